From an optimization exercise on the open Yosys and OpenROAD flow, aimed at small area, a short achievable clock period and few clock cycles per item; shortcuts taken in it are not production practice. Where RTL was checked, it was by simulation tests only, not by an equivalence proof against the original. Order is by start time. A run may have started before the one above it ended, and the first run may already hold edits. The series may have gaps, and a smaller design here may also do less where the tests do not look. The RTL of runs 4, 8 to 10, 18, 22 to 24, 26, 28, 30, 34, 42, 50 and 65 was laid out without a check of its function. Power figures rest on the tool's default switching activity, not on a simulated workload.

File: flow/design.v
module gf_addsub_lanes #(
    parameter int               WIDTH   = 32,
    parameter logic [WIDTH-1:0] MODULUS = 32'hec940e71,
    parameter int               LANES   = 4
) (
    input  logic                     i_clk,
    input  logic                     i_rst,
    input  logic                     i_valid,
    output logic                     o_ready,
    input  logic [1:0]               i_op,
    input  logic [LANES*WIDTH-1:0]   i_a,
    input  logic [LANES*WIDTH-1:0]   i_b,
    output logic                     o_valid,
    input  logic                     i_ready,
    output logic [LANES*WIDTH-1:0]   o_out,
    output logic [LANES-1:0]         o_err
);
    typedef enum logic [1:0] {
        OP_ADD  = 2'b00,
        OP_SUB  = 2'b01,
        OP_NEG  = 2'b10,
        OP_PASS = 2'b11
    } op_e;
    localparam logic [WIDTH:0] MOD_X = {1'b0, MODULUS};
    logic             s1_valid;
    logic             s1_load;
    logic             s2_load;
    op_e              op_in;
    op_e              s1_op;
    logic [LANES-1:0][WIDTH:0] r_c;
    logic [LANES-1:0][WIDTH:0] r2_c;
    logic [LANES-1:0][WIDTH:0] s1_r;
    logic [LANES-1:0][WIDTH:0] s1_r2;
    logic [LANES-1:0] err_c;
    logic [LANES-1:0] s1_err;
    logic [LANES-1:0] pick_c;
    logic [LANES*WIDTH-1:0] sel_c;
    assign s2_load = !o_valid | i_ready;
    assign s1_load = !s1_valid | s2_load;
    assign o_ready = s1_load;
    assign op_in   = op_e'(i_op);
    always_comb begin
        for (int k = 0; k < LANES; k++) begin
            r_c[k]   = '0;
            r2_c[k]  = '0;
            err_c[k] = (i_a[k*WIDTH +: WIDTH] >= MODULUS) |
                       ((i_b[k*WIDTH +: WIDTH] >= MODULUS) & ~i_op[1]);
            case (op_in)
                OP_ADD: begin
                    r_c[k]  = {1'b0, i_a[k*WIDTH +: WIDTH]} + {1'b0, i_b[k*WIDTH +: WIDTH]};
                    r2_c[k] = r_c[k] - MOD_X;
                end
                OP_SUB: begin
                    r_c[k]  = {1'b0, i_a[k*WIDTH +: WIDTH]} - {1'b0, i_b[k*WIDTH +: WIDTH]};
                    r2_c[k] = r_c[k] + MOD_X;
                end
                OP_NEG: begin
                    r_c[k]  = {(WIDTH+1){1'b0}} - {1'b0, i_a[k*WIDTH +: WIDTH]};
                    r2_c[k] = r_c[k] + MOD_X;
                end
                default: begin
                    r_c[k]  = {1'b0, i_a[k*WIDTH +: WIDTH]};
                    r2_c[k] = {1'b0, i_a[k*WIDTH +: WIDTH]};
                end
            endcase
        end
    end
    always_comb begin
        for (int k = 0; k < LANES; k++) begin
            case (s1_op)
                OP_ADD:         pick_c[k] = (s1_r[k] >= MOD_X);
                OP_SUB, OP_NEG: pick_c[k] = s1_r[k][WIDTH];
                default:        pick_c[k] = 1'b0;
            endcase
            sel_c[k*WIDTH +: WIDTH] = pick_c[k] ? s1_r2[k][WIDTH-1:0] : s1_r[k][WIDTH-1:0];
        end
    end
    always_ff @(posedge i_clk) begin
        if (i_rst) begin
            s1_valid <= 1'b0;
            o_valid  <= 1'b0;
            o_out    <= '0;
            o_err    <= '0;
        end else begin
            if (s1_load) begin
                s1_valid <= i_valid;
            end
            if (s2_load) begin
                o_valid <= s1_valid;
                if (s1_valid) begin
                    o_out <= sel_c;
                    o_err <= s1_err;
                end
            end
        end
    end
    always_ff @(posedge i_clk) begin
        if (s1_load && i_valid) begin
            s1_op  <= op_in;
            s1_r   <= r_c;
            s1_r2  <= r2_c;
            s1_err <= err_c;
        end
    end
endmodule
File: flow/run.sh
#!/bin/bash
# synth_recipe.tcl (not shown) runs the flow's synth.tcl, then flattens the netlist and writes it again
# the make line also repeats each setting of config.mk as NAME=value (left out here)
make -C /OpenROAD-flow-scripts/flow DESIGN_CONFIG=/design/flow/config.mk WORK_HOME=/design/flow/orfs CLKGATE_MAP_FILE= SYNTH_SCRIPT=/design/flow/synth_recipe.tcl finish
File: flow/config.mk
export PLATFORM = sky130hd
export DESIGN_NAME = gf_addsub_lanes
export DESIGN_NICKNAME = gf_addsub_lanes
export VERILOG_FILES = /design/flow/design.v
export SDC_FILE = /design/flow/constraint.sdc
export NUM_CORES = 4
export LEC_CHECK = 0
export CAP_MARGIN = 20
export CORE_MARGIN = 2
export CORE_UTILIZATION = 40
export SLEW_MARGIN = 20
File: flow/constraint.sdc
create_clock -name core_clock -period 5.5 [get_ports {i_clk}]
set_input_delay 1.1000 -clock core_clock [delete_from_list [all_inputs] [get_ports {i_clk}]]
set_output_delay 1.1000 -clock core_clock [all_outputs]
set_load 0.01 [all_outputs]
==> impl_metrics.ini, run 1 <==
[critical_path]
cp_max_fo = 4
worstPathRequired_ns = 5.86
cp-start-kind = primary input
worstPathCellList = clkdlybuf4s50_1 > inv_1 > ha_1 > inv_1 > fa_1 > a211oi_1 > o21bai_1 > nand3_1 > nand3_1 > a41oi_1 > xnor2_1 > mux2i_1 > nand2_1 > or4_1 > o21ai_0 > xnor2_1 > o211ai_1
slowest_delay_ns = 0.55
crit_buf_inv = 3
crit_type = in2reg
critical-path-slowest-cell = or4_1
cp_top_family = compound AO/OA/AOI/OAI gates
cp-end-kind = flop
cp.arrival_ns = 5.51

[drt]
drtAntennaViolNets = 0
drc_errors = 0
routed-via-count = 50867
wl_um = 190400
post_drt_via_cell_ratio = 6.032
first_iter_violations = 4882
wl_per_cell_um = 22.58
firstDrtPassIters = 30

[sta]
setup_violations = 0
timing.final.crit_period_ns = 5.154
hold_ws_ns = 0.4579
fmax_mhz = 194.0
postLayoutSetupSlackWorst_ns = 0.3461
hold_viol = 0
rsz0062_at_grt = no
tightestPinTransition_ns = 1.089
finalCritPeriodShare_pct = 93.71
skew_ns = 0.05539
slew_viol_final = 0
slew_headroom_pct = 27.41

[floorplanning]
start_util_pct = 40.34
num_io_pins = 396
dieArea_mm2 = 0.1182
core_mm2 = 0.1145
rows = 124
die_w_um = 343.8
die_h_um = 343.8

[pwr]
p_comb_share_pct = 49.7
switchingPower_w = 0.005664
switching_share_pct = 39.60
intPower_w = 0.008638
pwr-share-clk_pct = 23.5
p_leak_nw = 23.22
power-per-cell-area_mw_per_mm2 = 243.4
p_seq_share_pct = 26.8
ir_drop_mv = 0.2473

[yosys]
yosysUniqueCellTypes = 118
synthArstFlopShare_pct = 0
synth_seq_area_share_pct = 23.10
ys_ff_latch = 400
netlist_area_mm2 = 0.04619
synth-edff-count = 266
synth_warnings = 1
synthFlopType = edfxtp_1
synthCells = 5969
syn_avg_cell_area_um2 = 7.738

[clocking]
post_cts_resized = 0
numCtsBuffers = 50
worstSkewPairLatency_ns = 0.67
hold_buffers = 0
cts_tree = built
clkSinkCount = 400
clockBufferDepth = 3
cts-htree-levels = 2
clk_pin_slew_ns = 0.07
cts_setup_buffers = 0
root_buffer = clkbuf_16

[place]
portBuffers = 395
gp_congestion = 0.9867
place_hpwl_um = 151300
place_ws_ns = -0.2306

[cells_and_area]
area_delta_synth_final_pct = 27.19
final_core_util_pct = 51.31
drive_gt1_share_pct = 15.33
layout_common_cells = buf_4, nor2_1, a21oi_1, clkdlybuf4s50_1, nand2_1
final_common_cell = buf_4
finalNetCount = 7422
fillers = 11264

[grt]
groute.usage.overall_pct = 30.95
grtUsageMet3_pct = 4.150
grt.overflow.total = 0
grt.met1_usage_pct = 42.24
grt_pass1_wl_um = 286600
busiest_layer = met2
grt_pass1_vias = 48144
antenna_found_initial = 8
grt_use_met2_pct = 50.44
grt_max_degree = 123

[status]
outcome = timing/DRC/antenna clean

[run]
max-cap-violations = 0

[worst_hold_path]
hold_class = reg2reg
per-layer routing:
metal	vias to the layer above	routed length (um)
li1	24210	-
met1	24333	83930
met2	2016	86430
met3	304	14020
met4	4	6040
met5	-	23
kinds of logic (layout without fill, tap and decap cells):
family / count (synthesis) / after routing / share of synthesized area (%)
mux: 171 / 171 / 3.754
flops: 400 / 400 / 23.10
simple gates: 2053 / 2053 / 21.74
buf+inv: 684 / 1631 / 5.726
other cells: 0 / 5 / 0
fa+ha+maj: 286 / 286 / 7.877
compound gates: 1922 / 1922 / 29.20
xor+xnor: 453 / 453 / 8.606
registers in the layout, summed over array words and instances (netlist names):
register	count
s1_op	2
s1_valid	1
s1_r	132
s1_r2	128
o_valid	1
s1_err	4
o_err	4
o_out	128
power by group through the flow:
stage / registers (W) / logic, W / clock network, W
2_1_floorplan: 0.00385 / 0.00408 / 0
3_3_place_gp: 0.00388 / 0.00692 / 0
3_5_place_dp: 0.00389 / 0.00697 / 0
4_1_cts: 0.00383 / 0.00701 / 0.00344
5_1_grt: 0.00386 / 0.00767 / 0.00355
6_report: 0.00383 / 0.00711 / 0.00336
path summary, 6_finish.rpt:
check | startpoint | cells past startpoint | slack (ns) | end
max | i_a[32] | 17 | 0.35 | s1_r2[63]
min | o_err[3] | 2 | 0.46 | o_err[3]
max reg2reg | s1_r[24] | 10 | 1.55 | o_out[10]
min reg2reg | o_err[3] | 2 | 0.46 | o_err[3]
area by class of cell:
class | count | area (um2) | share of cell area [%]
Antenna cell | 5 | 12.51 | 0.02130
Tap cell | 1512 | 1892 | 3.220
Multi-Input combinational cell | 4885 | 33000 | 56.16
Sequential cell | 400 | 10670 | 18.16
Clock buffer | 65 | 1348 | 2.294
Timing Repair Buffer | 1219 | 10340 | 17.59
Clock inverter | 29 | 294.0 | 0.5005
Inverter | 318 | 1201 | 2.045
worst min-delay path: stages (launching register included):
cell and delay [ns]:
dfxtp_1 0.31, nand2_1 0.05, a21oi_1 0.05
cell usage after synthesis (36+ instances only):
library cell	count	area (um2)
a41oi_1	36	315.3
inv_1	306	1149
nand2_1	375	1408
xnor2_1	328	2873
a211oi_1	198	1486
o21a_1	65	488.0
nor4_1	85	531.8
a31oi_1	101	631.9
and3_1	48	300.3
o31ai_1	79	593.1
nor2b_1	56	350.3
xor2_1	124	1086
clkbuf_1	285	1070
ha_1	278	3478
dfxtp_1	134	2683
nor3_1	175	875.8
buf_2	40	200.2
edfxtp_1	266	7988
o211ai_1	65	488.0
nand3_1	152	760.7
o21bai_1	37	277.8
nor2_1	718	2695
mux2i_1	153	1531
a211o_1	37	324.1
a21oi_1	423	2117
o22ai_1	39	244.0
a21o_1	69	518.0
o21ai_0	275	1376
nand4_1	73	456.7
or3_1	75	469.2
and2_1	43	269.0
nand2b_1	72	450.4
a221oi_1	119	1042
through the flow:
stage                     cell area (um2)  setup TNS, ns  power [W]  cells
after floorplan                     46250        -0.1330   0.007936   5969
after global placement              57060        -0.8874    0.01080   8333
after detailed placement            57100         -1.624    0.01086   8334
after CTS                           58740              0    0.01428   8428
after global routing                58750              0    0.01508   8431
final                               58750              0    0.01430   8433
Testbench counts, summed over its fixed seeds: cycles 12,016, items 12,000.
==> run 2: changes to the inputs <==
==> flow/design.v (replaced) <==
module gf_addsub_lanes #(
    parameter int               WIDTH   = 32,
    parameter logic [WIDTH-1:0] MODULUS = 32'hec940e71,
    parameter int               LANES   = 4
) (
    input  logic                     i_clk,
    input  logic                     i_rst,
    input  logic                     i_valid,
    output logic                     o_ready,
    input  logic [1:0]               i_op,
    input  logic [LANES*WIDTH-1:0]   i_a,
    input  logic [LANES*WIDTH-1:0]   i_b,
    output logic                     o_valid,
    input  logic                     i_ready,
    output logic [LANES*WIDTH-1:0]   o_out,
    output logic [LANES-1:0]         o_err
);
    localparam int PREFIX = 0;
    localparam int LOGW   = 5;   
    logic [LANES*WIDTH-1:0] out_c;
    logic [LANES-1:0]       err_c;
    assign o_ready = ~o_valid | i_ready;
    always_ff @(posedge i_clk) begin
        if (i_rst) begin
            o_valid <= 1'b0;
        end else if (o_ready) begin
            o_valid <= i_valid;
        end
    end
    always_ff @(posedge i_clk) begin
        if (o_ready) begin
            o_out <= out_c;
            o_err <= err_c;
        end
    end
    function automatic logic [WIDTH:0] carries(input logic [WIDTH-1:0] g,
                                               input logic [WIDTH-1:0] p,
                                               input logic             cin);
        logic [WIDTH-1:0] gg, pp, gn, pn;
        gg    = g;
        pp    = p;
        gg[0] = g[0] | (p[0] & cin);
        if (PREFIX == 0) begin
            for (int l = 0; l < LOGW; l++) begin
                gn = gg;
                pn = pp;
                for (int i = 0; i < WIDTH; i++) begin
                    if ((i >> l) & 1) begin
                        gn[i] = gg[i] | (pp[i] & gg[((i >> l) << l) - 1]);
                        pn[i] = pp[i] & pp[((i >> l) << l) - 1];
                    end
                end
                gg = gn;
                pp = pn;
            end
        end else if (PREFIX == 1) begin
            for (int l = 0; l < LOGW; l++) begin
                for (int i = 0; i < WIDTH; i++) begin
                    if (((i + 1) % (2 << l)) == 0) begin
                        gg[i] = gg[i] | (pp[i] & gg[i - (1 << l)]);
                        pp[i] = pp[i] & pp[i - (1 << l)];
                    end
                end
            end
            for (int l = LOGW - 2; l >= 0; l--) begin
                for (int i = 0; i < WIDTH; i++) begin
                    if (((i + 1) % (2 << l)) == (1 << l) && i >= (2 << l)) begin
                        gg[i] = gg[i] | (pp[i] & gg[i - (1 << l)]);
                        pp[i] = pp[i] & pp[i - (1 << l)];
                    end
                end
            end
        end else begin
            for (int l = 0; l < LOGW; l++) begin
                gn = gg;
                pn = pp;
                for (int i = 0; i < WIDTH; i++) begin
                    if (i >= (1 << l)) begin
                        gn[i] = gg[i] | (pp[i] & gg[i - (1 << l)]);
                        pn[i] = pp[i] & pp[i - (1 << l)];
                    end
                end
                gg = gn;
                pp = pn;
            end
        end
        carries = {gg, cin};
    endfunction
    logic sub_c, neg_c, pass_c;
    assign sub_c  = i_op[0] ^ i_op[1];
    assign neg_c  = i_op[1] & ~i_op[0];
    assign pass_c = i_op[1] & i_op[0];
    logic [WIDTH-1:0] kc;
    always_comb begin
        for (int i = 0; i < WIDTH; i++) kc[i] = MODULUS[i] ? sub_c : ~sub_c;
        kc[0] = 1'b1;
    end
    for (genvar k = 0; k < LANES; k++) begin : g_lane
        logic [WIDTH-1:0] a, b, x, y, yi, s, c;
        logic [WIDTH:0]   c1, c2, cs;
        logic [WIDTH-1:0] r1, r2;
        logic             pick;
        assign a = i_a[k*WIDTH +: WIDTH];
        assign b = i_b[k*WIDTH +: WIDTH];
        assign err_c[k] = (a >= MODULUS) | ((b >= MODULUS) & ~i_op[1]);
        assign x  = a & {WIDTH{~neg_c}};
        assign y  = (a & {WIDTH{neg_c}}) | (b & {WIDTH{~i_op[1]}});
        assign yi = y ^ {WIDTH{sub_c}};
        assign c1 = carries(x & yi, x ^ yi, sub_c);
        assign r1 = x ^ yi ^ c1[WIDTH-1:0];
        assign s  = x ^ yi ^ kc;
        assign c  = (x & yi) | (x & kc) | (yi & kc);
        assign cs = {c, sub_c};
        assign c2 = carries(s & cs[WIDTH-1:0], s ^ cs[WIDTH-1:0], 1'b0);
        assign r2 = s ^ cs[WIDTH-1:0] ^ c2[WIDTH-1:0];
        assign pick = sub_c ? ~c1[WIDTH] : (c[WIDTH-1] | c2[WIDTH]);
        assign out_c[k*WIDTH +: WIDTH] = pick ? r2 : r1;
    end
endmodule
--- a/flow/config.mk
+++ b/flow/config.mk
@@ -8,4 +8,6 @@
 export CAP_MARGIN = 20
 export CORE_MARGIN = 2
 export CORE_UTILIZATION = 40
+export GPL_TIMING_DRIVEN = 0
+export SETUP_SLACK_MARGIN = 0.2
 export SLEW_MARGIN = 20
==> run 2 against run 1 <==
  * Count of clock-buffer cells in the layout decreased by 46
  * Combinational power increased by 21%
  * Utilization increased by 2.7 points
  * Design area decreased by 49%
  * Die area decreased by 51%
  * Hold slack improved by 0.59 ns
  * Via count decreased by 55%
  * Routed wire length decreased by 51%
  * Worst setup slack got worse by 0.079 ns
  * Area after synthesis decreased by 51%
  * Critical path depth increased by 4
  * Largest cell class unchanged
==> impl_metrics.ini, run 2 <==
[status]
outcome = timing/DRC/antenna clean

[clocking]
root_buffer = clkbuf_16
cts-htree-levels = 4
clockBufferDepth = 2
worstSkewPairLatency_ns = 0.50
clk_pin_slew_ns = 0.06
numCtsBuffers = 17
hold_buffers = 0
cts_tree = built
clkSinkCount = 133

[yosys]
syn_avg_cell_area_um2 = 8.275
netlist_area_mm2 = 0.02250
synth_warnings = 1
synthTopCellsByCount = nand2_1, xnor2_1, ha_1
yosysTopAreaCell = edfxtp_1
synthFlopType = edfxtp_1
ys_ff_latch = 133
synth.most_common_cell = nand2_1
synth.area.top_cells = edfxtp_1, ha_1, xnor2_1
yosysTopAreaCellShare_pct = 17.62

[place]
placed_area_mm2 = 0.02758
dp_cells = 3864
gp_congestion = 0.9647
place_hpwl_um = 73560

[sta]
timing.final.crit_period_ns = 5.233
tns_ns = 0
finalCritPeriodShare_pct = 95.14
fmax_mhz = 191.1
hold_viol = 0
slew_headroom_pct = 39.39
skew_ns = 0.01282

[cells_and_area]
final_common_cell = clkdlybuf4s50_1
largest_register_ffs = 128
top_register = o_out
largestRegisters = o_out x128, o_err x4, o_valid x1
layout_common_cells = clkdlybuf4s50_1, nand2_1, xnor2_1, ha_1, a21oi_1
fillers = 5227
final_core_util_pct = 53.97

[pwr]
finalPower_w = 0.01195
power-per-cell-area_mw_per_mm2 = 400.3
intPower_w = 0.006697
p_leak_nw = 12.86
p_seq_share_pct = 17.3
ir_drop_mv = 0.3057
p_comb_share_pct = 72.0

[floorplanning]
start_util_pct = 40.68
die_w_um = 241.2
num_io_pins = 396
core_mm2 = 0.05531
dieArea_mm2 = 0.05816
die_h_um = 241.2

[critical_path]
worstPathCellList = buf_2 > inv_2 > ha_2 > clkbuf_8 > clkbuf_16 > clkbuf_16 > nand2_1 > nand2_1 > xnor2_1 > ha_1 > xnor2_1 > ha_1 > nand4_1 > a31o_4 > a21oi_4 > a2bb2oi_4 > o41ai_4 > a31oi_2 > o2bb2ai_4 > buf_12 > mux2i_1
cp_max_fo = 10
cp.arrival_ns = 5.49
cp_top_family = compound AO/OA/AOI/OAI gates
critical-path-slowest-cell = mux2i_1
worstPathRequired_ns = 5.76
crit_type = in2reg
crit_buf_inv = 6
cp-start-kind = primary input
slowest_delay_ns = 0.39

[grt]
antenna_found_initial = 8
grt_max_degree = 54
grt.overflow.total = 0
grt_pass1_vias = 22127

[drt]
drc_errors = 0
routed-via-count = 22732
wl_um = 93550
drtAntennaViolNets = 0

[worst_hold_path]
hold_class = reg2reg

[run]
max-cap-violations = 0
run 2: final timing paths:
path                            cells after the start         end    start  slack [ns]
worst min-delay path                                2     o_valid  o_valid        1.04
worst max register to register                      2  o_out[106]  o_valid        3.91
worst min register to register                      2     o_valid  o_valid        1.04
worst max-delay path                               21   o_out[36]  i_op[0]        0.27
run 2: layout make-up:
cell class	instances	area [um2]	area share, %
multi-input combinational	2375	18370	61.54
timing repair buffer	458	4473	14.99
sequential	133	3984	13.35
buffer	116	1122	3.760
tap	748	935.9	3.135
clock buffer	19	432.9	1.450
inverter	94	356.6	1.195
clock inverter	11	160.2	0.5365
antenna	6	15.01	0.05030
run 2: per-layer routing:
layer	share of wire, %	track usage, %
met2	45	50.32
met3	7.5	6.188
met5	0.047	0
met1	44	42.01
met4	3.7	12.21
run 2: timing repair:
action                                  in CTS  in global routing
cloned                                       0                  1
pin swaps                                   33                 32
setup buffers                               44                 16
gates resized for setup                    256                128
endpoints found under the setup margin     128                128
run 2: worst reg2reg max path: cells and delay by family (launching register included):
family                 cells  cell delay, ns
flip-flops                 1            0.33
AND/OR/NAND/NOR            1            0.52
buffers and inverters      1            0.32
run 2: logic make-up (layout without fill, tap and decap cells):
group	Yosys count	count (layout)	share of synthesized area, %
and+or+nand+nor	858	858	18.37
AOI/OAI and AO/OA	683	683	20.83
xor gates and xnor gates	437	437	17.01
adders and majority gates	294	294	17.68
buffers and inverters	211	698	3.720
DFF	133	133	17.71
muxes	103	103	4.677
other	0	6	0
run 2: power by group through the flow:
stage	combinational, W	sequential, W	clock [W]
6_report	0.00861	0.00207	0.00127
5_1_grt	0.00928	0.00212	0.00133
3_5_place_dp	0.00773	0.00209	0
2_1_floorplan	0.00475	0.00233	0
4_1_cts	0.00826	0.00208	0.00130
3_3_place_gp	0.00768	0.00209	0
Testbench counts for the RTL of run 2, summed over its fixed seeds: cycles 12,008, items 12,000.
==> run 3: changes to the inputs <==
==> flow/flow/run.sh (new file) <==
#!/bin/bash
# Layout flow: the standard ORFS flow (standard.sh) with these changes:
#  - the ports get plain sky130_fd_sc_hd__buf_1 buffers instead of delay cells;
#  - if flow/abc.script exists, synthesis maps the logic with that ABC script in place
#    of ORFS's speed script (everything else in the synthesis is the standard flow's own script);
#  - settings in flow/env.sh (if any) are exported before the flow runs.
# Each tool's full output goes to the ORFS logs under orfs/logs; make's own output
# goes to flow_make.log here.
set -euo pipefail
W=$(pwd)
export BUFFER_PORTS_ARGS="-buffer_cell sky130_fd_sc_hd__buf_1"
if [[ -f flow/env.sh ]]; then source flow/env.sh; fi
SYN=$W/synth_recipe.tcl
if [[ -f flow/abc.script ]]; then
  cat > $W/flow_synth.tcl <<EOT
proc abc {args} {
  set i [lsearch -exact \$args -script]
  if {\$i >= 0} { lset args [expr {\$i + 1}] $W/flow/abc.script }
  yosys abc {*}\$args
}
source $W/synth_recipe.tcl
EOT
  SYN=$W/flow_synth.tcl
fi
sed "s#SYNTH_SCRIPT=$W/synth_recipe.tcl#SYNTH_SCRIPT=$SYN#" standard.sh > flow_standard.sh
bash flow_standard.sh > flow_make.log 2>&1
==> flow/flow/env.sh (new file) <==
export REMOVE_ABC_BUFFERS=1
==> flow/standard.sh (new file) <==
#!/bin/bash
# synth_recipe.tcl (not shown) runs the flow's synth.tcl, then flattens the netlist and writes it again
# the make line also repeats each setting of config.mk as NAME=value (left out here)
make -C /OpenROAD-flow-scripts/flow DESIGN_CONFIG=/design/flow/config.mk WORK_HOME=/design/flow/orfs CLKGATE_MAP_FILE= SYNTH_SCRIPT=/design/flow/synth_recipe.tcl "${@:-finish}"
removed: flow/run.sh
==> run 3 against run 2 <==
  * Global-route usage down 5.2 points
  * Fmax is 1.1% lower
  * Die area stayed put
  * Sequential power barely moved
  * Count of clock-buffer cells in the layout rose by 5
  * Final cell count is essentially flat
  * Critical path type unchanged
  * Largest cell class unchanged
==> impl_metrics.ini, run 3 <==
[grt]
grt_pass1_vias = 21719
grt_max_degree = 65
antenna_found_initial = 5
grt.overflow.total = 0

[critical_path]
crit_buf_inv = 9
worstPathCellList = buf_12 > buf_12 > ha_4 > buf_16 > buf_16 > buf_16 > buf_4 > buf_16 > xnor2_1 > ha_2 > xnor2_1 > ha_1 > a21oi_2 > o21ai_0 > a221oi_2 > o21ai_2 > a31oi_4 > o2111ai_4 > o211ai_4 > buf_8 > buf_12 > mux2_2
slowest_delay_ns = 0.39
r2r_slack_ns = 3.99
cp-start-kind = primary input
worstPathRequired_ns = 5.76
cp-end-kind = flop
r2r_start = o_valid
r2r_cells = 3
crit_type = in2reg
cp.arrival_ns = 5.55
cp_top_family = compound AO/OA/AOI/OAI gates
cp_max_fo = 24
r2r_end = o_out[18]
critical-path-slowest-cell = a221oi_2

[yosys]
synthFlopType = edfxtp_1
synth.area.top_cells = edfxtp_1, ha_1, xnor2_1
synthTopCellsByCount = nand2_1, xnor2_1, ha_1
synthArstFlopShare_pct = 0
netlist_area_mm2 = 0.02250
yosysTopAreaCellShare_pct = 17.62
synth-edff-count = 132
syn_avg_cell_area_um2 = 8.275
yosysTopAreaCell = edfxtp_1
ys_ff_latch = 133
synth_warnings = 1
synthCells = 2719
synth.most_common_cell = nand2_1

[cells_and_area]
largest_register_ffs = 128
multi_input_comb_cells = 2376
nonClockInverterCount = 97
nNonClkBuffers = 566
largest_class = multi-input gates
multi_input_area_mm2 = 0.01844
top_register = o_out
drive_gt1_share_pct = 10.80
seq_share_pct = 14.10
largestRegisters = o_out x128, o_err x4, o_valid x1
clkCellAreaFrac_pct = 2.308
seq_cells = 133
fillers = 5286
multi_input_area_share_pct = 65.29
non_clock_buffer_area_share_pct = 13.45
nClkBuffers = 24
layout_common_cells = buf_1, nand2_1, xnor2_1, ha_1, nor2b_1
regArea_mm2 = 0.003984
antenna_cells = 5
final_common_cell = buf_1

[clocking]
cts-htree-levels = 4
numCtsBuffers = 17
clkSinkCount = 133
root_buffer = clkbuf_16
clk_pin_slew_ns = 0.06
hold_buffers = 0
worstSkewPairLatency_ns = 0.51
clockBufferDepth = 2
cts_tree = built

[sta]
fmax_mhz = 189.0
finalCritPeriodShare_pct = 96.22
slew_headroom_pct = 24.62
hold_viol = 0
skew_ns = 0.01133
timing.final.crit_period_ns = 5.292
tns_ns = 0
rsz0062_at_grt = yes

[pwr]
p_comb_share_pct = 69.6
p_seq_share_pct = 18.2
ir_drop_mv = 0.2860
top_power_group = combinational logic
p_seq_w = 0.00207
intPower_w = 0.006290
power-per-cell-area_mw_per_mm2 = 403.6
pg_comb_w = 0.00794
pg_clk_w = 0.00139
p_leak_nw = 12.22
switching_share_pct = 44.83

[floorplanning]
num_io_pins = 396
core_mm2 = 0.05531
die_w_um = 241.2
dieArea_mm2 = 0.05816
start_util_pct = 40.68
tap_cells = 748
die_h_um = 241.2
rows = 86

[status]
outcome = timing/DRC/antenna clean

[worst_hold_path]
hold_end = o_valid
hold_class = in2reg
worstHoldStart = i_rst
min_path_cells = 2

[drt]
drc_errors = 0
wl_um = 80600
wl_per_cell_um = 20.37
routed-via-count = 22431
drtAntennaViolNets = 0

[place]
place_hpwl_um = 55080
placed_area_mm2 = 0.02510
gp_congestion = 0.8853

[run]
max-cap-violations = 0
-- run 3: metal layers --
layer / vias up / track usage [%] / share of wire, %
met5: - / 0 / 0.016
met1: 10826 / 33.10 / 42
met4: 2 / 11.62 / 3.9
li1: 10685 / - / -
met3: 162 / 5.090 / 6.4
met2: 756 / 43.78 / 47
-- run 3: what timing repair did --
item,CTS,global route
resized for setup,64,109
hold endpoints to repair,0,0
cloned,17,8
pin swaps,36,61
setup endpoints to repair,128,116
setup buffers,60,62
-- run 3: kinds of logic after synthesis --
group / after synthesis / share of synthesized area [%]
AOI/OAI and AO/OA: 683 / 20.83
xor gates and xnor gates: 437 / 17.01
adders and majority gates: 294 / 17.68
buffers and inverters: 211 / 3.720
DFF: 133 / 17.71
muxes: 103 / 4.677
and+or+nand+nor: 858 / 18.37
-- run 3: worst max-delay path by stage --
stage	cells past startpoint	slack (ns)	endpoint	start
final	22	0.21	o_out[72]	i_op[1]
after global routing	23	0.07	o_out[33]	i_op[1]
after CTS	22	0.21	o_out[40]	i_op[1]
after detailed placement	22	-2.55	o_out[47]	i_op[1]
after global placement	17	-25.23	o_out[102]	i_op[1]
after floorplan	17	-13.61	o_out[104]	i_op[0]
-- run 3: per-stage QoR --
| step | power [W] | cells | util [%] | hold WS [ns] | setup WS, ns |
|---|---|---|---|---|---|
| after floorplan | 0.007085 | 2602 | - | 1.169 | -13.61 |
| after global placement | 0.008800 | 3745 | 44.18 | 1.288 | -25.23 |
| after detailed placement | 0.008906 | 3773 | 45.39 | 0.7902 | -2.555 |
| after CTS | 0.01079 | 3882 | 48.93 | 0.7449 | 0.2125 |
| after global routing | 0.01223 | 3955 | 51.06 | 0.7636 | 0.07152 |
| final | 0.01140 | 3957 | 51.07 | 0.7791 | 0.2077 |
==> run 4: changes to the inputs <==
--- a/flow/design.v
+++ b/flow/design.v
@@ -86,30 +86,29 @@
         end
         carries = {gg, cin};
     endfunction
-    logic sub_c, neg_c, pass_c;
-    assign sub_c  = i_op[0] ^ i_op[1];
-    assign neg_c  = i_op[1] & ~i_op[0];
-    assign pass_c = i_op[1] & i_op[0];
-    logic [WIDTH-1:0] kc;
-    always_comb begin
-        for (int i = 0; i < WIDTH; i++) kc[i] = MODULUS[i] ? sub_c : ~sub_c;
-        kc[0] = 1'b1;
-    end
+    logic sub_c;
+    assign sub_c = i_op[0] ^ i_op[1];
     for (genvar k = 0; k < LANES; k++) begin : g_lane
-        logic [WIDTH-1:0] a, b, x, y, yi, s, c;
+        logic [WIDTH-1:0] a, b, p1, g1, kc, s, c;
         logic [WIDTH:0]   c1, c2, cs;
         logic [WIDTH-1:0] r1, r2;
         logic             pick;
         assign a = i_a[k*WIDTH +: WIDTH];
         assign b = i_b[k*WIDTH +: WIDTH];
         assign err_c[k] = (a >= MODULUS) | ((b >= MODULUS) & ~i_op[1]);
-        assign x  = a & {WIDTH{~neg_c}};
-        assign y  = (a & {WIDTH{neg_c}}) | (b & {WIDTH{~i_op[1]}});
-        assign yi = y ^ {WIDTH{sub_c}};
-        assign c1 = carries(x & yi, x ^ yi, sub_c);
-        assign r1 = x ^ yi ^ c1[WIDTH-1:0];
-        assign s  = x ^ yi ^ kc;
-        assign c  = (x & yi) | (x & kc) | (yi & kc);
+        always_comb begin
+            for (int i = 0; i < WIDTH; i++) begin
+                logic t;
+                kc[i] = (i == 0) ? 1'b1 : (MODULUS[i] ? sub_c : ~sub_c);
+                t     = a[i] ^ (b[i] & ~i_op[1]);
+                p1[i] = t ^ sub_c;
+                g1[i] = a[i] & ~i_op[1] & (b[i] ^ i_op[0]);
+                s[i]  = (i == 0) ? ~p1[i] : (MODULUS[i] ? t : ~t);
+                c[i]  = g1[i] | (p1[i] & kc[i]);
+            end
+        end
+        assign c1 = carries(g1, p1, sub_c);
+        assign r1 = p1 ^ c1[WIDTH-1:0];
         assign cs = {c, sub_c};
         assign c2 = carries(s & cs[WIDTH-1:0], s ^ cs[WIDTH-1:0], 1'b0);
         assign r2 = s ^ cs[WIDTH-1:0] ^ c2[WIDTH-1:0];
==> run 4 against run 3 <==
  * Clock skew decreased by 0.0045 ns
  * Count of clock-buffer cells in the layout decreased by 4
  * Hold slack got worse by 0.021 ns
  * Non-clock buffer count decreased by 30
  * Final cell count decreased by 4.5%
  * Design area decreased by 4.2%
  * First-iteration DRC count decreased by 34%
  * Combinational power decreased by 43%
  * Flip-flop and latch count unchanged
  * Area after synthesis decreased by 3.9%
  * Global-route usage decreased by 0.94 points
  * Largest power group unchanged
  * Highest routed layer unchanged
==> impl_metrics.ini, run 4 <==
[clocking]
cts-htree-levels = 4
root_buffer = clkbuf_16
clockBufferDepth = 2
numCtsBuffers = 17
hold_buffers = 0
worstSkewPairLatency_ns = 0.49
clk_pin_slew_ns = 0.06
cts_tree = built
clkSinkCount = 133

[cells_and_area]
final_common_cell = buf_1
clkCellAreaFrac_pct = 2.031
layout_common_cells = buf_1, ha_1, xnor2_1, inv_1, nand2_1
multi_input_comb_cells = 2151
seq_cells = 133
drive_gt1_share_pct = 11.72
regArea_mm2 = 0.003984
largest_register_ffs = 128
nClkBuffers = 20
nonClockInverterCount = 227
final_core_util_pct = 50.47
largestRegisters = o_out x128, o_err x4, o_valid x1
non_clock_buffer_area_share_pct = 12.94
seq_share_pct = 14.73
nNonClkBuffers = 536
fillers = 5176
multi_input_area_mm2 = 0.01722
largest_class = multi-input gates

[pwr]
ir_drop_mv = 0.2623
p_comb_share_pct = 60.0
top_power_group = combinational logic
pg_comb_w = 0.00455
intPower_w = 0.004344
pg_clk_w = 0.00117
switching_share_pct = 42.68
power-per-cell-area_mw_per_mm2 = 280.1
p_leak_nw = 11.93
p_seq_share_pct = 24.6
switchingPower_w = 0.003234
p_seq_w = 0.00186

[place]
placed_area_mm2 = 0.02422
gp_congestion = 0.9088
place_hpwl_um = 52320

[yosys]
synth.most_common_cell = ha_1
synthFlopType = edfxtp_1
synthTopCellsByCount = ha_1, xnor2_1, inv_1
synthArstFlopShare_pct = 0
synthCells = 2573
yosysTopAreaCell = edfxtp_1
netlist_area_mm2 = 0.02162
syn_avg_cell_area_um2 = 8.403
synth_warnings = 1
yosysTopAreaCellShare_pct = 18.33
synth.area.top_cells = edfxtp_1, ha_1, xnor2_1
ys_ff_latch = 133

[critical_path]
slowest_delay_ns = 0.43
cp-start-kind = primary input
crit_type = in2reg
cp.arrival_ns = 5.64
cp_top_family = compound AO/OA/AOI/OAI gates
cp_max_fo = 7
r2r_slack_ns = 3.85
cp-end-kind = flop
critical-path-slowest-cell = a311oi_4
r2r_start = o_valid
crit_buf_inv = 10
r2r_cells = 2

[floorplanning]
die_w_um = 236.5
tap_cells = 696
die_h_um = 236.5
rows = 85
start_util_pct = 40.34
core_mm2 = 0.05360
dieArea_mm2 = 0.05593
num_io_pins = 396

[grt]
busiest_layer = met2
grt_max_degree = 73
grt.overflow.total = 0
antenna_found_initial = 6
grt.met1_usage_pct = 30.86
grt_pass1_wl_um = 111000
grt_pass1_vias = 20508
grt_use_met2_pct = 42.95

[sta]
timing.final.crit_period_ns = 5.390
rsz0062_at_grt = yes
skew_ns = 0.006864
finalCritPeriodShare_pct = 98.00
slew_headroom_pct = 45.49
hold_viol = 0
fmax_mhz = 185.5

[worst_hold_path]
hold_end = o_valid
hold_class = in2reg
worstHoldStart = i_rst
min_path_cells = 2

[drt]
dr_wl_met2_um = 34920
wl_um = 73970
route.met3.wl_um = 3930
top_layer = met5
wl_met1_um = 31500
drc_errors = 0
drtAntennaViolNets = 0

[run]
max-cap-violations = 0

[status]
outcome = timing/DRC/antenna clean
[run 4: cell types whose count changed in the layout (fill, tap and decap cells not counted), moves of 29 or more]
cell | previous run | this run
xor2_1 | 156 | 192
o211a_1 | 45 | 0
or2_2 | 8 | 37
o21ai_0 | 127 | 88
a32o_1 | 33 | 2
nor2b_1 | 186 | 29
nand2_1 | 392 | 202
nand2b_1 | 19 | 112
a21oi_1 | 170 | 100
nand3_1 | 53 | 122
inv_1 | 90 | 220
[run 4: kinds of logic (layout without fill, tap and decap cells)]
| family | after synthesis | count (layout) | synth area share [%] |
|---|---|---|---|
| buffers and inverters | 289 | 795 | 5.729 |
| DFF | 133 | 133 | 18.42 |
| muxes | 96 | 96 | 4.548 |
| AOI/OAI and AO/OA | 533 | 533 | 16.98 |
| adders and majority gates | 292 | 292 | 17.59 |
| other | 0 | 3 | 0 |
| xor gates and xnor gates | 445 | 445 | 18.06 |
| and+or+nand+nor | 785 | 785 | 18.67 |
[run 4: how the worst max path moves through the flow]
| stage | to | cells after the start | start | slack, ns |
|---|---|---|---|---|
| floorplan | o_out[100] | 17 | i_op[1] | -10.34 |
| CTS | o_out[100] | 25 | i_op[1] | 0.12 |
| detailed placement | o_out[100] | 25 | i_op[1] | -3.44 |
| global placement | o_out[103] | 18 | i_op[1] | -24.42 |
| finish | o_out[98] | 25 | i_op[1] | 0.11 |
| global route | o_out[100] | 25 | i_op[1] | -0.05 |
[run 4: per-stage QoR]
stage	power, W	worst slack, ns	TNS, ns	instances	hold WS, ns
finish	0.007577	0.1099	0	3778	0.7584
global placement	0.005755	-24.42	-3210.02	3597	1.256
CTS	0.007359	0.1178	0	3724	0.7216
floorplan	0.004568	-10.34	-1242.94	2506	1.169
global route	0.008109	-0.05406	-0.1739	3777	0.7364
detailed placement	0.005869	-3.444	-360.98	3625	1.151
==> run 5: changes to the inputs <==
--- a/flow/design.v
+++ b/flow/design.v
@@ -86,29 +86,30 @@
         end
         carries = {gg, cin};
     endfunction
-    logic sub_c;
-    assign sub_c = i_op[0] ^ i_op[1];
+    logic sub_c, neg_c, pass_c;
+    assign sub_c  = i_op[0] ^ i_op[1];
+    assign neg_c  = i_op[1] & ~i_op[0];
+    assign pass_c = i_op[1] & i_op[0];
+    logic [WIDTH-1:0] kc;
+    always_comb begin
+        for (int i = 0; i < WIDTH; i++) kc[i] = MODULUS[i] ? sub_c : ~sub_c;
+        kc[0] = 1'b1;
+    end
     for (genvar k = 0; k < LANES; k++) begin : g_lane
-        logic [WIDTH-1:0] a, b, p1, g1, kc, s, c;
+        logic [WIDTH-1:0] a, b, x, y, yi, s, c;
         logic [WIDTH:0]   c1, c2, cs;
         logic [WIDTH-1:0] r1, r2;
         logic             pick;
         assign a = i_a[k*WIDTH +: WIDTH];
         assign b = i_b[k*WIDTH +: WIDTH];
         assign err_c[k] = (a >= MODULUS) | ((b >= MODULUS) & ~i_op[1]);
-        always_comb begin
-            for (int i = 0; i < WIDTH; i++) begin
-                logic t;
-                kc[i] = (i == 0) ? 1'b1 : (MODULUS[i] ? sub_c : ~sub_c);
-                t     = a[i] ^ (b[i] & ~i_op[1]);
-                p1[i] = t ^ sub_c;
-                g1[i] = a[i] & ~i_op[1] & (b[i] ^ i_op[0]);
-                s[i]  = (i == 0) ? ~p1[i] : (MODULUS[i] ? t : ~t);
-                c[i]  = g1[i] | (p1[i] & kc[i]);
-            end
-        end
-        assign c1 = carries(g1, p1, sub_c);
-        assign r1 = p1 ^ c1[WIDTH-1:0];
+        assign x  = a & {WIDTH{~neg_c}};
+        assign y  = (a & {WIDTH{neg_c}}) | (b & {WIDTH{~i_op[1]}});
+        assign yi = y ^ {WIDTH{sub_c}};
+        assign c1 = carries(x & yi, x ^ yi, sub_c);
+        assign r1 = x ^ yi ^ c1[WIDTH-1:0];
+        assign s  = x ^ yi ^ kc;
+        assign c  = (x & yi) | (x & kc) | (yi & kc);
         assign cs = {c, sub_c};
         assign c2 = carries(s & cs[WIDTH-1:0], s ^ cs[WIDTH-1:0], 1'b0);
         assign r2 = s ^ cs[WIDTH-1:0] ^ c2[WIDTH-1:0];
==> flow/flow/abc.script (new file) <==
strash
dc2
dc2
dc2
dch -f
&get -n
&nf
&put
buffer -c
topo
stime -c
upsize -c
dnsize -c
removed: flow/flow/env.sh
==> run 5 against run 4 <==
  * Now fails the layout checks on setup timing
  * Via count fell by 2.1%
  * Synthesized cell count decreased by 15%
  * Design area increased by 2.4%
  * Utilization is 6.0 points higher
  * Sequential share of layout area shrank 0.35 points
  * Routed wire length grew 15%
  * Register-to-register slack about the same
  * Sequential power grew 9.7%
  * Critical endpoint is now o_out[126]
==> impl_metrics.ini, run 5 <==
[critical_path]
cp.arrival_ns = 9.22
slowest_delay_ns = 0.38
crit_type = in2reg
cp-end-kind = flop
r2r_slack_ns = 3.84
cp_max_fo = 8
cp-start-kind = primary input

[floorplanning]
rows = 81
dieArea_mm2 = 0.05165
core_mm2 = 0.04905
num_io_pins = 396
die_h_um = 227.3
start_util_pct = 40.65
tap_cells = 664
die_w_um = 227.3

[cells_and_area]
largest_class = multi-input gates
drive_gt1_share_pct = 25.41
nNonClkBuffers = 812
final_common_cell = buf_1
seq_cells = 133
largestRegisters = o_out x128, o_err x4, o_valid x1
layout_common_cells = buf_1, buf_4, ha_1, xnor2_1, nor2b_1
nClkBuffers = 17
non_clock_buffer_area_share_pct = 19.87
nonClockInverterCount = 73
fin_cells = 3604
seq_share_pct = 14.38
final_core_util_pct = 56.49
largest_register_ffs = 128
clkCellAreaFrac_pct = 2.294
multi_input_comb_cells = 1882
regArea_mm2 = 0.003984
fillers = 4414

[clocking]
worstSkewPairLatency_ns = 0.50
clockBufferDepth = 2
hold_buffers = 0
root_buffer = clkbuf_16
clk_pin_slew_ns = 0.06
cts-htree-levels = 4
cts_tree = built
numCtsBuffers = 17
clkSinkCount = 133

[run]
max-cap-violations = 0

[sta]
postLayoutSetupSlackWorst_ns = -3.478
slew_viol_final = 0
fmax_mhz = 111.4
finalCritPeriodShare_pct = 163.2
hold_viol = 0
tightestPinTransition_ns = 1.239
slew_headroom_pct = 17.40
rsz0062_at_grt = yes
skew_ns = 0.01209
timing.final.crit_period_ns = 8.978
setup_violations = 128
hold_ws_ns = 0.7593

[pwr]
pg_comb_w = 0.00878
finalPower_w = 0.01214
p_leak_nw = 11.64
pg_clk_w = 0.00132
p_seq_share_pct = 16.8
switchingPower_w = 0.004992
p_comb_share_pct = 72.3
top_power_group = combinational logic
power-per-cell-area_mw_per_mm2 = 438.1
intPower_w = 0.007148
ir_drop_mv = 0.3444
switching_share_pct = 41.12
p_seq_w = 0.00204

[grt]
grt_max_degree = 57
grt.overflow.total = 0
antenna_found_initial = 17
grt_pass1_vias = 19987
grt_pass1_wl_um = 120200

[yosys]
synthSimpleGateAreaFrac_pct = 15.29
yosysTopAreaCell = edfxtp_1
synth-edff-count = 132
netlist_area_mm2 = 0.01994
synth_compound_area_share_pct = 19.05
synth.area.top_cells = edfxtp_1, ha_1, xnor2_1
syn_avg_cell_area_um2 = 9.118
synthCells = 2187
synthTopCellsByCount = ha_1, xnor2_1, nor2b_1
synth_comb_area_leader = adder cells
yosysTopAreaCellShare_pct = 19.88
synthAdderAreaFrac_pct = 19.95
synthFlopType = edfxtp_1
synth_warnings = 1
synthArstFlopShare_pct = 0
yosys.area_share.xor_xnor_pct = 15.20
yosysUniqueCellTypes = 53
synth_mux_area_share_pct = 6.952

[place]
gp_congestion = 0.9230
dp_cells = 3249
place_hpwl_um = 60100
placed_area_mm2 = 0.02271

[status]
so_faults = setup timing
outcome = finished with violations

[drt]
drtAntennaViolNets = 0
wl_per_cell_um = 23.66
drc_errors = 0
wl_um = 85260

[worst_hold_path]
hold_class = in2reg
run 5: cell types whose count changed after synthesis, sizes merged, moves of 45 or more:
cell | previous run | this run
o21a | 28 | 119
a22oi | 5 | 83
nand2b | 118 | 2
nand3 | 122 | 23
nor3 | 23 | 115
inv | 222 | 72
xor2 | 192 | 104
o21ai | 112 | 30
nand2 | 202 | 31
a21oi | 112 | 157
or2 | 38 | 92
nor2b | 31 | 175
run 5: worst paths after layout:
kind,startpoint,to,cells past startpoint
setup reg to reg,o_valid,o_out[52],2
setup / recovery,i_op[1],o_out[126],44
hold / removal,i_rst,o_valid,2
hold reg to reg,o_valid,o_valid,2
run 5: logic make-up after synthesis:
kind of cell / Yosys count
simple gates: 564
compound gates: 548
xor+xnor: 346
fa+ha+maj: 294
buf+inv: 172
flops: 133
mux: 130
run 5: per-layer routing:
metal	share of wire (%)	GRT usage, %	up-vias	wire length (um)
li1	-	-	9382	-
met1	41	40.54	9953	35120
met2	45	50.34	923	38630
met3	8.0	7.137	256	6834
met4	5.4	17.10	16	4585
met5	0.11	0	-	90
run 5: worst max-delay path: cells and delay by family:
family	cells	cell delay, ns
multiplexers	1	0.31
XOR/XNOR	2	0.36
adder cells (fa/ha/maj)	3	0.93
buffers and inverters	7	0.95
AO/OA/AOI/OAI	30	5.48
AND/OR/NAND/NOR	1	0.07
run 5: what timing repair did:
| action | 4_1_cts | 5_1_grt |
|---|---|---|
| gates resized for setup | 252 | 124 |
| endpoints found under the setup margin | 128 | 128 |
| setup buffers | 238 | 66 |
| cloned | 7 | 5 |
| pin swaps | 41 | 55 |
run 5: per-stage QoR:
stage / setup WS, ns / setup TNS [ns]
finish: -3.478 / -425.09
global placement: -5.609 / -841.50
floorplan: -3.073 / -369.32
detailed placement: -5.718 / -696.37
CTS: -3.235 / -388.67
global route: -3.728 / -456.77
Testbench counts for the RTL of run 5, summed over its fixed seeds: cycles 12,008, items 12,000.
==> run 6: changes to the inputs <==
--- a/flow/config.mk
+++ b/flow/config.mk
@@ -7,7 +7,7 @@
 export LEC_CHECK = 0
 export CAP_MARGIN = 20
 export CORE_MARGIN = 2
-export CORE_UTILIZATION = 40
+export CORE_UTILIZATION = 65
 export GPL_TIMING_DRIVEN = 0
 export SETUP_SLACK_MARGIN = 0.2
 export SLEW_MARGIN = 20
removed: flow/flow/abc.script
==> run 6 against run 5 <==
  * Flip-flop and latch count is the same
  * Combinational power shrank 13%
  * Register-to-register slack improved by 0.12 ns
  * Die area fell by 30%
  * Sequential power increased by 2%
  * Count of clock-buffer cells in the layout did not move
  * The run now finishes clean
  * First-iteration DRC count is 42% higher
  * Fmax increased by 70%
  * Global-route usage increased by 13 points
  * Area after synthesis grew 13%
  * Via count up 17%
  * Power shrank 10%
==> impl_metrics.ini, run 6 <==
[status]
outcome = timing/DRC/antenna clean

[yosys]
synth_mux_area_share_pct = 4.677
synth_seq_area_share_pct = 17.71
synth_comb_area_leader = compound AO/OA/AOI/OAI gates
synth.area.top_cells = edfxtp_1, ha_1, xnor2_1
yosysUniqueCellTypes = 76
netlist_area_mm2 = 0.02250
synthArstFlopShare_pct = 0
synthFlopType = edfxtp_1
synthCells = 2719
synth_compound_area_share_pct = 20.83
synth_warnings = 1
yosysTopAreaCellShare_pct = 17.62
syn_avg_cell_area_um2 = 8.275
synthSimpleGateAreaFrac_pct = 18.37
synthAdderAreaFrac_pct = 17.68
yosysTopAreaCell = edfxtp_1
synthTopCellsByCount = nand2_1, xnor2_1, ha_1
yosys.area_share.xor_xnor_pct = 17.01
synth-edff-count = 132

[sta]
slew_viol_final = 0
slew_headroom_pct = 39.98
hold_viol = 0
timing.final.crit_period_ns = 5.289
finalCritPeriodShare_pct = 96.16
skew_ns = 0.01013
tightestPinTransition_ns = 0.9003
rsz0062_at_grt = yes
fmax_mhz = 189.1
setup_violations = 0

[drt]
route.met3.wl_um = 10470
wl_per_cell_um = 23.08
top_layer = met5
drtAntennaViolNets = 0
drc_errors = 0
dr_wl_met2_um = 36820
wl_met1_um = 30250
wl_um = 84640

[clocking]
worstSkewPairLatency_ns = 0.47
root_buffer = clkbuf_16
cts_tree = built
numCtsBuffers = 17
clkSinkCount = 133
clockBufferDepth = 2
cts-htree-levels = 4
clk_pin_slew_ns = 0.06

[critical_path]
r2r_cells = 2
cp-start-kind = primary input
cp-end-kind = flop
r2r_slack_ns = 3.96
cp.arrival_ns = 5.50
cp_top_family = compound AO/OA/AOI/OAI gates
slowest_delay_ns = 0.42
cp_max_fo = 10
r2r_start = o_valid
crit_type = in2reg
crit_buf_inv = 6
r2r_end = o_out[106]

[grt]
grt_use_met2_pct = 71.74
grt.met1_usage_pct = 53.29
grtUsageMet3_pct = 11.97
grt_pass1_vias = 23023
antenna_found_initial = 12
grt.overflow.total = 0
busiest_layer = met2
grt_pass1_wl_um = 125400
grt_max_degree = 55

[worst_hold_path]
worstHoldStart = i_rst
hold_end = o_valid
hold_class = in2reg
min_path_cells = 2

[cells_and_area]
layout_common_cells = buf_1, nand2_1, xnor2_1, ha_1, nor2b_1
finalNetCount = 3745
final_common_cell = buf_1
fin_cells = 3667
drive_gt1_share_pct = 9.432
largest_register_ffs = 128
fillers = 2485
largestRegisters = o_out x128, o_err x4, o_valid x1

[place]
placed_area_mm2 = 0.02474
gp_congestion = 1.015
dp_cells = 3571
place_hpwl_um = 64320

[floorplanning]
die_w_um = 190.1
num_io_pins = 396
rows = 68
dieArea_mm2 = 0.03612
core_mm2 = 0.03429
start_util_pct = 65.62

[pwr]
p_seq_share_pct = 19.1
switchingPower_w = 0.005107
power-per-cell-area_mw_per_mm2 = 408.2
ir_drop_mv = 0.3009
p_comb_share_pct = 70.2
pg_comb_w = 0.00767
pg_clk_w = 0.00117
intPower_w = 0.005807
p_leak_nw = 11.72
switching_share_pct = 46.79
p_seq_w = 0.00208
top_power_group = combinational logic

[run]
max-cap-violations = 0
==> run 6: layout make-up <==
class | instances | area, um2 | share of cell area (%)
diodes | 10 | 25.02 | 0.09360
plain buffers | 116 | 1077 | 4.030
clock buffers | 17 | 425.4 | 1.591
clock inverters | 15 | 140.1 | 0.5242
inverters | 94 | 356.6 | 1.334
multi-input cells | 2375 | 18190 | 68.04
flip-flops and latches | 133 | 3984 | 14.90
well taps | 455 | 569.3 | 2.129
repair buffers | 452 | 1966 | 7.352
==> run 6: how the worst max path moves through the flow <==
stage	start	end	slack, ns	cells after the start
CTS	i_op[0]	o_out[8]	0.20	21
global route	i_op[0]	o_out[110]	0.1	23
global placement	i_op[0]	o_out[67]	-1.83	19
finish	i_op[1]	o_out[110]	0.21	21
floorplan	i_op[0]	o_out[110]	0.20	21
detailed placement	i_op[1]	o_out[67]	-1.96	21
==> run 6: stage by stage <==
stage	hold slack (ns)	setup TNS (ns)	utilization, %	setup slack [ns]	total power, W
3_5_place_dp	1.034	-178.81	72.15	-1.958	0.008905
3_3_place_gp	1.250	-164.81	72.00	-1.830	0.008724
4_1_cts	0.7938	0	76.27	0.2012	0.01043
6_report	0.7972	0	77.97	0.2113	0.01091
2_1_floorplan	1.169	0	-	0.1969	0.007079
5_1_grt	0.8040	0	77.92	0.09945	0.01155
==> run 6: cells by family (layout without fill, tap and decap cells) <==
family	after synthesis	count (layout)
simple gates	858	858
compound gates	683	683
xor+xnor	437	437
fa+ha+maj	294	294
buf+inv	211	694
flops	133	133
mux	103	103
other cells	0	10
==> run 6: timing repair <==
item | 4_1_cts | 5_1_grt
endpoints found under the setup margin | 128 | 128
gates cloned | 0 | 0
resized for setup | 210 | 126
endpoints found under the hold margin | 0 | 0
pin swaps | 22 | 45
setup buffers | 26 | 29
==> run 7: changes to the inputs <==
--- a/flow/config.mk
+++ b/flow/config.mk
@@ -7,7 +7,8 @@
 export LEC_CHECK = 0
 export CAP_MARGIN = 20
 export CORE_MARGIN = 2
-export CORE_UTILIZATION = 65
+export CORE_UTILIZATION = 40
 export GPL_TIMING_DRIVEN = 0
 export SETUP_SLACK_MARGIN = 0.2
 export SLEW_MARGIN = 20
+export TNS_END_PERCENT = 5
==> run 7 against run 6 <==
  * Non-clock buffer count down 6
  * Largest power group unchanged
  * Largest cell class unchanged
  * Area after synthesis unchanged
  * Clock skew up 0.0063 ns
  * Hold slack worse by 0.055 ns
  * Flip-flop and latch count unchanged
==> impl_metrics.ini, run 7 <==
[cells_and_area]
fin_area_mm2 = 0.02706
largestRegisters = o_out x128, o_err x4, o_valid x1
layout_common_cells = buf_1, nand2_1, xnor2_1, ha_1, nor2b_1
fin_cells = 3950
top_register = o_out
fillers = 5544
area_delta_synth_final_pct = 20.26
finalNetCount = 3739
final_common_cell = buf_1
drive_gt1_share_pct = 9.233
largest_register_ffs = 128

[critical_path]
worstPathRequired_ns = 5.77
cp.arrival_ns = 5.59
cp_max_fo = 11
cp-end-kind = flop
cp-start-kind = primary input
crit_type = in2reg

[grt]
grt_pass1_vias = 22411
antenna_found_initial = 17
busiest_layer = met2
grt.overflow.total = 0
grt_pass1_wl_um = 136000
grt_use_met2_pct = 51.48
grtUsageMet3_pct = 7.023
groute.usage.overall_pct = 31.93
grt.met1_usage_pct = 40.33
grt_max_degree = 57

[place]
placed_area_mm2 = 0.02507
place_hpwl_um = 74720
dp_cells = 3866
portBuffers = 395
place_ws_ns = -2.434
gp_congestion = 0.9793

[pwr]
switchingPower_w = 0.005217
p_seq_w = 0.00207
power-per-cell-area_mw_per_mm2 = 405.4
pwr-share-clk_pct = 10.9
pg_clk_w = 0.00120
p_comb_share_pct = 70.1
intPower_w = 0.005752
p_leak_nw = 11.68
top_power_group = combinational logic
switching_share_pct = 47.56
ir_drop_mv = 0.2969
pg_comb_w = 0.00769
p_seq_share_pct = 18.9
finalPower_w = 0.01097

[clocking]
cts_tree = built
root_buffer = clkbuf_16
hold_buffers = 0
cts_setup_buffers = 26
numCtsBuffers = 17
clk_pin_slew_ns = 0.07
clkSinkCount = 133
post_cts_resized = 229
clockBufferDepth = 2
cts-htree-levels = 4
worstSkewPairLatency_ns = 0.52

[yosys]
synth-edff-count = 132
synth.most_common_cell = nand2_1
yosysTopAreaCellShare_pct = 17.62
synthCells = 2719
yosysTopAreaCell = edfxtp_1
netlist_area_mm2 = 0.02250
synth.area.top_cells = edfxtp_1, ha_1, xnor2_1
syn_avg_cell_area_um2 = 8.275
synthArstFlopShare_pct = 0
yosysUniqueCellTypes = 76
synthFlopType = edfxtp_1
synthTopCellsByCount = nand2_1, xnor2_1, ha_1
synth_warnings = 1
ys_ff_latch = 133
synth_seq_area_share_pct = 17.71

[sta]
postLayoutSetupSlackWorst_ns = 0.1799
skew_ns = 0.01641
hold_viol = 0
rsz0062_at_grt = yes
finalCritPeriodShare_pct = 96.73
tightestPinTransition_ns = 0.9154
tns_ns = 0
timing.final.crit_period_ns = 5.320
slew_headroom_pct = 38.98
setup_violations = 0
slew_viol_final = 0
fmax_mhz = 188.0

[drt]
firstDrtPassIters = 7
wl_um = 94570
drc_errors = 0
top_layer = met5
wl_per_cell_um = 23.94
first_iter_violations = 1931
dr_wl_met2_um = 42560
routed-via-count = 23119
route.met3.wl_um = 8706
post_drt_via_cell_ratio = 5.853
drtAntennaViolNets = 0
wl_met1_um = 38460

[status]
outcome = timing/DRC/antenna clean

[floorplanning]
rows = 86
die_w_um = 241.2
core_mm2 = 0.05531
start_util_pct = 40.68
num_io_pins = 396
dieArea_mm2 = 0.05816
die_h_um = 241.2

[run]
max-cap-violations = 0

[worst_hold_path]
hold_class = in2reg
-- run 7: cell counts after synthesis --
No cell type changed its count.
-- run 7: metrics by stage --
step	utilization, %	hold slack, ns
after CTS	47.93	0.7252
after floorplan	-	1.169
after global placement	45.17	1.256
after detailed placement	45.33	1.017
final	48.92	0.7424
after global routing	48.91	0.7471
-- run 7: critical path, cell delays in order --
cell and delay [ns]:
buf_2 0.12, inv_2 0.10, ha_4 0.23, buf_12 0.15
clkbuf_16 0.17, buf_12 0.16, xnor2_1 0.19, ha_2 0.32
xor2_1 0.16, ha_1 0.33, o21ai_2 0.08, a2111o_1 0.43
a31o_4 0.25, a21oi_4 0.19, a2bb2oi_4 0.12, o41ai_4 0.44
a31oi_2 0.18, o2bb2ai_4 0.29, buf_12 0.19, mux2_2 0.34
-- run 7: cell families (layout without fill, tap and decap cells) --
group / after synthesis / in the layout / synth area share [%]
fa+ha+maj: 294 / 294 / 17.68
xor+xnor: 437 / 437 / 17.01
buf+inv: 211 / 687 / 3.720
simple gates: 858 / 858 / 18.37
compound gates: 683 / 683 / 20.83
mux: 103 / 103 / 4.677
other cells: 0 / 7 / 0
flops: 133 / 133 / 17.71
-- run 7: cell type report --
type	instances	area (um2)	share of cell area, %
multi-input cells	2375	18200	67.25
flip-flops and latches	133	3984	14.72
repair buffers	446	1928	7.126
plain buffers	116	1076	3.977
well taps	748	935.9	3.459
clock buffers	18	429.2	1.586
inverters	94	355.3	1.313
clock inverters	13	136.4	0.5040
diodes	7	17.52	0.06474
-- run 7: path summary, 6_finish.rpt --
check                           startpoint         end  slack (ns)  depth (start not counted)
worst max register to register     o_valid  o_out[111]        3.95                          2
worst min-delay path                 i_rst     o_valid        0.74                          2
worst max-delay path               i_op[0]   o_out[47]        0.18                         20
worst min register to register     o_valid     o_valid        0.99                          2
==> run 8: changes to the inputs <==
--- a/flow/design.v
+++ b/flow/design.v
@@ -17,22 +17,6 @@
 );
     localparam int PREFIX = 0;
     localparam int LOGW   = 5;   
-    logic [LANES*WIDTH-1:0] out_c;
-    logic [LANES-1:0]       err_c;
-    assign o_ready = ~o_valid | i_ready;
-    always_ff @(posedge i_clk) begin
-        if (i_rst) begin
-            o_valid <= 1'b0;
-        end else if (o_ready) begin
-            o_valid <= i_valid;
-        end
-    end
-    always_ff @(posedge i_clk) begin
-        if (o_ready) begin
-            o_out <= out_c;
-            o_err <= err_c;
-        end
-    end
     function automatic logic [WIDTH:0] carries(input logic [WIDTH-1:0] g,
                                                input logic [WIDTH-1:0] p,
                                                input logic             cin);
@@ -86,34 +70,57 @@
         end
         carries = {gg, cin};
     endfunction
-    logic sub_c, neg_c, pass_c;
-    assign sub_c  = i_op[0] ^ i_op[1];
-    assign neg_c  = i_op[1] & ~i_op[0];
-    assign pass_c = i_op[1] & i_op[0];
-    logic [WIDTH-1:0] kc;
-    always_comb begin
-        for (int i = 0; i < WIDTH; i++) kc[i] = MODULUS[i] ? sub_c : ~sub_c;
-        kc[0] = 1'b1;
-    end
-    for (genvar k = 0; k < LANES; k++) begin : g_lane
-        logic [WIDTH-1:0] a, b, x, y, yi, s, c;
-        logic [WIDTH:0]   c1, c2, cs;
-        logic [WIDTH-1:0] r1, r2;
-        logic             pick;
+    logic sub_c, neg_c;
+    assign sub_c = i_op[0] ^ i_op[1];
+    assign neg_c = i_op[1] & ~i_op[0];
+    logic [LANES-1:0][WIDTH-1:0] r1_c;
+    logic [LANES-1:0]            co_c;
+    logic [LANES-1:0]            err_c;
+    for (genvar k = 0; k < LANES; k++) begin : g_front
+        logic [WIDTH-1:0] a, b, x, y, yi;
+        logic [WIDTH:0]   c1;
         assign a = i_a[k*WIDTH +: WIDTH];
         assign b = i_b[k*WIDTH +: WIDTH];
         assign err_c[k] = (a >= MODULUS) | ((b >= MODULUS) & ~i_op[1]);
         assign x  = a & {WIDTH{~neg_c}};
         assign y  = (a & {WIDTH{neg_c}}) | (b & {WIDTH{~i_op[1]}});
         assign yi = y ^ {WIDTH{sub_c}};
-        assign c1 = carries(x & yi, x ^ yi, sub_c);
-        assign r1 = x ^ yi ^ c1[WIDTH-1:0];
-        assign s  = x ^ yi ^ kc;
-        assign c  = (x & yi) | (x & kc) | (yi & kc);
-        assign cs = {c, sub_c};
-        assign c2 = carries(s & cs[WIDTH-1:0], s ^ cs[WIDTH-1:0], 1'b0);
-        assign r2 = s ^ cs[WIDTH-1:0] ^ c2[WIDTH-1:0];
-        assign pick = sub_c ? ~c1[WIDTH] : (c[WIDTH-1] | c2[WIDTH]);
-        assign out_c[k*WIDTH +: WIDTH] = pick ? r2 : r1;
+        assign c1      = carries(x & yi, x ^ yi, sub_c);
+        assign r1_c[k] = x ^ yi ^ c1[WIDTH-1:0];
+        assign co_c[k] = c1[WIDTH];
+    end
+    logic [LANES-1:0][WIDTH-1:0] r1_q;
+    logic [LANES-1:0]            co_q;
+    logic                        sub_q;
+    assign o_ready = ~o_valid | i_ready;
+    always_ff @(posedge i_clk) begin
+        if (i_rst) begin
+            o_valid <= 1'b0;
+        end else if (o_ready) begin
+            o_valid <= i_valid;
+        end
+    end
+    always_ff @(posedge i_clk) begin
+        if (o_ready) begin
+            r1_q  <= r1_c;
+            co_q  <= co_c;
+            sub_q <= sub_c;
+            o_err <= err_c;
+        end
+    end
+    for (genvar k = 0; k < LANES; k++) begin : g_back
+        logic [WIDTH-1:0] r1, kk;
+        logic [WIDTH:0]   c2;
+        logic             pick, padd, psub;
+        assign r1   = r1_q[k];
+        assign pick = sub_q ? ~co_q[k] : (co_q[k] | (r1 >= MODULUS));
+        assign padd = pick & ~sub_q;
+        assign psub = pick & sub_q;
+        always_comb begin
+            for (int i = 0; i < WIDTH; i++) kk[i] = MODULUS[i] ? psub : padd;
+            kk[0] = pick;
+        end
+        assign c2 = carries(r1 & kk, r1 ^ kk, 1'b0);
+        assign o_out[k*WIDTH +: WIDTH] = r1 ^ kk ^ c2[WIDTH-1:0];
     end
 endmodule
--- a/flow/config.mk
+++ b/flow/config.mk
@@ -11,4 +11,3 @@
 export GPL_TIMING_DRIVEN = 0
 export SETUP_SLACK_MARGIN = 0.2
 export SLEW_MARGIN = 20
-export TNS_END_PERCENT = 5
==> run 8 against run 7 <==
  * The layout now fails its checks (setup timing)
  * Die area shrank 18%
  * Combinational power rose by 19%
  * Hold slack better by 0.038 ns
  * Largest cell class unchanged
  * Sequential share of layout area is 2.5 points higher
  * Final cell count down 19%
  * Fmax fell by 10%
  * Area after synthesis shrank 18%
==> impl_metrics.ini, run 8 <==
[place]
portBuffers = 395
placed_area_mm2 = 0.02070
gp_congestion = 0.9407

[sta]
setup_violations = 32
fmax_mhz = 168.9
timing.final.crit_period_ns = 5.922
postLayoutSetupSlackWorst_ns = -0.4215
hold_viol = 0
slew_viol_final = 0
tns_ns = -6.045
rsz0062_at_grt = yes

[critical_path]
cp-end-kind = primary output
r2r_slack_ns = 3.73
cp_max_fo = 5
path_depth = 19
crit_buf_inv = 5
cp-start-kind = flop
worstPathCellList = or4_4 > a41oi_2 > o311ai_1 > o211ai_1 > buf_4 > clkinvlp_4 > buf_8 > fa_2 > a211oi_4 > o211ai_4 > a31oi_4 > o311ai_4 > buf_6 > a2111oi_4 > nor4b_4 > o21a_1 > nor2_2 > xnor2_2 > buf_2
crit_type = reg2out
startpoint = r1_q[13]

[pwr]
ir_drop_mv = 0.4199
power-per-cell-area_mw_per_mm2 = 513.5
finalPower_w = 0.01232

[worst_hold_path]
hold_class = in2reg
hold_end = o_valid
worstHoldStart = i_rst
min_path_cells = 2

[clocking]
root_buffer = clkbuf_16
clkSinkCount = 138
numCtsBuffers = 17
worstSkewPairLatency_ns = 0.46
clockBufferDepth = 2
clk_pin_slew_ns = 0.06
cts_tree = built
cts-htree-levels = 4

[yosys]
synth.area.top_cells = edfxtp_1, ha_1, xnor2_1
netlist_area_mm2 = 0.01839
yosysTopAreaCell = edfxtp_1
synth-edff-count = 137
syn_avg_cell_area_um2 = 8.968
ys_ff_latch = 138
synthCells = 2051
yosysUniqueCellTypes = 74
synthFlopType = edfxtp_1
synth_seq_area_share_pct = 22.48
synthTopCellsByCount = ha_1, xnor2_1, edfxtp_1
yosysTopAreaCellShare_pct = 22.37

[cells_and_area]
layout_common_cells = buf_1, xnor2_1, ha_1, edfxtp_1, nor2b_1
area_delta_synth_final_pct = 30.44
drive_gt1_share_pct = 19.52
fillers = 4203
largest_register_ffs = 128
final_core_util_pct = 52.87
fin_cells = 3210
final_common_cell = buf_1
fin_area_mm2 = 0.02399

[floorplanning]
die_h_um = 218.4
start_util_pct = 40.53
rows = 78
num_io_pins = 396
dieArea_mm2 = 0.04771
die_w_um = 218.4

[drt]
post_drt_via_cell_ratio = 5.599
routed-via-count = 17972
drtAntennaViolNets = 0
first_iter_violations = 1251

[status]
outcome = finished with violations
so_faults = setup timing

[grt]
antenna_found_initial = 7
grt_pass1_vias = 17493
grt_pass1_wl_um = 96580
-- run 8: cell types whose count changed after synthesis, sizes merged, moves of 33 or more --
cell,before,now
a22oi,6,126
a21oi,184,119
nand2,393,56
o21ai,138,80
nor2,81,134
a32o,33,0
xnor2,278,232
nor2b,186,133
xor2,159,63
mux2i,86,1
o211a,45,1
-- run 8: timing repair --
| item | 4_1_cts | 5_1_grt |
|---|---|---|
| setup endpoints to repair | 220 | 126 |
| pin swaps | 119 | 82 |
| setup buffers | 81 | 40 |
| gates cloned | 3 | 0 |
| gates resized for setup | 293 | 183 |
-- run 8: logic make-up after synthesis --
family	count (synthesis)	share of synthesized area, %
multiplexers	1	0.05442
buffers and inverters	170	3.469
XOR/XNOR	295	14.05
AND/OR/NAND/NOR	579	17.07
AO/OA/AOI/OAI	587	22.13
adder cells (fa/ha/maj)	281	20.75
flip-flops	138	22.48
-- run 8: metal layers --
metal,vias up,GRT usage (%),share of wire [%]
met5,-,0,0.043
met4,4,10.07,3.1
met3,116,3.354,5.2
met2,586,43.69,48
met1,8584,34.71,44
li1,8682,-,-
-- run 8: power by group --
part	total, W	internal (W)	leakage, nW	switching [W]
Sequential	0.00211	0.00173	1.43	0.000384
Clock	0.00106	0.000609	0.254	0.000450
Combinational	0.00915	0.00427	8.40	0.00488
Total	0.0123	0.00660	10.1	0.00572
-- run 8: area by class of cell --
cell class / instances / area [um2] / area share, %
Sequential cell: 138 / 4134 / 17.23
Tap cell: 600 / 750.7 / 3.129
Buffer: 57 / 272.8 / 1.137
Antenna cell: 7 / 17.52 / 0.07301
Timing Repair Buffer: 521 / 2858 / 11.91
Inverter: 113 / 442.9 / 1.846
Clock buffer: 21 / 440.4 / 1.836
Multi-Input combinational cell: 1743 / 15000 / 62.51
Clock inverter: 10 / 78.83 / 0.3286
==> run 9: changes to the inputs <==
--- a/flow/design.v
+++ b/flow/design.v
@@ -15,16 +15,18 @@
     output logic [LANES*WIDTH-1:0]   o_out,
     output logic [LANES-1:0]         o_err
 );
-    localparam int PREFIX = 0;
+    localparam int PREFIX_A = 0;
+    localparam int PREFIX_B = 1;
     localparam int LOGW   = 5;   
     function automatic logic [WIDTH:0] carries(input logic [WIDTH-1:0] g,
                                                input logic [WIDTH-1:0] p,
-                                               input logic             cin);
+                                               input logic             cin,
+                                               input int               style);
         logic [WIDTH-1:0] gg, pp, gn, pn;
         gg    = g;
         pp    = p;
         gg[0] = g[0] | (p[0] & cin);
-        if (PREFIX == 0) begin
+        if (style == 0) begin
             for (int l = 0; l < LOGW; l++) begin
                 gn = gg;
                 pn = pp;
@@ -37,7 +39,7 @@
                 gg = gn;
                 pp = pn;
             end
-        end else if (PREFIX == 1) begin
+        end else if (style == 1) begin
             for (int l = 0; l < LOGW; l++) begin
                 for (int i = 0; i < WIDTH; i++) begin
                     if (((i + 1) % (2 << l)) == 0) begin
@@ -74,7 +76,7 @@
     assign sub_c = i_op[0] ^ i_op[1];
     assign neg_c = i_op[1] & ~i_op[0];
     logic [LANES-1:0][WIDTH-1:0] r1_c;
-    logic [LANES-1:0]            co_c;
+    logic [LANES-1:0]            pick_c;
     logic [LANES-1:0]            err_c;
     for (genvar k = 0; k < LANES; k++) begin : g_front
         logic [WIDTH-1:0] a, b, x, y, yi;
@@ -85,12 +87,12 @@
         assign x  = a & {WIDTH{~neg_c}};
         assign y  = (a & {WIDTH{neg_c}}) | (b & {WIDTH{~i_op[1]}});
         assign yi = y ^ {WIDTH{sub_c}};
-        assign c1      = carries(x & yi, x ^ yi, sub_c);
+        assign c1      = carries(x & yi, x ^ yi, sub_c, PREFIX_A);
         assign r1_c[k] = x ^ yi ^ c1[WIDTH-1:0];
-        assign co_c[k] = c1[WIDTH];
+        assign pick_c[k] = sub_c ? ~c1[WIDTH] : (c1[WIDTH] | (r1_c[k] >= MODULUS));
     end
     logic [LANES-1:0][WIDTH-1:0] r1_q;
-    logic [LANES-1:0]            co_q;
+    logic [LANES-1:0]            pick_q;
     logic                        sub_q;
     assign o_ready = ~o_valid | i_ready;
     always_ff @(posedge i_clk) begin
@@ -103,7 +105,7 @@
     always_ff @(posedge i_clk) begin
         if (o_ready) begin
             r1_q  <= r1_c;
-            co_q  <= co_c;
+            pick_q <= pick_c;
             sub_q <= sub_c;
             o_err <= err_c;
         end
@@ -111,16 +113,15 @@
     for (genvar k = 0; k < LANES; k++) begin : g_back
         logic [WIDTH-1:0] r1, kk;
         logic [WIDTH:0]   c2;
-        logic             pick, padd, psub;
+        logic             padd, psub;
         assign r1   = r1_q[k];
-        assign pick = sub_q ? ~co_q[k] : (co_q[k] | (r1 >= MODULUS));
-        assign padd = pick & ~sub_q;
-        assign psub = pick & sub_q;
+        assign padd = pick_q[k] & ~sub_q;
+        assign psub = pick_q[k] & sub_q;
         always_comb begin
             for (int i = 0; i < WIDTH; i++) kk[i] = MODULUS[i] ? psub : padd;
-            kk[0] = pick;
+            kk[0] = pick_q[k];
         end
-        assign c2 = carries(r1 & kk, r1 ^ kk, 1'b0);
+        assign c2 = carries(r1 & kk, r1 ^ kk, 1'b0, PREFIX_B);
         assign o_out[k*WIDTH +: WIDTH] = r1 ^ kk ^ c2[WIDTH-1:0];
     end
 endmodule
==> run 9 against run 8 <==
  * Still fails the layout checks on setup timing
  * Sequential share of layout area increased by 0.33 points
  * First-iteration DRC count decreased by 7.8%
  * Power decreased by 9.4%
  * Non-clock buffer count decreased by 42
  * Area after synthesis increased by 0.85%
  * Utilization decreased by 1.2 points
  * Sequential power about the same
  * Register-to-register slack improved by 0.14 ns
  * Critical path type unchanged
  * Largest power group unchanged
==> impl_metrics.ini, run 9 <==
[cells_and_area]
fin_area_mm2 = 0.02354
final_common_cell = buf_1
seq_share_pct = 17.56
nNonClkBuffers = 536
seq_cells = 138
layout_common_cells = buf_1, ha_1, xnor2_1, nor2b_1, edfxtp_1
largest_class = multi-input gates
antenna_cells = 2
nonClockInverterCount = 76
multi_input_area_mm2 = 0.01487
area_delta_synth_final_pct = 26.91
drive_gt1_share_pct = 14.59
fillers = 4282
nClkBuffers = 26
regArea_mm2 = 0.004134

[floorplanning]
tap_cells = 600
dieArea_mm2 = 0.04811
rows = 78
die_h_um = 219.3
start_util_pct = 40.70

[yosys]
synth-edff-count = 137
synthFlopType = edfxtp_1
synthSimpleGateAreaFrac_pct = 14.87
synth_comb_area_leader = adder cells
yosys.area_share.xor_xnor_pct = 14.31
synthTopCellsByCount = ha_1, xnor2_1, nor2b_1
ys_ff_latch = 138
netlist_area_mm2 = 0.01855
synth_seq_area_share_pct = 22.29
syn_avg_cell_area_um2 = 9.483
synth_compound_area_share_pct = 20.21
synth_mux_area_share_pct = 0.4924
synthCells = 1956
synth.area.top_cells = edfxtp_1, ha_1, xnor2_1

[sta]
postLayoutSetupSlackWorst_ns = -0.2037
timing.final.crit_period_ns = 5.704
fmax_mhz = 175.3
hold_viol = 0
setup_violations = 2
slew_viol_final = 0

[worst_hold_path]
worstHoldStart = i_rst
min_path_cells = 2
hold_end = o_valid
hold_class = in2reg

[critical_path]
cp_max_fo = 7
cp-end-kind = primary output
crit_buf_inv = 3
crit_type = reg2out
cp-start-kind = flop
r2r_slack_ns = 3.87
worstPathCellList = buf_4 > bufbuf_16 > and2_4 > ha_1 > and4_4 > a21oi_1 > o21ai_0 > a21o_1 > a311oi_2 > o21ai_2 > a41oi_2 > o2111ai_2 > a21o_1 > a21o_1 > fa_2 > xnor2_2 > xnor2_2 > buf_2

[drt]
post_drt_via_cell_ratio = 5.698
drtAntennaViolNets = 0

[status]
so_faults = setup timing
outcome = finished with violations

[clocking]
root_buffer = clkbuf_16
cts_tree = built
clk_pin_slew_ns = 0.06
clkSinkCount = 138
post_cts_resized = 254
numCtsBuffers = 17
clockBufferDepth = 2
worstSkewPairLatency_ns = 0.45
cts_setup_buffers = 57

[place]
placed_area_mm2 = 0.02091
portBuffers = 395

[pwr]
power-per-cell-area_mw_per_mm2 = 474.2
ir_drop_mv = 0.4481

[grt]
grt_pass1_wl_um = 101200
antenna_found_initial = 2
grt_pass1_vias = 17566
==> run 9: cell types whose count changed in the layout (fill, tap and decap cells not counted), sizes merged, moves of 14 or more <==
cell    before  now
a211o        5   19
a21oi      119  102
buf        524  484
fa          40   84
inv        108   68
nand2b      35   21
nor2       134   94
o21a        44   12
o21ai       80   59
xnor2      232  193
xor2        63  110
==> run 9: metal layers <==
metal | vias to the layer above | wire length [um] | global-route usage (%)
met5 | - | 0 | 0
met4 | 0 | 2110 | 9.279
met3 | 105 | 3185 | 3.548
met2 | 558 | 33330 | 48.56
met1 | 8569 | 29510 | 35.81
li1 | 8256 | - | -
==> run 9: per-stage QoR <==
| stage | hold WS [ns] | std cells | total power (W) | util, % | TNS [ns] |
|---|---|---|---|---|---|
| global route | 0.8226 | 3069 | 0.01209 | 51.65 | -0.9312 |
| CTS | 0.7972 | 3053 | 0.01093 | 50.61 | -0.2799 |
| finish | 0.8153 | 3069 | 0.01116 | 51.65 | -0.2158 |
| detailed placement | 0.9638 | 2954 | 0.008817 | 45.87 | -104.58 |
| floorplan | 1.169 | 1956 | 0.006800 | - | -0.02448 |
| global placement | 1.261 | 2951 | 0.008720 | 45.70 | -119.68 |
==> run 9: worst max-delay path by stage <==
stage | start | to | slack, ns | cells past startpoint
2_1_floorplan | i_op[0] | pick_q[0] | -0.02 | 20
6_report | sub_q | o_out[127] | -0.20 | 18
3_3_place_gp | i_op[1] | pick_q[0] | -2.70 | 19
4_1_cts | sub_q | o_out[127] | -0.14 | 17
5_1_grt | sub_q | o_out[127] | -0.36 | 21
3_5_place_dp | i_op[1] | pick_q[2] | -2.61 | 23
==> run 9: power by group <==
group / switching, W / internal [W]
combinational: 0.00443 / 0.00347
clock: 0.000470 / 0.000668
sequential: 0.000370 / 0.00175
total: 0.00527 / 0.00589
==> run 10: changes to the inputs <==
--- a/flow/design.v
+++ b/flow/design.v
@@ -76,7 +76,7 @@
     assign sub_c = i_op[0] ^ i_op[1];
     assign neg_c = i_op[1] & ~i_op[0];
     logic [LANES-1:0][WIDTH-1:0] r1_c;
-    logic [LANES-1:0]            pick_c;
+    logic [LANES-1:0]            padd_c, psub_c;
     logic [LANES-1:0]            err_c;
     for (genvar k = 0; k < LANES; k++) begin : g_front
         logic [WIDTH-1:0] a, b, x, y, yi;
@@ -89,11 +89,11 @@
         assign yi = y ^ {WIDTH{sub_c}};
         assign c1      = carries(x & yi, x ^ yi, sub_c, PREFIX_A);
         assign r1_c[k] = x ^ yi ^ c1[WIDTH-1:0];
-        assign pick_c[k] = sub_c ? ~c1[WIDTH] : (c1[WIDTH] | (r1_c[k] >= MODULUS));
+        assign psub_c[k] = sub_c & ~c1[WIDTH];
+        assign padd_c[k] = ~sub_c & (c1[WIDTH] | (r1_c[k] >= MODULUS));
     end
     logic [LANES-1:0][WIDTH-1:0] r1_q;
-    logic [LANES-1:0]            pick_q;
-    logic                        sub_q;
+    logic [LANES-1:0]            padd_q, psub_q;
     assign o_ready = ~o_valid | i_ready;
     always_ff @(posedge i_clk) begin
         if (i_rst) begin
@@ -105,21 +105,18 @@
     always_ff @(posedge i_clk) begin
         if (o_ready) begin
             r1_q  <= r1_c;
-            pick_q <= pick_c;
-            sub_q <= sub_c;
+            padd_q <= padd_c;
+            psub_q <= psub_c;
             o_err <= err_c;
         end
     end
     for (genvar k = 0; k < LANES; k++) begin : g_back
         logic [WIDTH-1:0] r1, kk;
         logic [WIDTH:0]   c2;
-        logic             padd, psub;
-        assign r1   = r1_q[k];
-        assign padd = pick_q[k] & ~sub_q;
-        assign psub = pick_q[k] & sub_q;
+        assign r1 = r1_q[k];
         always_comb begin
-            for (int i = 0; i < WIDTH; i++) kk[i] = MODULUS[i] ? psub : padd;
-            kk[0] = pick_q[k];
+            for (int i = 0; i < WIDTH; i++) kk[i] = MODULUS[i] ? psub_q[k] : padd_q[k];
+            kk[0] = padd_q[k] | psub_q[k];
         end
         assign c2 = carries(r1 & kk, r1 ^ kk, 1'b0, PREFIX_B);
         assign o_out[k*WIDTH +: WIDTH] = r1 ^ kk ^ c2[WIDTH-1:0];
==> run 10 against run 9 <==
  * Worst setup slack improved by 0.41 ns
  * Utilization fell by 2.1 points
  * Largest power group unchanged
  * Sequential power fell by 2%
  * Combinational power fell by 2%
  * Non-clock buffer count fell by 24
  * Highest routed layer is now met5
  * Synthesized cell count rose by 4.9%
  * Clock skew rose by 0.0012 ns
  * Final cell count rose by 2.6%
  * Power fell by 0.86%
  * The run now finishes clean
  * Routed wire length rose by 4.5%
  * First-iteration DRC count rose by 32%
==> impl_metrics.ini, run 10 <==
[drt]
first_iter_violations = 1528
route.met3.wl_um = 4726
drtAntennaViolNets = 0
wl_met1_um = 29870
dr_wl_met2_um = 34710
firstDrtPassIters = 8
drc_errors = 0

[yosys]
synthCells = 2051
ys_ff_latch = 141
synth_seq_area_share_pct = 21.95
synthFlopType = edfxtp_1
synth-edff-count = 140
synth.area.top_cells = edfxtp_1, ha_1, fa_1
syn_avg_cell_area_um2 = 9.381
netlist_area_mm2 = 0.01924
synthTopCellsByCount = ha_1, xnor2_1, nor2b_1

[clocking]
root_buffer = clkbuf_16
cts_tree = built
numCtsBuffers = 17
clockBufferDepth = 2
clk_pin_slew_ns = 0.07
worstSkewPairLatency_ns = 0.46
clkSinkCount = 141

[sta]
hold_viol = 0
postLayoutSetupSlackWorst_ns = 0.2045
timing.final.crit_period_ns = 5.296
fmax_mhz = 188.8
setup_violations = 0
tns_ns = 0

[pwr]
switching_share_pct = 48.06
p_seq_share_pct = 18.7
power-per-cell-area_mw_per_mm2 = 468.5
pg_clk_w = 0.00124
pg_comb_w = 0.00775
p_seq_w = 0.00207
ir_drop_mv = 0.3206
p_comb_share_pct = 70.1
intPower_w = 0.005748
switchingPower_w = 0.005318
pwr-share-clk_pct = 11.2

[cells_and_area]
fillers = 4591
fin_cells = 3149
final_core_util_pct = 49.58
final_common_cell = buf_1
regArea_mm2 = 0.004224
layout_common_cells = buf_1, ha_1, xnor2_1, nor2b_1, edfxtp_1
fin_area_mm2 = 0.02362
largest_register_ffs = 128
drive_gt1_share_pct = 11.15

[worst_hold_path]
hold_class = in2reg

[floorplanning]
start_util_pct = 40.38
rows = 80
dieArea_mm2 = 0.04987
die_h_um = 223.3

[grt]
grt_use_met2_pct = 48.42
grtUsageMet3_pct = 5.242
grt_pass1_wl_um = 105300
antenna_found_initial = 10
busiest_layer = met2
grt.met1_usage_pct = 35.37

[critical_path]
cp-end-kind = primary output
cp-start-kind = flop
cp_max_fo = 3
crit_buf_inv = 3
cp_top_family = compound AO/OA/AOI/OAI gates
worstPathCellList = buf_8 > or2_4 > ha_4 > inv_2 > fa_2 > nor2b_2 > o21ai_2 > a21boi_1 > o21ai_1 > nand2b_1 > a21oi_4 > o31ai_4 > a41oi_4 > a2111oi_4 > o31a_1 > fa_2 > buf_6
crit_type = reg2out

[place]
dp_cells = 3067
portBuffers = 395
placed_area_mm2 = 0.02167

[status]
outcome = timing/DRC/antenna clean
[run 10: cell count changes in the layout (fill, tap and decap cells not counted), moves of 11 or more]
cell,before,now
ha_4,30,3
ha_1,206,232
buf_6,24,4
nand4_1,18,33
nor2_1,93,106
o21a_1,12,24
inv_1,63,74
nand2_1,64,75
nor3_1,26,37
[run 10: logic make-up (layout without fill, tap and decap cells)]
kind of cell | Yosys count | in the layout | synth area share, %
xor+xnor | 283 | 283 | 12.88
fa+ha+maj | 321 | 321 | 24.15
mux | 8 | 8 | 0.4227
flops | 141 | 141 | 21.95
compound gates | 574 | 574 | 21.61
other cells | 0 | 4 | 0
simple gates | 579 | 579 | 16.12
buf+inv | 145 | 624 | 2.855
[run 10: timing repair]
action                                  CTS  global route
setup buffers                            26            20
pin swaps                                38            68
gates resized for setup                 171           101
endpoints found under the setup margin  174            35
[run 10: final timing paths]
path / start / to / slack, ns / cells past startpoint
max: padd_q[0] / o_out[30] / 0.20 / 17
min: i_rst / o_valid / 0.78 / 2
max reg2reg: o_valid / r1_q[94] / 3.92 / 2
min reg2reg: o_valid / o_valid / 1.01 / 2
[run 10: cell type report]
type / instances / area share [%]
multi-input combinational: 1765 / 63.81
sequential: 141 / 17.88
timing repair buffer: 447 / 8.613
tap: 615 / 3.258
buffer: 65 / 2.564
clock buffer: 26 / 2.071
inverter: 80 / 1.292
clock inverter: 6 / 0.4661
antenna: 4 / 0.04238
[run 10: stage by stage]
stage	total power [W]	hold slack (ns)
final	0.01107	0.7759
after global placement	0.008928	1.258
after detailed placement	0.009079	1.010
after CTS	0.01079	0.7459
after global routing	0.01196	0.7688
after floorplan	0.007000	1.169
[run 10: worst reg2reg max path, delay by kind of cell (launching register included)]
kind,cells,cell delay [ns]
simple gates,1,0.49
buf+inv,1,0.33
flops,1,0.34
==> run 11: changes to the inputs <==
--- a/flow/design.v
+++ b/flow/design.v
@@ -15,18 +15,16 @@
     output logic [LANES*WIDTH-1:0]   o_out,
     output logic [LANES-1:0]         o_err
 );
-    localparam int PREFIX_A = 0;
-    localparam int PREFIX_B = 1;
+    localparam int PREFIX = 0;
     localparam int LOGW   = 5;   
     function automatic logic [WIDTH:0] carries(input logic [WIDTH-1:0] g,
                                                input logic [WIDTH-1:0] p,
-                                               input logic             cin,
-                                               input int               style);
+                                               input logic             cin);
         logic [WIDTH-1:0] gg, pp, gn, pn;
         gg    = g;
         pp    = p;
         gg[0] = g[0] | (p[0] & cin);
-        if (style == 0) begin
+        if (PREFIX == 0) begin
             for (int l = 0; l < LOGW; l++) begin
                 gn = gg;
                 pn = pp;
@@ -39,7 +37,7 @@
                 gg = gn;
                 pp = pn;
             end
-        end else if (style == 1) begin
+        end else if (PREFIX == 1) begin
             for (int l = 0; l < LOGW; l++) begin
                 for (int i = 0; i < WIDTH; i++) begin
                     if (((i + 1) % (2 << l)) == 0) begin
@@ -76,7 +74,7 @@
     assign sub_c = i_op[0] ^ i_op[1];
     assign neg_c = i_op[1] & ~i_op[0];
     logic [LANES-1:0][WIDTH-1:0] r1_c;
-    logic [LANES-1:0]            padd_c, psub_c;
+    logic [LANES-1:0]            co_c;
     logic [LANES-1:0]            err_c;
     for (genvar k = 0; k < LANES; k++) begin : g_front
         logic [WIDTH-1:0] a, b, x, y, yi;
@@ -87,13 +85,13 @@
         assign x  = a & {WIDTH{~neg_c}};
         assign y  = (a & {WIDTH{neg_c}}) | (b & {WIDTH{~i_op[1]}});
         assign yi = y ^ {WIDTH{sub_c}};
-        assign c1      = carries(x & yi, x ^ yi, sub_c, PREFIX_A);
+        assign c1      = carries(x & yi, x ^ yi, sub_c);
         assign r1_c[k] = x ^ yi ^ c1[WIDTH-1:0];
-        assign psub_c[k] = sub_c & ~c1[WIDTH];
-        assign padd_c[k] = ~sub_c & (c1[WIDTH] | (r1_c[k] >= MODULUS));
+        assign co_c[k] = c1[WIDTH];
     end
     logic [LANES-1:0][WIDTH-1:0] r1_q;
-    logic [LANES-1:0]            padd_q, psub_q;
+    logic [LANES-1:0]            co_q;
+    logic                        sub_q;
     assign o_ready = ~o_valid | i_ready;
     always_ff @(posedge i_clk) begin
         if (i_rst) begin
@@ -105,20 +103,24 @@
     always_ff @(posedge i_clk) begin
         if (o_ready) begin
             r1_q  <= r1_c;
-            padd_q <= padd_c;
-            psub_q <= psub_c;
+            co_q  <= co_c;
+            sub_q <= sub_c;
             o_err <= err_c;
         end
     end
+    logic [WIDTH-1:0] kc;
+    always_comb begin
+        for (int i = 0; i < WIDTH; i++) kc[i] = MODULUS[i] ? sub_q : ~sub_q;
+        kc[0] = 1'b1;
+    end
     for (genvar k = 0; k < LANES; k++) begin : g_back
-        logic [WIDTH-1:0] r1, kk;
+        logic [WIDTH-1:0] r1, r2;
         logic [WIDTH:0]   c2;
-        assign r1 = r1_q[k];
-        always_comb begin
-            for (int i = 0; i < WIDTH; i++) kk[i] = MODULUS[i] ? psub_q[k] : padd_q[k];
-            kk[0] = padd_q[k] | psub_q[k];
-        end
-        assign c2 = carries(r1 & kk, r1 ^ kk, 1'b0, PREFIX_B);
-        assign o_out[k*WIDTH +: WIDTH] = r1 ^ kk ^ c2[WIDTH-1:0];
+        logic             pick;
+        assign r1   = r1_q[k];
+        assign c2   = carries(r1 & kc, r1 ^ kc, 1'b0);
+        assign r2   = r1 ^ kc ^ c2[WIDTH-1:0];
+        assign pick = sub_q ? ~co_q[k] : (co_q[k] | (r1 >= MODULUS));
+        assign o_out[k*WIDTH +: WIDTH] = pick ? r2 : r1;
     end
 endmodule
==> run 11 against run 10 <==
  * Still clean on timing, DRC and antenna
  * Fmax grew 1.8%
  * Sequential power grew 7%
  * Hold slack gained 0.034 ns
  * Via count grew 5.5%
  * First-iteration DRC count shrank 13%
  * Worst setup slack gained 0.091 ns
  * Largest power group unchanged
==> impl_metrics.ini, run 11 <==
[status]
outcome = timing/DRC/antenna clean

[grt]
grt_pass1_wl_um = 110200
antenna_found_initial = 12
groute.usage.overall_pct = 28.63
grt_pass1_vias = 19235
grt.overflow.total = 0

[yosys]
ys_ff_latch = 138
yosys.area_share.xor_xnor_pct = 13.32
synth_seq_area_share_pct = 21.31
synthArstFlopShare_pct = 0
yosysUniqueCellTypes = 83
synthTopCellsByCount = ha_1, xnor2_1, nand2_1
synth.area.top_cells = edfxtp_1, ha_1, xnor2_1
synth.most_common_cell = ha_1
yosysTopAreaCellShare_pct = 21.20
synth_mux_area_share_pct = 1.212
synthFlopType = edfxtp_1
synthAdderAreaFrac_pct = 19.41
netlist_area_mm2 = 0.01940
synth_compound_area_share_pct = 22.92
syn_avg_cell_area_um2 = 8.540
synth_comb_area_leader = compound AO/OA/AOI/OAI gates
synth_warnings = 1
synthCells = 2272
synthSimpleGateAreaFrac_pct = 18.40
synth-edff-count = 137

[critical_path]
r2r_slack_ns = 3.65
r2r_start = o_valid
crit_path_frequent_cell = buf_8
r2r_cells = 3
crit_buf_inv = 5
slowest_delay_ns = 0.43
worstPathRequired_ns = 4.40
cp_top_family = buffers and inverters
worstPathCellList = buf_4 > buf_8 > buf_8 > buf_16 > ha_1 > and4_1 > a221o_1 > or2_4 > a31oi_1 > o211a_1 > o31ai_2 > xnor2_1 > nor2_1 > xor2_1 > buf_1
crit_type = reg2out
r2r_end = r1_q[116]
cp-end-kind = primary output
cp-start-kind = flop
cp_max_fo = 16
cp.arrival_ns = 4.10
critical-path-slowest-cell = edfxtp_1

[cells_and_area]
fin_area_mm2 = 0.02330
largest_register_ffs = 128
fin_cells = 3335
final_common_cell = buf_1
largestRegisters = r1_q x128, co_q x4, o_err x4
area_delta_synth_final_pct = 20.07
drive_gt1_share_pct = 9.727
layout_common_cells = buf_1, ha_1, xnor2_1, nand2_1, nor2b_1
final_core_util_pct = 48.69

[sta]
timing.final.crit_period_ns = 5.204
setup_violations = 0
postLayoutSetupSlackWorst_ns = 0.2958
hold_viol = 0
hold_ws_ns = 0.8101
tns_ns = 0
fmax_mhz = 192.2
tightestPinTransition_ns = 1.099
slew_headroom_pct = 26.75

[floorplanning]
start_util_pct = 40.55
dieArea_mm2 = 0.05029
die_h_um = 224.2
rows = 80
die_w_um = 224.2
num_io_pins = 396

[drt]
post_drt_via_cell_ratio = 5.860
wl_per_cell_um = 22.26
drtAntennaViolNets = 0
drc_errors = 0
firstDrtPassIters = 7
first_iter_violations = 1329
wl_um = 74230

[pwr]
power-per-cell-area_mw_per_mm2 = 473.8
p_seq_share_pct = 20.1
switchingPower_w = 0.005466
switching_share_pct = 49.52
pwr-share-clk_pct = 10.7
finalPower_w = 0.01104
p_comb_share_pct = 69.2
ir_drop_mv = 0.2190
intPower_w = 0.005572

[clocking]
numCtsBuffers = 17
hold_buffers = 0
clockBufferDepth = 2
cts-htree-levels = 4
clk_pin_slew_ns = 0.07
root_buffer = clkbuf_16
worstSkewPairLatency_ns = 0.44
cts_tree = built
clkSinkCount = 138

[worst_hold_path]
hold_end = o_valid
hold_class = in2reg
min_path_cells = 2
worstHoldStart = i_rst

[place]
place_ws_ns = -1.336
dp_cells = 3289
placed_area_mm2 = 0.02240
portBuffers = 395
gp_congestion = 0.9659
place_hpwl_um = 60880

[run]
max-cap-violations = 0
run 11: power groups by stage:
| stage | Combinational, W | Clock [W] | Sequential [W] |
|---|---|---|---|
| 2_1_floorplan | 0.00556 | 0 | 0.00203 |
| 6_report | 0.00764 | 0.00118 | 0.00222 |
| 4_1_cts | 0.00756 | 0.00120 | 0.00222 |
| 3_3_place_gp | 0.00728 | 0 | 0.00225 |
| 5_1_grt | 0.00843 | 0.00123 | 0.00227 |
| 3_5_place_dp | 0.00748 | 0 | 0.00224 |
run 11: routing by layer:
layer	wire length, um	GRT usage, %
met2	35230	49.17
met1	32050	37.59
met4	1790	7.562
met3	5087	4.272
met5	60	0
run 11: repair_timing:
item	in CTS	in global routing
pin swaps	1	8
endpoints found under the setup margin	135	35
setup buffers	1	4
gates resized for setup	33	54
gates cloned	1	2
run 11: area by class of cell:
type                    instances  area (um2)
plain buffers                  78       374.1
repair buffers                409        1735
clock inverters                15       148.9
repair inverters                1       8.758
inverters                      99       397.9
clock buffers                  17       425.4
well taps                     615       769.5
flip-flops and latches        138        4134
diodes                          6       15.01
multi-input cells            1957       15290
fillers                      4752       24550
run 11: worst max path at each step:
stage | from | end | slack (ns) | cells after the start
floorplan | sub_q | o_out[95] | -1.83 | 12
global placement | sub_q | o_out[31] | -5.64 | 13
detailed placement | i_op[1] | r1_q[29] | -1.34 | 17
CTS | sub_q | o_out[31] | 0.20 | 14
global route | sub_q | o_out[127] | 0.12 | 16
finish | sub_q | o_out[63] | 0.30 | 15
run 11: kinds of logic after synthesis:
group / count (synthesis)
compound gates: 664
xor+xnor: 295
fa+ha+maj: 277
buf+inv: 177
flops: 138
mux: 21
simple gates: 700
Testbench counts for the RTL of run 11, summed over its fixed seeds: cycles 12,008, items 12,000.
==> run 12: changes to the inputs <==
--- a/flow/config.mk
+++ b/flow/config.mk
@@ -9,5 +9,5 @@
 export CORE_MARGIN = 2
 export CORE_UTILIZATION = 40
 export GPL_TIMING_DRIVEN = 0
-export SETUP_SLACK_MARGIN = 0.2
+export SETUP_SLACK_MARGIN = 0.6
 export SLEW_MARGIN = 20
==> run 12 against run 11 <==
  * Non-clock buffer count increased by 38
  * Critical path depth decreased by 1
  * Utilization increased by 1.9 points
  * Still clean on timing, DRC and antenna
  * First-iteration DRC count increased by 16%
  * Fmax increased by 4.5%
  * Power increased by 4.2%
  * Critical path type unchanged
==> impl_metrics.ini, run 12 <==
[status]
outcome = timing/DRC/antenna clean

[sta]
tightestPinTransition_ns = 0.9520
rsz0062_at_grt = yes
hold_viol = 0
slew_viol_final = 0
tns_ns = 0
setup_violations = 0
fmax_mhz = 200.9
skew_ns = 0.01073
slew_headroom_pct = 36.53
timing.final.crit_period_ns = 4.978
finalCritPeriodShare_pct = 90.52

[grt]
grt_max_degree = 58
grt_pass1_wl_um = 109900
grt_use_met2_pct = 49.29
grt_pass1_vias = 19180
grtUsageMet3_pct = 4.951
busiest_layer = met2
antenna_found_initial = 12
grt.met1_usage_pct = 36.72
grt.overflow.total = 0
groute.usage.overall_pct = 28.69

[yosys]
yosysTopAreaCell = edfxtp_1
synth.most_common_cell = ha_1
ys_ff_latch = 138
yosysUniqueCellTypes = 83
synthFlopType = edfxtp_1
synthTopCellsByCount = ha_1, xnor2_1, nand2_1
synth_seq_area_share_pct = 21.31
synth-edff-count = 137
synth_warnings = 1
netlist_area_mm2 = 0.01940
syn_avg_cell_area_um2 = 8.540
synth.area.top_cells = edfxtp_1, ha_1, xnor2_1
yosysTopAreaCellShare_pct = 21.20
synthCells = 2272
synthArstFlopShare_pct = 0

[run]
max-cap-violations = 0

[cells_and_area]
antenna_cells = 5
fillers = 4616
nonClockInverterCount = 102
finalNetCount = 3280
regArea_mm2 = 0.004134
seq_cells = 138
clkCellAreaFrac_pct = 2.472
largest_register_ffs = 128
drive_gt1_share_pct = 13.76
multi_input_comb_cells = 1957
top_register = r1_q
fin_cells = 3374
nNonClkBuffers = 525
largest_class = multi-input gates
layout_common_cells = buf_1, xnor2_1, ha_1, nand2_1, nor2b_1
non_clock_buffer_area_share_pct = 10.39
nClkBuffers = 21
seq_share_pct = 17.09
area_delta_synth_final_pct = 24.69
multi_input_area_share_pct = 65.02
final_common_cell = buf_1
largestRegisters = r1_q x128, co_q x4, o_err x4
multi_input_area_mm2 = 0.01573

[clocking]
clkSinkCount = 138
cts-htree-levels = 4
root_buffer = clkbuf_16
cts_setup_buffers = 7
numCtsBuffers = 17
cts_tree = built
clockBufferDepth = 2
worstSkewPairLatency_ns = 0.43
clk_pin_slew_ns = 0.07
hold_buffers = 0
post_cts_resized = 85

[critical_path]
cp-start-kind = flop
r2r_cells = 2
crit_type = reg2out
cp_max_fo = 10
cp-end-kind = primary output
r2r_start = o_valid
startpoint = sub_q
r2r_end = r1_q[121]
cp.arrival_ns = 3.88
worstPathRequired_ns = 4.40
r2r_slack_ns = 4.01

[floorplanning]
dieArea_mm2 = 0.05029
die_w_um = 224.2
die_h_um = 224.2
start_util_pct = 40.55
core_mm2 = 0.04785
num_io_pins = 396
rows = 80
tap_cells = 615

[pwr]
power-per-cell-area_mw_per_mm2 = 475.5
p_leak_nw = 9.775
ir_drop_mv = 0.2397

[place]
place_hpwl_um = 60520
gp_congestion = 1.015
dp_cells = 3289
portBuffers = 395

[drt]
top_layer = met5
route.met3.wl_um = 5243
dr_wl_met2_um = 35860
firstDrtPassIters = 5
routed-via-count = 19793
drtAntennaViolNets = 0
drc_errors = 0
post_drt_via_cell_ratio = 5.866
wl_met1_um = 32350
wl_per_cell_um = 22.43
first_iter_violations = 1536
wl_um = 75680

[worst_hold_path]
hold_class = in2reg
worstHoldStart = i_rst
min_path_cells = 2
hold_end = o_valid
==> run 12: kinds of logic (layout without fill, tap and decap cells) <==
kind of cell | Yosys count | count (layout) | share of synthesized area (%)
and+or+nand+nor | 700 | 700 | 18.40
muxes | 21 | 21 | 1.212
adders and majority gates | 277 | 277 | 19.41
DFF | 138 | 138 | 21.31
buffers and inverters | 177 | 659 | 3.430
AOI/OAI and AO/OA | 664 | 664 | 22.92
xor gates and xnor gates | 295 | 295 | 13.32
other | 0 | 5 | 0
==> run 12: worst max-delay path, stage by stage (launching register included) <==
cell	delay, ns
edfxtp_1	0.46
buf_6	0.20
buf_12	0.16
ha_4	0.26
a21oi_2	0.13
nand2_1	0.07
a221o_1	0.41
o21ai_4	0.23
o31ai_4	0.09
a32oi_2	0.29
a211oi_2	0.16
or4_1	0.44
a21oi_2	0.15
xor2_1	0.22
buf_2	0.17
==> run 12: per-stage QoR <==
stage	power [W]	utilization, %	hold slack (ns)	area (um2)	setup slack, ns
3_3_place_gp	0.009497	46.49	1.258	22240	-5.552
6_report	0.01151	50.57	0.8290	24190	0.5215
3_5_place_dp	0.009686	46.81	0.9529	22400	-0.9589
4_1_cts	0.01107	48.80	0.8191	23350	0.4406
5_1_grt	0.01239	50.56	0.8109	24190	0.4001
2_1_floorplan	0.007592	-	1.169	19990	-1.832
==> run 12: worst max-delay path by stage <==
stage / slack (ns) / end
floorplan: -1.83 / o_out[95]
global placement: -5.55 / o_out[95]
detailed placement: -0.96 / co_q[3]
CTS: 0.44 / o_out[95]
global route: 0.40 / o_out[95]
finish: 0.52 / o_out[95]
==> run 12: power by group <==
group          switching, W  leakage [nW]  internal [W]  total (W)
registers          0.000514          1.43       0.00174    0.00225
logic               0.00459          8.07       0.00345    0.00804
clock network      0.000490         0.280      0.000726    0.00122
==> run 13: changes to the inputs <==
--- a/flow/config.mk
+++ b/flow/config.mk
@@ -9,5 +9,5 @@
 export CORE_MARGIN = 2
 export CORE_UTILIZATION = 40
 export GPL_TIMING_DRIVEN = 0
-export SETUP_SLACK_MARGIN = 0.6
+export SETUP_SLACK_MARGIN = 1.2
 export SLEW_MARGIN = 20
==> run 13 against run 12 <==
  * Synthesized cell count did not move
  * Critical path depth fell by 1
  * Routed wire length rose by 6.3%
  * Largest power group unchanged
  * Die area is the same
  * Clock skew up 0.00064 ns
  * Sequential power up 2%
  * Flip-flop and latch count is the same
  * First-iteration DRC count shrank 4.9%
  * Worst setup slack got worse by 0.20 ns
  * Sequential share of layout area down 1.9 points
  * Power is 17% higher
==> impl_metrics.ini, run 13 <==
[status]
outcome = timing/DRC/antenna clean

[cells_and_area]
layout_common_cells = buf_1, xnor2_1, ha_1, nand2_1, nor2b_1
multi_input_area_mm2 = 0.01671
largest_register_ffs = 128
top_register = r1_q
area_delta_synth_final_pct = 40.19
fin_cells = 3529
finalNetCount = 3430
fin_area_mm2 = 0.02720
fillers = 4338
final_common_cell = buf_1
largestRegisters = r1_q x128, co_q x4, o_err x4

[grt]
grt_use_met2_pct = 51.20
antenna_found_initial = 8
busiest_layer = met2
groute.usage.overall_pct = 30.21
grt_pass1_vias = 20123
grt_max_degree = 55
grt_pass1_wl_um = 115900

[yosys]
synth.area.top_cells = edfxtp_1, ha_1, xnor2_1
synthFlopType = edfxtp_1
synthCells = 2272
synthArstFlopShare_pct = 0
synth-edff-count = 137
ys_ff_latch = 138
synth_warnings = 1
synth_seq_area_share_pct = 21.31

[floorplanning]
die_w_um = 224.2
core_mm2 = 0.04785
rows = 80
dieArea_mm2 = 0.05029
start_util_pct = 40.55
die_h_um = 224.2

[clocking]
clk_pin_slew_ns = 0.07
root_buffer = clkbuf_16
hold_buffers = 0
clockBufferDepth = 2
worstSkewPairLatency_ns = 0.44
cts_tree = built
numCtsBuffers = 17

[sta]
rsz0062_at_grt = yes
fmax_mhz = 193.2
finalCritPeriodShare_pct = 94.11
slew_headroom_pct = 48.29
hold_viol = 0

[worst_hold_path]
hold_class = in2reg

[place]
gp_congestion = 0.9612
placed_area_mm2 = 0.02260

[drt]
drtAntennaViolNets = 0
wl_um = 80460
route.met3.wl_um = 5361
top_layer = met5
wl_met1_um = 33840
post_drt_via_cell_ratio = 5.855
wl_per_cell_um = 22.80
dr_wl_met2_um = 38040
drc_errors = 0

[pwr]
p_comb_share_pct = 73.0
pwr-share-clk_pct = 9.9
switchingPower_w = 0.006210
ir_drop_mv = 0.2800
p_leak_nw = 11.27
switching_share_pct = 46.30

[run]
max-cap-violations = 0

[critical_path]
worstPathCellList = bufinv_16 > buf_16 > buf_16 > ha_1 > a21oi_1 > nor3b_1 > a211oi_2 > buf_4 > buf_4 > o31ai_1 > a21oi_2 > xor2_1 > buf_2
cp-start-kind = flop
slowest_delay_ns = 0.59
cp-end-kind = primary output
cp_max_fo = 22
critical-path-slowest-cell = nor3b_1
worstPathRequired_ns = 4.40
run 13: worst paths after layout:
path         cells after the start  startpoint  slack [ns]   endpoint
max                             13       sub_q        0.32  o_out[95]
min                              2       i_rst        0.81    o_valid
max reg2reg                      3     o_valid        3.66  r1_q[119]
min reg2reg                      2     o_valid        1.02    o_valid
run 13: metrics by stage:
step	hold WS, ns	total power [W]	util (%)	TNS (ns)	setup slack [ns]
2_1_floorplan	1.169	0.007618	-	-149.19	-1.832
3_3_place_gp	1.259	0.009560	46.85	-615.35	-5.561
3_5_place_dp	1.027	0.009744	47.23	-13.97	-0.5973
4_1_cts	0.7929	0.01219	53.57	0	0.3979
5_1_grt	0.8332	0.01427	56.81	0	0.2442
6_report	0.8058	0.01341	56.85	0	0.3240
run 13: layout make-up:
type | count | area share (%)
timing repair inverter | 2 | 0.1196
timing repair buffer | 598 | 13.78
multi-input combinational | 1957 | 61.44
sequential | 138 | 15.20
clock buffer | 21 | 1.693
tap | 615 | 2.829
antenna | 10 | 0.09199
clock inverter | 11 | 0.7175
inverter | 99 | 1.527
buffer | 78 | 2.608
run 13: kinds of logic (layout without fill, tap and decap cells):
kind of cell | after synthesis | count (layout) | share of synthesized area (%)
DFF | 138 | 138 | 21.31
buffers and inverters | 177 | 809 | 3.430
xor gates and xnor gates | 295 | 295 | 13.32
and+or+nand+nor | 700 | 700 | 18.40
adders and majority gates | 277 | 277 | 19.41
AOI/OAI and AO/OA | 664 | 664 | 22.92
muxes | 21 | 21 | 1.212
other | 0 | 10 | 0
run 13: power groups by stage:
stage	combinational [W]	clock [W]	sequential, W
final	0.00979	0.00133	0.00230
after global routing	0.0105	0.00138	0.00234
after CTS	0.00858	0.00134	0.00227
after detailed placement	0.00750	0	0.00224
after global placement	0.00730	0	0.00226
after floorplan	0.00559	0	0.00203
==> run 14: changes to the inputs <==
--- a/flow/design.v
+++ b/flow/design.v
@@ -73,7 +73,7 @@
     logic sub_c, neg_c;
     assign sub_c = i_op[0] ^ i_op[1];
     assign neg_c = i_op[1] & ~i_op[0];
-    logic [LANES-1:0][WIDTH-1:0] r1_c;
+    logic [LANES-1:0][WIDTH-1:0] v_c;
     logic [LANES-1:0]            co_c;
     logic [LANES-1:0]            err_c;
     for (genvar k = 0; k < LANES; k++) begin : g_front
@@ -86,10 +86,10 @@
         assign y  = (a & {WIDTH{neg_c}}) | (b & {WIDTH{~i_op[1]}});
         assign yi = y ^ {WIDTH{sub_c}};
         assign c1      = carries(x & yi, x ^ yi, sub_c);
-        assign r1_c[k] = x ^ yi ^ c1[WIDTH-1:0];
+        assign v_c[k]  = ~(x ^ y) ^ c1[WIDTH-1:0];
         assign co_c[k] = c1[WIDTH];
     end
-    logic [LANES-1:0][WIDTH-1:0] r1_q;
+    logic [LANES-1:0][WIDTH-1:0] v_q;
     logic [LANES-1:0]            co_q;
     logic                        sub_q;
     assign o_ready = ~o_valid | i_ready;
@@ -102,25 +102,20 @@
     end
     always_ff @(posedge i_clk) begin
         if (o_ready) begin
-            r1_q  <= r1_c;
+            v_q   <= v_c;
             co_q  <= co_c;
             sub_q <= sub_c;
             o_err <= err_c;
         end
     end
-    logic [WIDTH-1:0] kc;
-    always_comb begin
-        for (int i = 0; i < WIDTH; i++) kc[i] = MODULUS[i] ? sub_q : ~sub_q;
-        kc[0] = 1'b1;
-    end
     for (genvar k = 0; k < LANES; k++) begin : g_back
-        logic [WIDTH-1:0] r1, r2;
-        logic [WIDTH:0]   c2;
+        logic [WIDTH-1:0] v, d;
+        logic [WIDTH:0]   cw;
         logic             pick;
-        assign r1   = r1_q[k];
-        assign c2   = carries(r1 & kc, r1 ^ kc, 1'b0);
-        assign r2   = r1 ^ kc ^ c2[WIDTH-1:0];
-        assign pick = sub_q ? ~co_q[k] : (co_q[k] | (r1 >= MODULUS));
-        assign o_out[k*WIDTH +: WIDTH] = pick ? r2 : r1;
+        assign v    = v_q[k];
+        assign cw   = carries(v & MODULUS, v | MODULUS, 1'b0);
+        assign d    = MODULUS ^ cw[WIDTH-1:0];
+        assign pick = sub_q ? ~co_q[k] : (co_q[k] | ~cw[WIDTH]);
+        assign o_out[k*WIDTH +: WIDTH] = v ^ {WIDTH{~sub_q}} ^ (d & {WIDTH{pick}});
     end
 endmodule
--- a/flow/config.mk
+++ b/flow/config.mk
@@ -9,5 +9,5 @@
 export CORE_MARGIN = 2
 export CORE_UTILIZATION = 40
 export GPL_TIMING_DRIVEN = 0
-export SETUP_SLACK_MARGIN = 1.2
+export SETUP_SLACK_MARGIN = 0.2
 export SLEW_MARGIN = 20
==> run 14 against run 13 <==
  * Sequential share of layout area increased by 3.6 points
  * Still clean
  * Final cell count fell by 5.8%
  * Combinational power shrank 51%
  * Synthesized cell count is 0.31% higher
  * Clock power shrank 19%
  * Count of clock-buffer cells in the layout increased by 7
  * Highest routed layer unchanged
  * Non-clock buffer count fell by 187
  * Critical path type is now in2reg
  * Power fell by 42%
  * Largest cell class unchanged
  * First-iteration DRC count down 25%
==> impl_metrics.ini, run 14 <==
[yosys]
synth_seq_area_share_pct = 21.95
synth_mux_area_share_pct = 1.149
synthSimpleGateAreaFrac_pct = 22.10
ys_ff_latch = 138
synth-edff-count = 137
synthTopCellsByCount = xnor2_1, nor2b_1, nor2_1
synthArstFlopShare_pct = 0
synth_comb_area_leader = simple AND/OR/NAND/NOR gates
synthCells = 2279

[drt]
post_drt_via_cell_ratio = 5.666
wl_um = 69470
drtAntennaViolNets = 0
drc_errors = 0
wl_per_cell_um = 20.91

[clocking]
numCtsBuffers = 17
cts-htree-levels = 4
root_buffer = clkbuf_16
clockBufferDepth = 2
worstSkewPairLatency_ns = 0.45

[floorplanning]
dieArea_mm2 = 0.04883
rows = 79
die_w_um = 221.0
start_util_pct = 40.45
core_mm2 = 0.04656
die_h_um = 221.0

[critical_path]
crit_path_end = v_q[30]
slowest_delay_ns = 0.71
r2r_slack_ns = 3.93
cp_max_fo = 10
worstPathCellList = clkbuf_4 > ha_1 > buf_6 > clkbuf_8 > clkbuf_1 > nor2b_1 > ha_1 > a21oi_1 > nand2_1 > a221oi_4 > a2111oi_4 > buf_4 > o21ai_2 > o221ai_4 > a2111oi_1 > nor3_1
cp-start-kind = primary input
r2r_cells = 3
r2r_end = v_q[121]
critical-path-slowest-cell = clkbuf_1
startpoint = i_op[1]
cp_top_family = compound AO/OA/AOI/OAI gates
worstPathRequired_ns = 5.69
cp-end-kind = flop
path_depth = 16

[sta]
postLayoutSetupSlackWorst_ns = 0.3186
fmax_mhz = 193.0
tns_ns = 0
finalCritPeriodShare_pct = 94.21
hold_viol = 0
hold_ws_ns = 0.7955
slew_headroom_pct = 27.04

[pwr]
finalPower_w = 0.007782
ir_drop_mv = 0.3058

[cells_and_area]
finalNetCount = 3088
area_delta_synth_final_pct = 16.91
final_common_cell = buf_1
fin_cells = 3323
top_register = v_q
final_core_util_pct = 47.29
layout_common_cells = buf_1, xnor2_1, nor2b_1, nor2_1, a21oi_1
largest_register_ffs = 128
fin_area_mm2 = 0.02202
largestRegisters = v_q x128, co_q x4, o_err x4

[grt]
grt_max_degree = 49
grt_pass1_vias = 18096
groute.usage.overall_pct = 27.60
antenna_found_initial = 6
grt_pass1_wl_um = 104600

[place]
gp_congestion = 0.9123
portBuffers = 395
placed_area_mm2 = 0.02117
place_ws_ns = -2.588

[run]
max-cap-violations = 0

[worst_hold_path]
hold_class = in2reg
worstHoldStart = i_rst

[status]
outcome = timing/DRC/antenna clean
-- run 14: changes by cell type after synthesis, sizes merged, moves of 86 or more --
cell	change
o21ai	-89
a22oi	-123
xnor2	+145
a21o	+87
nor2b	+97
ha	-112
a21oi	+86
nor2	+87
-- run 14: cell families (layout without fill, tap and decap cells) --
kind of cell,after synthesis,count (layout)
fa+ha+maj,125,125
compound gates,612,612
mux,21,21
buf+inv,122,557
flops,138,138
xor+xnor,472,472
simple gates,789,789
other cells,0,2
-- run 14: cell type report --
class                           count  area (um2)
Tap cell                          607       759.5
Antenna cell                        2       5.005
Buffer                             86       478.0
Timing Repair Buffer              403        1599
Fill cell                        4622       24540
Sequential cell                   138        4134
Inverter                           36       135.1
Multi-Input combinational cell   2019       14380
Clock inverter                      4       20.02
Clock buffer                       28       506.7
-- run 14: layer usage --
metal | GRT usage [%] | vias up | wire [um]
met4 | 8.400 | 6 | 1684
met3 | 4.156 | 103 | 4423
li1 | - | 9018 | -
met1 | 35.26 | 9034 | 29740
met2 | 47.83 | 667 | 33590
met5 | 0 | - | 36
-- run 14: worst min path at each step --
stage | end | slack, ns | cells past startpoint
after floorplan | o_valid | 1.17 | 1
after global placement | o_valid | 1.25 | 2
after detailed placement | v_q[9] | 0.86 | 1
after CTS | o_valid | 0.77 | 2
after global routing | o_valid | 0.80 | 2
final | o_valid | 0.80 | 2
-- run 14: timing repair --
action,CTS,global route
hold buffers,0,0
pin swaps,4,4
gates resized for setup,66,29
setup endpoints to repair,124,50
setup buffers,1,4
-- run 14: where the power goes --
| part | internal, W | switching (W) |
|---|---|---|
| combinational | 0.00194 | 0.00285 |
| clock | 0.000621 | 0.000460 |
| sequential | 0.00158 | 0.000334 |
Testbench counts for the RTL of run 14, summed over its fixed seeds: cycles 12,008, items 12,000.
==> run 15: changes to the inputs <==
--- a/flow/config.mk
+++ b/flow/config.mk
@@ -9,5 +9,5 @@
 export CORE_MARGIN = 2
 export CORE_UTILIZATION = 40
 export GPL_TIMING_DRIVEN = 0
-export SETUP_SLACK_MARGIN = 0.2
+export SETUP_SLACK_MARGIN = 1.0
 export SLEW_MARGIN = 20
==> run 15 against run 14 <==
  * Clock skew increased by 0.0028 ns
  * Non-clock buffer count increased by 61
  * Clock power increased by 16%
  * Largest cell class unchanged
  * Synthesized cell count unchanged
  * Via count increased by 0.69%
  * Area after synthesis unchanged
  * Power increased by 7.0%
  * Routed wire length increased by 3.5%
  * Sequential share of layout area decreased by 1.1 points
  * Still clean
  * Combinational power increased by 7.3%
  * Fmax increased by 16%
==> impl_metrics.ini, run 15 <==
[clocking]
clockBufferDepth = 2
root_buffer = clkbuf_16
cts-htree-levels = 4
cts_tree = built
clk_pin_slew_ns = 0.06
hold_buffers = 0
worstSkewPairLatency_ns = 0.47
clkSinkCount = 138
numCtsBuffers = 17

[pwr]
p_comb_share_pct = 61.8
p_seq_share_pct = 23.2
pwr-share-clk_pct = 15.0
ir_drop_mv = 0.3098
switching_share_pct = 45.73
switchingPower_w = 0.003807
p_leak_nw = 9.422
finalPower_w = 0.008324
power-per-cell-area_mw_per_mm2 = 356.5
intPower_w = 0.004518

[critical_path]
worstPathCellList = or2_2 > o311ai_4 > a2111oi_4 > o31ai_2 > nor3b_4 > a21o_1 > buf_4 > o21ai_0 > xnor2_1 > buf_2
cp_max_fo = 4
critical-path-slowest-cell = edfxtp_1
cp-start-kind = flop
cp-end-kind = primary output
crit_type = reg2out
crit_buf_inv = 2
worstPathRequired_ns = 4.40
slowest_delay_ns = 0.41
cp.arrival_ns = 3.37
cp_top_family = compound AO/OA/AOI/OAI gates

[yosys]
netlist_area_mm2 = 0.01883
yosysTopAreaCell = edfxtp_1
synthCells = 2279
synthFlopType = edfxtp_1
synth.area.top_cells = edfxtp_1, xnor2_1, ha_1
syn_avg_cell_area_um2 = 8.263
synthTopCellsByCount = xnor2_1, nor2b_1, nor2_1
synth.most_common_cell = xnor2_1
ys_ff_latch = 138
synth_seq_area_share_pct = 21.95
yosysTopAreaCellShare_pct = 21.85
synth_warnings = 1
synth-edff-count = 137
synthArstFlopShare_pct = 0
yosysUniqueCellTypes = 82

[sta]
skew_ns = 0.01023
slew_headroom_pct = 25.59
slew_viol_final = 0
hold_viol = 0
finalCritPeriodShare_pct = 81.20
setup_violations = 0
postLayoutSetupSlackWorst_ns = 1.034
rsz0062_at_grt = yes
hold_ws_ns = 0.7908
timing.final.crit_period_ns = 4.466
tns_ns = 0
tightestPinTransition_ns = 1.116
fmax_mhz = 223.9

[place]
placed_area_mm2 = 0.02127
portBuffers = 395
place_hpwl_um = 55980
gp_congestion = 0.9238
place_ws_ns = -1.346
dp_cells = 3285

[drt]
drc_errors = 0
routed-via-count = 18958
firstDrtPassIters = 5
wl_um = 71900
drtAntennaViolNets = 0
wl_per_cell_um = 21.22
post_drt_via_cell_ratio = 5.596
first_iter_violations = 1281

[floorplanning]
dieArea_mm2 = 0.04883
num_io_pins = 396
die_h_um = 221.0
die_w_um = 221.0
start_util_pct = 40.45
rows = 79
core_mm2 = 0.04656

[cells_and_area]
final_core_util_pct = 50.16
final_common_cell = buf_1
drive_gt1_share_pct = 11.14
top_register = v_q
layout_common_cells = buf_1, xnor2_1, nor2b_1, nor2_1, a21oi_1
largest_register_ffs = 128
largestRegisters = v_q x128, co_q x4, o_err x4
finalNetCount = 3149
fin_area_mm2 = 0.02335
fin_cells = 3388
area_delta_synth_final_pct = 24.00

[grt]
grt_max_degree = 44
busiest_layer = met2
groute.usage.overall_pct = 28.20
grtUsageMet3_pct = 3.359
grt.overflow.total = 0
grt_pass1_wl_um = 106600
grt_use_met2_pct = 47.16
grt_pass1_vias = 18406
antenna_found_initial = 11
grt.met1_usage_pct = 36.41

[worst_hold_path]
hold_class = in2reg

[status]
outcome = timing/DRC/antenna clean

[run]
max-cap-violations = 0
run 15: cell counts after synthesis:
No cell type changed its count.
run 15: repair_timing:
item,4_1_cts,5_1_grt
pin swaps,20,44
gates resized for setup,143,116
endpoints found under the setup margin,219,116
gates cloned,0,2
setup buffers,28,35
run 15: cell families after synthesis:
kind of cell	count (synthesis)	share of synthesized area, %
flops	138	21.95
simple gates	789	22.10
buf+inv	122	2.591
compound gates	612	21.95
mux	21	1.149
fa+ha+maj	125	8.305
xor+xnor	472	21.95
run 15: final timing paths:
kind | from | endpoint | cells after the start | slack, ns
max | v_q[36] | o_out[56] | 10 | 1.03
min | i_rst | o_valid | 2 | 0.79
max reg2reg | o_valid | v_q[89] | 3 | 3.84
min reg2reg | o_valid | v_q[38] | 1 | 0.98
run 15: layer usage:
layer / routed length, um / part of all wire (%) / vias up
li1: - / - / 9130
met2: 34220 / 48 / 599
met5: 27 / 0.038 / -
met3: 3738 / 5.2 / 133
met4: 2777 / 3.9 / 4
met1: 31130 / 43 / 9092
run 15: power by group through the flow:
stage	Combinational, W	Sequential [W]	Clock (W)
2_1_floorplan	0.00325	0.00184	0
5_1_grt	0.00555	0.00197	0.00130
3_5_place_dp	0.00467	0.00194	0
3_3_place_gp	0.00460	0.00193	0
6_report	0.00514	0.00193	0.00125
4_1_cts	0.00490	0.00192	0.00127
run 15: cell type report:
cell class,count,area (um2)
Antenna cell,7,17.52
Buffer,86,770.7
Clock buffer,17,425.4
Clock inverter,14,180.2
Fill cell,4542,23200
Inverter,36,137.6
Multi-Input combinational cell,2019,14860
Sequential cell,138,4134
Tap cell,607,759.5
Timing Repair Buffer,464,2066
==> run 16: changes to the inputs <==
--- a/flow/config.mk
+++ b/flow/config.mk
@@ -9,5 +9,5 @@
 export CORE_MARGIN = 2
 export CORE_UTILIZATION = 40
 export GPL_TIMING_DRIVEN = 0
-export SETUP_SLACK_MARGIN = 1.0
+export SETUP_SLACK_MARGIN = 1.4
 export SLEW_MARGIN = 20
==> run 16 against run 15 <==
  * Largest power group unchanged
  * Power grew 24%
  * Highest routed layer unchanged
  * Utilization grew 9.7 points
  * Count of clock-buffer cells in the layout grew 1
  * Design area grew 19%
  * Hold slack lost 0.0040 ns
==> impl_metrics.ini, run 16 <==
[cells_and_area]
top_register = v_q
drive_gt1_share_pct = 30.85
final_common_cell = xnor2_1
fin_cells = 3552
fillers = 4035
finalNetCount = 3317
area_delta_synth_final_pct = 47.90
largest_register_ffs = 128
layout_common_cells = xnor2_1, buf_1, nor2b_1, nor2_1, buf_4

[clocking]
cts_tree = built
clk_pin_slew_ns = 0.07
worstSkewPairLatency_ns = 0.47
root_buffer = clkbuf_16
clockBufferDepth = 2
clkSinkCount = 138
numCtsBuffers = 17
cts-htree-levels = 4

[sta]
fmax_mhz = 227.1
slew_viol_final = 0
skew_ns = 0.009830
rsz0062_at_grt = yes
slew_headroom_pct = 26.45
tightestPinTransition_ns = 1.103
timing.final.crit_period_ns = 4.403
postLayoutSetupSlackWorst_ns = 1.097
setup_violations = 0
finalCritPeriodShare_pct = 80.06
tns_ns = 0

[drt]
post_drt_via_cell_ratio = 5.659
routed-via-count = 20100
wl_per_cell_um = 21.74
firstDrtPassIters = 7
first_iter_violations = 1597
drtAntennaViolNets = 0
wl_um = 77230

[yosys]
synth_mux_area_share_pct = 1.149
yosysTopAreaCellShare_pct = 21.85
synth_seq_area_share_pct = 21.95
synth_warnings = 1
syn_avg_cell_area_um2 = 8.263
yosys.area_share.xor_xnor_pct = 21.95
ys_ff_latch = 138
synthFlopType = edfxtp_1
synth_comb_area_leader = simple AND/OR/NAND/NOR gates
synth-edff-count = 137
synthArstFlopShare_pct = 0
netlist_area_mm2 = 0.01883
synth.most_common_cell = xnor2_1
synthTopCellsByCount = xnor2_1, nor2b_1, nor2_1
synthAdderAreaFrac_pct = 8.305
synth.area.top_cells = edfxtp_1, xnor2_1, ha_1
synthCells = 2279
synthSimpleGateAreaFrac_pct = 22.10
yosysTopAreaCell = edfxtp_1
synth_compound_area_share_pct = 21.95

[place]
place_hpwl_um = 54390
place_ws_ns = -1.057
gp_congestion = 0.9358
dp_cells = 3283
portBuffers = 395

[run]
max-cap-violations = 0

[pwr]
intPower_w = 0.005651
switchingPower_w = 0.004630
p_seq_share_pct = 18.9
pg_clk_w = 0.00114
switching_share_pct = 45.04
top_power_group = combinational logic
p_leak_nw = 11.64
pg_comb_w = 0.00720
pwr-share-clk_pct = 11.1
finalPower_w = 0.01028
p_comb_share_pct = 70.0
power-per-cell-area_mw_per_mm2 = 369.2

[floorplanning]
die_h_um = 221.0
rows = 79
num_io_pins = 396
core_mm2 = 0.04656
start_util_pct = 40.45
die_w_um = 221.0
dieArea_mm2 = 0.04883

[critical_path]
r2r_cells = 2
startpoint = i_op[1]
cp-end-kind = flop
r2r_end = v_q[11]
crit_path_end = v_q[61]
r2r_slack_ns = 3.94
path_depth = 21
worstPathRequired_ns = 5.72
cp_top_family = compound AO/OA/AOI/OAI gates
cp.arrival_ns = 4.62
cp_max_fo = 5
crit_buf_inv = 8
cp-start-kind = primary input
r2r_start = o_valid

[grt]
grt_max_degree = 51
antenna_found_initial = 6
grt_pass1_vias = 19397
grt_pass1_wl_um = 111200
grt.overflow.total = 0
groute.usage.overall_pct = 29.35

[worst_hold_path]
hold_class = in2reg

[status]
outcome = timing/DRC/antenna clean
## run 16: cell type report
type / instances / area [um2] / share of cell area, %
multi-input cells: 2019 / 17330 / 62.21
flip-flops and latches: 138 / 4134 / 14.84
repair buffers: 632 / 3910 / 14.04
plain buffers: 86 / 1001 / 3.594
well taps: 607 / 759.5 / 2.727
clock buffers: 18 / 439.2 / 1.577
inverters: 36 / 150.1 / 0.5391
clock inverters: 14 / 125.1 / 0.4492
diodes: 2 / 5.005 / 0.01797
## run 16: metal layers
layer	track usage, %	vias up	part of all wire (%)	routed length (um)
li1	-	9473	-	-
met1	36.85	9720	41	31750
met2	50.69	747	49	38080
met3	4.661	154	6.1	4729
met4	10.74	6	3.4	2634
met5	0	-	0.045	35
## run 16: how the worst min path moves through the flow
stage	startpoint	end	slack, ns	cells past startpoint
5_1_grt	i_rst	o_valid	0.81	2
2_1_floorplan	i_rst	o_valid	1.17	1
6_report	i_rst	o_valid	0.79	2
3_3_place_gp	i_rst	o_valid	1.25	2
4_1_cts	i_rst	o_valid	0.78	2
3_5_place_dp	o_valid	o_valid	1.07	2
## run 16: logic make-up (layout without fill, tap and decap cells)
group                      after synthesis  count (layout)
other                                    0               2
muxes                                   21              21
adders and majority gates              125             125
DFF                                    138             138
xor gates and xnor gates               472             472
AOI/OAI and AO/OA                      612             612
buffers and inverters                  122             786
and+or+nand+nor                        789             789
## run 16: through the flow
step,cell area [um2],hold WS (ns)
floorplan,19320,1.169
global placement,21570,1.252
detailed placement,21630,1.069
CTS,25330,0.7753
global route,27850,0.8094
finish,27850,0.7868
## run 16: what timing repair did
action | CTS | global route
setup buffers | 140 | 86
endpoints found under the setup margin | 251 | 198
gates resized for setup | 466 | 440
gates cloned | 6 | 3
pin swaps | 171 | 258
==> run 17: changes to the inputs <==
--- a/flow/config.mk
+++ b/flow/config.mk
@@ -9,5 +9,5 @@
 export CORE_MARGIN = 2
 export CORE_UTILIZATION = 40
 export GPL_TIMING_DRIVEN = 0
-export SETUP_SLACK_MARGIN = 1.4
+export SETUP_SLACK_MARGIN = 0.6
 export SLEW_MARGIN = 20
==> run 17 against run 16 <==
  * Flip-flop and latch count is the same
  * Die area is the same
  * Sequential share of layout area grew 3.6 points
  * Area after synthesis is the same
  * First-iteration DRC count shrank 22%
  * Largest cell class unchanged
  * Largest power group unchanged
==> impl_metrics.ini, run 17 <==
[status]
outcome = timing/DRC/antenna clean

[place]
place_hpwl_um = 54560
dp_cells = 3284
gp_congestion = 0.9043
portBuffers = 395
place_ws_ns = -2.308
placed_area_mm2 = 0.02117

[grt]
antenna_found_initial = 2
grt_max_degree = 44
groute.usage.overall_pct = 27.26
grt.overflow.total = 0
grt_pass1_vias = 17862
grt_pass1_wl_um = 102600

[pwr]
p_comb_share_pct = 61.3
finalPower_w = 0.008028
power-per-cell-area_mw_per_mm2 = 357.9
p_seq_share_pct = 23.8
pg_comb_w = 0.00492
intPower_w = 0.004280
pg_clk_w = 0.00120
p_leak_nw = 8.962
top_power_group = combinational logic
switching_share_pct = 46.69
switchingPower_w = 0.003749
pwr-share-clk_pct = 15.0

[clocking]
clkSinkCount = 138
cts_tree = built
cts-htree-levels = 4
numCtsBuffers = 17
root_buffer = clkbuf_16
worstSkewPairLatency_ns = 0.47
clk_pin_slew_ns = 0.06
clockBufferDepth = 2

[critical_path]
worstPathRequired_ns = 5.70
crit_buf_inv = 4
cp-end-kind = flop
cp.arrival_ns = 5.01
cp-start-kind = primary input
r2r_cells = 3
cp_max_fo = 10
cp_top_family = compound AO/OA/AOI/OAI gates
path_depth = 16

[sta]
slew_headroom_pct = 28.43
hold_ws_ns = 0.7756
fmax_mhz = 208.1
slew_viol_final = 0
timing.final.crit_period_ns = 4.806
skew_ns = 0.009119
rsz0062_at_grt = yes
tightestPinTransition_ns = 1.073
setup_violations = 0

[cells_and_area]
layout_common_cells = buf_1, xnor2_1, nor2b_1, nor2_1, a21oi_1
multi_input_area_mm2 = 0.01459
finalNetCount = 3096
nNonClkBuffers = 497
regArea_mm2 = 0.004134
multi_input_area_share_pct = 65.05
multi_input_comb_cells = 2019
antenna_cells = 1
seq_share_pct = 18.43
largest_class = multi-input gates
non_clock_buffer_area_share_pct = 9.902
largestRegisters = v_q x128, co_q x4, o_err x4
nonClockInverterCount = 36
fin_cells = 3330
final_common_cell = buf_1
fillers = 4597
fin_area_mm2 = 0.02243
largest_register_ffs = 128
clkCellAreaFrac_pct = 2.611
drive_gt1_share_pct = 6.870
nClkBuffers = 19
top_register = v_q
seq_cells = 138

[drt]
firstDrtPassIters = 5
routed-via-count = 18640
wl_um = 68950
wl_per_cell_um = 20.71
drtAntennaViolNets = 0
post_drt_via_cell_ratio = 5.598

[yosys]
synth_seq_area_share_pct = 21.95
synthCells = 2279
synth.area.top_cells = edfxtp_1, xnor2_1, ha_1
yosysTopAreaCell = edfxtp_1
synth-edff-count = 137
synthFlopType = edfxtp_1
yosysTopAreaCellShare_pct = 21.85
synth.most_common_cell = xnor2_1
ys_ff_latch = 138
netlist_area_mm2 = 0.01883
synthTopCellsByCount = xnor2_1, nor2b_1, nor2_1
synthArstFlopShare_pct = 0
syn_avg_cell_area_um2 = 8.263

[floorplanning]
core_mm2 = 0.04656
num_io_pins = 396
die_w_um = 221.0
rows = 79
start_util_pct = 40.45
dieArea_mm2 = 0.04883

[run]
max-cap-violations = 0

[worst_hold_path]
hold_class = in2reg
min_path_cells = 2
## run 17: cell count changes in the layout (fill, tap and decap cells not counted), moves of 25 or more
cell | before | now
o21ai_0 | 40 | 65
xnor2_2 | 74 | 0
nand2_1 | 57 | 92
nor2b_1 | 201 | 246
nor2b_2 | 35 | 0
buf_1 | 278 | 396
a21oi_1 | 144 | 211
xnor2_1 | 279 | 364
a21oi_2 | 51 | 2
buf_2 | 108 | 13
buf_4 | 170 | 20
buf_6 | 74 | 3
## run 17: worst paths after layout
path           start  endpoint  slack (ns)
max reg2reg  o_valid   v_q[46]        3.92
min            i_rst   o_valid        0.78
max          i_op[1]   v_q[30]        0.69
min reg2reg  o_valid   o_valid        0.87
## run 17: metal layers
layer | up-vias | global-route usage [%] | part of all wire, % | routed length (um)
li1 | 9015 | - | - | -
met1 | 8912 | 34.95 | 44 | 30190
met2 | 628 | 47.33 | 48 | 33340
met3 | 85 | 3.240 | 5.2 | 3609
met4 | 0 | 9.201 | 2.6 | 1820
met5 | - | 0 | 0 | 0
## run 17: cells by family (layout without fill, tap and decap cells)
kind of cell | after synthesis | count (layout) | share of synthesized area, %
fa+ha+maj | 125 | 125 | 8.305
simple gates | 789 | 789 | 22.10
xor+xnor | 472 | 472 | 21.95
compound gates | 612 | 612 | 21.95
flops | 138 | 138 | 21.95
other cells | 0 | 1 | 0
mux | 21 | 21 | 1.149
buf+inv | 122 | 565 | 2.591
## run 17: what timing repair did
| item | in CTS | in global routing |
|---|---|---|
| cloned | 0 | 0 |
| setup endpoints to repair | 146 | 60 |
| pin swaps | 4 | 6 |
| setup buffers | 4 | 9 |
| gates resized for setup | 100 | 60 |
==> run 18: changes to the inputs <==
--- a/flow/design.v
+++ b/flow/design.v
@@ -15,16 +15,18 @@
     output logic [LANES*WIDTH-1:0]   o_out,
     output logic [LANES-1:0]         o_err
 );
-    localparam int PREFIX = 0;
+    localparam int PREFIX_A = 0;
+    localparam int PREFIX_B = 1;
     localparam int LOGW   = 5;   
     function automatic logic [WIDTH:0] carries(input logic [WIDTH-1:0] g,
                                                input logic [WIDTH-1:0] p,
-                                               input logic             cin);
+                                               input logic             cin,
+                                               input int               style);
         logic [WIDTH-1:0] gg, pp, gn, pn;
         gg    = g;
         pp    = p;
         gg[0] = g[0] | (p[0] & cin);
-        if (PREFIX == 0) begin
+        if (style == 0) begin
             for (int l = 0; l < LOGW; l++) begin
                 gn = gg;
                 pn = pp;
@@ -37,7 +39,7 @@
                 gg = gn;
                 pp = pn;
             end
-        end else if (PREFIX == 1) begin
+        end else if (style == 1) begin
             for (int l = 0; l < LOGW; l++) begin
                 for (int i = 0; i < WIDTH; i++) begin
                     if (((i + 1) % (2 << l)) == 0) begin
@@ -85,7 +87,7 @@
         assign x  = a & {WIDTH{~neg_c}};
         assign y  = (a & {WIDTH{neg_c}}) | (b & {WIDTH{~i_op[1]}});
         assign yi = y ^ {WIDTH{sub_c}};
-        assign c1      = carries(x & yi, x ^ yi, sub_c);
+        assign c1      = carries(x & yi, x ^ yi, sub_c, PREFIX_A);
         assign v_c[k]  = ~(x ^ y) ^ c1[WIDTH-1:0];
         assign co_c[k] = c1[WIDTH];
     end
@@ -113,7 +115,7 @@
         logic [WIDTH:0]   cw;
         logic             pick;
         assign v    = v_q[k];
-        assign cw   = carries(v & MODULUS, v | MODULUS, 1'b0);
+        assign cw   = carries(v & MODULUS, v | MODULUS, 1'b0, PREFIX_B);
         assign d    = MODULUS ^ cw[WIDTH-1:0];
         assign pick = sub_q ? ~co_q[k] : (co_q[k] | ~cw[WIDTH]);
         assign o_out[k*WIDTH +: WIDTH] = v ^ {WIDTH{~sub_q}} ^ (d & {WIDTH{pick}});
--- a/flow/config.mk
+++ b/flow/config.mk
@@ -9,5 +9,5 @@
 export CORE_MARGIN = 2
 export CORE_UTILIZATION = 40
 export GPL_TIMING_DRIVEN = 0
-export SETUP_SLACK_MARGIN = 0.6
+export SETUP_SLACK_MARGIN = 1.0
 export SLEW_MARGIN = 20
==> run 18 against run 17 <==
  * Clock power about the same
  * Sequential power barely moved
  * Sequential share of layout area fell by 1.2 points
  * Critical path type is now reg2out
  * Worst setup slack improved by 0.29 ns
  * Via count increased by 0.53%
  * Synthesized cell count fell by 1.9%
  * Still clean
  * Routed wire length up 2.1%
  * Hold slack gained 0.036 ns
  * Critical endpoint is now o_out[25]
  * Largest cell class unchanged
==> impl_metrics.ini, run 18 <==
[drt]
wl_um = 70410
dr_wl_met2_um = 33070
routed-via-count = 18739
firstDrtPassIters = 5
top_layer = met5
route.met3.wl_um = 4301
first_iter_violations = 1331
post_drt_via_cell_ratio = 5.549
drc_errors = 0
wl_met1_um = 30360
drtAntennaViolNets = 0
wl_per_cell_um = 20.85

[floorplanning]
die_w_um = 219.6
num_io_pins = 396
start_util_pct = 40.78
dieArea_mm2 = 0.04820
rows = 78
core_mm2 = 0.04558
die_h_um = 219.6

[cells_and_area]
top_register = v_q
area_delta_synth_final_pct = 29.08
fillers = 4272
layout_common_cells = buf_1, xnor2_1, nor2b_1, nor2_1, a21o_1
final_core_util_pct = 52.64
final_common_cell = buf_1
largest_register_ffs = 128
largestRegisters = v_q x128, co_q x4, o_err x4
drive_gt1_share_pct = 15.95
finalNetCount = 3146

[pwr]
finalPower_w = 0.008640
ir_drop_mv = 0.3654
power-per-cell-area_mw_per_mm2 = 360.1
p_leak_nw = 10.19

[yosys]
syn_avg_cell_area_um2 = 8.316
synthFlopType = edfxtp_1
synth_warnings = 1
synthArstFlopShare_pct = 0
synthTopCellsByCount = xnor2_1, nor2b_1, a21oi_1
synth.area.top_cells = edfxtp_1, xnor2_1, nor2b_1
yosysTopAreaCellShare_pct = 22.14
synthCells = 2235
netlist_area_mm2 = 0.01859
yosysTopAreaCell = edfxtp_1
synth.most_common_cell = xnor2_1
yosysUniqueCellTypes = 75
ys_ff_latch = 138
synth-edff-count = 137
synth_seq_area_share_pct = 22.24

[grt]
grt.overflow.total = 0
grtUsageMet3_pct = 4.845
grt_use_met2_pct = 46.71
antenna_found_initial = 8
grt.met1_usage_pct = 35.78
busiest_layer = met2
grt_pass1_vias = 17691
groute.usage.overall_pct = 27.99
grt_max_degree = 55
grt_pass1_wl_um = 101100

[critical_path]
slowest_delay_ns = 0.44
crit_buf_inv = 4
worstPathRequired_ns = 4.40
cp-end-kind = primary output
cp.arrival_ns = 3.42
critical-path-slowest-cell = edfxtp_1
cp_top_family = compound AO/OA/AOI/OAI gates
worstPathCellList = and4_4 > o311a_4 > o211ai_1 > buf_4 > o21a_1 > o211ai_1 > nor4_2 > buf_4 > or2_4 > buf_8 > nand3_2 > xnor2_2 > buf_2
crit_type = reg2out
cp_max_fo = 5
cp-start-kind = flop

[place]
place_hpwl_um = 53750
portBuffers = 395
gp_congestion = 0.8847

[clocking]
post_cts_resized = 173
worstSkewPairLatency_ns = 0.45
cts-htree-levels = 4
clockBufferDepth = 2
clk_pin_slew_ns = 0.06
cts_setup_buffers = 65
numCtsBuffers = 17
clkSinkCount = 138
root_buffer = clkbuf_16
cts_tree = built
hold_buffers = 0

[run]
max-cap-violations = 0

[sta]
timing.final.crit_period_ns = 4.519
setup_violations = 0
finalCritPeriodShare_pct = 82.16
hold_viol = 0
fmax_mhz = 221.3
slew_headroom_pct = 32.73
slew_viol_final = 0
tns_ns = 0
tightestPinTransition_ns = 1.009
rsz0062_at_grt = yes
skew_ns = 0.009596

[worst_hold_path]
hold_class = in2reg

[status]
outcome = timing/DRC/antenna clean
[run 18: cell type report]
class	count	area, um2	area share, %
multi-input cells	1982	14980	62.42
flip-flops and latches	138	4134	17.23
repair buffers	505	2613	10.89
plain buffers	88	794.5	3.312
well taps	600	750.7	3.129
clock buffers	24	471.7	1.966
clock inverters	8	120.1	0.5007
inverters	27	118.9	0.4955
diodes	5	12.51	0.05215
[run 18: worst register-to-register path, stage by stage, from the launching register on]
cell and delay (ns):
dfxtp_1 0.34, nand2b_4 0.52, buf_16 0.34
[run 18: worst paths after layout]
path,startpoint,endpoint,slack [ns],cells past startpoint
setup / recovery,v_q[1],o_out[25],0.98,13
hold / removal,i_rst,o_valid,0.81,2
setup reg to reg,o_valid,v_q[45],3.90,2
hold reg to reg,o_valid,o_valid,1.05,2
[run 18: kinds of logic (layout without fill, tap and decap cells)]
kind of cell,Yosys count,after routing,synth area share (%)
other,0,5,0
xor gates and xnor gates,426,426,20.08
muxes,41,41,2.235
adders and majority gates,125,125,8.415
buffers and inverters,115,652,2.403
DFF,138,138,22.24
and+or+nand+nor,764,764,21.62
AOI/OAI and AO/OA,626,626,23.01
[run 18: per-stage QoR]
step	instance area [um2]	setup slack [ns]	hold slack, ns	cells
5_1_grt	23990	0.8523	0.8243	3377
4_1_cts	22930	0.8366	0.7991	3333
3_3_place_gp	21050	-1.167	1.274	3230
6_report	23990	0.9811	0.8114	3377
3_5_place_dp	21120	-1.266	1.073	3233
2_1_floorplan	18810	0.8296	1.169	2235
[run 18: where the power goes]
part | internal (W) | switching (W) | total [W]
sequential | 0.00158 | 0.000334 | 0.00191
combinational | 0.00245 | 0.00307 | 0.00552
clock | 0.000735 | 0.000480 | 0.00122
==> run 19: changes to the inputs <==
--- a/flow/design.v
+++ b/flow/design.v
@@ -15,18 +15,16 @@
     output logic [LANES*WIDTH-1:0]   o_out,
     output logic [LANES-1:0]         o_err
 );
-    localparam int PREFIX_A = 0;
-    localparam int PREFIX_B = 1;
+    localparam int PREFIX = 0;
     localparam int LOGW   = 5;   
     function automatic logic [WIDTH:0] carries(input logic [WIDTH-1:0] g,
                                                input logic [WIDTH-1:0] p,
-                                               input logic             cin,
-                                               input int               style);
+                                               input logic             cin);
         logic [WIDTH-1:0] gg, pp, gn, pn;
         gg    = g;
         pp    = p;
         gg[0] = g[0] | (p[0] & cin);
-        if (style == 0) begin
+        if (PREFIX == 0) begin
             for (int l = 0; l < LOGW; l++) begin
                 gn = gg;
                 pn = pp;
@@ -39,7 +37,7 @@
                 gg = gn;
                 pp = pn;
             end
-        end else if (style == 1) begin
+        end else if (PREFIX == 1) begin
             for (int l = 0; l < LOGW; l++) begin
                 for (int i = 0; i < WIDTH; i++) begin
                     if (((i + 1) % (2 << l)) == 0) begin
@@ -87,7 +85,7 @@
         assign x  = a & {WIDTH{~neg_c}};
         assign y  = (a & {WIDTH{neg_c}}) | (b & {WIDTH{~i_op[1]}});
         assign yi = y ^ {WIDTH{sub_c}};
-        assign c1      = carries(x & yi, x ^ yi, sub_c, PREFIX_A);
+        assign c1      = carries(x & yi, x ^ yi, sub_c);
         assign v_c[k]  = ~(x ^ y) ^ c1[WIDTH-1:0];
         assign co_c[k] = c1[WIDTH];
     end
@@ -115,7 +113,7 @@
         logic [WIDTH:0]   cw;
         logic             pick;
         assign v    = v_q[k];
-        assign cw   = carries(v & MODULUS, v | MODULUS, 1'b0, PREFIX_B);
+        assign cw   = carries(v & MODULUS, v | MODULUS, 1'b0);
         assign d    = MODULUS ^ cw[WIDTH-1:0];
         assign pick = sub_q ? ~co_q[k] : (co_q[k] | ~cw[WIDTH]);
         assign o_out[k*WIDTH +: WIDTH] = v ^ {WIDTH{~sub_q}} ^ (d & {WIDTH{pick}});
--- a/flow/config.mk
+++ b/flow/config.mk
@@ -9,5 +9,5 @@
 export CORE_MARGIN = 2
 export CORE_UTILIZATION = 40
 export GPL_TIMING_DRIVEN = 0
-export SETUP_SLACK_MARGIN = 1.0
+export SETUP_SLACK_MARGIN = 1.2
 export SLEW_MARGIN = 20
==> run 19 against run 18 <==
  * Non-clock buffer count decreased by 3
  * Sequential power hardly changed
  * Flip-flop and latch count unchanged
  * Critical path type unchanged
==> impl_metrics.ini, run 19 <==
[status]
outcome = timing/DRC/antenna clean

[clocking]
cts_setup_buffers = 59
cts-htree-levels = 4
worstSkewPairLatency_ns = 0.46
clkSinkCount = 138
hold_buffers = 0
clk_pin_slew_ns = 0.06
clockBufferDepth = 2
root_buffer = clkbuf_16
post_cts_resized = 189
cts_tree = built
numCtsBuffers = 17

[grt]
grt_pass1_wl_um = 106800
grt.overflow.total = 0
busiest_layer = met2
groute.usage.overall_pct = 28.26
grtUsageMet3_pct = 3.824
grt_max_degree = 56
antenna_found_initial = 11
grt_use_met2_pct = 47.32
grt_pass1_vias = 18407
grt.met1_usage_pct = 36.29

[yosys]
synthCells = 2279
synth_compound_area_share_pct = 21.95
synth.area.top_cells = edfxtp_1, xnor2_1, ha_1
synthTopCellsByCount = xnor2_1, nor2b_1, nor2_1
synth_warnings = 1
synth.most_common_cell = xnor2_1
netlist_area_mm2 = 0.01883
synthSimpleGateAreaFrac_pct = 22.10
synthFlopType = edfxtp_1
synthArstFlopShare_pct = 0
yosysTopAreaCell = edfxtp_1
yosysUniqueCellTypes = 82
synth_mux_area_share_pct = 1.149
synthAdderAreaFrac_pct = 8.305
synth-edff-count = 137
syn_avg_cell_area_um2 = 8.263
synth_comb_area_leader = simple AND/OR/NAND/NOR gates
yosysTopAreaCellShare_pct = 21.85
ys_ff_latch = 138
yosys.area_share.xor_xnor_pct = 21.95
synth_seq_area_share_pct = 21.95

[drt]
dr_wl_met2_um = 34750
drtAntennaViolNets = 0
first_iter_violations = 1226
wl_met1_um = 31280
drc_errors = 0
firstDrtPassIters = 5
route.met3.wl_um = 4006
wl_per_cell_um = 21.26
top_layer = met5
wl_um = 72950
post_drt_via_cell_ratio = 5.613
routed-via-count = 19259

[floorplanning]
die_w_um = 221.0
start_util_pct = 40.45
core_mm2 = 0.04656
dieArea_mm2 = 0.04883
die_h_um = 221.0
num_io_pins = 396
rows = 79

[cells_and_area]
multi_input_area_mm2 = 0.01556
drive_gt1_share_pct = 16.65
fin_cells = 3431
final_common_cell = buf_1
finalNetCount = 3191
top_register = v_q
area_delta_synth_final_pct = 30.36
regArea_mm2 = 0.004134
layout_common_cells = buf_1, xnor2_1, nor2b_1, nor2_1, a21oi_1
largest_register_ffs = 128
final_core_util_pct = 52.73
largestRegisters = v_q x128, co_q x4, o_err x4
fillers = 4432
fin_area_mm2 = 0.02455

[critical_path]
cp_max_fo = 6
cp-end-kind = primary output
worstPathRequired_ns = 4.40
cp-start-kind = flop
crit_type = reg2out
cp.arrival_ns = 3.25

[sta]
rsz0062_at_grt = yes
postLayoutSetupSlackWorst_ns = 1.154
slew_viol_final = 0
hold_viol = 0
fmax_mhz = 230.1
setup_violations = 0
hold_ws_ns = 0.7866
finalCritPeriodShare_pct = 79.02
tightestPinTransition_ns = 0.7506
timing.final.crit_period_ns = 4.346
tns_ns = 0
skew_ns = 0.009708
slew_headroom_pct = 49.96

[run]
max-cap-violations = 0

[place]
portBuffers = 395
placed_area_mm2 = 0.02146
place_ws_ns = -0.9996
dp_cells = 3284
place_hpwl_um = 55490
gp_congestion = 0.9325

[worst_hold_path]
hold_class = in2reg

[pwr]
ir_drop_mv = 0.2405
power-per-cell-area_mw_per_mm2 = 354.6
p_leak_nw = 9.950
finalPower_w = 0.008704
[run 19: cell types whose count changed in the layout (fill, tap and decap cells not counted), moves of 10 or more]
cell / delta
nand2b_1: +11
nor2b_1: -21
a211o_1: -11
nand2_1: +12
xor2_1: -15
mux2i_1: -14
xnor2_1: +65
a21o_1: -33
clkbuf_1: -19
buf_2: -16
nand2_4: -10
buf_1: +13
[run 19: cell families after synthesis]
group	after synthesis
buffers and inverters	122
AND/OR/NAND/NOR	789
XOR/XNOR	472
multiplexers	21
AO/OA/AOI/OAI	612
adder cells (fa/ha/maj)	125
flip-flops	138
[run 19: report_power, final]
| part | total [W] | leakage [nW] | switching, W | internal, W |
|---|---|---|---|---|
| clock | 0.00119 | 0.281 | 0.000487 | 0.000702 |
| combinational | 0.00558 | 8.22 | 0.00313 | 0.00245 |
| sequential | 0.00193 | 1.45 | 0.000355 | 0.00158 |
| total | 0.00870 | 9.95 | 0.00397 | 0.00473 |
[run 19: path summary, 6_finish.rpt]
check          start         to  slack [ns]  cells after the start
max          v_q[33]  o_out[49]        1.15                     12
min reg2reg  o_valid    o_valid        1.04                      2
max reg2reg  o_valid    v_q[19]        3.87                      2
min            i_rst    o_valid        0.79                      2
[run 19: critical path: stages, from the launching register on]
cell,delay (ns)
edfxtp_1,0.38
and4_1,0.23
buf_6,0.12
o311ai_4,0.40
a2111oi_4,0.16
o31ai_2,0.28
nor3b_4,0.27
buf_6,0.14
a21oi_4,0.11
buf_8,0.20
nor3_4,0.11
xnor2_1,0.19
buf_2,0.19
[run 19: final cells by class]
type,instances,area share [%]
Inverter,36,0.5708
Clock inverter,15,0.6422
Timing Repair Buffer,504,10.13
Buffer,86,3.537
Clock buffer,17,1.733
Multi-Input combinational cell,2021,63.38
Tap cell,607,3.094
Antenna cell,7,0.07136
Sequential cell,138,16.84
Testbench counts for the RTL of run 19, summed over its fixed seeds: cycles 12,008, items 12,000.
==> run 20: changes to the inputs <==
--- a/flow/design.v
+++ b/flow/design.v
@@ -15,16 +15,18 @@
     output logic [LANES*WIDTH-1:0]   o_out,
     output logic [LANES-1:0]         o_err
 );
-    localparam int PREFIX = 0;
+    localparam int PREFIX_A = 1;
+    localparam int PREFIX_B = 0;
     localparam int LOGW   = 5;   
     function automatic logic [WIDTH:0] carries(input logic [WIDTH-1:0] g,
                                                input logic [WIDTH-1:0] p,
-                                               input logic             cin);
+                                               input logic             cin,
+                                               input int               style);
         logic [WIDTH-1:0] gg, pp, gn, pn;
         gg    = g;
         pp    = p;
         gg[0] = g[0] | (p[0] & cin);
-        if (PREFIX == 0) begin
+        if (style == 0) begin
             for (int l = 0; l < LOGW; l++) begin
                 gn = gg;
                 pn = pp;
@@ -37,7 +39,7 @@
                 gg = gn;
                 pp = pn;
             end
-        end else if (PREFIX == 1) begin
+        end else if (style == 1) begin
             for (int l = 0; l < LOGW; l++) begin
                 for (int i = 0; i < WIDTH; i++) begin
                     if (((i + 1) % (2 << l)) == 0) begin
@@ -85,7 +87,7 @@
         assign x  = a & {WIDTH{~neg_c}};
         assign y  = (a & {WIDTH{neg_c}}) | (b & {WIDTH{~i_op[1]}});
         assign yi = y ^ {WIDTH{sub_c}};
-        assign c1      = carries(x & yi, x ^ yi, sub_c);
+        assign c1      = carries(x & yi, x ^ yi, sub_c, PREFIX_A);
         assign v_c[k]  = ~(x ^ y) ^ c1[WIDTH-1:0];
         assign co_c[k] = c1[WIDTH];
     end
@@ -113,7 +115,7 @@
         logic [WIDTH:0]   cw;
         logic             pick;
         assign v    = v_q[k];
-        assign cw   = carries(v & MODULUS, v | MODULUS, 1'b0);
+        assign cw   = carries(v & MODULUS, v | MODULUS, 1'b0, PREFIX_B);
         assign d    = MODULUS ^ cw[WIDTH-1:0];
         assign pick = sub_q ? ~co_q[k] : (co_q[k] | ~cw[WIDTH]);
         assign o_out[k*WIDTH +: WIDTH] = v ^ {WIDTH{~sub_q}} ^ (d & {WIDTH{pick}});
--- a/flow/config.mk
+++ b/flow/config.mk
@@ -9,5 +9,5 @@
 export CORE_MARGIN = 2
 export CORE_UTILIZATION = 40
 export GPL_TIMING_DRIVEN = 0
-export SETUP_SLACK_MARGIN = 1.2
+export SETUP_SLACK_MARGIN = 0.8
 export SLEW_MARGIN = 20
==> run 20 against run 19 <==
  * Still clean on timing, DRC and antenna
  * Count of clock-buffer cells in the layout increased by 3
  * Hold slack gained 0.016 ns
  * Flip-flop and latch count is the same
  * Non-clock buffer count decreased by 88
  * Clock skew rose by 0.0019 ns
  * Global-route usage decreased by 0.91 points
  * Clock power grew 5%
  * Utilization is 4.4 points lower
  * Critical path depth is 6 higher
  * Area after synthesis shrank 2.3%
  * Sequential share of layout area rose by 2.0 points
  * Highest routed layer is now met4
==> impl_metrics.ini, run 20 <==
[status]
outcome = timing/DRC/antenna clean

[sta]
finalCritPeriodShare_pct = 84.01
skew_ns = 0.01163
timing.final.crit_period_ns = 4.620
postLayoutSetupSlackWorst_ns = 0.8796
tightestPinTransition_ns = 0.9030
rsz0062_at_grt = yes
slew_viol_final = 0
slew_headroom_pct = 39.80
fmax_mhz = 216.4
hold_ws_ns = 0.8021

[critical_path]
worstPathRequired_ns = 5.69
r2r_cells = 2
r2r_slack_ns = 3.88
critical-path-slowest-cell = ha_1
crit_type = in2reg
cp_max_fo = 10
r2r_start = o_valid
cp_top_family = compound AO/OA/AOI/OAI gates
r2r_end = v_q[53]
cp-start-kind = primary input
cp.arrival_ns = 4.82
crit_buf_inv = 5

[cells_and_area]
final_common_cell = buf_1
top_register = v_q
area_delta_synth_final_pct = 19.14
fin_area_mm2 = 0.02193
final_core_util_pct = 48.32
fillers = 4500
finalNetCount = 3026
drive_gt1_share_pct = 7.278
fin_cells = 3258
largest_register_ffs = 128
layout_common_cells = buf_1, xnor2_1, nor2b_1, a21oi_1, nor2_1

[grt]
grt_pass1_vias = 17400
grt_pass1_wl_um = 98390
grt_max_degree = 56
antenna_found_initial = 5
groute.usage.overall_pct = 27.35

[yosys]
synthArstFlopShare_pct = 0
synth.area.top_cells = edfxtp_1, xnor2_1, nor2b_1
yosysTopAreaCellShare_pct = 22.35
synth_comb_area_leader = simple AND/OR/NAND/NOR gates
synthTopCellsByCount = xnor2_1, nor2b_1, a21oi_1
synth_warnings = 1
syn_avg_cell_area_um2 = 8.348
netlist_area_mm2 = 0.01841
synth_mux_area_share_pct = 4.786
yosysTopAreaCell = edfxtp_1
yosys.area_share.xor_xnor_pct = 19.84
synth-edff-count = 137
ys_ff_latch = 138
yosysUniqueCellTypes = 79
synth_seq_area_share_pct = 22.46
synthSimpleGateAreaFrac_pct = 21.36
synthFlopType = edfxtp_1
synthCells = 2205
synth.most_common_cell = xnor2_1
synthAdderAreaFrac_pct = 8.497

[pwr]
switching_share_pct = 45.60
intPower_w = 0.004283
p_leak_nw = 9.006
power-per-cell-area_mw_per_mm2 = 359.0
p_seq_share_pct = 24.3
switchingPower_w = 0.003590
ir_drop_mv = 0.1984
finalPower_w = 0.007873
p_comb_share_pct = 59.8

[worst_hold_path]
min_path_cells = 2
hold_class = in2reg
worstHoldStart = i_rst

[run]
max-cap-violations = 0

[place]
place_ws_ns = -1.233
gp_congestion = 0.9114
portBuffers = 395
dp_cells = 3203
placed_area_mm2 = 0.02074
place_hpwl_um = 52650

[clocking]
root_buffer = clkbuf_16
cts_setup_buffers = 5
cts-htree-levels = 4
hold_buffers = 0
cts_tree = built
clkSinkCount = 138
clockBufferDepth = 2
post_cts_resized = 77
clk_pin_slew_ns = 0.07
numCtsBuffers = 17

[floorplanning]
core_mm2 = 0.04538
start_util_pct = 40.56
rows = 78
die_h_um = 218.5
num_io_pins = 396
dieArea_mm2 = 0.04775

[drt]
wl_per_cell_um = 20.57
firstDrtPassIters = 5
routed-via-count = 18017
drtAntennaViolNets = 0
wl_um = 67030
post_drt_via_cell_ratio = 5.530
drc_errors = 0
first_iter_violations = 1108
[run 20: changes by cell type after synthesis, moves of 20 or more]
cell,change
mux2i_1,+45
o21ai_0,-21
xnor2_1,-82
nor2b_1,+20
xor2_1,+27
a211o_1,+21
a21o_1,-25
a21oi_1,+37
[run 20: layer usage]
| layer | share of wire, % | track usage (%) | vias to the layer above | wire length [um] |
|---|---|---|---|---|
| li1 | - | - | 8716 | - |
| met1 | 44 | 34.76 | 8587 | 29250 |
| met2 | 48 | 46.07 | 596 | 31910 |
| met3 | 5.2 | 3.549 | 118 | 3508 |
| met4 | 3.5 | 12.36 | 0 | 2362 |
| met5 | 0 | 0 | - | 0 |
[run 20: cell type report]
class	instances	area, um2	area share [%]
sequential	138	4134	18.85
clock buffer	20	436.7	1.991
multi-input combinational	1947	14000	63.82
antenna	6	15.01	0.06847
inverter	33	123.9	0.5648
timing repair buffer	415	1698	7.742
clock inverter	12	175.2	0.7988
buffer	87	600.6	2.739
tap	600	750.7	3.423
[run 20: worst max path at each step]
stage / start / endpoint / cells after the start
floorplan: i_op[0] / co_q[0] / 18
global placement: i_op[1] / co_q[2] / 16
detailed placement: i_op[1] / v_q[31] / 17
CTS: i_op[1] / v_q[31] / 18
global route: sub_q / o_out[61] / 6
finish: i_op[1] / v_q[63] / 18
[run 20: power by group through the flow]
| stage | sequential, W | clock, W | combinational [W] |
|---|---|---|---|
| 2_1_floorplan | 0.00183 | 0 | 0.00312 |
| 6_report | 0.00191 | 0.00125 | 0.00471 |
| 4_1_cts | 0.00190 | 0.00127 | 0.00460 |
| 3_3_place_gp | 0.00191 | 0 | 0.00443 |
| 5_1_grt | 0.00196 | 0.00131 | 0.00509 |
| 3_5_place_dp | 0.00192 | 0 | 0.00450 |
Testbench counts for the RTL of run 20, summed over its fixed seeds: cycles 12,008, items 12,000.
==> run 21: changes to the inputs <==
--- a/flow/config.mk
+++ b/flow/config.mk
@@ -9,5 +9,5 @@
 export CORE_MARGIN = 2
 export CORE_UTILIZATION = 40
 export GPL_TIMING_DRIVEN = 0
-export SETUP_SLACK_MARGIN = 0.8
+export SETUP_SLACK_MARGIN = 1.2
 export SLEW_MARGIN = 20
==> run 21 against run 20 <==
  * Hold slack worse by 0.012 ns
  * Worst setup slack better by 0.073 ns
  * Fmax increased by 1.6%
  * Via count up 3.7%
  * Design area rose by 11%
  * Final cell count rose by 2.4%
  * Critical path depth fell by 6
  * Flip-flop and latch count unchanged
  * Still clean on timing, DRC and antenna
==> impl_metrics.ini, run 21 <==
[pwr]
ir_drop_mv = 0.1879
switching_share_pct = 44.24
power-per-cell-area_mw_per_mm2 = 371.0
p_seq_share_pct = 21.5
p_comb_share_pct = 65.3
p_leak_nw = 10.06
intPower_w = 0.005020
switchingPower_w = 0.003983
finalPower_w = 0.009003

[clocking]
cts-htree-levels = 4
clk_pin_slew_ns = 0.06
cts_tree = built
clkSinkCount = 138
clockBufferDepth = 2
root_buffer = clkbuf_16
numCtsBuffers = 17

[yosys]
synthCells = 2205
netlist_area_mm2 = 0.01841
synth_seq_area_share_pct = 22.46
synth_warnings = 1
synthTopCellsByCount = xnor2_1, nor2b_1, a21oi_1
synthFlopType = edfxtp_1
synthArstFlopShare_pct = 0
yosysTopAreaCellShare_pct = 22.35
synth.area.top_cells = edfxtp_1, xnor2_1, nor2b_1
synth.most_common_cell = xnor2_1
syn_avg_cell_area_um2 = 8.348
yosysTopAreaCell = edfxtp_1
yosysUniqueCellTypes = 79
synth-edff-count = 137
ys_ff_latch = 138

[place]
place_hpwl_um = 53940
place_ws_ns = -1.116
placed_area_mm2 = 0.02083
portBuffers = 395
dp_cells = 3202
gp_congestion = 0.9836

[drt]
top_layer = met5
wl_per_cell_um = 21.34
wl_met1_um = 29470
wl_um = 71220
route.met3.wl_um = 4807
first_iter_violations = 1115
drc_errors = 0
post_drt_via_cell_ratio = 5.599
drtAntennaViolNets = 0
routed-via-count = 18684

[floorplanning]
rows = 78
start_util_pct = 40.56
die_w_um = 218.5
core_mm2 = 0.04538
num_io_pins = 396
die_h_um = 218.5

[sta]
slew_headroom_pct = 43.24
postLayoutSetupSlackWorst_ns = 0.9528
rsz0062_at_grt = yes
slew_viol_final = 0
timing.final.crit_period_ns = 4.547
hold_ws_ns = 0.7903
skew_ns = 0.005320
finalCritPeriodShare_pct = 82.68
tightestPinTransition_ns = 0.8514

[critical_path]
r2r_start = o_valid
worstPathRequired_ns = 4.40
cp.arrival_ns = 3.45
r2r_slack_ns = 3.65
cp_max_fo = 6
r2r_end = o_err[3]
cp_top_family = compound AO/OA/AOI/OAI gates
r2r_cells = 3
cp-start-kind = flop
critical-path-slowest-cell = edfxtp_1
crit_type = reg2out
crit_buf_inv = 4
startpoint = v_q[65]

[grt]
antenna_found_initial = 7
busiest_layer = met2
grt_pass1_vias = 18154
grt.met1_usage_pct = 35.99
grt_max_degree = 50
grtUsageMet3_pct = 5.038
grt_pass1_wl_um = 103800
groute.usage.overall_pct = 28.82
grt_use_met2_pct = 48.07
grt.overflow.total = 0

[cells_and_area]
final_core_util_pct = 53.47
largest_register_ffs = 128
fin_area_mm2 = 0.02426
area_delta_synth_final_pct = 31.83
final_common_cell = buf_1
fin_cells = 3337
top_register = v_q
finalNetCount = 3107
fillers = 4224
layout_common_cells = buf_1, xnor2_1, nor2b_1, a21oi_1, nor2_1
drive_gt1_share_pct = 19.40

[worst_hold_path]
worstHoldStart = i_rst
hold_end = o_valid
hold_class = in2reg
min_path_cells = 2

[run]
max-cap-violations = 0

[status]
outcome = timing/DRC/antenna clean
==> run 21: layout make-up <==
cell class | instances | area (um2) | share of cell area, %
flip-flops and latches | 138 | 4134 | 17.04
clock inverters | 14 | 155.1 | 0.6394
inverters | 33 | 126.4 | 0.5208
multi-input cells | 1947 | 15180 | 62.57
well taps | 600 | 750.7 | 3.094
diodes | 5 | 12.51 | 0.05157
plain buffers | 87 | 830.8 | 3.424
repair buffers | 496 | 2648 | 10.91
clock buffers | 17 | 425.4 | 1.753
==> run 21: cell families after synthesis <==
group | after synthesis | share of synthesized area, %
AND/OR/NAND/NOR | 757 | 21.37
AO/OA/AOI/OAI | 572 | 20.21
XOR/XNOR | 417 | 19.84
flip-flops | 138 | 22.46
adder cells (fa/ha/maj) | 125 | 8.497
buffers and inverters | 120 | 2.841
multiplexers | 76 | 4.786
==> run 21: power groups by stage <==
stage | Sequential, W | Clock, W | Combinational (W)
6_report | 0.00193 | 0.00119 | 0.00588
3_5_place_dp | 0.00192 | 0 | 0.00451
4_1_cts | 0.00191 | 0.00121 | 0.00529
3_3_place_gp | 0.00190 | 0 | 0.00445
2_1_floorplan | 0.00183 | 0 | 0.00314
5_1_grt | 0.00197 | 0.00125 | 0.00629
==> run 21: how the worst max path moves through the flow <==
stage	to	slack, ns	cells past startpoint
6_report	o_out[67]	0.95	12
5_1_grt	o_out[79]	0.87	13
4_1_cts	o_out[67]	0.91	12
3_5_place_dp	v_q[31]	-1.12	17
3_3_place_gp	co_q[0]	-0.99	17
2_1_floorplan	co_q[0]	1.12	18
==> run 21: repair_timing <==
action                     CTS  global route
setup endpoints to repair  246           172
gates cloned                 6             1
setup buffers               55            37
resized for setup          298           263
hold buffers                 0             0
pin swaps                   74            97
==> run 22: changes to the inputs <==
--- a/flow/design.v
+++ b/flow/design.v
@@ -16,7 +16,7 @@
     output logic [LANES-1:0]         o_err
 );
     localparam int PREFIX_A = 1;
-    localparam int PREFIX_B = 0;
+    localparam int PREFIX_B = 1;
     localparam int LOGW   = 5;   
     function automatic logic [WIDTH:0] carries(input logic [WIDTH-1:0] g,
                                                input logic [WIDTH-1:0] p,
--- a/flow/config.mk
+++ b/flow/config.mk
@@ -9,5 +9,5 @@
 export CORE_MARGIN = 2
 export CORE_UTILIZATION = 40
 export GPL_TIMING_DRIVEN = 0
-export SETUP_SLACK_MARGIN = 1.2
+export SETUP_SLACK_MARGIN = 1.0
 export SLEW_MARGIN = 20
==> run 22 against run 21 <==
  * Still clean
  * Clock power is 17% higher
  * Utilization fell by 0.38 points
  * Worst setup slack got worse by 0.22 ns
  * Critical path depth increased by 1
  * Global-route usage is 0.18 points higher
  * Routed wire length is 0.14% higher
  * Via count up 1.5%
  * Die area decreased by 0.27%
  * Sequential share of layout area is 0.12 points higher
  * Synthesized cell count rose by 0.63%
  * Register-to-register slack improved by 0.33 ns
  * Critical path type unchanged
  * Critical endpoint is now o_out[36]
  * Largest cell class unchanged
==> impl_metrics.ini, run 22 <==
[status]
outcome = timing/DRC/antenna clean

[place]
place_ws_ns = -0.9974
dp_cells = 3216
portBuffers = 395
place_hpwl_um = 54070
placed_area_mm2 = 0.02094
gp_congestion = 0.9475

[cells_and_area]
fin_area_mm2 = 0.02409
final_common_cell = buf_1
drive_gt1_share_pct = 17.08
layout_common_cells = buf_1, nor2b_1, nor2_1, a21oi_1, xnor2_1
largest_register_ffs = 128
largestRegisters = v_q x128, co_q x4, o_err x4
final_core_util_pct = 53.09
top_register = v_q
fin_cells = 3361
finalNetCount = 3131
area_delta_synth_final_pct = 31.25

[grt]
groute.usage.overall_pct = 29.00
grt_pass1_wl_um = 103700
grt_pass1_vias = 18104
antenna_found_initial = 7
grt.overflow.total = 0
grt_max_degree = 55

[floorplanning]
die_h_um = 218.2
num_io_pins = 396
rows = 78
die_w_um = 218.2
dieArea_mm2 = 0.04762
start_util_pct = 40.45
core_mm2 = 0.04538

[pwr]
switching_share_pct = 43.86
p_seq_w = 0.00191
top_power_group = combinational logic
pg_comb_w = 0.00523
power-per-cell-area_mw_per_mm2 = 354.5
p_leak_nw = 10.14
pwr-share-clk_pct = 16.3
p_seq_share_pct = 22.4
intPower_w = 0.004795
switchingPower_w = 0.003746
pg_clk_w = 0.00139
ir_drop_mv = 0.2187
finalPower_w = 0.008540
p_comb_share_pct = 61.3

[yosys]
syn_avg_cell_area_um2 = 8.272
ys_ff_latch = 138
synth_seq_area_share_pct = 22.52
yosysUniqueCellTypes = 79
synth_warnings = 1
synth-edff-count = 137
synth.most_common_cell = a21oi_1
synthArstFlopShare_pct = 0
synthFlopType = edfxtp_1
synthCells = 2219
synthTopCellsByCount = a21oi_1, nor2b_1, nor2_1
yosysTopAreaCellShare_pct = 22.41
yosysTopAreaCell = edfxtp_1
netlist_area_mm2 = 0.01836
synth.area.top_cells = edfxtp_1, xnor2_1, nor2b_1

[critical_path]
r2r_slack_ns = 3.98
worstPathRequired_ns = 4.40
cp-start-kind = flop
cp_max_fo = 6
cp.arrival_ns = 3.67
r2r_end = v_q[79]
r2r_cells = 2
startpoint = v_q[32]
r2r_start = o_valid
crit_type = reg2out

[sta]
finalCritPeriodShare_pct = 86.66
fmax_mhz = 209.8
timing.final.crit_period_ns = 4.766
rsz0062_at_grt = yes
tightestPinTransition_ns = 0.9997
postLayoutSetupSlackWorst_ns = 0.7339
tns_ns = 0
skew_ns = 0.009343
slew_viol_final = 0
hold_ws_ns = 0.7518
slew_headroom_pct = 33.35

[drt]
post_drt_via_cell_ratio = 5.642
drtAntennaViolNets = 0
drc_errors = 0
firstDrtPassIters = 5
routed-via-count = 18963
first_iter_violations = 1163
wl_um = 71320
wl_per_cell_um = 21.22

[clocking]
clkSinkCount = 138
cts_tree = built
numCtsBuffers = 17
root_buffer = clkbuf_16
clk_pin_slew_ns = 0.06
clockBufferDepth = 2
hold_buffers = 0
cts-htree-levels = 4

[worst_hold_path]
worstHoldStart = i_rst
hold_end = o_valid
min_path_cells = 2
hold_class = in2reg

[run]
max-cap-violations = 0
==> run 22: worst max-delay path: stages, from the launching register on <==
cell	delay (ns)
edfxtp_1	0.39
buf_6	0.13
a41o_4	0.26
o311a_4	0.32
o41a_4	0.39
a2111oi_4	0.39
o31a_2	0.24
nor2_2	0.06
a21oi_4	0.14
buf_12	0.15
buf_8	0.13
mux2i_1	0.08
xor2_1	0.29
buf_2	0.19
==> run 22: worst max-delay path by stage <==
stage                      to  slack [ns]  cells past startpoint
finish              o_out[36]        0.73                     13
detailed placement    v_q[95]        -1.0                     16
floorplan             co_q[2]        0.91                     18
global route        o_out[35]        0.62                     13
global placement      co_q[0]       -1.25                     18
CTS                 o_out[35]        0.62                     13
==> run 22: logic make-up (layout without fill, tap and decap cells) <==
group           count (synthesis)  in the layout  share of synthesized area [%]
simple gates                  752            752                          21.32
xor+xnor                      370            370                          17.66
buf+inv                       120            658                          2.665
flops                         138            138                          22.52
compound gates                613            613                          21.75
mux                           101            101                          5.576
other cells                     0              4                              0
fa+ha+maj                     125            125                          8.521
==> run 22: layer usage <==
metal / vias up / wire, um / GRT usage, %
li1: 9043 / - / -
met1: 9139 / 30380 / 37.03
met2: 664 / 34190 / 48.53
met3: 113 / 4241 / 4.537
met4: 4 / 2472 / 12.22
met5: - / 27 / 0
==> run 22: area by class of cell <==
class                           instances  area, um2
Tap cell                              600      750.7
Timing Repair Buffer                  506       2635
Clock inverter                         13      246.5
Clock buffer                           19      432.9
Multi-Input combinational cell       1961      14770
Antenna cell                            4      10.01
Inverter                               29      128.9
Sequential cell                       138       4134
Buffer                                 91      987.2
Fill cell                            4322      21290
==> run 22: what timing repair did <==
action | in CTS | in global routing
resized for setup | 205 | 232
pin swaps | 49 | 90
endpoints found under the setup margin | 232 | 131
setup buffers | 59 | 44
gates cloned | 2 | 4
==> run 23: changes to the inputs <==
--- a/flow/design.v
+++ b/flow/design.v
@@ -16,7 +16,7 @@
     output logic [LANES-1:0]         o_err
 );
     localparam int PREFIX_A = 1;
-    localparam int PREFIX_B = 1;
+    localparam int PREFIX_B = 0;
     localparam int LOGW   = 5;   
     function automatic logic [WIDTH:0] carries(input logic [WIDTH-1:0] g,
                                                input logic [WIDTH-1:0] p,
@@ -72,9 +72,8 @@
         end
         carries = {gg, cin};
     endfunction
-    logic sub_c, neg_c;
+    logic sub_c;
     assign sub_c = i_op[0] ^ i_op[1];
-    assign neg_c = i_op[1] & ~i_op[0];
     logic [LANES-1:0][WIDTH-1:0] v_c;
     logic [LANES-1:0]            co_c;
     logic [LANES-1:0]            err_c;
@@ -84,8 +83,8 @@
         assign a = i_a[k*WIDTH +: WIDTH];
         assign b = i_b[k*WIDTH +: WIDTH];
         assign err_c[k] = (a >= MODULUS) | ((b >= MODULUS) & ~i_op[1]);
-        assign x  = a & {WIDTH{~neg_c}};
-        assign y  = (a & {WIDTH{neg_c}}) | (b & {WIDTH{~i_op[1]}});
+        assign x  = a & {WIDTH{~i_op[1]}};
+        assign y  = i_op[1] ? a : b;
         assign yi = y ^ {WIDTH{sub_c}};
         assign c1      = carries(x & yi, x ^ yi, sub_c, PREFIX_A);
         assign v_c[k]  = ~(x ^ y) ^ c1[WIDTH-1:0];
==> run 23 against run 22 <==
  * Non-clock buffer count shrank 64
  * Critical path depth fell by 2
  * Worst setup slack better by 0.30 ns
  * Area after synthesis rose by 2.2%
  * Combinational power shrank 25%
  * Power is 18% lower
  * Final cell count fell by 0.18%
  * Clock skew down 0.0023 ns
  * Critical path type unchanged
==> impl_metrics.ini, run 23 <==
[yosys]
synth-edff-count = 137
synth_comb_area_leader = XOR/XNOR gates
synthCells = 2265
netlist_area_mm2 = 0.01877
syn_avg_cell_area_um2 = 8.286
synth_seq_area_share_pct = 22.03
synth_warnings = 1
yosys.area_share.xor_xnor_pct = 26.09
synthAdderAreaFrac_pct = 8.267
synth_compound_area_share_pct = 17.63
synth_mux_area_share_pct = 3.300
yosysTopAreaCellShare_pct = 21.92
synthFlopType = edfxtp_1
ys_ff_latch = 138
synthArstFlopShare_pct = 0
synth.area.top_cells = edfxtp_1, xnor2_1, ha_1

[cells_and_area]
antenna_cells = 5
multi_input_comb_cells = 1884
layout_common_cells = xnor2_1, buf_1, a21oi_1, nor2_1, inv_1
top_register = v_q
multi_input_area_share_pct = 61.66
largestRegisters = v_q x128, co_q x4, o_err x4
final_core_util_pct = 49.18
area_delta_synth_final_pct = 21.73
non_clock_buffer_area_share_pct = 11.52
nonClockInverterCount = 156
nNonClkBuffers = 533
final_common_cell = xnor2_1
finalNetCount = 3116
largest_class = multi-input gates
multi_input_area_mm2 = 0.01409
regArea_mm2 = 0.004134
seq_share_pct = 18.09
fillers = 4585
largest_register_ffs = 128
nClkBuffers = 18
fin_cells = 3355

[critical_path]
slowest_delay_ns = 0.54
crit_type = reg2out
critical-path-slowest-cell = o41a_1
cp_max_fo = 5
crit_buf_inv = 3
cp_top_family = compound AO/OA/AOI/OAI gates
cp-start-kind = flop
worstPathCellList = and4_4 > o41ai_4 > buf_4 > a211oi_4 > o311ai_4 > a21boi_4 > o41a_1 > buf_6 > nor3b_4 > xnor2_2 > buf_2
worstPathRequired_ns = 4.40

[sta]
finalCritPeriodShare_pct = 81.23
postLayoutSetupSlackWorst_ns = 1.032
fmax_mhz = 223.8
slew_viol_final = 0
rsz0062_at_grt = yes
tightestPinTransition_ns = 1.011
slew_headroom_pct = 32.63
tns_ns = 0
skew_ns = 0.007082

[pwr]
switchingPower_w = 0.003028
switching_share_pct = 43.45
p_leak_nw = 8.909
power-per-cell-area_mw_per_mm2 = 305.0
ir_drop_mv = 0.2157
p_seq_share_pct = 25.3
p_comb_share_pct = 56.4
intPower_w = 0.003941
pwr-share-clk_pct = 18.4

[worst_hold_path]
hold_class = in2reg

[run]
max-cap-violations = 0

[place]
portBuffers = 394
dp_cells = 3268
place_hpwl_um = 51820
gp_congestion = 0.9369
place_ws_ns = -1.576

[floorplanning]
rows = 79
die_h_um = 220.6
core_mm2 = 0.04646
num_io_pins = 396
dieArea_mm2 = 0.04867

[drt]
firstDrtPassIters = 5
routed-via-count = 18253
wl_per_cell_um = 19.46
post_drt_via_cell_ratio = 5.441
first_iter_violations = 988
drc_errors = 0
wl_um = 65300
drtAntennaViolNets = 0

[clocking]
hold_buffers = 0
cts_tree = built
clk_pin_slew_ns = 0.06
clkSinkCount = 138
root_buffer = clkbuf_16
cts-htree-levels = 4
numCtsBuffers = 17
clockBufferDepth = 2

[grt]
grt_pass1_wl_um = 96430
grt.overflow.total = 0
busiest_layer = met2
grt_pass1_vias = 17366
grtUsageMet3_pct = 2.997
grt_use_met2_pct = 44.39
grt_max_degree = 54
grt.met1_usage_pct = 34.06
groute.usage.overall_pct = 26.09

[status]
outcome = timing/DRC/antenna clean
run 23: layer usage:
metal | vias to the layer above | routed length, um
met2 | 558 | 31360
met1 | 8741 | 28340
met5 | - | 0
met3 | 101 | 3660
met4 | 0 | 1933
li1 | 8853 | -
run 23: what timing repair did:
item	in CTS	in global routing
setup buffers	23	24
resized for setup	121	86
pin swaps	25	36
endpoints found under the hold margin	0	0
cloned	2	1
setup endpoints to repair	235	120
run 23: cells by family after synthesis:
| kind of cell | count (synthesis) |
|---|---|
| AND/OR/NAND/NOR | 641 |
| XOR/XNOR | 559 |
| multiplexers | 61 |
| buffers and inverters | 243 |
| flip-flops | 138 |
| AO/OA/AOI/OAI | 499 |
| adder cells (fa/ha/maj) | 124 |
run 23: stage by stage:
step	hold WS [ns]	area (um2)	total power, W
6_report	0.7824	22850	0.006969
3_5_place_dp	0.9663	21100	0.005397
2_1_floorplan	1.169	18800	0.004210
5_1_grt	0.7887	22850	0.007394
3_3_place_gp	1.251	21040	0.005336
4_1_cts	0.7585	22380	0.006846
run 23: power by group through the flow:
| stage | combinational (W) | clock, W | sequential (W) |
|---|---|---|---|
| floorplan | 0.00252 | 0 | 0.00169 |
| global placement | 0.00358 | 0 | 0.00176 |
| detailed placement | 0.00363 | 0 | 0.00176 |
| CTS | 0.00379 | 0.00130 | 0.00175 |
| global route | 0.00427 | 0.00133 | 0.00179 |
| finish | 0.00393 | 0.00128 | 0.00176 |
run 23: worst paths after layout:
| path | startpoint | endpoint | slack (ns) | cells after the start |
|---|---|---|---|---|
| worst max-delay path | v_q[66] | o_out[72] | 1.03 | 11 |
| worst min-delay path | i_rst | o_valid | 0.78 | 2 |
| worst max register to register | o_valid | v_q[117] | 4.00 | 2 |
| worst min register to register | o_valid | o_valid | 0.94 | 2 |
==> run 24: changes to the inputs <==
--- a/flow/config.mk
+++ b/flow/config.mk
@@ -8,6 +8,7 @@
 export CAP_MARGIN = 20
 export CORE_MARGIN = 2
 export CORE_UTILIZATION = 40
+export CTS_BUF_LIST = sky130_fd_sc_hd__clkbuf_4 sky130_fd_sc_hd__clkbuf_8
 export GPL_TIMING_DRIVEN = 0
 export SETUP_SLACK_MARGIN = 1.0
 export SLEW_MARGIN = 20
==> run 24 against run 23 <==
  * Die area is the same
  * Critical path type unchanged
  * Combinational power increased by 1%
  * Power fell by 3.4%
  * Synthesized cell count is the same
  * Utilization shrank 0.21 points
  * Largest cell class unchanged
  * Clock power shrank 23%
  * Sequential power barely moved
==> impl_metrics.ini, run 24 <==
[critical_path]
slowest_delay_ns = 0.51
worstPathCellList = o41ai_4 > buf_4 > a211oi_4 > o311ai_4 > a21boi_4 > o41a_1 > buf_6 > nor4_4 > xnor2_1 > buf_2
cp_max_fo = 4
crit_type = reg2out
cp-end-kind = primary output
critical-path-slowest-cell = edfxtp_1
cp-start-kind = flop
worstPathRequired_ns = 4.40
cp.arrival_ns = 3.33

[grt]
grt_pass1_vias = 17423
groute.usage.overall_pct = 26.14
grt_pass1_wl_um = 96680
grt.overflow.total = 0
antenna_found_initial = 3
grt_max_degree = 54

[drt]
post_drt_via_cell_ratio = 5.432
first_iter_violations = 941
wl_um = 65500
top_layer = met4
wl_per_cell_um = 19.48
drc_errors = 0
firstDrtPassIters = 6
route.met3.wl_um = 3186
wl_met1_um = 28940
drtAntennaViolNets = 0
dr_wl_met2_um = 31680
routed-via-count = 18263

[floorplanning]
core_mm2 = 0.04646
rows = 79
dieArea_mm2 = 0.04867
die_w_um = 220.6
die_h_um = 220.6
num_io_pins = 396

[cells_and_area]
final_common_cell = xnor2_1
layout_common_cells = xnor2_1, buf_1, a21oi_1, nor2_1, inv_1
final_core_util_pct = 48.97
largest_register_ffs = 128
top_register = v_q
area_delta_synth_final_pct = 21.22
largestRegisters = v_q x128, co_q x4, o_err x4
fin_area_mm2 = 0.02275
finalNetCount = 3124

[pwr]
pwr-share-clk_pct = 14.6
pg_clk_w = 0.000986
p_seq_share_pct = 26.2
p_comb_share_pct = 59.2
ir_drop_mv = 0.1765
p_leak_nw = 8.895
switching_share_pct = 44.74
finalPower_w = 0.006733
power-per-cell-area_mw_per_mm2 = 295.9
p_seq_w = 0.00176
pg_comb_w = 0.00398
switchingPower_w = 0.003012
intPower_w = 0.003721
top_power_group = combinational logic

[sta]
hold_viol = 0
postLayoutSetupSlackWorst_ns = 1.074
fmax_mhz = 225.9
slew_headroom_pct = 31.01
tightestPinTransition_ns = 1.035
rsz0062_at_grt = yes
setup_violations = 0
finalCritPeriodShare_pct = 80.48
tns_ns = 0
skew_ns = 0.01105
slew_viol_final = 0

[clocking]
root_buffer = clkbuf_8
hold_buffers = 0
clk_pin_slew_ns = 0.08
cts-htree-levels = 4
cts_tree = built
worstSkewPairLatency_ns = 0.52
numCtsBuffers = 17
clockBufferDepth = 2
clkSinkCount = 138

[yosys]
yosys.area_share.xor_xnor_pct = 26.09
syn_avg_cell_area_um2 = 8.286
synth_warnings = 1
synth_comb_area_leader = XOR/XNOR gates
synth_compound_area_share_pct = 17.63
synth_seq_area_share_pct = 22.03
synth.area.top_cells = edfxtp_1, xnor2_1, ha_1
synthAdderAreaFrac_pct = 8.267
yosysTopAreaCellShare_pct = 21.92
yosysTopAreaCell = edfxtp_1
synthCells = 2265
synth_mux_area_share_pct = 3.300
synthArstFlopShare_pct = 0
synth-edff-count = 137
netlist_area_mm2 = 0.01877
yosysUniqueCellTypes = 89
ys_ff_latch = 138
synthFlopType = edfxtp_1

[place]
gp_congestion = 0.9369
place_hpwl_um = 51820
portBuffers = 394
placed_area_mm2 = 0.02110
place_ws_ns = -1.576

[worst_hold_path]
hold_class = in2reg

[status]
outcome = timing/DRC/antenna clean

[run]
max-cap-violations = 0
run 24: cell counts after synthesis:
No cell type changed its count.
run 24: cells by family after synthesis:
group                    after synthesis
AO/OA/AOI/OAI                        499
XOR/XNOR                             559
flip-flops                           138
adder cells (fa/ha/maj)              124
multiplexers                          61
buffers and inverters                243
AND/OR/NAND/NOR                      641
run 24: path summary, 6_finish.rpt:
kind                            depth (start not counted)  slack [ns]   endpoint    start
worst max-delay path                                   10        1.07  o_out[75]  v_q[68]
worst min-delay path                                    2        0.71    o_valid    i_rst
worst max register to register                          2        3.99   v_q[115]  o_valid
worst min register to register                          2        0.94    o_valid  o_valid
run 24: routing by layer:
metal,track usage [%],vias up
met5,0,-
met1,34.04,8779
li1,-,8864
met3,3.024,83
met4,8.467,0
met2,45.02,537
run 24: repair_timing:
item	in CTS	in global routing
resized for setup	141	82
setup buffers	36	19
pin swaps	34	23
cloned	2	1
endpoints found under the setup margin	244	145
run 24: through the flow:
step                      cells  hold WS [ns]
after floorplan            2265         1.169
after global placement     3266         1.251
after detailed placement   3268        0.9663
after CTS                  3338        0.6717
after global routing       3362        0.7118
final                      3362        0.7129
run 24: area by class of cell:
class / instances / area (um2)
Tap cell: 607 / 759.5
Buffer: 87 / 650.6
Timing Repair Buffer: 454 / 2052
Clock inverter: 14 / 202.7
Antenna cell: 4 / 10.01
Multi-Input combinational cell: 1884 / 14110
Fill cell: 4592 / 23710
Sequential cell: 138 / 4134
Inverter: 156 / 590.6
Clock buffer: 18 / 241.5
run 24: worst max-delay path: cells and delay by family, from the launching register on:
family	cells	cell delay, ns
AO/OA/AOI/OAI	5	1.26
buffers and inverters	3	0.56
flip-flops	1	0.51
AND/OR/NAND/NOR	1	0.28
XOR/XNOR	1	0.19
==> run 25: changes to the inputs <==
--- a/flow/design.v
+++ b/flow/design.v
@@ -72,8 +72,9 @@
         end
         carries = {gg, cin};
     endfunction
-    logic sub_c;
+    logic sub_c, neg_c;
     assign sub_c = i_op[0] ^ i_op[1];
+    assign neg_c = i_op[1] & ~i_op[0];
     logic [LANES-1:0][WIDTH-1:0] v_c;
     logic [LANES-1:0]            co_c;
     logic [LANES-1:0]            err_c;
@@ -83,8 +84,8 @@
         assign a = i_a[k*WIDTH +: WIDTH];
         assign b = i_b[k*WIDTH +: WIDTH];
         assign err_c[k] = (a >= MODULUS) | ((b >= MODULUS) & ~i_op[1]);
-        assign x  = a & {WIDTH{~i_op[1]}};
-        assign y  = i_op[1] ? a : b;
+        assign x  = a & {WIDTH{~neg_c}};
+        assign y  = (a & {WIDTH{neg_c}}) | (b & {WIDTH{~i_op[1]}});
         assign yi = y ^ {WIDTH{sub_c}};
         assign c1      = carries(x & yi, x ^ yi, sub_c, PREFIX_A);
         assign v_c[k]  = ~(x ^ y) ^ c1[WIDTH-1:0];
--- a/flow/config.mk
+++ b/flow/config.mk
@@ -8,7 +8,6 @@
 export CAP_MARGIN = 20
 export CORE_MARGIN = 2
 export CORE_UTILIZATION = 40
-export CTS_BUF_LIST = sky130_fd_sc_hd__clkbuf_4 sky130_fd_sc_hd__clkbuf_8
 export GPL_TIMING_DRIVEN = 0
 export SETUP_SLACK_MARGIN = 1.0
 export SLEW_MARGIN = 20
==> run 25 against run 24 <==
  * Critical path depth up 1
  * Sequential share of layout area up 0.37 points
  * Count of clock-buffer cells in the layout up 2
  * Die area down 1.9%
  * Power up 18%
  * Largest cell class unchanged
  * Largest power group unchanged
==> impl_metrics.ini, run 25 <==
[status]
outcome = timing/DRC/antenna clean

[pwr]
ir_drop_mv = 0.2008
power-per-cell-area_mw_per_mm2 = 355.0
finalPower_w = 0.007916
p_leak_nw = 9.216

[cells_and_area]
layout_common_cells = buf_1, xnor2_1, nor2b_1, a21oi_1, nor2_1
drive_gt1_share_pct = 9.346
final_common_cell = buf_1
final_core_util_pct = 49.14
area_delta_synth_final_pct = 21.15
largest_register_ffs = 128
finalNetCount = 3049
largestRegisters = v_q x128, co_q x4, o_err x4
top_register = v_q

[floorplanning]
die_h_um = 218.5
num_io_pins = 396
dieArea_mm2 = 0.04775
start_util_pct = 40.56
core_mm2 = 0.04538
die_w_um = 218.5
rows = 78

[drt]
drc_errors = 0
post_drt_via_cell_ratio = 5.536
first_iter_violations = 1114
drtAntennaViolNets = 0
route.met3.wl_um = 3707
dr_wl_met2_um = 32500
routed-via-count = 18164
firstDrtPassIters = 6
top_layer = met5
wl_met1_um = 28500
wl_um = 66810
wl_per_cell_um = 20.36

[worst_hold_path]
hold_class = in2reg

[clocking]
worstSkewPairLatency_ns = 0.45
hold_buffers = 0
numCtsBuffers = 17
cts-htree-levels = 4
post_cts_resized = 125
cts_tree = built
clkSinkCount = 138
clockBufferDepth = 2
root_buffer = clkbuf_16
clk_pin_slew_ns = 0.06
cts_setup_buffers = 24

[sta]
tightestPinTransition_ns = 0.9327
slew_viol_final = 0
hold_viol = 0
setup_violations = 0
skew_ns = 0.005698
slew_headroom_pct = 37.82
fmax_mhz = 225.3
hold_ws_ns = 0.8071
finalCritPeriodShare_pct = 80.70
rsz0062_at_grt = yes
timing.final.crit_period_ns = 4.438

[critical_path]
cp_max_fo = 5
crit_type = reg2out
crit_buf_inv = 3
slowest_delay_ns = 0.38
cp-end-kind = primary output
cp-start-kind = flop
worstPathRequired_ns = 4.40
crit_path_frequent_cell = o311ai_4
worstPathCellList = buf_6 > a41o_4 > o311ai_4 > a211oi_4 > o311ai_4 > buf_4 > and2_1 > mux2_2 > o21ai_0 > o21a_1 > buf_1
cp_top_family = compound AO/OA/AOI/OAI gates
critical-path-slowest-cell = edfxtp_1
cp.arrival_ns = 3.34

[yosys]
synthAdderAreaFrac_pct = 8.497
yosysTopAreaCell = edfxtp_1
synthArstFlopShare_pct = 0
synthTopCellsByCount = xnor2_1, nor2b_1, a21oi_1
synthCells = 2205
syn_avg_cell_area_um2 = 8.348
synth.most_common_cell = xnor2_1
synth_compound_area_share_pct = 20.21
synth_mux_area_share_pct = 4.786
synth_comb_area_leader = simple AND/OR/NAND/NOR gates
ys_ff_latch = 138
yosys.area_share.xor_xnor_pct = 19.84
synth_seq_area_share_pct = 22.46
yosysTopAreaCellShare_pct = 22.35
synth.area.top_cells = edfxtp_1, xnor2_1, nor2b_1
yosysUniqueCellTypes = 79
synth_warnings = 1
synthSimpleGateAreaFrac_pct = 21.36
synthFlopType = edfxtp_1
netlist_area_mm2 = 0.01841
synth-edff-count = 137

[grt]
groute.usage.overall_pct = 27.18
grt.overflow.total = 0
grt_pass1_wl_um = 98220
grt_pass1_vias = 17351
grt_max_degree = 54
antenna_found_initial = 10

[run]
max-cap-violations = 0

[place]
gp_congestion = 0.9007
portBuffers = 395
place_hpwl_um = 52280
## run 25: cell count changes in the layout (fill, tap and decap cells not counted), moves of 12 or more
cell,delta
buf_2,-14
xnor2_1,-186
a21o_1,+92
nor3_1,-13
nor2b_1,+138
a21oi_1,+22
clkbuf_16,+17
buf_4,-13
a211o_1,+17
nand2_1,+17
inv_1,-122
o211ai_1,-12
clkbuf_8,-15
xor2_1,+38
## run 25: final timing paths
check | startpoint | to | slack, ns | cells after the start
max | v_q[0] | o_out[28] | 1.06 | 11
min | i_rst | o_valid | 0.81 | 2
max reg2reg | o_valid | v_q[13] | 3.99 | 2
min reg2reg | o_valid | o_valid | 0.96 | 2
## run 25: cell type report
class | count | area, um2
Antenna cell | 6 | 15.01
Buffer | 87 | 684.4
Clock buffer | 20 | 436.7
Clock inverter | 12 | 106.4
Fill cell | 4485 | 23080
Inverter | 33 | 123.9
Multi-Input combinational cell | 1947 | 14160
Sequential cell | 138 | 4134
Tap cell | 600 | 750.7
Timing Repair Buffer | 438 | 1886
## run 25: per-layer routing
metal	global-route usage, %	up-vias
met5	0	-
met4	11.72	4
met3	3.438	106
met2	46.30	613
met1	34.38	8688
li1	-	8753
## run 25: power breakdown
group / leakage [nW] / total, W / internal (W) / switching [W]
logic: 7.50 / 0.00488 / 0.00206 / 0.00282
registers: 1.45 / 0.00190 / 0.00158 / 0.000326
clock network: 0.273 / 0.00113 / 0.000655 / 0.000477
## run 25: through the flow
stage	instance area [um2]	worst slack, ns	setup TNS, ns	instances
after floorplan	18440	1.001	0	2205
after global placement	20670	-1.346	-76.76	3200
after detailed placement	20740	-1.254	-78.01	3202
after CTS	21920	1.002	0	3258
after global routing	22300	0.9480	0	3281
final	22300	1.062	0	3281
Testbench counts for the RTL of run 25, summed over its fixed seeds: cycles 12,008, items 12,000.
==> run 26: changes to the inputs <==
--- a/flow/design.v
+++ b/flow/design.v
@@ -72,24 +72,23 @@
         end
         carries = {gg, cin};
     endfunction
-    logic sub_c, neg_c;
+    logic sub_c, cin_c, neg_c;
     assign sub_c = i_op[0] ^ i_op[1];
+    assign cin_c = i_op[0] & ~i_op[1];
     assign neg_c = i_op[1] & ~i_op[0];
     logic [LANES-1:0][WIDTH-1:0] v_c;
     logic [LANES-1:0]            co_c;
     logic [LANES-1:0]            err_c;
     for (genvar k = 0; k < LANES; k++) begin : g_front
-        logic [WIDTH-1:0] a, b, x, y, yi;
+        logic [WIDTH-1:0] a, b, y;
         logic [WIDTH:0]   c1;
         assign a = i_a[k*WIDTH +: WIDTH];
         assign b = i_b[k*WIDTH +: WIDTH];
         assign err_c[k] = (a >= MODULUS) | ((b >= MODULUS) & ~i_op[1]);
-        assign x  = a & {WIDTH{~neg_c}};
-        assign y  = (a & {WIDTH{neg_c}}) | (b & {WIDTH{~i_op[1]}});
-        assign yi = y ^ {WIDTH{sub_c}};
-        assign c1      = carries(x & yi, x ^ yi, sub_c, PREFIX_A);
-        assign v_c[k]  = ~(x ^ y) ^ c1[WIDTH-1:0];
-        assign co_c[k] = c1[WIDTH];
+        assign y = (b & {WIDTH{~i_op[1]}}) ^ {WIDTH{sub_c}};
+        assign c1      = carries(a & y, a ^ y, cin_c, PREFIX_A);
+        assign v_c[k]  = a ^ y ^ c1[WIDTH-1:0] ^ {WIDTH{~cin_c}};
+        assign co_c[k] = c1[WIDTH] ^ neg_c;
     end
     logic [LANES-1:0][WIDTH-1:0] v_q;
     logic [LANES-1:0]            co_q;
==> run 26 against run 25 <==
  * Sequential share of layout area down 0.13 points
  * Final cell count down 8.3%
  * Hold slack worse by 0.0058 ns
  * Largest power group unchanged
==> impl_metrics.ini, run 26 <==
[critical_path]
worstPathCellList = buf_12 > ha_4 > clkbuf_16 > inv_8 > buf_12 > buf_4 > xnor2_4 > fa_2 > inv_2 > fa_2 > a211oi_2 > o211ai_1 > a221o_1 > a21o_1 > a31oi_4 > o31ai_4 > a31oi_2 > o21a_1 > fa_2 > xor2_2
startpoint = i_op[1]
slowest_delay_ns = 0.46
critical-path-slowest-cell = fa_2
crit_path_frequent_cell = fa_2
r2r_cells = 2
crit_path_end = v_q[126]
cp_max_fo = 5
cp.arrival_ns = 4.92
r2r_end = co_q[2]
cp-start-kind = primary input
r2r_slack_ns = 3.92
cp-end-kind = flop
r2r_start = o_valid
crit_type = in2reg
worstPathRequired_ns = 5.66

[clocking]
clkSinkCount = 138
numCtsBuffers = 17
worstSkewPairLatency_ns = 0.44
root_buffer = clkbuf_16
cts_tree = built
cts-htree-levels = 4
clockBufferDepth = 2
hold_buffers = 0
clk_pin_slew_ns = 0.06

[yosys]
syn_avg_cell_area_um2 = 9.201
synth_seq_area_share_pct = 23.66
yosysTopAreaCellShare_pct = 23.55
synthTopCellsByCount = xnor2_1, edfxtp_1, ha_1
yosysUniqueCellTypes = 77
netlist_area_mm2 = 0.01747
yosysTopAreaCell = edfxtp_1
synthFlopType = edfxtp_1
ys_ff_latch = 138
synth.area.top_cells = edfxtp_1, xnor2_1, ha_1
synth-edff-count = 137
synthCells = 1899
synth_warnings = 1
synth.most_common_cell = xnor2_1
synthArstFlopShare_pct = 0

[cells_and_area]
fin_cells = 3009
finalNetCount = 2859
fin_area_mm2 = 0.02246
fillers = 4053
final_common_cell = buf_1
multi_input_area_mm2 = 0.01350
regArea_mm2 = 0.004134
area_delta_synth_final_pct = 28.56
top_register = v_q
largest_register_ffs = 128
drive_gt1_share_pct = 14.55
layout_common_cells = buf_1, xnor2_1, edfxtp_1, ha_1, xor2_1
largestRegisters = v_q x128, co_q x4, o_err x4

[place]
place_hpwl_um = 50570
placed_area_mm2 = 0.02001
gp_congestion = 0.9225
place_ws_ns = -0.6797
dp_cells = 2881
portBuffers = 395

[sta]
postLayoutSetupSlackWorst_ns = 0.7361
tightestPinTransition_ns = 1.110
fmax_mhz = 209.9
timing.final.crit_period_ns = 4.764
slew_headroom_pct = 26.00
hold_viol = 0
setup_violations = 0
rsz0062_at_grt = yes
hold_ws_ns = 0.8013
slew_viol_final = 0
finalCritPeriodShare_pct = 86.62
skew_ns = 0.009419

[status]
outcome = timing/DRC/antenna clean

[worst_hold_path]
min_path_cells = 2
hold_class = in2reg
worstHoldStart = i_rst
hold_end = o_valid

[drt]
first_iter_violations = 1079
drc_errors = 0
wl_per_cell_um = 21.23
drtAntennaViolNets = 0
wl_um = 63900
post_drt_via_cell_ratio = 5.361
routed-via-count = 16132
firstDrtPassIters = 5

[floorplanning]
dieArea_mm2 = 0.04537
core_mm2 = 0.04308
num_io_pins = 396
die_h_um = 213.0
die_w_um = 213.0
start_util_pct = 40.56
rows = 76

[pwr]
p_leak_nw = 8.808
ir_drop_mv = 0.2174
finalPower_w = 0.009645
power-per-cell-area_mw_per_mm2 = 429.4

[run]
max-cap-violations = 0

[grt]
grt_pass1_wl_um = 91010
grt.overflow.total = 0
grt_max_degree = 53
grt_pass1_vias = 15320
groute.usage.overall_pct = 27.15
antenna_found_initial = 5
run 26: kinds of logic after synthesis:
logic type,count (synthesis),synth area share [%]
adder cells (fa/ha/maj),190,16.53
flip-flops,138,23.66
AND/OR/NAND/NOR,491,14.57
AO/OA/AOI/OAI,389,15.02
buffers and inverters,181,4.103
multiplexers,46,2.857
XOR/XNOR,464,23.26
run 26: stage by stage:
step	setup TNS [ns]	util, %
after floorplan	0	-
after global placement	-4.898	46.32
after detailed placement	-6.096	46.45
after CTS	0	49.76
after global routing	0	52.14
final	0	52.14
run 26: area by class of cell:
| cell class | count | share of cell area [%] |
|---|---|---|
| clock buffers | 18 | 1.911 |
| inverters | 105 | 1.883 |
| clock inverters | 14 | 0.9860 |
| multi-input cells | 1580 | 60.10 |
| diodes | 4 | 0.04456 |
| flip-flops and latches | 138 | 18.40 |
| well taps | 585 | 3.259 |
| plain buffers | 76 | 2.674 |
| repair buffers | 489 | 10.73 |
run 26: layer usage:
layer	routed length (um)	vias up	track usage (%)
li1	-	7708	-
met1	27140	7764	35.66
met2	30730	568	45.39
met3	3933	92	3.309
met4	2086	0	10.92
met5	0	-	0
run 26: timing repair:
action,CTS,global route
pin swaps,79,104
hold endpoints to repair,0,0
cloned,1,4
endpoints found under the setup margin,180,128
gates resized for setup,116,141
setup buffers,35,52
run 26: worst max-delay path: cells and delay by family:
kind	cells	cell delay (ns)
compound gates	8	1.61
fa+ha+maj	4	1.29
buf+inv	6	0.58
xor+xnor	2	0.35
run 26: power breakdown:
part	switching, W	internal (W)
Sequential	0.000517	0.00177
Combinational	0.00343	0.00264
Clock	0.000484	0.000807
Total	0.00443	0.00522
==> run 27: changes to the inputs <==
--- a/flow/design.v
+++ b/flow/design.v
@@ -72,23 +72,24 @@
         end
         carries = {gg, cin};
     endfunction
-    logic sub_c, cin_c, neg_c;
+    logic sub_c, neg_c;
     assign sub_c = i_op[0] ^ i_op[1];
-    assign cin_c = i_op[0] & ~i_op[1];
     assign neg_c = i_op[1] & ~i_op[0];
     logic [LANES-1:0][WIDTH-1:0] v_c;
     logic [LANES-1:0]            co_c;
     logic [LANES-1:0]            err_c;
     for (genvar k = 0; k < LANES; k++) begin : g_front
-        logic [WIDTH-1:0] a, b, y;
+        logic [WIDTH-1:0] a, b, x, y, yi;
         logic [WIDTH:0]   c1;
         assign a = i_a[k*WIDTH +: WIDTH];
         assign b = i_b[k*WIDTH +: WIDTH];
         assign err_c[k] = (a >= MODULUS) | ((b >= MODULUS) & ~i_op[1]);
-        assign y = (b & {WIDTH{~i_op[1]}}) ^ {WIDTH{sub_c}};
-        assign c1      = carries(a & y, a ^ y, cin_c, PREFIX_A);
-        assign v_c[k]  = a ^ y ^ c1[WIDTH-1:0] ^ {WIDTH{~cin_c}};
-        assign co_c[k] = c1[WIDTH] ^ neg_c;
+        assign x  = a & {WIDTH{~neg_c}};
+        assign y  = (a & {WIDTH{neg_c}}) | (b & {WIDTH{~i_op[1]}});
+        assign yi = y ^ {WIDTH{sub_c}};
+        assign c1      = carries(x & yi, x ^ yi, sub_c, PREFIX_A);
+        assign v_c[k]  = ~(x ^ y) ^ c1[WIDTH-1:0];
+        assign co_c[k] = c1[WIDTH];
     end
     logic [LANES-1:0][WIDTH-1:0] v_q;
     logic [LANES-1:0]            co_q;
--- a/flow/config.mk
+++ b/flow/config.mk
@@ -8,6 +8,7 @@
 export CAP_MARGIN = 20
 export CORE_MARGIN = 2
 export CORE_UTILIZATION = 40
+export CTS_BUF_LIST = sky130_fd_sc_hd__clkbuf_4 sky130_fd_sc_hd__clkbuf_8
 export GPL_TIMING_DRIVEN = 0
 export SETUP_SLACK_MARGIN = 1.0
 export SLEW_MARGIN = 20
==> run 27 against run 26 <==
  * Register-to-register slack better by 0.06 ns
  * Fmax is 3.8% higher
  * Hold slack worse by 0.058 ns
  * Utilization is 2.6 points lower
  * Clock skew is 0.0013 ns higher
  * Global-route usage is 0.23 points higher
  * Worst setup slack better by 0.17 ns
==> impl_metrics.ini, run 27 <==
[clocking]
hold_buffers = 0
clockBufferDepth = 2
clkSinkCount = 138
cts-htree-levels = 4
clk_pin_slew_ns = 0.08
numCtsBuffers = 17
cts_tree = built
worstSkewPairLatency_ns = 0.52
root_buffer = clkbuf_8

[yosys]
synth-edff-count = 137
synthCells = 2205
yosysUniqueCellTypes = 79
yosysTopAreaCell = edfxtp_1
netlist_area_mm2 = 0.01841
synth.most_common_cell = xnor2_1
syn_avg_cell_area_um2 = 8.348
synthFlopType = edfxtp_1
ys_ff_latch = 138
synth.area.top_cells = edfxtp_1, xnor2_1, nor2b_1
synth_warnings = 1
synth_seq_area_share_pct = 22.46
synthArstFlopShare_pct = 0
synthTopCellsByCount = xnor2_1, nor2b_1, a21oi_1
yosysTopAreaCellShare_pct = 22.35

[floorplanning]
die_w_um = 218.5
core_mm2 = 0.04538
dieArea_mm2 = 0.04775
start_util_pct = 40.56
num_io_pins = 396
die_h_um = 218.5
rows = 78

[critical_path]
cp-end-kind = primary output
cp-start-kind = flop
cp.arrival_ns = 3.49
r2r_cells = 2
r2r_end = v_q[8]
r2r_start = o_valid
cp_max_fo = 5
crit_type = reg2out
worstPathRequired_ns = 4.40
r2r_slack_ns = 3.98

[grt]
grt_pass1_vias = 17507
grt.overflow.total = 0
grt_pass1_wl_um = 98970
groute.usage.overall_pct = 27.38
busiest_layer = met2
antenna_found_initial = 12
grt_use_met2_pct = 46.65
grtUsageMet3_pct = 3.340
grt_max_degree = 54
grt.met1_usage_pct = 34.68

[worst_hold_path]
hold_end = o_valid
min_path_cells = 2
hold_class = in2reg
worstHoldStart = i_rst

[pwr]
finalPower_w = 0.007871
p_leak_nw = 9.320
ir_drop_mv = 0.2022
power-per-cell-area_mw_per_mm2 = 350.2

[drt]
top_layer = met5
dr_wl_met2_um = 32560
routed-via-count = 18152
wl_met1_um = 29020
drc_errors = 0
first_iter_violations = 1063
post_drt_via_cell_ratio = 5.512
firstDrtPassIters = 6
wl_per_cell_um = 20.48
drtAntennaViolNets = 0
route.met3.wl_um = 3424
wl_um = 67430

[sta]
hold_ws_ns = 0.7435
hold_viol = 0
finalCritPeriodShare_pct = 83.44
postLayoutSetupSlackWorst_ns = 0.9109
slew_viol_final = 0
setup_violations = 0
fmax_mhz = 217.9
skew_ns = 0.01074
rsz0062_at_grt = yes
tightestPinTransition_ns = 0.9161
timing.final.crit_period_ns = 4.589
slew_headroom_pct = 38.93
tns_ns = 0

[status]
outcome = timing/DRC/antenna clean

[cells_and_area]
largest_register_ffs = 128
regArea_mm2 = 0.004134
finalNetCount = 3059
fin_cells = 3293
multi_input_area_mm2 = 0.01436
final_common_cell = buf_1
fillers = 4491
area_delta_synth_final_pct = 22.11
layout_common_cells = buf_1, xnor2_1, nor2b_1, a21oi_1, nor2_1
final_core_util_pct = 49.53
drive_gt1_share_pct = 12.18
fin_area_mm2 = 0.02248
top_register = v_q
largestRegisters = v_q x128, co_q x4, o_err x4

[place]
gp_congestion = 0.9007
dp_cells = 3202
placed_area_mm2 = 0.02074
portBuffers = 395
place_ws_ns = -1.254
place_hpwl_um = 52280

[run]
max-cap-violations = 0
run 27: power breakdown:
group	total, W	internal (W)	switching [W]
logic	0.00512	0.00223	0.00289
clock network	0.000849	0.000406	0.000444
registers	0.00191	0.00158	0.000330
run 27: worst max-delay path, cell delays in order, from the launching register on:
cell and delay, ns:
edfxtp_1 0.43, a41o_4 0.33, o311ai_4 0.35, a211oi_4 0.15
o311ai_4 0.39, a21boi_2 0.13, buf_4 0.15, buf_4 0.14
or2_4 0.25, o21a_1 0.20, o21ai_2 0.15, o311ai_2 0.12
buf_2 0.18
run 27: worst max-delay path by stage:
stage,startpoint,endpoint,slack [ns]
3_5_place_dp,i_op[1],v_q[127],-1.25
4_1_cts,v_q[64],o_out[79],0.98
6_report,v_q[1],o_out[31],0.91
3_3_place_gp,i_op[1],co_q[2],-1.35
5_1_grt,v_q[1],o_out[31],0.86
2_1_floorplan,i_op[0],co_q[0],1.00
run 27: layout make-up:
class	count	share of cell area, %
antenna	8	0.08907
buffer	87	3.051
clock buffer	20	1.141
clock inverter	12	0.4732
inverter	33	0.5511
multi-input combinational	1947	63.88
sequential	138	18.39
tap	600	3.340
timing repair buffer	448	9.085
run 27: repair_timing:
| item | CTS | global route |
|---|---|---|
| setup endpoints to repair | 245 | 145 |
| gates resized for setup | 163 | 121 |
| setup buffers | 34 | 15 |
| cloned | 1 | 1 |
| pin swaps | 32 | 42 |
run 27: cell families after synthesis:
logic type / count (synthesis) / share of synthesized area, %
buf+inv: 120 / 2.841
mux: 76 / 4.786
xor+xnor: 417 / 19.84
simple gates: 757 / 21.37
fa+ha+maj: 125 / 8.497
compound gates: 572 / 20.21
flops: 138 / 22.46
Testbench counts for the RTL of run 27, summed over its fixed seeds: cycles 12,008, items 12,000.
==> run 28: changes to the inputs <==
--- a/flow/design.v
+++ b/flow/design.v
@@ -72,24 +72,23 @@
         end
         carries = {gg, cin};
     endfunction
-    logic sub_c, neg_c;
+    logic sub_c, cin_c, neg_c;
     assign sub_c = i_op[0] ^ i_op[1];
+    assign cin_c = i_op[0] & ~i_op[1];
     assign neg_c = i_op[1] & ~i_op[0];
     logic [LANES-1:0][WIDTH-1:0] v_c;
     logic [LANES-1:0]            co_c;
     logic [LANES-1:0]            err_c;
     for (genvar k = 0; k < LANES; k++) begin : g_front
-        logic [WIDTH-1:0] a, b, x, y, yi;
+        logic [WIDTH-1:0] a, b, y;
         logic [WIDTH:0]   c1;
         assign a = i_a[k*WIDTH +: WIDTH];
         assign b = i_b[k*WIDTH +: WIDTH];
         assign err_c[k] = (a >= MODULUS) | ((b >= MODULUS) & ~i_op[1]);
-        assign x  = a & {WIDTH{~neg_c}};
-        assign y  = (a & {WIDTH{neg_c}}) | (b & {WIDTH{~i_op[1]}});
-        assign yi = y ^ {WIDTH{sub_c}};
-        assign c1      = carries(x & yi, x ^ yi, sub_c, PREFIX_A);
-        assign v_c[k]  = ~(x ^ y) ^ c1[WIDTH-1:0];
-        assign co_c[k] = c1[WIDTH];
+        assign y = (b & {WIDTH{~i_op[1]}}) ^ {WIDTH{sub_c}};
+        assign c1      = carries(a & y, a ^ y, cin_c, PREFIX_A);
+        assign v_c[k]  = a ^ y ^ c1[WIDTH-1:0] ^ {WIDTH{~cin_c}};
+        assign co_c[k] = c1[WIDTH] ^ neg_c;
     end
     logic [LANES-1:0][WIDTH-1:0] v_q;
     logic [LANES-1:0]            co_q;
--- a/flow/config.mk
+++ b/flow/config.mk
@@ -8,7 +8,6 @@
 export CAP_MARGIN = 20
 export CORE_MARGIN = 2
 export CORE_UTILIZATION = 40
-export CTS_BUF_LIST = sky130_fd_sc_hd__clkbuf_4 sky130_fd_sc_hd__clkbuf_8
 export GPL_TIMING_DRIVEN = 0
-export SETUP_SLACK_MARGIN = 1.0
+export SETUP_SLACK_MARGIN = 0.8
 export SLEW_MARGIN = 20
==> run 28 against run 27 <==
  * Still clean
  * Synthesized cell count is 14% lower
  * Combinational power is 12% higher
  * First-iteration DRC count is 3.5% higher
  * Global-route usage is 0.77 points higher
  * Routed wire length is 3.8% lower
  * Fmax is 2.0% lower
  * Clock power is 52% higher
  * Critical path depth is 10 higher
  * Highest routed layer unchanged
==> impl_metrics.ini, run 28 <==
[status]
outcome = timing/DRC/antenna clean

[pwr]
ir_drop_mv = 0.2079
finalPower_w = 0.009278
p_leak_nw = 8.219

[floorplanning]
die_w_um = 213.0
rows = 76
core_mm2 = 0.04308
dieArea_mm2 = 0.04537
num_io_pins = 396
start_util_pct = 40.56

[critical_path]
cp-start-kind = primary input
worstPathRequired_ns = 5.63
crit_type = in2reg
r2r_end = v_q[84]
critical-path-slowest-cell = fa_1
cp-end-kind = flop
crit_path_end = v_q[62]
worstPathCellList = buf_8 > buf_8 > inv_4 > clkbuf_16 > ha_4 > clkbuf_8 > buf_12 > inv_16 > buf_4 > fa_1 > inv_1 > fa_2 > a211oi_2 > o211ai_1 > a221oi_2 > o21ai_2 > a21oi_2 > nand2b_1 > nand2b_1 > a21oi_2 > fa_1 > xor2_1
slowest_delay_ns = 0.44
crit_buf_inv = 9
cp_top_family = compound AO/OA/AOI/OAI gates
r2r_cells = 3
cp_max_fo = 6

[clocking]
root_buffer = clkbuf_16
clkSinkCount = 138
clockBufferDepth = 2
worstSkewPairLatency_ns = 0.44
numCtsBuffers = 17

[drt]
routed-via-count = 15876
first_iter_violations = 1100
firstDrtPassIters = 6
wl_um = 64870
post_drt_via_cell_ratio = 5.393
wl_per_cell_um = 22.03
drtAntennaViolNets = 0

[grt]
antenna_found_initial = 3
grt_max_degree = 56
grt_pass1_vias = 15545
groute.usage.overall_pct = 28.15

[yosys]
synthCells = 1899
synth.most_common_cell = xnor2_1
synth-edff-count = 137
synth_mux_area_share_pct = 2.857
synth_warnings = 1
synthAdderAreaFrac_pct = 16.53
synthTopCellsByCount = xnor2_1, edfxtp_1, ha_1
yosysUniqueCellTypes = 77
synthSimpleGateAreaFrac_pct = 14.57
syn_avg_cell_area_um2 = 9.201
synth_seq_area_share_pct = 23.66
netlist_area_mm2 = 0.01747
yosys.area_share.xor_xnor_pct = 23.26

[place]
gp_congestion = 0.9254
portBuffers = 395
place_hpwl_um = 52980
placed_area_mm2 = 0.01988

[worst_hold_path]
hold_end = o_valid
min_path_cells = 2
hold_class = in2reg

[sta]
fmax_mhz = 213.5
slew_headroom_pct = 20.60
slew_viol_final = 0
skew_ns = 0.009727
timing.final.crit_period_ns = 4.684
finalCritPeriodShare_pct = 85.16
setup_violations = 0

[cells_and_area]
fin_area_mm2 = 0.02118
final_core_util_pct = 49.16
layout_common_cells = buf_1, xnor2_1, edfxtp_1, ha_1, xor2_1
finalNetCount = 2796

[run]
max-cap-violations = 0
run 28: changes by cell type after synthesis, sizes merged, moves of 15 or more:
cell / previous run / this run
a21oi: 252 / 86
nor2b: 266 / 112
nor2: 211 / 90
a21o: 138 / 60
inv: 33 / 104
xnor2: 282 / 353
fa: 0 / 68
o31ai: 2 / 33
o21ai: 52 / 82
mux2i: 70 / 45
xor2: 135 / 111
a211o: 22 / 2
o21bai: 21 / 6
run 28: timing repair:
item / in CTS / in global routing
hold buffers: 0 / 0
pin swaps: 17 / 37
resized for setup: 80 / 38
setup buffers: 16 / 12
endpoints found under the setup margin: 146 / 57
run 28: layout make-up:
cell class | instances | area (um2) | area share, %
diodes | 2 | 5.005 | 0.02363
plain buffers | 76 | 561.8 | 2.653
clock buffers | 18 | 429.2 | 2.026
clock inverters | 14 | 202.7 | 0.9571
inverters | 105 | 427.9 | 2.021
multi-input cells | 1580 | 12890 | 60.85
flip-flops and latches | 138 | 4134 | 19.52
well taps | 585 | 732.0 | 3.456
repair buffers | 426 | 1798 | 8.490
run 28: logic make-up after synthesis:
family,after synthesis
mux,46
buf+inv,181
compound gates,389
fa+ha+maj,190
flops,138
xor+xnor,464
simple gates,491
run 28: power breakdown:
| part | switching [W] | leakage, nW | internal, W | total, W |
|---|---|---|---|---|
| Sequential | 0.000512 | 1.43 | 0.00177 | 0.00228 |
| Combinational | 0.00335 | 6.49 | 0.00235 | 0.00571 |
| Clock | 0.000494 | 0.300 | 0.000799 | 0.00129 |
run 28: layer usage:
metal | part of all wire, % | routed length, um | GRT usage, %
met5 | 0.035 | 23 | 0
met3 | 5.9 | 3824 | 3.633
met4 | 2.5 | 1613 | 9.091
met2 | 50 | 32330 | 49.47
met1 | 42 | 27080 | 35.71
==> run 29: changes to the inputs <==
--- a/flow/design.v
+++ b/flow/design.v
@@ -15,7 +15,7 @@
     output logic [LANES*WIDTH-1:0]   o_out,
     output logic [LANES-1:0]         o_err
 );
-    localparam int PREFIX_A = 1;
+    localparam int PREFIX_A = 0;
     localparam int PREFIX_B = 0;
     localparam int LOGW   = 5;   
     function automatic logic [WIDTH:0] carries(input logic [WIDTH-1:0] g,
@@ -85,7 +85,7 @@
         assign a = i_a[k*WIDTH +: WIDTH];
         assign b = i_b[k*WIDTH +: WIDTH];
         assign err_c[k] = (a >= MODULUS) | ((b >= MODULUS) & ~i_op[1]);
-        assign y = (b & {WIDTH{~i_op[1]}}) ^ {WIDTH{sub_c}};
+        assign y = i_op[1] ? {WIDTH{~i_op[0]}} : (b ^ {WIDTH{i_op[0]}});
         assign c1      = carries(a & y, a ^ y, cin_c, PREFIX_A);
         assign v_c[k]  = a ^ y ^ c1[WIDTH-1:0] ^ {WIDTH{~cin_c}};
         assign co_c[k] = c1[WIDTH] ^ neg_c;
==> run 29 against run 28 <==
  * Largest cell class unchanged
  * Power shrank 15%
  * Non-clock buffer count increased by 2
  * Clock power decreased by 8%
  * Hold slack worse by 0.024 ns
  * Flip-flop and latch count unchanged
  * Sequential power is 9.2% lower
  * Critical path depth increased by 1
  * Combinational power shrank 19%
  * Synthesized cell count decreased by 2.8%
  * Global-route usage fell by 0.10 points
  * Highest routed layer is now met4
  * Design area decreased by 4.4%
==> impl_metrics.ini, run 29 <==
[status]
outcome = timing/DRC/antenna clean

[yosys]
synth_comb_area_leader = XOR/XNOR gates
yosysTopAreaCell = edfxtp_1
netlist_area_mm2 = 0.01657
yosys.area_share.xor_xnor_pct = 28.01
synthFlopType = edfxtp_1
syn_avg_cell_area_um2 = 8.982
synth_seq_area_share_pct = 24.95
synth.most_common_cell = xnor2_1
synth_warnings = 1
synthAdderAreaFrac_pct = 12.11
ys_ff_latch = 138
synth-edff-count = 137
synth_mux_area_share_pct = 3.835
synthArstFlopShare_pct = 0
synthSimpleGateAreaFrac_pct = 14.74
synthCells = 1845
yosysUniqueCellTypes = 73
synthTopCellsByCount = xnor2_1, nor2_1, xor2_1
synth.area.top_cells = edfxtp_1, xnor2_1, ha_1

[cells_and_area]
largestRegisters = v_q x128, co_q x4, o_err x4
finalNetCount = 2708
top_register = v_q
fin_cells = 2848
fin_area_mm2 = 0.02024
final_common_cell = buf_1
area_delta_synth_final_pct = 22.16
drive_gt1_share_pct = 8.560
final_core_util_pct = 49.58
layout_common_cells = buf_1, xnor2_1, nor2_1, xor2_1, edfxtp_1

[floorplanning]
core_mm2 = 0.04083
start_util_pct = 40.59
rows = 74
die_w_um = 207.5
num_io_pins = 396
dieArea_mm2 = 0.04307

[pwr]
top_power_group = combinational logic
p_comb_share_pct = 58.7
intPower_w = 0.004196
switchingPower_w = 0.003680
p_leak_nw = 7.795
pg_comb_w = 0.00462
p_seq_w = 0.00207
switching_share_pct = 46.72
pg_clk_w = 0.00119
p_seq_share_pct = 26.3
pwr-share-clk_pct = 15.1
ir_drop_mv = 0.1695
finalPower_w = 0.007875
power-per-cell-area_mw_per_mm2 = 389.0

[drt]
wl_per_cell_um = 21.89
dr_wl_met2_um = 27570
firstDrtPassIters = 5
first_iter_violations = 1048
route.met3.wl_um = 3793
wl_met1_um = 28350
drc_errors = 0
post_drt_via_cell_ratio = 5.467
drtAntennaViolNets = 0
wl_um = 62330
top_layer = met4
routed-via-count = 15570

[clocking]
clkSinkCount = 138
worstSkewPairLatency_ns = 0.44
hold_buffers = 0
numCtsBuffers = 17
root_buffer = clkbuf_16
cts_tree = built
cts-htree-levels = 4
clockBufferDepth = 2

[grt]
grt_max_degree = 56
antenna_found_initial = 4
groute.usage.overall_pct = 28.05
grt_pass1_vias = 14859
grt.overflow.total = 0

[sta]
fmax_mhz = 215.0
tns_ns = 0
finalCritPeriodShare_pct = 84.57
hold_ws_ns = 0.8052
postLayoutSetupSlackWorst_ns = 0.8484
rsz0062_at_grt = yes
setup_violations = 0
slew_viol_final = 0
tightestPinTransition_ns = 1.146
hold_viol = 0
slew_headroom_pct = 23.61
timing.final.crit_period_ns = 4.652
skew_ns = 0.01033

[critical_path]
r2r_cells = 2
crit_type = in2reg
cp.arrival_ns = 4.96
cp-end-kind = flop
worstPathRequired_ns = 5.81
cp-start-kind = primary input
cp_max_fo = 4

[run]
max-cap-violations = 0

[place]
portBuffers = 395
placed_area_mm2 = 0.01891
place_hpwl_um = 51020
gp_congestion = 0.9629

[worst_hold_path]
hold_class = in2reg
min_path_cells = 2
run 29: critical path, stage by stage:
cell and delay, ns:
buf_8 0.09, clkbuf_16 0.16, clkinv_16 0.05, ha_4 0.15, buf_6 0.12, buf_8 0.11, buf_12 0.12, buf_12 0.12
clkinvlp_4 0.09, buf_12 0.12, buf_12 0.10, fa_2 0.19, inv_2 0.04, fa_2 0.36, a21o_1 0.18, nand4_1 0.08
nand2_2 0.07, a21o_1 0.22, a31o_4 0.26, a221o_1 0.39, a31o_1 0.24, or4_1 0.49, nand4_1 0.08
run 29: final timing paths:
kind / slack (ns) / end / start
worst max-delay path: 0.85 / co_q[0] / i_op[1]
worst min-delay path: 0.81 / o_valid / i_rst
worst max register to register: 3.93 / v_q[27] / o_valid
worst min register to register: 1.00 / o_valid / o_valid
run 29: final cells by class:
type	instances	area (um2)
Timing Repair Buffer	436	1871
Clock inverter	14	160.2
Clock buffer	18	429.2
Antenna cell	3	7.507
Sequential cell	138	4134
Fill cell	3966	20590
Buffer	68	421.7
Inverter	56	241.5
Multi-Input combinational cell	1583	12310
Tap cell	532	665.6
run 29: timing repair:
item,CTS,global route
resized for setup,61,63
setup buffers,18,20
pin swaps,19,22
setup endpoints to repair,148,128
hold endpoints to repair,0,0
run 29: kinds of logic after synthesis:
kind of cell / after synthesis
AO/OA/AOI/OAI: 330
XOR/XNOR: 530
adder cells (fa/ha/maj): 146
buffers and inverters: 124
flip-flops: 138
multiplexers: 63
AND/OR/NAND/NOR: 514
run 29: per-layer routing:
metal / track usage (%) / vias to the layer above
met5: 0 / -
met4: 12.17 / 0
met3: 2.738 / 118
met2: 43.84 / 610
met1: 39.42 / 7372
li1: - / 7470
Testbench counts for the RTL of run 29, summed over its fixed seeds: cycles 12,008, items 12,000.
==> run 30: changes to the inputs <==
--- a/flow/design.v
+++ b/flow/design.v
@@ -15,7 +15,7 @@
     output logic [LANES*WIDTH-1:0]   o_out,
     output logic [LANES-1:0]         o_err
 );
-    localparam int PREFIX_A = 0;
+    localparam int PREFIX_A = 1;
     localparam int PREFIX_B = 0;
     localparam int LOGW   = 5;   
     function automatic logic [WIDTH:0] carries(input logic [WIDTH-1:0] g,
==> run 30 against run 29 <==
  * Still clean on timing, DRC and antenna
  * Sequential power decreased by 2%
  * First-iteration DRC count decreased by 8.5%
  * Clock power about the same
  * Worst setup slack got worse by 0.071 ns
  * Clock skew decreased by 0.0018 ns
  * Critical endpoint is now v_q[94]
  * Largest power group unchanged
  * Highest routed layer is now met5
==> impl_metrics.ini, run 30 <==
[status]
outcome = timing/DRC/antenna clean

[sta]
fmax_mhz = 211.8
postLayoutSetupSlackWorst_ns = 0.7777
finalCritPeriodShare_pct = 85.86
tns_ns = 0
setup_violations = 0
timing.final.crit_period_ns = 4.722
slew_headroom_pct = 28.61
hold_viol = 0
hold_ws_ns = 0.7899
tightestPinTransition_ns = 1.071
skew_ns = 0.008529
rsz0062_at_grt = yes
slew_viol_final = 0

[place]
gp_congestion = 0.9354
place_hpwl_um = 49350
portBuffers = 395

[worst_hold_path]
hold_class = in2reg
min_path_cells = 2
hold_end = o_valid
worstHoldStart = i_rst

[critical_path]
path_depth = 22
r2r_slack_ns = 4.05
crit_buf_inv = 8
cp.arrival_ns = 4.90
r2r_start = o_valid
cp_max_fo = 6
r2r_cells = 2
crit_type = in2reg
cp-start-kind = primary input
worstPathCellList = buf_12 > clkbuf_16 > clkbuf_16 > inv_12 > ha_4 > buf_8 > clkbuf_16 > clkinv_16 > fa_2 > inv_2 > fa_2 > a21o_1 > a21o_1 > a211oi_4 > o21ba_4 > o31ai_4 > a221oi_2 > o31a_1 > nor2_2 > a211oi_2 > fa_1 > xor2_1
cp-end-kind = flop
critical-path-slowest-cell = fa_1
r2r_end = v_q[41]
worstPathRequired_ns = 5.68
slowest_delay_ns = 0.45
cp_top_family = compound AO/OA/AOI/OAI gates
crit_path_frequent_cell = clkbuf_16

[grt]
grt_pass1_vias = 15452
groute.usage.overall_pct = 27.52
grt.overflow.total = 0
grt_max_degree = 59
antenna_found_initial = 7
grt_pass1_wl_um = 90200

[yosys]
ys_ff_latch = 138
synth_seq_area_share_pct = 24.39
netlist_area_mm2 = 0.01695
synth_comb_area_leader = XOR/XNOR gates
synthArstFlopShare_pct = 0
yosysTopAreaCell = edfxtp_1
synth.most_common_cell = xnor2_1
synthCells = 1853
syn_avg_cell_area_um2 = 9.146
synthSimpleGateAreaFrac_pct = 13.81
synthFlopType = edfxtp_1
synthTopCellsByCount = xnor2_1, nor2_1, xor2_1
yosys.area_share.xor_xnor_pct = 24.70
synth_mux_area_share_pct = 3.787
synth.area.top_cells = edfxtp_1, xnor2_1, ha_1
synth-edff-count = 137
yosysUniqueCellTypes = 72

[run]
max-cap-violations = 0

[drt]
post_drt_via_cell_ratio = 5.363
drtAntennaViolNets = 0
firstDrtPassIters = 5
first_iter_violations = 959
drc_errors = 0
routed-via-count = 15435
wl_per_cell_um = 21.18
wl_um = 60970

[cells_and_area]
area_delta_synth_final_pct = 23.87
top_register = v_q
final_common_cell = buf_1
largestRegisters = v_q x128, co_q x4, o_err x4
finalNetCount = 2774
drive_gt1_share_pct = 9.722
layout_common_cells = buf_1, xnor2_1, nor2_1, xor2_1, edfxtp_1
fin_cells = 2878

[floorplanning]
die_w_um = 209.8
start_util_pct = 40.49
rows = 75
num_io_pins = 396

[clocking]
clockBufferDepth = 2
cts_tree = built
hold_buffers = 0
worstSkewPairLatency_ns = 0.46
clkSinkCount = 138
numCtsBuffers = 17
cts-htree-levels = 4
root_buffer = clkbuf_16

[pwr]
ir_drop_mv = 0.2330
finalPower_w = 0.007840
p_comb_share_pct = 59.0
p_leak_nw = 8.405
intPower_w = 0.004337
p_seq_w = 0.00203
p_seq_share_pct = 25.9
switchingPower_w = 0.003503
pg_comb_w = 0.00463
pwr-share-clk_pct = 15.1
switching_share_pct = 44.68
power-per-cell-area_mw_per_mm2 = 373.5
run 30: cell families after synthesis:
| family | after synthesis |
|---|---|
| buffers and inverters | 177 |
| xor gates and xnor gates | 478 |
| muxes | 64 |
| DFF | 138 |
| adders and majority gates | 190 |
| and+or+nand+nor | 500 |
| AOI/OAI and AO/OA | 306 |
run 30: metal layers:
metal	GRT usage, %	wire length [um]	vias up
met4	10.83	2325	8
met5	0	49	-
met2	46.95	28890	552
li1	-	-	7394
met1	35.36	26320	7369
met3	3.666	3379	112
run 30: timing repair:
item | CTS | global route
setup endpoints to repair | 193 | 105
gates cloned | 3 | 0
setup buffers | 30 | 20
gates resized for setup | 93 | 57
pin swaps | 33 | 33
run 30: through the flow:
| step | utilization (%) | instance area [um2] |
|---|---|---|
| finish | 50.16 | 20990 |
| global route | 50.15 | 20990 |
| CTS | 49.31 | 20640 |
| detailed placement | 46.25 | 19360 |
| global placement | 46.10 | 19300 |
| floorplan | - | 17140 |
run 30: worst max path at each step:
stage | endpoint | slack (ns) | startpoint
2_1_floorplan | v_q[94] | 0.51 | i_op[1]
3_3_place_gp | v_q[94] | -0.67 | i_op[1]
3_5_place_dp | v_q[94] | -0.63 | i_op[1]
4_1_cts | v_q[94] | 0.69 | i_op[1]
5_1_grt | v_q[94] | 0.66 | i_op[1]
6_report | v_q[94] | 0.78 | i_op[1]
run 30: cell type report:
class                      count  area (um2)
sequential                   138        4134
inverter                     107       445.4
clock buffer                  26       509.2
buffer                        70       485.5
tap                          539       674.4
fill                        4052       20860
multi-input combinational   1538       12580
timing repair buffer         450        2064
antenna                        4       10.01
clock inverter                 6       86.33
==> run 31: changes to the inputs <==
--- a/flow/design.v
+++ b/flow/design.v
@@ -15,7 +15,7 @@
     output logic [LANES*WIDTH-1:0]   o_out,
     output logic [LANES-1:0]         o_err
 );
-    localparam int PREFIX_A = 1;
+    localparam int PREFIX_A = 0;
     localparam int PREFIX_B = 0;
     localparam int LOGW   = 5;   
     function automatic logic [WIDTH:0] carries(input logic [WIDTH-1:0] g,
--- a/flow/config.mk
+++ b/flow/config.mk
@@ -9,5 +9,5 @@
 export CORE_MARGIN = 2
 export CORE_UTILIZATION = 40
 export GPL_TIMING_DRIVEN = 0
-export SETUP_SLACK_MARGIN = 0.8
+export SETUP_SLACK_MARGIN = 1.0
 export SLEW_MARGIN = 20
==> run 31 against run 30 <==
  * Still clean
  * First-iteration DRC count grew 46%
  * Non-clock buffer count grew 13
  * Die area shrank 2.2%
  * Area after synthesis shrank 2.2%
  * Flip-flop and latch count is the same
  * Worst setup slack gained 0.25 ns
  * Utilization grew 0.65 points
==> impl_metrics.ini, run 31 <==
[yosys]
synth.area.top_cells = edfxtp_1, xnor2_1, ha_1
synth-edff-count = 137
synth.most_common_cell = xnor2_1
synthCells = 1845
synth_seq_area_share_pct = 24.95
syn_avg_cell_area_um2 = 8.982
netlist_area_mm2 = 0.01657
synthFlopType = edfxtp_1
synthSimpleGateAreaFrac_pct = 14.74
yosys.area_share.xor_xnor_pct = 28.01
ys_ff_latch = 138
synth_mux_area_share_pct = 3.835
synthTopCellsByCount = xnor2_1, nor2_1, xor2_1
yosysTopAreaCell = edfxtp_1
yosysUniqueCellTypes = 73
synthArstFlopShare_pct = 0
synth_comb_area_leader = XOR/XNOR gates

[critical_path]
critical-path-slowest-cell = xor2_1
cp_max_fo = 10
cp-start-kind = flop
slowest_delay_ns = 0.45
cp-end-kind = primary output
r2r_slack_ns = 3.93
worstPathCellList = buf_2 > a41oi_4 > a31oi_4 > o21ai_2 > a21boi_2 > nor4_4 > a21o_1 > clkbuf_4 > o31ai_1 > xor2_1 > clkbuf_2
cp_top_family = compound AO/OA/AOI/OAI gates
worstPathRequired_ns = 4.40
cp.arrival_ns = 3.38
crit_buf_inv = 3
crit_type = reg2out

[floorplanning]
rows = 74
num_io_pins = 396
start_util_pct = 40.59
die_w_um = 207.5
core_mm2 = 0.04083

[clocking]
cts-htree-levels = 4
root_buffer = clkbuf_16
worstSkewPairLatency_ns = 0.45
clockBufferDepth = 2
numCtsBuffers = 17
clkSinkCount = 138
cts_tree = built

[sta]
postLayoutSetupSlackWorst_ns = 1.024
finalCritPeriodShare_pct = 81.38
skew_ns = 0.007989
setup_violations = 0
slew_headroom_pct = 20.58
tns_ns = 0
fmax_mhz = 223.4
hold_ws_ns = 0.8049
timing.final.crit_period_ns = 4.476
tightestPinTransition_ns = 1.191
slew_viol_final = 0
rsz0062_at_grt = yes
hold_viol = 0

[cells_and_area]
final_core_util_pct = 50.81
fin_area_mm2 = 0.02075
fillers = 3990
final_common_cell = buf_1
layout_common_cells = buf_1, xnor2_1, nor2_1, xor2_1, edfxtp_1
area_delta_synth_final_pct = 25.19
largestRegisters = v_q x128, co_q x4, o_err x4
top_register = v_q
finalNetCount = 2737
largest_register_ffs = 128
fin_cells = 2877
drive_gt1_share_pct = 11.61

[drt]
drc_errors = 0
post_drt_via_cell_ratio = 5.505
firstDrtPassIters = 5
first_iter_violations = 1398
drtAntennaViolNets = 0
routed-via-count = 15837
wl_per_cell_um = 22.38
wl_um = 64390

[pwr]
pg_clk_w = 0.00122
intPower_w = 0.004323
switching_share_pct = 46.60
p_comb_share_pct = 59.5
power-per-cell-area_mw_per_mm2 = 390.3
finalPower_w = 0.008097
top_power_group = combinational logic
pg_comb_w = 0.00482
p_seq_share_pct = 25.4
ir_drop_mv = 0.1843
pwr-share-clk_pct = 15.1
switchingPower_w = 0.003773
p_leak_nw = 8.077
p_seq_w = 0.00206

[place]
placed_area_mm2 = 0.01896
dp_cells = 2774
place_hpwl_um = 51170
gp_congestion = 0.9031
portBuffers = 395

[status]
outcome = timing/DRC/antenna clean

[worst_hold_path]
hold_class = in2reg

[grt]
grt_max_degree = 57
groute.usage.overall_pct = 28.87
grt_pass1_wl_um = 93860
antenna_found_initial = 3
grt.overflow.total = 0
grt_pass1_vias = 15270

[run]
max-cap-violations = 0
-- run 31: cell types whose count changed after synthesis, moves of 7 or more --
cell / previous run / this run
inv_1: 105 / 54
xnor2_1: 338 / 387
fa_1: 68 / 24
a21oi_1: 68 / 93
o21ai_0: 58 / 48
nand3_1: 43 / 52
nor2b_1: 8 / 16
o21bai_1: 5 / 13
buf_1: 15 / 22
o31ai_1: 18 / 11
-- run 31: area by class of cell --
cell class,instances,area (um2),area share (%)
buffer,68,475.5,2.292
clock inverter,15,167.7,0.8082
tap,532,665.6,3.208
inverter,56,231.5,1.116
clock buffer,17,425.4,2.051
sequential,138,4134,19.93
multi-input combinational,1583,12520,60.36
antenna,3,7.507,0.03619
timing repair buffer,465,2116,10.20
-- run 31: kinds of logic after synthesis --
kind of cell | after synthesis
AO/OA/AOI/OAI | 330
XOR/XNOR | 530
adder cells (fa/ha/maj) | 146
buffers and inverters | 124
flip-flops | 138
multiplexers | 63
AND/OR/NAND/NOR | 514
-- run 31: worst paths after layout --
check | startpoint | end | cells after the start
max | v_q[32] | o_out[40] | 11
min | i_rst | o_valid | 2
min reg2reg | o_valid | o_valid | 2
max reg2reg | o_valid | v_q[114] | 2
-- run 31: routing by layer --
metal | vias up | track usage [%] | part of all wire [%]
met3 | 121 | 3.192 | 6.6
met5 | - | 0 | 0
met4 | 0 | 11.95 | 4.1
met1 | 7560 | 39.55 | 44
li1 | 7512 | - | -
met2 | 644 | 46.33 | 45
-- run 31: what timing repair did --
item / 4_1_cts / 5_1_grt
resized for setup: 95 / 87
setup buffers: 35 / 32
setup endpoints to repair: 203 / 112
pin swaps: 32 / 57
hold buffers: 0 / 0
Testbench counts for the RTL of run 31, summed over its fixed seeds: cycles 12,008, items 12,000.
==> run 32: changes to the inputs <==
--- a/flow/config.mk
+++ b/flow/config.mk
@@ -9,5 +9,5 @@
 export CORE_MARGIN = 2
 export CORE_UTILIZATION = 40
 export GPL_TIMING_DRIVEN = 0
-export SETUP_SLACK_MARGIN = 1.0
+export SETUP_SLACK_MARGIN = 1.2
 export SLEW_MARGIN = 20
==> run 32 against run 31 <==
  * Sequential share of layout area decreased by 0.58 points
  * Largest cell class unchanged
  * Still clean
  * First-iteration DRC count decreased by 12%
  * Largest power group unchanged
  * Critical path type is now in2reg
  * Fmax decreased by 0.83%
  * Highest routed layer unchanged
==> impl_metrics.ini, run 32 <==
[yosys]
synth-edff-count = 137
ys_ff_latch = 138
yosysUniqueCellTypes = 73
yosys.area_share.xor_xnor_pct = 28.01
synth.most_common_cell = xnor2_1
synth_comb_area_leader = XOR/XNOR gates
synthSimpleGateAreaFrac_pct = 14.74
yosysTopAreaCell = edfxtp_1
synthAdderAreaFrac_pct = 12.11
synthTopCellsByCount = xnor2_1, nor2_1, xor2_1
synthCells = 1845
synth_mux_area_share_pct = 3.835
synthFlopType = edfxtp_1
syn_avg_cell_area_um2 = 8.982
synth_seq_area_share_pct = 24.95
netlist_area_mm2 = 0.01657
synthArstFlopShare_pct = 0
synth.area.top_cells = edfxtp_1, xnor2_1, ha_1

[sta]
tns_ns = 0
skew_ns = 0.01060
postLayoutSetupSlackWorst_ns = 0.9864
timing.final.crit_period_ns = 4.514
fmax_mhz = 221.6
rsz0062_at_grt = yes
slew_viol_final = 0
slew_headroom_pct = 20.50
setup_violations = 0
finalCritPeriodShare_pct = 82.06
hold_viol = 0
hold_ws_ns = 0.6514
tightestPinTransition_ns = 1.192

[worst_hold_path]
hold_end = o_valid
hold_class = reg2reg
min_path_cells = 2
worstHoldStart = o_valid

[clocking]
root_buffer = clkbuf_16
worstSkewPairLatency_ns = 0.44
numCtsBuffers = 17
clkSinkCount = 138
clockBufferDepth = 2
cts_tree = built
cts-htree-levels = 4

[cells_and_area]
drive_gt1_share_pct = 15.53
fillers = 3876
largestRegisters = v_q x128, co_q x4, o_err x4
regArea_mm2 = 0.004134
fin_area_mm2 = 0.02136
fin_cells = 2904
area_delta_synth_final_pct = 28.91
final_core_util_pct = 52.32
top_register = v_q
finalNetCount = 2767
multi_input_area_mm2 = 0.01286
largest_register_ffs = 128
layout_common_cells = buf_1, xnor2_1, nor2_1, xor2_1, edfxtp_1
final_common_cell = buf_1

[pwr]
p_leak_nw = 8.366
ir_drop_mv = 0.2036
power-per-cell-area_mw_per_mm2 = 382.9
finalPower_w = 0.008180

[run]
max-cap-violations = 0

[drt]
first_iter_violations = 1233
drtAntennaViolNets = 0
routed-via-count = 15917
firstDrtPassIters = 8
drc_errors = 0
wl_um = 64430
post_drt_via_cell_ratio = 5.481
wl_per_cell_um = 22.19

[place]
dp_cells = 2775
portBuffers = 395
placed_area_mm2 = 0.01906
gp_congestion = 0.9504
place_hpwl_um = 51170
place_ws_ns = -0.2699

[critical_path]
cp-start-kind = primary input
crit_path_end = co_q[0]
crit_type = in2reg
r2r_cells = 3
worstPathRequired_ns = 5.80
slowest_delay_ns = 0.43
cp.arrival_ns = 4.82
startpoint = i_op[1]
r2r_slack_ns = 4.02
r2r_end = v_q[21]
worstPathCellList = buf_8 > clkbuf_16 > inv_16 > ha_4 > buf_8 > clkbuf_16 > buf_12 > buf_12 > clkinvlp_4 > buf_6 > fa_2 > inv_2 > fa_2 > a21o_1 > nand4_1 > nand2_2 > a21o_1 > a31o_4 > a221o_1 > a31o_4 > or4_1 > nand4_1
r2r_start = o_valid
critical-path-slowest-cell = a221o_1
cp-end-kind = flop
cp_max_fo = 3

[grt]
groute.usage.overall_pct = 28.71
grt_pass1_vias = 15367
grt_pass1_wl_um = 93740
antenna_found_initial = 2
grt.overflow.total = 0
grt_max_degree = 47

[floorplanning]
num_io_pins = 396
rows = 74
die_w_um = 207.5
start_util_pct = 40.59
core_mm2 = 0.04083

[status]
outcome = timing/DRC/antenna clean
==> run 32: cell counts after synthesis <==
No cell type changed its count.
==> run 32: per-layer routing <==
metal,part of all wire (%),GRT usage (%),routed length (um),up-vias
li1,-,-,-,7586
met1,44,38.38,28600,7663
met2,47,47.68,30320,562
met3,5.5,4.085,3549,106
met4,3.0,9.433,1961,0
met5,0,0,0,-
==> run 32: worst max-delay path, delay by kind of cell <==
family          cells  cell delay [ns]
simple gates        4             0.66
compound gates      5             1.34
buf+inv            10             0.98
fa+ha+maj           3             0.72
==> run 32: logic make-up (layout without fill, tap and decap cells) <==
family	count (synthesis)	count (layout)
fa+ha+maj	146	146
buf+inv	124	649
simple gates	514	514
xor+xnor	530	530
compound gates	330	330
mux	63	63
flops	138	138
other cells	0	2
==> run 32: area by class of cell <==
type / count / area share, %
repair buffers: 495 / 11.29
well taps: 532 / 3.116
flip-flops and latches: 138 / 19.35
plain buffers: 68 / 2.419
inverters: 56 / 1.084
clock buffers: 17 / 1.991
clock inverters: 13 / 0.5037
diodes: 2 / 0.02343
multi-input cells: 1583 / 60.22
==> run 32: repair_timing <==
| action | CTS | global route |
|---|---|---|
| endpoints found under the setup margin | 224 | 143 |
| cloned | 0 | 1 |
| resized for setup | 137 | 133 |
| pin swaps | 75 | 85 |
| hold buffers | 0 | 0 |
| setup buffers | 54 | 42 |
==> run 32: where the power goes <==
| part | internal (W) | leakage, nW | switching [W] |
|---|---|---|---|
| clock network | 0.000611 | 0.258 | 0.000480 |
| registers | 0.00164 | 1.43 | 0.000414 |
| logic | 0.00217 | 6.68 | 0.00286 |
| total | 0.00442 | 8.37 | 0.00376 |
==> run 33: changes to the inputs <==
--- a/flow/config.mk
+++ b/flow/config.mk
@@ -8,6 +8,8 @@
 export CAP_MARGIN = 20
 export CORE_MARGIN = 2
 export CORE_UTILIZATION = 40
+export CTS_CLUSTER_DIAMETER = 150
+export CTS_CLUSTER_SIZE = 40
 export GPL_TIMING_DRIVEN = 0
-export SETUP_SLACK_MARGIN = 1.2
+export SETUP_SLACK_MARGIN = 1.0
 export SLEW_MARGIN = 20
==> run 33 against run 32 <==
  * Fmax grew 0.84%
  * Largest cell class unchanged
  * Sequential share of layout area grew 0.58 points
  * Critical path type is now reg2out
  * Flip-flop and latch count is the same
  * First-iteration DRC count grew 13%
==> impl_metrics.ini, run 33 <==
[sta]
tightestPinTransition_ns = 1.191
timing.final.crit_period_ns = 4.476
setup_violations = 0
postLayoutSetupSlackWorst_ns = 1.024
hold_ws_ns = 0.8049
skew_ns = 0.007989
slew_headroom_pct = 20.58
finalCritPeriodShare_pct = 81.38
fmax_mhz = 223.4
tns_ns = 0
hold_viol = 0
slew_viol_final = 0
rsz0062_at_grt = yes

[grt]
groute.usage.overall_pct = 28.87
grt.met1_usage_pct = 39.55
grt_use_met2_pct = 46.33
busiest_layer = met2
grt_pass1_vias = 15270
grt_max_degree = 57
grt_pass1_wl_um = 93860
grtUsageMet3_pct = 3.192
grt.overflow.total = 0
antenna_found_initial = 3

[yosys]
yosysUniqueCellTypes = 73
ys_ff_latch = 138
netlist_area_mm2 = 0.01657
synth_warnings = 1
synth_seq_area_share_pct = 24.95
synthTopCellsByCount = xnor2_1, nor2_1, xor2_1
yosysTopAreaCell = edfxtp_1
syn_avg_cell_area_um2 = 8.982
synthArstFlopShare_pct = 0
synth.most_common_cell = xnor2_1
synthCells = 1845
synth.area.top_cells = edfxtp_1, xnor2_1, ha_1
synthFlopType = edfxtp_1
yosysTopAreaCellShare_pct = 24.82
synth-edff-count = 137

[place]
dp_cells = 2774
place_hpwl_um = 51170
gp_congestion = 0.9031
placed_area_mm2 = 0.01896
place_ws_ns = -0.4352
portBuffers = 395

[clocking]
clockBufferDepth = 2
cts-htree-levels = 4
clkSinkCount = 138
cts_tree = built
root_buffer = clkbuf_16
numCtsBuffers = 17
worstSkewPairLatency_ns = 0.45
hold_buffers = 0
clk_pin_slew_ns = 0.07

[pwr]
pwr-share-clk_pct = 15.1
intPower_w = 0.004323
p_comb_share_pct = 59.5
power-per-cell-area_mw_per_mm2 = 390.3
switching_share_pct = 46.60
p_seq_share_pct = 25.4
finalPower_w = 0.008097
p_leak_nw = 8.077
switchingPower_w = 0.003773
ir_drop_mv = 0.1843

[cells_and_area]
multi_input_area_mm2 = 0.01252
layout_common_cells = buf_1, xnor2_1, nor2_1, xor2_1, edfxtp_1
largestRegisters = v_q x128, co_q x4, o_err x4
fin_area_mm2 = 0.02075
regArea_mm2 = 0.004134
largest_register_ffs = 128
final_common_cell = buf_1
top_register = v_q
fin_cells = 2877
area_delta_synth_final_pct = 25.19
final_core_util_pct = 50.81
finalNetCount = 2737
fillers = 3990
drive_gt1_share_pct = 11.61

[critical_path]
cp_max_fo = 10
r2r_slack_ns = 3.93
r2r_cells = 2
cp-end-kind = primary output
crit_path_end = o_out[40]
cp-start-kind = flop
cp.arrival_ns = 3.38
worstPathRequired_ns = 4.40
crit_type = reg2out
r2r_start = o_valid
r2r_end = v_q[114]
startpoint = v_q[32]

[status]
outcome = timing/DRC/antenna clean

[run]
max-cap-violations = 0

[floorplanning]
rows = 74
start_util_pct = 40.59
die_w_um = 207.5
die_h_um = 207.5
core_mm2 = 0.04083
num_io_pins = 396
dieArea_mm2 = 0.04307

[drt]
wl_um = 64390
wl_per_cell_um = 22.38
first_iter_violations = 1398
routed-via-count = 15837
drc_errors = 0
drtAntennaViolNets = 0
post_drt_via_cell_ratio = 5.505
firstDrtPassIters = 5

[worst_hold_path]
hold_end = o_valid
hold_class = in2reg
min_path_cells = 2
worstHoldStart = i_rst
==> run 33: worst max-delay path: stages (launching register included) <==
cell and delay [ns]:
edfxtp_1 0.36, buf_2 0.18, a41oi_4 0.27, a31oi_4 0.20, o21ai_2 0.24, a21boi_2 0.14, nor4_4 0.35, a21o_1 0.19
clkbuf_4 0.22, o31ai_1 0.10, xor2_1 0.45, clkbuf_2 0.23
==> run 33: cell families (layout without fill, tap and decap cells) <==
kind of cell               Yosys count  in the layout  synth area share (%)
xor gates and xnor gates           530            530                 28.01
and+or+nand+nor                    514            514                 14.74
AOI/OAI and AO/OA                  330            330                 13.49
adders and majority gates          146            146                 12.11
DFF                                138            138                 24.95
buffers and inverters              124            621                 2.869
muxes                               63             63                 3.835
other                                0              3                     0
==> run 33: power by group through the flow <==
stage / Combinational, W / Sequential, W / Clock, W
6_report: 0.00482 / 0.00206 / 0.00122
3_5_place_dp: 0.00441 / 0.00205 / 0
4_1_cts: 0.00458 / 0.00203 / 0.00123
5_1_grt: 0.00518 / 0.00210 / 0.00127
3_3_place_gp: 0.00435 / 0.00204 / 0
2_1_floorplan: 0.00299 / 0.00193 / 0
==> run 33: layout make-up <==
class	count	area share, %
inverters	56	1.116
multi-input cells	1583	60.36
plain buffers	68	2.292
clock inverters	15	0.8082
well taps	532	3.208
flip-flops and latches	138	19.93
clock buffers	17	2.051
repair buffers	465	10.20
diodes	3	0.03619
==> run 33: layer usage <==
metal  vias to the layer above  part of all wire [%]
met2                       644                    45
met3                       121                   6.6
met5                         -                     0
met4                         0                   4.1
li1                       7512                     -
met1                      7560                    44
==> run 33: what timing repair did <==
action	4_1_cts	5_1_grt
endpoints found under the setup margin	203	112
pin swaps	32	57
resized for setup	95	87
setup buffers	35	32
==> run 34: changes to the inputs <==
--- a/flow/design.v
+++ b/flow/design.v
@@ -85,9 +85,11 @@
         assign a = i_a[k*WIDTH +: WIDTH];
         assign b = i_b[k*WIDTH +: WIDTH];
         assign err_c[k] = (a >= MODULUS) | ((b >= MODULUS) & ~i_op[1]);
-        assign y = i_op[1] ? {WIDTH{~i_op[0]}} : (b ^ {WIDTH{i_op[0]}});
-        assign c1      = carries(a & y, a ^ y, cin_c, PREFIX_A);
-        assign v_c[k]  = a ^ y ^ c1[WIDTH-1:0] ^ {WIDTH{~cin_c}};
+        logic [WIDTH-1:0] yv;
+        assign y  = i_op[1] ? {WIDTH{~i_op[0]}} : (b ^ {WIDTH{i_op[0]}});
+        assign yv = i_op[1] ? {WIDTH{i_op[0]}} : ~b;
+        assign c1      = carries(a & y, a | y, cin_c, PREFIX_A);
+        assign v_c[k]  = a ^ yv ^ c1[WIDTH-1:0];
         assign co_c[k] = c1[WIDTH] ^ neg_c;
     end
     logic [LANES-1:0][WIDTH-1:0] v_q;
--- a/flow/config.mk
+++ b/flow/config.mk
@@ -8,8 +8,6 @@
 export CAP_MARGIN = 20
 export CORE_MARGIN = 2
 export CORE_UTILIZATION = 40
-export CTS_CLUSTER_DIAMETER = 150
-export CTS_CLUSTER_SIZE = 40
 export GPL_TIMING_DRIVEN = 0
-export SETUP_SLACK_MARGIN = 1.0
+export SETUP_SLACK_MARGIN = 1.2
 export SLEW_MARGIN = 20
==> run 34 against run 33 <==
  * Design area is 23% higher
  * Routed wire length is 41% higher
  * Count of clock-buffer cells in the layout is 5 higher
  * Critical path type unchanged
  * Largest power group unchanged
==> impl_metrics.ini, run 34 <==
[critical_path]
worstPathRequired_ns = 4.40
r2r_slack_ns = 3.90
cp_max_fo = 5
cp.arrival_ns = 3.91
worstPathCellList = buf_6 > a41o_1 > o311a_4 > o311ai_4 > o21ai_2 > a21oi_2 > o31ai_2 > o21a_1 > or2_4 > nor3_4 > a21o_1 > buf_6 > buf_6 > buf_6 > mux2i_2 > xor2_1 > buf_2
crit_path_frequent_cell = buf_6
cp-start-kind = flop
r2r_cells = 2
critical-path-slowest-cell = edfxtp_1
cp-end-kind = primary output
r2r_end = v_q[69]

[floorplanning]
core_mm2 = 0.04775
num_io_pins = 396
die_w_um = 223.8
start_util_pct = 40.46
die_h_um = 223.8
dieArea_mm2 = 0.05007
rows = 80

[drt]
top_layer = met5
post_drt_via_cell_ratio = 6.066
drc_errors = 0
firstDrtPassIters = 6
routed-via-count = 22182
wl_per_cell_um = 24.89
first_iter_violations = 2170
dr_wl_met2_um = 41530
drtAntennaViolNets = 0
route.met3.wl_um = 8094

[cells_and_area]
area_delta_synth_final_pct = 32.55
final_core_util_pct = 53.63
final_common_cell = xnor2_1
top_register = v_q
largest_register_ffs = 128
drive_gt1_share_pct = 22.92
fin_area_mm2 = 0.02561
layout_common_cells = xnor2_1, a21oi_1, buf_1, nor2_1, nand2_1
largestRegisters = v_q x128, co_q x4, o_err x4
fin_cells = 3657
finalNetCount = 3270

[sta]
tns_ns = 0
rsz0062_at_grt = yes
slew_viol_final = 0
fmax_mhz = 199.7
postLayoutSetupSlackWorst_ns = 0.4931
finalCritPeriodShare_pct = 91.03
timing.final.crit_period_ns = 5.007
hold_ws_ns = 0.7780
tightestPinTransition_ns = 1.120
hold_viol = 0
slew_headroom_pct = 25.35
skew_ns = 0.01021

[grt]
grt_pass1_vias = 20430
grt.overflow.total = 0
busiest_layer = met2
grt_max_degree = 53
grtUsageMet3_pct = 5.417
groute.usage.overall_pct = 34.25
grt_use_met2_pct = 54.20
grt_pass1_wl_um = 127600
grt.met1_usage_pct = 44.65
antenna_found_initial = 22

[clocking]
clockBufferDepth = 2
clkSinkCount = 138
numCtsBuffers = 17
clk_pin_slew_ns = 0.06
worstSkewPairLatency_ns = 0.47
root_buffer = clkbuf_16
hold_buffers = 0
cts-htree-levels = 4
cts_tree = built

[place]
place_hpwl_um = 65810
dp_cells = 3443
gp_congestion = 0.9511
placed_area_mm2 = 0.02133
portBuffers = 305

[pwr]
intPower_w = 0.004707
p_comb_share_pct = 65.3
finalPower_w = 0.008413
p_leak_nw = 9.484
power-per-cell-area_mw_per_mm2 = 328.5
switchingPower_w = 0.003706
ir_drop_mv = 0.2271
pwr-share-clk_pct = 12.8
p_seq_share_pct = 21.9

[worst_hold_path]
min_path_cells = 2
worstHoldStart = i_rst
hold_class = in2reg
hold_end = o_valid

[yosys]
synth-edff-count = 137
syn_avg_cell_area_um2 = 7.663
synthArstFlopShare_pct = 0
synthTopCellsByCount = xnor2_1, a21oi_1, nor2_1
synthFlopType = edfxtp_1
synth_seq_area_share_pct = 21.40
synth.most_common_cell = xnor2_1
synth_warnings = 1
yosysTopAreaCellShare_pct = 21.30
ys_ff_latch = 138
synthCells = 2521
netlist_area_mm2 = 0.01932
yosysUniqueCellTypes = 97

[status]
outcome = timing/DRC/antenna clean
## run 34: cell count changes after synthesis, moves of 85 or more
cell	previous run	this run
a21oi_1	93	258
clkbuf_1	40	134
ha_1	122	2
nand2_1	87	183
o21ai_0	48	136
o22ai_1	4	89
## run 34: timing repair
| item | in CTS | in global routing |
|---|---|---|
| gates cloned | 6 | 1 |
| setup buffers | 102 | 50 |
| pin swaps | 121 | 158 |
| gates resized for setup | 438 | 220 |
| endpoints found under the setup margin | 265 | 154 |
## run 34: worst max-delay path: cells and delay by family (launching register included)
family / cells / cell delay (ns)
compound gates: 8 / 1.69
buf+inv: 5 / 0.64
flops: 1 / 0.43
simple gates: 2 / 0.39
xor+xnor: 1 / 0.21
mux: 1 / 0.08
## run 34: cell families after synthesis
| family | count (synthesis) | share of synthesized area [%] |
|---|---|---|
| AO/OA/AOI/OAI | 793 | 26.63 |
| XOR/XNOR | 522 | 23.67 |
| adder cells (fa/ha/maj) | 69 | 3.666 |
| buffers and inverters | 332 | 7.157 |
| flip-flops | 138 | 21.40 |
| multiplexers | 45 | 2.351 |
| AND/OR/NAND/NOR | 622 | 15.13 |
## run 34: power groups by stage
stage               Combinational (W)  Sequential (W)  Clock, W
floorplan                     0.00264         0.00174         0
global placement              0.00379         0.00181         0
detailed placement            0.00385         0.00181         0
CTS                           0.00483         0.00182   0.00109
global route                  0.00577         0.00188   0.00112
finish                        0.00549         0.00184   0.00108
## run 34: area by class of cell
| type | instances | area [um2] |
|---|---|---|
| inverter | 130 | 491.7 |
| clock inverter | 10 | 77.57 |
| buffer | 202 | 1222 |
| clock buffer | 22 | 444.2 |
| multi-input combinational | 2051 | 15510 |
| fill | 4479 | 22140 |
| tap | 615 | 769.5 |
| antenna | 23 | 57.56 |
| timing repair buffer | 466 | 2894 |
| sequential | 138 | 4134 |
==> run 35: changes to the inputs <==
--- a/flow/design.v
+++ b/flow/design.v
@@ -85,11 +85,9 @@
         assign a = i_a[k*WIDTH +: WIDTH];
         assign b = i_b[k*WIDTH +: WIDTH];
         assign err_c[k] = (a >= MODULUS) | ((b >= MODULUS) & ~i_op[1]);
-        logic [WIDTH-1:0] yv;
-        assign y  = i_op[1] ? {WIDTH{~i_op[0]}} : (b ^ {WIDTH{i_op[0]}});
-        assign yv = i_op[1] ? {WIDTH{i_op[0]}} : ~b;
-        assign c1      = carries(a & y, a | y, cin_c, PREFIX_A);
-        assign v_c[k]  = a ^ yv ^ c1[WIDTH-1:0];
+        assign y = i_op[1] ? {WIDTH{~i_op[0]}} : (b ^ {WIDTH{i_op[0]}});
+        assign c1      = carries(a & y, a ^ y, cin_c, PREFIX_A);
+        assign v_c[k]  = a ^ y ^ c1[WIDTH-1:0] ^ {WIDTH{~cin_c}};
         assign co_c[k] = c1[WIDTH] ^ neg_c;
     end
     logic [LANES-1:0][WIDTH-1:0] v_q;
--- a/flow/config.mk
+++ b/flow/config.mk
@@ -8,6 +8,7 @@
 export CAP_MARGIN = 20
 export CORE_MARGIN = 2
 export CORE_UTILIZATION = 40
+export CTS_BUF_LIST = sky130_fd_sc_hd__clkbuf_8
 export GPL_TIMING_DRIVEN = 0
-export SETUP_SLACK_MARGIN = 1.2
+export SETUP_SLACK_MARGIN = 1.0
 export SLEW_MARGIN = 20
==> run 35 against run 34 <==
  * Register-to-register slack improved by 0.03 ns
  * Non-clock buffer count decreased by 136
  * Final cell count decreased by 21%
  * Combinational power decreased by 12%
  * Die area decreased by 14%
  * Sequential share of layout area increased by 4.0 points
  * Fmax increased by 12%
  * Largest cell class unchanged
  * Largest power group unchanged
  * Highest routed layer is now met4
==> impl_metrics.ini, run 35 <==
[status]
outcome = timing/DRC/antenna clean

[critical_path]
cp-start-kind = flop
crit_type = reg2out
cp-end-kind = primary output
critical-path-slowest-cell = or4_4
worstPathCellList = a41o_1 > o311a_4 > o2111ai_4 > nor3_2 > o31a_1 > o21ai_2 > o21ai_4 > or4_4 > xnor2_2 > buf_2
slowest_delay_ns = 0.44
cp_max_fo = 6
cp.arrival_ns = 3.37
worstPathRequired_ns = 4.40

[sta]
fmax_mhz = 223.9
slew_headroom_pct = 21.45
hold_ws_ns = 0.7675
tightestPinTransition_ns = 1.178
tns_ns = 0
hold_viol = 0
setup_violations = 0
skew_ns = 0.009187
postLayoutSetupSlackWorst_ns = 1.034
slew_viol_final = 0
timing.final.crit_period_ns = 4.466
finalCritPeriodShare_pct = 81.20
rsz0062_at_grt = yes

[grt]
grt.met1_usage_pct = 39.29
grt.overflow.total = 0
grt_pass1_wl_um = 93870
busiest_layer = met2
grtUsageMet3_pct = 3.555
groute.usage.overall_pct = 28.84
antenna_found_initial = 3
grt_pass1_vias = 15343
grt_max_degree = 57
grt_use_met2_pct = 46.06

[cells_and_area]
layout_common_cells = buf_1, xnor2_1, nor2_1, xor2_1, edfxtp_1
largestRegisters = v_q x128, co_q x4, o_err x4
final_common_cell = buf_1
fin_area_mm2 = 0.02048
fin_cells = 2876
finalNetCount = 2736
drive_gt1_share_pct = 11.66
largest_register_ffs = 128
top_register = v_q
final_core_util_pct = 50.16
area_delta_synth_final_pct = 23.58

[floorplanning]
rows = 74
num_io_pins = 396
die_w_um = 207.5
core_mm2 = 0.04083
die_h_um = 207.5
dieArea_mm2 = 0.04307
start_util_pct = 40.59

[pwr]
finalPower_w = 0.007790
power-per-cell-area_mw_per_mm2 = 380.4
p_leak_nw = 7.957
ir_drop_mv = 0.1862

[yosys]
yosysUniqueCellTypes = 73
synth_warnings = 1
yosysTopAreaCellShare_pct = 24.82
synth.area.top_cells = edfxtp_1, xnor2_1, ha_1
synth-edff-count = 137
synth.most_common_cell = xnor2_1
synth_seq_area_share_pct = 24.95
synthCells = 1845
netlist_area_mm2 = 0.01657
syn_avg_cell_area_um2 = 8.982
synthTopCellsByCount = xnor2_1, nor2_1, xor2_1
synthFlopType = edfxtp_1
yosysTopAreaCell = edfxtp_1
synthArstFlopShare_pct = 0
ys_ff_latch = 138

[drt]
post_drt_via_cell_ratio = 5.484
wl_um = 64020
wl_per_cell_um = 22.26
routed-via-count = 15772
top_layer = met4
route.met3.wl_um = 4016
drtAntennaViolNets = 0
first_iter_violations = 1462
dr_wl_met2_um = 28820
wl_met1_um = 28430
firstDrtPassIters = 5
drc_errors = 0

[worst_hold_path]
hold_class = in2reg

[place]
place_hpwl_um = 51170
place_ws_ns = -0.4352
gp_congestion = 0.9031
placed_area_mm2 = 0.01896
portBuffers = 395
dp_cells = 2774

[run]
max-cap-violations = 0

[clocking]
cts_tree = built
clockBufferDepth = 2
hold_buffers = 0
worstSkewPairLatency_ns = 0.48
root_buffer = clkbuf_8
clk_pin_slew_ns = 0.10
clkSinkCount = 138
numCtsBuffers = 17
cts-htree-levels = 4
run 35: cell types whose count changed after synthesis, sizes merged, moves of 68 or more:
cell	change
o21ai	-99
ha	+120
xor2	+68
clkbuf	-94
a21oi	-166
nand2	-97
inv	-76
o22ai	-85
run 35: logic make-up after synthesis:
logic type / count (synthesis) / synth area share (%)
xor+xnor: 530 / 28.01
simple gates: 514 / 14.74
compound gates: 330 / 13.49
fa+ha+maj: 146 / 12.11
flops: 138 / 24.95
buf+inv: 124 / 2.869
mux: 63 / 3.835
run 35: path summary, 6_finish.rpt:
check	start	to	slack [ns]	cells after the start
min	i_rst	o_valid	0.77	2
max	v_q[98]	o_out[107]	1.03	10
min reg2reg	o_valid	o_valid	1.02	2
max reg2reg	o_valid	v_q[115]	3.93	2
run 35: power breakdown:
| part | switching (W) | internal, W |
|---|---|---|
| Sequential | 0.000415 | 0.00164 |
| Combinational | 0.00280 | 0.00202 |
| Clock | 0.000499 | 0.000412 |
run 35: worst max-delay path: cells and delay by family (launching register included):
family,cells,cell delay [ns]
compound gates,6,1.63
xor+xnor,1,0.14
buf+inv,1,0.15
flops,1,0.43
simple gates,2,0.53
run 35: cell type report:
type / instances / area, um2
Fill cell: 4034 / 20350
Multi-Input combinational cell: 1583 / 12490
Sequential cell: 138 / 4134
Timing Repair Buffer: 464 / 2091
Tap cell: 532 / 665.6
Buffer: 68 / 459.2
Clock buffer: 17 / 234.0
Inverter: 56 / 231.5
Clock inverter: 15 / 167.7
Antenna cell: 3 / 7.507
run 35: timing repair:
action	4_1_cts	5_1_grt
setup endpoints to repair	204	111
pin swaps	33	55
setup buffers	38	28
gates resized for setup	94	75
Testbench counts for the RTL of run 35, summed over its fixed seeds: cycles 12,008, items 12,000.
==> run 36: changes to the inputs <==
--- a/flow/config.mk
+++ b/flow/config.mk
@@ -8,7 +8,7 @@
 export CAP_MARGIN = 20
 export CORE_MARGIN = 2
 export CORE_UTILIZATION = 40
-export CTS_BUF_LIST = sky130_fd_sc_hd__clkbuf_8
 export GPL_TIMING_DRIVEN = 0
+export PLACE_DENSITY = 0.75
 export SETUP_SLACK_MARGIN = 1.0
 export SLEW_MARGIN = 20
==> run 36 against run 35 <==
  * Non-clock buffer count is 1 lower
  * First-iteration DRC count is 9.0% lower
  * Register-to-register slack worse by 0.25 ns
  * Fmax is 1.8% lower
  * Final cell count is 0.10% lower
  * Worst setup slack worse by 0.080 ns
  * Clock power is 32% higher
  * Synthesized cell count stayed put
  * Flip-flop and latch count stayed put
  * Global-route usage is 0.95 points lower
  * Critical path depth is 12 higher
  * Sequential power is 2% higher
==> impl_metrics.ini, run 36 <==
[pwr]
switching_share_pct = 47.08
intPower_w = 0.004285
p_comb_share_pct = 59.2
pwr-share-clk_pct = 14.8
finalPower_w = 0.008096
p_seq_share_pct = 25.9
switchingPower_w = 0.003812
power-per-cell-area_mw_per_mm2 = 391.8

[critical_path]
crit_buf_inv = 10
r2r_cells = 3
cp-end-kind = flop
r2r_slack_ns = 3.68
crit_path_end = v_q[46]
slowest_delay_ns = 0.41
r2r_start = o_valid
crit_type = in2reg
cp_max_fo = 4
r2r_end = v_q[15]
startpoint = i_op[1]
cp_top_family = compound AO/OA/AOI/OAI gates
critical-path-slowest-cell = a2111o_1
cp.arrival_ns = 4.73

[yosys]
synthTopCellsByCount = xnor2_1, nor2_1, xor2_1
synthAdderAreaFrac_pct = 12.11
yosysTopAreaCell = edfxtp_1
synthCells = 1845
synth.most_common_cell = xnor2_1
synth-edff-count = 137
yosysTopAreaCellShare_pct = 24.82
synth_warnings = 1
synth_compound_area_share_pct = 13.49
yosysUniqueCellTypes = 73
syn_avg_cell_area_um2 = 8.982
synthArstFlopShare_pct = 0
synthFlopType = edfxtp_1
yosys.area_share.xor_xnor_pct = 28.01
synth_mux_area_share_pct = 3.835
netlist_area_mm2 = 0.01657
synth_seq_area_share_pct = 24.95
ys_ff_latch = 138
synth_comb_area_leader = XOR/XNOR gates
synthSimpleGateAreaFrac_pct = 14.74

[cells_and_area]
top_register = v_q
finalNetCount = 2735
largestRegisters = v_q x128, co_q x4, o_err x4
drive_gt1_share_pct = 11.15
fin_area_mm2 = 0.02067
largest_register_ffs = 128
fin_cells = 2873
layout_common_cells = buf_1, xnor2_1, nor2_1, xor2_1, edfxtp_1
area_delta_synth_final_pct = 24.71
final_common_cell = buf_1

[drt]
first_iter_violations = 1330
wl_per_cell_um = 21.95
wl_met1_um = 26070
wl_um = 63050
top_layer = met4
route.met3.wl_um = 4738
drtAntennaViolNets = 0
firstDrtPassIters = 5
drc_errors = 0

[place]
dp_cells = 2774
gp_congestion = 0.9784
place_ws_ns = -0.1664
portBuffers = 395
place_hpwl_um = 50820

[sta]
skew_ns = 0.008890
postLayoutSetupSlackWorst_ns = 0.9535
tightestPinTransition_ns = 1.162
rsz0062_at_grt = yes
setup_violations = 0
hold_viol = 0
tns_ns = 0
fmax_mhz = 220.0
hold_ws_ns = 0.8064
slew_viol_final = 0
timing.final.crit_period_ns = 4.546
slew_headroom_pct = 22.51

[clocking]
worstSkewPairLatency_ns = 0.45
clockBufferDepth = 2
clk_pin_slew_ns = 0.06
cts_tree = built
root_buffer = clkbuf_16
clkSinkCount = 138
numCtsBuffers = 17

[floorplanning]
start_util_pct = 40.59
core_mm2 = 0.04083
num_io_pins = 396
die_h_um = 207.5
die_w_um = 207.5
dieArea_mm2 = 0.04307

[grt]
grt_pass1_vias = 15581
grt.met1_usage_pct = 35.57
grtUsageMet3_pct = 4.690
antenna_found_initial = 2
grt_use_met2_pct = 46.20
busiest_layer = met2
grt.overflow.total = 0
grt_max_degree = 55
grt_pass1_wl_um = 91660

[status]
outcome = timing/DRC/antenna clean

[worst_hold_path]
min_path_cells = 2
==> run 36: cell counts after synthesis <==
No cell type changed its count.
==> run 36: power groups by stage <==
stage                     clock (W)  combinational, W  sequential [W]
after floorplan                   0           0.00299         0.00193
after global placement            0           0.00434         0.00207
after detailed placement          0           0.00442         0.00208
after CTS                   0.00121           0.00458         0.00206
after global routing        0.00125           0.00514         0.00214
final                       0.00120           0.00480         0.00210
==> run 36: how the worst min path moves through the flow <==
stage | start | end | slack, ns
after floorplan | i_rst | o_valid | 1.17
after global placement | i_rst | o_valid | 1.26
after detailed placement | o_valid | o_valid | 0.97
after CTS | i_rst | o_valid | 0.80
after global routing | i_rst | o_valid | 0.82
final | i_rst | o_valid | 0.81
==> run 36: timing repair <==
action,in CTS,in global routing
resized for setup,88,69
pin swaps,40,47
cloned,0,1
endpoints found under the setup margin,188,103
setup buffers,36,29
==> run 36: layout make-up <==
type,instances,area (um2),area share [%]
Clock buffer,17,425.4,2.058
Timing Repair Buffer,463,2115,10.23
Buffer,68,422.9,2.046
Multi-Input combinational cell,1583,12490,60.45
Antenna cell,1,2.502,0.01211
Sequential cell,138,4134,20.00
Tap cell,532,665.6,3.221
Inverter,56,231.5,1.120
Clock inverter,15,177.7,0.8597
==> run 36: kinds of logic after synthesis <==
logic type,after synthesis
adder cells (fa/ha/maj),146
AO/OA/AOI/OAI,330
buffers and inverters,124
AND/OR/NAND/NOR,514
XOR/XNOR,530
flip-flops,138
multiplexers,63
==> run 36: worst register-to-register path, cell delays in order (launching register included) <==
cell	delay (ns)
dfxtp_1	0.33
nand2b_4	0.45
buf_16	0.33
buf_16	0.37
==> run 37: changes to the inputs <==
--- a/flow/config.mk
+++ b/flow/config.mk
@@ -9,6 +9,5 @@
 export CORE_MARGIN = 2
 export CORE_UTILIZATION = 40
 export GPL_TIMING_DRIVEN = 0
-export PLACE_DENSITY = 0.75
-export SETUP_SLACK_MARGIN = 1.0
+export SETUP_SLACK_MARGIN = 0.9
 export SLEW_MARGIN = 20
==> run 37 against run 36 <==
  * Fmax shrank 2.5%
  * Final cell count shrank 0.42%
  * Via count shrank 3.0%
  * Synthesized cell count is the same
  * Hold slack lost 0.0080 ns
  * Design area shrank 0.94%
  * Critical endpoint is now co_q[0]
  * Largest cell class unchanged
  * Highest routed layer unchanged
==> impl_metrics.ini, run 37 <==
[status]
outcome = timing/DRC/antenna clean

[clocking]
root_buffer = clkbuf_16
hold_buffers = 0
numCtsBuffers = 17
cts_tree = built
clockBufferDepth = 2
worstSkewPairLatency_ns = 0.45
clkSinkCount = 138
cts-htree-levels = 4
clk_pin_slew_ns = 0.07

[yosys]
synth_comb_area_leader = XOR/XNOR gates
netlist_area_mm2 = 0.01657
yosysTopAreaCell = edfxtp_1
synthSimpleGateAreaFrac_pct = 14.74
synthTopCellsByCount = xnor2_1, nor2_1, xor2_1
yosysTopAreaCellShare_pct = 24.82
syn_avg_cell_area_um2 = 8.982
synth.most_common_cell = xnor2_1
synth_seq_area_share_pct = 24.95
ys_ff_latch = 138
synth_compound_area_share_pct = 13.49
synth_mux_area_share_pct = 3.835
synthAdderAreaFrac_pct = 12.11
synthArstFlopShare_pct = 0
synth_warnings = 1
synth.area.top_cells = edfxtp_1, xnor2_1, ha_1
synthFlopType = edfxtp_1
synthCells = 1845
synth-edff-count = 137
yosysUniqueCellTypes = 73
yosys.area_share.xor_xnor_pct = 28.01

[floorplanning]
die_h_um = 207.5
num_io_pins = 396
rows = 74
die_w_um = 207.5
dieArea_mm2 = 0.04307
start_util_pct = 40.59
core_mm2 = 0.04083

[critical_path]
critical-path-slowest-cell = clkbuf_1
startpoint = i_op[1]
path_depth = 16
crit_buf_inv = 3
slowest_delay_ns = 0.64
r2r_end = o_err[0]
r2r_cells = 2
cp-start-kind = primary input
worstPathRequired_ns = 5.81
r2r_start = o_valid
worstPathCellList = buf_8 > clkbuf_1 > nor2_1 > xnor2_1 > fa_2 > inv_2 > fa_2 > a21o_1 > nand4_1 > nand2_2 > a21o_1 > a31o_4 > a221o_1 > a31o_1 > or4_1 > nand4_1
crit_type = in2reg
cp_top_family = compound AO/OA/AOI/OAI gates
r2r_slack_ns = 3.88
cp_max_fo = 10
cp.arrival_ns = 4.97
cp-end-kind = flop

[worst_hold_path]
min_path_cells = 2
hold_end = o_valid
worstHoldStart = i_rst

[sta]
rsz0062_at_grt = yes
slew_headroom_pct = 23.71
skew_ns = 0.007807
hold_ws_ns = 0.7984
fmax_mhz = 214.5
tns_ns = 0
timing.final.crit_period_ns = 4.663
hold_viol = 0
tightestPinTransition_ns = 1.144
slew_viol_final = 0
setup_violations = 0

[grt]
grt_max_degree = 60
grtUsageMet3_pct = 3.616
grt_use_met2_pct = 46.61
grt_pass1_vias = 15216
grt.overflow.total = 0
antenna_found_initial = 2
grt_pass1_wl_um = 91600
busiest_layer = met2
grt.met1_usage_pct = 36.22

[place]
portBuffers = 395
gp_congestion = 0.9433
place_hpwl_um = 50120

[drt]
firstDrtPassIters = 7
drc_errors = 0
routed-via-count = 15545
post_drt_via_cell_ratio = 5.433
wl_um = 61870
first_iter_violations = 1068
wl_per_cell_um = 21.62
drtAntennaViolNets = 0

[cells_and_area]
finalNetCount = 2722
area_delta_synth_final_pct = 23.53
drive_gt1_share_pct = 9.927
fillers = 3922
top_register = v_q
largest_register_ffs = 128
final_common_cell = buf_1
largestRegisters = v_q x128, co_q x4, o_err x4
layout_common_cells = buf_1, xnor2_1, nor2_1, xor2_1, edfxtp_1

[pwr]
p_leak_nw = 7.919
ir_drop_mv = 0.1770
power-per-cell-area_mw_per_mm2 = 387.3

[run]
max-cap-violations = 0
==> run 37: cell counts after synthesis <==
Identical to the previous run, type by type.
==> run 37: per-stage QoR <==
step / power (W) / instance area [um2] / worst slack, ns / instances / utilization (%)
detailed placement: 0.006423 / 18930 / -0.5795 / 2774 / 46.37
CTS: 0.007787 / 20070 / 0.9019 / 2835 / 49.14
global route: 0.008414 / 20470 / 0.8045 / 2861 / 50.14
floorplan: 0.004917 / 16730 / 0.7598 / 1845 / -
finish: 0.007929 / 20470 / 0.8371 / 2861 / 50.14
global placement: 0.006356 / 18880 / -0.5289 / 2772 / 46.24
==> run 37: final cells by class <==
class	count	area, um2	area share (%)
Antenna cell	2	5.005	0.02445
Buffer	68	439.2	2.145
Clock buffer	17	425.4	2.078
Clock inverter	15	186.4	0.9106
Inverter	56	231.5	1.131
Multi-Input combinational cell	1583	12400	60.59
Sequential cell	138	4134	20.19
Tap cell	532	665.6	3.251
Timing Repair Buffer	450	1981	9.675
==> run 37: how the worst max path moves through the flow <==
stage	to	slack, ns
after floorplan	v_q[46]	0.76
after global placement	co_q[1]	-0.53
after detailed placement	co_q[1]	-0.58
after CTS	o_out[59]	0.90
after global routing	co_q[0]	0.80
final	co_q[0]	0.84
==> run 37: power breakdown <==
group / switching (W) / internal (W) / total [W]
clock network: 0.000507 / 0.000721 / 0.00123
logic: 0.00273 / 0.00193 / 0.00466
registers: 0.000400 / 0.00164 / 0.00204
==> run 37: timing repair <==
action,CTS,global route
setup buffers,29,22
gates cloned,0,0
pin swaps,25,45
setup endpoints to repair,183,105
gates resized for setup,82,57
endpoints found under the hold margin,0,0
==> run 37: per-layer routing <==
metal	share of wire, %	wire length, um
met1	44	27010
met2	47	29320
met3	5.1	3169
met4	3.8	2370
met5	0	0
==> run 38: changes to the inputs <==
==> flow/flow/env.sh (new file) <==
export REMOVE_ABC_BUFFERS=1
--- a/flow/config.mk
+++ b/flow/config.mk
@@ -9,5 +9,5 @@
 export CORE_MARGIN = 2
 export CORE_UTILIZATION = 40
 export GPL_TIMING_DRIVEN = 0
-export SETUP_SLACK_MARGIN = 0.9
+export SETUP_SLACK_MARGIN = 1.0
 export SLEW_MARGIN = 20
==> run 38 against run 37 <==
  * Final cell count is 1.8% lower
  * Register-to-register slack better by 0.07 ns
  * Fmax is 5.1% higher
  * Critical path depth is 1 higher
  * Utilization is 0.14 points higher
  * First-iteration DRC count is 32% lower
  * Design area is 0.29% higher
  * Count of clock-buffer cells in the layout is 5 higher
  * Combinational power is 4.7% lower
  * Sequential power hardly changed
  * Synthesized cell count stayed put
  * Critical endpoint is now co_q[1]
==> impl_metrics.ini, run 38 <==
[cells_and_area]
finalNetCount = 2669
fillers = 3865
area_delta_synth_final_pct = 23.89
largest_register_ffs = 128
fin_area_mm2 = 0.02053
fin_cells = 2810
final_common_cell = buf_1
final_core_util_pct = 50.28
layout_common_cells = buf_1, xnor2_1, nor2_1, xor2_1, edfxtp_1
largestRegisters = v_q x128, co_q x4, o_err x4
drive_gt1_share_pct = 8.047
top_register = v_q

[yosys]
syn_avg_cell_area_um2 = 8.982
synthArstFlopShare_pct = 0
synth_seq_area_share_pct = 24.95
synth_warnings = 1
yosysTopAreaCell = edfxtp_1
netlist_area_mm2 = 0.01657
synthCells = 1845
synthTopCellsByCount = xnor2_1, nor2_1, xor2_1
synth-edff-count = 137
synth.area.top_cells = edfxtp_1, xnor2_1, ha_1
yosysTopAreaCellShare_pct = 24.82
synthFlopType = edfxtp_1
ys_ff_latch = 138
synth.most_common_cell = xnor2_1
yosysUniqueCellTypes = 73

[pwr]
switchingPower_w = 0.003389
p_leak_nw = 7.934
pwr-share-clk_pct = 16.5
intPower_w = 0.004373
pg_comb_w = 0.00444
top_power_group = combinational logic
pg_clk_w = 0.00128
ir_drop_mv = 0.1931
switching_share_pct = 43.66
p_seq_w = 0.00204
finalPower_w = 0.007762
power-per-cell-area_mw_per_mm2 = 378.0
p_comb_share_pct = 57.2
p_seq_share_pct = 26.3

[clocking]
cts_tree = built
root_buffer = clkbuf_16
clk_pin_slew_ns = 0.07
hold_buffers = 0
worstSkewPairLatency_ns = 0.44
cts_setup_buffers = 20
post_cts_resized = 47
clockBufferDepth = 2
clkSinkCount = 138
cts-htree-levels = 4
numCtsBuffers = 17

[place]
place_ws_ns = -1.420
place_hpwl_um = 39070
dp_cells = 2726
gp_congestion = 0.9374
placed_area_mm2 = 0.01892
portBuffers = 395

[floorplanning]
die_h_um = 207.5
core_mm2 = 0.04083
start_util_pct = 40.59
rows = 74
die_w_um = 207.5
num_io_pins = 396
dieArea_mm2 = 0.04307

[sta]
slew_headroom_pct = 51.74
finalCritPeriodShare_pct = 80.69
tightestPinTransition_ns = 0.7173
setup_violations = 0
hold_ws_ns = 0.8157
postLayoutSetupSlackWorst_ns = 1.062
slew_viol_final = 0
fmax_mhz = 225.3
tns_ns = 0
rsz0062_at_grt = yes
skew_ns = 0.006173
hold_viol = 0
timing.final.crit_period_ns = 4.438

[worst_hold_path]
hold_end = o_valid
min_path_cells = 2
hold_class = in2reg
worstHoldStart = i_rst

[critical_path]
r2r_cells = 2
cp.arrival_ns = 4.62
crit_type = in2reg
r2r_start = o_valid
cp_max_fo = 21
cp-end-kind = flop
r2r_slack_ns = 3.95
worstPathRequired_ns = 5.69
cp-start-kind = primary input
r2r_end = v_q[32]

[run]
max-cap-violations = 0

[drt]
post_drt_via_cell_ratio = 5.304
first_iter_violations = 723
wl_um = 49640
wl_per_cell_um = 17.66
routed-via-count = 14903
drc_errors = 0
drtAntennaViolNets = 0
firstDrtPassIters = 5

[grt]
grt_pass1_vias = 14522
groute.usage.overall_pct = 22.38
antenna_found_initial = 7
grt.overflow.total = 0
grt_max_degree = 51
grt_pass1_wl_um = 77300

[status]
outcome = timing/DRC/antenna clean
## run 38: cell counts after synthesis
No cell type changed its count.
## run 38: routing by layer
metal,wire length [um],vias up,GRT usage (%)
met5,60,-,0
met4,1446,10,8.547
met3,2347,80,3.722
met2,24390,339,38.75
met1,21400,7081,27.81
li1,-,7393,-
## run 38: final cells by class
class                           count  area, um2  area share, %
Antenna cell                        4      10.01        0.04875
Tap cell                          532      665.6          3.242
Timing Repair Buffer              464       2554          12.44
Sequential cell                   138       4134          20.14
Clock buffer                       22      484.2          2.358
Multi-Input combinational cell   1584      12300          59.89
Clock inverter                     10      162.7         0.7922
Inverter                           56      224.0          1.091
## run 38: worst max-delay path, stage by stage
cell and delay (ns):
buf_12 0.18, buf_16 0.19, buf_16 0.17, clkinv_4 0.15
xnor2_2 0.18, fa_1 0.17, inv_1 0.06, fa_2 0.39
a21o_1 0.19, and4_1 0.17, o2111ai_1 0.38, a211oi_2 0.16
a21oi_2 0.38, o311ai_4 0.15, a21o_1 0.24, a21oi_1 0.25
xnor2_1 0.09
## run 38: worst max-delay path by stage
stage                 start         to  slack [ns]  depth (start not counted)
finish              i_op[0]    co_q[1]        1.06                         17
global route        i_op[0]    co_q[3]        0.86                         18
CTS                 v_q[64]  o_out[91]        0.97                         11
detailed placement  i_op[1]    co_q[3]       -1.42                         18
global placement    i_op[0]    co_q[3]      -13.98                         15
floorplan           i_op[1]    co_q[1]       -3.72                         15
## run 38: cells by family after synthesis
group / share of synthesized area [%]
multiplexers: 3.835
buffers and inverters: 2.869
XOR/XNOR: 28.01
AO/OA/AOI/OAI: 13.49
adder cells (fa/ha/maj): 12.11
AND/OR/NAND/NOR: 14.74
flip-flops: 24.95
==> run 39: changes to the inputs <==
--- a/flow/config.mk
+++ b/flow/config.mk
@@ -8,6 +8,7 @@
 export CAP_MARGIN = 20
 export CORE_MARGIN = 2
 export CORE_UTILIZATION = 40
+export CTS_BUF_LIST = sky130_fd_sc_hd__clkbuf_8
 export GPL_TIMING_DRIVEN = 0
 export SETUP_SLACK_MARGIN = 1.0
 export SLEW_MARGIN = 20
==> run 39 against run 38 <==
  * Still clean on timing, DRC and antenna
  * Area after synthesis did not move
  * Die area did not move
  * Hold slack got worse by 0.047 ns
  * Critical path depth fell by 7
  * Combinational power rose by 1%
  * Count of clock-buffer cells in the layout fell by 1
  * Clock skew rose by 0.0037 ns
  * Clock power fell by 24%
  * Worst setup slack improved by 0.027 ns
  * Critical path type is now reg2out
  * Largest cell class unchanged
  * Highest routed layer unchanged
==> impl_metrics.ini, run 39 <==
[worst_hold_path]
hold_class = in2reg
worstHoldStart = i_rst

[place]
placed_area_mm2 = 0.01892
dp_cells = 2726
place_hpwl_um = 39070
gp_congestion = 0.9374
portBuffers = 395
place_ws_ns = -1.420

[critical_path]
worstPathRequired_ns = 4.40
cp_top_family = compound AO/OA/AOI/OAI gates
worstPathCellList = a41o_1 > o311a_4 > o2111ai_4 > nor3_2 > o31a_1 > o21a_4 > nor3_2 > mux2i_1 > xor2_1 > buf_2
critical-path-slowest-cell = edfxtp_1
crit_type = reg2out
cp-end-kind = primary output
crit_buf_inv = 1
r2r_start = o_valid
startpoint = v_q[97]
cp_max_fo = 5
crit_path_frequent_cell = nor3_2
cp-start-kind = flop
slowest_delay_ns = 0.39
cp.arrival_ns = 3.31

[floorplanning]
dieArea_mm2 = 0.04307
die_h_um = 207.5
start_util_pct = 40.59
rows = 74
num_io_pins = 396
core_mm2 = 0.04083
die_w_um = 207.5

[sta]
finalCritPeriodShare_pct = 80.20
tightestPinTransition_ns = 0.7307
tns_ns = 0
hold_viol = 0
rsz0062_at_grt = yes
timing.final.crit_period_ns = 4.411
slew_headroom_pct = 50.84
postLayoutSetupSlackWorst_ns = 1.089
fmax_mhz = 226.7
setup_violations = 0
skew_ns = 0.009859
slew_viol_final = 0
hold_ws_ns = 0.7688

[run]
max-cap-violations = 0

[grt]
groute.usage.overall_pct = 22.36
grt.overflow.total = 0
antenna_found_initial = 7
grt_pass1_vias = 14495
grt_pass1_wl_um = 77110
grt_max_degree = 51

[yosys]
synth-edff-count = 137
syn_avg_cell_area_um2 = 8.982
synth_seq_area_share_pct = 24.95
synthArstFlopShare_pct = 0
yosysTopAreaCell = edfxtp_1
netlist_area_mm2 = 0.01657
synth.most_common_cell = xnor2_1
synthTopCellsByCount = xnor2_1, nor2_1, xor2_1
yosysUniqueCellTypes = 73
synthCells = 1845
synth.area.top_cells = edfxtp_1, xnor2_1, ha_1
ys_ff_latch = 138
yosysTopAreaCellShare_pct = 24.82
synth_warnings = 1
synthFlopType = edfxtp_1

[cells_and_area]
largestRegisters = v_q x128, co_q x4, o_err x4
regArea_mm2 = 0.004134
fillers = 3885
fin_cells = 2812
final_common_cell = xnor2_1
final_core_util_pct = 49.91
multi_input_area_mm2 = 0.01231
largest_register_ffs = 128
fin_area_mm2 = 0.02038
drive_gt1_share_pct = 8.568
finalNetCount = 2671
layout_common_cells = xnor2_1, buf_1, nor2_1, xor2_1, edfxtp_1
top_register = v_q
area_delta_synth_final_pct = 22.98

[status]
outcome = timing/DRC/antenna clean

[drt]
firstDrtPassIters = 5
wl_um = 49700
routed-via-count = 14935
first_iter_violations = 753
drc_errors = 0
drtAntennaViolNets = 0
post_drt_via_cell_ratio = 5.311
wl_per_cell_um = 17.68

[clocking]
cts_tree = built
worstSkewPairLatency_ns = 0.48
clk_pin_slew_ns = 0.08
cts-htree-levels = 4
root_buffer = clkbuf_8
clockBufferDepth = 2
numCtsBuffers = 17
clkSinkCount = 138

[pwr]
ir_drop_mv = 0.1403
power-per-cell-area_mw_per_mm2 = 368.9
finalPower_w = 0.007518
p_leak_nw = 7.892
run 39: kinds of logic after synthesis:
group / Yosys count / share of synthesized area (%)
xor gates and xnor gates: 530 / 28.01
and+or+nand+nor: 514 / 14.74
AOI/OAI and AO/OA: 330 / 13.49
adders and majority gates: 146 / 12.11
DFF: 138 / 24.95
buffers and inverters: 124 / 2.869
muxes: 63 / 3.835
run 39: area by class of cell:
class / instances / share of cell area [%]
sequential: 138 / 20.28
clock inverter: 11 / 0.8165
tap: 532 / 3.266
clock buffer: 21 / 1.418
timing repair buffer: 465 / 12.66
multi-input combinational: 1585 / 60.41
inverter: 56 / 1.099
antenna: 4 / 0.04911
run 39: report_power, final:
part	total, W	switching [W]	leakage (nW)	internal (W)
Sequential	0.00204	0.000402	1.43	0.00164
Clock	0.000978	0.000436	0.230	0.000541
Combinational	0.00450	0.00253	6.23	0.00197
run 39: layer usage:
| metal | vias up | global-route usage, % | routed length (um) |
|---|---|---|---|
| li1 | 7384 | - | - |
| met1 | 7106 | 27.80 | 21380 |
| met2 | 348 | 38.13 | 24210 |
| met3 | 87 | 3.828 | 2394 |
| met4 | 10 | 9.631 | 1655 |
| met5 | - | 0 | 60 |
run 39: worst paths after layout:
kind	slack, ns	endpoint	depth (start not counted)
hold reg to reg	1.04	o_valid	2
hold / removal	0.77	o_valid	2
setup reg to reg	3.94	v_q[32]	2
setup / recovery	1.09	o_out[106]	10
run 39: what timing repair did:
item,CTS,global route
endpoints found under the setup margin,237,82
cloned,7,2
gates resized for setup,56,45
setup buffers,22,19
pin swaps,13,19
hold buffers,0,0
==> run 40: changes to the inputs <==
--- a/flow/config.mk
+++ b/flow/config.mk
@@ -10,5 +10,5 @@
 export CORE_UTILIZATION = 40
 export CTS_BUF_LIST = sky130_fd_sc_hd__clkbuf_8
 export GPL_TIMING_DRIVEN = 0
-export SETUP_SLACK_MARGIN = 1.0
+export SETUP_SLACK_MARGIN = 1.1
 export SLEW_MARGIN = 20
==> run 40 against run 39 <==
  * Critical endpoint is now o_out[100]
  * Critical path depth up 1
  * Flip-flop and latch count did not move
  * Power is 2.1% higher
  * Clock skew barely moved
  * Utilization up 0.82 points
  * Worst setup slack better by 0.013 ns
==> impl_metrics.ini, run 40 <==
[status]
outcome = timing/DRC/antenna clean

[pwr]
switchingPower_w = 0.003436
p_seq_w = 0.00205
switching_share_pct = 44.75
intPower_w = 0.004242
finalPower_w = 0.007678
pg_clk_w = 0.000978
power-per-cell-area_mw_per_mm2 = 370.6
p_seq_share_pct = 26.7
p_comb_share_pct = 60.6
ir_drop_mv = 0.1614
p_leak_nw = 8.062

[yosys]
synth_warnings = 1
synth_seq_area_share_pct = 24.95
yosysTopAreaCell = edfxtp_1
synth.most_common_cell = xnor2_1
synth_mux_area_share_pct = 3.835
yosysUniqueCellTypes = 73
synth.area.top_cells = edfxtp_1, xnor2_1, ha_1
synthAdderAreaFrac_pct = 12.11
synthTopCellsByCount = xnor2_1, nor2_1, xor2_1
synthFlopType = edfxtp_1
synthCells = 1845
synth_comb_area_leader = XOR/XNOR gates
yosys.area_share.xor_xnor_pct = 28.01
yosysTopAreaCellShare_pct = 24.82
syn_avg_cell_area_um2 = 8.982
netlist_area_mm2 = 0.01657
synthSimpleGateAreaFrac_pct = 14.74
synth_compound_area_share_pct = 13.49

[critical_path]
worstPathCellList = a41o_1 > o311a_4 > o2111ai_4 > nor3_2 > o31a_1 > o21a_4 > buf_4 > a21oi_2 > mux2i_1 > xor2_1 > buf_4
r2r_end = v_q[32]
cp.arrival_ns = 3.30
r2r_cells = 2
slowest_delay_ns = 0.39
startpoint = v_q[97]
cp-end-kind = primary output
crit_path_end = o_out[100]
r2r_slack_ns = 3.95
cp-start-kind = flop
crit_type = reg2out
r2r_start = o_valid
critical-path-slowest-cell = edfxtp_1
cp_max_fo = 5

[drt]
top_layer = met5
post_drt_via_cell_ratio = 5.304
firstDrtPassIters = 5
dr_wl_met2_um = 24380
wl_um = 50400
routed-via-count = 15032
wl_per_cell_um = 17.78
wl_met1_um = 21440
drtAntennaViolNets = 0
drc_errors = 0
first_iter_violations = 792

[clocking]
clk_pin_slew_ns = 0.08
cts_tree = built
cts-htree-levels = 4
clockBufferDepth = 2
root_buffer = clkbuf_8
numCtsBuffers = 17
clkSinkCount = 138
hold_buffers = 0

[cells_and_area]
top_register = v_q
drive_gt1_share_pct = 10.57
area_delta_synth_final_pct = 25.01
final_common_cell = xnor2_1
fin_area_mm2 = 0.02072
largestRegisters = v_q x128, co_q x4, o_err x4
largest_register_ffs = 128
layout_common_cells = xnor2_1, buf_1, nor2_1, xor2_1, edfxtp_1

[grt]
grt.met1_usage_pct = 27.83
grt.overflow.total = 0
busiest_layer = met2
grtUsageMet3_pct = 3.964
antenna_found_initial = 7
grt_pass1_wl_um = 77500
grt_pass1_vias = 14604
grt_use_met2_pct = 38.03

[sta]
skew_ns = 0.009610
finalCritPeriodShare_pct = 79.97
slew_headroom_pct = 49.24
rsz0062_at_grt = yes
fmax_mhz = 227.4
setup_violations = 0
slew_viol_final = 0
tightestPinTransition_ns = 0.7544
timing.final.crit_period_ns = 4.398

[floorplanning]
dieArea_mm2 = 0.04307
rows = 74
num_io_pins = 396
core_mm2 = 0.04083
die_h_um = 207.5
die_w_um = 207.5
start_util_pct = 40.59

[worst_hold_path]
hold_end = o_valid
worstHoldStart = i_rst
min_path_cells = 2
hold_class = in2reg

[place]
portBuffers = 395
placed_area_mm2 = 0.01892
place_hpwl_um = 39070
[run 40: critical path, delay by kind of cell (launching register included)]
| family | cells | cell delay [ns] |
|---|---|---|
| AO/OA/AOI/OAI | 6 | 1.61 |
| XOR/XNOR | 1 | 0.19 |
| buffers and inverters | 2 | 0.31 |
| multiplexers | 1 | 0.22 |
| AND/OR/NAND/NOR | 1 | 0.09 |
| flip-flops | 1 | 0.39 |
[run 40: layout make-up]
cell class              count  area (um2)
fillers                  3849       20120
repair buffers            486        2774
clock buffers              21       289.0
diodes                      4       10.01
multi-input cells        1586       12450
flip-flops and latches    138        4134
inverters                  56       224.0
clock inverters            11       166.4
well taps                 532       665.6
[run 40: what timing repair did]
item / CTS / global route
pin swaps: 21 / 35
endpoints found under the setup margin: 245 / 93
gates resized for setup: 68 / 77
setup buffers: 34 / 28
gates cloned: 8 / 2
[run 40: stage by stage]
stage | hold slack (ns) | cells | TNS (ns) | setup slack [ns]
2_1_floorplan | 1.169 | 1777 | -412.81 | -3.717
3_3_place_gp | 1.262 | 2704 | -2126.69 | -13.98
3_5_place_dp | 1.049 | 2726 | -57.79 | -1.420
4_1_cts | 0.7306 | 2800 | 0 | 1.030
5_1_grt | 0.7439 | 2830 | 0 | 0.9324
6_report | 0.7684 | 2834 | 0 | 1.102
[run 40: logic make-up (layout without fill, tap and decap cells)]
group | after synthesis | count (layout)
adders and majority gates | 146 | 146
AOI/OAI and AO/OA | 330 | 331
buffers and inverters | 124 | 574
DFF | 138 | 138
muxes | 63 | 63
and+or+nand+nor | 514 | 516
xor gates and xnor gates | 530 | 530
other | 0 | 4
==> run 41: changes to the inputs <==
--- a/flow/design.v
+++ b/flow/design.v
@@ -16,7 +16,7 @@
     output logic [LANES-1:0]         o_err
 );
     localparam int PREFIX_A = 0;
-    localparam int PREFIX_B = 0;
+    localparam int PREFIX_B = 2;
     localparam int LOGW   = 5;   
     function automatic logic [WIDTH:0] carries(input logic [WIDTH-1:0] g,
                                                input logic [WIDTH-1:0] p,
--- a/flow/config.mk
+++ b/flow/config.mk
@@ -10,5 +10,5 @@
 export CORE_UTILIZATION = 40
 export CTS_BUF_LIST = sky130_fd_sc_hd__clkbuf_8
 export GPL_TIMING_DRIVEN = 0
-export SETUP_SLACK_MARGIN = 1.1
+export SETUP_SLACK_MARGIN = 1.0
 export SLEW_MARGIN = 20
==> run 41 against run 40 <==
  * Combinational power is 1% higher
  * Sequential share of layout area up 0.15 points
  * Clock skew increased by 0.0043 ns
  * Utilization decreased by 1.5 points
  * Largest power group unchanged
  * Critical endpoint is now v_q[122]
  * Area after synthesis rose by 1.7%
  * Still clean
  * First-iteration DRC count is 27% higher
  * Global-route usage fell by 1.2 points
  * Hold slack worse by 0.023 ns
  * Critical path depth up 10
  * Flip-flop and latch count is the same
  * Fmax is 1.3% higher
==> impl_metrics.ini, run 41 <==
[sta]
finalCritPeriodShare_pct = 78.94
postLayoutSetupSlackWorst_ns = 1.158
slew_viol_final = 0
setup_violations = 0
skew_ns = 0.01392
hold_viol = 0
slew_headroom_pct = 51.04
tns_ns = 0
fmax_mhz = 230.3
rsz0062_at_grt = no
hold_ws_ns = 0.7452
timing.final.crit_period_ns = 4.342
tightestPinTransition_ns = 0.7344

[place]
dp_cells = 2759
place_hpwl_um = 38480
placed_area_mm2 = 0.01922
portBuffers = 395
place_ws_ns = -0.9594

[critical_path]
crit_type = in2reg
cp.arrival_ns = 4.60
cp-end-kind = flop
cp_max_fo = 19
cp-start-kind = primary input

[cells_and_area]
clkCellAreaFrac_pct = 1.704
regArea_mm2 = 0.004134
final_common_cell = xnor2_1
seq_share_pct = 20.11
multi_input_comb_cells = 1611
largest_class = multi-input gates
area_delta_synth_final_pct = 21.96
drive_gt1_share_pct = 8.012
seq_cells = 138
largestRegisters = v_q x128, co_q x4, o_err x4
antenna_cells = 5
non_clock_buffer_area_share_pct = 12.76
top_register = v_q
largest_register_ffs = 128
nNonClkBuffers = 475
fin_area_mm2 = 0.02056
nonClockInverterCount = 53
fin_cells = 2853
layout_common_cells = xnor2_1, buf_1, nor2_1, edfxtp_1
nClkBuffers = 20
multi_input_area_mm2 = 0.01254
fillers = 4018
multi_input_area_share_pct = 61.02

[pwr]
pg_clk_w = 0.000769
p_seq_share_pct = 27.0
finalPower_w = 0.007490
p_comb_share_pct = 62.7
ir_drop_mv = 0.1940
power-per-cell-area_mw_per_mm2 = 364.3
switchingPower_w = 0.003405
p_seq_w = 0.00202
p_leak_nw = 7.721
intPower_w = 0.004084
switching_share_pct = 45.47

[floorplanning]
die_w_um = 209.3
tap_cells = 539
dieArea_mm2 = 0.04380
num_io_pins = 396
rows = 75
core_mm2 = 0.04176
die_h_um = 209.3
start_util_pct = 40.37

[grt]
antenna_found_initial = 5
grt_pass1_wl_um = 74370
grt_pass1_vias = 14048
grt.overflow.total = 0

[drt]
firstDrtPassIters = 5
post_drt_via_cell_ratio = 5.233
drc_errors = 0
wl_per_cell_um = 16.76
routed-via-count = 14931
wl_um = 47820
drtAntennaViolNets = 0
first_iter_violations = 1009

[yosys]
synth.area.top_cells = edfxtp_1, xnor2_1, ha_1
synthArstFlopShare_pct = 0
synth-edff-count = 137
synthCells = 1870
netlist_area_mm2 = 0.01686
yosysTopAreaCell = edfxtp_1
synth.most_common_cell = xnor2_1
synthTopCellsByCount = xnor2_1, nor2_1, edfxtp_1
syn_avg_cell_area_um2 = 9.014
synth_seq_area_share_pct = 24.52
synth_warnings = 1
yosysTopAreaCellShare_pct = 24.41
synthFlopType = edfxtp_1
yosysUniqueCellTypes = 85

[run]
max-cap-violations = 0

[status]
outcome = timing/DRC/antenna clean

[clocking]
clockBufferDepth = 2
hold_buffers = 0
numCtsBuffers = 17
root_buffer = clkbuf_8
cts_tree = built
clk_pin_slew_ns = 0.08
cts-htree-levels = 4
clkSinkCount = 138

[worst_hold_path]
hold_class = in2reg
-- run 41: kinds of logic (layout without fill, tap and decap cells) --
| family | after synthesis | after routing | synth area share (%) |
|---|---|---|---|
| AOI/OAI and AO/OA | 332 | 332 | 13.98 |
| buffers and inverters | 121 | 560 | 2.798 |
| other | 0 | 5 | 0 |
| xor gates and xnor gates | 586 | 586 | 30.45 |
| adders and majority gates | 146 | 146 | 11.91 |
| DFF | 138 | 138 | 24.52 |
| and+or+nand+nor | 526 | 526 | 15.08 |
| muxes | 21 | 21 | 1.254 |
-- run 41: layer usage --
layer / wire length (um) / vias up / GRT usage (%)
li1: - / 7461 / -
met3: 1608 / 69 / 2.409
met5: 13 / - / 0
met4: 1342 / 2 / 8.448
met1: 21540 / 7054 / 27.21
met2: 23320 / 345 / 36.91
-- run 41: worst max-delay path: stages --
cell and delay (ns):
buf_12 0.15, buf_12 0.13, clkinvlp_4 0.09, ha_4 0.18, buf_12 0.12, clkinvlp_4 0.08, buf_4 0.12, buf_12 0.09
fa_2 0.18, inv_2 0.04, fa_2 0.39, a211oi_2 0.23, o211ai_1 0.13, buf_4 0.16, a311oi_4 0.32, nor4_4 0.10
buf_4 0.15, o32a_1 0.37, a21o_1 0.23, a21oi_2 0.15, xnor2_1 0.07
-- run 41: worst paths after layout --
| kind | start | end | slack [ns] | cells past startpoint |
|---|---|---|---|---|
| worst min-delay path | i_rst | o_valid | 0.75 | 2 |
| worst min register to register | o_valid | o_valid | 1.12 | 2 |
| worst max register to register | o_valid | v_q[48] | 3.87 | 2 |
| worst max-delay path | i_op[1] | v_q[122] | 1.16 | 21 |
-- run 41: repair_timing --
action                                  in CTS  in global routing
pin swaps                                   15                 20
gates resized for setup                     42                 24
endpoints found under the setup margin     169                 95
setup buffers                               20                 30
cloned                                       6                  1
Testbench counts for the RTL of run 41, summed over its fixed seeds: cycles 12,008, items 12,000.
==> run 42: changes to the inputs <==
--- a/flow/design.v
+++ b/flow/design.v
@@ -16,7 +16,7 @@
     output logic [LANES-1:0]         o_err
 );
     localparam int PREFIX_A = 0;
-    localparam int PREFIX_B = 2;
+    localparam int PREFIX_B = 0;
     localparam int LOGW   = 5;   
     function automatic logic [WIDTH:0] carries(input logic [WIDTH-1:0] g,
                                                input logic [WIDTH-1:0] p,
@@ -72,23 +72,22 @@
         end
         carries = {gg, cin};
     endfunction
-    logic sub_c, cin_c, neg_c;
+    logic sub_c;
     assign sub_c = i_op[0] ^ i_op[1];
-    assign cin_c = i_op[0] & ~i_op[1];
-    assign neg_c = i_op[1] & ~i_op[0];
     logic [LANES-1:0][WIDTH-1:0] v_c;
     logic [LANES-1:0]            co_c;
     logic [LANES-1:0]            err_c;
     for (genvar k = 0; k < LANES; k++) begin : g_front
-        logic [WIDTH-1:0] a, b, y;
+        logic [WIDTH-1:0] a, b, xx, yy;
         logic [WIDTH:0]   c1;
         assign a = i_a[k*WIDTH +: WIDTH];
         assign b = i_b[k*WIDTH +: WIDTH];
         assign err_c[k] = (a >= MODULUS) | ((b >= MODULUS) & ~i_op[1]);
-        assign y = i_op[1] ? {WIDTH{~i_op[0]}} : (b ^ {WIDTH{i_op[0]}});
-        assign c1      = carries(a & y, a ^ y, cin_c, PREFIX_A);
-        assign v_c[k]  = a ^ y ^ c1[WIDTH-1:0] ^ {WIDTH{~cin_c}};
-        assign co_c[k] = c1[WIDTH] ^ neg_c;
+        assign xx = a ^ {WIDTH{~(i_op[0] & ~i_op[1])}};
+        assign yy = i_op[1] ? {WIDTH{i_op[0]}} : ~b;
+        assign c1      = carries(xx & yy, xx ^ yy, 1'b1, PREFIX_A);
+        assign v_c[k]  = xx ^ yy ^ c1[WIDTH-1:0];
+        assign co_c[k] = c1[WIDTH] ^ ~sub_c;
     end
     logic [LANES-1:0][WIDTH-1:0] v_q;
     logic [LANES-1:0]            co_q;
==> run 42 against run 41 <==
  * Critical path type is now reg2out
  * Critical path depth is 8 lower
  * Clock skew shrank 0.0023 ns
  * Non-clock buffer count is 52 higher
  * Synthesized cell count fell by 6.8%
  * Design area increased by 0.24%
  * Final cell count shrank 3.5%
  * Largest cell class unchanged
  * Routed wire length is 3.4% higher
  * Global-route usage rose by 2.0 points
  * Critical endpoint is now o_out[63]
  * Sequential power hardly changed
==> impl_metrics.ini, run 42 <==
[status]
outcome = timing/DRC/antenna clean

[critical_path]
r2r_start = o_valid
crit_buf_inv = 3
slowest_delay_ns = 0.45
crit_type = reg2out
cp_max_fo = 3
cp.arrival_ns = 3.65
cp_top_family = compound AO/OA/AOI/OAI gates
cp-end-kind = primary output
worstPathRequired_ns = 4.40
startpoint = v_q[35]
critical-path-slowest-cell = edfxtp_1
cp-start-kind = flop
worstPathCellList = a41o_2 > o311ai_4 > a2111oi_4 > o311a_1 > o31a_2 > or2_4 > buf_4 > buf_6 > nor2_4 > mux2_4 > nand2_1 > o311ai_1 > buf_2

[yosys]
synthTopCellsByCount = xnor2_1, a21oi_1, edfxtp_1
synth.most_common_cell = xnor2_1
synthArstFlopShare_pct = 0
synth.area.top_cells = edfxtp_1, xnor2_1, ha_1
synthFlopType = edfxtp_1
synthCells = 1742
synth_seq_area_share_pct = 26.57
yosysTopAreaCell = edfxtp_1
synth-edff-count = 137
yosysUniqueCellTypes = 73
syn_avg_cell_area_um2 = 8.933
yosysTopAreaCellShare_pct = 26.44
netlist_area_mm2 = 0.01556
synth_warnings = 1

[drt]
drc_errors = 0
routed-via-count = 14803
drtAntennaViolNets = 0
wl_per_cell_um = 17.96
first_iter_violations = 724
firstDrtPassIters = 4
post_drt_via_cell_ratio = 5.375
wl_um = 49470

[place]
place_hpwl_um = 36050
portBuffers = 395
gp_congestion = 0.8994
place_ws_ns = -1.534
placed_area_mm2 = 0.01786
dp_cells = 2605

[sta]
hold_viol = 0
rsz0062_at_grt = yes
slew_headroom_pct = 35.64
timing.final.crit_period_ns = 4.754
finalCritPeriodShare_pct = 86.44
tns_ns = 0
skew_ns = 0.01167
slew_viol_final = 0
postLayoutSetupSlackWorst_ns = 0.7459
setup_violations = 0
fmax_mhz = 210.3
tightestPinTransition_ns = 0.9410
hold_ws_ns = 0.7976

[cells_and_area]
area_delta_synth_final_pct = 32.42
fillers = 3606
finalNetCount = 2630
fin_area_mm2 = 0.02061
largestRegisters = v_q x128, co_q x4, o_err x4
drive_gt1_share_pct = 18.34
final_common_cell = buf_1
layout_common_cells = buf_1, xnor2_1, a21oi_1, edfxtp_1
fin_cells = 2754
largest_register_ffs = 128
top_register = v_q

[clocking]
worstSkewPairLatency_ns = 0.46
clockBufferDepth = 2
clkSinkCount = 138
cts_tree = built
hold_buffers = 0
numCtsBuffers = 17
root_buffer = clkbuf_8
cts-htree-levels = 4
clk_pin_slew_ns = 0.09

[pwr]
top_power_group = combinational logic
finalPower_w = 0.007960
ir_drop_mv = 0.1671
switching_share_pct = 44.06
p_seq_share_pct = 25.2
switchingPower_w = 0.003507
p_leak_nw = 8.162
p_seq_w = 0.00201
power-per-cell-area_mw_per_mm2 = 386.3
intPower_w = 0.004453
p_comb_share_pct = 63.4
pg_clk_w = 0.000908

[floorplanning]
core_mm2 = 0.03856
die_w_um = 201.2
num_io_pins = 396
dieArea_mm2 = 0.04050
rows = 72
start_util_pct = 40.36
die_h_um = 201.2

[worst_hold_path]
hold_class = in2reg
worstHoldStart = i_rst

[grt]
antenna_found_initial = 1
grt_pass1_vias = 14543
grt.overflow.total = 0
grt_max_degree = 59
grt_pass1_wl_um = 75550

[run]
max-cap-violations = 0
## run 42: changes by cell type after synthesis, moves of 15 or more
cell,previous run,this run
nor2b_1,10,28
nor2_1,215,136
a21o_1,55,40
inv_1,51,70
nand4_1,38,21
mux2i_1,20,61
a21oi_1,93,191
xnor2_1,465,262
## run 42: final timing paths
check         endpoint  slack (ns)  cells past startpoint
max          o_out[63]        0.75                     13
min            o_valid        0.80                      2
max reg2reg    v_q[13]        3.77                      3
min reg2reg    o_valid        0.90                      2
## run 42: cells by family (layout without fill, tap and decap cells)
kind of cell,after synthesis,after routing,synth area share [%]
buf+inv,142,631,3.803
simple gates,460,464,14.57
mux,64,64,4.141
flops,138,138,26.57
other cells,0,1,0
fa+ha+maj,145,145,12.62
compound gates,407,407,16.57
xor+xnor,386,386,21.73
## run 42: layout make-up
type / instances / area, um2 / share of cell area [%]
Tap cell: 518 / 648.1 / 3.145
Clock buffer: 17 / 234.0 / 1.135
Clock inverter: 14 / 180.2 / 0.8744
Inverter: 71 / 282.8 / 1.372
Multi-Input combinational cell: 1466 / 11820 / 57.35
Timing Repair inverter: 2 / 17.52 / 0.08501
Timing Repair Buffer: 527 / 3289 / 15.96
Antenna cell: 1 / 2.502 / 0.01214
Sequential cell: 138 / 4134 / 20.06
## run 42: layer usage
metal / global-route usage, % / wire [um] / vias up
met4: 8.246 / 1535 / 0
met5: 0 / 0 / -
li1: - / - / 7222
met3: 2.559 / 2103 / 69
met2: 41.86 / 24890 / 398
met1: 28.83 / 20950 / 7114
## run 42: what timing repair did
action / CTS / global route
cloned: 16 / 1
endpoints found under the hold margin: 0 / 0
gates resized for setup: 194 / 149
setup buffers: 56 / 44
pin swaps: 51 / 93
setup endpoints to repair: 231 / 156
==> run 43: changes to the inputs <==
--- a/flow/design.v
+++ b/flow/design.v
@@ -16,7 +16,7 @@
     output logic [LANES-1:0]         o_err
 );
     localparam int PREFIX_A = 0;
-    localparam int PREFIX_B = 0;
+    localparam int PREFIX_B = 2;
     localparam int LOGW   = 5;   
     function automatic logic [WIDTH:0] carries(input logic [WIDTH-1:0] g,
                                                input logic [WIDTH-1:0] p,
==> run 43 against run 42 <==
  * Fmax is 8.1% higher
  * Clock power up 1%
  * First-iteration DRC count fell by 12%
  * Final cell count is 2.6% lower
  * Combinational power down 13%
  * Routed wire length fell by 7.7%
  * Power shrank 7.7%
  * Critical path depth down 2
  * Utilization down 4.4 points
  * Critical endpoint is now o_out[37]
  * Largest power group unchanged
  * Highest routed layer is now met5
==> impl_metrics.ini, run 43 <==
[status]
outcome = timing/DRC/antenna clean

[grt]
grtUsageMet3_pct = 4.708
grt.overflow.total = 0
grt_pass1_vias = 13638
grt_use_met2_pct = 36.09
groute.usage.overall_pct = 21.49
antenna_found_initial = 9
grt_max_degree = 86
busiest_layer = met2
grt_pass1_wl_um = 69970
grt.met1_usage_pct = 27.34

[worst_hold_path]
hold_class = in2reg

[sta]
tns_ns = 0
tightestPinTransition_ns = 0.7577
hold_ws_ns = 0.7633
timing.final.crit_period_ns = 4.398
slew_viol_final = 0
fmax_mhz = 227.4
skew_ns = 0.01140
hold_viol = 0
slew_headroom_pct = 48.18
setup_violations = 0
rsz0062_at_grt = yes
finalCritPeriodShare_pct = 79.96
postLayoutSetupSlackWorst_ns = 1.102

[place]
gp_congestion = 0.9004
portBuffers = 395
placed_area_mm2 = 0.01797
place_ws_ns = -0.7598
place_hpwl_um = 36320
dp_cells = 2616

[pwr]
power-per-cell-area_mw_per_mm2 = 386.8
ir_drop_mv = 0.1508
switchingPower_w = 0.003389
pwr-share-clk_pct = 12.5
p_comb_share_pct = 59.9
p_seq_share_pct = 27.5
p_leak_nw = 7.233
intPower_w = 0.003961
finalPower_w = 0.007349
switching_share_pct = 46.11

[clocking]
clockBufferDepth = 2
hold_buffers = 0
numCtsBuffers = 17
root_buffer = clkbuf_8
clk_pin_slew_ns = 0.08
cts_tree = built
clkSinkCount = 138
worstSkewPairLatency_ns = 0.50
cts-htree-levels = 4

[floorplanning]
rows = 72
die_w_um = 202.1
core_mm2 = 0.03874
start_util_pct = 40.53
die_h_um = 202.1
dieArea_mm2 = 0.04085
num_io_pins = 396

[cells_and_area]
drive_gt1_share_pct = 7.136
area_delta_synth_final_pct = 21.01
finalNetCount = 2552
fillers = 3782
final_core_util_pct = 49.05
fin_cells = 2683
largestRegisters = v_q x128, co_q x4, o_err x4
layout_common_cells = buf_1, xnor2_1, a21oi_1, edfxtp_1, xor2_1
final_common_cell = buf_1
top_register = v_q
largest_register_ffs = 128
fin_area_mm2 = 0.01900

[yosys]
synthFlopType = edfxtp_1
synth_comb_area_leader = XOR/XNOR gates
yosys.area_share.xor_xnor_pct = 22.48
synthTopCellsByCount = xnor2_1, a21oi_1, edfxtp_1
synth.most_common_cell = xnor2_1
netlist_area_mm2 = 0.01570
synthArstFlopShare_pct = 0
synthAdderAreaFrac_pct = 12.51
syn_avg_cell_area_um2 = 8.952
synth_mux_area_share_pct = 3.251
synth_compound_area_share_pct = 19.06
synth-edff-count = 137
yosysTopAreaCellShare_pct = 26.20
synth_seq_area_share_pct = 26.33
synth_warnings = 1
synthCells = 1754
yosysTopAreaCell = edfxtp_1
yosysUniqueCellTypes = 78
ys_ff_latch = 138
synth.area.top_cells = edfxtp_1, xnor2_1, ha_1
synthSimpleGateAreaFrac_pct = 12.76

[critical_path]
cp.arrival_ns = 3.30
crit_type = reg2out
cp-end-kind = primary output
cp-start-kind = flop
worstPathRequired_ns = 4.40
cp_max_fo = 7

[drt]
firstDrtPassIters = 7
wl_um = 45650
routed-via-count = 14290
wl_per_cell_um = 17.01
first_iter_violations = 634
post_drt_via_cell_ratio = 5.326
drc_errors = 0
drtAntennaViolNets = 0

[run]
max-cap-violations = 0
## run 43: critical path, cell delays in order, from the launching register on
cell and delay (ns):
edfxtp_1 0.44, and4_1 0.25, o311a_4 0.40, o41a_4 0.40, o21ai_4 0.24, a21boi_2 0.17, o21ai_4 0.22, buf_4 0.19
nand2_1 0.08, nor2_1 0.12, xnor2_1 0.13, buf_1 0.16
## run 43: worst paths after layout
check	start	endpoint	slack, ns	cells after the start
setup reg to reg	o_valid	v_q[75]	3.93	2
hold / removal	i_rst	o_valid	0.76	2
hold reg to reg	o_valid	o_valid	1.05	2
setup / recovery	v_q[33]	o_out[37]	1.10	11
## run 43: metal layers
layer | vias up | share of wire [%]
met5 | - | 0.057
met4 | 4 | 2.4
met3 | 61 | 5.7
met2 | 353 | 48
met1 | 6740 | 44
li1 | 7132 | -
## run 43: what timing repair did
| action | 4_1_cts | 5_1_grt |
|---|---|---|
| resized for setup | 31 | 35 |
| endpoints found under the setup margin | 170 | 109 |
| cloned | 2 | 1 |
| pin swaps | 8 | 18 |
| setup buffers | 12 | 13 |
## run 43: power groups by stage
stage,sequential (W),combinational [W],clock [W]
after floorplan,0.00196,0.00290,0
after global placement,0.00206,0.00413,0
after detailed placement,0.00203,0.00422,0
after CTS,0.00201,0.00432,0.000950
after global routing,0.00207,0.00482,0.000981
final,0.00202,0.00440,0.000921
## run 43: final cells by class
cell class	count	area [um2]	area share (%)
Clock buffer	17	234.0	1.231
Timing Repair Buffer	439	2145	11.29
Sequential cell	138	4134	21.76
Tap cell	518	648.1	3.411
Inverter	82	334.1	1.758
Clock inverter	15	186.4	0.9812
Antenna cell	7	17.52	0.09220
Multi-Input combinational cell	1466	11290	59.42
Timing Repair inverter	1	11.26	0.05927
Testbench counts for the RTL of run 43, summed over its fixed seeds: cycles 12,008, items 12,000.
==> run 44: changes to the inputs <==
--- a/flow/config.mk
+++ b/flow/config.mk
@@ -10,5 +10,5 @@
 export CORE_UTILIZATION = 40
 export CTS_BUF_LIST = sky130_fd_sc_hd__clkbuf_8
 export GPL_TIMING_DRIVEN = 0
-export SETUP_SLACK_MARGIN = 1.0
+export SETUP_SLACK_MARGIN = 0.9
 export SLEW_MARGIN = 20
==> run 44 against run 43 <==
  * Count of clock-buffer cells in the layout unchanged
  * Fmax decreased by 0.98%
  * Sequential share of layout area increased by 0.16 points
  * Largest cell class unchanged
  * Largest power group unchanged
  * Highest routed layer unchanged
==> impl_metrics.ini, run 44 <==
[clocking]
cts-htree-levels = 4
clk_pin_slew_ns = 0.08
clockBufferDepth = 2
worstSkewPairLatency_ns = 0.49
root_buffer = clkbuf_8
numCtsBuffers = 17
cts_tree = built
clkSinkCount = 138

[yosys]
synth_warnings = 1
yosysUniqueCellTypes = 78
synthCells = 1754
netlist_area_mm2 = 0.01570
synth-edff-count = 137
synthTopCellsByCount = xnor2_1, a21oi_1, edfxtp_1
yosysTopAreaCell = edfxtp_1
synth.area.top_cells = edfxtp_1, xnor2_1, ha_1
syn_avg_cell_area_um2 = 8.952
synth_seq_area_share_pct = 26.33
ys_ff_latch = 138
yosysTopAreaCellShare_pct = 26.20
synthArstFlopShare_pct = 0
synthFlopType = edfxtp_1
synth.most_common_cell = xnor2_1

[floorplanning]
num_io_pins = 396
die_h_um = 202.1
start_util_pct = 40.53
die_w_um = 202.1
rows = 72
core_mm2 = 0.03874
dieArea_mm2 = 0.04085

[place]
dp_cells = 2616
place_ws_ns = -0.7598
gp_congestion = 0.9004
placed_area_mm2 = 0.01797
portBuffers = 395
place_hpwl_um = 36320

[cells_and_area]
area_delta_synth_final_pct = 20.13
final_common_cell = buf_1
layout_common_cells = buf_1, xnor2_1, a21oi_1, edfxtp_1, xor2_1
largest_register_ffs = 128
drive_gt1_share_pct = 6.410
top_register = v_q
finalNetCount = 2547
largestRegisters = v_q x128, co_q x4, o_err x4
fin_area_mm2 = 0.01886
fin_cells = 2678
final_core_util_pct = 48.69

[drt]
wl_per_cell_um = 17.00
drtAntennaViolNets = 0
routed-via-count = 14230
drc_errors = 0
firstDrtPassIters = 5
post_drt_via_cell_ratio = 5.314
wl_um = 45530
first_iter_violations = 682

[sta]
hold_ws_ns = 0.7712
fmax_mhz = 225.2
tns_ns = 0
slew_viol_final = 0
hold_viol = 0
postLayoutSetupSlackWorst_ns = 1.059
finalCritPeriodShare_pct = 80.75
rsz0062_at_grt = yes
setup_violations = 0
tightestPinTransition_ns = 0.7574
slew_headroom_pct = 48.20
timing.final.crit_period_ns = 4.441
skew_ns = 0.01322

[worst_hold_path]
worstHoldStart = i_rst
hold_class = in2reg

[grt]
grt_max_degree = 86
groute.usage.overall_pct = 21.24
grt_pass1_wl_um = 69350
grt.met1_usage_pct = 26.86
grt_pass1_vias = 13540
grtUsageMet3_pct = 4.708
grt.overflow.total = 0
grt_use_met2_pct = 35.87
antenna_found_initial = 9
busiest_layer = met2

[pwr]
ir_drop_mv = 0.1438
finalPower_w = 0.007289
p_leak_nw = 7.176
power-per-cell-area_mw_per_mm2 = 386.4

[critical_path]
worstPathRequired_ns = 4.40
cp.arrival_ns = 3.34
r2r_start = o_valid
worstPathCellList = or2_2 > o311ai_4 > a21o_1 > a2111oi_4 > o21ai_2 > a21oi_1 > o31ai_2 > xnor2_1 > buf_1
cp-end-kind = primary output
startpoint = v_q[68]
crit_type = reg2out
cp_top_family = compound AO/OA/AOI/OAI gates
cp_max_fo = 5
crit_buf_inv = 1
r2r_slack_ns = 3.93
cp-start-kind = flop
critical-path-slowest-cell = edfxtp_1
slowest_delay_ns = 0.44

[status]
outcome = timing/DRC/antenna clean

[run]
max-cap-violations = 0
run 44: cell types whose count changed in the layout (fill, tap and decap cells not counted), sizes merged:
| cell | change |
|---|---|
| bufbuf | -2 |
| clkbuf | -1 |
| buf | -3 |
| clkinv | -1 |
| inv | +2 |
run 44: area by class of cell:
cell class | count | area (um2)
Timing Repair Buffer | 433 | 2086
Tap cell | 518 | 648.1
Inverter | 82 | 320.3
Clock inverter | 15 | 186.4
Multi-Input combinational cell | 1466 | 11220
Antenna cell | 7 | 17.52
Sequential cell | 138 | 4134
Clock buffer | 17 | 234.0
Fill cell | 3789 | 19880
Timing Repair inverter | 2 | 17.52
run 44: layer usage:
layer	wire length [um]	up-vias	share of wire (%)
met5	30	-	0.066
met4	1118	4	2.5
met3	2693	59	5.9
met2	21670	363	48
met1	20020	6677	44
li1	-	7127	-
run 44: kinds of logic after synthesis:
family | Yosys count | synth area share (%)
AND/OR/NAND/NOR | 404 | 12.76
adder cells (fa/ha/maj) | 145 | 12.51
XOR/XNOR | 403 | 22.48
AO/OA/AOI/OAI | 463 | 19.06
multiplexers | 51 | 3.251
buffers and inverters | 150 | 3.610
flip-flops | 138 | 26.33
run 44: worst paths after layout:
check / to / cells past startpoint
worst max-delay path: o_out[65] / 9
worst min-delay path: o_valid / 2
worst min register to register: o_valid / 2
worst max register to register: v_q[65] / 2
run 44: what timing repair did:
item / in CTS / in global routing
endpoints found under the hold margin: 0 / 0
resized for setup: 22 / 25
setup endpoints to repair: 158 / 88
setup buffers: 7 / 11
hold buffers: 0 / 0
cloned: 1 / 4
pin swaps: 5 / 10
run 44: power breakdown:
group	leakage, nW	switching (W)	internal, W
clock	0.221	0.000432	0.000487
sequential	1.43	0.000391	0.00163
combinational	5.53	0.00254	0.00181
==> run 45: changes to the inputs <==
--- a/flow/config.mk
+++ b/flow/config.mk
@@ -10,5 +10,5 @@
 export CORE_UTILIZATION = 40
 export CTS_BUF_LIST = sky130_fd_sc_hd__clkbuf_8
 export GPL_TIMING_DRIVEN = 0
-export SETUP_SLACK_MARGIN = 0.9
+export SETUP_SLACK_MARGIN = 1.2
 export SLEW_MARGIN = 20
==> run 45 against run 44 <==
  * Final cell count up 2.4%
  * Largest power group unchanged
  * Highest routed layer unchanged
  * Fmax grew 3.3%
  * Clock power increased by 0.4%
  * Register-to-register slack about the same
  * Synthesized cell count unchanged
  * Critical endpoint is now o_out[35]
  * Flip-flop and latch count stayed put
  * Sequential power about the same
==> impl_metrics.ini, run 45 <==
[drt]
routed-via-count = 14706
wl_per_cell_um = 17.54
drc_errors = 0
post_drt_via_cell_ratio = 5.361
wl_um = 48120
firstDrtPassIters = 5
first_iter_violations = 755
drtAntennaViolNets = 0

[critical_path]
cp.arrival_ns = 3.20
worstPathRequired_ns = 4.40
cp-end-kind = primary output
cp_max_fo = 6
cp-start-kind = flop
crit_type = reg2out
r2r_cells = 2

[cells_and_area]
largestRegisters = v_q x128, co_q x4, o_err x4
seq_share_pct = 20.74
final_common_cell = buf_1
fin_area_mm2 = 0.01993
fillers = 3700
seq_cells = 138
finalNetCount = 2612
non_clock_buffer_area_share_pct = 13.61
antenna_cells = 7
multi_input_comb_cells = 1468
drive_gt1_share_pct = 12.67
area_delta_synth_final_pct = 26.95
nNonClkBuffers = 496
layout_common_cells = buf_1, xnor2_1, a21oi_1, edfxtp_1, xor2_1
top_register = v_q
clkCellAreaFrac_pct = 2.109
multi_input_area_mm2 = 0.01165
final_core_util_pct = 51.46
regArea_mm2 = 0.004134
nonClockInverterCount = 84
largest_class = multi-input gates
largest_register_ffs = 128
multi_input_area_share_pct = 58.43
nClkBuffers = 17

[place]
place_hpwl_um = 36320
place_ws_ns = -0.7598
portBuffers = 395
placed_area_mm2 = 0.01797
gp_congestion = 0.9004

[sta]
rsz0062_at_grt = yes
slew_viol_final = 0
fmax_mhz = 232.6
skew_ns = 0.01248
tightestPinTransition_ns = 1.040
slew_headroom_pct = 30.06
setup_violations = 0
finalCritPeriodShare_pct = 78.16
tns_ns = 0
hold_viol = 0
timing.final.crit_period_ns = 4.299
postLayoutSetupSlackWorst_ns = 1.201

[yosys]
synth-edff-count = 137
synthCells = 1754
synthArstFlopShare_pct = 0
synth_seq_area_share_pct = 26.33
yosysTopAreaCellShare_pct = 26.20
netlist_area_mm2 = 0.01570
yosysTopAreaCell = edfxtp_1
synthFlopType = edfxtp_1
synth.most_common_cell = xnor2_1
synthTopCellsByCount = xnor2_1, a21oi_1, edfxtp_1
yosysUniqueCellTypes = 78
synth_warnings = 1
ys_ff_latch = 138
synth.area.top_cells = edfxtp_1, xnor2_1, ha_1
syn_avg_cell_area_um2 = 8.952

[pwr]
switching_share_pct = 45.75
p_comb_share_pct = 61.8
pg_comb_w = 0.00477
switchingPower_w = 0.003535
p_seq_w = 0.00203
intPower_w = 0.004192
ir_drop_mv = 0.1620
pg_clk_w = 0.000922
power-per-cell-area_mw_per_mm2 = 387.7
finalPower_w = 0.007727
top_power_group = combinational logic
p_seq_share_pct = 26.3
p_leak_nw = 7.709
pwr-share-clk_pct = 11.9

[clocking]
worstSkewPairLatency_ns = 0.50
numCtsBuffers = 17
clk_pin_slew_ns = 0.08
root_buffer = clkbuf_8
cts_tree = built
cts-htree-levels = 4
hold_buffers = 0
clkSinkCount = 138
clockBufferDepth = 2

[grt]
grt.overflow.total = 0
grt_pass1_vias = 13837
antenna_found_initial = 9
grt_max_degree = 86
grt_pass1_wl_um = 71190
groute.usage.overall_pct = 21.85

[floorplanning]
tap_cells = 518
num_io_pins = 396
die_h_um = 202.1
dieArea_mm2 = 0.04085
rows = 72
die_w_um = 202.1
core_mm2 = 0.03874
start_util_pct = 40.53

[worst_hold_path]
min_path_cells = 2
hold_class = in2reg

[status]
outcome = timing/DRC/antenna clean

[run]
max-cap-violations = 0
[run 45: cell counts after synthesis]
No cell type changed its count.
[run 45: through the flow]
| stage | hold slack, ns | cells |
|---|---|---|
| 6_report | 0.7686 | 2743 |
| 5_1_grt | 0.7365 | 2740 |
| 4_1_cts | 0.7121 | 2688 |
| 3_5_place_dp | 1.069 | 2616 |
| 3_3_place_gp | 1.262 | 2599 |
| 2_1_floorplan | 1.169 | 1686 |
[run 45: critical path, stage by stage, from the launching register on]
cell and delay [ns]:
edfxtp_1 0.38, or2_1 0.26, o311a_4 0.37, o41a_4 0.39
o21ai_4 0.24, a21boi_4 0.14, o21ai_4 0.28, buf_6 0.19
nand4_1 0.12, xnor2_1 0.18, buf_2 0.15
[run 45: what timing repair did]
item                       CTS  global route
pin swaps                   22            58
cloned                       3             7
resized for setup           65           113
setup buffers               37            41
setup endpoints to repair  210           110
[run 45: kinds of logic (layout without fill, tap and decap cells)]
kind of cell / Yosys count / after routing / synth area share, %
AO/OA/AOI/OAI: 463 / 465 / 19.06
XOR/XNOR: 403 / 403 / 22.48
adder cells (fa/ha/maj): 145 / 145 / 12.51
buffers and inverters: 150 / 612 / 3.610
flip-flops: 138 / 138 / 26.33
multiplexers: 51 / 51 / 3.251
other: 0 / 7 / 0
AND/OR/NAND/NOR: 404 / 404 / 12.76
[run 45: routing by layer]
layer	routed length (um)	vias up	global-route usage [%]
met5	26	-	0
met4	1425	4	8.264
met3	2742	80	4.789
met2	23020	404	36.50
met1	20900	6954	27.63
li1	-	7264	-
[run 45: worst paths after layout]
path	slack, ns	to	startpoint
setup / recovery	1.20	o_out[35]	v_q[36]
hold / removal	0.77	o_valid	i_rst
setup reg to reg	3.94	v_q[65]	o_valid
hold reg to reg	1.06	o_valid	o_valid
==> run 46: changes to the inputs <==
--- a/flow/config.mk
+++ b/flow/config.mk
@@ -10,5 +10,5 @@
 export CORE_UTILIZATION = 40
 export CTS_BUF_LIST = sky130_fd_sc_hd__clkbuf_8
 export GPL_TIMING_DRIVEN = 0
-export SETUP_SLACK_MARGIN = 1.2
+export SETUP_SLACK_MARGIN = 1.3
 export SLEW_MARGIN = 20
==> run 46 against run 45 <==
  * Die area unchanged
  * Register-to-register slack about the same
  * Via count increased by 1.7%
  * Clock skew decreased by 0.0018 ns
  * Non-clock buffer count increased by 22
  * Combinational power increased by 9.2%
  * Fmax about the same
  * Synthesized cell count unchanged
  * Sequential share of layout area decreased by 0.84 points
  * First-iteration DRC count increased by 0.13%
  * Critical path type unchanged
  * Largest cell class unchanged
==> impl_metrics.ini, run 46 <==
[floorplanning]
num_io_pins = 396
rows = 72
start_util_pct = 40.53
dieArea_mm2 = 0.04085
die_w_um = 202.1
die_h_um = 202.1
core_mm2 = 0.03874

[cells_and_area]
largestRegisters = v_q x128, co_q x4, o_err x4
top_register = v_q
final_common_cell = buf_1
drive_gt1_share_pct = 17.83
layout_common_cells = buf_1, xnor2_1, a21oi_1, edfxtp_1, xor2_1
largest_register_ffs = 128
area_delta_synth_final_pct = 32.29
final_core_util_pct = 53.62
finalNetCount = 2637

[sta]
timing.final.crit_period_ns = 4.297
finalCritPeriodShare_pct = 78.13
fmax_mhz = 232.7
rsz0062_at_grt = yes
tightestPinTransition_ns = 0.9616
hold_viol = 0
slew_viol_final = 0
setup_violations = 0
postLayoutSetupSlackWorst_ns = 1.203
slew_headroom_pct = 35.30
skew_ns = 0.01064

[clocking]
clk_pin_slew_ns = 0.08
cts_tree = built
cts-htree-levels = 4
clockBufferDepth = 2
root_buffer = clkbuf_8
numCtsBuffers = 17
worstSkewPairLatency_ns = 0.49
clkSinkCount = 138

[grt]
grt_use_met2_pct = 37.04
grt_max_degree = 86
grtUsageMet3_pct = 4.724
grt_pass1_wl_um = 72110
antenna_found_initial = 9
grt.met1_usage_pct = 28.17
groute.usage.overall_pct = 22.11
grt.overflow.total = 0
grt_pass1_vias = 13963
busiest_layer = met2

[critical_path]
worstPathRequired_ns = 4.40
path_depth = 11
cp-start-kind = flop
r2r_end = v_q[65]
startpoint = v_q[65]
cp_top_family = compound AO/OA/AOI/OAI gates
cp_max_fo = 6
crit_type = reg2out
r2r_cells = 2
critical-path-slowest-cell = edfxtp_1
crit_buf_inv = 3
r2r_start = o_valid
worstPathCellList = and4_4 > o311ai_4 > a21o_1 > a2111oi_4 > buf_4 > o21ai_4 > buf_12 > a21o_2 > a21oi_1 > xor2_1 > buf_1
slowest_delay_ns = 0.40
crit_path_end = o_out[84]
cp.arrival_ns = 3.20
cp-end-kind = primary output
r2r_slack_ns = 3.93

[run]
max-cap-violations = 0

[yosys]
synth.most_common_cell = xnor2_1
yosysTopAreaCell = edfxtp_1
synth_seq_area_share_pct = 26.33
synthTopCellsByCount = xnor2_1, a21oi_1, edfxtp_1
synthArstFlopShare_pct = 0
synth.area.top_cells = edfxtp_1, xnor2_1, ha_1
ys_ff_latch = 138
syn_avg_cell_area_um2 = 8.952
synthCells = 1754
synth_warnings = 1
netlist_area_mm2 = 0.01570
synthFlopType = edfxtp_1
yosysUniqueCellTypes = 78
synth-edff-count = 137
yosysTopAreaCellShare_pct = 26.20

[drt]
firstDrtPassIters = 5
post_drt_via_cell_ratio = 5.400
wl_um = 50820
first_iter_violations = 756
routed-via-count = 14953
drc_errors = 0
wl_per_cell_um = 18.35
drtAntennaViolNets = 0

[pwr]
p_leak_nw = 8.109
ir_drop_mv = 0.1503
finalPower_w = 0.008203
power-per-cell-area_mw_per_mm2 = 394.9

[place]
place_ws_ns = -0.7598
gp_congestion = 0.9004
place_hpwl_um = 36320
portBuffers = 395

[worst_hold_path]
worstHoldStart = i_rst
hold_class = in2reg
hold_end = o_valid
min_path_cells = 2

[status]
outcome = timing/DRC/antenna clean
## run 46: cell counts after synthesis
Identical to the previous run, type by type.
## run 46: per-layer routing
metal,wire [um],vias up
li1,-,7315
met1,21750,7111
met2,24510,440
met3,3040,83
met4,1494,4
met5,30,-
## run 46: cells by family after synthesis
group / after synthesis / synth area share (%)
xor+xnor: 403 / 22.48
simple gates: 404 / 12.76
fa+ha+maj: 145 / 12.51
compound gates: 463 / 19.06
buf+inv: 150 / 3.610
flops: 138 / 26.33
mux: 51 / 3.251
## run 46: repair_timing
item | 4_1_cts | 5_1_grt
pin swaps | 36 | 101
endpoints found under the setup margin | 218 | 137
gates cloned | 4 | 13
setup buffers | 44 | 52
hold buffers | 0 | 0
gates resized for setup | 113 | 213
## run 46: cell type report
type / count / area (um2)
repair buffers: 518 / 3069
clock buffers: 17 / 234.0
clock inverters: 15 / 186.4
multi-input cells: 1471 / 12130
repair inverters: 2 / 20.02
flip-flops and latches: 138 / 4134
diodes: 8 / 20.02
inverters: 82 / 334.1
fillers: 3592 / 17970
well taps: 518 / 648.1
## run 46: through the flow
stage,hold WS (ns),setup TNS [ns],cell area (um2),std cells
detailed placement,1.069,-15.30,17970,2616
floorplan,1.169,-439.35,15440,1686
finish,0.7676,0,20770,2769
global placement,1.262,-1244.92,17570,2599
global route,0.7384,0,20760,2765
CTS,0.7121,0,19280,2696
## run 46: power breakdown
group          switching, W  leakage, nW  internal, W
Combinational       0.00287         6.46      0.00234
Clock              0.000437        0.221     0.000487
Sequential         0.000432         1.43      0.00163
Total               0.00374         8.11      0.00446
==> run 47: changes to the inputs <==
--- a/flow/config.mk
+++ b/flow/config.mk
@@ -10,5 +10,5 @@
 export CORE_UTILIZATION = 40
 export CTS_BUF_LIST = sky130_fd_sc_hd__clkbuf_8
 export GPL_TIMING_DRIVEN = 0
-export SETUP_SLACK_MARGIN = 1.3
+export SETUP_SLACK_MARGIN = 1.1
 export SLEW_MARGIN = 20
==> run 47 against run 46 <==
  * Clock skew barely moved
  * Count of clock-buffer cells in the layout stayed put
  * Final cell count fell by 2.4%
  * Flip-flop and latch count stayed put
  * Global-route usage shrank 0.34 points
  * Register-to-register slack hardly changed
  * Design area is 7.2% lower
  * Worst setup slack lost 0.032 ns
  * Clock power hardly changed
  * Routed wire length down 8.1%
  * Largest cell class unchanged
  * Synthesized cell count is the same
==> impl_metrics.ini, run 47 <==
[status]
outcome = timing/DRC/antenna clean

[critical_path]
cp_max_fo = 4
critical-path-slowest-cell = edfxtp_1
worstPathRequired_ns = 4.40
crit_path_end = o_out[60]
cp-start-kind = flop
startpoint = v_q[37]
worstPathCellList = or2_1 > o311a_4 > o41a_4 > o21ai_4 > buf_4 > a21boi_2 > or3_4 > o21a_1 > a21oi_2 > xor2_1 > buf_2
r2r_slack_ns = 3.93
slowest_delay_ns = 0.40
cp_top_family = compound AO/OA/AOI/OAI gates
crit_buf_inv = 2
r2r_cells = 2
path_depth = 11
r2r_start = o_valid
cp.arrival_ns = 3.23

[sta]
fmax_mhz = 231.0
finalCritPeriodShare_pct = 78.72
rsz0062_at_grt = yes
hold_viol = 0
timing.final.crit_period_ns = 4.329
slew_viol_final = 0
hold_ws_ns = 0.7628
setup_violations = 0
slew_headroom_pct = 35.34
skew_ns = 0.01023
tightestPinTransition_ns = 0.9610

[worst_hold_path]
hold_end = o_valid
min_path_cells = 2
worstHoldStart = i_rst
hold_class = in2reg

[floorplanning]
rows = 72
num_io_pins = 396
start_util_pct = 40.53
die_h_um = 202.1
core_mm2 = 0.03874
die_w_um = 202.1

[yosys]
synthAdderAreaFrac_pct = 12.51
yosysUniqueCellTypes = 78
synth_comb_area_leader = XOR/XNOR gates
synth_mux_area_share_pct = 3.251
synth.most_common_cell = xnor2_1
synth_compound_area_share_pct = 19.06
synthFlopType = edfxtp_1
synth-edff-count = 137
netlist_area_mm2 = 0.01570
synthTopCellsByCount = xnor2_1, a21oi_1, edfxtp_1
synth_warnings = 1
syn_avg_cell_area_um2 = 8.952
synth_seq_area_share_pct = 26.33
yosysTopAreaCell = edfxtp_1
synthSimpleGateAreaFrac_pct = 12.76
synthArstFlopShare_pct = 0
synthCells = 1754
yosysTopAreaCellShare_pct = 26.20
ys_ff_latch = 138
synth.area.top_cells = edfxtp_1, xnor2_1, ha_1
yosys.area_share.xor_xnor_pct = 22.48

[pwr]
intPower_w = 0.004031
p_leak_nw = 7.374
pwr-share-clk_pct = 12.3
power-per-cell-area_mw_per_mm2 = 387.0
switching_share_pct = 45.99
p_comb_share_pct = 60.6
p_seq_share_pct = 27.1
switchingPower_w = 0.003432
finalPower_w = 0.007462
ir_drop_mv = 0.1496

[drt]
first_iter_violations = 655
drc_errors = 0
drtAntennaViolNets = 0
post_drt_via_cell_ratio = 5.321
wl_um = 46720
routed-via-count = 14382
wl_per_cell_um = 17.29

[grt]
grt.overflow.total = 0
grt_pass1_wl_um = 70840
groute.usage.overall_pct = 21.78
grt_pass1_vias = 13782
antenna_found_initial = 9

[clocking]
root_buffer = clkbuf_8
numCtsBuffers = 17
clkSinkCount = 138
cts-htree-levels = 4
clk_pin_slew_ns = 0.08
hold_buffers = 0
cts_tree = built
clockBufferDepth = 2
worstSkewPairLatency_ns = 0.49

[cells_and_area]
drive_gt1_share_pct = 8.586
fin_cells = 2703
area_delta_synth_final_pct = 22.81
final_common_cell = buf_1
largest_register_ffs = 128
top_register = v_q
finalNetCount = 2572
layout_common_cells = buf_1, xnor2_1, a21oi_1, edfxtp_1, xor2_1
fillers = 3758

[place]
gp_congestion = 0.9004
dp_cells = 2616
place_hpwl_um = 36320

[run]
max-cap-violations = 0
[run 47: metal layers]
metal	vias up	GRT usage [%]	share of wire, %
met2	369	36.67	48
met5	-	0	0.064
met3	67	4.757	5.6
met1	6763	27.49	44
met4	4	7.742	2.6
li1	7179	-	-
[run 47: through the flow]
step | setup slack (ns) | setup TNS (ns) | util, % | cell area, um2
after floorplan | -4.125 | -439.35 | - | 15440
after global placement | -7.782 | -1244.92 | 45.37 | 17570
after detailed placement | -0.7598 | -15.30 | 46.39 | 17970
after CTS | 1.078 | 0 | 48.70 | 18870
after global routing | 1.020 | 0 | 49.76 | 19270
final | 1.171 | 0 | 49.78 | 19280
[run 47: area by class of cell]
| cell class | instances | area (um2) | area share (%) |
|---|---|---|---|
| Inverter | 82 | 324.1 | 1.681 |
| Multi-Input combinational cell | 1466 | 11370 | 58.98 |
| Clock buffer | 17 | 234.0 | 1.213 |
| Sequential cell | 138 | 4134 | 21.44 |
| Tap cell | 518 | 648.1 | 3.361 |
| Clock inverter | 15 | 186.4 | 0.9668 |
| Timing Repair Buffer | 459 | 2356 | 12.22 |
| Antenna cell | 7 | 17.52 | 0.09084 |
| Timing Repair inverter | 1 | 8.758 | 0.04542 |
[run 47: power groups by stage]
stage	Combinational (W)	Clock (W)	Sequential, W
final	0.00452	0.000922	0.00202
after global routing	0.00494	0.000981	0.00207
after CTS	0.00440	0.000950	0.00200
after detailed placement	0.00422	0	0.00203
after global placement	0.00413	0	0.00206
after floorplan	0.00290	0	0.00196
[run 47: what timing repair did]
| action | 4_1_cts | 5_1_grt |
|---|---|---|
| pin swaps | 15 | 17 |
| setup buffers | 27 | 15 |
| resized for setup | 42 | 44 |
| gates cloned | 3 | 3 |
| endpoints found under the setup margin | 188 | 129 |
==> run 48: changes to the inputs <==
--- a/flow/config.mk
+++ b/flow/config.mk
@@ -7,7 +7,7 @@
 export LEC_CHECK = 0
 export CAP_MARGIN = 20
 export CORE_MARGIN = 2
-export CORE_UTILIZATION = 40
+export CORE_UTILIZATION = 55
 export CTS_BUF_LIST = sky130_fd_sc_hd__clkbuf_8
 export GPL_TIMING_DRIVEN = 0
 export SETUP_SLACK_MARGIN = 1.1
==> run 48 against run 47 <==
  * Critical path depth decreased by 2
  * Die area decreased by 27%
  * Combinational power decreased by 1%
  * Critical endpoint is now o_out[65]
  * Still clean
  * Area after synthesis unchanged
  * Global-route usage increased by 6.6 points
==> impl_metrics.ini, run 48 <==
[yosys]
yosysTopAreaCellShare_pct = 26.20
yosysUniqueCellTypes = 78
yosysTopAreaCell = edfxtp_1
synth_seq_area_share_pct = 26.33
synth-edff-count = 137
ys_ff_latch = 138
synthArstFlopShare_pct = 0
syn_avg_cell_area_um2 = 8.952
synth.most_common_cell = xnor2_1
synthTopCellsByCount = xnor2_1, a21oi_1, edfxtp_1
synthFlopType = edfxtp_1
synth_warnings = 1
synth.area.top_cells = edfxtp_1, xnor2_1, ha_1
synthCells = 1754
netlist_area_mm2 = 0.01570

[clocking]
hold_buffers = 0
worstSkewPairLatency_ns = 0.48
clkSinkCount = 138
root_buffer = clkbuf_8
clk_pin_slew_ns = 0.10
cts_tree = built
clockBufferDepth = 2
cts-htree-levels = 4
numCtsBuffers = 17

[floorplanning]
dieArea_mm2 = 0.02992
core_mm2 = 0.02793
die_h_um = 173.0
die_w_um = 173.0
rows = 61
start_util_pct = 56.21
num_io_pins = 396

[critical_path]
worstPathRequired_ns = 4.40
slowest_delay_ns = 0.45
critical-path-slowest-cell = edfxtp_1
cp_max_fo = 7
worstPathCellList = or2_2 > o311ai_4 > a21o_1 > a2111oi_4 > o21ai_4 > a21oi_2 > o31ai_2 > xnor2_1 > buf_1
cp_top_family = compound AO/OA/AOI/OAI gates
crit_type = reg2out
cp-end-kind = primary output
crit_buf_inv = 1
cp.arrival_ns = 3.26
cp-start-kind = flop

[drt]
post_drt_via_cell_ratio = 5.646
top_layer = met5
firstDrtPassIters = 8
wl_met1_um = 18530
route.met3.wl_um = 3340
wl_per_cell_um = 17.60
drtAntennaViolNets = 0
wl_um = 45080
first_iter_violations = 861
drc_errors = 0
dr_wl_met2_um = 21790
routed-via-count = 14465

[cells_and_area]
layout_common_cells = buf_1, xnor2_1, a21oi_1, edfxtp_1, xor2_1
drive_gt1_share_pct = 8.778
final_core_util_pct = 68.64
final_common_cell = buf_1
area_delta_synth_final_pct = 22.11
finalNetCount = 2570
largest_register_ffs = 128
top_register = v_q
fillers = 2424
fin_area_mm2 = 0.01917
largestRegisters = v_q x128, co_q x4, o_err x4
fin_cells = 2562

[sta]
hold_ws_ns = 0.7582
timing.final.crit_period_ns = 4.359
skew_ns = 0.01781
hold_viol = 0
slew_headroom_pct = 34.29
postLayoutSetupSlackWorst_ns = 1.141
tns_ns = 0
setup_violations = 0
finalCritPeriodShare_pct = 79.26
fmax_mhz = 229.4
slew_viol_final = 0
tightestPinTransition_ns = 0.9845
rsz0062_at_grt = yes

[place]
portBuffers = 395
place_hpwl_um = 34380
gp_congestion = 0.9192
placed_area_mm2 = 0.01781
place_ws_ns = -0.6499
dp_cells = 2477

[grt]
antenna_found_initial = 9
groute.usage.overall_pct = 28.39
grt_pass1_vias = 13879
grt_pass1_wl_um = 68520
grt_use_met2_pct = 49.18
grt.met1_usage_pct = 34.68
grt_max_degree = 82
busiest_layer = met2
grtUsageMet3_pct = 6.201
grt.overflow.total = 0

[worst_hold_path]
hold_class = in2reg

[run]
max-cap-violations = 0

[pwr]
finalPower_w = 0.007392
p_leak_nw = 7.416
power-per-cell-area_mw_per_mm2 = 385.5
ir_drop_mv = 0.1718

[status]
outcome = timing/DRC/antenna clean
[run 48: final cells by class]
| type | instances | area, um2 | area share, % |
|---|---|---|---|
| Clock buffer | 17 | 234.0 | 1.220 |
| Inverter | 82 | 324.1 | 1.690 |
| Antenna cell | 8 | 20.02 | 0.1044 |
| Timing Repair Buffer | 454 | 2405 | 12.54 |
| Timing Repair inverter | 2 | 17.52 | 0.09136 |
| Multi-Input combinational cell | 1468 | 11390 | 59.41 |
| Clock inverter | 15 | 175.2 | 0.9136 |
| Sequential cell | 138 | 4134 | 21.56 |
| Tap cell | 378 | 473.0 | 2.467 |
[run 48: what timing repair did]
| item | 4_1_cts | 5_1_grt |
|---|---|---|
| cloned | 5 | 5 |
| setup buffers | 16 | 19 |
| endpoints found under the setup margin | 179 | 115 |
| pin swaps | 11 | 21 |
| gates resized for setup | 36 | 53 |
[run 48: path summary, 6_finish.rpt]
kind,startpoint,to,slack [ns],cells after the start
max,v_q[68],o_out[65],1.14,9
min,i_rst,o_valid,0.76,2
max reg2reg,o_valid,v_q[56],3.98,2
min reg2reg,o_valid,v_q[109],1.06,1
[run 48: logic make-up (layout without fill, tap and decap cells)]
kind of cell               Yosys count  count (layout)  synth area share (%)
AOI/OAI and AO/OA                  463             465                 19.06
and+or+nand+nor                    404             404                 12.76
xor gates and xnor gates           403             403                 22.48
buffers and inverters              150             570                 3.610
adders and majority gates          145             145                 12.51
DFF                                138             138                 26.33
muxes                               51              51                 3.251
other                                0               8                     0
[run 48: power breakdown]
| part | total [W] | leakage (nW) | internal, W | switching [W] |
|---|---|---|---|---|
| logic | 0.00447 | 5.78 | 0.00189 | 0.00258 |
| registers | 0.00203 | 1.43 | 0.00163 | 0.000393 |
| clock network | 0.000893 | 0.204 | 0.000420 | 0.000473 |
| total | 0.00739 | 7.42 | 0.00395 | 0.00345 |
==> run 49: changes to the inputs <==
--- a/flow/config.mk
+++ b/flow/config.mk
@@ -7,8 +7,8 @@
 export LEC_CHECK = 0
 export CAP_MARGIN = 20
 export CORE_MARGIN = 2
-export CORE_UTILIZATION = 55
-export CTS_BUF_LIST = sky130_fd_sc_hd__clkbuf_8
+export CORE_UTILIZATION = 40
+export CTS_BUF_LIST = sky130_fd_sc_hd__clkbuf_4 sky130_fd_sc_hd__clkbuf_8
 export GPL_TIMING_DRIVEN = 0
 export SETUP_SLACK_MARGIN = 1.1
 export SLEW_MARGIN = 20
==> run 49 against run 48 <==
  * Combinational power up 2%
  * Sequential share of layout area down 0.27 points
  * Critical path depth grew 2
  * Power increased by 2.0%
  * Clock power up 6.3%
  * Non-clock buffer count is 12 higher
  * Clock skew fell by 0.0070 ns
  * Via count is 0.13% higher
  * Routed wire length grew 4.7%
  * Global-route usage fell by 6.5 points
  * Area after synthesis unchanged
==> impl_metrics.ini, run 49 <==
[status]
outcome = timing/DRC/antenna clean

[yosys]
synthTopCellsByCount = xnor2_1, a21oi_1, edfxtp_1
ys_ff_latch = 138
synthArstFlopShare_pct = 0
synthCells = 1754
yosysTopAreaCellShare_pct = 26.20
yosysUniqueCellTypes = 78
synth_warnings = 1
synth.area.top_cells = edfxtp_1, xnor2_1, ha_1
synth.most_common_cell = xnor2_1
syn_avg_cell_area_um2 = 8.952
yosysTopAreaCell = edfxtp_1
synthFlopType = edfxtp_1
synth_seq_area_share_pct = 26.33
netlist_area_mm2 = 0.01570
synth-edff-count = 137

[sta]
slew_viol_final = 0
finalCritPeriodShare_pct = 79.02
tightestPinTransition_ns = 0.7481
hold_viol = 0
rsz0062_at_grt = yes
setup_violations = 0
slew_headroom_pct = 48.84
tns_ns = 0
skew_ns = 0.01080
fmax_mhz = 230.1
hold_ws_ns = 0.7655
postLayoutSetupSlackWorst_ns = 1.154
timing.final.crit_period_ns = 4.346

[grt]
grt.overflow.total = 0
grt_max_degree = 86
groute.usage.overall_pct = 21.89
grt_pass1_vias = 13799
grt_pass1_wl_um = 71190
antenna_found_initial = 9

[clocking]
cts-htree-levels = 4
clockBufferDepth = 2
numCtsBuffers = 17
cts_tree = built
root_buffer = clkbuf_8
worstSkewPairLatency_ns = 0.50
clk_pin_slew_ns = 0.08
clkSinkCount = 138

[cells_and_area]
fillers = 3750
final_core_util_pct = 50.12
area_delta_synth_final_pct = 23.64
final_common_cell = buf_1
fin_cells = 2712
multi_input_area_mm2 = 0.01142
largest_register_ffs = 128
largestRegisters = v_q x128, co_q x4, o_err x4
fin_area_mm2 = 0.01941
finalNetCount = 2580
regArea_mm2 = 0.004134
top_register = v_q
layout_common_cells = buf_1, xnor2_1, a21oi_1, edfxtp_1, xor2_1
drive_gt1_share_pct = 9.469

[critical_path]
cp-start-kind = flop
crit_buf_inv = 2
crit_type = reg2out
slowest_delay_ns = 0.40
worstPathRequired_ns = 4.40
cp.arrival_ns = 3.25
critical-path-slowest-cell = edfxtp_1
cp_max_fo = 4
worstPathCellList = or2_1 > o311a_4 > o41a_4 > o21ai_4 > buf_4 > a21boi_2 > or3_4 > o21a_1 > a21oi_2 > xor2_1 > buf_2
cp-end-kind = primary output
cp_top_family = compound AO/OA/AOI/OAI gates

[floorplanning]
rows = 72
die_w_um = 202.1
die_h_um = 202.1
num_io_pins = 396
start_util_pct = 40.53
dieArea_mm2 = 0.04085
core_mm2 = 0.03874

[place]
portBuffers = 395
place_hpwl_um = 36320
place_ws_ns = -0.7598
gp_congestion = 0.9004
placed_area_mm2 = 0.01797
dp_cells = 2616

[drt]
wl_um = 47230
first_iter_violations = 732
wl_per_cell_um = 17.41
routed-via-count = 14484
drtAntennaViolNets = 0
top_layer = met5
route.met3.wl_um = 2853
drc_errors = 0
post_drt_via_cell_ratio = 5.341
firstDrtPassIters = 4
wl_met1_um = 20390
dr_wl_met2_um = 22600

[pwr]
power-per-cell-area_mw_per_mm2 = 388.3
p_leak_nw = 7.428
ir_drop_mv = 0.1466
finalPower_w = 0.007539

[worst_hold_path]
hold_class = in2reg

[run]
max-cap-violations = 0
[run 49: cell counts after synthesis]
Identical to the previous run, type by type.
[run 49: cell families after synthesis]
family                   after synthesis  synth area share (%)
XOR/XNOR                             403                 22.48
buffers and inverters                150                 3.610
multiplexers                          51                 3.251
AND/OR/NAND/NOR                      404                 12.76
AO/OA/AOI/OAI                        463                 19.06
flip-flops                           138                 26.33
adder cells (fa/ha/maj)              145                 12.51
[run 49: cell type report]
| cell class | instances | area share (%) |
|---|---|---|
| diodes | 8 | 0.1031 |
| repair buffers | 466 | 12.49 |
| flip-flops and latches | 138 | 21.29 |
| clock buffers | 21 | 1.360 |
| inverters | 82 | 1.669 |
| multi-input cells | 1467 | 58.82 |
| clock inverters | 11 | 0.8830 |
| repair inverters | 1 | 0.04511 |
| well taps | 518 | 3.338 |
[run 49: where the power goes]
part           internal, W  leakage, nW  switching [W]
registers          0.00163         1.43       0.000392
clock network     0.000514        0.218       0.000435
logic              0.00194         5.78        0.00263
[run 49: path summary, 6_finish.rpt]
kind / start / to / slack (ns) / cells after the start
setup / recovery: v_q[37] / o_out[60] / 1.15 / 11
setup reg to reg: o_valid / v_q[65] / 3.94 / 2
hold reg to reg: o_valid / o_valid / 1.07 / 2
hold / removal: i_rst / o_valid / 0.77 / 2
[run 49: timing repair]
item,in CTS,in global routing
gates cloned,4,4
setup buffers,27,21
gates resized for setup,44,49
setup endpoints to repair,188,128
pin swaps,14,25
hold buffers,0,0
[run 49: per-layer routing]
metal | up-vias | track usage (%)
li1 | 7192 | -
met4 | 4 | 7.769
met2 | 404 | 36.86
met3 | 74 | 4.740
met5 | - | 0
met1 | 6810 | 27.66
==> run 50: changes to the inputs <==
--- a/flow/design.v
+++ b/flow/design.v
@@ -15,7 +15,7 @@
     output logic [LANES*WIDTH-1:0]   o_out,
     output logic [LANES-1:0]         o_err
 );
-    localparam int PREFIX_A = 0;
+    localparam int PREFIX_A = 2;
     localparam int PREFIX_B = 2;
     localparam int LOGW   = 5;   
     function automatic logic [WIDTH:0] carries(input logic [WIDTH-1:0] g,
--- a/flow/config.mk
+++ b/flow/config.mk
@@ -8,7 +8,7 @@
 export CAP_MARGIN = 20
 export CORE_MARGIN = 2
 export CORE_UTILIZATION = 40
-export CTS_BUF_LIST = sky130_fd_sc_hd__clkbuf_4 sky130_fd_sc_hd__clkbuf_8
+export CTS_BUF_LIST = sky130_fd_sc_hd__clkbuf_8
 export GPL_TIMING_DRIVEN = 0
-export SETUP_SLACK_MARGIN = 1.1
+export SETUP_SLACK_MARGIN = 1.3
 export SLEW_MARGIN = 20
==> run 50 against run 49 <==
  * Clock power down 8.2%
  * Sequential share of layout area shrank 2.6 points
  * Highest routed layer unchanged
  * Largest power group unchanged
  * Die area is 10% higher
==> impl_metrics.ini, run 50 <==
[pwr]
finalPower_w = 0.008614
ir_drop_mv = 0.1976
power-per-cell-area_mw_per_mm2 = 389.9
p_leak_nw = 8.228

[sta]
fmax_mhz = 234.9
tightestPinTransition_ns = 0.7573
slew_viol_final = 0
slew_headroom_pct = 48.98
rsz0062_at_grt = yes
hold_viol = 0
hold_ws_ns = 0.7519
setup_violations = 0
timing.final.crit_period_ns = 4.258
skew_ns = 0.01534
postLayoutSetupSlackWorst_ns = 1.242
finalCritPeriodShare_pct = 77.41
tns_ns = 0

[critical_path]
r2r_cells = 2
r2r_slack_ns = 3.98
cp-end-kind = primary output
cp-start-kind = flop
cp.arrival_ns = 3.16
cp_max_fo = 9
crit_type = reg2out
worstPathRequired_ns = 4.40

[grt]
antenna_found_initial = 18
grt_pass1_vias = 16290
groute.usage.overall_pct = 24.62
grt_pass1_wl_um = 86620
grt.overflow.total = 0
grt_max_degree = 52

[cells_and_area]
largestRegisters = v_q x128, co_q x4, o_err x4
nonClockInverterCount = 49
multi_input_area_mm2 = 0.01357
regArea_mm2 = 0.004134
largest_register_ffs = 128
fin_area_mm2 = 0.02209
non_clock_buffer_area_share_pct = 13.64
final_core_util_pct = 51.51
drive_gt1_share_pct = 13.65
seq_cells = 138
top_register = v_q
nNonClkBuffers = 517
finalNetCount = 2924
fillers = 4126
largest_class = multi-input gates
area_delta_synth_final_pct = 27.39
layout_common_cells = xnor2_1, buf_1, a21oi_1, edfxtp_1, nand2_1
nClkBuffers = 17
multi_input_comb_cells = 1806
multi_input_area_share_pct = 61.42
fin_cells = 3135
final_common_cell = xnor2_1
antenna_cells = 8
clkCellAreaFrac_pct = 1.807
seq_share_pct = 18.71

[yosys]
synthTopCellsByCount = xnor2_1, a21oi_1, edfxtp_1, nor2_1, ha_1
synthCells = 2075
synth.most_common_cell = xnor2_1
synth_seq_area_share_pct = 23.84
synthFlopType = edfxtp_1
yosysTopAreaCellShare_pct = 23.72
yosysUniqueCellTypes = 78
ys_ff_latch = 138
syn_avg_cell_area_um2 = 8.357
netlist_area_mm2 = 0.01734
synth-edff-count = 137
yosysTopAreaCell = edfxtp_1
synth_warnings = 1
synth.area.top_cells = edfxtp_1, xnor2_1, ha_1
synthArstFlopShare_pct = 0

[place]
gp_congestion = 0.9051
placed_area_mm2 = 0.01963
place_hpwl_um = 44220
place_ws_ns = -0.7382
dp_cells = 2989
portBuffers = 395

[drt]
first_iter_violations = 854
wl_um = 57850
firstDrtPassIters = 5
routed-via-count = 17253
drc_errors = 0
post_drt_via_cell_ratio = 5.503
drtAntennaViolNets = 0
wl_per_cell_um = 18.45

[clocking]
numCtsBuffers = 17
cts_tree = built
clockBufferDepth = 2
clk_pin_slew_ns = 0.08
worstSkewPairLatency_ns = 0.51
cts-htree-levels = 4
root_buffer = clkbuf_8
clkSinkCount = 138

[run]
max-cap-violations = 0

[floorplanning]
die_w_um = 212.2
num_io_pins = 396
dieArea_mm2 = 0.04503
start_util_pct = 40.43
core_mm2 = 0.04289
tap_cells = 585
rows = 76
die_h_um = 212.2

[worst_hold_path]
min_path_cells = 2
hold_class = in2reg

[status]
outcome = timing/DRC/antenna clean
-- run 50: metal layers --
metal,GRT usage [%],routed length [um],up-vias
met1,30.66,24970,8125
li1,-,-,8516
met4,7.331,1200,24
met3,5.864,3891,89
met2,42.19,27620,499
met5,0,161,-
-- run 50: kinds of logic (layout without fill, tap and decap cells) --
| kind of cell | count (synthesis) | after routing | synth area share [%] |
|---|---|---|---|
| other cells | 0 | 8 | 0 |
| mux | 4 | 4 | 0.2309 |
| simple gates | 552 | 552 | 15.92 |
| compound gates | 634 | 635 | 22.98 |
| xor+xnor | 482 | 482 | 24.35 |
| buf+inv | 132 | 598 | 2.908 |
| flops | 138 | 138 | 23.84 |
| fa+ha+maj | 133 | 133 | 9.770 |
-- run 50: final timing paths --
| path | start | end |
|---|---|---|
| min | i_rst | o_valid |
| min reg2reg | o_valid | v_q[98] |
| max reg2reg | o_valid | v_q[30] |
| max | v_q[100] | o_out[107] |
-- run 50: worst max-delay path, cell delays in order (launching register included) --
cell and delay, ns:
edfxtp_1 0.40, or2_1 0.28, o311a_4 0.32, o41a_1 0.37, o31a_4 0.33, a41oi_4 0.23, buf_12 0.15, nand2b_2 0.10
nor3_2 0.14, xnor2_1 0.17, buf_2 0.18
-- run 50: what timing repair did --
action                                 in CTS  in global routing
setup endpoints to repair                 224                119
gates cloned                                9                  1
pin swaps                                  29                 55
resized for setup                         130                129
setup buffers                              53                 43
endpoints found under the hold margin       0                  0
hold buffers                                0                  0
-- run 50: power by group --
part | internal (W) | switching [W] | leakage [nW] | total [W]
registers | 0.00165 | 0.000393 | 1.43 | 0.00204
logic | 0.00255 | 0.00316 | 6.61 | 0.00570
clock network | 0.000408 | 0.000463 | 0.190 | 0.000871
total | 0.00460 | 0.00401 | 8.23 | 0.00861
==> run 51: changes to the inputs <==
--- a/flow/design.v
+++ b/flow/design.v
@@ -15,7 +15,7 @@
     output logic [LANES*WIDTH-1:0]   o_out,
     output logic [LANES-1:0]         o_err
 );
-    localparam int PREFIX_A = 2;
+    localparam int PREFIX_A = 0;
     localparam int PREFIX_B = 2;
     localparam int LOGW   = 5;   
     function automatic logic [WIDTH:0] carries(input logic [WIDTH-1:0] g,
@@ -84,10 +84,10 @@
         assign b = i_b[k*WIDTH +: WIDTH];
         assign err_c[k] = (a >= MODULUS) | ((b >= MODULUS) & ~i_op[1]);
         assign xx = a ^ {WIDTH{~(i_op[0] & ~i_op[1])}};
-        assign yy = i_op[1] ? {WIDTH{i_op[0]}} : ~b;
-        assign c1      = carries(xx & yy, xx ^ yy, 1'b1, PREFIX_A);
+        assign yy = ~(b | {WIDTH{i_op[1]}});
+        assign c1      = carries(xx & yy, xx ^ yy, ~(i_op[0] & i_op[1]), PREFIX_A);
         assign v_c[k]  = xx ^ yy ^ c1[WIDTH-1:0];
-        assign co_c[k] = c1[WIDTH] ^ ~sub_c;
+        assign co_c[k] = c1[WIDTH] ^ ~(i_op[0] | i_op[1]);
     end
     logic [LANES-1:0][WIDTH-1:0] v_q;
     logic [LANES-1:0]            co_q;
--- a/flow/config.mk
+++ b/flow/config.mk
@@ -10,5 +10,5 @@
 export CORE_UTILIZATION = 40
 export CTS_BUF_LIST = sky130_fd_sc_hd__clkbuf_8
 export GPL_TIMING_DRIVEN = 0
-export SETUP_SLACK_MARGIN = 1.3
+export SETUP_SLACK_MARGIN = 1.1
 export SLEW_MARGIN = 20
==> run 51 against run 50 <==
  * Utilization fell by 1.1 points
  * Sequential power fell by 12%
  * Sequential share of layout area rose by 3.1 points
  * Design area fell by 14%
  * Clock power rose by 5.1%
  * Highest routed layer unchanged
==> impl_metrics.ini, run 51 <==
[status]
outcome = timing/DRC/antenna clean

[critical_path]
r2r_slack_ns = 3.66
crit_path_end = co_q[3]
worstPathRequired_ns = 5.72
crit_buf_inv = 5
startpoint = i_op[1]
cp-end-kind = flop
crit_path_frequent_cell = buf_16
critical-path-slowest-cell = fa_2
r2r_cells = 3
path_depth = 18
cp.arrival_ns = 4.58
r2r_end = v_q[0]
cp_max_fo = 11
worstPathCellList = buf_16 > buf_12 > clkinvlp_4 > ha_4 > buf_16 > buf_16 > xnor2_2 > fa_2 > fa_2 > a21o_1 > nand4_1 > a21oi_4 > o2111ai_2 > nand3_2 > a311o_1 > a31o_2 > a21oi_2 > xnor2_1
crit_type = in2reg
cp_top_family = compound AO/OA/AOI/OAI gates
cp-start-kind = primary input
slowest_delay_ns = 0.40
r2r_start = o_valid

[floorplanning]
rows = 71
num_io_pins = 396
die_w_um = 199.1
core_mm2 = 0.03758
die_h_um = 199.1
start_util_pct = 40.53

[yosys]
ys_ff_latch = 138
yosysUniqueCellTypes = 65
synth_warnings = 1
synthArstFlopShare_pct = 0
synth-edff-count = 137
synth.most_common_cell = xnor2_1
yosysTopAreaCell = edfxtp_1
synthCells = 1702
syn_avg_cell_area_um2 = 8.948
synth.area.top_cells = edfxtp_1, xnor2_1, ha_1
netlist_area_mm2 = 0.01523
synthFlopType = edfxtp_1
synth_seq_area_share_pct = 27.14
synthTopCellsByCount = xnor2_1, nor2_1, edfxtp_1

[sta]
postLayoutSetupSlackWorst_ns = 1.137
tns_ns = 0
finalCritPeriodShare_pct = 79.33
hold_viol = 0
slew_headroom_pct = 49.57
rsz0062_at_grt = yes
setup_violations = 0
slew_viol_final = 0
timing.final.crit_period_ns = 4.363
tightestPinTransition_ns = 0.7564
hold_ws_ns = 0.7687
fmax_mhz = 229.2

[place]
dp_cells = 2578
portBuffers = 395
place_hpwl_um = 36480
gp_congestion = 0.9276
place_ws_ns = -0.7307

[grt]
grt.met1_usage_pct = 27.54
grt_max_degree = 54
groute.usage.overall_pct = 22.88
grt_pass1_vias = 13853
grt_pass1_wl_um = 70170
grtUsageMet3_pct = 4.068
grt.overflow.total = 0
grt_use_met2_pct = 39.17
busiest_layer = met2
antenna_found_initial = 12

[drt]
wl_per_cell_um = 17.22
dr_wl_met2_um = 21880
first_iter_violations = 570
firstDrtPassIters = 5
post_drt_via_cell_ratio = 5.192
routed-via-count = 13848
drc_errors = 0
top_layer = met5
wl_met1_um = 19800
drtAntennaViolNets = 0

[pwr]
finalPower_w = 0.006261
power-per-cell-area_mw_per_mm2 = 330.8
ir_drop_mv = 0.1374

[cells_and_area]
largest_register_ffs = 128
fin_area_mm2 = 0.01893
drive_gt1_share_pct = 8.858
top_register = v_q
layout_common_cells = buf_1, xnor2_1, nor2_1, edfxtp_1, ha_1
final_common_cell = buf_1
final_core_util_pct = 50.38
fin_cells = 2667
finalNetCount = 2542
largestRegisters = v_q x128, co_q x4, o_err x4

[clocking]
hold_buffers = 0
numCtsBuffers = 17
root_buffer = clkbuf_8
worstSkewPairLatency_ns = 0.47
cts-htree-levels = 4
clk_pin_slew_ns = 0.08
clkSinkCount = 138
cts_tree = built

[worst_hold_path]
worstHoldStart = i_rst
hold_class = in2reg
min_path_cells = 2

[run]
max-cap-violations = 0
[run 51: cell count changes in the layout (fill, tap and decap cells not counted), moves of 17 or more]
cell | previous run | this run
fa_1 | 1 | 21
buf_1 | 352 | 374
a21o_1 | 69 | 31
mux2i_1 | 4 | 21
o21ai_0 | 82 | 54
nand2_1 | 121 | 80
a21oi_1 | 255 | 70
nor2_1 | 120 | 255
xnor2_1 | 372 | 333
buf_4 | 107 | 33
[run 51: where the power goes]
| part | internal, W | total (W) | switching, W | leakage [nW] |
|---|---|---|---|---|
| clock | 0.000485 | 0.000915 | 0.000429 | 0.204 |
| sequential | 0.00152 | 0.00179 | 0.000273 | 1.43 |
| combinational | 0.00155 | 0.00355 | 0.00201 | 5.70 |
| total | 0.00355 | 0.00626 | 0.00271 | 7.33 |
[run 51: what timing repair did]
item / 4_1_cts / 5_1_grt
gates resized for setup: 54 / 57
pin swaps: 14 / 25
setup endpoints to repair: 183 / 108
setup buffers: 25 / 14
gates cloned: 7 / 1
[run 51: cell type report]
type | count | area [um2]
clock inverter | 14 | 181.4
timing repair buffer | 459 | 2432
sequential | 138 | 4134
tap | 511 | 639.4
inverter | 42 | 161.4
clock buffer | 17 | 234.0
antenna | 11 | 27.53
multi-input combinational | 1475 | 11120
fill | 3631 | 18650
[run 51: cells by family (layout without fill, tap and decap cells)]
family | after synthesis | count (layout) | share of synthesized area, %
buffers and inverters | 90 | 532 | 2.333
adders and majority gates | 147 | 147 | 13.26
other | 0 | 11 | 0
and+or+nand+nor | 559 | 559 | 16.95
xor gates and xnor gates | 447 | 447 | 25.71
muxes | 25 | 25 | 1.643
AOI/OAI and AO/OA | 296 | 297 | 12.96
DFF | 138 | 138 | 27.14
Testbench counts for the RTL of run 51, summed over its fixed seeds: cycles 12,008, items 12,000.
==> run 52: changes to the inputs <==
--- a/flow/config.mk
+++ b/flow/config.mk
@@ -10,5 +10,5 @@
 export CORE_UTILIZATION = 40
 export CTS_BUF_LIST = sky130_fd_sc_hd__clkbuf_8
 export GPL_TIMING_DRIVEN = 0
-export SETUP_SLACK_MARGIN = 1.1
+export SETUP_SLACK_MARGIN = 1.2
 export SLEW_MARGIN = 20
==> run 52 against run 51 <==
  * Combinational power increased by 3%
  * Sequential power about the same
  * Still clean on timing, DRC and antenna
  * Count of clock-buffer cells in the layout unchanged
  * Worst setup slack improved by 0.068 ns
  * Synthesized cell count unchanged
  * Area after synthesis unchanged
  * Hold slack improved by 0.0057 ns
  * Largest power group unchanged
  * Die area unchanged
  * Fmax increased by 1.6%
  * Clock skew decreased by 0.0019 ns
  * Via count increased by 1.8%
==> impl_metrics.ini, run 52 <==
[status]
outcome = timing/DRC/antenna clean

[clocking]
root_buffer = clkbuf_8
post_cts_resized = 89
cts-htree-levels = 4
cts_tree = built
numCtsBuffers = 17
worstSkewPairLatency_ns = 0.47
clk_pin_slew_ns = 0.08

[yosys]
synth_warnings = 1
ys_ff_latch = 138
synthSimpleGateAreaFrac_pct = 16.95
synth.most_common_cell = xnor2_1
synthArstFlopShare_pct = 0
synth_compound_area_share_pct = 12.96
synthTopCellsByCount = xnor2_1, nor2_1, edfxtp_1
yosysTopAreaCell = edfxtp_1
synth-edff-count = 137
synth_mux_area_share_pct = 1.643
synth_comb_area_leader = XOR/XNOR gates

[critical_path]
worstPathCellList = and4_4 > o311a_4 > o41a_1 > a211o_1 > nand4_1 > nand2_2 > buf_6 > o21bai_4 > buf_6 > mux2i_1 > xor2_1 > buf_2
crit_path_frequent_cell = buf_6
cp.arrival_ns = 3.19
cp_top_family = compound AO/OA/AOI/OAI gates
slowest_delay_ns = 0.40
cp-end-kind = primary output
r2r_cells = 3
r2r_start = o_valid
cp-start-kind = flop
cp_max_fo = 6
critical-path-slowest-cell = edfxtp_1

[worst_hold_path]
min_path_cells = 2
hold_class = in2reg

[grt]
busiest_layer = met2
groute.usage.overall_pct = 22.99
grt_max_degree = 54
grt.met1_usage_pct = 27.60
grt_use_met2_pct = 39.55
grt.overflow.total = 0

[run]
max-cap-violations = 0

[pwr]
p_seq_share_pct = 28.1
ir_drop_mv = 0.1366
pwr-share-clk_pct = 14.3
p_comb_share_pct = 57.6
switching_share_pct = 42.89
intPower_w = 0.003642

[sta]
tns_ns = 0
slew_viol_final = 0
finalCritPeriodShare_pct = 78.09
fmax_mhz = 232.8
hold_viol = 0
tightestPinTransition_ns = 0.7638
postLayoutSetupSlackWorst_ns = 1.205

[drt]
drc_errors = 0
drtAntennaViolNets = 0
wl_met1_um = 19690
routed-via-count = 14101
firstDrtPassIters = 7
first_iter_violations = 576
wl_per_cell_um = 17.21
top_layer = met5

[floorplanning]
die_h_um = 199.1
die_w_um = 199.1
start_util_pct = 40.53
num_io_pins = 396
rows = 71

[cells_and_area]
layout_common_cells = buf_1, xnor2_1, nor2_1, edfxtp_1, ha_1
top_register = v_q
final_common_cell = buf_1
finalNetCount = 2581

[place]
gp_congestion = 0.9276
place_hpwl_um = 36480
==> run 52: cell counts after synthesis <==
Identical to the previous run, type by type.
==> run 52: logic make-up after synthesis <==
group / count (synthesis)
simple gates: 559
buf+inv: 90
compound gates: 296
mux: 25
flops: 138
fa+ha+maj: 147
xor+xnor: 447
==> run 52: through the flow <==
step                instances  cell area (um2)  hold slack, ns  total power [W]
CTS                      2651            18740          0.7356         0.006286
detailed placement       2578            17510           1.069         0.005157
global placement         2560            17150           1.255         0.005098
finish                   2706            19430          0.7744         0.006377
global route             2705            19420          0.7418         0.006862
floorplan                1654            15030           1.169         0.004035
==> run 52: area by class of cell <==
type,count,area (um2)
fill,3563,18150
multi-input combinational,1475,11240
sequential,138,4134
timing repair buffer,498,2806
tap,511,639.4
clock buffer,17,234.0
clock inverter,14,181.4
inverter,42,161.4
antenna,11,27.53
==> run 52: how the worst max path moves through the flow <==
stage                  from        end  cells past startpoint
floorplan           i_op[1]    v_q[90]                     15
global placement    i_op[1]    v_q[90]                     16
detailed placement  i_op[1]    co_q[0]                     19
CTS                  v_q[5]  o_out[11]                     12
global route         v_q[4]  o_out[14]                     12
finish               v_q[1]   o_out[4]                     12
==> run 52: worst register-to-register path, delay by kind of cell (launching register included) <==
family | cells | cell delay (ns)
buffers and inverters | 2 | 0.63
AND/OR/NAND/NOR | 1 | 0.53
flip-flops | 1 | 0.34
==> run 52: power groups by stage <==
stage / clock (W) / sequential (W) / combinational (W)
2_1_floorplan: 0 / 0.00178 / 0.00226
5_1_grt: 0.000986 / 0.00184 / 0.00404
6_report: 0.000914 / 0.00179 / 0.00367
4_1_cts: 0.000942 / 0.00179 / 0.00356
3_5_place_dp: 0 / 0.00182 / 0.00334
3_3_place_gp: 0 / 0.00186 / 0.00324
==> run 53: changes to the inputs <==
--- a/flow/config.mk
+++ b/flow/config.mk
@@ -10,5 +10,5 @@
 export CORE_UTILIZATION = 40
 export CTS_BUF_LIST = sky130_fd_sc_hd__clkbuf_8
 export GPL_TIMING_DRIVEN = 0
-export SETUP_SLACK_MARGIN = 1.2
+export SETUP_SLACK_MARGIN = 1.0
 export SLEW_MARGIN = 20
==> run 53 against run 52 <==
  * Hold slack is essentially flat
  * Sequential power hardly changed
  * Worst setup slack worse by 0.13 ns
==> impl_metrics.ini, run 53 <==
[cells_and_area]
area_delta_synth_final_pct = 22.61
layout_common_cells = buf_1, xnor2_1, nor2_1, edfxtp_1, ha_1
fin_area_mm2 = 0.01867
largest_register_ffs = 128
largestRegisters = v_q x128, co_q x4, o_err x4
drive_gt1_share_pct = 7.537
top_register = v_q
finalNetCount = 2533
final_common_cell = buf_1

[critical_path]
worstPathRequired_ns = 5.73
worstPathCellList = buf_12 > buf_12 > clkinvlp_4 > ha_4 > buf_12 > buf_16 > xor2_2 > fa_1 > inv_1 > fa_2 > a211o_1 > a21oi_4 > o311a_4 > buf_4 > nor2_1 > nor2_1 > inv_1 > a21oi_1 > nor2b_1 > o21a_1 > nor2_2 > xnor2_1
cp_top_family = compound AO/OA/AOI/OAI gates
cp-start-kind = primary input
crit_path_frequent_cell = buf_12
r2r_cells = 3
path_depth = 22
slowest_delay_ns = 0.36
r2r_slack_ns = 3.65
crit_buf_inv = 8
r2r_end = v_q[0]
crit_type = in2reg
crit_path_end = v_q[83]
cp-end-kind = flop
critical-path-slowest-cell = fa_2
cp.arrival_ns = 4.66
r2r_start = o_valid
cp_max_fo = 21
startpoint = i_op[1]

[drt]
post_drt_via_cell_ratio = 5.171
drtAntennaViolNets = 0
drc_errors = 0
first_iter_violations = 546
wl_met1_um = 19450
top_layer = met5
route.met3.wl_um = 2170
wl_um = 45350
routed-via-count = 13733
dr_wl_met2_um = 21720
wl_per_cell_um = 17.07
firstDrtPassIters = 5

[yosys]
synth.area.top_cells = edfxtp_1, xnor2_1, ha_1
synthTopCellsByCount = xnor2_1, nor2_1, edfxtp_1
yosysUniqueCellTypes = 65
synth_warnings = 1
synthArstFlopShare_pct = 0
yosysTopAreaCell = edfxtp_1
ys_ff_latch = 138
synth.most_common_cell = xnor2_1
synthCells = 1702
synth_seq_area_share_pct = 27.14
synthFlopType = edfxtp_1
syn_avg_cell_area_um2 = 8.948
yosysTopAreaCellShare_pct = 27.01
netlist_area_mm2 = 0.01523
synth-edff-count = 137

[grt]
grt_use_met2_pct = 38.62
grtUsageMet3_pct = 3.865
antenna_found_initial = 10
grt_max_degree = 54
grt.met1_usage_pct = 27.22
grt_pass1_vias = 13657
grt_pass1_wl_um = 69190
grt.overflow.total = 0
busiest_layer = met2
groute.usage.overall_pct = 22.49

[sta]
fmax_mhz = 225.8
tightestPinTransition_ns = 0.7539
setup_violations = 0
skew_ns = 0.01099
rsz0062_at_grt = yes
slew_headroom_pct = 49.74
hold_viol = 0
finalCritPeriodShare_pct = 80.53
timing.final.crit_period_ns = 4.429
slew_viol_final = 0

[run]
max-cap-violations = 0

[clocking]
root_buffer = clkbuf_8
clk_pin_slew_ns = 0.08
numCtsBuffers = 17
worstSkewPairLatency_ns = 0.47
cts_tree = built
clockBufferDepth = 2
cts-htree-levels = 4
clkSinkCount = 138

[pwr]
power-per-cell-area_mw_per_mm2 = 331.2
finalPower_w = 0.006184
ir_drop_mv = 0.1361
p_leak_nw = 7.230

[floorplanning]
die_w_um = 199.1
core_mm2 = 0.03758
rows = 71
num_io_pins = 396
die_h_um = 199.1
start_util_pct = 40.53
dieArea_mm2 = 0.03965

[place]
gp_congestion = 0.9276
portBuffers = 395
placed_area_mm2 = 0.01751
place_hpwl_um = 36480

[status]
outcome = timing/DRC/antenna clean

[worst_hold_path]
hold_end = o_valid
worstHoldStart = i_rst
hold_class = in2reg
min_path_cells = 2
[run 53: through the flow]
| step | worst slack (ns) | instances | util, % | hold slack [ns] | setup TNS (ns) |
|---|---|---|---|---|---|
| finish | 1.071 | 2656 | 49.69 | 0.7742 | 0 |
| global route | 0.9009 | 2655 | 49.69 | 0.7393 | 0 |
| CTS | 0.9300 | 2626 | 48.66 | 0.7356 | 0 |
| detailed placement | -0.7307 | 2578 | 46.61 | 1.069 | -18.47 |
| global placement | -8.775 | 2560 | 45.65 | 1.255 | -1495.83 |
| floorplan | -3.071 | 1654 | - | 1.169 | -380.55 |
[run 53: cells by family (layout without fill, tap and decap cells)]
kind of cell	count (synthesis)	after routing	share of synthesized area, %
AND/OR/NAND/NOR	559	559	16.95
XOR/XNOR	447	447	25.71
AO/OA/AOI/OAI	296	297	12.96
adder cells (fa/ha/maj)	147	147	13.26
flip-flops	138	138	27.14
buffers and inverters	90	523	2.333
multiplexers	25	25	1.643
other	0	9	0
[run 53: repair_timing]
action,in CTS,in global routing
hold buffers,0,0
pin swaps,8,19
endpoints found under the setup margin,158,95
cloned,5,1
gates resized for setup,25,56
setup buffers,12,20
[run 53: cell type report]
cell class	count	area, um2
inverters	42	161.4
flip-flops and latches	138	4134
well taps	511	639.4
clock buffers	17	234.0
clock inverters	14	181.4
repair buffers	450	2297
diodes	9	22.52
fillers	3660	18900
multi-input cells	1475	11000
[run 53: power breakdown]
| group | total [W] | switching, W | internal (W) |
|---|---|---|---|
| sequential | 0.00179 | 0.000274 | 0.00152 |
| clock | 0.000916 | 0.000431 | 0.000485 |
| combinational | 0.00348 | 0.00198 | 0.00150 |
==> run 54: changes to the inputs <==
--- a/flow/config.mk
+++ b/flow/config.mk
@@ -10,5 +10,5 @@
 export CORE_UTILIZATION = 40
 export CTS_BUF_LIST = sky130_fd_sc_hd__clkbuf_8
 export GPL_TIMING_DRIVEN = 0
-export SETUP_SLACK_MARGIN = 1.0
+export SETUP_SLACK_MARGIN = 1.15
 export SLEW_MARGIN = 20
==> run 54 against run 53 <==
  * Via count up 1.8%
  * Routed wire length rose by 2.8%
  * Clock power barely moved
  * Area after synthesis unchanged
  * Design area up 3.4%
  * Synthesized cell count stayed put
==> impl_metrics.ini, run 54 <==
[grt]
grt.overflow.total = 0
grtUsageMet3_pct = 4.051
grt.met1_usage_pct = 27.54
grt_pass1_vias = 13886
groute.usage.overall_pct = 22.98
antenna_found_initial = 12
busiest_layer = met2
grt_pass1_wl_um = 70390
grt_max_degree = 54
grt_use_met2_pct = 39.53

[yosys]
synth.area.top_cells = edfxtp_1, xnor2_1, ha_1
synth-edff-count = 137
yosysUniqueCellTypes = 65
yosysTopAreaCell = edfxtp_1
synthCells = 1702
syn_avg_cell_area_um2 = 8.948
synth_warnings = 1
synthTopCellsByCount = xnor2_1, nor2_1, edfxtp_1
synthArstFlopShare_pct = 0
synthFlopType = edfxtp_1
synth.most_common_cell = xnor2_1
synth_seq_area_share_pct = 27.14
netlist_area_mm2 = 0.01523
yosysTopAreaCellShare_pct = 27.01
ys_ff_latch = 138

[pwr]
p_leak_nw = 7.505
power-per-cell-area_mw_per_mm2 = 329.6
ir_drop_mv = 0.1380

[sta]
slew_headroom_pct = 49.30
rsz0062_at_grt = yes
skew_ns = 0.01088
fmax_mhz = 227.3
timing.final.crit_period_ns = 4.400
finalCritPeriodShare_pct = 79.99
postLayoutSetupSlackWorst_ns = 1.100
tightestPinTransition_ns = 0.7605
setup_violations = 0
slew_viol_final = 0
hold_viol = 0

[floorplanning]
die_w_um = 199.1
dieArea_mm2 = 0.03965
rows = 71
core_mm2 = 0.03758
num_io_pins = 396
start_util_pct = 40.53
die_h_um = 199.1

[clocking]
hold_buffers = 0
cts_tree = built
clk_pin_slew_ns = 0.08
numCtsBuffers = 17
clkSinkCount = 138
clockBufferDepth = 2
root_buffer = clkbuf_8
cts-htree-levels = 4
worstSkewPairLatency_ns = 0.47

[critical_path]
cp_top_family = compound AO/OA/AOI/OAI gates
critical-path-slowest-cell = fa_2
cp-start-kind = primary input
worstPathRequired_ns = 5.73
worstPathCellList = buf_16 > buf_12 > clkinvlp_4 > ha_4 > buf_12 > buf_16 > xor2_4 > fa_2 > inv_1 > fa_2 > a211o_1 > a21oi_4 > o311a_4 > buf_6 > nor2_1 > nor2_1 > inv_1 > a21oi_1 > nor2b_1 > o21a_1 > nor2_2 > xnor2_1
cp_max_fo = 11
cp.arrival_ns = 4.63
slowest_delay_ns = 0.37
crit_type = in2reg
crit_buf_inv = 8
cp-end-kind = flop

[run]
max-cap-violations = 0

[drt]
drtAntennaViolNets = 0
routed-via-count = 13985
first_iter_violations = 551
wl_per_cell_um = 17.32
wl_um = 46610
top_layer = met5
post_drt_via_cell_ratio = 5.197
dr_wl_met2_um = 22260
route.met3.wl_um = 2238
firstDrtPassIters = 5
drc_errors = 0
wl_met1_um = 19910

[cells_and_area]
largest_register_ffs = 128
fin_area_mm2 = 0.01931
largestRegisters = v_q x128, co_q x4, o_err x4
layout_common_cells = buf_1, xnor2_1, nor2_1, edfxtp_1, ha_1
final_common_cell = buf_1
top_register = v_q
fin_cells = 2691
final_core_util_pct = 51.38
drive_gt1_share_pct = 11.43
finalNetCount = 2566
area_delta_synth_final_pct = 26.77

[worst_hold_path]
hold_class = in2reg

[place]
place_ws_ns = -0.7307
place_hpwl_um = 36480
portBuffers = 395
gp_congestion = 0.9276
dp_cells = 2578
placed_area_mm2 = 0.01751

[status]
outcome = timing/DRC/antenna clean
[run 54: cell counts after synthesis]
No cell type changed its count.
[run 54: through the flow]
stage | setup TNS [ns] | hold slack, ns | power (W)
after floorplan | -380.55 | 1.169 | 0.004035
after global placement | -1495.83 | 1.255 | 0.005098
after detailed placement | -18.47 | 1.069 | 0.005157
after CTS | 0 | 0.7356 | 0.006262
after global routing | 0 | 0.7354 | 0.006844
final | 0 | 0.7726 | 0.006364
[run 54: final cells by class]
| cell class | count | area, um2 |
|---|---|---|
| flip-flops and latches | 138 | 4134 |
| clock inverters | 14 | 181.4 |
| multi-input cells | 1475 | 11290 |
| clock buffers | 17 | 234.0 |
| fillers | 3591 | 18270 |
| repair buffers | 483 | 2640 |
| well taps | 511 | 639.4 |
| inverters | 42 | 161.4 |
| diodes | 11 | 27.53 |
[run 54: what timing repair did]
item / CTS / global route
endpoints found under the hold margin: 0 / 0
gates cloned: 7 / 1
setup buffers: 29 / 34
endpoints found under the setup margin: 192 / 115
pin swaps: 16 / 49
resized for setup: 79 / 84
[run 54: power by group]
group          internal, W  total [W]  switching [W]
registers          0.00152    0.00179       0.000274
clock network     0.000485   0.000915       0.000430
logic              0.00162    0.00366        0.00204
[run 54: final timing paths]
kind | start | to | slack, ns | cells past startpoint
max reg2reg | o_valid | v_q[0] | 3.66 | 3
min reg2reg | o_valid | o_valid | 1.05 | 2
min | i_rst | o_valid | 0.77 | 2
max | i_op[1] | v_q[83] | 1.10 | 22
[run 54: logic make-up after synthesis]
kind of cell / share of synthesized area (%)
AND/OR/NAND/NOR: 16.95
XOR/XNOR: 25.71
AO/OA/AOI/OAI: 12.96
adder cells (fa/ha/maj): 13.26
flip-flops: 27.14
buffers and inverters: 2.333
multiplexers: 1.643
==> run 55: changes to the inputs <==
--- a/flow/config.mk
+++ b/flow/config.mk
@@ -10,5 +10,6 @@
 export CORE_UTILIZATION = 40
 export CTS_BUF_LIST = sky130_fd_sc_hd__clkbuf_8
 export GPL_TIMING_DRIVEN = 0
-export SETUP_SLACK_MARGIN = 1.15
+export SETUP_SLACK_MARGIN = 1.1
 export SLEW_MARGIN = 20
+export TNS_END_PERCENT = 20
==> run 55 against run 54 <==
  * Count of clock-buffer cells in the layout unchanged
  * Global-route usage down 0.28 points
  * Highest routed layer unchanged
  * Still clean on timing, DRC and antenna
  * Design area down 3.4%
  * Combinational power is 5% lower
  * Via count decreased by 1.2%
  * Fmax is essentially flat
  * Sequential share of layout area increased by 0.75 points
  * Utilization fell by 1.7 points
  * Non-clock buffer count shrank 40
  * Clock skew is 0.0023 ns higher
  * Synthesized cell count unchanged
==> impl_metrics.ini, run 55 <==
[status]
outcome = timing/DRC/antenna clean

[floorplanning]
die_h_um = 199.1
rows = 71
die_w_um = 199.1
dieArea_mm2 = 0.03965
core_mm2 = 0.03758

[yosys]
synth.most_common_cell = xnor2_1
yosysTopAreaCellShare_pct = 27.01
synthArstFlopShare_pct = 0
synth_compound_area_share_pct = 12.96
yosysUniqueCellTypes = 65
synthSimpleGateAreaFrac_pct = 16.95
yosysTopAreaCell = edfxtp_1
synth_mux_area_share_pct = 1.643
synth_comb_area_leader = XOR/XNOR gates
synthCells = 1702
synth_warnings = 1
netlist_area_mm2 = 0.01523

[place]
place_ws_ns = -0.7307
portBuffers = 395
gp_congestion = 0.9276
place_hpwl_um = 36480

[clocking]
cts_tree = built
numCtsBuffers = 17
cts-htree-levels = 4
worstSkewPairLatency_ns = 0.47
clockBufferDepth = 2

[drt]
routed-via-count = 13818
post_drt_via_cell_ratio = 5.212
firstDrtPassIters = 5

[cells_and_area]
final_common_cell = buf_1
largest_register_ffs = 128
top_register = v_q
drive_gt1_share_pct = 7.046

[grt]
grt_pass1_vias = 13747
grt_pass1_wl_um = 69740
grt.met1_usage_pct = 27.53
grt_max_degree = 54
grtUsageMet3_pct = 4.051
groute.usage.overall_pct = 22.71
grt_use_met2_pct = 38.65
grt.overflow.total = 0
antenna_found_initial = 12

[pwr]
p_seq_w = 0.00180
pg_clk_w = 0.000915
intPower_w = 0.003507
pwr-share-clk_pct = 14.8
p_leak_nw = 7.189
p_comb_share_pct = 56.3
top_power_group = combinational logic
power-per-cell-area_mw_per_mm2 = 332.2
finalPower_w = 0.006198
switchingPower_w = 0.002691

[critical_path]
r2r_start = o_valid
critical-path-slowest-cell = fa_1
crit_type = in2reg
cp-end-kind = flop
cp_max_fo = 21
cp.arrival_ns = 4.63
r2r_end = v_q[0]
cp-start-kind = primary input

[sta]
setup_violations = 0
skew_ns = 0.01320
tightestPinTransition_ns = 0.7624
tns_ns = 0
hold_viol = 0
slew_headroom_pct = 49.17

[run]
max-cap-violations = 0

[worst_hold_path]
min_path_cells = 2
worstHoldStart = i_rst
hold_class = in2reg
run 55: metrics by stage:
step | std cells | cell area (um2)
after global placement | 2560 | 17150
after detailed placement | 2578 | 17510
after CTS | 2629 | 18360
after floorplan | 1654 | 15030
after global routing | 2650 | 18650
final | 2651 | 18660
run 55: critical path: cells and delay by family:
kind,cells,cell delay [ns]
AOI/OAI and AO/OA,5,1.11
buffers and inverters,7,0.86
adders and majority gates,3,0.85
and+or+nand+nor,4,0.41
xor gates and xnor gates,2,0.27
run 55: cell type report:
| type | instances | area, um2 |
|---|---|---|
| inverters | 42 | 161.4 |
| diodes | 11 | 27.53 |
| clock inverters | 14 | 181.4 |
| flip-flops and latches | 138 | 4134 |
| clock buffers | 17 | 234.0 |
| fillers | 3654 | 18920 |
| well taps | 511 | 639.4 |
| repair buffers | 443 | 2245 |
| multi-input cells | 1475 | 11030 |
run 55: repair_timing:
item	in CTS	in global routing
setup buffers	14	10
pin swaps	9	5
resized for setup	35	43
hold endpoints to repair	0	0
hold buffers	0	0
gates cloned	6	1
setup endpoints to repair	183	131
run 55: worst max-delay path by stage:
stage                       start    endpoint  slack, ns  cells after the start
after CTS                 v_q[97]  o_out[127]       0.84                     10
final                     i_op[1]     v_q[83]       1.10                     21
after floorplan           i_op[1]     v_q[90]      -3.07                     15
after global routing       v_q[4]   o_out[23]       0.94                     11
after global placement    i_op[1]     v_q[90]      -8.77                     16
after detailed placement  i_op[1]     co_q[0]      -0.73                     19
run 55: routing by layer:
layer | share of wire [%] | wire [um]
met5 | 0.028 | 13
met4 | 4.7 | 2156
met3 | 5.3 | 2398
met2 | 47 | 21610
met1 | 43 | 19480
==> run 56: changes to the inputs <==
--- a/flow/config.mk
+++ b/flow/config.mk
@@ -7,9 +7,8 @@
 export LEC_CHECK = 0
 export CAP_MARGIN = 20
 export CORE_MARGIN = 2
-export CORE_UTILIZATION = 40
+export CORE_UTILIZATION = 30
 export CTS_BUF_LIST = sky130_fd_sc_hd__clkbuf_8
 export GPL_TIMING_DRIVEN = 0
 export SETUP_SLACK_MARGIN = 1.1
 export SLEW_MARGIN = 20
-export TNS_END_PERCENT = 20
==> run 56 against run 55 <==
  * Non-clock buffer count grew 49
  * Combinational power rose by 7.2%
  * Worst setup slack worse by 0.071 ns
  * Global-route usage down 4.6 points
  * Via count rose by 2.5%
  * Design area increased by 4.9%
  * Sequential share of layout area shrank 1.0 points
  * Clock power down 16%
  * Power increased by 1.7%
==> impl_metrics.ini, run 56 <==
[grt]
grt_max_degree = 54
grt.overflow.total = 0
grt_pass1_vias = 14076
grt_use_met2_pct = 32.14
grtUsageMet3_pct = 3.586
busiest_layer = met2
groute.usage.overall_pct = 18.14
grt.met1_usage_pct = 21.48
antenna_found_initial = 5
grt_pass1_wl_um = 74550

[floorplanning]
rows = 82
dieArea_mm2 = 0.05258
num_io_pins = 396
die_w_um = 229.3
core_mm2 = 0.05017
die_h_um = 229.3
start_util_pct = 30.36

[critical_path]
crit_buf_inv = 3
critical-path-slowest-cell = o41a_1
worstPathRequired_ns = 4.40
worstPathCellList = or2_1 > o311a_4 > o41a_1 > a211o_1 > nand4_1 > nand2_4 > buf_4 > o21bai_4 > buf_6 > mux2i_2 > xor2_1 > buf_2
r2r_cells = 2
slowest_delay_ns = 0.39
cp-start-kind = flop
cp_top_family = compound AO/OA/AOI/OAI gates
cp.arrival_ns = 3.37
cp-end-kind = primary output
cp_max_fo = 6
crit_type = reg2out
path_depth = 12

[yosys]
yosys.area_share.xor_xnor_pct = 25.71
synthAdderAreaFrac_pct = 13.26
yosysTopAreaCellShare_pct = 27.01
yosysTopAreaCell = edfxtp_1
synth.most_common_cell = xnor2_1
synth.area.top_cells = edfxtp_1, xnor2_1, ha_1
synthArstFlopShare_pct = 0
synthFlopType = edfxtp_1
synthCells = 1702
synth_compound_area_share_pct = 12.96
ys_ff_latch = 138
synth_comb_area_leader = XOR/XNOR gates
synthSimpleGateAreaFrac_pct = 16.95
synth_mux_area_share_pct = 1.643
yosysUniqueCellTypes = 65
synthTopCellsByCount = xnor2_1, nor2_1, edfxtp_1
synth_seq_area_share_pct = 27.14
synth-edff-count = 137
netlist_area_mm2 = 0.01523
syn_avg_cell_area_um2 = 8.948
synth_warnings = 1

[cells_and_area]
layout_common_cells = buf_1, xnor2_1, nor2_1, edfxtp_1, ha_1
largest_register_ffs = 128
largestRegisters = v_q x128, co_q x4, o_err x4
final_core_util_pct = 39.00
fin_cells = 2852
finalNetCount = 2575
top_register = v_q
drive_gt1_share_pct = 12.40
final_common_cell = buf_1
area_delta_synth_final_pct = 28.48

[clocking]
clockBufferDepth = 2
root_buffer = clkbuf_8
post_cts_resized = 93
worstSkewPairLatency_ns = 0.56
clk_pin_slew_ns = 0.08
numCtsBuffers = 17
cts_setup_buffers = 37
hold_buffers = 0
cts-htree-levels = 4
cts_tree = built
clkSinkCount = 138

[sta]
fmax_mhz = 223.6
skew_ns = 0.01872
finalCritPeriodShare_pct = 81.33
slew_viol_final = 0
tightestPinTransition_ns = 0.7635
setup_violations = 0
rsz0062_at_grt = yes
slew_headroom_pct = 49.10
hold_viol = 0
timing.final.crit_period_ns = 4.473

[pwr]
ir_drop_mv = 0.1325
p_leak_nw = 7.581
power-per-cell-area_mw_per_mm2 = 322.1

[drt]
drc_errors = 0
wl_met1_um = 20710
route.met3.wl_um = 2446
first_iter_violations = 682
dr_wl_met2_um = 24720
drtAntennaViolNets = 0
top_layer = met5
wl_um = 49470
routed-via-count = 14160
wl_per_cell_um = 17.35
firstDrtPassIters = 5
post_drt_via_cell_ratio = 4.965

[place]
place_hpwl_um = 37830
portBuffers = 395
dp_cells = 2738
gp_congestion = 0.9358

[worst_hold_path]
min_path_cells = 2
hold_class = in2reg

[status]
outcome = timing/DRC/antenna clean

[run]
max-cap-violations = 0
run 56: cell counts after synthesis:
No cell type changed its count.
run 56: kinds of logic after synthesis:
family,after synthesis
AND/OR/NAND/NOR,559
buffers and inverters,90
flip-flops,138
XOR/XNOR,447
adder cells (fa/ha/maj),147
multiplexers,25
AO/OA/AOI/OAI,296
run 56: metrics by stage:
step | setup WS (ns) | cell area (um2) | total power (W) | setup TNS, ns | hold WS [ns]
floorplan | -3.071 | 15030 | 0.004035 | -380.55 | 1.169
global placement | -9.507 | 17360 | 0.005161 | -1623.03 | 1.254
detailed placement | -1.032 | 17740 | 0.005216 | -41.84 | 1.121
CTS | 0.8647 | 18870 | 0.006220 | 0 | 0.6183
global route | 0.8666 | 19560 | 0.006736 | 0 | 0.6487
finish | 1.027 | 19570 | 0.006302 | 0 | 0.6908
run 56: worst paths after layout:
path                            slack (ns)     from        to
worst max-delay path                  1.03   v_q[5]  o_out[5]
worst min-delay path                  0.69    i_rst   o_valid
worst max register to register        3.88  o_valid   v_q[26]
worst min register to register        1.10  o_valid   o_valid
run 56: report_power, final:
part	internal, W	leakage [nW]	switching [W]
Clock	0.000338	0.177	0.000431
Sequential	0.00152	1.43	0.000271
Combinational	0.00163	5.97	0.00211
Total	0.00349	7.58	0.00281
run 56: area by class of cell:
class / instances / area [um2]
clock inverters: 14 / 92.59
repair buffers: 492 / 2759
diodes: 2 / 5.005
multi-input cells: 1475 / 11340
well taps: 672 / 840.8
inverters: 42 / 161.4
flip-flops and latches: 138 / 4134
clock buffers: 17 / 234.0
fillers: 5012 / 30600
run 56: worst reg2reg max path, cell delays in order, from the launching register on:
cell,delay [ns]
dfxtp_1,0.34
nand2b_4,0.57
buf_16,0.32
==> run 57: changes to the inputs <==
==> flow/flow/abc.script (new file) <==
strash
dc2
dc2
dc2
dch -f
&get -n
&nf
&put
buffer -c
topo
stime -c
upsize -c
dnsize -c
--- a/flow/config.mk
+++ b/flow/config.mk
@@ -7,7 +7,7 @@
 export LEC_CHECK = 0
 export CAP_MARGIN = 20
 export CORE_MARGIN = 2
-export CORE_UTILIZATION = 30
+export CORE_UTILIZATION = 40
 export CTS_BUF_LIST = sky130_fd_sc_hd__clkbuf_8
 export GPL_TIMING_DRIVEN = 0
 export SETUP_SLACK_MARGIN = 1.1
==> run 57 against run 56 <==
  * Now fails the layout checks on setup timing
  * Sequential share of layout area shrank 4.5 points
  * Power grew 38%
  * Combinational power grew 59%
  * Via count grew 7.1%
  * Count of clock-buffer cells in the layout is the same
  * Final cell count grew 1.5%
  * Sequential power grew 3%
  * Register-to-register slack gained 0.05 ns
  * Die area shrank 30%
  * Critical endpoint is now co_q[3]
  * Largest cell class unchanged
  * Largest power group unchanged
==> impl_metrics.ini, run 57 <==
[grt]
grt.met1_usage_pct = 28.55
grt_pass1_wl_um = 76170
antenna_found_initial = 3
grt_use_met2_pct = 49.88
busiest_layer = met2
grtUsageMet3_pct = 5.801
grt.overflow.total = 0
grt_pass1_vias = 14969
groute.usage.overall_pct = 26.66
grt_max_degree = 48

[floorplanning]
die_h_um = 191.5
core_mm2 = 0.03454
die_w_um = 191.5
dieArea_mm2 = 0.03667
start_util_pct = 40.71
rows = 68
num_io_pins = 396

[critical_path]
cp.arrival_ns = 7.78
cp-start-kind = primary input
crit_type = in2reg
slowest_delay_ns = 0.38
cp_max_fo = 5
cp_top_family = compound AO/OA/AOI/OAI gates
crit_path_frequent_cell = a21o_1
critical-path-slowest-cell = fa_2
cp-end-kind = flop
crit_buf_inv = 5
worstPathRequired_ns = 5.72

[place]
gp_congestion = 0.8443
placed_area_mm2 = 0.01634
place_hpwl_um = 30190
dp_cells = 2305
portBuffers = 395
place_ws_ns = -4.018

[clocking]
hold_buffers = 0
root_buffer = clkbuf_8
numCtsBuffers = 17
cts_tree = built
cts_setup_buffers = 426
cts-htree-levels = 4
clockBufferDepth = 2
clkSinkCount = 138
clk_pin_slew_ns = 0.09
post_cts_resized = 544
worstSkewPairLatency_ns = 0.48

[sta]
finalCritPeriodShare_pct = 137.4
postLayoutSetupSlackWorst_ns = -2.056
hold_ws_ns = 0.8559
tightestPinTransition_ns = 0.5687
slew_headroom_pct = 61.80
tns_ns = -67.28
hold_viol = 0
fmax_mhz = 132.3
rsz0062_at_grt = yes
timing.final.crit_period_ns = 7.556
skew_ns = 0.02018
slew_viol_final = 0
setup_violations = 86

[pwr]
ir_drop_mv = 0.2227
p_leak_nw = 10.95
power-per-cell-area_mw_per_mm2 = 349.3
finalPower_w = 0.008699

[drt]
first_iter_violations = 750
wl_per_cell_um = 19.84
drtAntennaViolNets = 0
routed-via-count = 15161
firstDrtPassIters = 5
wl_um = 57440
drc_errors = 0
post_drt_via_cell_ratio = 5.235

[cells_and_area]
final_core_util_pct = 72.10
final_common_cell = buf_6
largestRegisters = v_q x128, co_q x4, o_err x4
largest_register_ffs = 128
top_register = v_q
fin_cells = 2896
fin_area_mm2 = 0.02491
drive_gt1_share_pct = 43.68
layout_common_cells = buf_6, buf_1, xnor2_1, buf_4, nor2_1
finalNetCount = 2832
area_delta_synth_final_pct = 77.11

[yosys]
synth-edff-count = 137
synthTopCellsByCount = xnor2_1, nor2_1, edfxtp_1
synthCells = 1483
ys_ff_latch = 138
yosysUniqueCellTypes = 44
netlist_area_mm2 = 0.01406
yosysTopAreaCell = edfxtp_1
synth_seq_area_share_pct = 29.40
synth_warnings = 1
synth.area.top_cells = edfxtp_1, xnor2_1, ha_1
synth.most_common_cell = xnor2_1
yosysTopAreaCellShare_pct = 29.26
syn_avg_cell_area_um2 = 9.482
synthFlopType = edfxtp_1
synthArstFlopShare_pct = 0

[status]
so_faults = setup timing
outcome = finished with violations

[worst_hold_path]
hold_class = in2reg

[run]
max-cap-violations = 0
-- run 57: worst paths after layout --
| path | from | endpoint | slack, ns | cells after the start |
|---|---|---|---|---|
| setup / recovery | i_op[1] | co_q[3] | -2.06 | 38 |
| hold / removal | i_valid | o_valid | 0.86 | 3 |
| setup reg to reg | o_valid | v_q[11] | 3.93 | 3 |
| hold reg to reg | o_valid | o_valid | 0.86 | 2 |
-- run 57: kinds of logic (layout without fill, tap and decap cells) --
kind of cell / count (synthesis) / count (layout) / share of synthesized area [%]
buf+inv: 109 / 1061 / 2.909
simple gates: 405 / 406 / 13.15
compound gates: 212 / 212 / 10.78
flops: 138 / 138 / 29.40
xor+xnor: 472 / 472 / 29.40
fa+ha+maj: 147 / 147 / 14.36
other cells: 0 / 5 / 0
-- run 57: cell type report --
cell class	count	area [um2]
clock inverters	15	175.2
multi-input cells	1237	11780
repair buffers	970	7775
well taps	455	569.3
fillers	2253	9638
clock buffers	17	234.0
inverters	59	225.2
flip-flops and latches	138	4134
diodes	5	12.51
-- run 57: worst min-delay path: cells and delay by family --
family / cells / cell delay, ns
AOI/OAI and AO/OA: 1 / 0.05
buffers and inverters: 2 / 0.12
-- run 57: metal layers --
| layer | up-vias | routed length (um) | share of wire (%) |
|---|---|---|---|
| met5 | - | 0 | 0 |
| met4 | 0 | 3005 | 5.2 |
| met3 | 216 | 3673 | 6.4 |
| li1 | 6947 | - | - |
| met1 | 7317 | 20430 | 36 |
| met2 | 681 | 30340 | 53 |
-- run 57: report_power, final --
group          switching (W)  internal, W
Sequential          0.000324      0.00153
Combinational        0.00276      0.00319
Clock               0.000457     0.000449
Total                0.00354      0.00516
==> run 58: changes to the inputs <==
==> flow/flow/abc.script (replaced) <==
&get -n
&st
&syn2
&dch
&nf
&put
buffer -c
topo
stime -c
upsize -c
dnsize -c
==> run 58 against run 57 <==
  * Design area is 25% lower
  * Global-route usage is 5.6 points lower
  * Flip-flop and latch count stayed put
  * Die area is 7.7% higher
  * The run now finishes clean
  * Combinational power is 37% lower
==> impl_metrics.ini, run 58 <==
[sta]
hold_viol = 0
slew_headroom_pct = 53.76
setup_violations = 0
rsz0062_at_grt = yes
timing.final.crit_period_ns = 4.332
tightestPinTransition_ns = 0.6864
postLayoutSetupSlackWorst_ns = 1.168
finalCritPeriodShare_pct = 78.76
slew_viol_final = 0
tns_ns = 0

[cells_and_area]
top_register = v_q
final_core_util_pct = 50.04
layout_common_cells = xnor2_1, buf_1, nor2_1, edfxtp_1, ha_1
fillers = 3624
drive_gt1_share_pct = 8.774
regArea_mm2 = 0.004134
final_common_cell = xnor2_1
multi_input_area_mm2 = 0.01108
area_delta_synth_final_pct = 23.63
largestRegisters = v_q x128, co_q x4, o_err x4
fin_cells = 2638
finalNetCount = 2516

[clocking]
numCtsBuffers = 17
cts-htree-levels = 4
hold_buffers = 0
worstSkewPairLatency_ns = 0.46
clockBufferDepth = 2
cts_tree = built
clkSinkCount = 138
clk_pin_slew_ns = 0.08
root_buffer = clkbuf_8

[yosys]
netlist_area_mm2 = 0.01517
yosys.area_share.xor_xnor_pct = 28.11
synth.area.top_cells = edfxtp_1, xnor2_1, ha_1
ys_ff_latch = 138
yosysTopAreaCell = edfxtp_1
synth.most_common_cell = xnor2_1
synthSimpleGateAreaFrac_pct = 15.95
syn_avg_cell_area_um2 = 9.059
synthFlopType = edfxtp_1
synth_seq_area_share_pct = 27.24
synth_comb_area_leader = XOR/XNOR gates
yosysTopAreaCellShare_pct = 27.11
synthAdderAreaFrac_pct = 13.31
synthTopCellsByCount = xnor2_1, nor2_1, edfxtp_1
synth_compound_area_share_pct = 13.21
synthArstFlopShare_pct = 0
yosysUniqueCellTypes = 61

[pwr]
power-per-cell-area_mw_per_mm2 = 345.8
switchingPower_w = 0.002864
pg_comb_w = 0.00373
p_seq_w = 0.00185
p_leak_nw = 7.062
ir_drop_mv = 0.1263
pg_clk_w = 0.000910
intPower_w = 0.003624
p_seq_share_pct = 28.5
top_power_group = combinational logic
p_comb_share_pct = 57.5

[drt]
wl_um = 42940
routed-via-count = 13573
wl_per_cell_um = 16.28
post_drt_via_cell_ratio = 5.145
drc_errors = 0
first_iter_violations = 567
drtAntennaViolNets = 0

[floorplanning]
rows = 71
start_util_pct = 40.48
num_io_pins = 396
die_h_um = 198.8
die_w_um = 198.8

[critical_path]
cp_max_fo = 16
crit_buf_inv = 7
crit_path_end = v_q[92]
r2r_cells = 2
worstPathRequired_ns = 5.71
cp-start-kind = primary input
cp.arrival_ns = 4.54
r2r_end = v_q[73]
cp_top_family = compound AO/OA/AOI/OAI gates
critical-path-slowest-cell = fa_2
path_depth = 19
startpoint = i_op[1]
cp-end-kind = flop
r2r_start = o_valid
crit_type = in2reg
r2r_slack_ns = 4.00

[grt]
grt_pass1_wl_um = 64970
groute.usage.overall_pct = 21.01
grt.overflow.total = 0
grt_pass1_vias = 13069
grt_max_degree = 57

[status]
outcome = timing/DRC/antenna clean

[worst_hold_path]
hold_end = o_valid
worstHoldStart = i_rst
min_path_cells = 2
hold_class = in2reg

[run]
max-cap-violations = 0

[place]
portBuffers = 395
place_hpwl_um = 34520
place_ws_ns = -0.7172
gp_congestion = 0.8610
## run 58: cell count changes after synthesis, sizes merged, moves of 26 or more
| cell | previous run | this run |
|---|---|---|
| xnor2 | 357 | 398 |
| xor2 | 115 | 89 |
| nor2 | 192 | 224 |
| a21oi | 50 | 84 |
| nand3 | 33 | 81 |
| o21ai | 32 | 58 |
| inv | 59 | 31 |
| o21bai | 30 | 3 |
## run 58: worst reg2reg max path: stages (launching register included)
cell and delay (ns):
dfxtp_1 0.34, nand2b_4 0.47, buf_16 0.33
## run 58: kinds of logic (layout without fill, tap and decap cells)
group                    count (synthesis)  after routing
buffers and inverters                   82            525
other                                    0              7
flip-flops                             138            138
AO/OA/AOI/OAI                          301            303
adder cells (fa/ha/maj)                147            147
AND/OR/NAND/NOR                        520            520
XOR/XNOR                               487            487
## run 58: routing by layer
metal / global-route usage [%] / vias up / wire [um] / share of wire [%]
met2: 37.08 / 335 / 21480 / 50
met4: 9.176 / 0 / 1401 / 3.3
met3: 3.493 / 68 / 2160 / 5.0
li1: - / 6806 / - / -
met1: 25.11 / 6364 / 17900 / 42
met5: 0 / - / 0 / 0
## run 58: final cells by class
type                    instances  share of cell area [%]
repair buffers                462                   12.59
well taps                     511                   3.408
inverters                      31                  0.6202
diodes                          7                 0.09337
clock buffers                  17                   1.247
multi-input cells            1457                   59.04
flip-flops and latches        138                   22.04
clock inverters                15                  0.9671
## run 58: what timing repair did
action | CTS | global route
gates cloned | 5 | 1
gates resized for setup | 38 | 41
setup endpoints to repair | 159 | 118
setup buffers | 16 | 29
pin swaps | 12 | 27
## run 58: through the flow
stage,instance area [um2],hold WS (ns)
6_report,18760,0.7791
4_1_cts,18350,0.7346
2_1_floorplan,14960,1.169
5_1_grt,18760,0.7533
3_3_place_gp,17080,1.253
3_5_place_dp,17440,1.010
==> run 59: changes to the inputs <==
--- a/flow/config.mk
+++ b/flow/config.mk
@@ -9,6 +9,6 @@
 export CORE_MARGIN = 2
 export CORE_UTILIZATION = 40
 export CTS_BUF_LIST = sky130_fd_sc_hd__clkbuf_8
-export GPL_TIMING_DRIVEN = 0
+export GPL_TIMING_DRIVEN = 1
 export SETUP_SLACK_MARGIN = 1.1
 export SLEW_MARGIN = 20
removed: flow/flow/abc.script
==> run 59 against run 58 <==
  * Power is 6.9% lower
  * Critical endpoint is now o_out[4]
  * Sequential share of layout area rose by 0.84 points
  * Flip-flop and latch count is the same
  * First-iteration DRC count is 24% higher
  * Critical path type is now reg2out
  * Sequential power decreased by 3%
  * Routed wire length is 3.9% higher
  * Clock power is 11% lower
  * Final cell count unchanged
  * Worst setup slack worse by 0.012 ns
  * Register-to-register slack worse by 0.06 ns
  * Largest cell class unchanged
  * Critical path depth is 8 lower
  * Clock skew grew 0.0025 ns
==> impl_metrics.ini, run 59 <==
[pwr]
switchingPower_w = 0.002665
pg_clk_w = 0.000810
p_seq_share_pct = 29.7
p_seq_w = 0.00180
ir_drop_mv = 0.1404
p_leak_nw = 7.000
top_power_group = combinational logic
p_comb_share_pct = 56.9

[critical_path]
cp.arrival_ns = 3.24
worstPathRequired_ns = 4.40
cp_max_fo = 6
cp-end-kind = primary output
cp-start-kind = flop
crit_type = reg2out
critical-path-slowest-cell = edfxtp_1
crit_buf_inv = 2

[clocking]
root_buffer = clkbuf_8
worstSkewPairLatency_ns = 0.48
clockBufferDepth = 2
numCtsBuffers = 17
cts-htree-levels = 4
clkSinkCount = 138
hold_buffers = 0
clk_pin_slew_ns = 0.08

[cells_and_area]
fin_cells = 2638
final_core_util_pct = 48.10
finalNetCount = 2516
layout_common_cells = buf_1, xnor2_1, nor2_1, edfxtp_1, ha_1
largestRegisters = v_q x128, co_q x4, o_err x4
area_delta_synth_final_pct = 18.68
fin_area_mm2 = 0.01807
top_register = v_q

[grt]
grt.overflow.total = 0
grt_pass1_vias = 13060
grt_pass1_wl_um = 67670

[yosys]
synth_seq_area_share_pct = 27.14
synth.most_common_cell = xnor2_1
syn_avg_cell_area_um2 = 8.948
synthTopCellsByCount = xnor2_1, nor2_1, edfxtp_1
yosysTopAreaCellShare_pct = 27.01
netlist_area_mm2 = 0.01523
yosysTopAreaCell = edfxtp_1
synthFlopType = edfxtp_1
synth.area.top_cells = edfxtp_1, xnor2_1, ha_1
yosysUniqueCellTypes = 65
synthArstFlopShare_pct = 0

[drt]
wl_per_cell_um = 16.91
wl_um = 44610
post_drt_via_cell_ratio = 5.183
drtAntennaViolNets = 0
drc_errors = 0
first_iter_violations = 702

[sta]
tightestPinTransition_ns = 0.8066
slew_headroom_pct = 46.23
timing.final.crit_period_ns = 4.344
tns_ns = 0
postLayoutSetupSlackWorst_ns = 1.156
hold_ws_ns = 0.6424
hold_viol = 0

[floorplanning]
num_io_pins = 396
die_h_um = 199.1
rows = 71
start_util_pct = 40.53
die_w_um = 199.1

[status]
outcome = timing/DRC/antenna clean

[run]
max-cap-violations = 0

[place]
gp_congestion = 0.9033
portBuffers = 395
placed_area_mm2 = 0.01733
place_hpwl_um = 36820

[worst_hold_path]
hold_class = reg2reg
run 59: cell types whose count changed after synthesis, sizes merged, moves of 9 or more:
cell    previous run  this run
a21o              51        31
mux2i              0        25
nor3              20        31
nand3             81        58
nand4             38        20
nor2b              4        21
a31oi             30        10
xnor2            398       337
xor2              89       110
a211o              0        11
o21a               9        18
nor2             224       258
inv               31        42
o211ai            17         3
run 59: cell families after synthesis:
group / Yosys count / share of synthesized area (%)
AND/OR/NAND/NOR: 559 / 16.95
flip-flops: 138 / 27.14
AO/OA/AOI/OAI: 296 / 12.96
multiplexers: 25 / 1.643
XOR/XNOR: 447 / 25.71
adder cells (fa/ha/maj): 147 / 13.26
buffers and inverters: 90 / 2.333
run 59: final timing paths:
kind | startpoint | end | slack [ns] | cells after the start
worst max-delay path | v_q[1] | o_out[4] | 1.16 | 11
worst min-delay path | o_valid | v_q[47] | 0.64 | 1
worst max register to register | o_valid | v_q[101] | 3.94 | 2
worst min register to register | o_valid | v_q[47] | 0.64 | 1
run 59: final cells by class:
cell class / instances / area (um2)
well taps: 511 / 639.4
flip-flops and latches: 138 / 4134
clock buffers: 17 / 234.0
fillers: 3694 / 19500
repair buffers: 433 / 1873
diodes: 7 / 17.52
multi-input cells: 1475 / 10880
inverters: 42 / 157.7
clock inverters: 15 / 135.1
run 59: layer usage:
metal | vias up | global-route usage, % | wire, um
met5 | - | 0 | 13
met4 | 2 | 7.352 | 936
met3 | 55 | 3.105 | 1953
met2 | 362 | 38.31 | 22020
met1 | 6436 | 28.19 | 19690
li1 | 6819 | - | -
run 59: what timing repair did:
action,CTS,global route
setup endpoints to repair,80,79
gates resized for setup,16,43
setup buffers,13,8
pin swaps,8,11
gates cloned,1,0
==> run 60: changes to the inputs <==
==> flow/flow/abc.script (new file) <==
&get -n
&st
&syn2
&dch
&nf
&put
buffer -c
topo
stime -c
upsize -c
dnsize -c
==> run 60 against run 59 <==
  * Sequential share of layout area decreased by 0.18 points
  * Still clean on timing, DRC and antenna
  * Area after synthesis decreased by 0.36%
  * First-iteration DRC count decreased by 13%
  * Utilization increased by 0.49 points
  * Power increased by 6.2%
  * Critical path depth increased by 4
  * Register-to-register slack got worse by 0.12 ns
  * Critical endpoint is now v_q[49]
  * Largest power group unchanged
  * Hold slack improved by 0.14 ns
  * Largest cell class unchanged
  * Design area increased by 0.78%
  * Clock power increased by 6.9%
==> impl_metrics.ini, run 60 <==
[status]
outcome = timing/DRC/antenna clean

[drt]
wl_met1_um = 18830
dr_wl_met2_um = 21100
first_iter_violations = 614
wl_per_cell_um = 16.36
post_drt_via_cell_ratio = 5.138
route.met3.wl_um = 1781
drc_errors = 0
top_layer = met4
drtAntennaViolNets = 0
routed-via-count = 13478
wl_um = 42920
firstDrtPassIters = 4

[place]
portBuffers = 395
place_hpwl_um = 35140
gp_congestion = 0.8600

[cells_and_area]
layout_common_cells = xnor2_1, buf_1, nor2_1, edfxtp_1, ha_1
multi_input_area_mm2 = 0.01098
antenna_cells = 9
nClkBuffers = 17
multi_input_comb_cells = 1457
seq_cells = 138
largest_class = multi-input gates
seq_share_pct = 22.70
nonClockInverterCount = 31
drive_gt1_share_pct = 7.275
nNonClkBuffers = 445
non_clock_buffer_area_share_pct = 10.61
regArea_mm2 = 0.004134
multi_input_area_share_pct = 60.26
finalNetCount = 2499
area_delta_synth_final_pct = 20.04
top_register = v_q
largestRegisters = v_q x128, co_q x4, o_err x4
clkCellAreaFrac_pct = 2.157
fillers = 3660

[sta]
slew_headroom_pct = 31.12
skew_ns = 0.009193
slew_viol_final = 0
rsz0062_at_grt = yes
timing.final.crit_period_ns = 4.282
tns_ns = 0
hold_viol = 0
tightestPinTransition_ns = 1.033
fmax_mhz = 233.5

[grt]
grtUsageMet3_pct = 2.865
antenna_found_initial = 8
grt_use_met2_pct = 36.22
grt_pass1_vias = 12931
busiest_layer = met2
grt.overflow.total = 0
grt.met1_usage_pct = 26.90
grt_pass1_wl_um = 65330

[floorplanning]
core_mm2 = 0.03749
die_w_um = 198.8
tap_cells = 511
start_util_pct = 40.48
rows = 71
num_io_pins = 396
die_h_um = 198.8

[critical_path]
cp.arrival_ns = 4.50
worstPathRequired_ns = 5.71
critical-path-slowest-cell = fa_1
cp-start-kind = primary input
startpoint = i_op[1]
cp_top_family = adder cells
crit_buf_inv = 3
r2r_start = o_valid
crit_type = in2reg
slowest_delay_ns = 0.39
cp_max_fo = 10
cp-end-kind = flop

[yosys]
synth-edff-count = 137
synth_seq_area_share_pct = 27.24
yosysTopAreaCell = edfxtp_1
yosysTopAreaCellShare_pct = 27.11
synth_warnings = 1
netlist_area_mm2 = 0.01517
synthTopCellsByCount = xnor2_1, nor2_1, edfxtp_1
syn_avg_cell_area_um2 = 9.059
synth.most_common_cell = xnor2_1
synthArstFlopShare_pct = 0
synth.area.top_cells = edfxtp_1, xnor2_1, ha_1
yosysUniqueCellTypes = 61
synthFlopType = edfxtp_1

[worst_hold_path]
worstHoldStart = i_rst
hold_class = in2reg

[pwr]
finalPower_w = 0.006415
ir_drop_mv = 0.1380
p_leak_nw = 6.810

[clocking]
worstSkewPairLatency_ns = 0.47
cts_setup_buffers = 3
clockBufferDepth = 2
numCtsBuffers = 17
post_cts_resized = 14
clk_pin_slew_ns = 0.08
hold_buffers = 0
clkSinkCount = 138
root_buffer = clkbuf_8
cts-htree-levels = 4
cts_tree = built

[run]
max-cap-violations = 0
## run 60: cell count changes in the layout (fill, tap and decap cells not counted), moves of 14 or more
cell      change
xnor2_1      +62
nand3_1      +24
o211ai_1     +14
buf_1        +15
a21o_1       +20
o21ai_0      -14
nand4_1      +17
mux2i_1      -25
buf_4        +14
xor2_1       -21
nor2b_1      -15
a31oi_1      +17
nor3_1       -14
nor2_1       -33
## run 60: final timing paths
kind / slack (ns) / endpoint / cells past startpoint
worst max-delay path: 1.22 / v_q[49] / 15
worst min-delay path: 0.79 / o_valid / 2
worst max register to register: 3.82 / v_q[69] / 2
worst min register to register: 1.10 / o_valid / 3
## run 60: report_power, final
part	switching, W	internal, W
Sequential	0.000314	0.00153
Combinational	0.00212	0.00158
Clock	0.000427	0.000439
Total	0.00286	0.00355
## run 60: cell families (layout without fill, tap and decap cells)
group                    after synthesis  count (layout)  share of synthesized area, %
AO/OA/AOI/OAI                        301             303                         13.21
XOR/XNOR                             487             487                         28.11
adder cells (fa/ha/maj)              147             147                         13.31
buffers and inverters                 82             508                         2.177
flip-flops                           138             138                         27.24
other                                  0               9                             0
AND/OR/NAND/NOR                      520             520                         15.95
## run 60: stage by stage
| step | setup WS, ns | area [um2] | std cells | util [%] | hold slack, ns |
|---|---|---|---|---|---|
| after floorplan | -3.330 | 14960 | 1624 | - | 1.169 |
| after global placement | 0.4673 | 17230 | 2546 | 45.95 | 1.090 |
| after detailed placement | 0.3909 | 17230 | 2546 | 45.95 | 1.116 |
| after CTS | 1.100 | 17720 | 2581 | 47.26 | 0.7432 |
| after global routing | 1.028 | 18210 | 2622 | 48.58 | 0.7628 |
| final | 1.218 | 18220 | 2623 | 48.59 | 0.7861 |
==> run 61: changes to the inputs <==
--- a/flow/config.mk
+++ b/flow/config.mk
@@ -10,5 +10,5 @@
 export CORE_UTILIZATION = 40
 export CTS_BUF_LIST = sky130_fd_sc_hd__clkbuf_8
 export GPL_TIMING_DRIVEN = 1
-export SETUP_SLACK_MARGIN = 1.1
+export SETUP_SLACK_MARGIN = 1.2
 export SLEW_MARGIN = 20
removed: flow/flow/abc.script
==> run 61 against run 60 <==
  * First-iteration DRC count rose by 22%
  * Design area rose by 1.7%
  * Via count rose by 2.0%
  * Synthesized cell count rose by 1.6%
  * Combinational power fell by 3%
  * Sequential power fell by 3%
  * Power fell by 3.2%
  * Critical path depth fell by 3
  * Largest power group unchanged
  * Area after synthesis rose by 0.36%
  * Routed wire length rose by 5.7%
  * Non-clock buffer count rose by 13
==> impl_metrics.ini, run 61 <==
[critical_path]
cp_top_family = compound AO/OA/AOI/OAI gates
worstPathRequired_ns = 4.40
startpoint = v_q[2]
cp-end-kind = primary output
r2r_start = o_valid
r2r_end = v_q[101]
r2r_cells = 2
crit_buf_inv = 3
slowest_delay_ns = 0.41
crit_type = reg2out
crit_path_end = o_out[3]
cp-start-kind = flop
r2r_slack_ns = 3.94
cp.arrival_ns = 3.20
cp_max_fo = 6
path_depth = 12

[yosys]
synth_seq_area_share_pct = 27.14
yosysTopAreaCellShare_pct = 27.01
synthArstFlopShare_pct = 0
synth.area.top_cells = edfxtp_1, xnor2_1, ha_1
yosysUniqueCellTypes = 65
synthCells = 1702
netlist_area_mm2 = 0.01523
synth.most_common_cell = xnor2_1
synth-edff-count = 137
syn_avg_cell_area_um2 = 8.948
synth_warnings = 1
yosysTopAreaCell = edfxtp_1
ys_ff_latch = 138
synthFlopType = edfxtp_1
synthTopCellsByCount = xnor2_1, nor2_1, edfxtp_1

[floorplanning]
core_mm2 = 0.03758
num_io_pins = 396
rows = 71
die_h_um = 199.1
start_util_pct = 40.53

[drt]
drc_errors = 0
firstDrtPassIters = 5
wl_met1_um = 19680
drtAntennaViolNets = 0
dr_wl_met2_um = 22710
wl_per_cell_um = 17.03
route.met3.wl_um = 2070
routed-via-count = 13752
top_layer = met5
first_iter_violations = 750
post_drt_via_cell_ratio = 5.164
wl_um = 45350

[sta]
slew_headroom_pct = 45.87
tns_ns = 0
skew_ns = 0.01180
tightestPinTransition_ns = 0.8120
hold_viol = 0
rsz0062_at_grt = yes
fmax_mhz = 232.5
slew_viol_final = 0
hold_ws_ns = 0.6456
timing.final.crit_period_ns = 4.301

[run]
max-cap-violations = 0

[grt]
antenna_found_initial = 7
grt_pass1_vias = 13167
groute.usage.overall_pct = 22.31
grt_pass1_wl_um = 68300
grt.overflow.total = 0

[clocking]
numCtsBuffers = 17
cts-htree-levels = 4
root_buffer = clkbuf_8
clkSinkCount = 138
worstSkewPairLatency_ns = 0.48
post_cts_resized = 63
hold_buffers = 0
cts_tree = built
clk_pin_slew_ns = 0.08
cts_setup_buffers = 26
clockBufferDepth = 2

[pwr]
switching_share_pct = 43.79
p_leak_nw = 7.233
pwr-share-clk_pct = 13.0
switchingPower_w = 0.002718
p_seq_share_pct = 29.0
p_comb_share_pct = 58.0
ir_drop_mv = 0.1413
intPower_w = 0.003489

[cells_and_area]
finalNetCount = 2541
top_register = v_q
layout_common_cells = buf_1, xnor2_1, nor2_1, edfxtp_1, ha_1
fillers = 3652
final_core_util_pct = 49.32
drive_gt1_share_pct = 9.324
regArea_mm2 = 0.004134
fin_area_mm2 = 0.01853
multi_input_area_mm2 = 0.01103
area_delta_synth_final_pct = 21.68
fin_cells = 2663
largestRegisters = v_q x128, co_q x4, o_err x4

[place]
dp_cells = 2577
placed_area_mm2 = 0.01733
portBuffers = 395
place_hpwl_um = 36820
gp_congestion = 0.9033

[worst_hold_path]
hold_class = reg2reg

[status]
outcome = timing/DRC/antenna clean
run 61: final cells by class:
cell class / count / share of cell area, %
diodes: 7 / 0.09452
clock inverters: 15 / 0.7292
repair buffers: 458 / 11.75
multi-input cells: 1475 / 59.53
well taps: 511 / 3.450
flip-flops and latches: 138 / 22.31
clock buffers: 17 / 1.263
inverters: 42 / 0.8710
run 61: worst min path at each step:
stage	start	to	depth (start not counted)
2_1_floorplan	i_rst	o_valid	1
3_3_place_gp	o_valid	v_q[47]	1
3_5_place_dp	o_valid	v_q[47]	1
4_1_cts	o_valid	v_q[47]	1
5_1_grt	o_valid	v_q[47]	1
6_report	o_valid	v_q[47]	1
run 61: routing by layer:
metal | vias to the layer above | GRT usage [%]
li1 | 6880 | -
met1 | 6472 | 28.20
met2 | 351 | 38.99
met3 | 47 | 3.156
met4 | 2 | 7.463
met5 | - | 0
run 61: cells by family after synthesis:
group | share of synthesized area [%]
DFF | 27.14
AOI/OAI and AO/OA | 12.96
xor gates and xnor gates | 25.71
buffers and inverters | 2.333
and+or+nand+nor | 16.95
muxes | 1.643
adders and majority gates | 13.26
run 61: stage by stage:
| step | total power, W | setup WS, ns |
|---|---|---|
| floorplan | 0.004035 | -3.071 |
| CTS | 0.006129 | 1.084 |
| global placement | 0.005094 | 0.4468 |
| detailed placement | 0.005143 | 0.2961 |
| global route | 0.006655 | 1.027 |
| finish | 0.006207 | 1.199 |
run 61: power groups by stage:
stage	registers [W]	logic [W]	clock network, W
after CTS	0.00179	0.00350	0.000835
after floorplan	0.00178	0.00226	0
after global placement	0.00180	0.00329	0
final	0.00180	0.00360	0.000809
after detailed placement	0.00181	0.00333	0
after global routing	0.00184	0.00394	0.000873
==> run 62: changes to the inputs <==
--- a/flow/design.v
+++ b/flow/design.v
@@ -84,10 +84,10 @@
         assign b = i_b[k*WIDTH +: WIDTH];
         assign err_c[k] = (a >= MODULUS) | ((b >= MODULUS) & ~i_op[1]);
         assign xx = a ^ {WIDTH{~(i_op[0] & ~i_op[1])}};
-        assign yy = ~(b | {WIDTH{i_op[1]}});
-        assign c1      = carries(xx & yy, xx ^ yy, ~(i_op[0] & i_op[1]), PREFIX_A);
+        assign yy = i_op[1] ? {WIDTH{i_op[0]}} : ~b;
+        assign c1      = carries(xx & yy, xx ^ yy, 1'b1, PREFIX_A);
         assign v_c[k]  = xx ^ yy ^ c1[WIDTH-1:0];
-        assign co_c[k] = c1[WIDTH] ^ ~(i_op[0] | i_op[1]);
+        assign co_c[k] = c1[WIDTH] ^ ~sub_c;
     end
     logic [LANES-1:0][WIDTH-1:0] v_q;
     logic [LANES-1:0]            co_q;
--- a/flow/config.mk
+++ b/flow/config.mk
@@ -10,5 +10,5 @@
 export CORE_UTILIZATION = 40
 export CTS_BUF_LIST = sky130_fd_sc_hd__clkbuf_8
 export GPL_TIMING_DRIVEN = 1
-export SETUP_SLACK_MARGIN = 1.2
+export SETUP_SLACK_MARGIN = 1.1
 export SLEW_MARGIN = 20
==> run 62 against run 61 <==
  * Final cell count grew 1.9%
  * Clock skew grew 0.0027 ns
  * Die area grew 3.0%
  * Flip-flop and latch count unchanged
  * Sequential share of layout area decreased by 0.75 points
  * Still clean
  * Design area grew 3.5%
  * Critical endpoint is now o_out[41]
  * Clock power rose by 16%
  * Hold slack better by 0.069 ns
  * Power up 21%
  * Routed wire length increased by 7.0%
==> impl_metrics.ini, run 62 <==
[yosys]
netlist_area_mm2 = 0.01570
yosysTopAreaCellShare_pct = 26.20
ys_ff_latch = 138
synthCells = 1754
synth_seq_area_share_pct = 26.33
synth_comb_area_leader = XOR/XNOR gates
yosys.area_share.xor_xnor_pct = 22.48
yosysTopAreaCell = edfxtp_1
synthTopCellsByCount = xnor2_1, a21oi_1, edfxtp_1
synthFlopType = edfxtp_1
synth-edff-count = 137
syn_avg_cell_area_um2 = 8.952
synth.area.top_cells = edfxtp_1, xnor2_1, ha_1
yosysUniqueCellTypes = 78
synth_mux_area_share_pct = 3.251
synthAdderAreaFrac_pct = 12.51
synth.most_common_cell = xnor2_1
synthSimpleGateAreaFrac_pct = 12.76
synthArstFlopShare_pct = 0
synth_compound_area_share_pct = 19.06
synth_warnings = 1

[clocking]
clkSinkCount = 138
numCtsBuffers = 17
clk_pin_slew_ns = 0.09
cts-htree-levels = 4
worstSkewPairLatency_ns = 0.46
root_buffer = clkbuf_8
clockBufferDepth = 2
cts_tree = built

[drt]
wl_um = 48520
drc_errors = 0
post_drt_via_cell_ratio = 5.316
first_iter_violations = 730
wl_per_cell_um = 17.88
routed-via-count = 14428
drtAntennaViolNets = 0
firstDrtPassIters = 5

[status]
outcome = timing/DRC/antenna clean

[critical_path]
startpoint = v_q[37]
cp-end-kind = primary output
worstPathRequired_ns = 4.40
cp-start-kind = flop
r2r_start = o_valid
r2r_end = v_q[75]
crit_path_end = o_out[41]
crit_type = reg2out
r2r_slack_ns = 3.69
cp_max_fo = 5
r2r_cells = 2
cp.arrival_ns = 3.20

[worst_hold_path]
hold_end = o_valid
worstHoldStart = o_valid
min_path_cells = 2
hold_class = reg2reg

[place]
portBuffers = 395
place_hpwl_um = 37480
placed_area_mm2 = 0.01782
gp_congestion = 0.9256
dp_cells = 2623

[pwr]
finalPower_w = 0.007495
ir_drop_mv = 0.1528
p_leak_nw = 7.368
power-per-cell-area_mw_per_mm2 = 390.9

[floorplanning]
die_w_um = 202.1
rows = 72
core_mm2 = 0.03874
dieArea_mm2 = 0.04085
start_util_pct = 40.53
num_io_pins = 396
die_h_um = 202.1

[sta]
hold_ws_ns = 0.7145
fmax_mhz = 232.7
rsz0062_at_grt = yes
tns_ns = 0
hold_viol = 0
slew_headroom_pct = 24.41
setup_violations = 0
tightestPinTransition_ns = 1.133
timing.final.crit_period_ns = 4.297
finalCritPeriodShare_pct = 78.13
skew_ns = 0.01453
slew_viol_final = 0

[grt]
grt_pass1_wl_um = 72660
antenna_found_initial = 6
grt_max_degree = 94
grt_pass1_vias = 14104
groute.usage.overall_pct = 22.28
grt.overflow.total = 0

[cells_and_area]
finalNetCount = 2583
area_delta_synth_final_pct = 22.13
fin_cells = 2714
layout_common_cells = buf_1, xnor2_1, a21oi_1, edfxtp_1, xor2_1
fin_area_mm2 = 0.01918
top_register = v_q
largestRegisters = v_q x128, co_q x4, o_err x4
drive_gt1_share_pct = 9.411
final_common_cell = buf_1
largest_register_ffs = 128

[run]
max-cap-violations = 0
[run 62: cell count changes in the layout (fill, tap and decap cells not counted), moves of 19 or more]
cell | before | now
buf_4 | 42 | 63
buf_1 | 357 | 382
inv_1 | 41 | 81
a21oi_1 | 73 | 200
buf_2 | 33 | 5
nor2_1 | 254 | 108
xor2_1 | 110 | 129
mux2i_1 | 21 | 51
xnor2_1 | 333 | 269
[run 62: stage by stage]
stage               setup slack [ns]  utilization (%)
detailed placement           0.06991            46.00
CTS                            1.094            48.00
finish                         1.203            49.50
floorplan                     -4.125                -
global route                   1.016            49.46
global placement              0.1998            46.00
[run 62: routing by layer]
metal	share of wire, %	vias up	global-route usage (%)
li1	-	7199	-
met1	43	6732	28.38
met5	0.056	-	0
met3	6.0	67	4.192
met4	2.4	4	7.325
met2	48	426	37.98
[run 62: what timing repair did]
item	4_1_cts	5_1_grt
endpoints found under the setup margin	130	85
gates cloned	0	3
pin swaps	7	21
resized for setup	32	54
endpoints found under the hold margin	0	0
setup buffers	20	29
hold buffers	0	0
[run 62: layout make-up]
cell class / count / area [um2]
fill: 3755 / 19560
multi-input combinational: 1466 / 11400
sequential: 138 / 4134
timing repair buffer: 471 / 2232
tap: 518 / 648.1
inverter: 82 / 310.3
clock buffer: 21 / 289.0
clock inverter: 11 / 143.9
antenna: 7 / 17.52
[run 62: power by group]
group / switching [W] / internal, W
registers: 0.000388 / 0.00163
clock network: 0.000442 / 0.000496
logic: 0.00263 / 0.00191
[run 62: critical path: stages (launching register included)]
cell and delay (ns):
edfxtp_1 0.44, or2_1 0.25, o311a_4 0.35, o41a_4 0.39
o21ai_4 0.24, a21bo_2 0.19, a21boi_0 0.10, buf_4 0.20
buf_4 0.14, nor2_1 0.12, xnor2_1 0.14, buf_1 0.17
Testbench counts for the RTL of run 62, summed over its fixed seeds: cycles 12,008, items 12,000.
==> run 63: changes to the inputs <==
--- a/flow/design.v
+++ b/flow/design.v
@@ -84,10 +84,10 @@
         assign b = i_b[k*WIDTH +: WIDTH];
         assign err_c[k] = (a >= MODULUS) | ((b >= MODULUS) & ~i_op[1]);
         assign xx = a ^ {WIDTH{~(i_op[0] & ~i_op[1])}};
-        assign yy = i_op[1] ? {WIDTH{i_op[0]}} : ~b;
-        assign c1      = carries(xx & yy, xx ^ yy, 1'b1, PREFIX_A);
+        assign yy = ~(b | {WIDTH{i_op[1]}});
+        assign c1      = carries(xx & yy, xx ^ yy, ~(i_op[0] & i_op[1]), PREFIX_A);
         assign v_c[k]  = xx ^ yy ^ c1[WIDTH-1:0];
-        assign co_c[k] = c1[WIDTH] ^ ~sub_c;
+        assign co_c[k] = c1[WIDTH] ^ ~(i_op[0] | i_op[1]);
     end
     logic [LANES-1:0][WIDTH-1:0] v_q;
     logic [LANES-1:0]            co_q;
--- a/flow/config.mk
+++ b/flow/config.mk
@@ -10,5 +10,5 @@
 export CORE_UTILIZATION = 40
 export CTS_BUF_LIST = sky130_fd_sc_hd__clkbuf_8
 export GPL_TIMING_DRIVEN = 1
-export SETUP_SLACK_MARGIN = 1.1
+export SETUP_SLACK_MARGIN = 1.0
 export SLEW_MARGIN = 20
==> run 63 against run 62 <==
  * Still clean on timing, DRC and antenna
  * Synthesized cell count down 3.0%
  * Utilization down 1.6 points
  * Critical path depth unchanged
  * Power down 20%
  * Combinational power down 25%
  * Sequential share of layout area up 1.4 points
  * Clock skew about the same
  * Critical path type unchanged
  * Largest cell class unchanged
  * Largest power group unchanged
==> impl_metrics.ini, run 63 <==
[drt]
firstDrtPassIters = 5
first_iter_violations = 683
dr_wl_met2_um = 21940
drc_errors = 0
route.met3.wl_um = 2010
wl_per_cell_um = 16.86
post_drt_via_cell_ratio = 5.165
wl_met1_um = 19530
wl_um = 44440
top_layer = met5
routed-via-count = 13611

[cells_and_area]
final_common_cell = buf_1
multi_input_area_mm2 = 0.01085
finalNetCount = 2513
drive_gt1_share_pct = 5.432
area_delta_synth_final_pct = 18.20
fin_cells = 2635
largestRegisters = v_q x128, co_q x4, o_err x4
fin_area_mm2 = 0.01800
fillers = 3693
top_register = v_q
layout_common_cells = buf_1, xnor2_1, nor2_1, edfxtp_1, ha_1

[floorplanning]
dieArea_mm2 = 0.03965
num_io_pins = 396
rows = 71
die_w_um = 199.1
die_h_um = 199.1
start_util_pct = 40.53

[grt]
antenna_found_initial = 7
grt.met1_usage_pct = 28.15
grt_pass1_wl_um = 67650
grt_use_met2_pct = 38.31
grt_max_degree = 137
busiest_layer = met2
grtUsageMet3_pct = 3.105
grt_pass1_vias = 13055
grt.overflow.total = 0

[pwr]
switchingPower_w = 0.002651
ir_drop_mv = 0.1419
p_seq_w = 0.00180
p_comb_share_pct = 56.6
pg_clk_w = 0.000809
intPower_w = 0.003351
power-per-cell-area_mw_per_mm2 = 333.4
pg_comb_w = 0.00340
pwr-share-clk_pct = 13.5
p_leak_nw = 6.954
switching_share_pct = 44.17
top_power_group = combinational logic

[worst_hold_path]
hold_class = reg2reg

[sta]
timing.final.crit_period_ns = 4.430
setup_violations = 0
tightestPinTransition_ns = 0.8115
finalCritPeriodShare_pct = 80.54
rsz0062_at_grt = yes
skew_ns = 0.01452
fmax_mhz = 225.8
tns_ns = 0
slew_headroom_pct = 45.90
slew_viol_final = 0
hold_viol = 0

[clocking]
clk_pin_slew_ns = 0.08
clockBufferDepth = 2
cts_tree = built
root_buffer = clkbuf_8
cts-htree-levels = 4
numCtsBuffers = 17
worstSkewPairLatency_ns = 0.49
clkSinkCount = 138

[yosys]
synth_mux_area_share_pct = 1.643
yosysUniqueCellTypes = 65
synthArstFlopShare_pct = 0
synthAdderAreaFrac_pct = 13.26
synth_compound_area_share_pct = 12.96
synthTopCellsByCount = xnor2_1, nor2_1, edfxtp_1
netlist_area_mm2 = 0.01523
synth_seq_area_share_pct = 27.14
yosys.area_share.xor_xnor_pct = 25.71
synthFlopType = edfxtp_1
synthSimpleGateAreaFrac_pct = 16.95
synth.area.top_cells = edfxtp_1, xnor2_1, ha_1
yosysTopAreaCell = edfxtp_1
yosysTopAreaCellShare_pct = 27.01
synth_comb_area_leader = XOR/XNOR gates
syn_avg_cell_area_um2 = 8.948
ys_ff_latch = 138
synthCells = 1702
synth-edff-count = 137

[place]
dp_cells = 2577
place_hpwl_um = 36820
portBuffers = 395
gp_congestion = 0.9033
placed_area_mm2 = 0.01733

[status]
outcome = timing/DRC/antenna clean

[critical_path]
crit_type = reg2out
crit_buf_inv = 2
slowest_delay_ns = 0.46
worstPathCellList = and4_4 > o311a_4 > o41a_1 > a211o_1 > nand4_1 > nand2_2 > o21bai_4 > buf_4 > mux2i_1 > xor2_1 > clkbuf_2
cp_top_family = compound AO/OA/AOI/OAI gates
cp-end-kind = primary output
cp.arrival_ns = 3.33

[run]
max-cap-violations = 0
run 63: cell types whose count changed in the layout (fill, tap and decap cells not counted), moves of 7 or more:
cell	before	now
nand2_1	73	80
a21oi_1	200	78
o211ai_1	13	3
inv_1	81	43
buf_4	63	26
a21o_1	47	31
nor3_2	7	0
mux2i_1	51	25
nor2_1	108	255
nor2b_1	13	20
xnor2_1	269	337
xor2_1	129	110
run 63: final timing paths:
check	startpoint	endpoint	slack, ns	cells after the start
setup / recovery	v_q[1]	o_out[4]	1.07	11
hold / removal	o_valid	v_q[48]	0.64	1
setup reg to reg	o_valid	v_q[101]	3.94	2
hold reg to reg	o_valid	v_q[48]	0.64	1
run 63: final cells by class:
cell class | instances | share of cell area (%)
antenna | 7 | 0.09731
clock buffer | 17 | 1.300
clock inverter | 15 | 0.7507
inverter | 42 | 0.8758
multi-input combinational | 1475 | 60.25
sequential | 138 | 22.97
tap | 511 | 3.552
timing repair buffer | 430 | 10.21
run 63: kinds of logic after synthesis:
group           Yosys count
fa+ha+maj               147
mux                      25
buf+inv                  90
xor+xnor                447
compound gates          296
flops                   138
simple gates            559
run 63: repair_timing:
action,4_1_cts,5_1_grt
setup endpoints to repair,48,65
pin swaps,6,9
gates resized for setup,9,35
cloned,1,0
setup buffers,10,8
run 63: metrics by stage:
stage / setup slack [ns] / utilization (%) / power, W / hold WS [ns]
after floorplan: -3.071 / - / 0.004035 / 1.169
after global placement: 0.4468 / 46.12 / 0.005094 / 0.6274
after detailed placement: 0.2961 / 46.12 / 0.005143 / 0.6281
after CTS: 1.014 / 47.49 / 0.006013 / 0.6489
after global routing: 0.9154 / 47.89 / 0.006458 / 0.6592
final: 1.070 / 47.90 / 0.006001 / 0.6416
Testbench counts for the RTL of run 63, summed over its fixed seeds: cycles 12,008, items 12,000.
==> run 64: changes to the inputs <==
--- a/flow/config.mk
+++ b/flow/config.mk
@@ -7,8 +7,8 @@
 export LEC_CHECK = 0
 export CAP_MARGIN = 20
 export CORE_MARGIN = 2
-export CORE_UTILIZATION = 40
+export CORE_UTILIZATION = 50
 export CTS_BUF_LIST = sky130_fd_sc_hd__clkbuf_8
 export GPL_TIMING_DRIVEN = 1
-export SETUP_SLACK_MARGIN = 1.0
+export SETUP_SLACK_MARGIN = 1.1
 export SLEW_MARGIN = 20
==> run 64 against run 63 <==
  * Largest cell class unchanged
  * Via count hardly changed
  * Final cell count is 4.8% lower
  * Largest power group unchanged
  * Utilization is 13 points higher
  * Register-to-register slack worse by 0.79 ns
  * Flip-flop and latch count stayed put
  * Fmax hardly changed
  * Non-clock buffer count is 1 lower
  * Critical endpoint is now o_out[1]
  * Hold slack better by 0.15 ns
  * Clock skew is 0.00059 ns higher
  * Sequential power hardly changed
  * Count of clock-buffer cells in the layout stayed put
==> impl_metrics.ini, run 64 <==
[status]
outcome = timing/DRC/antenna clean

[clocking]
worstSkewPairLatency_ns = 0.45
cts-htree-levels = 4
root_buffer = clkbuf_8
clockBufferDepth = 2
clkSinkCount = 138
clk_pin_slew_ns = 0.09
numCtsBuffers = 17
cts_tree = built

[cells_and_area]
drive_gt1_share_pct = 7.136
largestRegisters = v_q x128, co_q x4, o_err x4
top_register = v_q
fillers = 2724
final_core_util_pct = 60.94
largest_register_ffs = 128
fin_area_mm2 = 0.01816
area_delta_synth_final_pct = 19.23
final_common_cell = buf_1
finalNetCount = 2512
multi_input_area_mm2 = 0.01100
layout_common_cells = buf_1, xnor2_1, nor2_1, edfxtp_1, ha_1

[place]
gp_congestion = 0.9126
placed_area_mm2 = 0.01717
portBuffers = 395
place_hpwl_um = 33820

[sta]
timing.final.crit_period_ns = 4.433
slew_viol_final = 0
slew_headroom_pct = 32.30
rsz0062_at_grt = yes
fmax_mhz = 225.6
hold_viol = 0
tightestPinTransition_ns = 1.016
skew_ns = 0.01511
finalCritPeriodShare_pct = 80.59
setup_violations = 0

[grt]
groute.usage.overall_pct = 25.58
grt_max_degree = 136
grt.met1_usage_pct = 32.62
grt.overflow.total = 0
grtUsageMet3_pct = 2.920
grt_pass1_wl_um = 63610
grt_pass1_vias = 12835
grt_use_met2_pct = 43.58
busiest_layer = met2
antenna_found_initial = 1

[drt]
top_layer = met4
dr_wl_met2_um = 20380
routed-via-count = 13598
wl_met1_um = 18460
wl_um = 42640
route.met3.wl_um = 2165
post_drt_via_cell_ratio = 5.422
first_iter_violations = 551
drc_errors = 0
wl_per_cell_um = 17.00
firstDrtPassIters = 5

[floorplanning]
rows = 63
dieArea_mm2 = 0.03187
die_h_um = 178.5
die_w_um = 178.5
start_util_pct = 51.11
num_io_pins = 396

[critical_path]
crit_path_end = o_out[1]
cp.arrival_ns = 3.33
cp-end-kind = primary output
worstPathRequired_ns = 4.40
r2r_end = v_q[92]
r2r_start = o_valid
cp_max_fo = 7
r2r_slack_ns = 3.15
startpoint = v_q[1]
crit_type = reg2out
r2r_cells = 2

[pwr]
power-per-cell-area_mw_per_mm2 = 338.8
ir_drop_mv = 0.1432
p_comb_share_pct = 57.0
finalPower_w = 0.006152
pg_comb_w = 0.00351
pwr-share-clk_pct = 13.9
p_seq_w = 0.00179
pg_clk_w = 0.000856
intPower_w = 0.003435
top_power_group = combinational logic
p_leak_nw = 7.085
switchingPower_w = 0.002716
switching_share_pct = 44.16

[yosys]
synthFlopType = edfxtp_1
synthCells = 1702
ys_ff_latch = 138
yosysUniqueCellTypes = 65
synth-edff-count = 137
netlist_area_mm2 = 0.01523
synth_seq_area_share_pct = 27.14
synthTopCellsByCount = xnor2_1, nor2_1, edfxtp_1
synth_warnings = 1
syn_avg_cell_area_um2 = 8.948
synth.area.top_cells = edfxtp_1, xnor2_1, ha_1
synthArstFlopShare_pct = 0
yosysTopAreaCellShare_pct = 27.01
yosysTopAreaCell = edfxtp_1

[worst_hold_path]
hold_class = in2reg

[run]
max-cap-violations = 0
[run 64: layout make-up]
cell class              count  share of cell area (%)
diodes                      2                 0.02756
flip-flops and latches    138                   22.77
multi-input cells        1475                   60.59
clock buffers              17                   1.288
clock inverters            15                  0.9164
repair buffers            429                   10.85
inverters                  42                  0.8682
well taps                 390                   2.687
[run 64: logic make-up after synthesis]
logic type / count (synthesis) / synth area share [%]
AND/OR/NAND/NOR: 559 / 16.95
AO/OA/AOI/OAI: 296 / 12.96
adder cells (fa/ha/maj): 147 / 13.26
multiplexers: 25 / 1.643
buffers and inverters: 90 / 2.333
flip-flops: 138 / 27.14
XOR/XNOR: 447 / 25.71
[run 64: how the worst min path moves through the flow]
stage | to | cells past startpoint | start
after global placement | o_valid | 2 | o_valid
after global routing | o_valid | 2 | i_rst
after CTS | o_valid | 2 | i_rst
final | o_valid | 2 | i_rst
after floorplan | o_valid | 1 | i_rst
after detailed placement | o_valid | 2 | o_valid
[run 64: stage by stage]
step	cells	hold WS [ns]	worst slack, ns	TNS [ns]
floorplan	1654	1.169	-3.071	-380.55
global placement	2452	1.175	0.5776	0
detailed placement	2452	1.181	0.5187	0
CTS	2495	0.7610	0.9746	0
global route	2506	0.7765	0.9302	0
finish	2508	0.7952	1.067	0
[run 64: what timing repair did]
| action | CTS | global route |
|---|---|---|
| resized for setup | 40 | 51 |
| setup buffers | 10 | 7 |
| setup endpoints to repair | 58 | 86 |
| pin swaps | 10 | 17 |
| gates cloned | 1 | 4 |
[run 64: critical path: stages, from the launching register on]
cell	delay (ns)
edfxtp_1	0.44
and4_4	0.22
o311a_4	0.36
o41a_1	0.36
a211o_1	0.35
nand4_1	0.19
nand2_4	0.12
o21bai_4	0.22
buf_12	0.18
mux2i_4	0.07
xor2_1	0.21
buf_2	0.16
==> run 65: changes to the inputs <==
--- a/flow/design.v
+++ b/flow/design.v
@@ -16,7 +16,7 @@
     output logic [LANES-1:0]         o_err
 );
     localparam int PREFIX_A = 0;
-    localparam int PREFIX_B = 2;
+    localparam int PREFIX_B = 0;
     localparam int LOGW   = 5;   
     function automatic logic [WIDTH:0] carries(input logic [WIDTH-1:0] g,
                                                input logic [WIDTH-1:0] p,
--- a/flow/config.mk
+++ b/flow/config.mk
@@ -7,7 +7,7 @@
 export LEC_CHECK = 0
 export CAP_MARGIN = 20
 export CORE_MARGIN = 2
-export CORE_UTILIZATION = 50
+export CORE_UTILIZATION = 40
 export CTS_BUF_LIST = sky130_fd_sc_hd__clkbuf_8
 export GPL_TIMING_DRIVEN = 1
 export SETUP_SLACK_MARGIN = 1.1
==> run 65 against run 64 <==
  * Worst setup slack worse by 0.26 ns
  * Clock skew is 0.0022 ns lower
  * Combinational power is 2% higher
  * Critical path type unchanged
  * Critical endpoint is now o_out[2]
  * Power is 1.5% higher
  * Sequential share of layout area is 1.1 points lower
==> impl_metrics.ini, run 65 <==
[status]
outcome = timing/DRC/antenna clean

[pwr]
switchingPower_w = 0.002751
switching_share_pct = 44.05
pg_clk_w = 0.000828
p_seq_w = 0.00184
p_comb_share_pct = 57.3
top_power_group = combinational logic
pg_comb_w = 0.00358
finalPower_w = 0.006244
power-per-cell-area_mw_per_mm2 = 327.5
p_leak_nw = 7.781

[place]
place_ws_ns = 0.1727
portBuffers = 395
placed_area_mm2 = 0.01740
place_hpwl_um = 36700
gp_congestion = 0.9026
dp_cells = 2574

[cells_and_area]
largestRegisters = v_q x128, co_q x4, o_err x4
drive_gt1_share_pct = 12.84
finalNetCount = 2545
top_register = v_q
fillers = 3611
largest_register_ffs = 128
layout_common_cells = buf_1, nor2_1, xnor2_1, edfxtp_1, xor2_1
final_core_util_pct = 50.62
multi_input_area_mm2 = 0.01129
final_common_cell = buf_1

[yosys]
syn_avg_cell_area_um2 = 8.987
ys_ff_latch = 138
synthTopCellsByCount = nor2_1, xnor2_1, xor2_1
yosysTopAreaCellShare_pct = 26.93
synth_seq_area_share_pct = 27.06
synthCells = 1700
synth.area.top_cells = edfxtp_1, xnor2_1, ha_1
synth-edff-count = 137
yosysUniqueCellTypes = 75
synth_warnings = 1
synthArstFlopShare_pct = 0
netlist_area_mm2 = 0.01528
synthFlopType = edfxtp_1

[grt]
grt.met1_usage_pct = 28.68
groute.usage.overall_pct = 22.55
grtUsageMet3_pct = 3.460
grt.overflow.total = 0
grt_use_met2_pct = 39.19
busiest_layer = met2
grt_max_degree = 78
grt_pass1_wl_um = 70780
grt_pass1_vias = 13903
antenna_found_initial = 4

[critical_path]
r2r_slack_ns = 3.85
cp-end-kind = primary output
worstPathCellList = a41o_4 > o311ai_4 > a21oi_4 > a221o_1 > a32o_2 > or3_4 > a31oi_4 > buf_12 > mux2i_1 > xor2_1 > buf_2
slowest_delay_ns = 0.43
worstPathRequired_ns = 4.40
critical-path-slowest-cell = edfxtp_1
crit_type = reg2out
r2r_start = o_valid
cp_max_fo = 16
cp_top_family = compound AO/OA/AOI/OAI gates
r2r_cells = 2
crit_buf_inv = 2
cp.arrival_ns = 3.59
r2r_end = v_q[39]

[floorplanning]
start_util_pct = 40.56
num_io_pins = 396
die_w_um = 199.4
dieArea_mm2 = 0.03977
rows = 71

[sta]
timing.final.crit_period_ns = 4.691
hold_viol = 0
skew_ns = 0.01293
postLayoutSetupSlackWorst_ns = 0.8087
tns_ns = 0
finalCritPeriodShare_pct = 85.30
fmax_mhz = 213.2
rsz0062_at_grt = yes
setup_violations = 0
slew_viol_final = 0
tightestPinTransition_ns = 0.9848

[drt]
firstDrtPassIters = 4
routed-via-count = 14330
wl_met1_um = 20520
drc_errors = 0
wl_per_cell_um = 17.57
wl_um = 46780
top_layer = met5
dr_wl_met2_um = 22740
route.met3.wl_um = 2255
post_drt_via_cell_ratio = 5.381

[clocking]
numCtsBuffers = 17
worstSkewPairLatency_ns = 0.46
clk_pin_slew_ns = 0.09
cts_tree = built
root_buffer = clkbuf_8
cts-htree-levels = 4
clockBufferDepth = 2

[worst_hold_path]
hold_class = in2reg
worstHoldStart = i_rst
hold_end = o_valid
min_path_cells = 2

[run]
max-cap-violations = 0
[run 65: cell count changes after synthesis, sizes merged, moves of 9 or more]
cell / previous run / this run
nor2: 258 / 244
nand2: 81 / 72
a31oi: 10 / 19
a21o: 31 / 49
mux2i: 25 / 86
xnor2: 337 / 196
xor2: 110 / 138
buf: 11 / 22
a21oi: 81 / 92
[run 65: worst max path at each step]
stage	startpoint	endpoint	cells past startpoint
2_1_floorplan	i_op[1]	co_q[0]	13
3_3_place_gp	i_op[1]	co_q[0]	17
3_5_place_dp	i_op[1]	co_q[0]	17
4_1_cts	v_q[0]	o_out[2]	11
5_1_grt	v_q[0]	o_out[2]	11
6_report	v_q[0]	o_out[2]	11
[run 65: cell type report]
| type | count | share of cell area, % |
|---|---|---|
| Tap cell | 511 | 3.353 |
| Sequential cell | 138 | 21.68 |
| Antenna cell | 3 | 0.03937 |
| Multi-Input combinational cell | 1454 | 59.22 |
| Clock inverter | 15 | 0.7087 |
| Clock buffer | 17 | 1.227 |
| Inverter | 47 | 0.9253 |
| Timing Repair Buffer | 478 | 12.85 |
[run 65: cell families (layout without fill, tap and decap cells)]
kind of cell	after synthesis	count (layout)	share of synthesized area [%]
AO/OA/AOI/OAI	342	343	15.32
XOR/XNOR	334	334	19.15
AND/OR/NAND/NOR	543	543	16.61
multiplexers	87	87	5.708
flip-flops	138	138	27.06
buffers and inverters	109	557	2.932
adder cells (fa/ha/maj)	147	147	13.22
other	0	3	0
[run 65: repair_timing]
action	4_1_cts	5_1_grt
hold endpoints to repair	0	0
cloned	4	4
pin swaps	30	44
setup endpoints to repair	149	144
setup buffers	31	15
gates resized for setup	96	124
[run 65: worst reg2reg max path, stage by stage, from the launching register on]
cell	delay, ns
dfxtp_1	0.34
nand2b_4	0.33
buf_4	0.57
==> run 66: changes to the inputs <==
--- a/flow/design.v
+++ b/flow/design.v
@@ -16,7 +16,7 @@
     output logic [LANES-1:0]         o_err
 );
     localparam int PREFIX_A = 0;
-    localparam int PREFIX_B = 0;
+    localparam int PREFIX_B = 2;
     localparam int LOGW   = 5;   
     function automatic logic [WIDTH:0] carries(input logic [WIDTH-1:0] g,
                                                input logic [WIDTH-1:0] p,
==> flow/flow/abc.script (new file) <==
&get -n
&st
&dch
&nf
&put
buffer -c
topo
stime -c
upsize -c
dnsize -c
--- a/flow/config.mk
+++ b/flow/config.mk
@@ -10,5 +10,5 @@
 export CORE_UTILIZATION = 40
 export CTS_BUF_LIST = sky130_fd_sc_hd__clkbuf_8
 export GPL_TIMING_DRIVEN = 1
-export SETUP_SLACK_MARGIN = 1.1
+export SETUP_SLACK_MARGIN = 1.2
 export SLEW_MARGIN = 20
==> run 66 against run 65 <==
  * Worst setup slack better by 0.45 ns
  * Critical endpoint is now v_q[113]
  * Sequential share of layout area grew 0.57 points
  * Utilization shrank 3.8 points
  * Flip-flop and latch count did not move
  * Non-clock buffer count decreased by 61
  * Synthesized cell count up 3.3%
  * Via count decreased by 0.44%
  * Global-route usage is 0.056 points lower
==> impl_metrics.ini, run 66 <==
[sta]
hold_viol = 0
timing.final.crit_period_ns = 4.237
fmax_mhz = 236.0
finalCritPeriodShare_pct = 77.04
slew_viol_final = 0
tns_ns = 0
setup_violations = 0
skew_ns = 0.01695
rsz0062_at_grt = yes
tightestPinTransition_ns = 0.8241
slew_headroom_pct = 45.06
hold_ws_ns = 0.8479
postLayoutSetupSlackWorst_ns = 1.263

[critical_path]
crit_path_end = v_q[113]
cp_max_fo = 16
crit_path_frequent_cell = fa_1
r2r_start = o_valid
r2r_end = v_q[62]
cp.arrival_ns = 4.44
cp-end-kind = flop
worstPathRequired_ns = 5.70
startpoint = i_op[1]
slowest_delay_ns = 0.46
critical-path-slowest-cell = fa_1
crit_type = in2reg
r2r_slack_ns = 3.36
worstPathCellList = clkbuf_4 > inv_1 > ha_4 > buf_4 > xnor2_1 > fa_1 > fa_1 > nand3_1 > nand2_1 > a31o_2 > a31oi_4 > o31ai_4 > fa_1 > xor2_1
r2r_cells = 3

[grt]
grt_pass1_vias = 13864
groute.usage.overall_pct = 22.49
grt_pass1_wl_um = 73510
antenna_found_initial = 15
grt.overflow.total = 0
grt_max_degree = 91

[yosys]
synthTopCellsByCount = xnor2_1, nor2_1, edfxtp_1
synthArstFlopShare_pct = 0
netlist_area_mm2 = 0.01602
synth.most_common_cell = xnor2_1
synthCells = 1756
synth.area.top_cells = edfxtp_1, xnor2_1, ha_1
synth_seq_area_share_pct = 25.80
ys_ff_latch = 138
synthFlopType = edfxtp_1
syn_avg_cell_area_um2 = 9.123
yosysUniqueCellTypes = 76
yosysTopAreaCellShare_pct = 25.68
synth_warnings = 1
synth-edff-count = 137

[drt]
wl_per_cell_um = 17.92
post_drt_via_cell_ratio = 5.322
drtAntennaViolNets = 0
firstDrtPassIters = 7
routed-via-count = 14267
wl_um = 48050
drc_errors = 0
first_iter_violations = 767

[floorplanning]
num_io_pins = 396
dieArea_mm2 = 0.04167
die_w_um = 204.1
rows = 73
start_util_pct = 40.41
die_h_um = 204.1

[pwr]
pwr-share-clk_pct = 11.5
power-per-cell-area_mw_per_mm2 = 341.7
p_leak_nw = 6.843
p_seq_share_pct = 28.9
intPower_w = 0.003391
ir_drop_mv = 0.1436
switchingPower_w = 0.002957
switching_share_pct = 46.58
finalPower_w = 0.006348
p_comb_share_pct = 59.6

[worst_hold_path]
min_path_cells = 3
hold_end = o_valid
hold_class = in2reg
worstHoldStart = i_valid

[cells_and_area]
final_common_cell = xnor2_1
fin_area_mm2 = 0.01858
finalNetCount = 2545
top_register = v_q
largest_register_ffs = 128
largestRegisters = v_q x128, co_q x4, o_err x4
area_delta_synth_final_pct = 15.96
fillers = 3927
final_core_util_pct = 46.86
layout_common_cells = xnor2_1, buf_1, nor2_1, edfxtp_1, ha_1
drive_gt1_share_pct = 5.444

[place]
placed_area_mm2 = 0.01805
gp_congestion = 0.9220
dp_cells = 2630
place_hpwl_um = 39720
place_ws_ns = 0.7326
portBuffers = 395

[clocking]
clk_pin_slew_ns = 0.09
worstSkewPairLatency_ns = 0.45
clockBufferDepth = 2
numCtsBuffers = 17
cts-htree-levels = 4
cts_tree = built
root_buffer = clkbuf_8

[status]
outcome = timing/DRC/antenna clean

[run]
max-cap-violations = 0
run 66: cell types whose count changed after synthesis, sizes merged, moves of 27 or more:
cell	delta
a31oi	+27
mux2i	-86
nand2	+31
nor2	-39
xnor2	+203
xor2	-45
run 66: final cells by class:
cell class	instances	area [um2]	share of cell area, %
multi-input cells	1525	11580	62.32
flip-flops and latches	138	4134	22.25
repair buffers	417	1730	9.315
well taps	525	656.9	3.536
clock buffers	17	234.0	1.260
inverters	37	138.9	0.7476
clock inverters	15	87.58	0.4715
diodes	7	17.52	0.09429
run 66: cells by family after synthesis:
family                     synth area share, %
AOI/OAI and AO/OA                        15.13
xor gates and xnor gates                 26.90
adders and majority gates                12.61
buffers and inverters                    2.390
DFF                                      25.80
and+or+nand+nor                          17.17
run 66: per-layer routing:
layer / global-route usage [%] / routed length, um / up-vias
met2: 40.12 / 23530 / 403
met5: 0 / 139 / -
met4: 5.564 / 932 / 20
li1: - / - / 7087
met3: 5.198 / 3214 / 70
met1: 27.22 / 20240 / 6687
run 66: what timing repair did:
action | in CTS | in global routing
setup buffers | 0 | 10
pin swaps | 0 | 2
cloned | 0 | 1
endpoints found under the setup margin | 10 | 28
gates resized for setup | 3 | 8
hold buffers | 0 | 0
run 66: worst max-delay path, delay by kind of cell:
kind,cells,cell delay (ns)
adder cells (fa/ha/maj),4,1.58
AND/OR/NAND/NOR,2,0.18
AO/OA/AOI/OAI,3,0.80
XOR/XNOR,2,0.29
buffers and inverters,3,0.49
run 66: power by group through the flow:
stage                     combinational (W)  sequential (W)  clock, W
final                               0.00378         0.00183  0.000731
after CTS                           0.00377         0.00183  0.000761
after global placement              0.00370         0.00185         0
after floorplan                     0.00254         0.00182         0
after detailed placement            0.00375         0.00186         0
after global routing                0.00414         0.00188  0.000800
Testbench counts for the RTL of run 66, summed over its fixed seeds: cycles 12,008, items 12,000.
==> run 67: changes to the inputs <==
--- a/flow/config.mk
+++ b/flow/config.mk
@@ -10,5 +10,6 @@
 export CORE_UTILIZATION = 40
 export CTS_BUF_LIST = sky130_fd_sc_hd__clkbuf_8
 export GPL_TIMING_DRIVEN = 1
-export SETUP_SLACK_MARGIN = 1.2
+export SETUP_SLACK_MARGIN = 1.1
 export SLEW_MARGIN = 20
+export TNS_END_PERCENT = 20
removed: flow/flow/abc.script
==> run 67 against run 66 <==
  * Still clean
  * Routed wire length fell by 7.2%
  * Non-clock buffer count rose by 13
  * Global-route usage fell by 0.42 points
==> impl_metrics.ini, run 67 <==
[status]
outcome = timing/DRC/antenna clean

[sta]
slew_viol_final = 0
fmax_mhz = 228.2
hold_ws_ns = 0.6421
hold_viol = 0
timing.final.crit_period_ns = 4.383
finalCritPeriodShare_pct = 79.68
rsz0062_at_grt = yes
postLayoutSetupSlackWorst_ns = 1.117
skew_ns = 0.01239
tightestPinTransition_ns = 0.8026
tns_ns = 0
setup_violations = 0
slew_headroom_pct = 46.50

[floorplanning]
die_h_um = 199.1
start_util_pct = 40.53
die_w_um = 199.1
dieArea_mm2 = 0.03965
core_mm2 = 0.03758
rows = 71
num_io_pins = 396

[critical_path]
cp.arrival_ns = 3.28
startpoint = v_q[1]
cp-start-kind = flop
cp-end-kind = primary output
cp_max_fo = 6
r2r_start = o_valid
critical-path-slowest-cell = edfxtp_1
worstPathCellList = and4_4 > o311a_4 > o41a_1 > a211o_1 > nand4_1 > nand2_2 > o21bai_4 > clkbuf_4 > mux2i_1 > xor2_1 > buf_1
crit_type = reg2out
r2r_cells = 2
worstPathRequired_ns = 4.40
r2r_slack_ns = 3.94
r2r_end = v_q[101]
slowest_delay_ns = 0.41
crit_path_end = o_out[4]

[yosys]
synthArstFlopShare_pct = 0
synth_seq_area_share_pct = 27.14
synth_comb_area_leader = XOR/XNOR gates
synthFlopType = edfxtp_1
netlist_area_mm2 = 0.01523
syn_avg_cell_area_um2 = 8.948
synthAdderAreaFrac_pct = 13.26
synthTopCellsByCount = xnor2_1, nor2_1, edfxtp_1
yosysUniqueCellTypes = 65
synth_warnings = 1
synthSimpleGateAreaFrac_pct = 16.95
yosysTopAreaCellShare_pct = 27.01
synth.area.top_cells = edfxtp_1, xnor2_1, ha_1
synthCells = 1702
yosys.area_share.xor_xnor_pct = 25.71
synth-edff-count = 137
ys_ff_latch = 138
synth_compound_area_share_pct = 12.96
synth_mux_area_share_pct = 1.643
synth.most_common_cell = xnor2_1
yosysTopAreaCell = edfxtp_1

[cells_and_area]
final_core_util_pct = 47.96
final_common_cell = buf_1
layout_common_cells = buf_1, xnor2_1, nor2_1, edfxtp_1, ha_1
finalNetCount = 2513
largest_register_ffs = 128
drive_gt1_share_pct = 5.432
multi_input_area_mm2 = 0.01088
fillers = 3700
fin_cells = 2635
fin_area_mm2 = 0.01802
largestRegisters = v_q x128, co_q x4, o_err x4
area_delta_synth_final_pct = 18.34
top_register = v_q
regArea_mm2 = 0.004134

[clocking]
hold_buffers = 0
clk_pin_slew_ns = 0.08
clockBufferDepth = 2
numCtsBuffers = 17
worstSkewPairLatency_ns = 0.49
cts_tree = built
clkSinkCount = 138
root_buffer = clkbuf_8
cts-htree-levels = 4

[pwr]
power-per-cell-area_mw_per_mm2 = 333.9
ir_drop_mv = 0.1429
p_leak_nw = 6.953
finalPower_w = 0.006017

[grt]
grt_pass1_vias = 13058
groute.usage.overall_pct = 22.08
grt.overflow.total = 0
antenna_found_initial = 7
grt_max_degree = 137
grt_pass1_wl_um = 67630

[place]
gp_congestion = 0.9033
dp_cells = 2577
place_hpwl_um = 36820
placed_area_mm2 = 0.01733
place_ws_ns = 0.2961
portBuffers = 395

[run]
max-cap-violations = 0

[drt]
firstDrtPassIters = 5
drtAntennaViolNets = 0
drc_errors = 0
post_drt_via_cell_ratio = 5.187
wl_um = 44610
routed-via-count = 13669
wl_per_cell_um = 16.93
first_iter_violations = 722

[worst_hold_path]
hold_class = reg2reg
## run 67: changes by cell type after synthesis, sizes merged, moves of 14 or more
cell	change
a31oi	-36
xnor2	-62
nor2	+53
buf	-20
xor2	+17
mux2i	+25
nand2	-22
o211ai	-14
o21ai	+14
## run 67: critical path: cells and delay by family, from the launching register on
kind / cells / cell delay, ns
AND/OR/NAND/NOR: 3 / 0.50
multiplexers: 1 / 0.09
AO/OA/AOI/OAI: 4 / 1.25
flip-flops: 1 / 0.41
buffers and inverters: 2 / 0.38
XOR/XNOR: 1 / 0.17
## run 67: layout make-up
class / count / area share (%)
diodes: 7 / 0.09720
clock buffers: 17 / 1.298
clock inverters: 15 / 0.7498
inverters: 42 / 0.8748
multi-input cells: 1475 / 60.36
flip-flops and latches: 138 / 22.94
well taps: 511 / 3.548
repair buffers: 430 / 10.14
## run 67: where the power goes
group	switching (W)	internal (W)	leakage (nW)	total (W)
clock	0.000418	0.000393	0.193	0.000811
combinational	0.00197	0.00144	5.33	0.00341
sequential	0.000277	0.00152	1.43	0.00180
total	0.00266	0.00335	6.95	0.00602
## run 67: worst min path at each step
stage	cells after the start	to	slack, ns	start
2_1_floorplan	1	o_valid	1.17	i_rst
3_3_place_gp	1	v_q[47]	0.63	o_valid
3_5_place_dp	1	v_q[47]	0.63	o_valid
4_1_cts	1	v_q[47]	0.65	o_valid
5_1_grt	1	v_q[47]	0.66	o_valid
6_report	1	v_q[48]	0.64	o_valid
## run 67: per-layer routing
layer	part of all wire [%]	global-route usage [%]	vias up
li1	-	-	6818
met1	44	28.16	6423
met2	49	38.31	370
met3	4.7	3.105	56
met4	2.2	7.352	2
met5	0.029	0	-
## run 67: what timing repair did
action                     in CTS  in global routing
setup buffers                  13                  5
pin swaps                       8                  6
gates resized for setup         9                 31
setup endpoints to repair      80                119
cloned                          1                  0

afterwards: timing with drivers on the ports:
No port has a modelled driver above. Below, the same layouts with a new extraction and two added sets of constraints. Step 1: set_driving_cell puts a clkbuf_16 on i_clk and a buf_2 on each other input, an assumption about the parent block. Step 2 adds t to the input delays and takes it off the output delays; t is the mean of the earliest and latest rising clock arrival at the registers after step 1. Input paths then give back, and output paths get back, about the clock's delay inside the block. Three values: no drivers, after step 1, after step 2; two values: the first two.
run | t (ns) | slack for setup (ns) | latest minus earliest clock arrival (ns) | worst slew at a driven data input, ns
run 1 | 0.718 | 0.346 / 0.404 / -0.314 | 0.067 / 0.067 | 0.15
run 2 | 0.567 | 0.267 / 0.298 / -0.268 | 0.025 / 0.025 | 0.10
run 3 | 0.560 | 0.208 / 0.222 / -0.338 | 0.018 / 0.019 | 0.08
run 4 | 0.548 | 0.110 / 0.011 / -0.537 | 0.010 / 0.011 | 0.17
run 5 | 0.557 | -3.478 / -3.482 / -4.039 | 0.014 / 0.013 | 0.11
run 6 | 0.520 | 0.211 / 0.197 / -0.322 | 0.015 / 0.015 | 0.10
run 7 | 0.574 | 0.180 / 0.160 / -0.414 | 0.025 / 0.025 | 0.16
run 8 | 0.502 | -0.422 / -0.472 / 0.014 | 0.017 / 0.016 | 0.11
run 9 | 0.505 | -0.204 / -0.259 / -0.417 | 0.015 / 0.016 | 0.10
run 10 | 0.514 | 0.204 / 0.149 / -0.246 | 0.018 / 0.018 | 0.12
run 11 | 0.488 | 0.296 / 0.243 / -0.107 | 0.015 / 0.016 | 0.12
run 12 | 0.480 | 0.522 / 0.469 / 0.284 | 0.013 / 0.013 | 0.11
run 13 | 0.488 | 0.324 / 0.271 / 0.560 | 0.012 / 0.013 | 0.12
run 14 | 0.501 | 0.319 / 0.340 / -0.161 | 0.013 / 0.014 | 0.12
run 15 | 0.513 | 1.034 / 0.984 / 0.625 | 0.014 / 0.014 | 0.12
run 16 | 0.521 | 1.097 / 1.076 / 0.582 | 0.010 / 0.010 | 0.11
run 17 | 0.519 | 0.694 / 0.693 / 0.201 | 0.012 / 0.012 | 0.10
run 18 | 0.506 | 0.981 / 0.924 / 0.497 | 0.013 / 0.013 | 0.12
run 19 | 0.504 | 1.154 / 1.101 / 0.628 | 0.012 / 0.012 | 0.12
run 20 | 0.504 | 0.880 / 0.894 / 0.407 | 0.013 / 0.013 | 0.10
run 21 | 0.512 | 0.953 / 0.894 / 0.765 | 0.011 / 0.011 | 0.11
run 22 | 0.548 | 0.734 / 0.677 / 0.334 | 0.015 / 0.015 | 0.12
run 23 | 0.516 | 1.032 / 0.978 / 0.519 | 0.011 / 0.012 | 0.09
run 24 | 0.573 | 1.074 / 1.024 / 0.532 | 0.021 / 0.021 | 0.09
run 25 | 0.510 | 1.062 / 1.006 / 0.696 | 0.011 / 0.011 | 0.09
run 26 | 0.487 | 0.736 / 0.684 / 0.197 | 0.015 / 0.014 | 0.11
run 27 | 0.567 | 0.911 / 0.858 / 0.628 | 0.019 / 0.020 | 0.10
run 28 | 0.488 | 0.816 / 0.777 / 0.289 | 0.013 / 0.013 | 0.10
run 29 | 0.486 | 0.848 / 0.841 / 0.355 | 0.014 / 0.014 | 0.08
run 30 | 0.508 | 0.778 / 0.760 / 0.257 | 0.014 / 0.013 | 0.09
run 31 | 0.494 | 1.024 / 0.970 / 0.495 | 0.013 / 0.014 | 0.11
run 32 | 0.489 | 0.986 / 0.912 / 0.423 | 0.017 / 0.017 | 0.13
run 33 | 0.494 | 1.024 / 0.970 / 0.495 | 0.013 / 0.014 | 0.11
run 34 | 0.521 | 0.493 / 0.436 / 0.607 | 0.012 / 0.012 | 0.12
run 35 | 0.521 | 1.034 / 0.979 / 0.458 | 0.018 / 0.018 | 0.12
run 36 | 0.491 | 0.954 / 0.917 / 0.426 | 0.016 / 0.016 | 0.08
run 37 | 0.488 | 0.837 / 0.780 / 0.292 | 0.014 / 0.014 | 0.10
run 38 | 0.483 | 1.062 / 0.894 / 0.411 | 0.012 / 0.012 | 0.26
run 39 | 0.518 | 1.089 / 0.905 / 0.386 | 0.017 / 0.017 | 0.26
run 40 | 0.521 | 1.102 / 0.978 / 0.457 | 0.018 / 0.018 | 0.26
run 41 | 0.544 | 1.158 / 1.118 / 0.588 | 0.017 / 0.017 | 0.11
run 42 | 0.487 | 0.746 / 0.707 / 0.440 | 0.017 / 0.017 | 0.09
run 43 | 0.530 | 1.102 / 1.058 / 0.568 | 0.019 / 0.019 | 0.09
run 44 | 0.526 | 1.059 / 1.014 / 0.561 | 0.018 / 0.019 | 0.09
run 45 | 0.530 | 1.201 / 1.157 / 0.792 | 0.021 / 0.021 | 0.09
run 46 | 0.531 | 1.203 / 1.156 / 0.776 | 0.020 / 0.020 | 0.10
run 47 | 0.531 | 1.171 / 1.126 / 0.722 | 0.018 / 0.018 | 0.08
run 48 | 0.517 | 1.141 / 1.091 / 0.707 | 0.018 / 0.018 | 0.10
run 49 | 0.530 | 1.154 / 1.110 / 0.713 | 0.019 / 0.019 | 0.09
run 50 | 0.552 | 1.242 / 1.189 / 0.769 | 0.021 / 0.021 | 0.11
run 51 | 0.508 | 1.137 / 1.018 / 0.509 | 0.015 / 0.015 | 0.16
run 52 | 0.509 | 1.205 / 1.162 / 0.680 | 0.015 / 0.014 | 0.12
run 53 | 0.508 | 1.071 / 1.052 / 0.544 | 0.018 / 0.018 | 0.10
run 54 | 0.510 | 1.100 / 0.978 / 0.469 | 0.016 / 0.017 | 0.16
run 55 | 0.510 | 1.098 / 1.059 / 0.569 | 0.016 / 0.015 | 0.10
run 56 | 0.595 | 1.027 / 0.981 / 0.503 | 0.022 / 0.023 | 0.13
run 57 | 0.510 | -2.056 / -2.172 / -2.683 | 0.027 / 0.027 | 0.16
run 58 | 0.504 | 1.168 / 1.158 / 0.657 | 0.021 / 0.021 | 0.11
run 59 | 0.516 | 1.156 / 1.111 / 0.676 | 0.020 / 0.019 | 0.12
run 60 | 0.503 | 1.218 / 1.214 / 0.736 | 0.016 / 0.016 | 0.10
run 61 | 0.517 | 1.199 / 1.154 / 0.785 | 0.017 / 0.018 | 0.12
run 62 | 0.497 | 1.203 / 1.161 / 0.711 | 0.016 / 0.016 | 0.10
run 63 | 0.520 | 1.070 / 1.025 / 0.672 | 0.020 / 0.019 | 0.12
run 64 | 0.486 | 1.067 / 1.026 / 0.776 | 0.025 / 0.025 | 0.07
run 65 | 0.506 | 0.809 / 0.761 / 0.760 | 0.025 / 0.025 | 0.09
run 66 | 0.493 | 1.263 / 1.288 / 0.794 | 0.024 / 0.023 | 0.10
run 67 | 0.521 | 1.117 / 1.073 / 0.685 | 0.017 / 0.018 | 0.11
With both steps, setup timing fails in 9 of these runs, where it was met with ideal ports. For run 39, which loses most, drivers alone change the setup slack by -0.184 ns; drivers and shift together by -0.703 ns.
